This design comes from an exercise in tuning for small area and a short achievable clock period on the open sky130 flow, not from production work.
At most, simulation tests tie the RTL to the original design; equivalence was not proved.
Runs are listed by start time; runs that overlapped did not see each other's results, and the first one shown may already differ from the original design.
Some runs may be left out. An edit can pass the tests and still lose a function that they never use.
The RTL of runs 5 to 8, 11, 12, 25, 27, 28 and 35 was laid out without a check of its function.

==> run.sh <==
#!/bin/bash
# synth_recipe.tcl (not shown) runs the flow's synth.tcl, then flattens the netlist and writes it again
# the make line also repeats each setting of config.mk as NAME=value (left out here)
make -C /OpenROAD-flow-scripts/flow DESIGN_CONFIG=/design/flow/config.mk WORK_HOME=/design/flow/orfs CLKGATE_MAP_FILE= SYNTH_SCRIPT=/design/flow/synth_recipe.tcl finish
==> config.mk <==
export PLATFORM = sky130hd
export DESIGN_NAME = flow_switch_top
export DESIGN_NICKNAME = flow_switch_top
export VERILOG_FILES = /design/flow/design.v
export SDC_FILE = /design/flow/constraint.sdc
export NUM_CORES = 4
export LEC_CHECK = 0
export CAP_MARGIN = 20
export CORE_MARGIN = 2
export CORE_UTILIZATION = 45
export PLACE_DENSITY = 0.6
export SLEW_MARGIN = 20
==> constraint.sdc <==
create_clock -name core_clock -period 5.0 [get_ports {clk}]
set_input_delay 1.0000 -clock core_clock [delete_from_list [all_inputs] [get_ports {clk}]]
set_output_delay 1.0000 -clock core_clock [all_outputs]
set_load 0.01 [all_outputs]
==> design.v <==
package flow_switch_pkg;
	typedef struct packed {
		logic [1:0] dest;
		logic [3:0] payload;
	} word_fields_t;
	typedef union packed {
		logic [6-1:0] raw;
		word_fields_t       fields;
	} word_u;
	typedef struct packed {
		logic full;
		logic empty;
		logic almost_full;
		logic almost_empty;
		logic error;
	} fifo_status_t;
	typedef struct packed {
		logic               psel;
		logic               penable;
		logic               pwrite;
		logic [4-1:0] paddr;
		logic [8-1:0] pwdata;
	} apb_req_t;
	typedef struct packed {
		logic [8-1:0] prdata;
		logic               pready;
		logic               pslverr;
	} apb_rsp_t;
	typedef struct packed {
		logic [5-1:0] af;
		logic [5-1:0] ae;
	} thresh_t;
endpackage
`timescale 1ns/1ps
module fifo16 (
	input  logic                          clk,
	input  logic                          reset_L,
	input  logic                          i_wr,
	input  flow_switch_pkg::word_u        i_wr_data,
	input  logic                          i_rd,
	output flow_switch_pkg::word_u        o_rd_data,
	input  flow_switch_pkg::thresh_t      i_thresh,
	output flow_switch_pkg::fifo_status_t o_status
);
	localparam int PTR_W = $clog2(16);
	logic [6-1:0] mem [16];
	logic [PTR_W-1:0] wr_ptr;
	logic [PTR_W-1:0] rd_ptr;
	logic [5-1:0] fill;
	logic overrun;
	logic underrun;
	logic full;
	logic empty;
	logic wr_ok;
	logic rd_ok;
	function automatic logic [PTR_W-1:0] next_ptr(input logic [PTR_W-1:0] ptr);
		if (ptr == PTR_W'(16 - 1))
			next_ptr = '0;
		else
			next_ptr = ptr + 1'b1;
	endfunction
	assign full  = (fill == 5'(16));
	assign empty = (fill == '0);
	assign wr_ok = i_wr && (!full || i_rd);
	assign rd_ok = i_rd && !empty;
	always_ff @(posedge clk) begin
		if (wr_ok)
			mem[wr_ptr] <= i_wr_data.raw;
	end
	assign o_rd_data.raw = mem[rd_ptr];
	always_ff @(posedge clk) begin
		if (!reset_L) begin
			wr_ptr  <= '0;
			overrun <= 1'b0;
		end else if (i_wr) begin
			if (wr_ok) begin
				wr_ptr  <= next_ptr(wr_ptr);
				overrun <= 1'b0;
			end else begin
				overrun <= 1'b1;
			end
		end
	end
	always_ff @(posedge clk) begin
		if (!reset_L) begin
			rd_ptr   <= '0;
			underrun <= 1'b0;
		end else if (i_rd) begin
			if (rd_ok) begin
				rd_ptr   <= next_ptr(rd_ptr);
				underrun <= 1'b0;
			end else begin
				underrun <= 1'b1;
			end
		end
	end
	always_ff @(posedge clk) begin
		if (!reset_L) begin
			fill <= '0;
		end else begin
			casez ({i_wr, i_rd, !full, !empty})
				4'b01?1: fill <= fill - 1'b1;
				4'b101?: fill <= fill + 1'b1;
				4'b1110: fill <= fill + 1'b1;
				default: fill <= fill;
			endcase
		end
	end
	assign o_status.full         = full;
	assign o_status.empty        = empty;
	assign o_status.almost_full  = (fill >= i_thresh.af);
	assign o_status.almost_empty = (fill <= i_thresh.ae);
	assign o_status.error        = overrun | underrun;
endmodule
`timescale 1ns/1ps
module vc_arbiter (
	input  logic                          clk,
	input  logic                          reset_L,
	input  logic                          i_enable,
	input  logic [4-1:0]              i_in_empty,
	input  logic [4-1:0][6-1:0] i_in_head,
	input  logic [4-1:0]              i_out_af,
	output logic [4-1:0]            o_in_pop,
	output logic [4-1:0]            o_out_wr,
	output flow_switch_pkg::word_u        o_out_data
);
	localparam int SEL_W = $clog2(4);
	logic [4-1:0] eligible;
	logic [SEL_W-1:0]   last_q;
	logic [SEL_W-1:0]   grant_idx;
	logic               grant_vld;
	logic [4-1:0] xfer_wr_q;
	flow_switch_pkg::word_u              xfer_word_q;
	flow_switch_pkg::word_u grant_word;
	always_comb begin
		for (int i = 0; i < 4; i++) begin
			eligible[i] = i_enable && !i_in_empty[i] &&
				!i_out_af[i_in_head[i][6-1 -: 2]];
		end
	end
	always_comb begin
		logic [SEL_W-1:0] idx;
		grant_vld = 1'b0;
		grant_idx = last_q;
		idx       = last_q;
		for (int k = 1; k <= 4; k++) begin
			idx = last_q + SEL_W'(k);
			if (!grant_vld && eligible[idx]) begin
				grant_vld = 1'b1;
				grant_idx = idx;
			end
		end
	end
	assign grant_word.raw = i_in_head[grant_idx];
	always_comb begin
		o_in_pop = '0;
		if (grant_vld)
			o_in_pop[grant_idx] = 1'b1;
	end
	always_ff @(posedge clk) begin
		if (!reset_L) begin
			last_q    <= SEL_W'(4 - 1);
			xfer_wr_q <= '0;
		end else begin
			xfer_wr_q <= '0;
			if (grant_vld) begin
				last_q <= grant_idx;
				xfer_wr_q[grant_word.fields.dest] <= 1'b1;
			end
		end
	end
	always_ff @(posedge clk) begin
		if (grant_vld)
			xfer_word_q <= grant_word;
	end
	assign o_out_wr   = xfer_wr_q;
	assign o_out_data = xfer_word_q;
endmodule
`timescale 1ns/1ps
module flow_ctrl_regs (
	input  logic                          clk,
	input  logic                          reset_L,
	input  flow_switch_pkg::apb_req_t     i_apb,
	output flow_switch_pkg::apb_rsp_t     o_apb,
	input  logic [4-1:0]            i_in_empty,
	input  logic [4-1:0]            i_in_error,
	input  logic [4-1:0]            i_out_empty,
	input  logic [4-1:0]            i_out_error,
	output logic                          o_enable,
	output flow_switch_pkg::thresh_t      o_thresh
);
	localparam int NIB_W = 8 / 2;
	localparam logic [4-1:0] ADDR_CTRL   = 4'('h0);
	localparam logic [4-1:0] ADDR_THRESH = 4'('h4);
	localparam logic [4-1:0] ADDR_STATUS = 4'('h8);
	localparam logic [4-1:0] ADDR_ERR    = 4'('hC);
	logic               enable_q;
	flow_switch_pkg::thresh_t            thresh_q;
	logic [8-1:0] err_q;
	logic [8-1:0] err_set;
	logic [8-1:0] err_clr;
	logic [8-1:0] status;
	logic [8-1:0] rd_mux;
	logic               access;
	logic               wr_en;
	logic               addr_ok;
	logic [NIB_W-1:0]   af_wr;
	assign access = i_apb.psel && i_apb.penable;
	assign wr_en  = access && i_apb.pwrite;
	assign addr_ok = (i_apb.paddr == ADDR_CTRL)   || (i_apb.paddr == ADDR_THRESH) ||
	                 (i_apb.paddr == ADDR_STATUS) || (i_apb.paddr == ADDR_ERR);
	assign af_wr = (i_apb.pwdata[NIB_W-1:0] == '0) ? NIB_W'(1) : i_apb.pwdata[NIB_W-1:0];
	always_comb begin
		for (int i = 0; i < 4; i++) begin
			status[i]          = i_out_empty[i];
			status[i + NIB_W]  = i_in_empty[i];
			err_set[i]         = i_in_error[i];
			err_set[i + NIB_W] = i_out_error[i];
		end
	end
	assign err_clr = (wr_en && i_apb.paddr == ADDR_ERR) ? i_apb.pwdata : '0;
	always_ff @(posedge clk) begin
		if (!reset_L) begin
			enable_q    <= 1'b0;
			thresh_q.af <= 5'(15);
			thresh_q.ae <= 5'(1);
			err_q       <= '0;
		end else begin
			if (wr_en && i_apb.paddr == ADDR_CTRL)
				enable_q <= i_apb.pwdata[0];
			if (wr_en && i_apb.paddr == ADDR_THRESH) begin
				thresh_q.af <= 5'(af_wr);
				thresh_q.ae <= 5'(i_apb.pwdata[8-1:NIB_W]);
			end
			err_q <= (err_q & ~err_clr) | err_set;
		end
	end
	always_comb begin
		case (i_apb.paddr)
			ADDR_CTRL:   rd_mux = 8'(enable_q);
			ADDR_THRESH: rd_mux = {thresh_q.ae[NIB_W-1:0], thresh_q.af[NIB_W-1:0]};
			ADDR_STATUS: rd_mux = status;
			ADDR_ERR:    rd_mux = err_q;
			default:     rd_mux = '0;
		endcase
	end
	assign o_apb.prdata  = (i_apb.psel && !i_apb.pwrite) ? rd_mux : '0;
	assign o_apb.pready  = 1'b1;
	assign o_apb.pslverr = access && !addr_ok;
	assign o_enable = enable_q;
	assign o_thresh = thresh_q;
endmodule
`timescale 1ns/1ps
module flow_switch_top (
	input  logic                        clk,
	input  logic                        reset_L,
	input  logic                        i_psel,
	input  logic                        i_penable,
	input  logic                        i_pwrite,
	input  logic [4-1:0]          i_paddr,
	input  logic [8-1:0]          i_pwdata,
	output logic [8-1:0]          o_prdata,
	output logic                        o_pready,
	output logic                        o_pslverr,
	input  logic [4-1:0]          i_push,
	input  logic [4*6-1:0]  i_in_data,
	input  logic [4-1:0]          i_pop,
	output logic [4*6-1:0]  o_out_data,
	output logic [4-1:0]          o_out_empty
);
	flow_switch_pkg::apb_req_t apb_req;
	flow_switch_pkg::apb_rsp_t apb_rsp;
	logic [4-1:0]              in_empty;
	logic [4-1:0]              in_error;
	logic [4-1:0][6-1:0] in_head;
	logic [4-1:0]              in_pop;
	logic [4-1:0]              out_empty;
	logic [4-1:0]              out_af;
	logic [4-1:0]              out_error;
	logic [4-1:0][6-1:0] out_head;
	logic [4-1:0]              out_wr;
	flow_switch_pkg::word_u   xfer_data;
	logic                     enable;
	flow_switch_pkg::thresh_t thresh;
	assign apb_req.psel    = i_psel;
	assign apb_req.penable = i_penable;
	assign apb_req.pwrite  = i_pwrite;
	assign apb_req.paddr   = i_paddr;
	assign apb_req.pwdata  = i_pwdata;
	assign o_prdata  = apb_rsp.prdata;
	assign o_pready  = apb_rsp.pready;
	assign o_pslverr = apb_rsp.pslverr;
	for (genvar g = 0; g < 4; g++) begin : g_ch
		flow_switch_pkg::word_u        in_wr_data;
		flow_switch_pkg::word_u        in_rd_data;
		flow_switch_pkg::word_u        out_rd_data;
		flow_switch_pkg::fifo_status_t in_st;
		flow_switch_pkg::fifo_status_t out_st;
		assign in_wr_data.raw = i_in_data[g*6 +: 6];
		fifo16 u_in_fifo (
			.clk       (clk),
			.reset_L   (reset_L),
			.i_wr      (i_push[g]),
			.i_wr_data (in_wr_data),
			.i_rd      (in_pop[g]),
			.o_rd_data (in_rd_data),
			.i_thresh  (thresh),
			.o_status  (in_st)
		);
		fifo16 u_out_fifo (
			.clk       (clk),
			.reset_L   (reset_L),
			.i_wr      (out_wr[g]),
			.i_wr_data (xfer_data),
			.i_rd      (i_pop[g]),
			.o_rd_data (out_rd_data),
			.i_thresh  (thresh),
			.o_status  (out_st)
		);
		assign in_head[g]   = in_rd_data.raw;
		assign in_empty[g]  = in_st.empty;
		assign in_error[g]  = in_st.error;
		assign out_head[g]  = out_rd_data.raw;
		assign out_empty[g] = out_st.empty;
		assign out_af[g]    = out_st.almost_full;
		assign out_error[g] = out_st.error;
		assign o_out_data[g*6 +: 6] = i_pop[g] ? out_head[g] : '0;
		assign o_out_empty[g] = out_empty[g];
	end
	vc_arbiter u_arbiter (
		.clk        (clk),
		.reset_L    (reset_L),
		.i_enable   (enable),
		.i_in_empty (in_empty),
		.i_in_head  (in_head),
		.i_out_af   (out_af),
		.o_in_pop   (in_pop),
		.o_out_wr   (out_wr),
		.o_out_data (xfer_data)
	);
	flow_ctrl_regs u_regs (
		.clk         (clk),
		.reset_L     (reset_L),
		.i_apb       (apb_req),
		.o_apb       (apb_rsp),
		.i_in_empty  (in_empty),
		.i_in_error  (in_error),
		.i_out_empty (out_empty),
		.i_out_error (out_error),
		.o_enable    (enable),
		.o_thresh    (thresh)
	);
endmodule
==> out/qor.yml, run 1 <==
drt:
  via_per_inst: 5.572
  antenna_left: 0
  drt-met1-wl_mm: 36.38
  wl_met3_mm: 4.359
  post-route-drc-count: 0
  vias: 20739
  dr_wl_met2_mm: 40.67
  wl_mm: 83.40
  firstDrtPassIters: 5
  dr.max_layer_used: "met5"
  wl_per_cell_um: 22.41
  dr.first_iter.drc_count: 1497
worst_setup_path:
  cp_top_family: "simple AND/OR/NAND/NOR gates"
  critical_path.cell_chain: "mux4_2 > mux4_2 > o21a_1 > o211a_1 > or2_4 > or2_1 > a221oi_4 > nor2_1 > inv_1 > ha_1 > nor2b_1 > o21ai_0 > nand2b_1 > nor3b_1 > o21ai_0 > o311a_1"
  path_max_fanout: 13
  crit_buf_inv: 1
  worstPathArrival_ns: 5.15
  cp-start-kind: "register"
  r2r_cells: 16
  critPathCaptureType: "register"
  critPathRequiredTime_ns: 5.54
  path_depth: 16
  max_stage_delay_ns: 0.57
  worstSetupPathType: "register to register"
  slowest_stage: "dfxtp_1"
synth:
  synth.top_cell.area_share: 0.5917
  synth_seq_cells: 949
  synth_edf_count: 774
  synth_top_flop_cell: "edfxtp_1"
  syn_area_um2: 39280
  synth-seq-area-share: 0.6809
  synth_area_leaders: "edfxtp_1, mux4_2, dfxtp_1"
  synth-async-reset-ratio: 0
  syn_area_per_cell_um2: 16.69
  netlist.top_cell.by_area: "edfxtp_1"
  ys_types: 74
  yosys_warnings: 3
  syn_inst: 2353
sta:
  hold_violations: 0
  timing.final.crit_share: 0.9215
  final.setup_skew_ns: 0.02488
  fmax_ghz: 0.2170
  setup_violations: 0
  fin_setup_tns_ns: 0
  finalCriticalPeriod_ns: 4.607
  rsz0062_at_grt: "false"
  tightest_slew_ns: 1.024
  slew_violations: 0
  slew_headroom: 0.3119
place:
  portBuffers: 85
  gp_congestion: 0.8197
  place_hpwl_mm: 55.27
floorplanning:
  initial_utilization: 0.4535
  boundaryPins: 87
  die_w_um: 299.4
  num_rows: 108
  dieArea_um2: 89670
  design.core.area_um2: 86620
  die_y_um: 299.4
clocking:
  cts_made_buffers: 98
  htree_levels: 3
  cts_max_path_buffers: 3
  cts_root_buf: "clkbuf_16"
  tritoncts: "done"
  insertion_delay_ns: 0.67
  ctsHoldBuffers: 0
  clk_pin_slew_worst_paths_ns: 0.06
  clock_sinks: 949
worst_hold_path:
  worst_hold_path_type: "register to register"
  hold_depth: 2
run:
  max_cap_violations: 0
global_routing:
  antenna_found_initial: 6
  grt_pass1_vias: 21294
  grt_pass1_wl_mm: 128.6
  grt_use_total: 0.1876
  grt_overflow: 0
  grt_max_degree: 75
outcome:
  status: "complete, no violations"
finish:
  drive_above_1_share: 0.1879
  syn_to_final_growth_pct: 13.97
  finish.net_count: 2619
## worst paths after layout
kind / start / to / slack [ns]
min reg2reg: g_ch[1].u_in_fifo.underrun$_SDFFE_PN0N_ / g_ch[1].u_in_fifo.underrun$_SDFFE_PN0N_ / 0.43
min: g_ch[1].u_in_fifo.underrun$_SDFFE_PN0N_ / g_ch[1].u_in_fifo.underrun$_SDFFE_PN0N_ / 0.43
max: register / g_ch[2].u_in_fifo.fill[4]$_SDFFE_PN0P_ / 0.39
max reg2reg: register / g_ch[2].u_in_fifo.fill[4]$_SDFFE_PN0P_ / 0.39
## logic make-up after synthesis
| group | Yosys count | share of synthesized area |
|---|---|---|
| AO/OA/AOI/OAI | 242 | 0.04144 |
| multiplexers | 307 | 0.1546 |
| buffers and inverters | 171 | 0.01796 |
| XOR/XNOR | 46 | 0.01026 |
| AND/OR/NAND/NOR | 549 | 0.06517 |
| adder cells (fa/ha/maj) | 88 | 0.02956 |
| flip-flops | 949 | 0.6809 |
| other | 1 | 0.00009547 |
## state kept, by name, indices dropped and copies added (netlist names), 6 cells and up, named ones only
| name | cells |
|---|---|
| g_ch.u_in_fifo.mem | 384 |
| g_ch.u_in_fifo.fill | 20 |
| u_regs.thresh_q | 8 |
| g_ch.u_in_fifo.rd_ptr | 16 |
| g_ch.u_in_fifo.wr_ptr | 16 |
| g_ch.u_out_fifo.rd_ptr | 16 |
| u_regs.err_q | 8 |
| u_arbiter.xfer_word_q | 6 |
| g_ch.u_out_fifo.wr_ptr | 16 |
| g_ch.u_out_fifo.mem | 384 |
| g_ch.u_out_fifo.fill | 20 |
## cell usage after synthesis (all sizes together), types with 50 or more instances
| cell | n |
|---|---|
| edfxtp | 774 |
| a21oi | 68 |
| mux2i | 68 |
| buf | 50 |
| o21ai | 54 |
| and2 | 64 |
| inv | 52 |
| mux4 | 237 |
| nand2 | 123 |
| dfxtp | 175 |
| clkbuf | 68 |
| nor2 | 215 |
| ha | 80 |
## layer usage
metal / up-vias / track usage
met5: - / 0
met4: 10 / 0.05310
met3: 136 / 0.03385
met2: 504 / 0.3062
met1: 10670 / 0.2601
li1: 9419 / -
## what timing repair did
action / in CTS / in global routing
setup buffers: 0 / 0
hold endpoints to repair: 0 / 0
endpoints found under the setup margin: 0 / 1
resized for setup: 0 / 6
## cells in the final DEF, fill, tap and decap left out, types with 13 or more instances in the layout
cell type and count:
ha_1 80, a211oi_1 21, clkbuf_16 105, mux2i_1 64, a21o_1 15, nand2_1 123, inv_1 51, nor2b_1 18
mux4_2 237, o21ai_0 45, clkdlybuf4s50_1 84, buf_4 61, clkinv_2 20, nor3_1 41, clkbuf_8 13, a21oi_1 65
dfxtp_1 173, clkbuf_1 22, nand2b_1 28, nor2_1 215, xor2_1 16, xnor2_1 30, and2_1 64, edfxtp_1 774
## per-stage QoR
step	cells	hold slack (ns)	setup slack, ns	instance area (µm²)	util
final	3722	0.4340	0.3927	44770	0.5169
after CTS	3720	0.4383	0.1585	44740	0.5166
after floorplan	2353	0.4095	0.7448	39280	-
after detailed placement	3537	0.4221	0.1960	41540	0.4796
after global routing	3720	0.4640	0.06021	44760	0.5168
after global placement	3537	0.4229	0.2638	41540	0.4796
## worst min-delay path, delay by kind of cell (launching register included)
family | cells | cell delay (ns)
flops | 1 | 0.31
simple gates | 2 | 0.08
## area by class of cell
class | count | area [µm²]
clock buffer | 140 | 2889
fill | 6944 | 41850
tap | 1155 | 1445
sequential | 949 | 26750
inverter | 53 | 201.4
multi-input combinational | 1233 | 11850
clock inverter | 43 | 309.0
antenna | 2 | 5.005
timing repair buffer | 147 | 1324
Power of run 1 is not shown: the default activity estimate is doubtful for this run.
==> run 2: changes to the inputs <==
==> design.v (replaced) <==
package flow_switch_pkg;
	typedef struct packed {
		logic [1:0] dest;
		logic [3:0] payload;
	} word_fields_t;
	typedef union packed {
		logic [6-1:0] raw;
		word_fields_t       fields;
	} word_u;
	typedef struct packed {
		logic full;
		logic empty;
		logic almost_full;
		logic almost_empty;
		logic error;
	} fifo_status_t;
	typedef struct packed {
		logic               psel;
		logic               penable;
		logic               pwrite;
		logic [4-1:0] paddr;
		logic [8-1:0] pwdata;
	} apb_req_t;
	typedef struct packed {
		logic [8-1:0] prdata;
		logic               pready;
		logic               pslverr;
	} apb_rsp_t;
	typedef struct packed {
		logic [5-1:0] af;
		logic [5-1:0] ae;
	} thresh_t;
endpackage
`timescale 1ns/1ps
module fifo16 #(
	parameter int W        = 6,
	parameter bit NO_OVERRUN = 1'b0
) (
	input  logic         clk,
	input  logic         reset_L,
	input  logic         i_wr,
	input  logic [W-1:0] i_wr_data,
	input  logic         i_rd,
	output logic [W-1:0] o_rd_data,
	output logic [4:0]   o_cnt,
	output logic         o_empty,
	output logic         o_overrun,
	output logic         o_underrun
);
	logic [W-1:0] mem [16];
	logic [4:0]   cnt;
	logic         overrun;
	logic         underrun;
	logic         full;
	logic         empty;
	logic         wr_ok;
	logic         rd_ok;
	assign empty = cnt[4];
	assign full  = (cnt == 5'd15);
	assign wr_ok = NO_OVERRUN ? i_wr : (i_wr && (!full || i_rd));
	assign rd_ok = i_rd && !empty;
	always_ff @(posedge clk) begin
		if (wr_ok) begin
			mem[0] <= i_wr_data;
			for (int k = 1; k < 16; k++)
				mem[k] <= mem[k-1];
		end
	end
	assign o_rd_data = mem[cnt[3:0]];
	always_ff @(posedge clk) begin
		if (!reset_L) begin
			cnt      <= 5'b11111;
			overrun  <= 1'b0;
			underrun <= 1'b0;
		end else begin
			if (wr_ok && !rd_ok)
				cnt <= cnt + 5'd1;
			else if (rd_ok && !wr_ok)
				cnt <= cnt - 5'd1;
			if (i_wr)
				overrun <= !wr_ok;
			if (i_rd)
				underrun <= empty;
		end
	end
	assign o_cnt      = cnt;
	assign o_empty    = empty;
	assign o_overrun  = NO_OVERRUN ? 1'b0 : overrun;
	assign o_underrun = underrun;
endmodule
`timescale 1ns/1ps
module vc_arbiter (
	input  logic                            clk,
	input  logic                            reset_L,
	input  logic                            i_enable,
	input  logic [4-1:0]              i_in_empty,
	input  logic [4-1:0][6-1:0] i_in_head,
	input  logic [4-1:0]              i_out_af,
	output logic [4-1:0]              o_in_pop,
	output logic [4-1:0]              o_out_wr,
	output logic [3:0]                      o_out_data
);
	logic [4-1:0] eligible;
	logic [1:0]         last_q;
	logic [1:0]         grant_idx;
	logic               grant_vld;
	logic [4-1:0] xfer_wr_q;
	logic [3:0]         xfer_pl_q;
	logic [6-1:0] grant_word;
	always_comb begin
		for (int i = 0; i < 4; i++)
			eligible[i] = i_enable && !i_in_empty[i] &&
				!i_out_af[i_in_head[i][6-1 -: 2]];
	end
	always_comb begin
		logic [1:0] idx;
		grant_vld = 1'b0;
		grant_idx = last_q;
		for (int k = 1; k <= 4; k++) begin
			idx = last_q + 2'(k);
			if (!grant_vld && eligible[idx]) begin
				grant_vld = 1'b1;
				grant_idx = idx;
			end
		end
	end
	assign grant_word = i_in_head[grant_idx];
	always_comb begin
		o_in_pop = '0;
		if (grant_vld)
			o_in_pop[grant_idx] = 1'b1;
	end
	always_ff @(posedge clk) begin
		if (!reset_L) begin
			last_q    <= 2'd3;
			xfer_wr_q <= '0;
		end else begin
			xfer_wr_q <= '0;
			if (grant_vld) begin
				last_q <= grant_idx;
				xfer_wr_q[grant_word[6-1 -: 2]] <= 1'b1;
			end
		end
	end
	always_ff @(posedge clk)
		xfer_pl_q <= grant_word[3:0];
	assign o_out_wr   = xfer_wr_q;
	assign o_out_data = xfer_pl_q;
endmodule
`timescale 1ns/1ps
module flow_ctrl_regs (
	input  logic               clk,
	input  logic               reset_L,
	input  logic               i_psel,
	input  logic               i_penable,
	input  logic               i_pwrite,
	input  logic [3:0]         i_paddr,
	input  logic [7:0]         i_pwdata,
	output logic [7:0]         o_prdata,
	output logic               o_pready,
	output logic               o_pslverr,
	input  logic [4-1:0] i_in_empty,
	input  logic [4-1:0] i_in_error,
	input  logic [4-1:0] i_out_empty,
	input  logic [4-1:0] i_out_error,
	output logic               o_enable,
	output logic [3:0]         o_af
);
	logic       enable_q;
	logic [3:0] af_q;
	logic [3:0] ae_q;
	logic [7:0] err_q;
	logic [7:0] err_clr;
	logic [7:0] rd_mux;
	logic       wr_en;
	assign wr_en = i_psel && i_penable && i_pwrite;
	assign err_clr = (wr_en && i_paddr == 4'hC) ? i_pwdata : '0;
	always_ff @(posedge clk) begin
		if (!reset_L) begin
			enable_q <= 1'b0;
			af_q     <= 4'd15;
			ae_q     <= 4'd1;
			err_q    <= '0;
		end else begin
			if (wr_en && i_paddr == 4'h0)
				enable_q <= i_pwdata[0];
			if (wr_en && i_paddr == 4'h4) begin
				af_q <= (i_pwdata[3:0] == 4'd0) ? 4'd1 : i_pwdata[3:0];
				ae_q <= i_pwdata[7:4];
			end
			err_q <= (err_q & ~err_clr) | {i_out_error, i_in_error};
		end
	end
	always_comb begin
		case (i_paddr)
			4'h0:    rd_mux = {7'd0, enable_q};
			4'h4:    rd_mux = {ae_q, af_q};
			4'h8:    rd_mux = {i_in_empty, i_out_empty};
			4'hC:    rd_mux = err_q;
			default: rd_mux = '0;
		endcase
	end
	assign o_prdata  = (i_psel && !i_pwrite) ? rd_mux : '0;
	assign o_pready  = 1'b1;
	assign o_pslverr = i_psel && i_penable && (i_paddr[1:0] != 2'b00);
	assign o_enable = enable_q;
	assign o_af     = af_q;
endmodule
`timescale 1ns/1ps
module flow_switch_top (
	input  logic                        clk,
	input  logic                        reset_L,
	input  logic                        i_psel,
	input  logic                        i_penable,
	input  logic                        i_pwrite,
	input  logic [4-1:0]          i_paddr,
	input  logic [8-1:0]          i_pwdata,
	output logic [8-1:0]          o_prdata,
	output logic                        o_pready,
	output logic                        o_pslverr,
	input  logic [4-1:0]          i_push,
	input  logic [4*6-1:0]  i_in_data,
	input  logic [4-1:0]          i_pop,
	output logic [4*6-1:0]  o_out_data,
	output logic [4-1:0]          o_out_empty
);
	logic [4-1:0]              in_empty;
	logic [4-1:0]              in_error;
	logic [4-1:0][6-1:0] in_head;
	logic [4-1:0]              in_pop;
	logic [4-1:0]              out_empty;
	logic [4-1:0]              out_af;
	logic [4-1:0]              out_error;
	logic [4-1:0]              out_wr;
	logic [3:0]                      xfer_data;
	logic                            enable;
	logic [3:0]                      af;
	for (genvar g = 0; g < 4; g++) begin : g_ch
		logic [3:0] out_head;
		logic [4:0] in_cnt;
		logic [4:0] out_cnt;
		logic       in_ovr;
		logic       in_unr;
		logic       out_ovr;
		logic       out_unr;
		fifo16 #(.W(6)) u_in_fifo (
			.clk        (clk),
			.reset_L    (reset_L),
			.i_wr       (i_push[g]),
			.i_wr_data  (i_in_data[g*6 +: 6]),
			.i_rd       (in_pop[g]),
			.o_rd_data  (in_head[g]),
			.o_cnt      (in_cnt),
			.o_empty    (in_empty[g]),
			.o_overrun  (in_ovr),
			.o_underrun (in_unr)
		);
		fifo16 #(.W(4), .NO_OVERRUN(1'b1)) u_out_fifo (
			.clk        (clk),
			.reset_L    (reset_L),
			.i_wr       (out_wr[g]),
			.i_wr_data  (xfer_data),
			.i_rd       (i_pop[g]),
			.o_rd_data  (out_head),
			.o_cnt      (out_cnt),
			.o_empty    (out_empty[g]),
			.o_overrun  (out_ovr),
			.o_underrun (out_unr)
		);
		assign in_error[g]  = in_ovr;
		assign out_error[g] = out_unr;
		assign out_af[g] = !out_cnt[4] && (out_cnt[3:0] >= af - 4'd1);
		assign o_out_data[g*6 +: 6] = i_pop[g] ? {2'(g), out_head} : '0;
		assign o_out_empty[g] = out_empty[g];
	end
	vc_arbiter u_arbiter (
		.clk        (clk),
		.reset_L    (reset_L),
		.i_enable   (enable),
		.i_in_empty (in_empty),
		.i_in_head  (in_head),
		.i_out_af   (out_af),
		.o_in_pop   (in_pop),
		.o_out_wr   (out_wr),
		.o_out_data (xfer_data)
	);
	flow_ctrl_regs u_regs (
		.clk         (clk),
		.reset_L     (reset_L),
		.i_psel      (i_psel),
		.i_penable   (i_penable),
		.i_pwrite    (i_pwrite),
		.i_paddr     (i_paddr),
		.i_pwdata    (i_pwdata),
		.o_prdata    (o_prdata),
		.o_pready    (o_pready),
		.o_pslverr   (o_pslverr),
		.i_in_empty  (in_empty),
		.i_in_error  (in_error),
		.i_out_empty (out_empty),
		.i_out_error (out_error),
		.o_enable    (enable),
		.o_af        (af)
	);
endmodule
==> out/qor.yml, run 2 <==
clocking:
  clock_sinks: 715  # was 949
  insertion_delay_ns: 0.62  # was 0.67 ns
  ctsHoldBuffers: 0  # unchanged
  cts_root_buf: "clkbuf_16"  # unchanged
  clk_pin_slew_worst_paths_ns: 0.06  # about the same
  cts_made_buffers: 78  # was 98
  cts_resized: 0  # unchanged
  htree_levels: 3  # unchanged
drt:
  wl_mm: 67.64  # was 83.40 mm
  firstDrtPassIters: 5  # unchanged
  post-route-drc-count: 0  # unchanged
  dr.first_iter.drc_count: 2099  # was 1497
  vias: 18860  # was 20739
  antenna_left: 0  # unchanged
  via_per_inst: 5.759  # was 5.572
  wl_per_cell_um: 20.65  # was 22.41 µm
synth:
  synth_seq_cells: 715  # was 949
  synth_top_flop_cell: "edfxtp_1"  # unchanged
  syn_area_um2: 30610  # was 39280 µm²
  syn_inst: 2227  # was 2353
  synth_area_leaders: "edfxtp_1, dfxtp_1, mux2i_1"  # was edfxtp_1, mux4_2, dfxtp_1
  netlist.top_cell.by_area: "edfxtp_1"  # unchanged
  synth-async-reset-ratio: 0  # unchanged
  syn_area_per_cell_um2: 13.74  # was 16.69 µm²
  synth_most_common_cell: "edfxtp_1"  # unchanged
  ys_types: 82  # was 74
  synth_edf_count: 640  # was 774
  yosys_warnings: 6  # was 3
  synth.top_cell.area_share: 0.6279  # was 0.5917
finish:
  reg.largest.list: "g_ch.u_in_fifo.mem: 384 flops, g_ch.u_out_fifo.mem: 256 flops"  # was g_ch.u_in_fifo.mem: 384 flops, g_ch.u_out_fifo.mem: 384 flops
  drive_above_1_share: 0.1341  # was 0.1879
  nFillCells: 5587  # was 6944
  final_cell_mix: "edfxtp_1, nand2_1, nor2_1, a21oi_1, o21ai_0"  # was edfxtp_1, mux4_2, nor2_1, dfxtp_1, nand2_1
  largest_register: "g_ch.u_in_fifo.mem"
worst_hold_path:
  hold_end: "g_ch[0].u_in_fifo.mem[7][3]$_DFFE_PP_"  # was g_ch[1].u_in_fifo.underrun$_SDFFE_PN0N_
  worst_hold_path_type: "register to register"  # unchanged
  hold_start: "g_ch[0].u_in_fifo.mem[6][3]$_DFFE_PP_"  # was g_ch[1].u_in_fifo.underrun$_SDFFE_PN0N_
run:
  max_cap_violations: 0  # unchanged
worst_setup_path:
  critical_path.cell_chain: "inv_4 > ha_4 > xnor2_4 > ha_1 > a21oi_1 > o21ai_1 > o21ai_1 > a21oi_2 > mux4_2 > nor3_2 > buf_4 > or2_4 > a2bb2oi_2 > a2111oi_4 > nor2b_4 > ha_1 > inv_2 > ha_1 > a21o_1 > a21oi_2 > xnor2_1 > or3_1 > nand3_1"  # was mux4_2 > mux4_2 > o21a_1 > o211a_1 > or2_4 > or2_1 > a221oi_4 > nor2_1 > inv_1 > ha_1 > nor2b_1 > o21ai_0 > nand2b_1 > nor3b_1 > o21ai_0 > o311a_1
  critPathCaptureType: "register"  # unchanged
  path_max_fanout: 5  # was 13
  critPathRequiredTime_ns: 5.54  # about the same
  timing.rr.start: "u_regs.af_q[0]$_SDFFE_PN1P_"
  cp-start-kind: "register"  # unchanged
  slowest_stage: "mux4_2"  # was dfxtp_1
  max_stage_delay_ns: 0.50  # was 0.57 ns
  worstPathArrival_ns: 5.25  # was 5.15 ns
  r2r_cells: 23  # was 16
place:
  portBuffers: 81  # was 85
  place_hpwl_mm: 44.52  # was 55.27 mm
sta:
  hold_violations: 0  # unchanged
  slew_headroom: 0.3931  # was 0.3119
  timing.final.crit_share: 0.9433  # was 0.9215
  slew_violations: 0  # unchanged
  final.setup_skew_ns: 0.02662  # was 0.02488 ns
  fmax_ghz: 0.2120  # was 0.2170 GHz
  tightest_slew_ns: 0.9103  # was 1.024 ns
  finalCriticalPeriod_ns: 4.716  # was 4.607 ns
  setup_violations: 0  # unchanged
floorplanning:
  dieArea_um2: 70120  # was 89670 µm²
  die_y_um: 264.8  # was 299.4 µm
  initial_utilization: 0.4549  # was 0.4535
  num_rows: 95  # was 108
  design.core.area_um2: 67280  # was 86620 µm²
outcome:
  status: "complete, no violations"  # unchanged
global_routing:
  grt_overflow: 0  # unchanged
  grt_use_total: 0.1917  # was 0.1876
  antenna_found_initial: 3  # was 6
  grt_pass1_vias: 18531  # was 21294
  grt_pass1_wl_mm: 106.6  # was 128.6 mm
  grt_max_degree: 97  # was 75
## run 2: cell types whose count changed after synthesis, moves of 59 or more
cell / before / now
a21oi_1: 66 / 125
o21ai_0: 45 / 107
edfxtp_1: 774 / 640
nor2_1: 215 / 122
mux4_2: 237 / 11
dfxtp_1: 175 / 75
## run 2: kinds of logic after synthesis
group / Yosys count / synth area share
muxes: 168 / 0.06222
adders and majority gates: 53 / 0.02363
DFF: 715 / 0.6770
AOI/OAI and AO/OA: 524 / 0.1143
other: 2 / 0.0002454
and+or+nand+nor: 542 / 0.08671
buffers and inverters: 189 / 0.02616
xor gates and xnor gates: 34 / 0.009729
## run 2: final cells by class
cell class                 count  area [µm²]  area share
sequential                   715       20730      0.5874
multi-input combinational   1326        9271      0.2627
clock buffer                  99        2062     0.05842
timing repair buffer         174        1548     0.04385
tap                          873        1092     0.03095
clock inverter                41       411.6     0.01166
inverter                      47       178.9    0.005070
## run 2: critical path: cells and delay by family (launching register included)
family	cells	cell delay, ns
AOI/OAI and AO/OA	8	1.43
xor gates and xnor gates	2	0.30
adders and majority gates	4	0.95
buffers and inverters	3	0.33
DFF	1	0.37
muxes	1	0.50
and+or+nand+nor	5	0.76
## run 2: metrics by stage
| step | setup slack [ns] | instance area (µm²) | cells | util | hold WS (ns) |
|---|---|---|---|---|---|
| after global placement | 0.2674 | 32760 | 3135 | 0.4869 | 0.4228 |
| after detailed placement | 0.05466 | 32760 | 3135 | 0.4869 | 0.4280 |
| after CTS | 0.03402 | 35230 | 3275 | 0.5237 | 0.4395 |
| final | 0.2836 | 35290 | 3275 | 0.5246 | 0.4368 |
| after floorplan | -0.5773 | 30760 | 2230 | - | 0.4168 |
| after global routing | -0.03907 | 35290 | 3275 | 0.5246 | 0.4438 |
## run 2: routing by layer
| metal | share of wire | global-route usage | vias to the layer above | wire length (µm) |
|---|---|---|---|---|
| li1 | - | - | 8797 | - |
| met5 | 0.00043 | 0 | - | 29 |
| met1 | 0.47 | 0.2861 | 9353 | 32110 |
| met3 | 0.054 | 0.03604 | 139 | 3659 |
| met2 | 0.44 | 0.2809 | 567 | 29850 |
| met4 | 0.030 | 0.06734 | 4 | 1996 |
Power of run 2 is not shown: the default activity estimate is doubtful for this run.
==> run 3: changes to the inputs <==
--- a/config.mk
+++ b/config.mk
@@ -11,2 +11,3 @@
 export PLACE_DENSITY = 0.6
+export SETUP_SLACK_MARGIN = 2.6
 export SLEW_MARGIN = 20
==> out/qor.yml, run 3 <==
synth:
  synth_edf_count: 640  # unchanged
  synth-async-reset-ratio: 0  # unchanged
  syn_area_per_cell_um2: 13.74  # unchanged
  synth_area_leaders: "edfxtp_1, dfxtp_1, mux2i_1"  # unchanged
  yosys_warnings: 6  # unchanged
  netlist.top_cell.by_area: "edfxtp_1"  # unchanged
  synth.top_cell.area_share: 0.6279  # unchanged
  synth_seq_cells: 715  # unchanged
  synth_most_common_cell: "edfxtp_1"  # unchanged
  ys_types: 82  # unchanged
  synth_common_cells: "edfxtp_1, nand2_1, a21oi_1"  # unchanged
  syn_inst: 2227  # unchanged
  synth_top_flop_cell: "edfxtp_1"  # unchanged
  synth-seq-area-share: 0.6770  # unchanged
  syn_area_um2: 30610  # unchanged
finish:
  finish.net_count: 2681  # was 2444
  syn_to_final_growth_pct: 31.60  # was 15.31%
  final_util: 0.5987  # was 0.5246
  reg.largest.list: "g_ch.u_in_fifo.mem: 384 flops, g_ch.u_out_fifo.mem: 256 flops"  # unchanged
  stdcell_area_um2: 40280  # was 35290 µm²
  final-instance-count-excl-fill: 3516  # was 3275
  drive_above_1_share: 0.2902  # was 0.1341
  largest_reg_flops: 384  # unchanged
worst_setup_path:
  critPathCaptureType: "register"  # unchanged
  cp_top_family: "compound AO/OA/AOI/OAI gates"  # unchanged
  max_stage_delay_ns: 0.53  # was 0.50 ns
  worstSetupPathType: "register to register"  # unchanged
  crit_buf_inv: 3  # unchanged
  path_max_fanout: 5  # unchanged
  crit_start: "u_regs.af_q[0]$_SDFFE_PN1P_"  # unchanged
  worstPathArrival_ns: 5.05  # was 5.25 ns
  cp-start-kind: "register"  # unchanged
  slowest_stage: "mux4_2"  # unchanged
drt:
  post-route-drc-count: 0  # unchanged
  wl_per_cell_um: 22.48  # was 20.65 µm
  via_per_inst: 5.909  # was 5.759
  vias: 20776  # was 18860
worst_hold_path:
  hold_start: "g_ch[3].u_in_fifo.mem[9][3]$_DFFE_PP_"  # was g_ch[0].u_in_fifo.mem[6][3]$_DFFE_PP_
  worst_hold_path_type: "register to register"  # unchanged
sta:
  hold_violations: 0  # unchanged
  slew_headroom: 0.3555  # was 0.3931
  final_critical_path_setup_slack_ns: 0.4970  # was 0.2836 ns
  setup_violations: 0  # unchanged
  slew_violations: 0  # unchanged
  rsz0062_at_grt: "true"
  timing.final.crit_share: 0.9006  # was 0.9433
global_routing:
  grt_overflow: 0  # unchanged
  antenna_found_initial: 2  # was 3
  busiest_layer: "met2"  # was met1
  grt_max_degree: 66  # was 97
  grt_use_total: 0.2143  # was 0.1917
  grt_pass1_vias: 20572  # was 18531
place:
  dp_slack_ns: 0.02624  # was 0.05466 ns
  place_hpwl_mm: 44.26  # was 44.52 mm
  portBuffers: 81  # unchanged
  dpl_cell_area_um2: 32730  # was 32760 µm²
  gp_congestion: 0.8954  # was 0.8543
clocking:
  cts_made_buffers: 76  # was 78
  ctsHoldBuffers: 0  # unchanged
  insertion_delay_ns: 0.63  # was 0.62 ns
  tritoncts: "done"  # unchanged
  cts_root_buf: "clkbuf_16"  # unchanged
  htree_levels: 3  # unchanged
  cts_max_path_buffers: 3  # unchanged
floorplanning:
  num_rows: 95  # unchanged
  initial_utilization: 0.4549  # unchanged
  die_w_um: 264.8  # unchanged
  design.core.area_um2: 67280  # unchanged
  dieArea_um2: 70120  # unchanged
  boundaryPins: 87  # unchanged
outcome:
  status: "complete, no violations"  # unchanged
[run 3: path summary, 6_finish.rpt]
check | to | slack (ns) | cells past startpoint
max reg2reg | g_ch[2].u_in_fifo.cnt[4]$_SDFFE_PN1P_ | 0.50 | 23
min reg2reg | g_ch[3].u_in_fifo.mem[10][3]$_DFFE_PP_ | 0.43 | 0
min | g_ch[3].u_in_fifo.mem[10][3]$_DFFE_PP_ | 0.43 | 0
max | g_ch[2].u_in_fifo.cnt[4]$_SDFFE_PN1P_ | 0.50 | 23
[run 3: cell type report]
cell class	count	area, µm²
Fill cell	5047	27000
Multi-Input combinational cell	1326	10120
Clock buffer	99	2156
Sequential cell	715	20820
Timing Repair Buffer	413	5448
Clock inverter	43	429.2
Tap cell	873	1092
Inverter	47	210.2
[run 3: cell families (layout without fill, tap and decap cells)]
family	Yosys count	after routing	share of synthesized area
buffers and inverters	189	602	0.02616
AOI/OAI and AO/OA	524	524	0.1143
xor gates and xnor gates	34	34	0.009729
other	2	5	0.0002454
adders and majority gates	53	53	0.02363
and+or+nand+nor	542	542	0.08671
muxes	168	168	0.06222
DFF	715	715	0.6770
[run 3: through the flow]
| step | TNS (ns) | hold WS, ns |
|---|---|---|
| after floorplan | -4.071 | 0.4168 |
| after global placement | 0 | 0.4233 |
| after detailed placement | 0 | 0.4280 |
| after CTS | 0 | 0.4318 |
| after global routing | 0 | 0.4400 |
| final | 0 | 0.4291 |
[run 3: per-layer routing]
layer	up-vias	share of wire
li1	9329	-
met1	10423	0.44
met2	848	0.47
met3	172	0.066
met4	4	0.029
met5	-	0.00030
[run 3: what timing repair did]
item,4_1_cts,5_1_grt
setup buffers,129,40
gates resized for setup,507,119
endpoints found under the setup margin,468,447
cloned,47,24
pin swaps,87,68
Power of run 3 is not shown: the default activity estimate is doubtful for this run.
==> run 4: changes to the inputs <==
--- a/config.mk
+++ b/config.mk
@@ -11,3 +11,3 @@
 export PLACE_DENSITY = 0.6
-export SETUP_SLACK_MARGIN = 2.6
+export SETUP_SLACK_MARGIN = 2.0
 export SLEW_MARGIN = 20
==> out/qor.yml, run 4 <==
outcome:
  status: "complete, no violations"  # unchanged
synth:
  ys_types: 82  # unchanged
  synth_area_leaders: "edfxtp_1, dfxtp_1, mux2i_1"  # unchanged
  synth_edf_count: 640  # unchanged
  synth-seq-area-share: 0.6770  # unchanged
  netlist.top_cell.by_area: "edfxtp_1"  # unchanged
  synth_most_common_cell: "edfxtp_1"  # unchanged
  synth.top_cell.area_share: 0.6279  # unchanged
  syn_area_per_cell_um2: 13.74  # unchanged
  syn_area_um2: 30610  # unchanged
  syn_inst: 2227  # unchanged
  synth_seq_cells: 715  # unchanged
finish:
  stdcell_area_um2: 40020  # was 40280 µm²
  clock_buffers: 99  # unchanged
  seq_share: 0.5198  # was 0.5169
  largest_reg_flops: 384  # unchanged
  finish.net_count: 2677  # was 2681
  multi_input_area_um2: 10120  # about the same
  ff_latch_area_um2: 20810  # was 20820 µm²
  reg.largest.list: "g_ch.u_in_fifo.mem: 384 flops, g_ch.u_out_fifo.mem: 256 flops"  # unchanged
  clkCellAreaFrac: 0.06458  # was 0.06418
  final_common_cell: "edfxtp_1"  # unchanged
  layout.comb_gates.multi_input: 1326  # unchanged
global_routing:
  grt_overflow: 0  # unchanged
  grt_pass1_vias: 20572  # unchanged
  grt_max_degree: 66  # unchanged
clocking:
  cts_made_buffers: 76  # unchanged
  tritoncts: "done"  # unchanged
  htree_levels: 3  # unchanged
  ctsHoldBuffers: 0  # unchanged
  clock_sinks: 715  # unchanged
  cts_root_buf: "clkbuf_16"  # unchanged
  insertion_delay_ns: 0.63  # about the same
  cts_max_path_buffers: 3  # unchanged
  clk_pin_slew_worst_paths_ns: 0.06  # about the same
sta:
  slew_headroom: 0.3707  # was 0.3555
  fmax_ghz: 0.2189  # was 0.2221 GHz
  finalCriticalPeriod_ns: 4.567  # was 4.503 ns
  final_critical_path_setup_slack_ns: 0.4326  # was 0.4970 ns
  rsz0062_at_grt: "true"  # unchanged
  setup_violations: 0  # unchanged
drt:
  firstDrtPassIters: 6  # unchanged
  wl_per_cell_um: 22.23  # was 22.48 µm
  wl_mm: 78.08  # was 79.03 mm
  vias: 20653  # was 20776
  via_per_inst: 5.881  # was 5.909
  drt-met1-wl_mm: 34.08  # was 34.52 mm
  wl_met3_mm: 5.082  # was 5.194 mm
  dr_wl_met2_mm: 36.45  # was 36.96 mm
  antenna_left: 0  # unchanged
  post-route-drc-count: 0  # unchanged
place:
  gp_congestion: 0.8954  # unchanged
  dp_slack_ns: 0.02624  # unchanged
  dpl_cell_area_um2: 32730  # unchanged
floorplanning:
  num_rows: 95  # unchanged
  boundaryPins: 87  # unchanged
  design.core.area_um2: 67280  # unchanged
  initial_utilization: 0.4549  # unchanged
worst_setup_path:
  r2r_slack_ns: 0.43  # was 0.50 ns
  slowest_stage: "a2111oi_4"  # was mux4_2
  r2r-end: "g_ch[2].u_in_fifo.cnt[4]$_SDFFE_PN1P_"  # unchanged
  critPathCaptureType: "register"  # unchanged
  crit_buf_inv: 4  # was 3
  max_stage_delay_ns: 0.44  # was 0.53 ns
  timing.rr.start: "u_regs.af_q[0]$_SDFFE_PN1P_"  # unchanged
  worstPathArrival_ns: 5.12  # was 5.05 ns
  worstSetupPathType: "register to register"  # unchanged
  r2r_cells: 24  # was 23
worst_hold_path:
  hold_start: "g_ch[3].u_in_fifo.mem[9][3]$_DFFE_PP_"  # unchanged
  hold_depth: 0  # unchanged
run:
  max_cap_violations: 0  # unchanged
## run 4: worst max-delay path by stage
| stage | end | slack [ns] | startpoint | depth (start not counted) |
|---|---|---|---|---|
| floorplan | g_ch[3].u_in_fifo.cnt[4]$_SDFFE_PN1P_ | -0.58 | u_regs.af_q[0]$_SDFFE_PN1P_ | 23 |
| global placement | g_ch[2].u_in_fifo.cnt[4]$_SDFFE_PN1P_ | 0.13 | u_regs.af_q[0]$_SDFFE_PN1P_ | 22 |
| detailed placement | g_ch[2].u_in_fifo.cnt[4]$_SDFFE_PN1P_ | 0.03 | u_regs.af_q[0]$_SDFFE_PN1P_ | 22 |
| CTS | g_ch[0].u_in_fifo.cnt[4]$_SDFFE_PN1P_ | 0.63 | u_regs.af_q[0]$_SDFFE_PN1P_ | 23 |
| global route | g_ch[2].u_in_fifo.cnt[4]$_SDFFE_PN1P_ | 0.21 | u_regs.af_q[0]$_SDFFE_PN1P_ | 24 |
| finish | g_ch[2].u_in_fifo.cnt[4]$_SDFFE_PN1P_ | 0.43 | u_regs.af_q[0]$_SDFFE_PN1P_ | 24 |
## run 4: stage by stage
stage	cells	util	TNS [ns]
floorplan	2230	-	-4.071
global placement	3134	0.4864	0
detailed placement	3134	0.4864	0
CTS	3452	0.5781	0
global route	3512	0.5949	0
finish	3512	0.5949	0
## run 4: what timing repair did
| item | CTS | global route |
|---|---|---|
| endpoints found under the hold margin | 0 | 0 |
| pin swaps | 85 | 70 |
| setup endpoints to repair | 447 | 440 |
| gates cloned | 47 | 18 |
| setup buffers | 129 | 42 |
| gates resized for setup | 439 | 117 |
## run 4: per-layer routing
metal	GRT usage	up-vias
li1	-	9317
met1	0.3011	10359
met2	0.3361	809
met3	0.04087	164
met4	0.07345	4
met5	0	-
## run 4: cell families (layout without fill, tap and decap cells)
kind of cell             Yosys count  after routing  share of synthesized area
XOR/XNOR                          34             34                   0.009729
buffers and inverters            189            598                    0.02616
other                              2              5                  0.0002454
multiplexers                     168            168                    0.06222
AND/OR/NAND/NOR                  542            542                    0.08671
adder cells (fa/ha/maj)           53             53                    0.02363
AO/OA/AOI/OAI                    524            524                     0.1143
flip-flops                       715            715                     0.6770
Power of run 4 is not shown: the default activity estimate is doubtful for this run.
--- run 5: outline of the changes from run 4 ---
design.v: 305 -> 356 lines; modules unchanged: 0
  fifo16: edited, 56 -> 74 lines, not shown
  vc_arbiter: edited, 58 -> 64 lines, not shown
  flow_ctrl_regs: edited, 58 -> 64 lines
  flow_switch_top: edited, 96 -> 117 lines, shown in part
==> module flow_ctrl_regs, changes in run 5 <==
@@ -16,3 +16,4 @@
 	output logic               o_enable,
-	output logic [3:0]         o_af
+	output logic [3:0]         o_af,
+	output logic [3:0]         o_af_next
 );
@@ -25,3 +26,7 @@
 	logic       wr_en;
+	logic       thr_wr;
+	logic [3:0] af_wr;
 	assign wr_en = i_psel && i_penable && i_pwrite;
+	assign thr_wr = wr_en && i_paddr == 4'h4;
+	assign af_wr  = (i_pwdata[3:0] == 4'd0) ? 4'd1 : i_pwdata[3:0];
 	assign err_clr = (wr_en && i_paddr == 4'hC) ? i_pwdata : '0;
@@ -36,4 +41,4 @@
 				enable_q <= i_pwdata[0];
-			if (wr_en && i_paddr == 4'h4) begin
-				af_q <= (i_pwdata[3:0] == 4'd0) ? 4'd1 : i_pwdata[3:0];
+			if (thr_wr) begin
+				af_q <= af_wr;
 				ae_q <= i_pwdata[7:4];
@@ -56,3 +61,4 @@
 	assign o_enable = enable_q;
-	assign o_af     = af_q;
+	assign o_af      = af_q;
+	assign o_af_next = thr_wr ? af_wr : af_q;
 endmodule
==> module flow_switch_top, changes in run 5, first 35 of 65 lines <==
@@ -28,6 +28,9 @@
 	logic [3:0]                      af;
+	logic [3:0]                      af_next;
 	for (genvar g = 0; g < 4; g++) begin : g_ch
 		logic [3:0] out_head;
-		logic [4:0] in_cnt;
-		logic [4:0] out_cnt;
+		logic       in_hv;
+		logic       out_hv;
+		logic [4:0] in_bcnt;
+		logic [4:0] out_bcnt;
 		logic       in_ovr;
@@ -42,5 +45,5 @@
 			.i_rd       (in_pop[g]),
-			.o_rd_data  (in_head[g]),
-			.o_cnt      (in_cnt),
-			.o_empty    (in_empty[g]),
+			.o_head     (in_head[g]),
+			.o_hv       (in_hv),
+			.o_bcnt     (in_bcnt),
 			.o_overrun  (in_ovr),
@@ -54,5 +57,5 @@
 			.i_rd       (i_pop[g]),
-			.o_rd_data  (out_head),
-			.o_cnt      (out_cnt),
-			.o_empty    (out_empty[g]),
+			.o_head     (out_head),
+			.o_hv       (out_hv),
+			.o_bcnt     (out_bcnt),
 			.o_overrun  (out_ovr),
@@ -60,5 +63,22 @@
 		);
+		assign in_empty[g]  = !in_hv;
+		assign out_empty[g] = !out_hv;
 		assign in_error[g]  = in_ovr;
--- a/config.mk
+++ b/config.mk
@@ -11,3 +11,2 @@
 export PLACE_DENSITY = 0.6
-export SETUP_SLACK_MARGIN = 2.0
 export SLEW_MARGIN = 20
==> out/qor.yml, run 5 <==
synth:
  synth_common_cells: "edfxtp_1, nand2_1, nor2_1"  # was edfxtp_1, nand2_1, a21oi_1
  synth-seq-area-share: 0.6557  # was 0.6770
  syn_inst: 2549  # was 2227
  synth_seq_cells: 729  # was 715
  ys_types: 85  # was 82
  yosys_warnings: 7  # was 6
  synth_area_leaders: "edfxtp_1, dfxtp_1, nand2_1"  # was edfxtp_1, dfxtp_1, mux2i_1
  synth.top_cell.area_share: 0.6000  # was 0.6279
  syn_area_um2: 32030  # was 30610 µm²
  netlist.top_cell.by_area: "edfxtp_1"  # unchanged
sta:
  slew_violations: 0  # unchanged
  slew_headroom: 0.3365  # was 0.3707
  setup_violations: 0  # unchanged
  hold_violations: 0  # unchanged
  fin_setup_tns_ns: 0  # unchanged
  fmax_ghz: 0.2423  # was 0.2189 GHz
  final.setup_skew_ns: 0.02398  # was 0.03263 ns
clocking:
  tritoncts: "done"  # unchanged
  cts_resized: 0  # was 439
  ctsHoldBuffers: 0  # unchanged
  cts_max_path_buffers: 3  # unchanged
  htree_levels: 3  # unchanged
  insertion_delay_ns: 0.62  # was 0.63 ns
drt:
  wl_mm: 73.00  # was 78.08 mm
  via_per_inst: 5.814  # was 5.881
  dr.first_iter.drc_count: 2072  # was 2141
  post-route-drc-count: 0  # unchanged
  antenna_left: 0  # unchanged
  vias: 20977  # was 20653
global_routing:
  grt_util_met2: 0.2987  # was 0.3361
  antenna_found_initial: 5  # was 2
  grt_pass1_wl_mm: 115.8  # was 117.8 mm
  grt_max_degree: 91  # was 66
  met1_usage: 0.2842  # was 0.3011
  met3_usage: 0.03399  # was 0.04087
  grt_overflow: 0  # unchanged
place:
  portBuffers: 81  # unchanged
  place_hpwl_mm: 46.60  # was 44.26 mm
  gp_congestion: 0.8432  # was 0.8954
worst_setup_path:
  critical_path.cell_chain: "clkdlybuf4s50_1 > nor2b_1 > a22oi_1 > nor2_1 > clkdlybuf4s50_1"  # was inv_4 > ha_4 > xnor2_4 > buf_12 > ha_4 > a21oi_2 > o21ai_2 > o21ai_1 > a21oi_2 > buf_4 > mux2_4 > a2111oi_4 > or2_4 > a2bb2oi_4 > a2111oi_4 > nor2b_4 > ha_4 > inv_4 > ha_4 > a21o_1 > a21oi_2 > xnor2_1 > or3_1 > nand3_1
  r2r_slack_ns: 1.51  # was 0.43 ns
  worstPathArrival_ns: 3.13  # was 5.12 ns
  timing.rr.start: "g_ch[0].u_in_fifo.head[4]$_DFFE_PP_"  # was u_regs.af_q[0]$_SDFFE_PN1P_
  max_stage_delay_ns: 0.80  # was 0.44 ns
  critPathCaptureType: "output port"  # was register
  path_max_fanout: 18  # was 4
  cp-start-kind: "primary input"  # was register
  crit_buf_inv: 2  # was 4
  cp_top_family: "buffers and inverters"  # was compound AO/OA/AOI/OAI gates
  r2r-end: "g_ch[0].u_in_fifo.bcnt[4]$_SDFFE_PN1P_"  # was g_ch[2].u_in_fifo.cnt[4]$_SDFFE_PN1P_
  worstSetupPathType: "primary input to output port"  # was register to register
outcome:
  status: "complete, no violations"  # unchanged
finish:
  nFillCells: 5946  # was 5084
  largest_reg_flops: 360  # was 384
  finish.net_count: 2719  # was 2677
  reg.largest.list: "g_ch.u_in_fifo.body: 360 flops, g_ch.u_out_fifo.body: 240 flops, g_ch.u_in_fifo.head: 24 flops"  # was g_ch.u_in_fifo.mem: 384 flops, g_ch.u_out_fifo.mem: 256 flops
  drive_above_1_share: 0.09186  # was 0.2853
  multi_input_area_um2: 10180  # was 10120 µm²
  ff_latch_area_um2: 21000  # was 20810 µm²
  final_util: 0.5182  # was 0.5949
floorplanning:
  die_w_um: 270.8  # was 264.8 µm
  boundaryPins: 87  # unchanged
  dieArea_um2: 73330  # was 70120 µm²
  die_y_um: 270.8  # was 264.8 µm
  initial_utilization: 0.4558  # was 0.4549
  num_rows: 97  # was 95
run:
  max_cap_violations: 0  # unchanged
worst_hold_path:
  worst_hold_path_type: "register to register"  # unchanged
  hold_end: "g_ch[3].u_in_fifo.body[10][5]$_DFFE_PN_"  # was g_ch[3].u_in_fifo.mem[10][3]$_DFFE_PP_
  hold_depth: 0  # unchanged
  hold_start: "g_ch[3].u_in_fifo.body[9][5]$_DFFE_PN_"  # was g_ch[3].u_in_fifo.mem[9][3]$_DFFE_PP_
==> run 5: cell type report <==
type                            instances  area share
Antenna cell                            1  0.00006872
Multi-Input combinational cell       1594      0.2797
Clock inverter                         36    0.009140
Tap cell                              940     0.03230
Sequential cell                       729      0.5767
Timing Repair Buffer                  129     0.03292
Clock buffer                          107     0.06171
Inverter                               72    0.007422
==> run 5: kinds of logic (layout without fill, tap and decap cells) <==
| kind of cell | after synthesis | in the layout | share of synthesized area |
|---|---|---|---|
| compound gates | 655 | 655 | 0.1332 |
| flops | 729 | 729 | 0.6557 |
| other cells | 2 | 6 | 0.0002345 |
| xor+xnor | 38 | 38 | 0.01039 |
| simple gates | 708 | 708 | 0.1014 |
| buf+inv | 229 | 344 | 0.02848 |
| mux | 123 | 123 | 0.04426 |
| fa+ha+maj | 65 | 65 | 0.02633 |
==> run 5: how the worst max path moves through the flow <==
stage / from / to / slack (ns) / cells past startpoint
after CTS: i_paddr[2] / o_prdata[3] / 0.88 / 5
after global routing: i_paddr[2] / g_ch[1].out_af_q$_SDFF_PN0_ / 0.72 / 12
after detailed placement: i_paddr[2] / g_ch[1].out_af_q$_SDFF_PN0_ / 0.35 / 13
final: i_paddr[2] / o_prdata[1] / 0.87 / 5
after floorplan: g_ch[0].u_in_fifo.head[4]$_DFFE_PP_ / g_ch[0].u_in_fifo.body[0][0]$_DFFE_PN_ / 0.15 / 7
after global placement: i_paddr[2] / g_ch[2].out_af_q$_SDFF_PN0_ / 0.56 / 14
==> run 5: metrics by stage <==
step | setup slack [ns] | hold WS (ns) | cells | area, µm²
after global routing | 0.7243 | 0.4495 | 3608 | 36410
after global placement | 0.5575 | 0.4239 | 3464 | 33820
final | 0.8732 | 0.4328 | 3608 | 36410
after detailed placement | 0.3457 | 0.4292 | 3464 | 33820
after floorplan | 0.1503 | 0.4168 | 2552 | 32060
after CTS | 0.8803 | 0.4344 | 3607 | 36400
==> run 5: layer usage <==
metal / routed length [µm] / vias up
met2: 33310 / 694
met4: 2062 / 4
met3: 3964 / 132
li1: - / 9818
met5: 27 / -
met1: 33630 / 10329
Power of run 5 is not shown: the default activity estimate is doubtful for this run.
==> run 6: changes to the inputs <==
--- a/config.mk
+++ b/config.mk
@@ -11,2 +11,3 @@
 export PLACE_DENSITY = 0.6
+export SETUP_SLACK_MARGIN = 2.2
 export SLEW_MARGIN = 20
==> out/qor.yml, run 6 <==
sta:
  slew_headroom: 0.3501  # was 0.3365
  rsz0062_at_grt: "true"  # was false
  setup_violations: 0  # unchanged
  finalCriticalPeriod_ns: 2.899  # was 4.127 ns
  timing.final.crit_share: 0.5797  # was 0.8254
  slew_violations: 0  # unchanged
  fin_setup_tns_ns: 0  # unchanged
  tightest_slew_ns: 0.9735  # was 0.9939 ns
finish:
  final_common_cell: "edfxtp_1"  # unchanged
  diodes: 0  # was 1
  drive_above_1_share: 0.1503  # was 0.09186
  largest_reg_flops: 360  # unchanged
  final_cell_mix: "edfxtp_1, nand2_1, nor2_1, o21ai_0, a21oi_1"  # unchanged
  final-instance-count-excl-fill: 3674  # was 3608
global_routing:
  grt_max_degree: 91  # unchanged
  grt_use_total: 0.1981  # was 0.1961
  grt_pass1_wl_mm: 116.9  # was 115.8 mm
  grt_overflow: 0  # unchanged
  grt_pass1_vias: 20844  # was 20556
drt:
  firstDrtPassIters: 6  # was 5
  antenna_left: 0  # unchanged
  dr.first_iter.drc_count: 2075  # was 2072
  vias: 21293  # was 20977
  wl_per_cell_um: 20.33  # was 20.23 µm
  wl_mm: 74.68  # was 73.00 mm
floorplanning:
  die_y_um: 270.8  # unchanged
  dieArea_um2: 73330  # unchanged
  boundaryPins: 87  # unchanged
  num_rows: 97  # unchanged
  initial_utilization: 0.4558  # unchanged
  design.core.area_um2: 70270  # unchanged
  die_w_um: 270.8  # unchanged
worst_setup_path:
  crit_start: "g_ch[0].u_in_fifo.head[4]$_DFFE_PP_"  # was i_paddr[2]
  r2r-end: "g_ch[0].u_in_fifo.bcnt[4]$_SDFFE_PN1P_"  # unchanged
  path_max_fanout: 5  # was 18
  max_stage_delay_ns: 0.52  # was 0.80 ns
  r2r_slack_ns: 2.10  # was 1.51 ns
  critPathCaptureType: "register"  # was output port
  crit_path_end: "g_ch[0].u_in_fifo.bcnt[4]$_SDFFE_PN1P_"  # was o_prdata[1]
  timing.rr.start: "g_ch[0].u_in_fifo.head[4]$_DFFE_PP_"  # unchanged
  worstSetupPathType: "register to register"  # was primary input to output port
  critPathRequiredTime_ns: 5.49  # was 4.00 ns
  critical_path.cell_chain: "mux4_2 > or2_4 > a211oi_2 > a22oi_2 > nand2b_4 > inv_4 > xnor2_2 > ha_2 > nor2_2 > o31ai_2 > a21o_1 > and3_1 > o21ai_1"  # was clkdlybuf4s50_1 > nor2b_1 > a22oi_1 > nor2_1 > clkdlybuf4s50_1
  worstPathArrival_ns: 3.39  # was 3.13 ns
clocking:
  cts_root_buf: "clkbuf_16"  # unchanged
  insertion_delay_ns: 0.63  # was 0.62 ns
  clock_sinks: 729  # unchanged
  cts_made_buffers: 77  # was 79
  clk_pin_slew_worst_paths_ns: 0.06  # about the same
  htree_levels: 3  # unchanged
  cts_max_path_buffers: 3  # unchanged
synth:
  synth_seq_cells: 729  # unchanged
  synth.top_cell.area_share: 0.6000  # unchanged
  synth_area_leaders: "edfxtp_1, dfxtp_1, nand2_1"  # unchanged
  syn_area_per_cell_um2: 12.57  # unchanged
  syn_area_um2: 32030  # unchanged
  netlist.top_cell.by_area: "edfxtp_1"  # unchanged
  synth_top_flop_cell: "edfxtp_1"  # unchanged
  yosys_warnings: 7  # unchanged
  ys_types: 85  # unchanged
  synth_most_common_cell: "edfxtp_1"  # unchanged
  synth-async-reset-ratio: 0  # unchanged
place:
  dp_cells: 3456  # was 3464
  place_hpwl_mm: 46.76  # was 46.60 mm
  portBuffers: 81  # unchanged
worst_hold_path:
  hold_depth: 0  # unchanged
  hold_start: "g_ch[0].u_out_fifo.body[1][2]$_DFFE_PP_"  # was g_ch[3].u_in_fifo.body[9][5]$_DFFE_PN_
  worst_hold_path_type: "register to register"  # unchanged
  hold_end: "g_ch[0].u_out_fifo.body[2][2]$_DFFE_PP_"  # was g_ch[3].u_in_fifo.body[10][5]$_DFFE_PN_
run:
  max_cap_violations: 0  # unchanged
outcome:
  status: "complete, no violations"  # unchanged
[run 6: timing repair]
| action | CTS | global route |
|---|---|---|
| pin swaps | 18 | 46 |
| endpoints found under the setup margin | 444 | 280 |
| gates cloned | 0 | 4 |
| setup buffers | 35 | 35 |
| gates resized for setup | 152 | 73 |
[run 6: layout make-up]
cell class,count,area (µm²)
timing repair buffer,195,1772
clock inverter,33,282.8
tap,940,1176
multi-input combinational,1594,10760
inverter,72,287.8
sequential,729,21030
clock buffer,111,2168
fill,5835,32800
[run 6: through the flow]
| stage | setup slack, ns | hold slack, ns | cell area [µm²] | util |
|---|---|---|---|---|
| floorplan | 1.366 | 0.4168 | 32420 | - |
| global placement | 0.8675 | 0.4239 | 34020 | 0.4841 |
| detailed placement | 0.7678 | 0.4258 | 34020 | 0.4841 |
| CTS | 2.143 | 0.4326 | 36850 | 0.5244 |
| global route | 2.021 | 0.4479 | 37470 | 0.5333 |
| finish | 2.101 | 0.4356 | 37470 | 0.5333 |
[run 6: metal layers]
| layer | routed length (µm) | track usage | share of wire |
|---|---|---|---|
| met1 | 33780 | 0.2823 | 0.45 |
| met2 | 34480 | 0.3072 | 0.46 |
| met3 | 4205 | 0.03337 | 0.056 |
| met4 | 2195 | 0.06935 | 0.029 |
| met5 | 13 | 0 | 0.00017 |
[run 6: logic make-up (layout without fill, tap and decap cells)]
logic type | count (synthesis) | after routing | synth area share
AOI/OAI and AO/OA | 655 | 655 | 0.1332
xor gates and xnor gates | 38 | 38 | 0.01039
adders and majority gates | 65 | 65 | 0.02633
buffers and inverters | 229 | 411 | 0.02848
DFF | 729 | 729 | 0.6557
muxes | 123 | 123 | 0.04426
other | 2 | 5 | 0.0002345
and+or+nand+nor | 708 | 708 | 0.1014
[run 6: critical path: cells and delay by family, from the launching register on]
kind | cells | cell delay, ns
xor+xnor | 1 | 0.11
mux | 1 | 0.52
fa+ha+maj | 1 | 0.21
compound gates | 5 | 0.77
buf+inv | 1 | 0.07
flops | 1 | 0.38
simple gates | 4 | 0.70
Power of run 6 is not shown: the default activity estimate is doubtful for this run.
==> run 7: changes to the inputs <==
--- a/config.mk
+++ b/config.mk
@@ -11,3 +11,3 @@
 export PLACE_DENSITY = 0.6
-export SETUP_SLACK_MARGIN = 2.2
+export SETUP_SLACK_MARGIN = 2.8
 export SLEW_MARGIN = 20
==> out/qor.yml, run 7 <==
place:
  dpl_cell_area_um2: 33850  # was 34020 µm²
  place_hpwl_mm: 46.54  # was 46.76 mm
  gp_congestion: 0.8555  # was 0.8519
worst_setup_path:
  worstPathArrival_ns: 3.44  # was 3.39 ns
  path_max_fanout: 4  # was 5
  critPathRequiredTime_ns: 5.45  # was 5.49 ns
  max_stage_delay_ns: 0.45  # was 0.52 ns
  cp_top_family: "compound AO/OA/AOI/OAI gates"  # unchanged
  worstSetupPathType: "register to register"  # unchanged
  slowest_stage: "edfxtp_1"  # was mux4_2
  critPathCaptureType: "register"  # unchanged
  crit_buf_inv: 2  # was 1
  cp-start-kind: "register"  # unchanged
global_routing:
  grt_use_total: 0.2119  # was 0.1981
  grt_overflow: 0  # unchanged
  grt_pass1_vias: 21987  # was 20844
  antenna_found_initial: 3  # was 4
  grt_max_degree: 62  # was 91
  grt_pass1_wl_mm: 124.5  # was 116.9 mm
synth:
  yosys_warnings: 7  # unchanged
  synth_most_common_cell: "edfxtp_1"  # unchanged
  syn_area_um2: 32030  # unchanged
  synth_area_leaders: "edfxtp_1, dfxtp_1, nand2_1"  # unchanged
  synth_seq_cells: 729  # unchanged
  synth_common_cells: "edfxtp_1, nand2_1, nor2_1"  # unchanged
  synth.top_cell.area_share: 0.6000  # unchanged
  synth-async-reset-ratio: 0  # unchanged
  synth_edf_count: 640  # unchanged
  netlist.top_cell.by_area: "edfxtp_1"  # unchanged
  synth_top_flop_cell: "edfxtp_1"  # unchanged
  synth-seq-area-share: 0.6557  # unchanged
  ys_types: 85  # unchanged
clocking:
  htree_levels: 3  # unchanged
  clk_pin_slew_worst_paths_ns: 0.06  # about the same
  tritoncts: "done"  # unchanged
  cts_max_path_buffers: 3  # unchanged
  cts_root_buf: "clkbuf_16"  # unchanged
  insertion_delay_ns: 0.62  # was 0.63 ns
  cts_made_buffers: 78  # was 77
  clock_sinks: 729  # unchanged
outcome:
  status: "complete, no violations"  # unchanged
floorplanning:
  initial_utilization: 0.4558  # unchanged
  design.core.area_um2: 70270  # unchanged
  die_w_um: 270.8  # unchanged
  boundaryPins: 87  # unchanged
  dieArea_um2: 73330  # unchanged
drt:
  wl_per_cell_um: 21.25  # was 20.33 µm
  dr.first_iter.drc_count: 2293  # was 2075
  antenna_left: 0  # unchanged
  via_per_inst: 5.862  # was 5.796
  firstDrtPassIters: 6  # unchanged
  wl_mm: 81.76  # was 74.68 mm
sta:
  setup_violations: 0  # unchanged
  final_critical_path_setup_slack_ns: 2.003  # was 2.101 ns
  timing.final.crit_share: 0.5994  # was 0.5797
  slew_violations: 0  # unchanged
  final.setup_skew_ns: 0.02816  # was 0.02582 ns
  slew_headroom: 0.3429  # was 0.3501
  hold_violations: 0  # unchanged
  finalCriticalPeriod_ns: 2.997  # was 2.899 ns
run:
  max_cap_violations: 0  # unchanged
finish:
  final_util: 0.5858  # was 0.5333
  largest_register: "g_ch.u_in_fifo.body"  # unchanged
  final_common_cell: "edfxtp_1"  # unchanged
  drive_above_1_share: 0.2567  # was 0.1503
  final_cell_mix: "edfxtp_1, nand2_1, nor2_1, a21oi_1, o21ai_0"  # was edfxtp_1, nand2_1, nor2_1, o21ai_0, a21oi_1
  syn_to_final_growth_pct: 28.52  # was 17.00%
  largest_reg_flops: 360  # unchanged
  finish.net_count: 2961  # was 2783
  stdcell_area_um2: 41170  # was 37470 µm²
worst_hold_path:
  worst_hold_path_type: "register to register"  # unchanged
run 7: cell counts after synthesis:
No cell type changed its count.
run 7: cells by family (layout without fill, tap and decap cells):
logic type,count (synthesis),in the layout,synth area share
flops,729,729,0.6557
simple gates,708,709,0.1014
compound gates,655,657,0.1332
buf+inv,229,580,0.02848
mux,123,123,0.04426
fa+ha+maj,65,65,0.02633
xor+xnor,38,38,0.01039
other cells,2,6,0.0002345
run 7: path summary, 6_finish.rpt:
| kind | startpoint | to | slack, ns | depth (start not counted) |
|---|---|---|---|---|
| hold reg to reg | g_ch[2].u_out_fifo.body[12][1]$_DFFE_PP_ | g_ch[2].u_out_fifo.body[13][1]$_DFFE_PP_ | 0.43 | 0 |
| setup / recovery | g_ch[3].u_in_fifo.head[5]$_DFFE_PP_ | g_ch[0].u_in_fifo.bcnt[4]$_SDFFE_PN1P_ | 2.00 | 14 |
| hold / removal | g_ch[2].u_out_fifo.body[12][1]$_DFFE_PP_ | g_ch[2].u_out_fifo.body[13][1]$_DFFE_PP_ | 0.43 | 0 |
| setup reg to reg | g_ch[3].u_in_fifo.head[5]$_DFFE_PP_ | g_ch[0].u_in_fifo.bcnt[4]$_SDFFE_PN1P_ | 2.00 | 14 |
run 7: cell type report:
cell class,instances,share of cell area
Sequential cell,729,0.5119
Multi-Input combinational cell,1597,0.2751
Timing Repair Buffer,369,0.1169
Clock buffer,103,0.05167
Tap cell,940,0.02857
Inverter,72,0.007933
Clock inverter,36,0.007903
Antenna cell,1,0.00006079
run 7: repair_timing:
item | 4_1_cts | 5_1_grt
gates cloned | 33 | 19
setup buffers | 132 | 62
setup endpoints to repair | 562 | 500
pin swaps | 76 | 69
hold buffers | 0 | 0
resized for setup | 591 | 178
run 7: through the flow:
| step | instances | hold WS [ns] |
|---|---|---|
| 3_5_place_dp | 3461 | 0.4260 |
| 4_1_cts | 3765 | 0.4309 |
| 3_3_place_gp | 3461 | 0.4219 |
| 5_1_grt | 3847 | 0.4467 |
| 6_report | 3847 | 0.4325 |
| 2_1_floorplan | 2552 | 0.4168 |
run 7: layer usage:
layer,track usage,up-vias,part of all wire
li1,-,10319,-
met1,0.2953,11282,0.44
met2,0.3408,786,0.48
met3,0.03044,160,0.055
met4,0.07270,4,0.028
met5,0,-,0.00027
Power of run 7 is not shown: the default activity estimate is doubtful for this run.
==> run 8: changes to the inputs <==
--- a/config.mk
+++ b/config.mk
@@ -11,3 +11,3 @@
 export PLACE_DENSITY = 0.6
-export SETUP_SLACK_MARGIN = 2.8
+export SETUP_SLACK_MARGIN = 2.5
 export SLEW_MARGIN = 20
==> out/qor.yml, run 8 <==
worst_hold_path:
  hold_end: "g_ch[2].u_in_fifo.body[11][1]$_DFFE_PN_"  # was g_ch[2].u_out_fifo.body[13][1]$_DFFE_PP_
  worst_hold_path_type: "register to register"  # unchanged
  hold_start: "g_ch[2].u_in_fifo.body[10][1]$_DFFE_PN_"  # was g_ch[2].u_out_fifo.body[12][1]$_DFFE_PP_
clocking:
  clock_sinks: 729  # unchanged
  htree_levels: 3  # unchanged
  cts_root_buf: "clkbuf_16"  # unchanged
  tritoncts: "done"  # unchanged
  clk_pin_slew_worst_paths_ns: 0.06  # about the same
  ctsHoldBuffers: 0  # unchanged
  cts_made_buffers: 78  # unchanged
floorplanning:
  initial_utilization: 0.4558  # unchanged
  boundaryPins: 87  # unchanged
  design.core.area_um2: 70270  # unchanged
  num_rows: 97  # unchanged
  tapCellCount: 940  # unchanged
synth:
  synth_area_leaders: "edfxtp_1, dfxtp_1, nand2_1"  # unchanged
  synth-async-reset-ratio: 0  # unchanged
  synth_most_common_cell: "edfxtp_1"  # unchanged
  synth_seq_cells: 729  # unchanged
  synth_edf_count: 640  # unchanged
  yosys_warnings: 7  # unchanged
finish:
  final_common_cell: "edfxtp_1"  # unchanged
  layout.comb_gates.multi_input: 1596  # was 1597
  largest_reg_flops: 360  # unchanged
  final_cell_mix: "edfxtp_1, nand2_1, nor2_1, o21ai_0, a21oi_1"  # was edfxtp_1, nand2_1, nor2_1, a21oi_1, o21ai_0
  diodes: 1  # unchanged
  multi_input_area_share: 0.2836  # was 0.2751
  clkCellAreaFrac: 0.06337  # was 0.05957
  inverters: 72  # unchanged
  finish.net_count: 2848  # was 2961
  signal_buffers: 257  # was 369
  seq_share: 0.5440  # was 0.5119
  syn_to_final_growth_pct: 20.82  # was 28.52%
  reg.largest.list: "g_ch.u_in_fifo.body: 360 flops, g_ch.u_out_fifo.body: 240 flops, g_ch.u_in_fifo.head: 24 flops"  # unchanged
  n_sequential_cell: 729  # unchanged
  nonClkBufAreaFrac: 0.07107  # was 0.1169
  ff_latch_area_um2: 21050  # was 21070 µm²
  multi_input_area_um2: 10980  # was 11320 µm²
sta:
  rsz0062_at_grt: "true"  # unchanged
  slew_violations: 0  # unchanged
  setup_violations: 0  # unchanged
  hold_violations: 0  # unchanged
  finalCriticalPeriod_ns: 3.046  # was 2.997 ns
  final.setup_skew_ns: 0.02587  # was 0.02816 ns
  fmax_ghz: 0.3283  # was 0.3337 GHz
  tightest_slew_ns: 0.9092  # was 0.9843 ns
  timing.final.crit_share: 0.6093  # was 0.5994
worst_setup_path:
  critPathCaptureType: "register"  # unchanged
  slowest_stage: "edfxtp_1"  # unchanged
  r2r_cells: 13  # was 14
  r2r_slack_ns: 1.95  # was 2.00 ns
  worstSetupPathType: "register to register"  # unchanged
  critPathRequiredTime_ns: 5.46  # was 5.45 ns
  r2r-end: "g_ch[0].u_in_fifo.bcnt[4]$_SDFFE_PN1P_"  # unchanged
  crit_buf_inv: 3  # was 2
  critical_path.cell_chain: "buf_4 > nand3_2 > a31oi_2 > a211o_1 > a22oi_2 > nand2b_4 > inv_4 > ha_1 > inv_1 > o31ai_1 > a21o_1 > and3_1 > o21ai_1"  # was mux2_4 > a21oi_4 > o211ai_1 > a22oi_2 > nand2b_4 > inv_4 > xnor2_2 > ha_2 > buf_4 > nand2_1 > o31ai_1 > a21o_1 > a21oi_1 > o21ai_1
  path_max_fanout: 4  # unchanged
  max_stage_delay_ns: 0.44  # was 0.45 ns
  timing.rr.start: "g_ch[1].u_in_fifo.head[5]$_DFFE_PP_"  # was g_ch[3].u_in_fifo.head[5]$_DFFE_PP_
  cp_top_family: "compound AO/OA/AOI/OAI gates"  # unchanged
global_routing:
  grt_max_degree: 62  # unchanged
  grt_use_total: 0.2023  # was 0.2119
  grt_overflow: 0  # unchanged
  grt_pass1_vias: 21261  # was 21987
  antenna_found_initial: 3  # unchanged
place:
  portBuffers: 81  # unchanged
  place_hpwl_mm: 46.54  # unchanged
  gp_congestion: 0.8555  # unchanged
drt:
  via_per_inst: 5.813  # was 5.862
  wl_per_cell_um: 20.68  # was 21.25 µm
outcome:
  status: "complete, no violations"  # unchanged
run 8: cell counts after synthesis:
No cell type changed its count.
run 8: cell families after synthesis:
logic type	count (synthesis)	synth area share
xor gates and xnor gates	38	0.01039
buffers and inverters	229	0.02848
muxes	123	0.04426
adders and majority gates	65	0.02633
other	2	0.0002345
DFF	729	0.6557
and+or+nand+nor	708	0.1014
AOI/OAI and AO/OA	655	0.1332
run 8: metrics by stage:
stage / cell area [µm²] / hold slack (ns) / worst slack, ns / util / cells
2_1_floorplan: 32180 / 0.4168 / 1.382 / - / 2552
4_1_cts: 37700 / 0.4309 / 2.093 / 0.5365 / 3684
3_3_place_gp: 33850 / 0.4219 / 0.6419 / 0.4817 / 3461
6_report: 38700 / 0.4279 / 1.954 / 0.5507 / 3734
5_1_grt: 38700 / 0.4488 / 1.882 / 0.5507 / 3734
3_5_place_dp: 33850 / 0.4260 / 0.5195 / 0.4817 / 3461
run 8: how the worst max path moves through the flow:
stage                                                   endpoint  cells past startpoint  slack (ns)                                 from
after floorplan           g_ch[0].u_in_fifo.body[0][0]$_DFFE_PN_                      7        1.38  g_ch[0].u_in_fifo.head[4]$_DFFE_PP_
after global placement               g_ch[2].out_af_q$_SDFF_PN0_                     12        0.64                           i_paddr[2]
after detailed placement             g_ch[2].out_af_q$_SDFF_PN0_                     12        0.52                           i_paddr[2]
after CTS                                            o_prdata[7]                      8        2.09                           i_paddr[2]
after global routing      g_ch[0].u_in_fifo.bcnt[4]$_SDFFE_PN1P_                     13        1.88  g_ch[1].u_in_fifo.head[5]$_DFFE_PP_
final                     g_ch[0].u_in_fifo.bcnt[4]$_SDFFE_PN1P_                     13        1.95  g_ch[1].u_in_fifo.head[5]$_DFFE_PP_
run 8: metal layers:
layer | global-route usage | share of wire
met5 | 0 | 0.00032
met2 | 0.3196 | 0.47
met1 | 0.2877 | 0.45
met4 | 0.06819 | 0.027
met3 | 0.02858 | 0.053
run 8: timing repair:
action,in CTS,in global routing
gates resized for setup,346,129
pin swaps,61,46
cloned,7,18
endpoints found under the hold margin,0,0
setup buffers,77,31
setup endpoints to repair,490,450
Power of run 8 is not shown: the default activity estimate is doubtful for this run.
==> run 9: changes to the inputs <==
--- a/design.v
+++ b/design.v
@@ -34,34 +34,33 @@
 `timescale 1ns/1ps
-module fifo16 #(
-	parameter int W          = 6,
-	parameter bit NO_OVERRUN = 1'b0
-) (
-	input  logic         clk,
-	input  logic         reset_L,
-	input  logic         i_wr,
-	input  logic [W-1:0] i_wr_data,
-	input  logic         i_rd,
-	output logic [W-1:0] o_head,
-	output logic         o_hv,
-	output logic [4:0]   o_bcnt,
-	output logic         o_overrun,
-	output logic         o_underrun
+module fifo16 (
+	input  logic               clk,
+	input  logic               reset_L,
+	input  logic               i_wr,
+	input  logic [6-1:0] i_wr_data,
+	input  logic               i_rd,
+	output logic [6-1:0] o_head,
+	output logic               o_hv,
+	output logic               o_overrun
 );
-	logic [W-1:0] head;
-	logic [W-1:0] body [16-1];
-	logic [W-1:0] body_head;
-	logic         hv;
-	logic [4:0]   bcnt;
-	logic [4:0]   bcnt_inc;
-	logic [4:0]   bcnt_dec;
-	logic         overrun;
-	logic         underrun;
-	logic         b_empty;
-	logic         full;
-	logic         wr_ok;
-	logic         rd_ok;
-	assign b_empty = bcnt[4];
-	assign full    = hv && (bcnt == 5'd14);
-	assign wr_ok = NO_OVERRUN ? i_wr : (i_wr && (!full || i_rd));
-	assign rd_ok = i_rd && hv;
+	logic [6-1:0] head;
+	logic [6-1:0] body [16-1];
+	logic [6-1:0] body_head;
+	logic               hv;
+	logic [7:0]         bcnt;
+	logic [15:0]        bsel;
+	logic               overrun;
+	logic               b_empty;
+	logic               full;
+	logic               wr_ok;
+	always_comb begin
+		bsel[0] = !bcnt[7] && !bcnt[0];
+		bsel[8] =  bcnt[7] &&  bcnt[0];
+		for (int k = 1; k < 8; k++) begin
+			bsel[k]     =  bcnt[k-1] && !bcnt[k];
+			bsel[k + 8] = !bcnt[k-1] &&  bcnt[k];
+		end
+	end
+	assign b_empty = bsel[0];
+	assign full    = hv && bsel[15];
+	assign wr_ok = i_wr && (!full || i_rd);
 	always_ff @(posedge clk) begin
@@ -73,36 +72,31 @@
 	end
-	assign body_head = body[bcnt[3:0]];
+	always_comb begin
+		body_head = '0;
+		for (int k = 1; k < 16; k++)
+			body_head = body_head | ({6{bsel[k]}} & body[k-1]);
+	end
 	always_ff @(posedge clk) begin
-		if (rd_ok && !b_empty)
+		if (i_rd && !b_empty)
 			head <= body_head;
-		else if (wr_ok && (!hv || rd_ok))
+		else if (wr_ok && (!hv || i_rd))
 			head <= i_wr_data;
 	end
-	assign bcnt_inc = bcnt + 5'd1;
-	assign bcnt_dec = bcnt - 5'd1;
 	always_ff @(posedge clk) begin
 		if (!reset_L) begin
-			hv       <= 1'b0;
-			bcnt     <= 5'b11111;
-			overrun  <= 1'b0;
-			underrun <= 1'b0;
+			hv      <= 1'b0;
+			bcnt    <= 8'd0;
+			overrun <= 1'b0;
 		end else begin
 			hv <= wr_ok || (hv && !(i_rd && b_empty));
-			if (rd_ok && !b_empty) begin
-				if (!wr_ok)
-					bcnt <= bcnt_dec;
-			end else if (wr_ok && hv && !rd_ok) begin
-				bcnt <= bcnt_inc;
-			end
+			if (wr_ok && hv && !i_rd)
+				bcnt <= {bcnt[6:0], !bcnt[7]};
+			else if (i_rd && !b_empty && !wr_ok)
+				bcnt <= {!bcnt[0], bcnt[7:1]};
 			if (i_wr)
 				overrun <= !wr_ok;
-			if (i_rd)
-				underrun <= !hv;
 		end
 	end
-	assign o_head     = head;
-	assign o_hv       = hv;
-	assign o_bcnt     = bcnt;
-	assign o_overrun  = NO_OVERRUN ? 1'b0 : overrun;
-	assign o_underrun = underrun;
+	assign o_head    = head;
+	assign o_hv      = hv;
+	assign o_overrun = overrun;
 endmodule
@@ -191,3 +185,4 @@
 	output logic [3:0]         o_af,
-	output logic [3:0]         o_af_next
+	output logic               o_af_wr,
+	output logic [3:0]         o_af_wdata
 );
@@ -236,3 +231,4 @@
 	assign o_af      = af_q;
-	assign o_af_next = thr_wr ? af_wr : af_q;
+	assign o_af_wr    = thr_wr;
+	assign o_af_wdata = af_wr;
 endmodule
@@ -267,3 +263,4 @@
 	logic [3:0]                      af;
-	logic [3:0]                      af_next;
+	logic                            af_wr;
+	logic [3:0]                      af_wdata;
 	for (genvar g = 0; g < 4; g++) begin : g_ch
@@ -271,10 +268,3 @@
 		logic       in_hv;
-		logic       out_hv;
-		logic [4:0] in_bcnt;
-		logic [4:0] out_bcnt;
-		logic       in_ovr;
-		logic       in_unr;
-		logic       out_ovr;
-		logic       out_unr;
-		fifo16 #(.W(6)) u_in_fifo (
+		fifo16 u_in_fifo (
 			.clk        (clk),
@@ -286,7 +276,5 @@
 			.o_hv       (in_hv),
-			.o_bcnt     (in_bcnt),
-			.o_overrun  (in_ovr),
-			.o_underrun (in_unr)
+			.o_overrun  (in_error[g])
 		);
-		fifo16 #(.W(4), .NO_OVERRUN(1'b1)) u_out_fifo (
+		fifo16_out u_out_fifo (
 			.clk        (clk),
@@ -296,28 +284,11 @@
 			.i_rd       (i_pop[g]),
+			.i_af       (af),
+			.i_af_wr    (af_wr),
+			.i_af_wdata (af_wdata),
 			.o_head     (out_head),
-			.o_hv       (out_hv),
-			.o_bcnt     (out_bcnt),
-			.o_overrun  (out_ovr),
-			.o_underrun (out_unr)
+			.o_empty    (out_empty[g]),
+			.o_af       (out_af[g]),
+			.o_underrun (out_error[g])
 		);
-		assign in_empty[g]  = !in_hv;
-		assign out_empty[g] = !out_hv;
-		assign in_error[g]  = in_ovr;
-		assign out_error[g] = out_unr;
-		logic [4:0] out_fill;
-		logic       out_rd_ok;
-		logic       out_af_q;
-		assign out_fill  = out_hv ? (out_bcnt + 5'd2) : 5'd0;
-		assign out_rd_ok = i_pop[g] && out_hv;
-		always_ff @(posedge clk) begin
-			if (!reset_L)
-				out_af_q <= 1'b0;
-			else if (out_wr[g] && !out_rd_ok)
-				out_af_q <= (out_fill + 5'd1 >= {1'b0, af_next});
-			else if (out_rd_ok && !out_wr[g])
-				out_af_q <= (out_fill > {1'b0, af_next});
-			else
-				out_af_q <= (out_fill >= {1'b0, af_next});
-		end
-		assign out_af[g] = out_af_q;
+		assign in_empty[g] = !in_hv;
 		assign o_out_data[g*6 +: 6] = i_pop[g] ? {2'(g), out_head} : '0;
@@ -353,4 +324,78 @@
 		.o_af        (af),
-		.o_af_next   (af_next)
+		.o_af_wr     (af_wr),
+		.o_af_wdata  (af_wdata)
 	);
 endmodule
+module fifo16_out (
+	input  logic       clk,
+	input  logic       reset_L,
+	input  logic       i_wr,
+	input  logic [3:0] i_wr_data,
+	input  logic       i_rd,
+	input  logic [3:0] i_af,
+	input  logic       i_af_wr,
+	input  logic [3:0] i_af_wdata,
+	output logic [3:0] o_head,
+	output logic       o_empty,
+	output logic       o_af,
+	output logic       o_underrun
+);
+	logic [3:0] head;
+	logic [3:0] body [16-1];
+	logic [4:0] fill;
+	logic [4:0] fill_next;
+	logic [3:0] bidx;
+	logic       empty;
+	logic       af;
+	logic       underrun;
+	logic       b_empty;
+	logic       rd_ok;
+	logic       up;
+	logic       dn;
+	logic       af_up;
+	logic       af_hold;
+	logic       af_dn;
+	assign b_empty = (fill[4:1] == 4'd0);
+	assign rd_ok   = i_rd && !empty;
+	assign up      = i_wr && !rd_ok;
+	assign dn      = rd_ok && !i_wr;
+	assign bidx    = 4'(fill - 5'd2);
+	always_ff @(posedge clk) begin
+		if (i_wr && !empty) begin
+			body[0] <= i_wr_data;
+			for (int k = 1; k < 16-1; k++)
+				body[k] <= body[k-1];
+		end
+	end
+	always_ff @(posedge clk) begin
+		if (rd_ok && !b_empty)
+			head <= body[bidx];
+		else if (i_wr && (empty || rd_ok))
+			head <= i_wr_data;
+	end
+	assign fill_next = up ? fill + 5'd1 : dn ? fill - 5'd1 : fill;
+	assign af_up   = ({1'b0, fill} + 6'd1 >= {2'b0, i_af});
+	assign af_hold = (fill >= {1'b0, i_af});
+	assign af_dn   = (fill > {1'b0, i_af});
+	always_ff @(posedge clk) begin
+		if (!reset_L) begin
+			fill     <= 5'd0;
+			empty    <= 1'b1;
+			af       <= 1'b0;
+			underrun <= 1'b0;
+		end else begin
+			fill  <= fill_next;
+			empty <= (fill_next == 5'd0);
+			if (i_af_wr)
+				af <= (fill_next >= {1'b0, i_af_wdata});
+			else
+				af <= up ? af_up : dn ? af_dn : af_hold;
+			if (i_rd)
+				underrun <= empty;
+		end
+	end
+	assign o_head     = head;
+	assign o_empty    = empty;
+	assign o_af       = af;
+	assign o_underrun = underrun;
+endmodule
==> out/qor.yml, run 9 <==
clocking:
  cts_max_path_buffers: 3  # unchanged
  tritoncts: "done"  # unchanged
  clock_sinks: 741  # was 729
  cts_root_buf: "clkbuf_16"  # unchanged
  clk_pin_slew_worst_paths_ns: 0.06  # about the same
  htree_levels: 3  # unchanged
  insertion_delay_ns: 0.63  # was 0.62 ns
  cts_made_buffers: 80  # was 78
global_routing:
  met1_usage: 0.2967  # was 0.2877
  grt_pass1_vias: 19903  # was 21261
  grt_util_met2: 0.3328  # was 0.3196
  grt_overflow: 0  # unchanged
  grt_max_degree: 61  # was 62
  grt_pass1_wl_mm: 116.2  # was 119.2 mm
  grt_use_total: 0.2088  # was 0.2023
  antenna_found_initial: 2  # was 3
  met3_usage: 0.03898  # was 0.02858
place:
  dp_cells: 3206  # was 3461
  portBuffers: 81  # unchanged
  dp_slack_ns: 0.8916  # was 0.5195 ns
  dpl_cell_area_um2: 32880  # was 33850 µm²
finish:
  reg.largest.list: "g_ch.u_in_fifo.body: 360 flops, g_ch.u_out_fifo.body: 240 flops, g_ch.u_in_fifo.bcnt: 32 flops"  # was g_ch.u_in_fifo.body: 360 flops, g_ch.u_out_fifo.body: 240 flops, g_ch.u_in_fifo.head: 24 flops
  final-instance-count-excl-fill: 3526  # was 3734
  finish.net_count: 2663  # was 2848
  diodes: 0  # was 1
  largest_reg_flops: 360  # unchanged
  syn_to_final_growth_pct: 23.86  # was 20.82%
  final_util: 0.5624  # was 0.5507
  multi_input_area_um2: 10160  # was 10980 µm²
  final_common_cell: "edfxtp_1"  # unchanged
  final_cell_mix: "edfxtp_1, nand2_1, nor2_1, a22oi_1, buf_4"  # was edfxtp_1, nand2_1, nor2_1, o21ai_0, a21oi_1
floorplanning:
  die_w_um: 267.1  # was 270.8 µm
  initial_utilization: 0.4540  # was 0.4558
  die_y_um: 267.1  # was 270.8 µm
  dieArea_um2: 71320  # was 73330 µm²
  boundaryPins: 87  # unchanged
  design.core.area_um2: 68590  # was 70270 µm²
sta:
  finalCriticalPeriod_ns: 2.917  # was 3.046 ns
  fmax_ghz: 0.3428  # was 0.3283 GHz
  slew_headroom: 0.2201  # was 0.3930
  hold_violations: 0  # unchanged
  final.setup_skew_ns: 0.02168  # was 0.02587 ns
  holdWs_ns: 0.4442  # was 0.4279 ns
  slew_violations: 0  # unchanged
  timing.final.crit_share: 0.5835  # was 0.6093
synth:
  synth_common_cells: "edfxtp_1, nand2_1, nor2_1"  # unchanged
  synth_top_flop_cell: "edfxtp_1"  # unchanged
  synth-async-reset-ratio: 0  # unchanged
  yosys_warnings: 6  # was 7
  syn_area_um2: 31140  # was 32030 µm²
  synth_area_leaders: "edfxtp_1, dfxtp_1, ha_1"  # was edfxtp_1, dfxtp_1, nand2_1
  synth_most_common_cell: "edfxtp_1"  # unchanged
  syn_area_per_cell_um2: 13.53  # was 12.57 µm²
  synth_seq_cells: 741  # was 729
  ys_types: 80  # was 85
  synth_edf_count: 640  # unchanged
drt:
  wl_per_cell_um: 22.69  # was 20.68 µm
  firstDrtPassIters: 6  # was 5
  wl_mm: 80.02  # was 77.22 mm
  vias: 20992  # was 21705
  post-route-drc-count: 0  # unchanged
worst_hold_path:
  hold_depth: 2  # was 0
  hold_start: "g_ch[0].u_in_fifo.head[1]$_DFFE_PP_"  # was g_ch[2].u_in_fifo.body[10][1]$_DFFE_PN_
worst_setup_path:
  timing.rr.start: "g_ch[3].u_in_fifo.head[4]$_DFFE_PP_"  # was g_ch[1].u_in_fifo.head[5]$_DFFE_PP_
  critPathCaptureType: "output port"  # was register
  r2r_slack_ns: 2.41  # was 1.95 ns
  r2r_cells: 8  # was 13
  cp-start-kind: "primary input"  # was register
  worstPathArrival_ns: 1.92  # was 3.50 ns
outcome:
  status: "complete, no violations"  # unchanged
run:
  max_cap_violations: 0  # unchanged
==> run 9: cell types whose count changed after synthesis, moves of 19 or more <==
cell      previous run  this run
a22oi_1             32       128
o21ai_0            179        94
nand2_1            253       186
mux2i_1             73        22
a221oi_1            36        73
nor2_1             190       161
a21oi_1            143       118
clkbuf_1           129       106
nor2b_1             35        14
nor3_1              42        22
ha_1                61        80
==> run 9: logic make-up (layout without fill, tap and decap cells) <==
group	count (synthesis)	in the layout	share of synthesized area
flip-flops	741	741	0.6821
AO/OA/AOI/OAI	641	645	0.1466
AND/OR/NAND/NOR	551	551	0.08112
buffers and inverters	196	482	0.02572
adder cells (fa/ha/maj)	82	82	0.03279
multiplexers	53	53	0.02130
XOR/XNOR	36	36	0.01013
other	2	5	0.0002412
==> run 9: repair_timing <==
item                                   in CTS  in global routing
setup buffers                              53                 82
cloned                                      6                 36
pin swaps                                  26                 72
hold buffers                                0                  0
resized for setup                         308                206
endpoints found under the hold margin       0                  0
setup endpoints to repair                 504                456
==> run 9: how the worst max path moves through the flow <==
stage | from | to | slack, ns | cells past startpoint
2_1_floorplan | g_ch[3].u_in_fifo.head[4]$_DFFE_PP_ | g_ch[3].u_in_fifo.body[0][0]$_DFFE_PN_ | 1.32 | 6
3_3_place_gp | i_paddr[3] | o_prdata[5] | 0.91 | 6
3_5_place_dp | i_paddr[3] | o_prdata[5] | 0.89 | 6
4_1_cts | i_paddr[3] | o_prdata[5] | 2.09 | 6
5_1_grt | i_paddr[3] | o_prdata[5] | 2.08 | 6
6_report | i_paddr[3] | o_prdata[5] | 2.08 | 6
==> run 9: worst max-delay path, cell delays in order <==
cell and delay (ns):
buf_12 0.11, mux2_4 0.30, a21oi_2 0.12, nor2_1 0.05
buf_4 0.18, buf_6 0.13
==> run 9: cell type report <==
class	count	area share
repair buffers	276	0.08175
inverters	63	0.007137
multi-input cells	1372	0.2635
clock inverters	39	0.008434
well taps	931	0.03020
clock buffers	104	0.05615
flip-flops and latches	741	0.5528
==> run 9: layer usage <==
layer | routed length [µm] | vias to the layer above
met5 | 26 | -
met4 | 1696 | 4
met3 | 5706 | 134
met2 | 37650 | 886
met1 | 34940 | 10496
li1 | - | 9472
Power of run 9 is not shown: the default activity estimate is doubtful for this run.
==> run 10: changes to the inputs <==
--- a/config.mk
+++ b/config.mk
@@ -10,2 +10,4 @@
 export CORE_UTILIZATION = 45
+export CTS_CLUSTER_DIAMETER = 100
+export CTS_CLUSTER_SIZE = 30
 export PLACE_DENSITY = 0.6
==> out/qor.yml, run 10 <==
outcome:
  status: "complete, no violations"  # unchanged
clocking:
  clock_sinks: 741  # unchanged
  tritoncts: "done"  # unchanged
  insertion_delay_ns: 0.64  # was 0.63 ns
  cts_root_buf: "clkbuf_16"  # unchanged
  clk_pin_slew_worst_paths_ns: 0.12  # was 0.06 ns
  htree_levels: 1  # was 3
synth:
  synth_common_cells: "edfxtp_1, nand2_1, nor2_1"  # unchanged
  synth.top_cell.area_share: 0.6172  # unchanged
  yosys_warnings: 6  # unchanged
  yosys.area_share.simple: 0.08112  # unchanged
  syn_area_per_cell_um2: 13.53  # unchanged
  syn_inst: 2302  # unchanged
  synth_seq_cells: 741  # unchanged
  synth_most_common_cell: "edfxtp_1"  # unchanged
  synth_mux_area_frac: 0.02130  # unchanged
  ys_types: 80  # unchanged
  synth_compound_area_frac: 0.1466  # unchanged
  synth_area_leaders: "edfxtp_1, dfxtp_1, ha_1"  # unchanged
  synth_comb_area_leader: "compound AO/OA/AOI/OAI gates"  # unchanged
worst_setup_path:
  r2r_cells: 10  # was 8
  r2r_slack_ns: 2.30  # was 2.41 ns
  path_depth: 6  # unchanged
  crit_buf_inv: 3  # unchanged
  crit_path_end: "o_prdata[5]"  # unchanged
  max_stage_delay_ns: 0.30  # about the same
  worstSetupPathType: "primary input to output port"  # unchanged
  r2r-end: "g_ch[0].u_in_fifo.body[10][5]$_DFFE_PN_"  # was g_ch[3].u_in_fifo.body[7][1]$_DFFE_PN_
  timing.rr.start: "g_ch[0].u_in_fifo.head[4]$_DFFE_PP_"  # was g_ch[3].u_in_fifo.head[4]$_DFFE_PP_
  path_max_fanout: 5  # unchanged
  critical_path.cell_chain: "buf_12 > mux2_4 > a21oi_2 > nor2_1 > buf_4 > buf_6"  # unchanged
  cp_top_family: "buffers and inverters"  # unchanged
  critPathCaptureType: "output port"  # unchanged
  crit_start: "i_paddr[3]"  # unchanged
finish:
  final_common_cell: "edfxtp_1"  # unchanged
  drive_above_1_share: 0.2151  # was 0.2243
  final_cell_mix: "edfxtp_1, nand2_1, nor2_1, a22oi_1, buf_4"  # unchanged
  syn_to_final_growth_pct: 20.22  # was 23.86%
  nFillCells: 5499  # was 5425
  finish.net_count: 2636  # was 2663
  stdcell_area_um2: 37440  # was 38570 µm²
  reg.largest.list: "g_ch.u_in_fifo.body: 360 flops, g_ch.u_out_fifo.body: 240 flops, g_ch.u_in_fifo.bcnt: 32 flops"  # unchanged
  final_util: 0.5458  # was 0.5624
global_routing:
  grt_max_degree: 61  # unchanged
  grt_pass1_wl_mm: 113.9  # was 116.2 mm
  grt_pass1_vias: 19440  # was 19903
place:
  place_hpwl_mm: 45.96  # unchanged
  dp_slack_ns: 0.8916  # unchanged
  gp_congestion: 0.8545  # unchanged
  portBuffers: 81  # unchanged
sta:
  rsz0062_at_grt: "true"  # unchanged
  slew_violations: 0  # unchanged
  final_critical_path_setup_slack_ns: 2.077  # was 2.083 ns
  finalCriticalPeriod_ns: 2.923  # was 2.917 ns
  tightest_slew_ns: 1.110  # was 1.166 ns
  timing.final.crit_share: 0.5846  # was 0.5835
  fin_setup_tns_ns: 0  # unchanged
  fmax_ghz: 0.3421  # was 0.3428 GHz
  slew_headroom: 0.2574  # was 0.2201
  final.setup_skew_ns: 0.02236  # was 0.02168 ns
floorplanning:
  design.core.area_um2: 68590  # unchanged
  initial_utilization: 0.4540  # unchanged
  dieArea_um2: 71320  # unchanged
  die_y_um: 267.1  # unchanged
  die_w_um: 267.1  # unchanged
drt:
  via_per_inst: 6.003  # was 5.953
  antenna_left: 0  # unchanged
  vias: 20770  # was 20992
  dr.first_iter.drc_count: 2400  # was 2231
worst_hold_path:
  worst_hold_path_type: "register to register"  # unchanged
  hold_start: "g_ch[1].u_out_fifo.body[11][3]$_DFFE_PP_"  # was g_ch[0].u_in_fifo.head[1]$_DFFE_PP_
==> run 10: cell counts after synthesis <==
No cell type changed its count.
==> run 10: worst min path at each step <==
stage	end	slack, ns	cells after the start
finish	g_ch[1].u_out_fifo.body[12][3]$_DFFE_PP_	0.45	0
global route	g_ch[2].u_in_fifo.body[5][2]$_DFFE_PN_	0.47	0
CTS	g_ch[3].u_out_fifo.body[14][0]$_DFFE_PP_	0.46	0
detailed placement	u_arbiter.xfer_pl_q[0]$_DFF_P_	0.42	2
global placement	g_ch[1].u_out_fifo.body[11][3]$_DFFE_PP_	0.42	0
floorplan	u_arbiter.xfer_pl_q[0]$_DFF_P_	0.41	2
==> run 10: repair_timing <==
item | CTS | global route
setup buffers | 60 | 87
cloned | 6 | 48
setup endpoints to repair | 499 | 473
gates resized for setup | 322 | 229
pin swaps | 30 | 67
==> run 10: stage by stage <==
| stage | hold slack [ns] | instances |
|---|---|---|
| finish | 0.4532 | 3460 |
| global route | 0.4676 | 3460 |
| CTS | 0.4560 | 3325 |
| detailed placement | 0.4191 | 3206 |
| global placement | 0.4234 | 3206 |
| floorplan | 0.4081 | 2305 |
==> run 10: cells by family (layout without fill, tap and decap cells) <==
logic type | Yosys count | count (layout)
XOR/XNOR | 36 | 36
AND/OR/NAND/NOR | 551 | 551
buffers and inverters | 196 | 415
AO/OA/AOI/OAI | 641 | 646
flip-flops | 741 | 741
other | 2 | 5
multiplexers | 53 | 53
adder cells (fa/ha/maj) | 82 | 82
==> run 10: area by class of cell <==
class                           count  area [µm²]  share of cell area
Timing Repair Buffer              299        3560             0.09508
Multi-Input combinational cell   1373       10240              0.2737
Clock inverter                      5       71.32            0.001905
Tap cell                          931        1165             0.03112
Inverter                           63       267.8            0.007152
Sequential cell                   741       21320              0.5695
Clock buffer                       48       807.0             0.02156
==> run 10: per-layer routing <==
metal  up-vias  global-route usage  wire (µm)
li1       9385                   -          -
met3       106             0.02712       5467
met2       829              0.3295      37140
met1     10446              0.2922      34280
met4         4             0.03948       1650
met5         -                   0         30
Power of run 10 is not shown: the default activity estimate is doubtful for this run.
==> run 11: changes to the inputs <==
--- a/design.v
+++ b/design.v
@@ -42,2 +42,3 @@
 	output logic               o_hv,
+	output logic               o_empty,
 	output logic               o_overrun
@@ -48,2 +49,4 @@
 	logic               hv;
+	logic               empty_q;
+	logic               hv_next;
 	logic [7:0]         bcnt;
@@ -83,2 +86,3 @@
 	end
+	assign hv_next = wr_ok || (hv && !(i_rd && b_empty));
 	always_ff @(posedge clk) begin
@@ -86,2 +90,3 @@
 			hv      <= 1'b0;
+			empty_q <= 1'b1;
 			bcnt    <= 8'd0;
@@ -89,3 +94,4 @@
 		end else begin
-			hv <= wr_ok || (hv && !(i_rd && b_empty));
+			hv      <= hv_next;
+			empty_q <= !hv_next;
 			if (wr_ok && hv && !i_rd)
@@ -100,2 +106,3 @@
 	assign o_hv      = hv;
+	assign o_empty   = empty_q;
 	assign o_overrun = overrun;
@@ -195,2 +202,4 @@
 	logic       wr_en;
+	logic       rd_en;
+	logic [3:0] af_n_q;
 	logic       thr_wr;
@@ -205,2 +214,3 @@
 			af_q     <= 4'd15;
+			af_n_q   <= ~4'd15;
 			ae_q     <= 4'd1;
@@ -211,3 +221,4 @@
 			if (thr_wr) begin
-				af_q <= af_wr;
+				af_q   <= af_wr;
+				af_n_q <= ~af_wr;
 				ae_q <= i_pwdata[7:4];
@@ -217,12 +228,8 @@
 	end
-	always_comb begin
-		case (i_paddr)
-			4'h0:    rd_mux = {7'd0, enable_q};
-			4'h4:    rd_mux = {ae_q, af_q};
-			4'h8:    rd_mux = {i_in_empty, i_out_empty};
-			4'hC:    rd_mux = err_q;
-			default: rd_mux = '0;
-		endcase
-	end
-	assign o_prdata  = (i_psel && !i_pwrite) ? rd_mux : '0;
+	assign rd_en = i_psel && !i_pwrite && (i_paddr[1:0] == 2'b00);
+	assign rd_mux = ({8{rd_en && i_paddr[3:2] == 2'd0}} & {7'd0, enable_q}) |
+	                ({8{rd_en && i_paddr[3:2] == 2'd1}} & {ae_q, af_q}) |
+	                ({8{rd_en && i_paddr[3:2] == 2'd2}} & {i_in_empty, i_out_empty}) |
+	                ({8{rd_en && i_paddr[3:2] == 2'd3}} & err_q);
+	assign o_prdata  = rd_mux;
 	assign o_pready  = 1'b1;
@@ -230,3 +237,3 @@
 	assign o_enable = enable_q;
-	assign o_af      = af_q;
+	assign o_af      = ~af_n_q;
 	assign o_af_wr    = thr_wr;
@@ -253,2 +260,3 @@
 	logic [4-1:0]              in_empty;
+	logic [4-1:0]              in_valid;
 	logic [4-1:0]              in_error;
@@ -267,3 +275,2 @@
 		logic [3:0] out_head;
-		logic       in_hv;
 		fifo16 u_in_fifo (
@@ -275,3 +282,4 @@
 			.o_head     (in_head[g]),
-			.o_hv       (in_hv),
+			.o_hv       (in_valid[g]),
+			.o_empty    (in_empty[g]),
 			.o_overrun  (in_error[g])
@@ -292,3 +300,2 @@
 		);
-		assign in_empty[g] = !in_hv;
 		assign o_out_data[g*6 +: 6] = i_pop[g] ? {2'(g), out_head} : '0;
@@ -300,3 +307,3 @@
 		.i_enable   (enable),
-		.i_in_valid (~in_empty),
+		.i_in_valid (in_valid),
 		.i_in_head  (in_head),
@@ -345,5 +352,8 @@
 	logic [4:0] fill;
-	logic [4:0] fill_next;
+	logic [4:0] fill_nr;
+	logic [4:0] fill_rd;
+	logic [3:0] af_next;
 	logic [3:0] bidx;
-	logic       empty;
+	logic       hv;
+	logic       empty_q;
 	logic       af;
@@ -352,14 +362,14 @@
 	logic       rd_ok;
-	logic       up;
-	logic       dn;
-	logic       af_up;
-	logic       af_hold;
-	logic       af_dn;
+	logic       hv_nr;
+	logic       hv_rd;
 	assign b_empty = (fill[4:1] == 4'd0);
-	assign rd_ok   = i_rd && !empty;
-	assign up      = i_wr && !rd_ok;
-	assign dn      = rd_ok && !i_wr;
+	assign rd_ok   = i_rd && hv;
 	assign bidx    = 4'(fill - 5'd2);
+	assign fill_nr = fill + {4'd0, i_wr};
+	assign fill_rd = fill_nr - 5'd1;
+	assign hv_nr   = hv || i_wr;
+	assign hv_rd   = (fill_nr[4:1] != 4'd0);
+	assign af_next = i_af_wr ? i_af_wdata : i_af;
 	always_ff @(posedge clk) begin
-		if (i_wr && !empty) begin
+		if (i_wr && hv) begin
 			body[0] <= i_wr_data;
@@ -372,9 +382,5 @@
 			head <= body[bidx];
-		else if (i_wr && (empty || rd_ok))
+		else if (i_wr && (!hv || rd_ok))
 			head <= i_wr_data;
 	end
-	assign fill_next = up ? fill + 5'd1 : dn ? fill - 5'd1 : fill;
-	assign af_up   = ({1'b0, fill} + 6'd1 >= {2'b0, i_af});
-	assign af_hold = (fill >= {1'b0, i_af});
-	assign af_dn   = (fill > {1'b0, i_af});
 	always_ff @(posedge clk) begin
@@ -382,3 +388,4 @@
 			fill     <= 5'd0;
-			empty    <= 1'b1;
+			hv       <= 1'b0;
+			empty_q  <= 1'b1;
 			af       <= 1'b0;
@@ -386,10 +393,15 @@
 		end else begin
-			fill  <= fill_next;
-			empty <= (fill_next == 5'd0);
-			if (i_af_wr)
-				af <= (fill_next >= {1'b0, i_af_wdata});
-			else
-				af <= up ? af_up : dn ? af_dn : af_hold;
+			if (rd_ok) begin
+				fill    <= fill_rd;
+				hv      <= hv_rd;
+				empty_q <= !hv_rd;
+				af      <= (fill_rd >= {1'b0, af_next});
+			end else begin
+				fill    <= fill_nr;
+				hv      <= hv_nr;
+				empty_q <= !hv_nr;
+				af      <= (fill_nr >= {1'b0, af_next});
+			end
 			if (i_rd)
-				underrun <= empty;
+				underrun <= !hv;
 		end
@@ -397,3 +409,3 @@
 	assign o_head     = head;
-	assign o_empty    = empty;
+	assign o_empty    = empty_q;
 	assign o_af       = af;
--- a/config.mk
+++ b/config.mk
@@ -10,6 +10,4 @@
 export CORE_UTILIZATION = 45
-export CTS_CLUSTER_DIAMETER = 100
-export CTS_CLUSTER_SIZE = 30
 export PLACE_DENSITY = 0.6
-export SETUP_SLACK_MARGIN = 2.5
+export SETUP_SLACK_MARGIN = 2.0
 export SLEW_MARGIN = 20
==> out/qor.yml, run 11 <==
worst_setup_path:
  critPathRequiredTime_ns: 5.46  # was 4.00 ns
  r2r_slack_ns: 2.13  # was 2.30 ns
  max_stage_delay_ns: 0.47  # was 0.30 ns
  critical_path.cell_chain: "clkdlybuf4s50_1 > nand4_1 > nand2b_4 > nor3_4 > a21oi_4 > ha_4 > nand2b_1 > a21o_1 > a21o_1 > a2111oi_2 > a311oi_1"  # was buf_12 > mux2_4 > a21oi_2 > nor2_1 > buf_4 > buf_6
  path_max_fanout: 12  # was 5
  path_common_cell: "a21o_1"
  worstSetupPathType: "primary input to register"  # was primary input to output port
  slowest_stage: "clkdlybuf4s50_1"  # was mux2_4
  timing.rr.start: "g_ch[1].u_in_fifo.head[4]$_DFFE_PP_"  # was g_ch[0].u_in_fifo.head[4]$_DFFE_PP_
  r2r_cells: 6  # was 10
finish:
  largest_register: "g_ch.u_in_fifo.body"  # unchanged
  final_util: 0.5242  # was 0.5458
  final_cell_mix: "edfxtp_1, nor2_1, nand2_1, dfxtp_1, a21oi_1"  # was edfxtp_1, nand2_1, nor2_1, a22oi_1, buf_4
  reg.largest.list: "g_ch.u_in_fifo.body: 360 flops, g_ch.u_out_fifo.body: 240 flops, g_ch.u_in_fifo.bcnt: 32 flops"  # unchanged
  drive_above_1_share: 0.1192  # was 0.2151
  syn_to_final_growth_pct: 14.90  # was 20.22%
  finish.net_count: 2495  # was 2636
  final_common_cell: "edfxtp_1"  # unchanged
  largest_reg_flops: 360  # unchanged
clocking:
  ctsHoldBuffers: 0  # unchanged
  tritoncts: "done"  # unchanged
  htree_levels: 3  # was 1
  clock_sinks: 753  # was 741
  cts_root_buf: "clkbuf_16"  # unchanged
  insertion_delay_ns: 0.63  # was 0.64 ns
  cts_max_path_buffers: 3  # unchanged
  clk_pin_slew_worst_paths_ns: 0.06  # was 0.12 ns
synth:
  synth_top_flop_cell: "edfxtp_1"  # unchanged
  netlist.top_cell.by_area: "edfxtp_1"  # unchanged
  synth.top_cell.area_share: 0.6120  # was 0.6172
  yosys_warnings: 6  # unchanged
  syn_inst: 2311  # was 2302
  synth_common_cells: "edfxtp_1, nor2_1, nand2_1"  # was edfxtp_1, nand2_1, nor2_1
  synth_edf_count: 640  # unchanged
  ys_types: 95  # was 80
  synth_most_common_cell: "edfxtp_1"  # unchanged
global_routing:
  grt_pass1_vias: 19376  # was 19440
  antenna_found_initial: 5  # was 2
  grt_max_degree: 91  # was 61
  grt_pass1_wl_mm: 111.4  # was 113.9 mm
  grt_use_total: 0.1980  # was 0.2022
sta:
  rsz0062_at_grt: "true"  # unchanged
  holdWs_ns: 0.4374  # was 0.4532 ns
  setup_violations: 0  # unchanged
  finalCriticalPeriod_ns: 2.961  # was 2.923 ns
  final_critical_path_setup_slack_ns: 2.039  # was 2.077 ns
  hold_violations: 0  # unchanged
  slew_headroom: 0.4653  # was 0.2574
  fmax_ghz: 0.3377  # was 0.3421 GHz
  final.setup_skew_ns: 0.02517  # was 0.02236 ns
  tightest_slew_ns: 0.8020  # was 1.110 ns
drt:
  firstDrtPassIters: 6  # was 7
  vias: 19907  # was 20770
  wl_per_cell_um: 21.16  # was 22.71 µm
  dr.first_iter.drc_count: 2075  # was 2400
  via_per_inst: 5.871  # was 6.003
place:
  dpl_cell_area_um2: 33230  # was 32880 µm²
  portBuffers: 81  # unchanged
  dp_slack_ns: 0.5797  # was 0.8916 ns
  gp_congestion: 0.8566  # was 0.8545
  place_hpwl_mm: 45.84  # was 45.96 mm
  dp_cells: 3225  # was 3206
floorplanning:
  num_rows: 96  # unchanged
  boundaryPins: 87  # unchanged
  initial_utilization: 0.4563  # was 0.4540
  design.core.area_um2: 68830  # was 68590 µm²
  die_y_um: 268.2  # was 267.1 µm
worst_hold_path:
  hold_depth: 0  # unchanged
  hold_end: "g_ch[0].u_in_fifo.body[7][3]$_DFFE_PN_"  # was g_ch[1].u_out_fifo.body[12][3]$_DFFE_PP_
outcome:
  status: "complete, no violations"  # unchanged
run:
  max_cap_violations: 0  # unchanged
==> run 11: layer usage <==
metal	up-vias	GRT usage	wire length, µm
met4	6	0.06070	1842
met2	607	0.3117	33430
met1	9967	0.2815	32300
met3	124	0.03445	4149
met5	-	0	37
li1	9203	-	-
==> run 11: critical path: cells and delay by family <==
kind	cells	cell delay (ns)
AND/OR/NAND/NOR	4	0.90
adder cells (fa/ha/maj)	1	0.23
buffers and inverters	1	0.47
AO/OA/AOI/OAI	5	0.80
==> run 11: worst max-delay path by stage <==
stage	cells past startpoint	end	slack, ns	from
after floorplan	5	g_ch[0].u_in_fifo.body[0][0]$_DFFE_PN_	1.52	g_ch[0].u_in_fifo.head[4]$_DFFE_PP_
after global placement	8	g_ch[1].u_out_fifo.af$_SDFF_PN0_	0.81	i_paddr[2]
after detailed placement	8	g_ch[1].u_out_fifo.af$_SDFF_PN0_	0.58	i_paddr[2]
after CTS	6	o_prdata[0]	2.00	i_pwrite
after global routing	11	g_ch[3].u_out_fifo.af$_SDFF_PN0_	1.97	i_penable
final	11	g_ch[1].u_out_fifo.af$_SDFF_PN0_	2.04	i_penable
==> run 11: cells by family (layout without fill, tap and decap cells) <==
group           count (synthesis)  count (layout)  synth area share
compound gates                632             633            0.1430
xor+xnor                       45              45           0.01255
fa+ha+maj                      52              52           0.02072
buf+inv                       211             354           0.02733
flops                         753             753            0.6840
mux                            71              71           0.02749
other cells                     2               6         0.0002392
simple gates                  545             546           0.08459
==> run 11: final cells by class <==
class / count / area (µm²) / area share
Multi-Input combinational cell: 1352 / 9305 / 0.2579
Tap cell: 931 / 1165 / 0.03228
Clock buffer: 113 / 2292 / 0.06353
Antenna cell: 1 / 2.502 / 0.00006936
Clock inverter: 34 / 380.4 / 0.01054
Timing Repair Buffer: 131 / 1169 / 0.03239
Sequential cell: 753 / 21480 / 0.5953
Inverter: 76 / 286.5 / 0.007941
==> run 11: what timing repair did <==
item,4_1_cts,5_1_grt
gates cloned,1,1
endpoints found under the setup margin,325,210
pin swaps,9,5
setup buffers,8,8
endpoints found under the hold margin,0,0
resized for setup,74,26
Power of run 11 is not shown: the default activity estimate is doubtful for this run.
==> run 12: changes to the inputs <==
--- a/config.mk
+++ b/config.mk
@@ -11,3 +11,3 @@
 export PLACE_DENSITY = 0.6
-export SETUP_SLACK_MARGIN = 2.0
+export SETUP_SLACK_MARGIN = 2.2
 export SLEW_MARGIN = 20
==> out/qor.yml, run 12 <==
worst_setup_path:
  path_max_fanout: 5  # was 12
  timing.rr.start: "g_ch[0].u_in_fifo.head[4]$_DFFE_PP_"  # was g_ch[1].u_in_fifo.head[4]$_DFFE_PP_
  critPathCaptureType: "output port"  # was register
  critPathRequiredTime_ns: 4.00  # was 5.46 ns
  critical_path.cell_chain: "buf_12 > mux4_2 > nor2b_2 > buf_2"  # was clkdlybuf4s50_1 > nand4_1 > nand2b_4 > nor3_4 > a21oi_4 > ha_4 > nand2b_1 > a21o_1 > a21o_1 > a2111oi_2 > a311oi_1
  worstPathArrival_ns: 1.88  # was 3.42 ns
  cp-start-kind: "primary input"  # unchanged
  r2r_slack_ns: 2.26  # was 2.13 ns
finish:
  final_util: 0.5301  # was 0.5242
  largest_register: "g_ch.u_in_fifo.body"  # unchanged
  final_common_cell: "edfxtp_1"  # unchanged
  final-instance-count-excl-fill: 3406  # was 3391
  drive_above_1_share: 0.1426  # was 0.1192
  stdcell_area_um2: 36490  # was 36080 µm²
  reg.largest.list: "g_ch.u_in_fifo.body: 360 flops, g_ch.u_out_fifo.body: 240 flops, g_ch.u_in_fifo.bcnt: 32 flops"  # unchanged
sta:
  rsz0062_at_grt: "true"  # unchanged
  fmax_ghz: 0.3476  # was 0.3377 GHz
  tightest_slew_ns: 0.9898  # was 0.8020 ns
  holdWs_ns: 0.4326  # was 0.4374 ns
  timing.final.crit_share: 0.5754  # was 0.5922
  slew_violations: 0  # unchanged
  setup_violations: 0  # unchanged
  fin_setup_tns_ns: 0  # unchanged
  final_critical_path_setup_slack_ns: 2.123  # was 2.039 ns
  slew_headroom: 0.3377  # was 0.4653
  finalCriticalPeriod_ns: 2.877  # was 2.961 ns
  final.setup_skew_ns: 0.02576  # was 0.02517 ns
place:
  dpl_cell_area_um2: 33260  # was 33230 µm²
  gp_congestion: 0.8661  # was 0.8566
  portBuffers: 81  # unchanged
  place_hpwl_mm: 46.28  # was 45.84 mm
  dp_cells: 3222  # was 3225
outcome:
  status: "complete, no violations"  # unchanged
global_routing:
  met1_usage: 0.2795  # was 0.2815
  grt_use_total: 0.1996  # was 0.1980
  antenna_found_initial: 2  # was 5
  grt_max_degree: 91  # unchanged
  grt_util_met2: 0.3156  # was 0.3117
  met3_usage: 0.03656  # was 0.03445
floorplanning:
  dieArea_um2: 71910  # unchanged
  design.core.area_um2: 68830  # unchanged
  boundaryPins: 87  # unchanged
  initial_utilization: 0.4563  # unchanged
  die_y_um: 268.2  # unchanged
  die_w_um: 268.2  # unchanged
  num_rows: 96  # unchanged
drt:
  vias: 20019  # was 19907
  via_per_inst: 5.878  # was 5.871
  post-route-drc-count: 0  # unchanged
  firstDrtPassIters: 5  # was 6
  antenna_left: 0  # unchanged
  dr.first_iter.drc_count: 1922  # was 2075
synth:
  syn_area_per_cell_um2: 13.59  # unchanged
  syn_area_um2: 31400  # unchanged
  synth-async-reset-ratio: 0  # unchanged
  yosys_warnings: 6  # unchanged
  synth_area_leaders: "edfxtp_1, dfxtp_1, a22oi_1"  # unchanged
  synth.top_cell.area_share: 0.6120  # unchanged
  synth-seq-area-share: 0.6840  # unchanged
  synth_common_cells: "edfxtp_1, nor2_1, nand2_1"  # unchanged
  synth_most_common_cell: "edfxtp_1"  # unchanged
  netlist.top_cell.by_area: "edfxtp_1"  # unchanged
  synth_top_flop_cell: "edfxtp_1"  # unchanged
worst_hold_path:
  hold_end: "g_ch[3].u_in_fifo.body[14][1]$_DFFE_PN_"  # was g_ch[0].u_in_fifo.body[7][3]$_DFFE_PN_
  worst_hold_path_type: "register to register"  # unchanged
  hold_start: "g_ch[3].u_in_fifo.body[13][1]$_DFFE_PN_"  # was g_ch[0].u_in_fifo.body[6][3]$_DFFE_PN_
clocking:
  insertion_delay_ns: 0.63  # about the same
  cts_root_buf: "clkbuf_16"  # unchanged
  clock_sinks: 753  # unchanged
  cts_made_buffers: 79  # was 80
  tritoncts: "done"  # unchanged
run 12: changes by cell type in the layout (fill, tap and decap cells not counted), moves of 5 or more:
cell / before / now
buf_4: 44 / 57
buf_6: 3 / 9
clkbuf_1: 22 / 15
clkbuf_8: 6 / 12
clkdlybuf4s50_1: 61 / 44
dfxtp_1: 113 / 107
dfxtp_2: 0 / 5
dlygate4sd2_1: 2 / 16
run 12: area by class of cell:
class / count / area (µm²)
clock inverters: 37 / 446.7
multi-input cells: 1352 / 9478
repair buffers: 149 / 1383
fillers: 5763 / 32340
well taps: 931 / 1165
inverters: 76 / 294.0
clock buffers: 108 / 2231
flip-flops and latches: 753 / 21490
run 12: logic make-up (layout without fill, tap and decap cells):
logic type,count (synthesis),after routing,synth area share
AND/OR/NAND/NOR,545,546,0.08459
buffers and inverters,211,370,0.02733
multiplexers,71,71,0.02749
AO/OA/AOI/OAI,632,633,0.1430
XOR/XNOR,45,45,0.01255
flip-flops,753,753,0.6840
other,2,5,0.0002392
adder cells (fa/ha/maj),52,52,0.02072
run 12: worst max-delay path by stage:
stage,slack [ns],cells after the start,to,from
final,2.12,4,o_prdata[0],i_paddr[2]
after global routing,2.07,7,o_prdata[4],i_paddr[1]
after CTS,2.09,6,o_prdata[2],i_paddr[2]
after detailed placement,0.59,8,g_ch[1].u_out_fifo.af$_SDFF_PN0_,i_paddr[2]
after global placement,0.79,8,g_ch[0].u_out_fifo.af$_SDFF_PN0_,i_paddr[2]
after floorplan,1.52,5,g_ch[0].u_in_fifo.body[0][0]$_DFFE_PN_,g_ch[0].u_in_fifo.head[4]$_DFFE_PP_
run 12: timing repair:
action | 4_1_cts | 5_1_grt
pin swaps | 11 | 14
setup buffers | 19 | 15
hold buffers | 0 | 0
setup endpoints to repair | 258 | 384
gates resized for setup | 139 | 46
gates cloned | 3 | 2
run 12: critical path, delay by kind of cell:
family | cells | cell delay, ns
simple gates | 1 | 0.16
mux | 1 | 0.49
buf+inv | 2 | 0.22
run 12: layer usage:
layer  wire length (µm)  vias up
met5                 13        -
met2              34150      660
met3               4461      132
met1              32340     9990
li1                   -     9235
met4               1802        2
Power of run 12 is not shown: the default activity estimate is doubtful for this run.
==> run 13: changes to the inputs <==
==> design.v: back to that of run 9 <==
==> out/qor.yml, run 13 <==
finish:
  finish.net_count: 2513  # was 2512
  syn_to_final_growth_pct: 15.88  # was 16.19%
  largest_reg_flops: 360  # unchanged
  final_cell_mix: "edfxtp_1, nand2_1, nor2_1, a22oi_1, a21oi_1"  # was edfxtp_1, nor2_1, nand2_1, dfxtp_1, a21oi_1
  largest_register: "g_ch.u_in_fifo.body"  # unchanged
  final-instance-count-excl-fill: 3376  # was 3406
  final_common_cell: "edfxtp_1"  # unchanged
  diodes: 0  # unchanged
  drive_above_1_share: 0.1321  # was 0.1426
run:
  max_cap_violations: 0  # unchanged
sta:
  tightest_slew_ns: 0.9336  # was 0.9898 ns
  hold_violations: 0  # unchanged
  slew_headroom: 0.3769  # was 0.3377
  slew_violations: 0  # unchanged
  finalCriticalPeriod_ns: 2.844  # was 2.877 ns
  fmax_ghz: 0.3516  # was 0.3476 GHz
  setup_violations: 0  # unchanged
  final.setup_skew_ns: 0.01842  # was 0.02576 ns
global_routing:
  grt_max_degree: 91  # unchanged
  grt_overflow: 0  # unchanged
  grt_pass1_vias: 19400  # was 19750
  antenna_found_initial: 3  # was 2
  grt_pass1_wl_mm: 113.0  # was 112.5 mm
  grt_util_met2: 0.3155  # was 0.3156
  met1_usage: 0.2872  # was 0.2795
  grt_use_total: 0.2029  # was 0.1996
  met3_usage: 0.04285  # was 0.03656
worst_setup_path:
  slowest_stage: "mux4_2"  # unchanged
  cp-start-kind: "primary input"  # unchanged
  critPathRequiredTime_ns: 4.00  # about the same
  path_max_fanout: 5  # unchanged
  critical_path.cell_chain: "buf_12 > mux4_2 > nor2b_4 > buf_6"  # was buf_12 > mux4_2 > nor2b_2 > buf_2
  r2r-end: "g_ch[0].u_in_fifo.head[5]$_DFFE_PP_"  # was g_ch[2].u_in_fifo.head[4]$_DFFE_PP_
  crit_buf_inv: 2  # unchanged
  max_stage_delay_ns: 0.50  # was 0.49 ns
  critPathCaptureType: "output port"  # unchanged
  r2r_slack_ns: 2.19  # was 2.26 ns
  worstPathArrival_ns: 1.84  # was 1.88 ns
  timing.rr.start: "g_ch[2].u_in_fifo.head[5]$_DFFE_PP_"  # was g_ch[0].u_in_fifo.head[4]$_DFFE_PP_
  worstSetupPathType: "primary input to output port"  # unchanged
place:
  gp_congestion: 0.8605  # was 0.8661
  portBuffers: 81  # unchanged
clocking:
  postCtsSetupBuffers: 10  # was 19
  ctsHoldBuffers: 0  # unchanged
  cts_resized: 178  # was 139
  cts_made_buffers: 78  # was 79
  htree_levels: 3  # unchanged
  cts_max_path_buffers: 3  # unchanged
  clk_pin_slew_worst_paths_ns: 0.06  # about the same
  insertion_delay_ns: 0.62  # was 0.63 ns
floorplanning:
  design.core.area_um2: 68590  # was 68830 µm²
  die_w_um: 267.1  # was 268.2 µm
  die_y_um: 267.1  # was 268.2 µm
  boundaryPins: 87  # unchanged
  initial_utilization: 0.4540  # was 0.4563
drt:
  vias: 19853  # was 20019
  wl_mm: 73.56  # was 72.76 mm
  firstDrtPassIters: 6  # was 5
  via_per_inst: 5.881  # was 5.878
  post-route-drc-count: 0  # unchanged
  antenna_left: 0  # unchanged
synth:
  syn_area_um2: 31140  # was 31400 µm²
  ys_types: 80  # was 95
  synth-seq-area-share: 0.6821  # was 0.6840
  synth_seq_cells: 741  # was 753
  synth_most_common_cell: "edfxtp_1"  # unchanged
  syn_inst: 2302  # was 2311
  synth-async-reset-ratio: 0  # unchanged
worst_hold_path:
  hold_end: "g_ch[3].u_in_fifo.body[12][4]$_DFFE_PN_"  # was g_ch[3].u_in_fifo.body[14][1]$_DFFE_PN_
  worst_hold_path_type: "register to register"  # unchanged
outcome:
  status: "complete, no violations"  # unchanged
## run 13: cell types whose count changed after synthesis, moves of 11 or more
cell and change:
nand2_1 +60, ha_1 +28, a221oi_1 +26, a22oi_1 +21, a222oi_1 +15, and3_1 -15
dfxtp_1 -12, a311oi_1 -11, inv_1 -11
## run 13: area by class of cell
class	instances	area, µm²
inverters	63	250.2
clock inverters	34	350.3
well taps	931	1165
repair buffers	132	1336
clock buffers	107	2156
fillers	5749	32500
multi-input cells	1368	9572
flip-flops and latches	741	21260
## run 13: cell families after synthesis
family	Yosys count	synth area share
flip-flops	741	0.6821
other	2	0.0002412
XOR/XNOR	36	0.01013
AO/OA/AOI/OAI	641	0.1466
buffers and inverters	196	0.02572
adder cells (fa/ha/maj)	82	0.03279
AND/OR/NAND/NOR	551	0.08112
multiplexers	53	0.02130
## run 13: through the flow
| step | setup WS [ns] | utilization | cell area, µm² | hold WS [ns] |
|---|---|---|---|---|
| 2_1_floorplan | 1.307 | - | 31340 | 0.4081 |
| 3_3_place_gp | 0.8719 | 0.4792 | 32860 | 0.4282 |
| 3_5_place_dp | 0.8664 | 0.4792 | 32860 | 0.4295 |
| 4_1_cts | 2.126 | 0.5205 | 35700 | 0.4425 |
| 5_1_grt | 2.087 | 0.5261 | 36080 | 0.4504 |
| 6_report | 2.156 | 0.5261 | 36080 | 0.4388 |
## run 13: metal layers
metal,share of wire,vias to the layer above,routed length [µm]
li1,-,9152,-
met1,0.45,9863,32980
met2,0.46,701,33630
met3,0.068,133,5013
met4,0.026,4,1898
met5,0.00045,-,33
## run 13: worst max path at each step
stage / depth (start not counted) / startpoint / end / slack, ns
after floorplan: 6 / g_ch[3].u_in_fifo.head[4]$_DFFE_PP_ / g_ch[3].u_in_fifo.body[0][0]$_DFFE_PN_ / 1.31
after global placement: 5 / i_paddr[3] / o_prdata[7] / 0.87
after detailed placement: 5 / i_paddr[3] / o_prdata[5] / 0.87
after CTS: 5 / i_paddr[3] / o_prdata[5] / 2.13
after global routing: 7 / g_ch[2].u_in_fifo.head[5]$_DFFE_PP_ / g_ch[0].u_in_fifo.body[0][2]$_DFFE_PN_ / 2.09
final: 4 / i_paddr[2] / o_prdata[0] / 2.16
Power of run 13 is not shown: the default activity estimate is doubtful for this run.
==> run 14: changes to the inputs <==
==> flow/run.sh (new file) <==
#!/bin/bash
# Standard synthesis, then the combinational logic re-mapped by ABC with a
# delay target (registers untouched), then the standard layout steps.
set -euo pipefail
W=$(pwd)
R=$W/orfs/results/$FLOW_PLATFORM/flow_switch_top/base
LIB=$FLOW_HOME/platforms/sky130hd/lib/sky130_fd_sc_hd__tt_025C_1v80.lib
DELAY=${REMAP_DELAY_PS:-2000}
bash standard.sh synth > $W/synth.log 2>&1
cp $R/1_2_yosys.v $W/std_synth.v
sed -e "s|@LIB@|$LIB|g" -e "s|@IN@|$W/std_synth.v|g" -e "s|@OUT@|$W/remap.v|g" \
    -e "s|@DELAY@|$DELAY|g" flow/remap.ys.in > $W/remap.ys
yosys -s $W/remap.ys > $W/remap.log 2>&1
cp $W/remap.v $R/1_2_yosys.v
rm -f $R/1_synth.odb $R/1_synth.sdc
bash standard.sh finish > $W/finish.log 2>&1
==> flow/remap.ys.in (new file) <==
# Re-map the combinational logic of the standard synthesis, delay first.
# Registers stay the instances the standard synthesis made.
read_liberty -ignore_miss_func @LIB@
read_verilog @IN@
hierarchy -top flow_switch_top
setattr -mod -set keep_hierarchy 1 sky130_fd_sc_hd__dfbbn_1 sky130_fd_sc_hd__dfbbn_2 sky130_fd_sc_hd__dfbbp_1 sky130_fd_sc_hd__dfrbp_1 sky130_fd_sc_hd__dfrbp_2 sky130_fd_sc_hd__dfrtn_1 sky130_fd_sc_hd__dfrtp_1 sky130_fd_sc_hd__dfrtp_2 sky130_fd_sc_hd__dfrtp_4 sky130_fd_sc_hd__dfsbp_1 sky130_fd_sc_hd__dfsbp_2 sky130_fd_sc_hd__dfstp_1 sky130_fd_sc_hd__dfstp_2 sky130_fd_sc_hd__dfstp_4 sky130_fd_sc_hd__dfxbp_1 sky130_fd_sc_hd__dfxbp_2 sky130_fd_sc_hd__dfxtp_1 sky130_fd_sc_hd__dfxtp_2 sky130_fd_sc_hd__dfxtp_4 sky130_fd_sc_hd__dlclkp_1 sky130_fd_sc_hd__dlclkp_2 sky130_fd_sc_hd__dlclkp_4 sky130_fd_sc_hd__dlrbn_1 sky130_fd_sc_hd__dlrbn_2 sky130_fd_sc_hd__dlrbp_1 sky130_fd_sc_hd__dlrbp_2 sky130_fd_sc_hd__dlrtn_1 sky130_fd_sc_hd__dlrtn_2 sky130_fd_sc_hd__dlrtn_4 sky130_fd_sc_hd__dlrtp_1 sky130_fd_sc_hd__dlrtp_2 sky130_fd_sc_hd__dlrtp_4 sky130_fd_sc_hd__dlxbn_1 sky130_fd_sc_hd__dlxbn_2 sky130_fd_sc_hd__dlxbp_1 sky130_fd_sc_hd__dlxtn_1 sky130_fd_sc_hd__dlxtn_2 sky130_fd_sc_hd__dlxtn_4 sky130_fd_sc_hd__dlxtp_1 sky130_fd_sc_hd__edfxbp_1 sky130_fd_sc_hd__edfxtp_1 sky130_fd_sc_hd__lpflow_inputisolatch_1 sky130_fd_sc_hd__sdfbbn_1 sky130_fd_sc_hd__sdfbbn_2 sky130_fd_sc_hd__sdfbbp_1 sky130_fd_sc_hd__sdfrbp_1 sky130_fd_sc_hd__sdfrbp_2 sky130_fd_sc_hd__sdfrtn_1 sky130_fd_sc_hd__sdfrtp_1 sky130_fd_sc_hd__sdfrtp_2 sky130_fd_sc_hd__sdfrtp_4 sky130_fd_sc_hd__sdfsbp_1 sky130_fd_sc_hd__sdfsbp_2 sky130_fd_sc_hd__sdfstp_1 sky130_fd_sc_hd__sdfstp_2 sky130_fd_sc_hd__sdfstp_4 sky130_fd_sc_hd__sdfxbp_1 sky130_fd_sc_hd__sdfxbp_2 sky130_fd_sc_hd__sdfxtp_1 sky130_fd_sc_hd__sdfxtp_2 sky130_fd_sc_hd__sdfxtp_4 sky130_fd_sc_hd__sdlclkp_1 sky130_fd_sc_hd__sdlclkp_2 sky130_fd_sc_hd__sdlclkp_4 sky130_fd_sc_hd__sedfxbp_1 sky130_fd_sc_hd__sedfxbp_2 sky130_fd_sc_hd__sedfxtp_1 sky130_fd_sc_hd__sedfxtp_2 sky130_fd_sc_hd__sedfxtp_4
setattr -set keep 1 t:sky130_fd_sc_hd__df* t:sky130_fd_sc_hd__edf* t:sky130_fd_sc_hd__sdf* t:sky130_fd_sc_hd__dl*
flatten
opt_clean
abc -D @DELAY@ -liberty @LIB@ -dont_use sky130_fd_sc_hd__probe_p_8 -dont_use sky130_fd_sc_hd__probec_p_8 -dont_use sky130_fd_sc_hd__lpflow_bleeder_1 -dont_use sky130_fd_sc_hd__lpflow_clkbufkapwr_1 -dont_use sky130_fd_sc_hd__lpflow_clkbufkapwr_16 -dont_use sky130_fd_sc_hd__lpflow_clkbufkapwr_2 -dont_use sky130_fd_sc_hd__lpflow_clkbufkapwr_4 -dont_use sky130_fd_sc_hd__lpflow_clkbufkapwr_8 -dont_use sky130_fd_sc_hd__lpflow_clkinvkapwr_1 -dont_use sky130_fd_sc_hd__lpflow_clkinvkapwr_16 -dont_use sky130_fd_sc_hd__lpflow_clkinvkapwr_2 -dont_use sky130_fd_sc_hd__lpflow_clkinvkapwr_4 -dont_use sky130_fd_sc_hd__lpflow_clkinvkapwr_8 -dont_use sky130_fd_sc_hd__lpflow_decapkapwr_12 -dont_use sky130_fd_sc_hd__lpflow_decapkapwr_3 -dont_use sky130_fd_sc_hd__lpflow_decapkapwr_4 -dont_use sky130_fd_sc_hd__lpflow_decapkapwr_6 -dont_use sky130_fd_sc_hd__lpflow_decapkapwr_8 -dont_use sky130_fd_sc_hd__lpflow_inputiso0n_1 -dont_use sky130_fd_sc_hd__lpflow_inputiso0p_1 -dont_use sky130_fd_sc_hd__lpflow_inputiso1n_1 -dont_use sky130_fd_sc_hd__lpflow_inputiso1p_1 -dont_use sky130_fd_sc_hd__lpflow_inputisolatch_1 -dont_use sky130_fd_sc_hd__lpflow_isobufsrc_1 -dont_use sky130_fd_sc_hd__lpflow_isobufsrc_16 -dont_use sky130_fd_sc_hd__lpflow_isobufsrc_2 -dont_use sky130_fd_sc_hd__lpflow_isobufsrc_4 -dont_use sky130_fd_sc_hd__lpflow_isobufsrc_8 -dont_use sky130_fd_sc_hd__lpflow_isobufsrckapwr_16 -dont_use sky130_fd_sc_hd__lpflow_lsbuf_lh_hl_isowell_tap_1 -dont_use sky130_fd_sc_hd__lpflow_lsbuf_lh_hl_isowell_tap_2 -dont_use sky130_fd_sc_hd__lpflow_lsbuf_lh_hl_isowell_tap_4 -dont_use sky130_fd_sc_hd__lpflow_lsbuf_lh_isowell_4 -dont_use sky130_fd_sc_hd__lpflow_lsbuf_lh_isowell_tap_1 -dont_use sky130_fd_sc_hd__lpflow_lsbuf_lh_isowell_tap_2 -dont_use sky130_fd_sc_hd__lpflow_lsbuf_lh_isowell_tap_4 -dont_use sky130_fd_sc_hd__fill_1 -dont_use sky130_fd_sc_hd__fill_2 -dont_use sky130_fd_sc_hd__fill_4 -dont_use sky130_fd_sc_hd__fill_8 
opt_clean -purge
splitnets
opt_clean -purge
hilomap -singleton -hicell sky130_fd_sc_hd__conb_1 HI -locell sky130_fd_sc_hd__conb_1 LO
insbuf -buf sky130_fd_sc_hd__buf_4 A X
rename -hide w:* i:* o:* %u %d
select flow_switch_top
stat -liberty @LIB@
write_verilog -noattr -nohex -nodec -selected @OUT@
==> standard.sh (new file) <==
#!/bin/bash
# synth_recipe.tcl (not shown) runs the flow's synth.tcl, then flattens the netlist and writes it again
# the make line also repeats each setting of config.mk as NAME=value (left out here)
make -C /OpenROAD-flow-scripts/flow DESIGN_CONFIG=/design/flow/config.mk WORK_HOME=/design/flow/orfs CLKGATE_MAP_FILE= SYNTH_SCRIPT=/design/flow/synth_recipe.tcl "${@:-finish}"
removed: run.sh
==> out/qor.yml, run 14 <==
outcome:
  status: "complete, no violations"  # unchanged
finish:
  reg.largest.list: "g_ch.u_in_fifo.body: 360 flops, g_ch.u_out_fifo.body: 240 flops, g_ch.u_in_fifo.bcnt: 32 flops"  # unchanged
  drive_above_1_share: 0.1156  # was 0.1321
  final_cell_mix: "edfxtp_1, nor2_1, a21oi_1, nand2_1, a22oi_1"  # was edfxtp_1, nand2_1, nor2_1, a22oi_1, a21oi_1
  syn_to_final_growth_pct: 17.90  # was 15.88%
  finish.net_count: 2286  # was 2513
  diodes: 0  # unchanged
  nFillCells: 5275  # was 5749
  largest_reg_flops: 360  # unchanged
  final_common_cell: "edfxtp_1"  # unchanged
  largest_register: "g_ch.u_in_fifo.body"  # unchanged
clocking:
  insertion_delay_ns: 0.62  # about the same
  cts_root_buf: "clkbuf_16"  # unchanged
  cts_made_buffers: 77  # was 78
  clk_pin_slew_worst_paths_ns: 0.06  # about the same
  tritoncts: "done"  # unchanged
  htree_levels: 3  # unchanged
  cts_max_path_buffers: 3  # unchanged
  clock_sinks: 741  # unchanged
worst_setup_path:
  cp-start-kind: "primary input"  # unchanged
  r2r_slack_ns: 2.24  # was 2.19 ns
  path_max_fanout: 3  # was 5
  worstSetupPathType: "primary input to output port"  # unchanged
  critPathRequiredTime_ns: 4.00  # about the same
  r2r_cells: 8  # was 7
  critPathCaptureType: "output port"  # unchanged
  worstPathArrival_ns: 1.84  # about the same
drt:
  wl_per_cell_um: 22.79  # was 21.79 µm
  firstDrtPassIters: 8  # was 6
  wl_met3_mm: 4.990  # was 5.013 mm
  wl_mm: 71.94  # was 73.56 mm
  dr_wl_met2_mm: 33.68  # was 33.63 mm
  vias: 19124  # was 19853
  antenna_left: 0  # unchanged
  drt-met1-wl_mm: 31.59  # was 32.98 mm
  dr.max_layer_used: "met5"  # unchanged
  post-route-drc-count: 0  # unchanged
  via_per_inst: 6.060  # was 5.881
  dr.first_iter.drc_count: 2429  # was 2023
global_routing:
  grt_pass1_wl_mm: 110.2  # was 113.0 mm
  grt_overflow: 0  # unchanged
  grt_use_total: 0.2117  # was 0.2029
  grt_max_degree: 91  # unchanged
  grt_pass1_vias: 18480  # was 19400
  antenna_found_initial: 2  # was 3
worst_hold_path:
  hold_depth: 0  # unchanged
  worst_hold_path_type: "register to register"  # unchanged
floorplanning:
  initial_utilization: 0.4534  # was 0.4540
  boundaryPins: 87  # unchanged
  die_y_um: 258.2  # was 267.1 µm
  num_rows: 93  # was 96
  dieArea_um2: 66650  # was 71320 µm²
  design.core.area_um2: 64120  # was 68590 µm²
  die_w_um: 258.2  # was 267.1 µm
run:
  max_cap_violations: 0  # unchanged
synth:
  yosys_warnings: 6  # unchanged
  syn_area_per_cell_um2: 14.24  # was 13.53 µm²
  syn_area_um2: 29070  # was 31140 µm²
  syn_inst: 2042  # was 2302
sta:
  final.setup_skew_ns: 0.02753  # was 0.01842 ns
  setup_violations: 0  # unchanged
  fin_setup_tns_ns: 0  # unchanged
  rsz0062_at_grt: "true"  # unchanged
  finalCriticalPeriod_ns: 2.838  # was 2.844 ns
  tightest_slew_ns: 1.026  # was 0.9336 ns
  hold_violations: 0  # unchanged
  slew_violations: 0  # unchanged
  slew_headroom: 0.3148  # was 0.3769
  timing.final.crit_share: 0.5676  # was 0.5688
  fmax_ghz: 0.3524  # was 0.3516 GHz
place:
  portBuffers: 81  # unchanged
  place_hpwl_mm: 45.36  # was 46.27 mm
  gp_congestion: 0.8970  # was 0.8605
==> run 14: cell types whose count changed in the layout (fill, tap and decap cells not counted), sizes merged, moves of 22 or more <==
cell    delta
ha        -80
a222oi    +36
mux2      -22
a21oi     +29
inv       -52
nand2     -56
a221oi    -33
nor2b     +42
a22oi     -31
clkinv    +48
==> run 14: final cells by class <==
type	count	area, µm²	area share
Clock inverter	46	465.4	0.01358
Sequential cell	741	21260	0.6204
Inverter	46	172.7	0.005038
Multi-Input combinational cell	1245	8009	0.2337
Timing Repair Buffer	126	1190	0.03472
Tap cell	855	1070	0.03121
Clock buffer	97	2105	0.06140
==> run 14: path summary, 6_finish.rpt <==
kind | from | to
min reg2reg | g_ch[3].u_in_fifo.body[12][3]$_DFFE_PN_ | g_ch[3].u_in_fifo.body[13][3]$_DFFE_PN_
max | i_paddr[0] | o_prdata[2]
max reg2reg | g_ch[3].u_in_fifo.head[4]$_DFFE_PP_ | g_ch[0].u_in_fifo.bcnt[2]$_SDFFE_PN0P_
min | g_ch[3].u_in_fifo.body[12][3]$_DFFE_PN_ | g_ch[3].u_in_fifo.body[13][3]$_DFFE_PN_
==> run 14: what timing repair did <==
item,CTS,global route
endpoints found under the setup margin,459,447
cloned,1,3
hold buffers,0,0
setup buffers,6,13
gates resized for setup,145,71
pin swaps,6,12
==> run 14: stage by stage <==
step	hold slack (ns)	instances	util	setup WS [ns]	instance area, µm²
5_1_grt	0.4484	3156	0.5346	2.093	34270
4_1_cts	0.4299	3140	0.5295	2.081	33950
3_5_place_dp	0.4324	2990	0.4866	1.140	31200
3_3_place_gp	0.4260	2990	0.4866	1.219	31200
2_1_floorplan	0.4081	2045	-	1.498	29230
6_report	0.4269	3156	0.5346	2.162	34270
==> run 14: per-layer routing <==
| layer | up-vias | GRT usage |
|---|---|---|
| met5 | - | 0 |
| met4 | 4 | 0.05861 |
| met3 | 129 | 0.04191 |
| met2 | 768 | 0.3324 |
| met1 | 9549 | 0.3020 |
| li1 | 8674 | - |
==> run 14: critical path, stage by stage <==
cell      delay (ns)
buf_6           0.09
nor2_4          0.09
nand3b_1        0.11
or2_4           0.28
nor3_2          0.11
buf_2           0.15
Power of run 14 is not shown: the default activity estimate is doubtful for this run.
==> run 15: changes to the inputs <==
==> run.sh (new file) <==
#!/bin/bash
# synth_recipe.tcl (not shown) runs the flow's synth.tcl, then flattens the netlist and writes it again
# the make line also repeats each setting of config.mk as NAME=value (left out here)
make -C /OpenROAD-flow-scripts/flow DESIGN_CONFIG=/design/flow/config.mk WORK_HOME=/design/flow/orfs CLKGATE_MAP_FILE= SYNTH_SCRIPT=/design/flow/synth_recipe.tcl finish
--- a/config.mk
+++ b/config.mk
@@ -10,2 +10,5 @@
 export CORE_UTILIZATION = 45
+export CTS_BUF_LIST = sky130_fd_sc_hd__clkbuf_8
+export CTS_CLUSTER_DIAMETER = 50
+export CTS_CLUSTER_SIZE = 16
 export PLACE_DENSITY = 0.6
removed: flow/run.sh
removed: flow/remap.ys.in
removed: standard.sh
==> out/qor.yml, run 15 <==
outcome:
  status: "complete, no violations"  # unchanged
global_routing:
  antenna_found_initial: 3  # was 2
  grt_overflow: 0  # unchanged
  grt_max_degree: 91  # unchanged
  grt_use_total: 0.2037  # was 0.2117
  grt_pass1_vias: 19430  # was 18480
finish:
  largest_reg_flops: 360  # unchanged
  drive_above_1_share: 0.1412  # was 0.1156
  final_cell_mix: "edfxtp_1, nand2_1, nor2_1, a22oi_1, a21oi_1"  # was edfxtp_1, nor2_1, a21oi_1, nand2_1, a22oi_1
  final_common_cell: "edfxtp_1"  # unchanged
  nFillCells: 5796  # was 5275
  multi_input_area_um2: 9588  # was 8009 µm²
  ff_latch_area_um2: 21280  # was 21260 µm²
  syn_to_final_growth_pct: 13.65  # was 17.90%
floorplanning:
  boundaryPins: 87  # unchanged
  die_y_um: 267.1  # was 258.2 µm
  die_w_um: 267.1  # was 258.2 µm
  dieArea_um2: 71320  # was 66650 µm²
  initial_utilization: 0.4540  # was 0.4534
  num_rows: 96  # was 93
worst_setup_path:
  crit_path_end: "o_prdata[0]"  # was o_prdata[2]
  worstSetupPathType: "primary input to output port"  # unchanged
  cp-start-kind: "primary input"  # unchanged
  r2r_cells: 7  # was 8
  critPathRequiredTime_ns: 4.00  # about the same
  cp_top_family: "multiplexers"  # was simple AND/OR/NAND/NOR gates
  path_depth: 4  # was 6
  r2r-end: "g_ch[2].u_in_fifo.body[8][1]$_DFFE_PN_"  # was g_ch[0].u_in_fifo.bcnt[2]$_SDFFE_PN0P_
  r2r_slack_ns: 2.27  # was 2.24 ns
  crit_start: "i_paddr[2]"  # was i_paddr[0]
synth:
  yosys_warnings: 6  # unchanged
  synth.top_cell.area_share: 0.6172
  synth_area_leaders: "edfxtp_1, dfxtp_1, ha_1"
  synth-async-reset-ratio: 0
  ys_types: 80
  netlist.top_cell.by_area: "edfxtp_1"
  synth_edf_count: 640
  syn_inst: 2302  # was 2042
  synth_top_flop_cell: "edfxtp_1"
  synth-seq-area-share: 0.6821
  synth_common_cells: "edfxtp_1, nand2_1, nor2_1"
  syn_area_per_cell_um2: 13.53  # was 14.24 µm²
drt:
  dr.first_iter.drc_count: 2020  # was 2429
  wl_mm: 73.55  # was 71.94 mm
  vias: 19935  # was 19124
  post-route-drc-count: 0  # unchanged
  via_per_inst: 5.891  # was 6.060
place:
  portBuffers: 81  # unchanged
  gp_congestion: 0.8605  # was 0.8970
  place_hpwl_mm: 46.27  # was 45.36 mm
worst_hold_path:
  worst_hold_path_type: "register to register"  # unchanged
  hold_start: "g_ch[0].u_out_fifo.body[11][1]$_DFFE_PP_"  # was g_ch[3].u_in_fifo.body[12][3]$_DFFE_PN_
  hold_depth: 0  # unchanged
sta:
  fin_setup_tns_ns: 0  # unchanged
  rsz0062_at_grt: "true"  # unchanged
  timing.final.crit_share: 0.5662  # was 0.5676
  finalCriticalPeriod_ns: 2.831  # was 2.838 ns
  slew_violations: 0  # unchanged
  final.setup_skew_ns: 0.03099  # was 0.02753 ns
  fmax_ghz: 0.3532  # was 0.3524 GHz
  tightest_slew_ns: 0.9796  # was 1.026 ns
clocking:
  ctsHoldBuffers: 0  # unchanged
  insertion_delay_ns: 0.70  # was 0.62 ns
  htree_levels: 3  # unchanged
  cts_max_path_buffers: 3  # unchanged
  clk_pin_slew_worst_paths_ns: 0.08  # was 0.06 ns
  cts_made_buffers: 77  # unchanged
  cts_root_buf: "clkbuf_8"  # was clkbuf_16
  tritoncts: "done"  # unchanged
  clock_sinks: 741  # unchanged
run:
  max_cap_violations: 0  # unchanged
==> run 15: repair_timing <==
| item | in CTS | in global routing |
|---|---|---|
| gates resized for setup | 177 | 71 |
| endpoints found under the setup margin | 349 | 343 |
| pin swaps | 7 | 18 |
| gates cloned | 2 | 3 |
| setup buffers | 13 | 17 |
==> run 15: kinds of logic after synthesis <==
| group | synth area share |
|---|---|
| DFF | 0.6821 |
| AOI/OAI and AO/OA | 0.1466 |
| and+or+nand+nor | 0.08112 |
| buffers and inverters | 0.02572 |
| adders and majority gates | 0.03279 |
| muxes | 0.02130 |
| xor gates and xnor gates | 0.01013 |
| other | 0.0002412 |
==> run 15: cell type report <==
type                       instances  share of cell area
antenna                            2           0.0001414
clock buffer                      82             0.03189
clock inverter                    60             0.01796
inverter                          63            0.007177
multi-input combinational       1368              0.2709
sequential                       741              0.6012
tap                              931             0.03292
timing repair buffer             137             0.03783
==> run 15: worst min path at each step <==
stage                                                    end  slack [ns]
floorplan                     u_arbiter.xfer_pl_q[0]$_DFF_P_        0.41
global placement      g_ch[2].u_in_fifo.body[4][3]$_DFFE_PN_        0.43
detailed placement  g_ch[3].u_out_fifo.body[10][3]$_DFFE_PP_        0.43
CTS                   g_ch[1].u_in_fifo.body[5][1]$_DFFE_PN_        0.43
global route          g_ch[3].u_in_fifo.body[3][2]$_DFFE_PN_        0.44
finish              g_ch[0].u_out_fifo.body[12][1]$_DFFE_PP_        0.44
==> run 15: per-layer routing <==
| metal | part of all wire | up-vias | global-route usage | wire length [µm] |
|---|---|---|---|---|
| met5 | 0.0033 | - | 0.02287 | 240 |
| met1 | 0.44 | 9859 | 0.2869 | 32670 |
| met3 | 0.072 | 160 | 0.04138 | 5263 |
| met2 | 0.45 | 755 | 0.3135 | 33060 |
| met4 | 0.031 | 4 | 0.06969 | 2310 |
| li1 | - | 9157 | - | - |
==> run 15: metrics by stage <==
step                instance area [µm²]  hold WS, ns  cells  setup WS, ns    util
floorplan                         31340       0.4081   2305         1.307       -
global placement                  32860       0.4282   3205        0.8719  0.4792
detailed placement                32860       0.4295   3205        0.8664  0.4792
CTS                               34960       0.4344   3362         2.124  0.5098
global route                      35390       0.4427   3384         2.089  0.5160
finish                            35390       0.4421   3384         2.169  0.5160
Power of run 15 is not shown: the default activity estimate is doubtful for this run.
==> run 16: changes to the inputs <==
==> flow/run.sh (new file) <==
#!/bin/bash
# Standard synthesis, then the combinational logic re-mapped by ABC with a
# delay target (registers untouched), then the standard layout steps.
set -euo pipefail
W=$(pwd)
R=$W/orfs/results/$FLOW_PLATFORM/flow_switch_top/base
LIB=$FLOW_HOME/platforms/sky130hd/lib/sky130_fd_sc_hd__tt_025C_1v80.lib
DELAY=${REMAP_DELAY_PS:-2000}
bash standard.sh synth > $W/synth.log 2>&1
cp $R/1_2_yosys.v $W/std_synth.v
sed -e "s|@LIB@|$LIB|g" -e "s|@IN@|$W/std_synth.v|g" -e "s|@OUT@|$W/remap.v|g" \
    -e "s|@DELAY@|$DELAY|g" flow/remap.ys.in > $W/remap.ys
yosys -s $W/remap.ys > $W/remap.log 2>&1
cp $W/remap.v $R/1_2_yosys.v
rm -f $R/1_synth.odb $R/1_synth.sdc
bash standard.sh finish > $W/finish.log 2>&1
==> flow/remap.ys.in: back to that of run 14 <==
==> standard.sh (new file) <==
#!/bin/bash
# synth_recipe.tcl (not shown) runs the flow's synth.tcl, then flattens the netlist and writes it again
# the make line also repeats each setting of config.mk as NAME=value (left out here)
make -C /OpenROAD-flow-scripts/flow DESIGN_CONFIG=/design/flow/config.mk WORK_HOME=/design/flow/orfs CLKGATE_MAP_FILE= SYNTH_SCRIPT=/design/flow/synth_recipe.tcl "${@:-finish}"
removed: run.sh
==> out/qor.yml, run 16 <==
global_routing:
  grt_max_degree: 91  # unchanged
  antenna_found_initial: 3  # unchanged
  grt_pass1_wl_mm: 109.7  # was 113.2 mm
  grt_use_total: 0.2109  # was 0.2037
  grt_pass1_vias: 18498  # was 19430
  grt_overflow: 0  # unchanged
synth:
  syn_area_um2: 29070  # was 31140 µm²
  yosys_warnings: 6  # unchanged
  syn_inst: 2042  # was 2302
  syn_area_per_cell_um2: 14.24  # was 13.53 µm²
drt:
  wl_per_cell_um: 22.74  # was 21.74 µm
  antenna_left: 0  # unchanged
  dr.first_iter.drc_count: 2298  # was 2020
  vias: 19088  # was 19935
  firstDrtPassIters: 8  # was 6
  wl_mm: 71.98  # was 73.55 mm
  post-route-drc-count: 0  # unchanged
  via_per_inst: 6.031  # was 5.891
worst_setup_path:
  critPathRequiredTime_ns: 4.00  # about the same
  critPathCaptureType: "output port"  # unchanged
  path_max_fanout: 7  # was 4
  worstSetupPathType: "primary input to output port"  # unchanged
  worstPathArrival_ns: 1.86  # was 1.83 ns
  cp-start-kind: "primary input"  # unchanged
floorplanning:
  design.core.area_um2: 64120  # was 68590 µm²
  boundaryPins: 87  # unchanged
  die_y_um: 258.2  # was 267.1 µm
  dieArea_um2: 66650  # was 71320 µm²
  num_rows: 93  # was 96
  die_w_um: 258.2  # was 267.1 µm
  initial_utilization: 0.4534  # was 0.4540
finish:
  final_common_cell: "edfxtp_1"  # unchanged
  final-instance-count-excl-fill: 3165  # was 3384
  nFillCells: 5354  # was 5796
  largest_reg_flops: 360  # unchanged
  syn_to_final_growth_pct: 15.56  # was 13.65%
  final_cell_mix: "edfxtp_1, nor2_1, a21oi_1, nand2_1, a22oi_1"  # was edfxtp_1, nand2_1, nor2_1, a22oi_1, a21oi_1
  largest_register: "g_ch.u_in_fifo.body"  # unchanged
  reg.largest.list: "g_ch.u_in_fifo.body: 360 flops, g_ch.u_out_fifo.body: 240 flops, g_ch.u_in_fifo.bcnt: 32 flops"  # unchanged
  multi_input_area_um2: 8029  # was 9588 µm²
  drive_above_1_share: 0.1265  # was 0.1412
  finish.net_count: 2294  # was 2517
  ff_latch_area_um2: 21270  # was 21280 µm²
clocking:
  tritoncts: "done"  # unchanged
  cts_max_path_buffers: 3  # unchanged
  ctsHoldBuffers: 0  # unchanged
  clock_sinks: 741  # unchanged
  cts_root_buf: "clkbuf_8"  # unchanged
  insertion_delay_ns: 0.70  # about the same
  cts_made_buffers: 77  # unchanged
  htree_levels: 3  # unchanged
  clk_pin_slew_worst_paths_ns: 0.09  # was 0.08 ns
sta:
  fmax_ghz: 0.3493  # was 0.3532 GHz
  timing.final.crit_share: 0.5726  # was 0.5662
  fin_setup_tns_ns: 0  # unchanged
  setup_violations: 0  # unchanged
  final.setup_skew_ns: 0.04773  # was 0.03099 ns
  rsz0062_at_grt: "true"  # unchanged
  hold_violations: 0  # unchanged
  slew_headroom: 0.3455  # was 0.3460
  finalCriticalPeriod_ns: 2.863  # was 2.831 ns
  slew_violations: 0  # unchanged
  tightest_slew_ns: 0.9798  # was 0.9796 ns
place:
  portBuffers: 81  # unchanged
  place_hpwl_mm: 45.36  # was 46.27 mm
  gp_congestion: 0.8970  # was 0.8605
  dp_cells: 2990  # was 3205
outcome:
  status: "complete, no violations"  # unchanged
worst_hold_path:
  worst_hold_path_type: "register to register"  # unchanged
run:
  max_cap_violations: 0  # unchanged
-- run 16: path summary, 6_finish.rpt --
| kind | from | to | slack, ns | cells past startpoint |
|---|---|---|---|---|
| setup reg to reg | g_ch[3].u_in_fifo.head[4]$_DFFE_PP_ | g_ch[1].u_in_fifo.head[0]$_DFFE_PP_ | 2.22 | 10 |
| hold reg to reg | g_ch[0].u_in_fifo.body[1][2]$_DFFE_PN_ | g_ch[0].u_in_fifo.body[2][2]$_DFFE_PN_ | 0.44 | 0 |
| hold / removal | g_ch[0].u_in_fifo.body[1][2]$_DFFE_PN_ | g_ch[0].u_in_fifo.body[2][2]$_DFFE_PN_ | 0.44 | 0 |
| setup / recovery | i_paddr[2] | o_prdata[5] | 2.14 | 6 |
-- run 16: area by class of cell --
cell class / count / share of cell area
repair buffers: 134 / 0.03967
clock inverters: 60 / 0.01721
multi-input cells: 1245 / 0.2390
clock buffers: 83 / 0.03401
diodes: 1 / 0.00007449
inverters: 46 / 0.005140
well taps: 855 / 0.03184
flip-flops and latches: 741 / 0.6331
-- run 16: what timing repair did --
action,in CTS,in global routing
setup buffers,8,17
endpoints found under the setup margin,459,447
pin swaps,6,17
cloned,1,5
gates resized for setup,159,73
-- run 16: routing by layer --
layer / track usage / up-vias / part of all wire
met5: 0 / - / 0.00036
met4: 0.06134 / 4 / 0.023
met3: 0.04015 / 148 / 0.074
met2: 0.3312 / 808 / 0.47
met1: 0.3005 / 9459 / 0.44
li1: - / 8669 / -
-- run 16: worst max-delay path, stage by stage --
cell,delay (ns)
buf_12,0.11
nor2b_4,0.15
buf_6,0.12
a221oi_2,0.26
nor2_1,0.07
buf_2,0.14
-- run 16: metrics by stage --
step	hold slack [ns]	util	instance area, µm²	setup WS [ns]
final	0.4440	0.5240	33590	2.137
after global routing	0.4388	0.5240	33590	2.093
after global placement	0.4260	0.4866	31200	1.219
after CTS	0.4377	0.5166	33120	2.031
after floorplan	0.4081	-	29230	1.498
after detailed placement	0.4324	0.4866	31200	1.140
Power of run 16 is not shown: the default activity estimate is doubtful for this run.
==> run 17: changes to the inputs <==
--- a/config.mk
+++ b/config.mk
@@ -14,3 +14,3 @@
 export PLACE_DENSITY = 0.6
-export SETUP_SLACK_MARGIN = 2.2
+export SETUP_SLACK_MARGIN = 2.5
 export SLEW_MARGIN = 20
==> out/qor.yml, run 17 <==
global_routing:
  grt_pass1_wl_mm: 115.3  # was 109.7 mm
  grt_pass1_vias: 19482  # was 18498
  antenna_found_initial: 6  # was 3
  grt_max_degree: 61  # was 91
  grt_overflow: 0  # unchanged
  grt_use_total: 0.2217  # was 0.2109
floorplanning:
  dieArea_um2: 66650  # unchanged
  initial_utilization: 0.4534  # unchanged
  design.core.area_um2: 64120  # unchanged
  die_y_um: 258.2  # unchanged
  num_rows: 93  # unchanged
  boundaryPins: 87  # unchanged
  die_w_um: 258.2  # unchanged
finish:
  largest_register: "g_ch.u_in_fifo.body"  # unchanged
  drive_above_1_share: 0.2364  # was 0.1265
  reg.largest.list: "g_ch.u_in_fifo.body: 360 flops, g_ch.u_out_fifo.body: 240 flops, g_ch.u_in_fifo.bcnt: 32 flops"  # unchanged
  final_common_cell: "edfxtp_1"  # unchanged
  syn_to_final_growth_pct: 26.04  # was 15.56%
  final-instance-count-excl-fill: 3307  # was 3165
  largest_reg_flops: 360  # unchanged
  finish.net_count: 2433  # was 2294
  final_cell_mix: "edfxtp_1, nor2_1, nand2_1, a21oi_1, a22oi_1"  # was edfxtp_1, nor2_1, a21oi_1, nand2_1, a22oi_1
worst_setup_path:
  max_stage_delay_ns: 0.28  # was 0.26 ns
  critPathCaptureType: "output port"  # unchanged
  slowest_stage: "or2_4"  # was a221oi_2
  path_max_fanout: 3  # was 7
  critical_path.cell_chain: "buf_6 > nor2_4 > nand3b_1 > or2_4 > nor3_2 > buf_2"  # was buf_12 > nor2b_4 > buf_6 > a221oi_2 > nor2_1 > buf_2
  critPathRequiredTime_ns: 4.00  # about the same
  worstPathArrival_ns: 1.88  # was 1.86 ns
  worstSetupPathType: "primary input to output port"  # unchanged
  cp-start-kind: "primary input"  # unchanged
clocking:
  ctsHoldBuffers: 0  # unchanged
  insertion_delay_ns: 0.72  # was 0.70 ns
  clk_pin_slew_worst_paths_ns: 0.09  # about the same
  clock_sinks: 741  # unchanged
  cts_root_buf: "clkbuf_8"  # unchanged
  cts_max_path_buffers: 3  # unchanged
  tritoncts: "done"  # unchanged
  cts_made_buffers: 79  # was 77
  htree_levels: 3  # unchanged
drt:
  wl_mm: 78.78  # was 71.98 mm
  via_per_inst: 6.101  # was 6.031
  vias: 20176  # was 19088
  antenna_left: 0  # unchanged
  wl_per_cell_um: 23.82  # was 22.74 µm
  firstDrtPassIters: 7  # was 8
  dr.first_iter.drc_count: 2172  # was 2298
  post-route-drc-count: 0  # unchanged
sta:
  tightest_slew_ns: 1.052  # was 0.9798 ns
  fmax_ghz: 0.3478  # was 0.3493 GHz
  final.setup_skew_ns: 0.05846  # was 0.04773 ns
  slew_headroom: 0.2972  # was 0.3455
  hold_violations: 0  # unchanged
  slew_violations: 0  # unchanged
  timing.final.crit_share: 0.5751  # was 0.5726
  rsz0062_at_grt: "true"  # unchanged
  fin_setup_tns_ns: 0  # unchanged
  setup_violations: 0  # unchanged
  finalCriticalPeriod_ns: 2.875  # was 2.863 ns
worst_hold_path:
  worst_hold_path_type: "register to register"  # unchanged
synth:
  syn_inst: 2042  # unchanged
  yosys_warnings: 6  # unchanged
  syn_area_per_cell_um2: 14.24  # unchanged
  syn_area_um2: 29070  # unchanged
place:
  place_hpwl_mm: 45.62  # was 45.36 mm
  portBuffers: 81  # unchanged
  dp_cells: 2987  # was 2990
  gp_congestion: 0.8744  # was 0.8970
run:
  max_cap_violations: 0  # unchanged
outcome:
  status: "complete, no violations"  # unchanged
-- run 17: cell type report --
type,instances,area (µm²)
inverters,46,185.2
multi-input cells,1249,8861
diodes,3,7.507
fillers,5009,27480
clock buffers,82,1129
clock inverters,64,605.6
well taps,855,1070
repair buffers,267,3485
flip-flops and latches,741,21300
-- run 17: what timing repair did --
action | CTS | global route
resized for setup | 350 | 190
endpoints found under the setup margin | 504 | 482
pin swaps | 44 | 57
endpoints found under the hold margin | 0 | 0
setup buffers | 68 | 46
gates cloned | 25 | 32
-- run 17: critical path, delay by kind of cell --
family | cells | cell delay (ns)
simple gates | 4 | 0.61
buf+inv | 2 | 0.25
-- run 17: final timing paths --
check	slack (ns)	cells past startpoint	from	end
min reg2reg	0.41	0	g_ch[0].u_in_fifo.body[6][0]$_DFFE_PN_	g_ch[0].u_in_fifo.body[7][0]$_DFFE_PN_
max reg2reg	2.21	11	g_ch[0].u_in_fifo.head[4]$_DFFE_PP_	g_ch[1].u_in_fifo.body[1][3]$_DFFE_PN_
max	2.12	6	i_paddr[1]	o_prdata[1]
min	0.41	0	g_ch[0].u_in_fifo.body[6][0]$_DFFE_PN_	g_ch[0].u_in_fifo.body[7][0]$_DFFE_PN_
-- run 17: through the flow --
| step | hold slack [ns] | cell area (µm²) | setup WS [ns] | util |
|---|---|---|---|---|
| global route | 0.4393 | 36640 | 2.094 | 0.5715 |
| floorplan | 0.4081 | 29330 | 1.498 | - |
| CTS | 0.4301 | 34830 | 2.152 | 0.5433 |
| global placement | 0.4270 | 31270 | 1.166 | 0.4877 |
| finish | 0.4148 | 36640 | 2.125 | 0.5715 |
| detailed placement | 0.4273 | 31270 | 1.119 | 0.4877 |
-- run 17: routing by layer --
metal	part of all wire	track usage	vias up
met5	0.00051	0	-
met3	0.071	0.04329	180
met4	0.032	0.08365	6
met1	0.42	0.3078	10108
met2	0.47	0.3477	896
li1	-	-	8986
Power of run 17 is not shown: the default activity estimate is doubtful for this run.
==> run 18: changes to the inputs <==
--- a/flow/run.sh
+++ b/flow/run.sh
@@ -15,2 +15,2 @@
 rm -f $R/1_synth.odb $R/1_synth.sdc
-bash standard.sh finish > $W/finish.log 2>&1
+bash standard.sh MATCH_CELL_FOOTPRINT=0 finish > $W/finish.log 2>&1
==> out/qor.yml, run 18 <==
floorplanning:
  die_w_um: 258.2  # unchanged
  die_y_um: 258.2  # unchanged
  design.core.area_um2: 64120  # unchanged
  num_rows: 93  # unchanged
  initial_utilization: 0.4534  # unchanged
  dieArea_um2: 66650  # unchanged
  boundaryPins: 87  # unchanged
global_routing:
  grt_max_degree: 61  # unchanged
  grt_overflow: 0  # unchanged
  grt_pass1_vias: 19098  # was 19482
  grt_use_total: 0.2176  # was 0.2217
  antenna_found_initial: 5  # was 6
  grt_pass1_wl_mm: 113.1  # was 115.3 mm
finish:
  largest_register: "g_ch.u_in_fifo.body"  # unchanged
  reg.largest.list: "g_ch.u_in_fifo.body: 360 flops, g_ch.u_out_fifo.body: 240 flops, g_ch.u_in_fifo.bcnt: 32 flops"  # unchanged
  drive_above_1_share: 0.1997  # was 0.2364
  syn_to_final_growth_pct: 22.96  # was 26.04%
  final_common_cell: "edfxtp_1"  # unchanged
  final_cell_mix: "edfxtp_1, nor2_1, nand2_1, a21oi_1, a22oi_1"  # unchanged
  finish.net_count: 2387  # was 2433
  largest_reg_flops: 360  # unchanged
sta:
  tightest_slew_ns: 0.9655  # was 1.052 ns
  final.setup_skew_ns: 0.03436  # was 0.05846 ns
  timing.final.crit_share: 0.5656  # was 0.5751
  slew_headroom: 0.3517  # was 0.2972
  fin_setup_tns_ns: 0  # unchanged
  slew_violations: 0  # unchanged
  finalCriticalPeriod_ns: 2.828  # was 2.875 ns
  hold_violations: 0  # unchanged
  setup_violations: 0  # unchanged
  rsz0062_at_grt: "true"  # unchanged
  fmax_ghz: 0.3536  # was 0.3478 GHz
clocking:
  htree_levels: 3  # unchanged
  clock_sinks: 741  # unchanged
  cts_max_path_buffers: 3  # unchanged
  cts_made_buffers: 74  # was 79
  ctsHoldBuffers: 0  # unchanged
  tritoncts: "done"  # unchanged
  clk_pin_slew_worst_paths_ns: 0.10  # was 0.09 ns
  insertion_delay_ns: 0.69  # was 0.72 ns
  cts_root_buf: "clkbuf_8"  # unchanged
drt:
  dr.first_iter.drc_count: 2373  # was 2172
  firstDrtPassIters: 7  # unchanged
  vias: 19818  # was 20176
  antenna_left: 0  # unchanged
  via_per_inst: 6.098  # was 6.101
  wl_per_cell_um: 23.66  # was 23.82 µm
  wl_mm: 76.89  # was 78.78 mm
  post-route-drc-count: 0  # unchanged
outcome:
  status: "complete, no violations"  # unchanged
worst_setup_path:
  path_max_fanout: 3  # unchanged
  worstPathArrival_ns: 1.83  # was 1.88 ns
  cp-start-kind: "primary input"  # unchanged
  cp_top_family: "simple AND/OR/NAND/NOR gates"  # unchanged
  critical_path.cell_chain: "buf_6 > nor2_4 > nand3b_1 > or2_4 > nor3_4 > buf_2"  # was buf_6 > nor2_4 > nand3b_1 > or2_4 > nor3_2 > buf_2
  slowest_stage: "or2_4"  # unchanged
  path_depth: 6  # unchanged
  critPathCaptureType: "output port"  # unchanged
  r2r_cells: 9  # was 11
  crit_buf_inv: 2  # unchanged
  worstSetupPathType: "primary input to output port"  # unchanged
  max_stage_delay_ns: 0.28  # about the same
  critPathRequiredTime_ns: 4.00  # about the same
synth:
  syn_area_um2: 29070  # unchanged
  yosys_warnings: 6  # unchanged
  syn_area_per_cell_um2: 14.24  # unchanged
  syn_inst: 2042  # unchanged
place:
  gp_congestion: 0.8734  # was 0.8744
  place_hpwl_mm: 45.46  # was 45.62 mm
  portBuffers: 81  # unchanged
worst_hold_path:
  hold_depth: 0  # unchanged
  worst_hold_path_type: "register to register"  # unchanged
run:
  max_cap_violations: 0  # unchanged
==> run 18: changes by cell type in the layout (fill, tap and decap cells not counted), moves of 6 or more <==
cell / before / now
a21oi_1: 114 / 122
buf_16: 23 / 4
buf_2: 21 / 9
buf_6: 50 / 25
clkbuf_16: 22 / 28
clkbuf_8: 82 / 74
dlygate4sd2_1: 8 / 0
dlymetal6s2s_1: 2 / 24
inv_1: 7 / 13
inv_6: 15 / 4
nor2_4: 27 / 21
o21ai_1: 3 / 12
o21ai_2: 17 / 8
==> run 18: layer usage <==
layer,part of all wire,up-vias,GRT usage
li1,-,8872,-
met5,0.00057,-,0
met2,0.47,876,0.3414
met3,0.073,164,0.04015
met1,0.43,9900,0.3099
met4,0.027,6,0.06696
==> run 18: layout make-up <==
cell class / count / area, µm²
clock buffer: 74 / 1018
fill: 5142 / 28370
tap: 855 / 1070
inverter: 46 / 180.2
timing repair buffer: 224 / 2894
multi-input combinational: 1251 / 8708
sequential: 741 / 21290
antenna: 2 / 5.005
clock inverter: 57 / 574.3
==> run 18: metrics by stage <==
step / utilization / cells / hold slack (ns) / setup WS, ns / area (µm²)
floorplan: - / 2045 / 0.4081 / 1.498 / 29330
global placement: 0.4879 / 2987 / 0.4278 / 1.163 / 31280
CTS: 0.5326 / 3178 / 0.4385 / 2.131 / 34150
detailed placement: 0.4879 / 2987 / 0.4285 / 1.106 / 31280
global route: 0.5575 / 3250 / 0.4445 / 2.100 / 35740
finish: 0.5575 / 3250 / 0.4414 / 2.172 / 35740
==> run 18: path summary, 6_finish.rpt <==
| check | to | slack [ns] | startpoint |
|---|---|---|---|
| min | g_ch[3].u_out_fifo.body[2][3]$_DFFE_PP_ | 0.44 | g_ch[3].u_out_fifo.body[1][3]$_DFFE_PP_ |
| min reg2reg | g_ch[3].u_out_fifo.body[2][3]$_DFFE_PP_ | 0.44 | g_ch[3].u_out_fifo.body[1][3]$_DFFE_PP_ |
| max reg2reg | g_ch[0].u_in_fifo.body[13][4]$_DFFE_PN_ | 2.38 | g_ch[3].u_in_fifo.head[5]$_DFFE_PP_ |
| max | o_prdata[1] | 2.17 | i_paddr[1] |
==> run 18: timing repair <==
item | 4_1_cts | 5_1_grt
cloned | 19 | 38
endpoints found under the setup margin | 506 | 468
setup buffers | 41 | 32
pin swaps | 39 | 56
resized for setup | 259 | 167
Power of run 18 is not shown: the default activity estimate is doubtful for this run.
==> run 19: changes to the inputs <==
--- a/config.mk
+++ b/config.mk
@@ -14,3 +14,3 @@
 export PLACE_DENSITY = 0.6
-export SETUP_SLACK_MARGIN = 2.5
+export SETUP_SLACK_MARGIN = 2.2
 export SLEW_MARGIN = 20
==> out/qor.yml, run 19 <==
floorplanning:
  design.core.area_um2: 64120  # unchanged
  die_y_um: 258.2  # unchanged
  die_w_um: 258.2  # unchanged
  boundaryPins: 87  # unchanged
  num_rows: 93  # unchanged
  dieArea_um2: 66650  # unchanged
  initial_utilization: 0.4534  # unchanged
place:
  portBuffers: 81  # unchanged
  place_hpwl_mm: 45.36  # was 45.46 mm
  gp_congestion: 0.8970  # was 0.8734
clocking:
  cts_max_path_buffers: 3  # unchanged
  cts_root_buf: "clkbuf_8"  # unchanged
  tritoncts: "done"  # unchanged
  ctsHoldBuffers: 0  # unchanged
  clk_pin_slew_worst_paths_ns: 0.10  # about the same
  cts_made_buffers: 77  # was 74
  clock_sinks: 741  # unchanged
  htree_levels: 3  # unchanged
  insertion_delay_ns: 0.71  # was 0.69 ns
drt:
  vias: 19101  # was 19818
  wl_per_cell_um: 22.83  # was 23.66 µm
  firstDrtPassIters: 8  # was 7
  wl_mm: 72.21  # was 76.89 mm
  dr.first_iter.drc_count: 2125  # was 2373
  post-route-drc-count: 0  # unchanged
  via_per_inst: 6.039  # was 6.098
  antenna_left: 0  # unchanged
worst_setup_path:
  cp_top_family: "simple AND/OR/NAND/NOR gates"  # unchanged
  critPathRequiredTime_ns: 4.00  # about the same
  r2r_cells: 10  # was 9
  critPathCaptureType: "output port"  # unchanged
  slowest_stage: "or2_4"  # unchanged
  path_depth: 6  # unchanged
  path_max_fanout: 3  # unchanged
  r2r-end: "g_ch[1].u_in_fifo.head[0]$_DFFE_PP_"  # was g_ch[0].u_in_fifo.body[13][4]$_DFFE_PN_
  critical_path.cell_chain: "buf_6 > nor2_4 > nand3b_1 > or2_4 > nor3_2 > buf_2"  # was buf_6 > nor2_4 > nand3b_1 > or2_4 > nor3_4 > buf_2
  worstPathArrival_ns: 1.85  # was 1.83 ns
  cp-start-kind: "primary input"  # unchanged
  crit_buf_inv: 2  # unchanged
  r2r_slack_ns: 2.22  # was 2.38 ns
  worstSetupPathType: "primary input to output port"  # unchanged
  timing.rr.start: "g_ch[3].u_in_fifo.head[4]$_DFFE_PP_"  # was g_ch[3].u_in_fifo.head[5]$_DFFE_PP_
  max_stage_delay_ns: 0.28  # about the same
worst_hold_path:
  hold_end: "g_ch[2].u_in_fifo.body[4][2]$_DFFE_PN_"  # was g_ch[3].u_out_fifo.body[2][3]$_DFFE_PP_
  hold_start: "g_ch[2].u_in_fifo.body[3][2]$_DFFE_PN_"  # was g_ch[3].u_out_fifo.body[1][3]$_DFFE_PP_
  hold_depth: 0  # unchanged
  worst_hold_path_type: "register to register"  # unchanged
sta:
  fin_setup_tns_ns: 0  # unchanged
  timing.final.crit_share: 0.5694  # was 0.5656
  rsz0062_at_grt: "true"  # unchanged
  slew_headroom: 0.3491  # was 0.3517
  fmax_ghz: 0.3513  # was 0.3536 GHz
  slew_violations: 0  # unchanged
  final.setup_skew_ns: 0.05349  # was 0.03436 ns
  finalCriticalPeriod_ns: 2.847  # was 2.828 ns
  tightest_slew_ns: 0.9743  # was 0.9655 ns
  setup_violations: 0  # unchanged
  hold_violations: 0  # unchanged
finish:
  final_util: 0.5248  # was 0.5575
  reg.largest.list: "g_ch.u_in_fifo.body: 360 flops, g_ch.u_out_fifo.body: 240 flops, g_ch.u_in_fifo.bcnt: 32 flops"  # unchanged
  largest_reg_flops: 360  # unchanged
  nFillCells: 5352  # was 5142
  finish.net_count: 2292  # was 2387
  final_cell_mix: "edfxtp_1, nor2_1, a21oi_1, nand2_1, a22oi_1"  # was edfxtp_1, nor2_1, nand2_1, a21oi_1, a22oi_1
  ff_latch_area_um2: 21270  # was 21290 µm²
  largest_register: "g_ch.u_in_fifo.body"  # unchanged
  syn_to_final_growth_pct: 15.74  # was 22.96%
  final_common_cell: "edfxtp_1"  # unchanged
  drive_above_1_share: 0.1266  # was 0.1997
  multi_input_area_um2: 8063  # was 8708 µm²
global_routing:
  grt_use_total: 0.2107  # was 0.2176
  grt_overflow: 0  # unchanged
  grt_max_degree: 91  # was 61
  antenna_found_initial: 3  # was 5
  grt_pass1_vias: 18467  # was 19098
  grt_pass1_wl_mm: 109.6  # was 113.1 mm
outcome:
  status: "complete, no violations"  # unchanged
synth:
  syn_inst: 2042  # unchanged
  syn_area_um2: 29070  # unchanged
  yosys_warnings: 6  # unchanged
  syn_area_per_cell_um2: 14.24  # unchanged
run:
  max_cap_violations: 0  # unchanged
run 19: cell types whose count changed in the layout (fill, tap and decap cells not counted), sizes merged, moves of 5 or more:
cell | before | now
clkinv | 62 | 70
buf | 131 | 63
clkbuf | 110 | 89
clkinvlp | 11 | 4
clkdlybuf4s50 | 33 | 43
dlymetal6s2s | 24 | 19
run 19: cell type report:
type                    instances  share of cell area
diodes                          1          0.00007437
clock buffers                  83             0.03395
clock inverters                60             0.01718
inverters                      46            0.005132
multi-input cells            1246              0.2396
flip-flops and latches        741              0.6321
well taps                     855             0.03179
repair buffers                131             0.04012
run 19: worst max path at each step:
stage	slack (ns)	startpoint	endpoint
after detailed placement	1.14	i_paddr[2]	o_prdata[4]
after global placement	1.22	i_paddr[0]	o_prdata[1]
after CTS	2.07	g_ch[0].u_in_fifo.head[5]$_DFFE_PP_	g_ch[0].u_in_fifo.body[1][2]$_DFFE_PN_
after global routing	2.07	i_paddr[0]	o_prdata[2]
final	2.15	i_paddr[0]	o_prdata[2]
after floorplan	1.50	g_ch[0].u_in_fifo.head[5]$_DFFE_PP_	g_ch[0].u_in_fifo.body[0][0]$_DFFE_PN_
run 19: what timing repair did:
action,in CTS,in global routing
hold endpoints to repair,0,0
gates resized for setup,131,85
pin swaps,6,14
setup buffers,9,13
cloned,0,7
setup endpoints to repair,459,447
run 19: per-stage QoR:
stage,worst slack (ns),area (µm²),hold slack [ns],cells
after CTS,2.073,33180,0.4377,3142
after floorplan,1.498,29230,0.4081,2045
after global placement,1.219,31200,0.4260,2990
after detailed placement,1.140,31200,0.4324,2990
final,2.153,33650,0.4414,3163
after global routing,2.071,33650,0.4388,3163
run 19: per-layer routing:
metal | GRT usage | vias up | routed length (µm) | part of all wire
li1 | - | 8673 | - | -
met1 | 0.3011 | 9491 | 31330 | 0.43
met2 | 0.3306 | 806 | 33800 | 0.47
met3 | 0.04015 | 127 | 5457 | 0.076
met4 | 0.06037 | 4 | 1595 | 0.022
met5 | 0 | - | 26 | 0.00036
Power of run 19 is not shown: the default activity estimate is doubtful for this run.
==> run 20: changes to the inputs <==
--- a/flow/run.sh
+++ b/flow/run.sh
@@ -15,2 +15,2 @@
 rm -f $R/1_synth.odb $R/1_synth.sdc
-bash standard.sh MATCH_CELL_FOOTPRINT=0 finish > $W/finish.log 2>&1
+bash standard.sh MATCH_CELL_FOOTPRINT=0 'BUFFER_PORTS_ARGS=-buffer_cell sky130_fd_sc_hd__buf_2' finish > $W/finish.log 2>&1
==> out/qor.yml, run 20 <==
sta:
  fin_setup_tns_ns: 0  # unchanged
  final.setup_skew_ns: 0.03659  # was 0.05349 ns
  setup_violations: 0  # unchanged
  final_critical_path_setup_slack_ns: 2.136  # was 2.153 ns
  fmax_ghz: 0.3491  # was 0.3513 GHz
  rsz0062_at_grt: "true"  # unchanged
  slew_headroom: 0.3377  # was 0.3491
  tightest_slew_ns: 0.9911  # was 0.9743 ns
  hold_violations: 0  # unchanged
  finalCriticalPeriod_ns: 2.864  # was 2.847 ns
  timing.final.crit_share: 0.5728  # was 0.5694
  slew_violations: 0  # unchanged
global_routing:
  grt_pass1_wl_mm: 110.2  # was 109.6 mm
  antenna_found_initial: 5  # was 3
  grt_overflow: 0  # unchanged
  grt_pass1_vias: 18456  # was 18467
  grt_use_total: 0.2112  # was 0.2107
  grt_max_degree: 91  # unchanged
place:
  dp_cells: 2992  # was 2990
  dp_slack_ns: 1.632  # was 1.140 ns
  dpl_cell_area_um2: 30840  # was 31200 µm²
  place_hpwl_mm: 46.46  # was 45.36 mm
  portBuffers: 81  # unchanged
  gp_congestion: 0.8566  # was 0.8970
clocking:
  clock_sinks: 741  # unchanged
  htree_levels: 3  # unchanged
  cts_root_buf: "clkbuf_8"  # unchanged
  clk_pin_slew_worst_paths_ns: 0.09  # was 0.10 ns
  cts_max_path_buffers: 3  # unchanged
  tritoncts: "done"  # unchanged
  cts_made_buffers: 75  # was 77
  ctsHoldBuffers: 0  # unchanged
  insertion_delay_ns: 0.70  # was 0.71 ns
finish:
  final_cell_mix: "edfxtp_1, nor2_1, a21oi_1, nand2_1, a22oi_1"  # unchanged
  final_common_cell: "edfxtp_1"  # unchanged
  largest_reg_flops: 360  # unchanged
  stdcell_area_um2: 33040  # was 33650 µm²
  largest_register: "g_ch.u_in_fifo.body"  # unchanged
  drive_above_1_share: 0.1432  # was 0.1266
  reg.largest.list: "g_ch.u_in_fifo.body: 360 flops, g_ch.u_out_fifo.body: 240 flops, g_ch.u_in_fifo.bcnt: 32 flops"  # unchanged
  finish.net_count: 2273  # was 2292
  final-instance-count-excl-fill: 3141  # was 3163
  syn_to_final_growth_pct: 13.67  # was 15.74%
  nFillCells: 5429  # was 5352
drt:
  via_per_inst: 6.088  # was 6.039
  dr.first_iter.drc_count: 2079  # was 2125
  vias: 19121  # was 19101
  firstDrtPassIters: 9  # was 8
  wl_per_cell_um: 22.91  # was 22.83 µm
  wl_mm: 71.97  # was 72.21 mm
  antenna_left: 0  # unchanged
  post-route-drc-count: 0  # unchanged
worst_setup_path:
  r2r_cells: 8  # was 10
  critPathRequiredTime_ns: 4.00  # about the same
  path_max_fanout: 3  # unchanged
  cp-start-kind: "primary input"  # unchanged
  timing.rr.start: "g_ch[1].u_out_fifo.fill[1]$_SDFF_PN0_"  # was g_ch[3].u_in_fifo.head[4]$_DFFE_PP_
  worstSetupPathType: "primary input to output port"  # unchanged
  critPathCaptureType: "output port"  # unchanged
  r2r-end: "g_ch[1].u_out_fifo.head[3]$_DFFE_PP_"  # was g_ch[1].u_in_fifo.head[0]$_DFFE_PP_
  worstPathArrival_ns: 1.86  # was 1.85 ns
  r2r_slack_ns: 2.32  # was 2.22 ns
floorplanning:
  boundaryPins: 87  # unchanged
  design.core.area_um2: 64120  # unchanged
  num_rows: 93  # unchanged
  die_y_um: 258.2  # unchanged
  die_w_um: 258.2  # unchanged
  initial_utilization: 0.4534  # unchanged
  dieArea_um2: 66650  # unchanged
synth:
  syn_area_um2: 29070  # unchanged
  syn_inst: 2042  # unchanged
  yosys_warnings: 6  # unchanged
  syn_area_per_cell_um2: 14.24  # unchanged
worst_hold_path:
  hold_start: "g_ch[0].u_in_fifo.body[1][2]$_DFFE_PN_"  # was g_ch[2].u_in_fifo.body[3][2]$_DFFE_PN_
  hold_depth: 0  # unchanged
  hold_end: "g_ch[0].u_in_fifo.body[2][2]$_DFFE_PN_"  # was g_ch[2].u_in_fifo.body[4][2]$_DFFE_PN_
  worst_hold_path_type: "register to register"  # unchanged
outcome:
  status: "complete, no violations"  # unchanged
run:
  max_cap_violations: 0  # unchanged
==> run 20: cell types whose count changed in the layout (fill, tap and decap cells not counted), sizes merged <==
cell,previous run,this run
clkinvlp,4,11
clkdlybuf4s50,43,0
clkbuf,89,80
bufinv,4,8
inv,28,27
dlymetal6s2s,19,0
buf,63,112
nor2,184,183
clkinv,70,59
a21oi,147,148
diode,1,2
==> run 20: cell type report <==
class                   instances  area, µm²  share of cell area
diodes                          2      5.005           0.0001515
clock buffers                  78       1074             0.03249
clock inverters                59      645.6             0.01954
inverters                      46      172.7            0.005225
multi-input cells            1246       8059              0.2439
flip-flops and latches        741      21260              0.6432
well taps                     855       1070             0.03237
repair buffers                114      763.2             0.02310
==> run 20: metal layers <==
| metal | part of all wire | global-route usage | up-vias |
|---|---|---|---|
| met3 | 0.081 | 0.04152 | 125 |
| met1 | 0.43 | 0.3024 | 9549 |
| met4 | 0.022 | 0.05861 | 6 |
| met2 | 0.46 | 0.3303 | 820 |
| li1 | - | - | 8621 |
| met5 | 0.00061 | 0 | - |
==> run 20: through the flow <==
step                        util  hold WS (ns)
after floorplan                -        0.4081
after global placement    0.4809        0.4263
after detailed placement  0.4809        0.4327
after CTS                 0.5112        0.4388
after global routing      0.5154        0.4531
final                     0.5154        0.4420
==> run 20: repair_timing <==
action / 4_1_cts / 5_1_grt
setup buffers: 6 / 1
gates resized for setup: 51 / 53
pin swaps: 10 / 4
cloned: 1 / 2
endpoints found under the setup margin: 403 / 356
==> run 20: worst max-delay path by stage <==
stage	start	to	slack, ns
after floorplan	g_ch[0].u_in_fifo.head[5]$_DFFE_PP_	g_ch[0].u_in_fifo.body[0][0]$_DFFE_PN_	1.50
after global placement	i_paddr[2]	o_prdata[4]	1.68
after detailed placement	g_ch[0].u_out_fifo.af$_SDFF_PN0_	g_ch[1].u_in_fifo.head[2]$_DFFE_PP_	1.63
after CTS	i_paddr[3]	o_prdata[7]	2.12
after global routing	i_paddr[0]	o_prdata[2]	2.06
final	i_paddr[1]	o_prdata[2]	2.14
==> run 20: worst max-delay path, cell delays in order <==
cell and delay, ns:
buf_6 0.10, nor2_4 0.11, nand3b_1 0.13, or2_4 0.27, nor3_2 0.11, buf_2 0.15
Power of run 20 is not shown: the default activity estimate is doubtful for this run.
==> run 21: changes to the inputs <==
--- a/flow/run.sh
+++ b/flow/run.sh
@@ -7,3 +7,3 @@
 LIB=$FLOW_HOME/platforms/sky130hd/lib/sky130_fd_sc_hd__tt_025C_1v80.lib
-DELAY=${REMAP_DELAY_PS:-2000}
+DELAY=${REMAP_DELAY_PS:-1000}
 bash standard.sh synth > $W/synth.log 2>&1
@@ -11,3 +11,3 @@
 sed -e "s|@LIB@|$LIB|g" -e "s|@IN@|$W/std_synth.v|g" -e "s|@OUT@|$W/remap.v|g" \
-    -e "s|@DELAY@|$DELAY|g" flow/remap.ys.in > $W/remap.ys
+    -e "s|@DELAY@|$DELAY|g" -e "s|@CONSTR@|$W/flow/abc.constr|g" flow/remap.ys.in > $W/remap.ys
 yosys -s $W/remap.ys > $W/remap.log 2>&1
==> flow/abc.constr (new file) <==
set_driving_cell sky130_fd_sc_hd__buf_1
set_load 5
--- a/flow/remap.ys.in
+++ b/flow/remap.ys.in
@@ -9,3 +9,3 @@
 opt_clean
-abc -D @DELAY@ -liberty @LIB@ -dont_use sky130_fd_sc_hd__probe_p_8 -dont_use sky130_fd_sc_hd__probec_p_8 -dont_use sky130_fd_sc_hd__lpflow_bleeder_1 -dont_use sky130_fd_sc_hd__lpflow_clkbufkapwr_1 -dont_use sky130_fd_sc_hd__lpflow_clkbufkapwr_16 -dont_use sky130_fd_sc_hd__lpflow_clkbufkapwr_2 -dont_use sky130_fd_sc_hd__lpflow_clkbufkapwr_4 -dont_use sky130_fd_sc_hd__lpflow_clkbufkapwr_8 -dont_use sky130_fd_sc_hd__lpflow_clkinvkapwr_1 -dont_use sky130_fd_sc_hd__lpflow_clkinvkapwr_16 -dont_use sky130_fd_sc_hd__lpflow_clkinvkapwr_2 -dont_use sky130_fd_sc_hd__lpflow_clkinvkapwr_4 -dont_use sky130_fd_sc_hd__lpflow_clkinvkapwr_8 -dont_use sky130_fd_sc_hd__lpflow_decapkapwr_12 -dont_use sky130_fd_sc_hd__lpflow_decapkapwr_3 -dont_use sky130_fd_sc_hd__lpflow_decapkapwr_4 -dont_use sky130_fd_sc_hd__lpflow_decapkapwr_6 -dont_use sky130_fd_sc_hd__lpflow_decapkapwr_8 -dont_use sky130_fd_sc_hd__lpflow_inputiso0n_1 -dont_use sky130_fd_sc_hd__lpflow_inputiso0p_1 -dont_use sky130_fd_sc_hd__lpflow_inputiso1n_1 -dont_use sky130_fd_sc_hd__lpflow_inputiso1p_1 -dont_use sky130_fd_sc_hd__lpflow_inputisolatch_1 -dont_use sky130_fd_sc_hd__lpflow_isobufsrc_1 -dont_use sky130_fd_sc_hd__lpflow_isobufsrc_16 -dont_use sky130_fd_sc_hd__lpflow_isobufsrc_2 -dont_use sky130_fd_sc_hd__lpflow_isobufsrc_4 -dont_use sky130_fd_sc_hd__lpflow_isobufsrc_8 -dont_use sky130_fd_sc_hd__lpflow_isobufsrckapwr_16 -dont_use sky130_fd_sc_hd__lpflow_lsbuf_lh_hl_isowell_tap_1 -dont_use sky130_fd_sc_hd__lpflow_lsbuf_lh_hl_isowell_tap_2 -dont_use sky130_fd_sc_hd__lpflow_lsbuf_lh_hl_isowell_tap_4 -dont_use sky130_fd_sc_hd__lpflow_lsbuf_lh_isowell_4 -dont_use sky130_fd_sc_hd__lpflow_lsbuf_lh_isowell_tap_1 -dont_use sky130_fd_sc_hd__lpflow_lsbuf_lh_isowell_tap_2 -dont_use sky130_fd_sc_hd__lpflow_lsbuf_lh_isowell_tap_4 -dont_use sky130_fd_sc_hd__fill_1 -dont_use sky130_fd_sc_hd__fill_2 -dont_use sky130_fd_sc_hd__fill_4 -dont_use sky130_fd_sc_hd__fill_8 
+abc -D @DELAY@ -constr @CONSTR@ -liberty @LIB@ -dont_use sky130_fd_sc_hd__probe_p_8 -dont_use sky130_fd_sc_hd__probec_p_8 -dont_use sky130_fd_sc_hd__lpflow_bleeder_1 -dont_use sky130_fd_sc_hd__lpflow_clkbufkapwr_1 -dont_use sky130_fd_sc_hd__lpflow_clkbufkapwr_16 -dont_use sky130_fd_sc_hd__lpflow_clkbufkapwr_2 -dont_use sky130_fd_sc_hd__lpflow_clkbufkapwr_4 -dont_use sky130_fd_sc_hd__lpflow_clkbufkapwr_8 -dont_use sky130_fd_sc_hd__lpflow_clkinvkapwr_1 -dont_use sky130_fd_sc_hd__lpflow_clkinvkapwr_16 -dont_use sky130_fd_sc_hd__lpflow_clkinvkapwr_2 -dont_use sky130_fd_sc_hd__lpflow_clkinvkapwr_4 -dont_use sky130_fd_sc_hd__lpflow_clkinvkapwr_8 -dont_use sky130_fd_sc_hd__lpflow_decapkapwr_12 -dont_use sky130_fd_sc_hd__lpflow_decapkapwr_3 -dont_use sky130_fd_sc_hd__lpflow_decapkapwr_4 -dont_use sky130_fd_sc_hd__lpflow_decapkapwr_6 -dont_use sky130_fd_sc_hd__lpflow_decapkapwr_8 -dont_use sky130_fd_sc_hd__lpflow_inputiso0n_1 -dont_use sky130_fd_sc_hd__lpflow_inputiso0p_1 -dont_use sky130_fd_sc_hd__lpflow_inputiso1n_1 -dont_use sky130_fd_sc_hd__lpflow_inputiso1p_1 -dont_use sky130_fd_sc_hd__lpflow_inputisolatch_1 -dont_use sky130_fd_sc_hd__lpflow_isobufsrc_1 -dont_use sky130_fd_sc_hd__lpflow_isobufsrc_16 -dont_use sky130_fd_sc_hd__lpflow_isobufsrc_2 -dont_use sky130_fd_sc_hd__lpflow_isobufsrc_4 -dont_use sky130_fd_sc_hd__lpflow_isobufsrc_8 -dont_use sky130_fd_sc_hd__lpflow_isobufsrckapwr_16 -dont_use sky130_fd_sc_hd__lpflow_lsbuf_lh_hl_isowell_tap_1 -dont_use sky130_fd_sc_hd__lpflow_lsbuf_lh_hl_isowell_tap_2 -dont_use sky130_fd_sc_hd__lpflow_lsbuf_lh_hl_isowell_tap_4 -dont_use sky130_fd_sc_hd__lpflow_lsbuf_lh_isowell_4 -dont_use sky130_fd_sc_hd__lpflow_lsbuf_lh_isowell_tap_1 -dont_use sky130_fd_sc_hd__lpflow_lsbuf_lh_isowell_tap_2 -dont_use sky130_fd_sc_hd__lpflow_lsbuf_lh_isowell_tap_4 -dont_use sky130_fd_sc_hd__fill_1 -dont_use sky130_fd_sc_hd__fill_2 -dont_use sky130_fd_sc_hd__fill_4 -dont_use sky130_fd_sc_hd__fill_8 
 opt_clean -purge
==> out/qor.yml, run 21 <==
drt:
  drt-met1-wl_mm: 31.53  # was 31.07 mm
  dr.first_iter.drc_count: 2466  # was 2079
  post-route-drc-count: 0  # unchanged
  wl_per_cell_um: 22.91  # about the same
  vias: 19255  # was 19121
  wl_mm: 72.43  # was 71.97 mm
  dr.max_layer_used: "met5"  # unchanged
  antenna_left: 0  # unchanged
  firstDrtPassIters: 8  # was 9
  wl_met3_mm: 4.999  # was 5.841 mm
  dr_wl_met2_mm: 33.53  # was 33.44 mm
  via_per_inst: 6.090  # was 6.088
floorplanning:
  design.core.area_um2: 64580  # was 64120 µm²
  num_rows: 93  # unchanged
  dieArea_um2: 67410  # was 66650 µm²
  die_y_um: 259.6  # was 258.2 µm
  die_w_um: 259.6  # was 258.2 µm
  boundaryPins: 87  # unchanged
  initial_utilization: 0.4553  # was 0.4534
worst_hold_path:
  hold_depth: 0  # unchanged
  hold_start: "g_ch[2].u_in_fifo.body[2][4]$_DFFE_PN_"  # was g_ch[0].u_in_fifo.body[1][2]$_DFFE_PN_
  hold_end: "g_ch[2].u_in_fifo.body[3][4]$_DFFE_PN_"  # was g_ch[0].u_in_fifo.body[2][2]$_DFFE_PN_
  worst_hold_path_type: "register to register"  # unchanged
global_routing:
  grt_pass1_wl_mm: 109.8  # was 110.2 mm
  grt_overflow: 0  # unchanged
  grt_max_degree: 91  # unchanged
  grt_use_total: 0.2095  # was 0.2112
  antenna_found_initial: 4  # was 5
  grt_pass1_vias: 18740  # was 18456
sta:
  fin_setup_tns_ns: 0  # unchanged
  setup_violations: 0  # unchanged
  slew_violations: 0  # unchanged
  finalCriticalPeriod_ns: 2.850  # was 2.864 ns
  timing.final.crit_share: 0.5700  # was 0.5728
  fmax_ghz: 0.3509  # was 0.3491 GHz
  holdWs_ns: 0.4348  # was 0.4420 ns
  slew_headroom: 0.2961  # was 0.3377
  final.setup_skew_ns: 0.05016  # was 0.03659 ns
  hold_violations: 0  # unchanged
  rsz0062_at_grt: "true"  # unchanged
  tightest_slew_ns: 1.054  # was 0.9911 ns
finish:
  syn_to_final_growth_pct: 12.90  # was 13.67%
  nFillCells: 5489  # was 5429
  final_common_cell: "edfxtp_1"  # unchanged
  largest_reg_flops: 360  # unchanged
  finish.net_count: 2292  # was 2273
  reg.largest.list: "g_ch.u_in_fifo.body: 360 flops, g_ch.u_out_fifo.body: 240 flops, g_ch.u_in_fifo.bcnt: 32 flops"  # unchanged
  drive_above_1_share: 0.1510  # was 0.1432
  largest_register: "g_ch.u_in_fifo.body"  # unchanged
  final_util: 0.5141  # was 0.5154
  final_cell_mix: "edfxtp_1, nor2_1, a21oi_1, nand2_1, a22oi_1"  # unchanged
  stdcell_area_um2: 33200  # was 33040 µm²
clocking:
  cts_made_buffers: 78  # was 75
  tritoncts: "done"  # unchanged
  ctsHoldBuffers: 0  # unchanged
  cts_max_path_buffers: 3  # unchanged
  clk_pin_slew_worst_paths_ns: 0.10  # was 0.09 ns
  insertion_delay_ns: 0.71  # was 0.70 ns
  cts_root_buf: "clkbuf_8"  # unchanged
  clock_sinks: 741  # unchanged
  htree_levels: 3  # unchanged
worst_setup_path:
  critPathCaptureType: "output port"  # unchanged
  path_max_fanout: 3  # unchanged
  crit_start: "i_paddr[1]"  # unchanged
  worstSetupPathType: "primary input to output port"  # unchanged
  critical_path.cell_chain: "buf_6 > nor2_4 > nand3b_1 > or2_4 > nor3_4 > buf_2"  # was buf_6 > nor2_4 > nand3b_1 > or2_4 > nor3_2 > buf_2
  r2r_cells: 7  # was 8
  critPathRequiredTime_ns: 4.00  # about the same
  cp-start-kind: "primary input"  # unchanged
  r2r-end: "g_ch[0].u_in_fifo.body[7][0]$_DFFE_PN_"  # was g_ch[1].u_out_fifo.head[3]$_DFFE_PP_
  worstPathArrival_ns: 1.85  # was 1.86 ns
  slowest_stage: "or2_4"  # unchanged
  max_stage_delay_ns: 0.28  # was 0.27 ns
  r2r_slack_ns: 2.24  # was 2.32 ns
  timing.rr.start: "g_ch[2].u_in_fifo.head[4]$_DFFE_PP_"  # was g_ch[1].u_out_fifo.fill[1]$_SDFF_PN0_
place:
  gp_congestion: 0.8819  # was 0.8566
  dpl_cell_area_um2: 30780  # was 30840 µm²
  portBuffers: 81  # unchanged
  place_hpwl_mm: 45.58  # was 46.46 mm
synth:
  syn_area_per_cell_um2: 13.90  # was 14.24 µm²
  syn_inst: 2116  # was 2042
  yosys_warnings: 6  # unchanged
  syn_area_um2: 29410  # was 29070 µm²
outcome:
  status: "complete, no violations"  # unchanged
run:
  max_cap_violations: 0  # unchanged
run 21: metrics by stage:
stage	std cells	setup WS, ns
after detailed placement	2994	1.429
after CTS	3141	2.101
after floorplan	2119	1.421
final	3162	2.150
after global routing	3162	2.076
after global placement	2994	1.563
run 21: area by class of cell:
type	count	area, µm²	share of cell area
Clock buffer	81	1115	0.03358
Clock inverter	60	596.8	0.01798
Multi-Input combinational cell	1247	8021	0.2416
Tap cell	855	1070	0.03222
Inverter	46	172.7	0.005201
Antenna cell	3	7.507	0.0002261
Sequential cell	741	21260	0.6403
Timing Repair Buffer	129	958.4	0.02887
run 21: worst max-delay path: cells and delay by family:
family / cells / cell delay, ns
and+or+nand+nor: 4 / 0.60
buffers and inverters: 2 / 0.25
run 21: routing by layer:
layer | vias to the layer above | global-route usage
met2 | 846 | 0.3213
met4 | 2 | 0.08254
met1 | 9582 | 0.2958
met5 | - | 0
met3 | 154 | 0.04006
li1 | 8671 | -
run 21: worst max-delay path by stage:
| stage | endpoint | slack, ns |
|---|---|---|
| 2_1_floorplan | g_ch[0].u_in_fifo.body[0][0]$_DFFE_PN_ | 1.42 |
| 3_3_place_gp | g_ch[1].u_in_fifo.head[4]$_DFFE_PP_ | 1.56 |
| 3_5_place_dp | g_ch[1].u_in_fifo.head[4]$_DFFE_PP_ | 1.43 |
| 4_1_cts | g_ch[2].u_in_fifo.body[2][4]$_DFFE_PN_ | 2.10 |
| 5_1_grt | o_prdata[1] | 2.08 |
| 6_report | o_prdata[1] | 2.15 |
run 21: what timing repair did:
item                                    4_1_cts  5_1_grt
pin swaps                                     8       12
gates cloned                                  2        6
gates resized for setup                      54       69
setup buffers                                 4       12
endpoints found under the setup margin      451      455
Power of run 21 is not shown: the default activity estimate is doubtful for this run.
--- run 22: outline of the changes from run 21 ---
changed, not shown: flow/remap.ys.in
--- a/flow/run.sh
+++ b/flow/run.sh
@@ -7,3 +7,3 @@
 LIB=$FLOW_HOME/platforms/sky130hd/lib/sky130_fd_sc_hd__tt_025C_1v80.lib
-DELAY=${REMAP_DELAY_PS:-1000}
+DELAY=${REMAP_DELAY_PS:-2000}
 bash standard.sh synth > $W/synth.log 2>&1
--- a/config.mk
+++ b/config.mk
@@ -14,3 +14,3 @@
 export PLACE_DENSITY = 0.6
-export SETUP_SLACK_MARGIN = 2.2
+export SETUP_SLACK_MARGIN = 2.4
 export SLEW_MARGIN = 20
==> out/qor.yml, run 22 <==
worst_setup_path:
  crit_buf_inv: 2  # unchanged
  crit_start: "i_paddr[3]"  # was i_paddr[1]
  r2r_cells: 10  # was 7
  slowest_stage: "or3b_4"  # was or2_4
  critical_path.cell_chain: "buf_12 > or3b_4 > o221ai_4 > a211oi_2 > buf_2"  # was buf_6 > nor2_4 > nand3b_1 > or2_4 > nor3_4 > buf_2
  worstPathArrival_ns: 1.81  # was 1.85 ns
  cp_top_family: "simple AND/OR/NAND/NOR gates"  # unchanged
  worstSetupPathType: "primary input to output port"  # unchanged
  max_stage_delay_ns: 0.38  # was 0.28 ns
  critPathRequiredTime_ns: 4.00  # about the same
  cp-start-kind: "primary input"  # unchanged
  path_max_fanout: 6  # was 3
  timing.rr.start: "g_ch[2].u_in_fifo.head[4]$_DFFE_PP_"  # unchanged
  path_depth: 5  # was 6
  critPathCaptureType: "output port"  # unchanged
drt:
  dr.first_iter.drc_count: 2447  # was 2466
  post-route-drc-count: 0  # unchanged
  via_per_inst: 6.085  # was 6.090
  vias: 19472  # was 19255
  antenna_left: 0  # unchanged
  wl_mm: 73.53  # was 72.43 mm
  wl_per_cell_um: 22.98  # was 22.91 µm
  firstDrtPassIters: 6  # was 8
clocking:
  ctsHoldBuffers: 0  # unchanged
  htree_levels: 3  # unchanged
  cts_root_buf: "clkbuf_8"  # unchanged
  tritoncts: "done"  # unchanged
  clock_sinks: 741  # unchanged
  insertion_delay_ns: 0.71  # about the same
  cts_max_path_buffers: 3  # unchanged
  cts_made_buffers: 79  # was 78
  clk_pin_slew_worst_paths_ns: 0.09  # was 0.10 ns
finish:
  drive_above_1_share: 0.1873  # was 0.1510
  syn_to_final_growth_pct: 16.98  # was 12.90%
  nFillCells: 5301  # was 5489
  final_common_cell: "edfxtp_1"  # unchanged
  finish.net_count: 2327  # was 2292
  ff_latch_area_um2: 21280  # was 21260 µm²
  final_util: 0.5308  # was 0.5141
  multi_input_area_um2: 8379  # was 8021 µm²
  largest_reg_flops: 360  # unchanged
  reg.largest.list: "g_ch.u_in_fifo.body: 360 flops, g_ch.u_out_fifo.body: 240 flops, g_ch.u_in_fifo.bcnt: 32 flops"  # unchanged
  final_cell_mix: "edfxtp_1, nor2_1, nand2_1, a21oi_1, o21ai_0"  # was edfxtp_1, nor2_1, a21oi_1, nand2_1, a22oi_1
  largest_register: "g_ch.u_in_fifo.body"  # unchanged
global_routing:
  grt_overflow: 0  # unchanged
  antenna_found_initial: 4  # unchanged
  grt_max_degree: 91  # unchanged
  grt_pass1_vias: 18651  # was 18740
  grt_pass1_wl_mm: 109.9  # was 109.8 mm
  grt_use_total: 0.2100  # was 0.2095
synth:
  yosys_warnings: 6  # unchanged
  syn_area_per_cell_um2: 14.30  # was 13.90 µm²
  syn_inst: 2042  # was 2116
  syn_area_um2: 29190  # was 29410 µm²
floorplanning:
  dieArea_um2: 66930  # was 67410 µm²
  initial_utilization: 0.4537  # was 0.4553
  num_rows: 93  # unchanged
  die_w_um: 258.7  # was 259.6 µm
  design.core.area_um2: 64350  # was 64580 µm²
  die_y_um: 258.7  # was 259.6 µm
  boundaryPins: 87  # unchanged
place:
  gp_congestion: 0.8963  # was 0.8819
  place_hpwl_mm: 45.20  # was 45.58 mm
  portBuffers: 81  # unchanged
worst_hold_path:
  hold_depth: 0  # unchanged
  worst_hold_path_type: "register to register"  # unchanged
  hold_start: "g_ch[3].u_in_fifo.body[7][2]$_DFFE_PN_"  # was g_ch[2].u_in_fifo.body[2][4]$_DFFE_PN_
sta:
  slew_headroom: 0.2739  # was 0.2961
  holdWs_ns: 0.4409  # was 0.4348 ns
  finalCriticalPeriod_ns: 2.814  # was 2.850 ns
  final.setup_skew_ns: 0.04070  # was 0.05016 ns
  slew_violations: 0  # unchanged
  setup_violations: 0  # unchanged
  fmax_ghz: 0.3553  # was 0.3509 GHz
  tightest_slew_ns: 1.087  # was 1.054 ns
  hold_violations: 0  # unchanged
  timing.final.crit_share: 0.5628  # was 0.5700
  rsz0062_at_grt: "true"  # unchanged
  fin_setup_tns_ns: 0  # unchanged
outcome:
  status: "complete, no violations"  # unchanged
run:
  max_cap_violations: 0  # unchanged
==> run 22: cell type report <==
| class | count | share of cell area |
|---|---|---|
| timing repair buffer | 163 | 0.04242 |
| clock inverter | 65 | 0.01989 |
| multi-input combinational | 1252 | 0.2453 |
| tap | 855 | 0.03132 |
| sequential | 741 | 0.6231 |
| antenna | 1 | 0.00007327 |
| clock buffer | 82 | 0.03305 |
| inverter | 41 | 0.004799 |
==> run 22: metrics by stage <==
stage | instances | area (µm²) | setup slack [ns]
2_1_floorplan | 2045 | 29400 | 1.400
3_3_place_gp | 2983 | 30900 | 1.500
3_5_place_dp | 2983 | 30900 | 1.573
4_1_cts | 3162 | 33430 | 2.178
5_1_grt | 3200 | 34150 | 2.162
6_report | 3200 | 34150 | 2.186
==> run 22: repair_timing <==
action,in CTS,in global routing
gates resized for setup,123,74
cloned,9,13
endpoints found under the setup margin,469,454
setup buffers,23,24
pin swaps,15,24
==> run 22: path summary, 6_finish.rpt <==
kind | end | slack [ns]
worst max register to register | g_ch[0].u_in_fifo.body[0][3]$_DFFE_PN_ | 2.24
worst min register to register | g_ch[3].u_in_fifo.body[8][2]$_DFFE_PN_ | 0.44
worst min-delay path | g_ch[3].u_in_fifo.body[8][2]$_DFFE_PN_ | 0.44
worst max-delay path | o_prdata[0] | 2.19
==> run 22: worst register-to-register path, cell delays in order, from the launching register on <==
cell       delay (ns)
edfxtp_1         0.47
mux2i_1          0.19
o211ai_1         0.41
o221ai_1         0.24
a311oi_2         0.35
or2_4            0.24
inv_4            0.05
a21oi_4          0.13
buf_12           0.16
buf_12           0.13
clkbuf_16        0.13
==> run 22: per-layer routing <==
metal  part of all wire  up-vias  GRT usage
met5            0.00041        -          0
met4              0.031        4    0.07755
met3              0.075      169    0.03570
met2               0.46      900     0.3260
met1               0.43     9656     0.2985
li1                   -     8743          -
Power of run 22 is not shown: the default activity estimate is doubtful for this run.
==> run 23: changes to the inputs <==
--- a/config.mk
+++ b/config.mk
@@ -14,3 +14,3 @@
 export PLACE_DENSITY = 0.6
-export SETUP_SLACK_MARGIN = 2.4
+export SETUP_SLACK_MARGIN = 2.6
 export SLEW_MARGIN = 20
==> out/qor.yml, run 23 <==
floorplanning:
  design.core.area_um2: 64350  # unchanged
  die_w_um: 258.7  # unchanged
  die_y_um: 258.7  # unchanged
  boundaryPins: 87  # unchanged
  dieArea_um2: 66930  # unchanged
  initial_utilization: 0.4537  # unchanged
  num_rows: 93  # unchanged
worst_setup_path:
  r2r-end: "g_ch[0].u_in_fifo.body[14][4]$_DFFE_PN_"  # was g_ch[0].u_in_fifo.body[0][3]$_DFFE_PN_
  slowest_stage: "edfxtp_1"  # was or3b_4
  cp_top_family: "compound AO/OA/AOI/OAI gates"  # was simple AND/OR/NAND/NOR gates
  critPathRequiredTime_ns: 5.43  # was 4.00 ns
  max_stage_delay_ns: 0.47  # was 0.38 ns
  worstPathArrival_ns: 3.27  # was 1.81 ns
  timing.rr.start: "g_ch[1].u_in_fifo.head[5]$_DFFE_PP_"  # was g_ch[2].u_in_fifo.head[4]$_DFFE_PP_
  r2r_slack_ns: 2.16  # was 2.24 ns
  critPathCaptureType: "register"  # was output port
  crit_buf_inv: 5  # was 2
  r2r_cells: 10  # unchanged
  crit_path_end: "g_ch[0].u_in_fifo.body[14][4]$_DFFE_PN_"  # was o_prdata[0]
  path_common_cell: "buf_8"
  worstSetupPathType: "register to register"  # was primary input to output port
  critical_path.cell_chain: "clkinv_1 > o211ai_1 > o221ai_2 > a311oi_4 > or2_4 > inv_4 > a21oi_4 > buf_8 > buf_6 > buf_8"  # was buf_12 > or3b_4 > o221ai_4 > a211oi_2 > buf_2
  path_max_fanout: 6  # unchanged
  cp-start-kind: "register"  # was primary input
  path_depth: 10  # was 5
  crit_start: "g_ch[1].u_in_fifo.head[5]$_DFFE_PP_"  # was i_paddr[3]
sta:
  fin_setup_tns_ns: 0  # unchanged
  slew_violations: 0  # unchanged
  timing.final.crit_share: 0.5688  # was 0.5628
  setup_violations: 0  # unchanged
  holdWs_ns: 0.4387  # was 0.4409 ns
  tightest_slew_ns: 0.9008  # was 1.087 ns
  fmax_ghz: 0.3516  # was 0.3553 GHz
  slew_headroom: 0.3982  # was 0.2739
  final.setup_skew_ns: 0.03372  # was 0.04070 ns
  hold_violations: 0  # unchanged
  finalCriticalPeriod_ns: 2.844  # was 2.814 ns
  rsz0062_at_grt: "true"  # unchanged
clocking:
  htree_levels: 3  # unchanged
  cts_made_buffers: 74  # was 79
  insertion_delay_ns: 0.71  # about the same
  clock_sinks: 741  # unchanged
  cts_max_path_buffers: 3  # unchanged
  clk_pin_slew_worst_paths_ns: 0.10  # was 0.09 ns
  cts_root_buf: "clkbuf_8"  # unchanged
  tritoncts: "done"  # unchanged
place:
  portBuffers: 81  # unchanged
  gp_congestion: 0.9056  # was 0.8963
  place_hpwl_mm: 45.87  # was 45.20 mm
  dpl_cell_area_um2: 31050  # was 30900 µm²
  dp_cells: 2986  # was 2983
outcome:
  status: "complete, no violations"  # unchanged
drt:
  firstDrtPassIters: 9  # was 6
  via_per_inst: 6.163  # was 6.085
  post-route-drc-count: 0  # unchanged
  dr.first_iter.drc_count: 2400  # was 2447
  vias: 20572  # was 19472
  wl_per_cell_um: 23.99  # was 22.98 µm
  antenna_left: 0  # unchanged
  wl_mm: 80.07  # was 73.53 mm
finish:
  final-instance-count-excl-fill: 3338  # was 3200
  largest_reg_flops: 360  # unchanged
  reg.largest.list: "g_ch.u_in_fifo.body: 360 flops, g_ch.u_out_fifo.body: 240 flops, g_ch.u_in_fifo.bcnt: 32 flops"  # unchanged
  ff_latch_area_um2: 21310  # was 21280 µm²
  multi_input_area_um2: 9080  # was 8379 µm²
  final_cell_mix: "edfxtp_1, nor2_1, nand2_1, a21oi_1, buf_4"  # was edfxtp_1, nor2_1, nand2_1, a21oi_1, o21ai_0
  stdcell_area_um2: 36840  # was 34150 µm²
  finish.net_count: 2466  # was 2327
  final_common_cell: "edfxtp_1"  # unchanged
  syn_to_final_growth_pct: 26.19  # was 16.98%
  nFillCells: 4960  # was 5301
  largest_register: "g_ch.u_in_fifo.body"  # unchanged
  drive_above_1_share: 0.2723  # was 0.1873
global_routing:
  grt_use_total: 0.2217  # was 0.2100
  grt_pass1_vias: 19323  # was 18651
  antenna_found_initial: 4  # unchanged
  grt_max_degree: 61  # was 91
  grt_overflow: 0  # unchanged
  grt_pass1_wl_mm: 114.7  # was 109.9 mm
synth:
  syn_area_um2: 29190  # unchanged
  syn_area_per_cell_um2: 14.30  # unchanged
  syn_inst: 2042  # unchanged
  yosys_warnings: 6  # unchanged
run:
  max_cap_violations: 0  # unchanged
worst_hold_path:
  worst_hold_path_type: "register to register"  # unchanged
==> run 23: routing by layer <==
layer | part of all wire | global-route usage
met5 | 0.00020 | 0
met4 | 0.032 | 0.08076
met3 | 0.080 | 0.04049
met2 | 0.47 | 0.3490
met1 | 0.41 | 0.3095
==> run 23: metrics by stage <==
| step | setup WS [ns] | utilization |
|---|---|---|
| after global routing | 2.094 | 0.5725 |
| after CTS | 2.172 | 0.5395 |
| after global placement | 1.810 | 0.4825 |
| final | 2.156 | 0.5725 |
| after floorplan | 1.411 | - |
| after detailed placement | 1.736 | 0.4825 |
==> run 23: layout make-up <==
cell class              instances  share of cell area
diodes                          4           0.0002717
well taps                     855             0.02904
clock buffers                  80             0.02989
repair buffers                305             0.09598
clock inverters                58             0.01535
flip-flops and latches        741              0.5784
inverters                      41            0.004653
multi-input cells            1254              0.2465
==> run 23: timing repair <==
item | 4_1_cts | 5_1_grt
pin swaps | 71 | 83
cloned | 30 | 42
setup buffers | 80 | 58
endpoints found under the setup margin | 498 | 545
hold buffers | 0 | 0
gates resized for setup | 249 | 211
==> run 23: how the worst min path moves through the flow <==
stage,startpoint,to,cells past startpoint
finish,g_ch[3].u_in_fifo.body[13][0]$_DFFE_PN_,g_ch[3].u_in_fifo.body[14][0]$_DFFE_PN_,0
global route,i_in_data[5],g_ch[0].u_in_fifo.body[0][5]$_DFFE_PN_,1
CTS,i_in_data[2],g_ch[0].u_in_fifo.body[0][2]$_DFFE_PN_,1
detailed placement,g_ch[0].u_in_fifo.head[2]$_DFFE_PP_,u_arbiter.xfer_pl_q[2]$_DFF_P_,2
global placement,g_ch[1].u_out_fifo.body[7][3]$_DFFE_PP_,g_ch[1].u_out_fifo.body[8][3]$_DFFE_PP_,0
floorplan,g_ch[2].u_in_fifo.head[0]$_DFFE_PP_,u_arbiter.xfer_pl_q[0]$_DFF_P_,2
Power of run 23 is not shown: the default activity estimate is doubtful for this run.
==> run 24: changes to the inputs <==
--- a/flow/remap.ys.in
+++ b/flow/remap.ys.in
@@ -12,3 +12,3 @@
 select -set rdcone o:o_prdata o:o_pslverr %u %ci*:-sky130_fd_sc_hd__dfxtp_1[Q,D]:-sky130_fd_sc_hd__edfxtp_1[Q,D,DE]
-abc -D 100 -constr @CONSTR@ -liberty @LIB@ -dont_use sky130_fd_sc_hd__probe_p_8 -dont_use sky130_fd_sc_hd__probec_p_8 -dont_use sky130_fd_sc_hd__lpflow_bleeder_1 -dont_use sky130_fd_sc_hd__lpflow_clkbufkapwr_1 -dont_use sky130_fd_sc_hd__lpflow_clkbufkapwr_16 -dont_use sky130_fd_sc_hd__lpflow_clkbufkapwr_2 -dont_use sky130_fd_sc_hd__lpflow_clkbufkapwr_4 -dont_use sky130_fd_sc_hd__lpflow_clkbufkapwr_8 -dont_use sky130_fd_sc_hd__lpflow_clkinvkapwr_1 -dont_use sky130_fd_sc_hd__lpflow_clkinvkapwr_16 -dont_use sky130_fd_sc_hd__lpflow_clkinvkapwr_2 -dont_use sky130_fd_sc_hd__lpflow_clkinvkapwr_4 -dont_use sky130_fd_sc_hd__lpflow_clkinvkapwr_8 -dont_use sky130_fd_sc_hd__lpflow_decapkapwr_12 -dont_use sky130_fd_sc_hd__lpflow_decapkapwr_3 -dont_use sky130_fd_sc_hd__lpflow_decapkapwr_4 -dont_use sky130_fd_sc_hd__lpflow_decapkapwr_6 -dont_use sky130_fd_sc_hd__lpflow_decapkapwr_8 -dont_use sky130_fd_sc_hd__lpflow_inputiso0n_1 -dont_use sky130_fd_sc_hd__lpflow_inputiso0p_1 -dont_use sky130_fd_sc_hd__lpflow_inputiso1n_1 -dont_use sky130_fd_sc_hd__lpflow_inputiso1p_1 -dont_use sky130_fd_sc_hd__lpflow_inputisolatch_1 -dont_use sky130_fd_sc_hd__lpflow_isobufsrc_1 -dont_use sky130_fd_sc_hd__lpflow_isobufsrc_16 -dont_use sky130_fd_sc_hd__lpflow_isobufsrc_2 -dont_use sky130_fd_sc_hd__lpflow_isobufsrc_4 -dont_use sky130_fd_sc_hd__lpflow_isobufsrc_8 -dont_use sky130_fd_sc_hd__lpflow_isobufsrckapwr_16 -dont_use sky130_fd_sc_hd__lpflow_lsbuf_lh_hl_isowell_tap_1 -dont_use sky130_fd_sc_hd__lpflow_lsbuf_lh_hl_isowell_tap_2 -dont_use sky130_fd_sc_hd__lpflow_lsbuf_lh_hl_isowell_tap_4 -dont_use sky130_fd_sc_hd__lpflow_lsbuf_lh_isowell_4 -dont_use sky130_fd_sc_hd__lpflow_lsbuf_lh_isowell_tap_1 -dont_use sky130_fd_sc_hd__lpflow_lsbuf_lh_isowell_tap_2 -dont_use sky130_fd_sc_hd__lpflow_lsbuf_lh_isowell_tap_4 -dont_use sky130_fd_sc_hd__fill_1 -dont_use sky130_fd_sc_hd__fill_2 -dont_use sky130_fd_sc_hd__fill_4 -dont_use sky130_fd_sc_hd__fill_8  @rdcone
+abc -D 100 -constr @CONSTR@ -dont_use sky130_fd_sc_hd__and3_1 -dont_use sky130_fd_sc_hd__and3_2 -dont_use sky130_fd_sc_hd__and3_4 -dont_use sky130_fd_sc_hd__and3b_1 -dont_use sky130_fd_sc_hd__and3b_2 -dont_use sky130_fd_sc_hd__and3b_4 -dont_use sky130_fd_sc_hd__and4_1 -dont_use sky130_fd_sc_hd__and4_2 -dont_use sky130_fd_sc_hd__and4_4 -dont_use sky130_fd_sc_hd__and4b_1 -dont_use sky130_fd_sc_hd__and4b_2 -dont_use sky130_fd_sc_hd__and4b_4 -dont_use sky130_fd_sc_hd__and4bb_1 -dont_use sky130_fd_sc_hd__and4bb_2 -dont_use sky130_fd_sc_hd__and4bb_4 -dont_use sky130_fd_sc_hd__or2_0 -dont_use sky130_fd_sc_hd__or2_1 -dont_use sky130_fd_sc_hd__or2_2 -dont_use sky130_fd_sc_hd__or2_4 -dont_use sky130_fd_sc_hd__or2b_1 -dont_use sky130_fd_sc_hd__or2b_2 -dont_use sky130_fd_sc_hd__or2b_4 -dont_use sky130_fd_sc_hd__or3_1 -dont_use sky130_fd_sc_hd__or3_2 -dont_use sky130_fd_sc_hd__or3_4 -dont_use sky130_fd_sc_hd__or3b_1 -dont_use sky130_fd_sc_hd__or3b_2 -dont_use sky130_fd_sc_hd__or3b_4 -dont_use sky130_fd_sc_hd__or4_1 -dont_use sky130_fd_sc_hd__or4_2 -dont_use sky130_fd_sc_hd__or4_4 -dont_use sky130_fd_sc_hd__or4b_1 -dont_use sky130_fd_sc_hd__or4b_2 -dont_use sky130_fd_sc_hd__or4b_4 -dont_use sky130_fd_sc_hd__or4bb_1 -dont_use sky130_fd_sc_hd__or4bb_2 -dont_use sky130_fd_sc_hd__or4bb_4  -liberty @LIB@ -dont_use sky130_fd_sc_hd__probe_p_8 -dont_use sky130_fd_sc_hd__probec_p_8 -dont_use sky130_fd_sc_hd__lpflow_bleeder_1 -dont_use sky130_fd_sc_hd__lpflow_clkbufkapwr_1 -dont_use sky130_fd_sc_hd__lpflow_clkbufkapwr_16 -dont_use sky130_fd_sc_hd__lpflow_clkbufkapwr_2 -dont_use sky130_fd_sc_hd__lpflow_clkbufkapwr_4 -dont_use sky130_fd_sc_hd__lpflow_clkbufkapwr_8 -dont_use sky130_fd_sc_hd__lpflow_clkinvkapwr_1 -dont_use sky130_fd_sc_hd__lpflow_clkinvkapwr_16 -dont_use sky130_fd_sc_hd__lpflow_clkinvkapwr_2 -dont_use sky130_fd_sc_hd__lpflow_clkinvkapwr_4 -dont_use sky130_fd_sc_hd__lpflow_clkinvkapwr_8 -dont_use sky130_fd_sc_hd__lpflow_decapkapwr_12 -dont_use sky130_fd_sc_hd__lpflow_decapkapwr_3 -dont_use sky130_fd_sc_hd__lpflow_decapkapwr_4 -dont_use sky130_fd_sc_hd__lpflow_decapkapwr_6 -dont_use sky130_fd_sc_hd__lpflow_decapkapwr_8 -dont_use sky130_fd_sc_hd__lpflow_inputiso0n_1 -dont_use sky130_fd_sc_hd__lpflow_inputiso0p_1 -dont_use sky130_fd_sc_hd__lpflow_inputiso1n_1 -dont_use sky130_fd_sc_hd__lpflow_inputiso1p_1 -dont_use sky130_fd_sc_hd__lpflow_inputisolatch_1 -dont_use sky130_fd_sc_hd__lpflow_isobufsrc_1 -dont_use sky130_fd_sc_hd__lpflow_isobufsrc_16 -dont_use sky130_fd_sc_hd__lpflow_isobufsrc_2 -dont_use sky130_fd_sc_hd__lpflow_isobufsrc_4 -dont_use sky130_fd_sc_hd__lpflow_isobufsrc_8 -dont_use sky130_fd_sc_hd__lpflow_isobufsrckapwr_16 -dont_use sky130_fd_sc_hd__lpflow_lsbuf_lh_hl_isowell_tap_1 -dont_use sky130_fd_sc_hd__lpflow_lsbuf_lh_hl_isowell_tap_2 -dont_use sky130_fd_sc_hd__lpflow_lsbuf_lh_hl_isowell_tap_4 -dont_use sky130_fd_sc_hd__lpflow_lsbuf_lh_isowell_4 -dont_use sky130_fd_sc_hd__lpflow_lsbuf_lh_isowell_tap_1 -dont_use sky130_fd_sc_hd__lpflow_lsbuf_lh_isowell_tap_2 -dont_use sky130_fd_sc_hd__lpflow_lsbuf_lh_isowell_tap_4 -dont_use sky130_fd_sc_hd__fill_1 -dont_use sky130_fd_sc_hd__fill_2 -dont_use sky130_fd_sc_hd__fill_4 -dont_use sky130_fd_sc_hd__fill_8  @rdcone
 select -clear
--- a/config.mk
+++ b/config.mk
@@ -14,3 +14,3 @@
 export PLACE_DENSITY = 0.6
-export SETUP_SLACK_MARGIN = 2.6
+export SETUP_SLACK_MARGIN = 2.2
 export SLEW_MARGIN = 20
==> out/qor.yml, run 24 <==
worst_hold_path:
  worst_hold_path_type: "register to register"  # unchanged
worst_setup_path:
  crit_path_end: "g_ch[0].u_in_fifo.body[9][2]$_DFFE_PN_"  # was g_ch[0].u_in_fifo.body[14][4]$_DFFE_PN_
  r2r-end: "g_ch[0].u_in_fifo.body[9][2]$_DFFE_PN_"  # was g_ch[0].u_in_fifo.body[14][4]$_DFFE_PN_
  crit_start: "g_ch[2].u_in_fifo.head[4]$_DFFE_PP_"  # was g_ch[1].u_in_fifo.head[5]$_DFFE_PP_
  r2r_slack_ns: 2.08  # was 2.16 ns
  worstPathArrival_ns: 3.32  # was 3.27 ns
  timing.rr.start: "g_ch[2].u_in_fifo.head[4]$_DFFE_PP_"  # was g_ch[1].u_in_fifo.head[5]$_DFFE_PP_
  path_max_fanout: 11  # was 6
  r2r_cells: 10  # unchanged
  cp-start-kind: "register"  # unchanged
  worstSetupPathType: "register to register"  # unchanged
  critPathCaptureType: "register"  # unchanged
  critPathRequiredTime_ns: 5.40  # was 5.43 ns
synth:
  syn_inst: 2041  # was 2042
  syn_area_um2: 29180  # was 29190 µm²
  syn_area_per_cell_um2: 14.30  # about the same
  yosys_warnings: 6  # unchanged
floorplanning:
  num_rows: 93  # unchanged
  design.core.area_um2: 64230  # was 64350 µm²
  boundaryPins: 87  # unchanged
  die_w_um: 258.6  # was 258.7 µm
  initial_utilization: 0.4543  # was 0.4537
  die_y_um: 258.6  # was 258.7 µm
  dieArea_um2: 66900  # was 66930 µm²
drt:
  wl_per_cell_um: 23.02  # was 23.99 µm
  via_per_inst: 6.048  # was 6.163
  post-route-drc-count: 0  # unchanged
  firstDrtPassIters: 6  # was 9
  wl_mm: 72.72  # was 80.07 mm
  vias: 19105  # was 20572
  dr.first_iter.drc_count: 2248  # was 2400
  antenna_left: 0  # unchanged
clocking:
  clock_sinks: 741  # unchanged
  cts_made_buffers: 75  # was 74
  insertion_delay_ns: 0.70  # was 0.71 ns
  tritoncts: "done"  # unchanged
  ctsHoldBuffers: 0  # unchanged
  cts_max_path_buffers: 3  # unchanged
  htree_levels: 3  # unchanged
  clk_pin_slew_worst_paths_ns: 0.10  # about the same
  cts_root_buf: "clkbuf_8"  # unchanged
finish:
  finish.net_count: 2290  # was 2466
  reg.largest.list: "g_ch.u_in_fifo.body: 360 flops, g_ch.u_out_fifo.body: 240 flops, g_ch.u_in_fifo.bcnt: 32 flops"  # unchanged
  nFillCells: 5435  # was 4960
  final-instance-count-excl-fill: 3159  # was 3338
  final_cell_mix: "edfxtp_1, nor2_1, nand2_1, a21oi_1"  # was edfxtp_1, nor2_1, nand2_1, a21oi_1, buf_4
  largest_register: "g_ch.u_in_fifo.body"  # unchanged
  final_util: 0.5206  # was 0.5725
  syn_to_final_growth_pct: 14.60  # was 26.19%
  largest_reg_flops: 360  # unchanged
  drive_above_1_share: 0.1516  # was 0.2723
  final_common_cell: "edfxtp_1"  # unchanged
sta:
  hold_violations: 0  # unchanged
  finalCriticalPeriod_ns: 2.921  # was 2.844 ns
  final.setup_skew_ns: 0.04606  # was 0.03372 ns
  setup_violations: 0  # unchanged
  fin_setup_tns_ns: 0  # unchanged
  holdWs_ns: 0.4320  # was 0.4387 ns
  rsz0062_at_grt: "true"  # unchanged
  tightest_slew_ns: 1.031  # was 0.9008 ns
  slew_violations: 0  # unchanged
  timing.final.crit_share: 0.5843  # was 0.5688
  fmax_ghz: 0.3423  # was 0.3516 GHz
  slew_headroom: 0.3114  # was 0.3982
global_routing:
  grt_use_total: 0.2104  # was 0.2217
  met3_usage: 0.03766  # was 0.04049
  grt_max_degree: 91  # was 61
  grt_pass1_vias: 18488  # was 19323
  busiest_layer: "met2"  # unchanged
  antenna_found_initial: 4  # unchanged
  grt_util_met2: 0.3287  # was 0.3490
  grt_pass1_wl_mm: 109.5  # was 114.7 mm
  grt_overflow: 0  # unchanged
  met1_usage: 0.3002  # was 0.3095
run:
  max_cap_violations: 0  # unchanged
place:
  place_hpwl_mm: 45.40  # was 45.87 mm
  gp_congestion: 0.8942  # was 0.9056
  portBuffers: 81  # unchanged
  dp_cells: 2982  # was 2986
outcome:
  status: "complete, no violations"  # unchanged
run 24: metrics by stage:
stage | setup slack (ns) | instance area, µm²
final | 2.079 | 33440
after global routing | 2.044 | 33440
after CTS | 2.139 | 32780
after detailed placement | 1.612 | 30810
after global placement | 1.652 | 30810
after floorplan | 1.400 | 29290
run 24: final cells by class:
cell class	instances	area [µm²]	area share
antenna	2	5.005	0.0001497
multi-input combinational	1248	8199	0.2452
tap	855	1070	0.03199
clock buffer	80	1101	0.03293
sequential	741	21270	0.6359
clock inverter	58	515.5	0.01542
inverter	41	156.4	0.004677
timing repair buffer	134	1127	0.03371
run 24: routing by layer:
metal,share of wire,wire length [µm]
met4,0.025,1840
met3,0.069,4993
met1,0.44,31970
met5,0.00043,31
met2,0.47,33880
run 24: repair_timing:
item	in CTS	in global routing
endpoints found under the setup margin	442	455
setup buffers	13	9
pin swaps	8	12
gates resized for setup	68	80
cloned	2	13
run 24: critical path, stage by stage, from the launching register on:
cell and delay (ns):
edfxtp_1 0.48, mux2i_1 0.16, o211ai_1 0.44, buf_4 0.21
o21ai_4 0.07, a311oi_4 0.36, or2_4 0.25, inv_4 0.05
a21oi_4 0.20, buf_12 0.20, clkbuf_16 0.18
run 24: worst min path at each step:
| stage | startpoint | endpoint | slack (ns) | cells after the start |
|---|---|---|---|---|
| floorplan | g_ch[2].u_in_fifo.head[0]$_DFFE_PP_ | u_arbiter.xfer_pl_q[0]$_DFF_P_ | 0.41 | 2 |
| global placement | g_ch[1].u_in_fifo.body[12][2]$_DFFE_PN_ | g_ch[1].u_in_fifo.body[13][2]$_DFFE_PN_ | 0.43 | 0 |
| detailed placement | g_ch[0].u_in_fifo.head[2]$_DFFE_PP_ | u_arbiter.xfer_pl_q[2]$_DFF_P_ | 0.42 | 2 |
| CTS | i_in_data[5] | g_ch[0].u_in_fifo.body[0][5]$_DFFE_PN_ | 0.43 | 1 |
| global route | g_ch[1].u_out_fifo.body[5][2]$_DFFE_PP_ | g_ch[1].u_out_fifo.body[6][2]$_DFFE_PP_ | 0.43 | 0 |
| finish | g_ch[2].u_in_fifo.body[7][2]$_DFFE_PN_ | g_ch[2].u_in_fifo.body[8][2]$_DFFE_PN_ | 0.43 | 0 |
Power of run 24 is not shown: the default activity estimate is doubtful for this run.
==> run 25: changes to the inputs <==
--- a/design.v
+++ b/design.v
@@ -354,5 +354,2 @@
 	logic       dn;
-	logic       af_up;
-	logic       af_hold;
-	logic       af_dn;
 	assign b_empty = (fill[4:1] == 4'd0);
@@ -376,5 +373,3 @@
 	assign fill_next = up ? fill + 5'd1 : dn ? fill - 5'd1 : fill;
-	assign af_up   = ({1'b0, fill} + 6'd1 >= {2'b0, i_af});
-	assign af_hold = (fill >= {1'b0, i_af});
-	assign af_dn   = (fill > {1'b0, i_af});
+	assign af = (fill >= {1'b0, i_af});
 	always_ff @(posedge clk) begin
@@ -383,3 +378,2 @@
 			empty    <= 1'b1;
-			af       <= 1'b0;
 			underrun <= 1'b0;
@@ -388,6 +382,2 @@
 			empty <= (fill_next == 5'd0);
-			if (i_af_wr)
-				af <= (fill_next >= {1'b0, i_af_wdata});
-			else
-				af <= up ? af_up : dn ? af_dn : af_hold;
 			if (i_rd)
==> flow/remap.ys.in: back to that of run 22 <==
==> out/qor.yml, run 25 <==
global_routing:
  grt_pass1_vias: 18480  # was 18488
  busiest_layer: "met2"  # unchanged
  grt_use_total: 0.2156  # was 0.2104
  grt_pass1_wl_mm: 110.8  # was 109.5 mm
  grt_max_degree: 61  # was 91
  grt_overflow: 0  # unchanged
  met3_usage: 0.04280  # was 0.03766
  met1_usage: 0.3088  # was 0.3002
  grt_util_met2: 0.3326  # was 0.3287
  antenna_found_initial: 3  # was 4
sta:
  timing.final.crit_share: 0.6151  # was 0.5843
  holdWs_ns: 0.4408  # was 0.4320 ns
  setup_violations: 0  # unchanged
  slew_headroom: 0.2933  # was 0.3114
  final.setup_skew_ns: 0.03453  # was 0.04606 ns
  fmax_ghz: 0.3251  # was 0.3423 GHz
  fin_setup_tns_ns: 0  # unchanged
  tightest_slew_ns: 1.052  # was 1.031 ns
  slew_violations: 0  # unchanged
  hold_violations: 0  # unchanged
  finalCriticalPeriod_ns: 3.076  # was 2.921 ns
  rsz0062_at_grt: "true"  # unchanged
clocking:
  clock_sinks: 737  # was 741
  clk_pin_slew_worst_paths_ns: 0.10  # about the same
  insertion_delay_ns: 0.70  # about the same
  cts_root_buf: "clkbuf_8"  # unchanged
  cts_resized: 102  # was 68
  htree_levels: 3  # unchanged
  ctsHoldBuffers: 0  # unchanged
  postCtsSetupBuffers: 35  # was 13
  tritoncts: "done"  # unchanged
  cts_made_buffers: 77  # was 75
  cts_max_path_buffers: 3  # unchanged
place:
  dpl_cell_area_um2: 30450  # was 30810 µm²
  portBuffers: 81  # unchanged
  place_hpwl_mm: 44.38  # was 45.40 mm
  gp_congestion: 0.9008  # was 0.8942
drt:
  antenna_left: 0  # unchanged
  firstDrtPassIters: 6  # unchanged
  wl_per_cell_um: 24.13  # was 23.02 µm
  wl_met3_mm: 6.739  # was 4.993 mm
  wl_mm: 77.09  # was 72.72 mm
  vias: 19791  # was 19105
  post-route-drc-count: 0  # unchanged
  dr.max_layer_used: "met5"  # unchanged
  dr_wl_met2_mm: 35.49  # was 33.88 mm
  via_per_inst: 6.196  # was 6.048
  dr.first_iter.drc_count: 2528  # was 2248
  drt-met1-wl_mm: 32.62  # was 31.97 mm
synth:
  syn_area_per_cell_um2: 14.70  # was 14.30 µm²
  syn_inst: 1953  # was 2041
  yosys_warnings: 6  # unchanged
  syn_area_um2: 28720  # was 29180 µm²
finish:
  stdcell_area_um2: 35010  # was 33440 µm²
  largest_register: "g_ch.u_in_fifo.body"  # unchanged
  reg.largest.list: "g_ch.u_in_fifo.body: 360 flops, g_ch.u_out_fifo.body: 240 flops, g_ch.u_in_fifo.bcnt: 32 flops"  # unchanged
  nFillCells: 5036  # was 5435
  drive_above_1_share: 0.2229  # was 0.1516
  final_util: 0.5550  # was 0.5206
  final_cell_mix: "edfxtp_1, nand2_1, nor2_1, a22oi_1, buf_4"  # was edfxtp_1, nor2_1, nand2_1, a21oi_1
  syn_to_final_growth_pct: 21.91  # was 14.60%
  finish.net_count: 2334  # was 2290
  largest_reg_flops: 360  # unchanged
  final_common_cell: "edfxtp_1"  # unchanged
floorplanning:
  initial_utilization: 0.4553  # was 0.4543
  dieArea_um2: 65860  # was 66900 µm²
  design.core.area_um2: 63080  # was 64230 µm²
  die_w_um: 256.6  # was 258.6 µm
  die_y_um: 256.6  # was 258.6 µm
  num_rows: 92  # was 93
  boundaryPins: 87  # unchanged
worst_setup_path:
  critPathRequiredTime_ns: 5.61  # was 5.40 ns
  timing.rr.start: "g_ch[3].u_out_fifo.fill[0]$_SDFF_PN0_"  # was g_ch[2].u_in_fifo.head[4]$_DFFE_PP_
  worstPathArrival_ns: 3.69  # was 3.32 ns
  worstSetupPathType: "register to register"  # unchanged
  r2r-end: "u_arbiter.last_q[2]$_SDFFE_PN0P_"  # was g_ch[0].u_in_fifo.body[9][2]$_DFFE_PN_
  critPathCaptureType: "register"  # unchanged
  r2r_slack_ns: 1.92  # was 2.08 ns
  r2r_cells: 16  # was 10
  cp-start-kind: "register"  # unchanged
  path_max_fanout: 13  # was 11
run:
  max_cap_violations: 0  # unchanged
outcome:
  status: "complete, no violations"  # unchanged
worst_hold_path:
  hold_depth: 0  # unchanged
  hold_end: "g_ch[2].u_in_fifo.body[4][3]$_DFFE_PP_"  # was g_ch[2].u_in_fifo.body[8][2]$_DFFE_PN_
  hold_start: "g_ch[2].u_in_fifo.body[3][3]$_DFFE_PP_"  # was g_ch[2].u_in_fifo.body[7][2]$_DFFE_PN_
  worst_hold_path_type: "register to register"  # unchanged
[run 25: cell count changes in the layout (fill, tap and decap cells not counted), sizes merged, moves of 11 or more]
cell    before  now
o211ai       9   25
o22ai       27   16
a21oi      122   93
or3          6   17
nor2       180  132
clkbuf      88  112
buf        126  226
[run 25: how the worst max path moves through the flow]
stage,from,to,slack [ns],cells past startpoint
2_1_floorplan,g_ch[1].u_out_fifo.fill[1]$_SDFF_PN0_,g_ch[3].u_in_fifo.body[0][0]$_DFFE_PP_,1.44,8
3_3_place_gp,u_regs.af_q[0]$_SDFFE_PN1P_,g_ch[1].u_in_fifo.body[9][2]$_DFFE_PP_,1.42,10
3_5_place_dp,g_ch[2].u_out_fifo.fill[3]$_SDFF_PN0_,g_ch[1].u_in_fifo.body[11][2]$_DFFE_PP_,1.24,9
4_1_cts,i_paddr[3],o_prdata[0],2.11,5
5_1_grt,u_regs.af_q[1]$_SDFFE_PN1P_,u_arbiter.last_q[2]$_SDFFE_PN0P_,1.89,17
6_report,g_ch[3].u_out_fifo.fill[0]$_SDFF_PN0_,u_arbiter.last_q[2]$_SDFFE_PN0P_,1.92,16
[run 25: through the flow]
stage | setup slack (ns) | instances
floorplan | 1.438 | 1956
global placement | 1.415 | 2888
CTS | 2.113 | 3079
finish | 1.924 | 3194
detailed placement | 1.245 | 2888
global route | 1.892 | 3194
[run 25: critical path, cell delays in order (launching register included)]
cell and delay (ns):
dfxtp_4 0.44, nor2b_1 0.07, o21a_2 0.27, o211ai_1 0.26, o211a_1 0.32, o211ai_1 0.20
buf_4 0.18, buf_4 0.12, buf_4 0.12, buf_4 0.13, buf_4 0.13, buf_4 0.12
buf_4 0.12, buf_4 0.13, a21oi_2 0.16, a41oi_1 0.07, nor2_1 0.18
[run 25: layout make-up]
| type | instances | area (µm²) | share of cell area |
|---|---|---|---|
| Antenna cell | 2 | 5.005 | 0.0001429 |
| Clock inverter | 59 | 598.1 | 0.01708 |
| Inverter | 23 | 101.3 | 0.002895 |
| Multi-Input combinational cell | 1187 | 8134 | 0.2323 |
| Sequential cell | 737 | 21230 | 0.6065 |
| Timing Repair inverter | 2 | 10.01 | 0.0002859 |
| Tap cell | 846 | 1059 | 0.03023 |
| Clock buffer | 81 | 1115 | 0.03184 |
| Timing Repair Buffer | 257 | 2756 | 0.07873 |
Power of run 25 is not shown: the default activity estimate is doubtful for this run.
==> run 26: changes to the inputs <==
--- a/design.v
+++ b/design.v
@@ -354,2 +354,5 @@
 	logic       dn;
+	logic       af_up;
+	logic       af_hold;
+	logic       af_dn;
 	assign b_empty = (fill[4:1] == 4'd0);
@@ -373,3 +376,5 @@
 	assign fill_next = up ? fill + 5'd1 : dn ? fill - 5'd1 : fill;
-	assign af = (fill >= {1'b0, i_af});
+	assign af_up   = ({1'b0, fill} + 6'd1 >= {2'b0, i_af});
+	assign af_hold = (fill >= {1'b0, i_af});
+	assign af_dn   = (fill > {1'b0, i_af});
 	always_ff @(posedge clk) begin
@@ -378,2 +383,3 @@
 			empty    <= 1'b1;
+			af       <= 1'b0;
 			underrun <= 1'b0;
@@ -382,2 +388,6 @@
 			empty <= (fill_next == 5'd0);
+			if (i_af_wr)
+				af <= (fill_next >= {1'b0, i_af_wdata});
+			else
+				af <= up ? af_up : dn ? af_dn : af_hold;
 			if (i_rd)
==> out/qor.yml, run 26 <==
global_routing:
  grt_overflow: 0  # unchanged
  grt_use_total: 0.2113  # was 0.2156
  grt_pass1_wl_mm: 110.0  # was 110.8 mm
  busiest_layer: "met2"  # unchanged
  antenna_found_initial: 4  # was 3
  grt_util_met2: 0.3245  # was 0.3326
  grt_max_degree: 91  # was 61
  grt_pass1_vias: 18695  # was 18480
  met3_usage: 0.04724  # was 0.04280
  met1_usage: 0.2983  # was 0.3088
worst_setup_path:
  critPathCaptureType: "output port"  # was register
  worstSetupPathType: "primary input to output port"  # was register to register
  r2r_cells: 9  # was 16
  r2r_slack_ns: 2.25  # was 1.92 ns
  r2r-end: "g_ch[0].u_in_fifo.body[3][1]$_DFFE_PN_"  # was u_arbiter.last_q[2]$_SDFFE_PN0P_
  cp-start-kind: "primary input"  # was register
  path_max_fanout: 6  # was 13
  timing.rr.start: "g_ch[2].u_in_fifo.head[4]$_DFFE_PP_"  # was g_ch[3].u_out_fifo.fill[0]$_SDFF_PN0_
  critPathRequiredTime_ns: 4.00  # was 5.61 ns
  crit_path_end: "o_prdata[0]"  # was u_arbiter.last_q[2]$_SDFFE_PN0P_
  crit_start: "i_paddr[3]"  # was g_ch[3].u_out_fifo.fill[0]$_SDFF_PN0_
  worstPathArrival_ns: 1.80  # was 3.69 ns
clocking:
  cts_root_buf: "clkbuf_8"  # unchanged
  cts_made_buffers: 75  # was 77
  clk_pin_slew_worst_paths_ns: 0.10  # about the same
  cts_max_path_buffers: 3  # unchanged
  clock_sinks: 741  # was 737
  tritoncts: "done"  # unchanged
  htree_levels: 3  # unchanged
  insertion_delay_ns: 0.71  # was 0.70 ns
finish:
  finish.net_count: 2292  # was 2334
  reg.largest.list: "g_ch.u_in_fifo.body: 360 flops, g_ch.u_out_fifo.body: 240 flops, g_ch.u_in_fifo.bcnt: 32 flops"  # unchanged
  final_cell_mix: "edfxtp_1, nor2_1, nand2_1, a21oi_1"  # was edfxtp_1, nand2_1, nor2_1, a22oi_1, buf_4
  nFillCells: 5435  # was 5036
  ff_latch_area_um2: 21260  # was 21230 µm²
  syn_to_final_growth_pct: 13.95  # was 21.91%
  multi_input_area_um2: 8117  # was 8134 µm²
  largest_reg_flops: 360  # unchanged
  drive_above_1_share: 0.1463  # was 0.2229
  final_common_cell: "edfxtp_1"  # unchanged
  largest_register: "g_ch.u_in_fifo.body"  # unchanged
  final_util: 0.5170  # was 0.5550
sta:
  timing.final.crit_share: 0.5597  # was 0.6151
  holdWs_ns: 0.4280  # was 0.4408 ns
  setup_violations: 0  # unchanged
  slew_violations: 0  # unchanged
  rsz0062_at_grt: "true"  # unchanged
  slew_headroom: 0.2530  # was 0.2933
  fmax_ghz: 0.3573  # was 0.3251 GHz
  tightest_slew_ns: 1.118  # was 1.052 ns
  hold_violations: 0  # unchanged
  fin_setup_tns_ns: 0  # unchanged
  final.setup_skew_ns: 0.03423  # was 0.03453 ns
  finalCriticalPeriod_ns: 2.799  # was 3.076 ns
synth:
  syn_area_um2: 29190  # was 28720 µm²
  syn_area_per_cell_um2: 14.30  # was 14.70 µm²
  syn_inst: 2042  # was 1953
  yosys_warnings: 6  # unchanged
drt:
  antenna_left: 0  # unchanged
  vias: 19299  # was 19791
  wl_per_cell_um: 22.94  # was 24.13 µm
  post-route-drc-count: 0  # unchanged
  firstDrtPassIters: 8  # was 6
  via_per_inst: 6.105  # was 6.196
  wl_mm: 72.52  # was 77.09 mm
  dr.first_iter.drc_count: 2476  # was 2528
floorplanning:
  dieArea_um2: 66930  # was 65860 µm²
  design.core.area_um2: 64350  # was 63080 µm²
  boundaryPins: 87  # unchanged
  initial_utilization: 0.4537  # was 0.4553
  die_w_um: 258.7  # was 256.6 µm
  num_rows: 93  # was 92
  die_y_um: 258.7  # was 256.6 µm
place:
  gp_congestion: 0.8885  # was 0.9008
  portBuffers: 81  # unchanged
  place_hpwl_mm: 45.61  # was 44.38 mm
worst_hold_path:
  worst_hold_path_type: "register to register"  # unchanged
run:
  max_cap_violations: 0  # unchanged
outcome:
  status: "complete, no violations"  # unchanged
==> run 26: layout make-up <==
type,count,share of cell area
multi-input cells,1250,0.2440
clock buffers,81,0.03351
diodes,3,0.0002257
well taps,855,0.03216
repair buffers,134,0.03024
flip-flops and latches,741,0.6391
inverters,41,0.004701
clock inverters,56,0.01606
==> run 26: what timing repair did <==
action                                  4_1_cts  5_1_grt
hold buffers                                  0        0
pin swaps                                     7       13
cloned                                        3        6
endpoints found under the setup margin      404      420
setup buffers                                11       11
resized for setup                            53       63
==> run 26: worst max-delay path, cell delays in order <==
cell and delay, ns:
buf_12 0.11, or3b_1 0.36, o221ai_2 0.08, a211oi_2 0.10, buf_2 0.14
==> run 26: stage by stage <==
stage / worst slack [ns] / instance area (µm²) / cells
global route: 2.143 / 33260 / 3160
finish: 2.201 / 33270 / 3161
global placement: 1.745 / 30870 / 2990
CTS: 2.181 / 32840 / 3141
floorplan: 1.400 / 29310 / 2045
detailed placement: 1.638 / 30870 / 2990
==> run 26: worst min-delay path by stage <==
| stage | start | endpoint | slack (ns) | cells past startpoint |
|---|---|---|---|---|
| after floorplan | g_ch[2].u_in_fifo.head[0]$_DFFE_PP_ | u_arbiter.xfer_pl_q[0]$_DFF_P_ | 0.41 | 2 |
| after global placement | g_ch[2].u_in_fifo.body[5][2]$_DFFE_PN_ | g_ch[2].u_in_fifo.body[6][2]$_DFFE_PN_ | 0.43 | 0 |
| after detailed placement | g_ch[1].u_out_fifo.body[7][3]$_DFFE_PP_ | g_ch[1].u_out_fifo.body[8][3]$_DFFE_PP_ | 0.43 | 0 |
| after CTS | i_in_data[4] | g_ch[0].u_in_fifo.body[0][4]$_DFFE_PN_ | 0.44 | 1 |
| after global routing | i_in_data[4] | g_ch[0].u_in_fifo.body[0][4]$_DFFE_PN_ | 0.44 | 1 |
| final | g_ch[0].u_out_fifo.body[3][0]$_DFFE_PP_ | g_ch[0].u_out_fifo.body[4][0]$_DFFE_PP_ | 0.43 | 0 |
==> run 26: layer usage <==
metal / vias to the layer above / part of all wire
li1: 8668 / -
met1: 9613 / 0.44
met2: 863 / 0.46
met3: 151 / 0.078
met4: 4 / 0.029
met5: - / 0.00040
Power of run 26 is not shown: the default activity estimate is doubtful for this run.
==> run 27: changes to the inputs <==
--- a/design.v
+++ b/design.v
@@ -53,3 +53,2 @@
 	logic               full;
-	logic               wr_ok;
 	always_comb begin
@@ -64,5 +63,21 @@
 	assign full    = hv && bsel[15];
-	assign wr_ok = i_wr && (!full || i_rd);
+	logic               body_en;
+	logic               head_en_rd, head_en_nr;
+	logic [6-1:0] head_d_rd, head_d_nr;
+	logic               hv_rd, hv_nr;
+	logic [7:0]         bcnt_rd, bcnt_nr;
+	logic               ovr_rd, ovr_nr;
+	assign hv_rd      = i_wr || !b_empty;
+	assign head_en_rd = i_wr || !b_empty;
+	assign head_d_rd  = b_empty ? i_wr_data : body_head;
+	assign bcnt_rd    = (!b_empty && !i_wr) ? {!bcnt[0], bcnt[7:1]} : bcnt;
+	assign ovr_rd     = i_wr ? 1'b0 : overrun;
+	assign hv_nr      = hv || (i_wr && !full);
+	assign head_en_nr = i_wr && !hv;
+	assign head_d_nr  = i_wr_data;
+	assign bcnt_nr    = (i_wr && hv && !full) ? {bcnt[6:0], !bcnt[7]} : bcnt;
+	assign ovr_nr     = i_wr ? full : overrun;
+	assign body_en = i_wr && (i_rd || (hv && !full));
 	always_ff @(posedge clk) begin
-		if (wr_ok && hv) begin
+		if (body_en) begin
 			body[0] <= i_wr_data;
@@ -78,6 +93,4 @@
 	always_ff @(posedge clk) begin
-		if (i_rd && !b_empty)
-			head <= body_head;
-		else if (wr_ok && (!hv || i_rd))
-			head <= i_wr_data;
+		if (i_rd ? head_en_rd : head_en_nr)
+			head <= i_rd ? head_d_rd : head_d_nr;
 	end
@@ -89,9 +102,5 @@
 		end else begin
-			hv <= wr_ok || (hv && !(i_rd && b_empty));
-			if (wr_ok && hv && !i_rd)
-				bcnt <= {bcnt[6:0], !bcnt[7]};
-			else if (i_rd && !b_empty && !wr_ok)
-				bcnt <= {!bcnt[0], bcnt[7:1]};
-			if (i_wr)
-				overrun <= !wr_ok;
+			hv      <= i_rd ? hv_rd   : hv_nr;
+			bcnt    <= i_rd ? bcnt_rd : bcnt_nr;
+			overrun <= i_rd ? ovr_rd  : ovr_nr;
 		end
==> out/qor.yml, run 27 <==
drt:
  firstDrtPassIters: 6  # was 8
  wl_per_cell_um: 22.99  # was 22.94 µm
  dr.first_iter.drc_count: 2434  # was 2476
  antenna_left: 0  # unchanged
  vias: 19286  # was 19299
  wl_mm: 73.19  # was 72.52 mm
  post-route-drc-count: 0  # unchanged
  via_per_inst: 6.057  # was 6.105
worst_setup_path:
  path_max_fanout: 6  # unchanged
  critPathCaptureType: "output port"  # unchanged
  critPathRequiredTime_ns: 4.00  # about the same
  worstSetupPathType: "primary input to output port"  # unchanged
  cp-start-kind: "primary input"  # unchanged
  worstPathArrival_ns: 1.85  # was 1.80 ns
sta:
  timing.final.crit_share: 0.5693  # was 0.5597
  rsz0062_at_grt: "true"  # unchanged
  fin_setup_tns_ns: 0  # unchanged
  slew_violations: 0  # unchanged
  hold_violations: 0  # unchanged
  tightest_slew_ns: 1.333  # was 1.118 ns
  slew_headroom: 0.1080  # was 0.2530
  setup_violations: 0  # unchanged
  fmax_ghz: 0.3513  # was 0.3573 GHz
  final.setup_skew_ns: 0.04102  # was 0.03423 ns
  finalCriticalPeriod_ns: 2.846  # was 2.799 ns
finish:
  nFillCells: 5365  # was 5435
  drive_above_1_share: 0.1560  # was 0.1463
  final_cell_mix: "edfxtp_1, nand2_1, nor2_1, a21oi_1, o21ai_0"  # was edfxtp_1, nor2_1, nand2_1, a21oi_1
  largest_reg_flops: 360  # unchanged
  finish.net_count: 2318  # was 2292
  reg.largest.list: "g_ch.u_in_fifo.body: 360 flops, g_ch.u_out_fifo.body: 240 flops, g_ch.u_in_fifo.bcnt: 32 flops"  # unchanged
  syn_to_final_growth_pct: 14.83  # was 13.95%
  largest_register: "g_ch.u_in_fifo.body"  # unchanged
  final_common_cell: "edfxtp_1"  # unchanged
clocking:
  clock_sinks: 741  # unchanged
  cts_made_buffers: 72  # was 75
  htree_levels: 3  # unchanged
  ctsHoldBuffers: 0  # unchanged
  cts_max_path_buffers: 3  # unchanged
  cts_root_buf: "clkbuf_8"  # unchanged
  tritoncts: "done"  # unchanged
  insertion_delay_ns: 0.70  # was 0.71 ns
  clk_pin_slew_worst_paths_ns: 0.10  # about the same
place:
  place_hpwl_mm: 44.81  # was 45.61 mm
  gp_congestion: 0.8352  # was 0.8885
  portBuffers: 81  # unchanged
global_routing:
  grt_use_total: 0.2147  # was 0.2113
  grt_pass1_wl_mm: 112.5  # was 110.0 mm
  antenna_found_initial: 4  # unchanged
  grt_pass1_vias: 18993  # was 18695
  grt_overflow: 0  # unchanged
  grt_max_degree: 91  # unchanged
synth:
  yosys_warnings: 6  # unchanged
  syn_area_um2: 29230  # was 29190 µm²
  syn_area_per_cell_um2: 14.25  # was 14.30 µm²
  syn_inst: 2051  # was 2042
floorplanning:
  die_y_um: 258.9  # was 258.7 µm
  num_rows: 93  # unchanged
  die_w_um: 258.9  # was 258.7 µm
  dieArea_um2: 67020  # was 66930 µm²
  design.core.area_um2: 64350  # unchanged
  initial_utilization: 0.4543  # was 0.4537
  boundaryPins: 87  # unchanged
run:
  max_cap_violations: 0  # unchanged
worst_hold_path:
  worst_hold_path_type: "register to register"  # unchanged
outcome:
  status: "complete, no violations"  # unchanged
[run 27: cell count changes in the layout (fill, tap and decap cells not counted), sizes merged, moves of 10 or more]
cell    before  now
a22oi       84   97
buf        129  139
a222oi      64   54
nand2      142  155
o21ai       95  129
nor2       176  142
[run 27: path summary, 6_finish.rpt]
kind                                                 from                                      end  slack [ns]  cells after the start
setup / recovery                               i_paddr[3]                              o_prdata[0]        2.15                      4
hold / removal    g_ch[2].u_in_fifo.body[13][1]$_DFFE_PP_  g_ch[2].u_in_fifo.body[14][1]$_DFFE_PP_        0.44                      0
setup reg to reg      g_ch[2].u_in_fifo.head[5]$_DFFE_PP_   g_ch[1].u_in_fifo.body[2][0]$_DFFE_PP_        2.19                      8
hold reg to reg   g_ch[2].u_in_fifo.body[13][1]$_DFFE_PP_  g_ch[2].u_in_fifo.body[14][1]$_DFFE_PP_        0.44                      0
[run 27: final cells by class]
type / count / area (µm²) / share of cell area
timing repair buffer: 146 / 1180 / 0.03515
inverter: 36 / 135.1 / 0.004026
clock inverter: 59 / 559.3 / 0.01666
tap: 855 / 1070 / 0.03187
clock buffer: 73 / 1005 / 0.02993
antenna: 2 / 5.005 / 0.0001491
multi-input combinational: 1272 / 8359 / 0.2490
sequential: 741 / 21260 / 0.6332
[run 27: what timing repair did]
item,in CTS,in global routing
cloned,10,8
pin swaps,8,14
resized for setup,57,63
setup endpoints to repair,425,431
setup buffers,17,19
[run 27: per-stage QoR]
stage | cells | setup slack (ns) | instance area [µm²] | utilization | hold slack [ns]
3_5_place_dp | 2996 | 1.474 | 30980 | 0.4814 | 0.4312
5_1_grt | 3184 | 2.086 | 33570 | 0.5217 | 0.4510
4_1_cts | 3155 | 2.155 | 33010 | 0.5130 | 0.4424
3_3_place_gp | 2996 | 1.598 | 30980 | 0.4814 | 0.4282
6_report | 3184 | 2.154 | 33570 | 0.5217 | 0.4425
2_1_floorplan | 2054 | 1.527 | 29440 | - | 0.4176
[run 27: layer usage]
metal,track usage,share of wire
met1,0.3078,0.44
met2,0.3376,0.47
met3,0.03658,0.072
met4,0.06262,0.024
met5,0,0.00036
[run 27: worst max-delay path, stage by stage]
cell and delay, ns:
buf_12 0.09, mux4_2 0.50, nor2b_4 0.14, buf_6 0.11
Power of run 27 is not shown: the default activity estimate is doubtful for this run.
==> run 28: changes to the inputs <==
--- a/design.v
+++ b/design.v
@@ -42,2 +42,3 @@
 	output logic               o_hv,
+	output logic [1:0]         o_dest,
 	output logic               o_overrun
@@ -53,2 +54,7 @@
 	logic               full;
+	logic               wr_ok;
+	logic               head_ld_body;
+	logic               head_ld_in;
+	logic [6-1:0] head_next;
+	logic [1:0]         dest_n;
 	always_comb begin
@@ -63,21 +69,5 @@
 	assign full    = hv && bsel[15];
-	logic               body_en;
-	logic               head_en_rd, head_en_nr;
-	logic [6-1:0] head_d_rd, head_d_nr;
-	logic               hv_rd, hv_nr;
-	logic [7:0]         bcnt_rd, bcnt_nr;
-	logic               ovr_rd, ovr_nr;
-	assign hv_rd      = i_wr || !b_empty;
-	assign head_en_rd = i_wr || !b_empty;
-	assign head_d_rd  = b_empty ? i_wr_data : body_head;
-	assign bcnt_rd    = (!b_empty && !i_wr) ? {!bcnt[0], bcnt[7:1]} : bcnt;
-	assign ovr_rd     = i_wr ? 1'b0 : overrun;
-	assign hv_nr      = hv || (i_wr && !full);
-	assign head_en_nr = i_wr && !hv;
-	assign head_d_nr  = i_wr_data;
-	assign bcnt_nr    = (i_wr && hv && !full) ? {bcnt[6:0], !bcnt[7]} : bcnt;
-	assign ovr_nr     = i_wr ? full : overrun;
-	assign body_en = i_wr && (i_rd || (hv && !full));
+	assign wr_ok = i_wr && (!full || i_rd);
 	always_ff @(posedge clk) begin
-		if (body_en) begin
+		if (wr_ok && hv) begin
 			body[0] <= i_wr_data;
@@ -92,5 +82,8 @@
 	end
+	assign head_ld_body = i_rd && !b_empty;
+	assign head_ld_in   = wr_ok && (!hv || i_rd);
+	assign head_next    = head_ld_body ? body_head : head_ld_in ? i_wr_data : head;
 	always_ff @(posedge clk) begin
-		if (i_rd ? head_en_rd : head_en_nr)
-			head <= i_rd ? head_d_rd : head_d_nr;
+		head   <= head_next;
+		dest_n <= ~head_next[6-1 -: 2];
 	end
@@ -102,5 +95,9 @@
 		end else begin
-			hv      <= i_rd ? hv_rd   : hv_nr;
-			bcnt    <= i_rd ? bcnt_rd : bcnt_nr;
-			overrun <= i_rd ? ovr_rd  : ovr_nr;
+			hv <= wr_ok || (hv && !(i_rd && b_empty));
+			if (wr_ok && hv && !i_rd)
+				bcnt <= {bcnt[6:0], !bcnt[7]};
+			else if (i_rd && !b_empty && !wr_ok)
+				bcnt <= {!bcnt[0], bcnt[7:1]};
+			if (i_wr)
+				overrun <= !wr_ok;
 		end
@@ -109,2 +106,3 @@
 	assign o_hv      = hv;
+	assign o_dest    = ~dest_n;
 	assign o_overrun = overrun;
@@ -119,2 +117,3 @@
 	input  logic [4-1:0]              i_out_af,
+	input  logic [4-1:0][1:0]         i_in_dest,
 	output logic [4-1:0]              o_in_pop,
@@ -134,3 +133,3 @@
 			eligible[i] = i_enable && i_in_valid[i] &&
-				!i_out_af[i_in_head[i][6-1 -: 2]];
+				!i_out_af[i_in_dest[i]];
 	end
@@ -155,3 +154,3 @@
 			if (grant[i]) begin
-				xfer_wr_d[i_in_head[i][6-1 -: 2]] = 1'b1;
+				xfer_wr_d[i_in_dest[i]] = 1'b1;
 				xfer_pl_d = xfer_pl_d | i_in_head[i][3:0];
@@ -264,2 +263,3 @@
 	logic [4-1:0][6-1:0] in_head;
+	logic [4-1:0][1:0]         in_dest;
 	logic [4-1:0]              in_pop;
@@ -285,2 +285,3 @@
 			.o_hv       (in_hv),
+			.o_dest     (in_dest[g]),
 			.o_overrun  (in_error[g])
@@ -312,2 +313,3 @@
 		.i_out_af   (out_af),
+		.i_in_dest  (in_dest),
 		.o_in_pop   (in_pop),
==> out/qor.yml, run 28 <==
synth:
  syn_area_um2: 29540  # was 29230 µm²
  syn_inst: 2060  # was 2051
  yosys_warnings: 6  # unchanged
  syn_area_per_cell_um2: 14.34  # was 14.25 µm²
worst_setup_path:
  slowest_stage: "or3b_4"  # was mux4_2
  max_stage_delay_ns: 0.38  # was 0.50 ns
  worstSetupPathType: "primary input to output port"  # unchanged
  critical_path.cell_chain: "buf_12 > or3b_4 > o221ai_2 > a211oi_2 > buf_2"  # was buf_12 > mux4_2 > nor2b_4 > buf_6
  critPathRequiredTime_ns: 4.00  # about the same
  path_max_fanout: 16  # was 6
  worstPathArrival_ns: 1.83  # was 1.85 ns
  cp_top_family: "simple AND/OR/NAND/NOR gates"  # was multiplexers
  crit_buf_inv: 2  # unchanged
  cp-start-kind: "primary input"  # unchanged
  critPathCaptureType: "output port"  # unchanged
sta:
  fmax_ghz: 0.3535  # was 0.3513 GHz
  finalCriticalPeriod_ns: 2.829  # was 2.846 ns
  setup_violations: 0  # unchanged
  hold_violations: 0  # unchanged
  rsz0062_at_grt: "true"  # unchanged
  slew_violations: 0  # unchanged
  timing.final.crit_share: 0.5658  # was 0.5693
  final.setup_skew_ns: 0.04117  # was 0.04102 ns
  tightest_slew_ns: 1.144  # was 1.333 ns
  fin_setup_tns_ns: 0  # unchanged
  slew_headroom: 0.2359  # was 0.1080
finish:
  largest_register: "g_ch.u_in_fifo.body"  # unchanged
  finish.net_count: 2290  # was 2318
  syn_to_final_growth_pct: 12.69  # was 14.83%
  reg.largest.list: "g_ch.u_in_fifo.body: 360 flops, g_ch.u_out_fifo.body: 240 flops, g_ch.u_in_fifo.bcnt: 32 flops"  # unchanged
  final_common_cell: "edfxtp_1"  # unchanged
  largest_reg_flops: 360  # unchanged
  drive_above_1_share: 0.1406  # was 0.1560
  final-instance-count-excl-fill: 3156  # was 3184
  final_cell_mix: "edfxtp_1, nand2_1, nor2_1, a21oi_1, o21ai_0"  # unchanged
global_routing:
  grt_pass1_vias: 18691  # was 18993
  grt_max_degree: 91  # unchanged
  antenna_found_initial: 5  # was 4
  grt_pass1_wl_mm: 110.2  # was 112.5 mm
  grt_use_total: 0.2099  # was 0.2147
  grt_overflow: 0  # unchanged
drt:
  dr.first_iter.drc_count: 2597  # was 2434
  via_per_inst: 6.094  # was 6.057
  antenna_left: 0  # unchanged
  vias: 19232  # was 19286
  firstDrtPassIters: 8  # was 6
  wl_per_cell_um: 22.89  # was 22.99 µm
  wl_mm: 72.24  # was 73.19 mm
  post-route-drc-count: 0  # unchanged
clocking:
  cts_root_buf: "clkbuf_8"  # unchanged
  insertion_delay_ns: 0.69  # was 0.70 ns
  ctsHoldBuffers: 0  # unchanged
  htree_levels: 3  # unchanged
  cts_max_path_buffers: 3  # unchanged
  tritoncts: "done"  # unchanged
  cts_made_buffers: 76  # was 72
  clk_pin_slew_worst_paths_ns: 0.10  # about the same
  clock_sinks: 749  # was 741
floorplanning:
  die_w_um: 260.2  # was 258.9 µm
  num_rows: 93  # unchanged
  die_y_um: 260.2  # was 258.9 µm
  initial_utilization: 0.4567  # was 0.4543
  design.core.area_um2: 64700  # was 64350 µm²
  dieArea_um2: 67720  # was 67020 µm²
  boundaryPins: 87  # unchanged
place:
  portBuffers: 81  # unchanged
  dp_cells: 3002  # was 2996
  place_hpwl_mm: 45.68  # was 44.81 mm
  gp_congestion: 0.8591  # was 0.8352
run:
  max_cap_violations: 0  # unchanged
outcome:
  status: "complete, no violations"  # unchanged
worst_hold_path:
  worst_hold_path_type: "register to register"  # unchanged
[run 28: timing repair]
item / 4_1_cts / 5_1_grt
gates resized for setup: 54 / 54
setup endpoints to repair: 401 / 393
cloned: 3 / 2
pin swaps: 5 / 3
setup buffers: 4 / 7
[run 28: metrics by stage]
stage               cell area, µm²    util  worst slack, ns  hold slack (ns)
finish                       33290  0.5146            2.171           0.4358
global route                 33290  0.5146            2.120           0.4550
CTS                          33030  0.5105            2.046           0.4239
detailed placement           31150  0.4815            1.689           0.4292
global placement             31150  0.4814            1.827           0.4269
floorplan                    29630       -            1.575           0.4081
[run 28: final timing paths]
check,startpoint,endpoint,slack [ns],cells past startpoint
max,i_paddr[2],o_prdata[0],2.17,5
min,g_ch[3].u_in_fifo.body[11][4]$_DFFE_PN_,g_ch[3].u_in_fifo.body[12][4]$_DFFE_PN_,0.44,0
min reg2reg,g_ch[3].u_in_fifo.body[11][4]$_DFFE_PN_,g_ch[3].u_in_fifo.body[12][4]$_DFFE_PN_,0.44,0
max reg2reg,g_ch[2].u_out_fifo.af$_SDFF_PN0_,g_ch[3].u_in_fifo.dest_n[0]$_DFF_P_,2.22,8
[run 28: area by class of cell]
cell class | count | area, µm²
sequential | 749 | 21350
multi-input combinational | 1270 | 8388
clock inverter | 57 | 570.5
clock buffer | 77 | 1060
fill | 5455 | 31400
tap | 855 | 1070
antenna | 4 | 10.01
timing repair buffer | 110 | 715.7
inverter | 34 | 131.4
[run 28: worst reg2reg max path, stage by stage, from the launching register on]
cell and delay [ns]:
dfxtp_1 0.44, mux2i_1 0.11, or2_0 0.25, and3_1 0.23, a31o_2 0.28, a211o_1 0.39, a211oi_4 0.34, mux2_1 0.37
a21oi_1 0.25
[run 28: metal layers]
| layer | vias up | track usage | part of all wire |
|---|---|---|---|
| li1 | 8705 | - | - |
| met5 | - | 0 | 0 |
| met2 | 814 | 0.3307 | 0.47 |
| met1 | 9580 | 0.2951 | 0.43 |
| met3 | 133 | 0.03596 | 0.069 |
| met4 | 0 | 0.07349 | 0.028 |
Power of run 28 is not shown: the default activity estimate is doubtful for this run.
==> run 29: changes to the inputs <==
--- a/design.v
+++ b/design.v
@@ -42,3 +42,2 @@
 	output logic               o_hv,
-	output logic [1:0]         o_dest,
 	output logic               o_overrun
@@ -55,6 +54,2 @@
 	logic               wr_ok;
-	logic               head_ld_body;
-	logic               head_ld_in;
-	logic [6-1:0] head_next;
-	logic [1:0]         dest_n;
 	always_comb begin
@@ -82,8 +77,7 @@
 	end
-	assign head_ld_body = i_rd && !b_empty;
-	assign head_ld_in   = wr_ok && (!hv || i_rd);
-	assign head_next    = head_ld_body ? body_head : head_ld_in ? i_wr_data : head;
 	always_ff @(posedge clk) begin
-		head   <= head_next;
-		dest_n <= ~head_next[6-1 -: 2];
+		if (i_rd && !b_empty)
+			head <= body_head;
+		else if (wr_ok && (!hv || i_rd))
+			head <= i_wr_data;
 	end
@@ -106,3 +100,2 @@
 	assign o_hv      = hv;
-	assign o_dest    = ~dest_n;
 	assign o_overrun = overrun;
@@ -117,3 +110,2 @@
 	input  logic [4-1:0]              i_out_af,
-	input  logic [4-1:0][1:0]         i_in_dest,
 	output logic [4-1:0]              o_in_pop,
@@ -133,3 +125,3 @@
 			eligible[i] = i_enable && i_in_valid[i] &&
-				!i_out_af[i_in_dest[i]];
+				!i_out_af[i_in_head[i][6-1 -: 2]];
 	end
@@ -154,3 +146,3 @@
 			if (grant[i]) begin
-				xfer_wr_d[i_in_dest[i]] = 1'b1;
+				xfer_wr_d[i_in_head[i][6-1 -: 2]] = 1'b1;
 				xfer_pl_d = xfer_pl_d | i_in_head[i][3:0];
@@ -263,3 +255,2 @@
 	logic [4-1:0][6-1:0] in_head;
-	logic [4-1:0][1:0]         in_dest;
 	logic [4-1:0]              in_pop;
@@ -285,3 +276,2 @@
 			.o_hv       (in_hv),
-			.o_dest     (in_dest[g]),
 			.o_overrun  (in_error[g])
@@ -313,3 +303,2 @@
 		.i_out_af   (out_af),
-		.i_in_dest  (in_dest),
 		.o_in_pop   (in_pop),
--- a/config.mk
+++ b/config.mk
@@ -9,3 +9,3 @@
 export CORE_MARGIN = 2
-export CORE_UTILIZATION = 45
+export CORE_UTILIZATION = 60
 export CTS_BUF_LIST = sky130_fd_sc_hd__clkbuf_8
@@ -13,3 +13,3 @@
 export CTS_CLUSTER_SIZE = 16
-export PLACE_DENSITY = 0.6
+export PLACE_DENSITY = 0.7
 export SETUP_SLACK_MARGIN = 2.2
==> out/qor.yml, run 29 <==
worst_setup_path:
  r2r_slack_ns: 2.15  # was 2.22 ns
  critPathRequiredTime_ns: 4.00  # about the same
  slowest_stage: "a211oi_4"  # was or3b_4
  worstPathArrival_ns: 1.91  # was 1.83 ns
  max_stage_delay_ns: 0.32  # was 0.38 ns
  cp-start-kind: "primary input"  # unchanged
  worstSetupPathType: "primary input to output port"  # unchanged
  critPathCaptureType: "output port"  # unchanged
  critical_path.cell_chain: "buf_12 > inv_1 > o221ai_2 > a211oi_4 > buf_2"  # was buf_12 > or3b_4 > o221ai_2 > a211oi_2 > buf_2
  path_max_fanout: 7  # was 16
place:
  place_hpwl_mm: 44.59  # was 45.68 mm
  gp_congestion: 0.9518  # was 0.8591
  portBuffers: 81  # unchanged
floorplanning:
  boundaryPins: 87  # unchanged
  die_w_um: 224.6  # was 260.2 µm
  initial_utilization: 0.6102  # was 0.4567
  dieArea_um2: 50440  # was 67720 µm²
  num_rows: 80  # was 93
  die_y_um: 224.6  # was 260.2 µm
  design.core.area_um2: 47850  # was 64700 µm²
global_routing:
  grt_pass1_wl_mm: 106.5  # was 110.2 mm
  antenna_found_initial: 5  # unchanged
  grt_overflow: 0  # unchanged
  grt_max_degree: 91  # unchanged
  grt_pass1_vias: 18418  # was 18691
  grt_use_total: 0.2730  # was 0.2099
sta:
  fin_setup_tns_ns: 0  # unchanged
  holdWs_ns: 0.4391  # was 0.4358 ns
  slew_headroom: 0.3243  # was 0.2359
  timing.final.crit_share: 0.5826  # was 0.5658
  hold_violations: 0  # unchanged
  finalCriticalPeriod_ns: 2.913  # was 2.829 ns
  tightest_slew_ns: 1.011  # was 1.144 ns
  final.setup_skew_ns: 0.02581  # was 0.04117 ns
  setup_violations: 0  # unchanged
  rsz0062_at_grt: "true"  # unchanged
  slew_violations: 0  # unchanged
  fmax_ghz: 0.3433  # was 0.3535 GHz
clocking:
  clock_sinks: 741  # was 749
  ctsHoldBuffers: 0  # unchanged
  cts_made_buffers: 60  # was 76
  htree_levels: 2  # was 3
  clk_pin_slew_worst_paths_ns: 0.10  # about the same
  tritoncts: "done"  # unchanged
  cts_root_buf: "clkbuf_8"  # unchanged
  insertion_delay_ns: 0.70  # was 0.69 ns
  cts_max_path_buffers: 3  # unchanged
drt:
  vias: 19310  # was 19232
  dr.first_iter.drc_count: 2872  # was 2597
  firstDrtPassIters: 6  # was 8
  via_per_inst: 6.659  # was 6.094
  wl_mm: 70.38  # was 72.24 mm
  antenna_left: 0  # unchanged
  wl_per_cell_um: 24.27  # was 22.89 µm
  post-route-drc-count: 0  # unchanged
finish:
  largest_reg_flops: 360  # unchanged
  largest_register: "g_ch.u_in_fifo.body"  # unchanged
  drive_above_1_share: 0.1332  # was 0.1406
  syn_to_final_growth_pct: 11.56  # was 12.69%
  final_common_cell: "edfxtp_1"  # unchanged
  final_cell_mix: "edfxtp_1, nor2_1, nand2_1, a21oi_1, dfxtp_1"  # was edfxtp_1, nand2_1, nor2_1, a21oi_1, o21ai_0
  finish.net_count: 2281  # was 2290
  reg.largest.list: "g_ch.u_in_fifo.body: 360 flops, g_ch.u_out_fifo.body: 240 flops, g_ch.u_in_fifo.bcnt: 32 flops"  # unchanged
synth:
  syn_area_per_cell_um2: 14.30  # was 14.34 µm²
  syn_inst: 2042  # was 2060
  syn_area_um2: 29190  # was 29540 µm²
  yosys_warnings: 6  # unchanged
worst_hold_path:
  worst_hold_path_type: "register to register"  # unchanged
outcome:
  status: "complete, no violations"  # unchanged
run:
  max_cap_violations: 0  # unchanged
-- run 29: final cells by class --
type | count | area, µm²
Clock inverter | 49 | 349.1
Antenna cell | 3 | 7.507
Multi-Input combinational cell | 1251 | 8173
Tap cell | 615 | 769.5
Timing Repair Buffer | 137 | 993.5
Inverter | 41 | 156.4
Sequential cell | 741 | 21250
Fill cell | 3359 | 15280
Clock buffer | 63 | 867.1
-- run 29: per-stage QoR --
step | utilization | setup WS, ns | std cells | cell area (µm²)
after floorplan | - | 1.400 | 2045 | 29310
after global placement | 0.6386 | 1.460 | 2748 | 30550
after detailed placement | 0.6387 | 1.606 | 2748 | 30560
after CTS | 0.6734 | 2.138 | 2880 | 32220
after global routing | 0.6807 | 2.041 | 2900 | 32570
final | 0.6807 | 2.087 | 2900 | 32570
-- run 29: path summary, 6_finish.rpt --
kind                                                             start                                      to  cells after the start
worst max-delay path                                        i_paddr[3]                             o_prdata[0]                      5
worst min-delay path            g_ch[0].u_in_fifo.body[2][1]$_DFFE_PN_  g_ch[0].u_in_fifo.body[3][1]$_DFFE_PN_                      0
worst max register to register     g_ch[3].u_in_fifo.head[4]$_DFFE_PP_     g_ch[0].u_in_fifo.head[4]$_DFFE_PP_                     10
worst min register to register  g_ch[0].u_in_fifo.body[2][1]$_DFFE_PN_  g_ch[0].u_in_fifo.body[3][1]$_DFFE_PN_                      0
-- run 29: metal layers --
metal	vias to the layer above	GRT usage	wire length, µm
met1	9523	0.3933	29080
met2	995	0.4272	32720
met3	155	0.04598	6416
li1	8633	-	-
met4	4	0.09485	2138
met5	-	0	27
-- run 29: what timing repair did --
action | CTS | global route
endpoints found under the setup margin | 380 | 330
gates cloned | 4 | 4
resized for setup | 68 | 49
pin swaps | 9 | 10
setup buffers | 16 | 13
-- run 29: worst max-delay path, delay by kind of cell --
family	cells	cell delay (ns)
buffers and inverters	3	0.44
AOI/OAI and AO/OA	2	0.46
Power of run 29 is not shown: the default activity estimate is doubtful for this run.
==> run 30: changes to the inputs <==
--- a/config.mk
+++ b/config.mk
@@ -9,7 +9,7 @@
 export CORE_MARGIN = 2
-export CORE_UTILIZATION = 60
-export CTS_BUF_LIST = sky130_fd_sc_hd__clkbuf_8
+export CORE_UTILIZATION = 45
+export CTS_BUF_LIST = sky130_fd_sc_hd__clkbuf_4 sky130_fd_sc_hd__clkbuf_8
 export CTS_CLUSTER_DIAMETER = 50
 export CTS_CLUSTER_SIZE = 16
-export PLACE_DENSITY = 0.7
+export PLACE_DENSITY = 0.6
 export SETUP_SLACK_MARGIN = 2.2
==> out/qor.yml, run 30 <==
synth:
  syn_area_per_cell_um2: 14.30  # unchanged
  syn_area_um2: 29190  # unchanged
  syn_inst: 2042  # unchanged
  yosys_warnings: 6  # unchanged
global_routing:
  grt_pass1_wl_mm: 110.0  # was 106.5 mm
  met1_usage: 0.2981  # was 0.3933
  grt_overflow: 0  # unchanged
  busiest_layer: "met2"  # unchanged
  grt_util_met2: 0.3244  # was 0.4272
  grt_pass1_vias: 18695  # was 18418
  grt_max_degree: 91  # unchanged
  grt_use_total: 0.2112  # was 0.2730
  antenna_found_initial: 4  # was 5
  met3_usage: 0.04705  # was 0.04598
clocking:
  clk_pin_slew_worst_paths_ns: 0.09  # was 0.10 ns
  tritoncts: "done"  # unchanged
  insertion_delay_ns: 0.70  # about the same
  clock_sinks: 741  # unchanged
  cts_root_buf: "clkbuf_8"  # unchanged
  cts_max_path_buffers: 3  # unchanged
  ctsHoldBuffers: 0  # unchanged
  htree_levels: 3  # was 2
  cts_made_buffers: 75  # was 60
sta:
  fin_setup_tns_ns: 0  # unchanged
  hold_violations: 0  # unchanged
  slew_headroom: 0.2608  # was 0.3243
  fmax_ghz: 0.3583  # was 0.3433 GHz
  setup_violations: 0  # unchanged
  timing.final.crit_share: 0.5582  # was 0.5826
  final_critical_path_setup_slack_ns: 2.209  # was 2.087 ns
  tightest_slew_ns: 1.106  # was 1.011 ns
  rsz0062_at_grt: "true"  # unchanged
  slew_violations: 0  # unchanged
  final.setup_skew_ns: 0.03262  # was 0.02581 ns
  finalCriticalPeriod_ns: 2.791  # was 2.913 ns
finish:
  syn_to_final_growth_pct: 14.00  # was 11.56%
  largest_reg_flops: 360  # unchanged
  ff_latch_area_um2: 21260  # was 21250 µm²
  multi_input_area_um2: 8090  # was 8173 µm²
  nFillCells: 5430  # was 3359
  final_cell_mix: "edfxtp_1, nor2_1, nand2_1, a21oi_1"  # was edfxtp_1, nor2_1, nand2_1, a21oi_1, dfxtp_1
  reg.largest.list: "g_ch.u_in_fifo.body: 360 flops, g_ch.u_out_fifo.body: 240 flops, g_ch.u_in_fifo.bcnt: 32 flops"  # unchanged
  largest_register: "g_ch.u_in_fifo.body"  # unchanged
  final_common_cell: "edfxtp_1"  # unchanged
  finish.net_count: 2292  # was 2281
  drive_above_1_share: 0.1511  # was 0.1332
drt:
  firstDrtPassIters: 8  # was 6
  via_per_inst: 6.089  # was 6.659
  post-route-drc-count: 0  # unchanged
  vias: 19248  # was 19310
  wl_mm: 72.37  # was 70.38 mm
  dr.first_iter.drc_count: 2503  # was 2872
  wl_per_cell_um: 22.90  # was 24.27 µm
  antenna_left: 0  # unchanged
floorplanning:
  initial_utilization: 0.4537  # was 0.6102
  design.core.area_um2: 64350  # was 47850 µm²
  die_y_um: 258.7  # was 224.6 µm
  num_rows: 93  # was 80
  die_w_um: 258.7  # was 224.6 µm
  boundaryPins: 87  # unchanged
  dieArea_um2: 66930  # was 50440 µm²
worst_setup_path:
  cp-start-kind: "primary input"  # unchanged
  worstPathArrival_ns: 1.79  # was 1.91 ns
  worstSetupPathType: "primary input to output port"  # unchanged
  critPathCaptureType: "output port"  # unchanged
  critPathRequiredTime_ns: 4.00  # about the same
  path_max_fanout: 6  # was 7
place:
  dp_slack_ns: 1.638  # was 1.606 ns
  portBuffers: 81  # unchanged
  gp_congestion: 0.8885  # was 0.9518
  place_hpwl_mm: 45.61  # was 44.59 mm
run:
  max_cap_violations: 0  # unchanged
worst_hold_path:
  worst_hold_path_type: "register to register"  # unchanged
outcome:
  status: "complete, no violations"  # unchanged
[run 30: cell types whose count changed in the layout (fill, tap and decap cells not counted), moves of 6 or more]
cell / change
clkbuf_8: +18
inv_1: -26
clkinv_4: +6
inv_6: +6
clkbuf_4: +11
nor2_1: +6
[run 30: cell type report]
class                      count  share of cell area
clock buffer                  92             0.03598
sequential                   741              0.6388
multi-input combinational   1250              0.2431
tap                          855             0.03214
timing repair buffer         134             0.03023
inverter                      41            0.004699
clock inverter                45             0.01481
antenna                        3           0.0002256
[run 30: per-stage QoR]
step / std cells / hold slack [ns] / area, µm² / util
3_5_place_dp: 2990 / 0.4293 / 30870 / 0.4798
2_1_floorplan: 2045 / 0.4081 / 29310 / -
5_1_grt: 3160 / 0.4426 / 33280 / 0.5172
3_3_place_gp: 2990 / 0.4275 / 30870 / 0.4797
4_1_cts: 3141 / 0.4351 / 32880 / 0.5110
6_report: 3161 / 0.4357 / 33280 / 0.5172
[run 30: routing by layer]
layer / vias to the layer above / wire (µm)
li1: 8651 / -
met1: 9599 / 31650
met2: 846 / 33020
met3: 148 / 5564
met4: 4 / 2113
met5: - / 29
[run 30: timing repair]
action                                  4_1_cts  5_1_grt
setup buffers                                11       11
gates resized for setup                      53       60
endpoints found under the setup margin      404      420
pin swaps                                     7       13
cloned                                        3        6
[run 30: final timing paths]
path	startpoint	to	slack (ns)	cells past startpoint
max	i_paddr[3]	o_prdata[0]	2.21	5
min	g_ch[1].u_out_fifo.body[7][3]$_DFFE_PP_	g_ch[1].u_out_fifo.body[8][3]$_DFFE_PP_	0.44	0
max reg2reg	g_ch[2].u_in_fifo.head[4]$_DFFE_PP_	g_ch[0].u_in_fifo.body[3][1]$_DFFE_PN_	2.25	9
min reg2reg	g_ch[1].u_out_fifo.body[7][3]$_DFFE_PP_	g_ch[1].u_out_fifo.body[8][3]$_DFFE_PP_	0.44	0
[run 30: critical path: stages]
cell	delay (ns)
buf_12	0.11
or3b_1	0.35
o221ai_2	0.08
a211oi_2	0.10
buf_2	0.14
Power of run 30 is not shown: the default activity estimate is doubtful for this run.
==> run 31: changes to the inputs <==
--- a/config.mk
+++ b/config.mk
@@ -10,5 +10,5 @@
 export CORE_UTILIZATION = 45
-export CTS_BUF_LIST = sky130_fd_sc_hd__clkbuf_4 sky130_fd_sc_hd__clkbuf_8
-export CTS_CLUSTER_DIAMETER = 50
-export CTS_CLUSTER_SIZE = 16
+export CTS_BUF_LIST = sky130_fd_sc_hd__clkbuf_4
+export CTS_CLUSTER_DIAMETER = 40
+export CTS_CLUSTER_SIZE = 10
 export PLACE_DENSITY = 0.6
==> out/qor.yml, run 31 <==
outcome:
  status: "complete, no violations"  # unchanged
sta:
  fin_setup_tns_ns: 0  # unchanged
  hold_violations: 0  # unchanged
  slew_violations: 0  # unchanged
  slew_headroom: 0.2267  # was 0.2608
  final.setup_skew_ns: 0.05524  # was 0.03262 ns
  setup_violations: 0  # unchanged
  timing.final.crit_share: 0.5873  # was 0.5582
  rsz0062_at_grt: "true"  # unchanged
  fmax_ghz: 0.3406  # was 0.3583 GHz
  tightest_slew_ns: 1.158  # was 1.106 ns
  finalCriticalPeriod_ns: 2.936  # was 2.791 ns
global_routing:
  grt_use_total: 0.2110  # was 0.2112
  grt_pass1_vias: 18907  # was 18695
  grt_pass1_wl_mm: 110.3  # was 110.0 mm
  antenna_found_initial: 5  # was 4
  grt_max_degree: 91  # unchanged
  grt_overflow: 0  # unchanged
worst_setup_path:
  critical_path.cell_chain: "or3b_1 > o221ai_2 > a211oi_2 > buf_2"  # was buf_12 > or3b_1 > o221ai_2 > a211oi_2 > buf_2
  cp_top_family: "flip-flops"  # was simple AND/OR/NAND/NOR gates
  max_stage_delay_ns: 0.36  # was 0.35 ns
  path_max_fanout: 2  # was 6
  crit_buf_inv: 1  # was 2
  slowest_stage: "dfxtp_4"  # was or3b_1
  critPathCaptureType: "output port"  # unchanged
  cp-start-kind: "register"  # was primary input
  r2r-end: "g_ch[0].u_in_fifo.body[4][0]$_DFFE_PN_"  # was g_ch[0].u_in_fifo.body[3][1]$_DFFE_PN_
  worstPathArrival_ns: 1.94  # was 1.79 ns
  r2r_cells: 9  # unchanged
  timing.rr.start: "g_ch[2].u_in_fifo.head[4]$_DFFE_PP_"  # unchanged
  r2r_slack_ns: 2.23  # was 2.25 ns
  worstSetupPathType: "register to output port"  # was primary input to output port
  critPathRequiredTime_ns: 4.00  # about the same
place:
  place_hpwl_mm: 45.61  # unchanged
  portBuffers: 81  # unchanged
  gp_congestion: 0.8885  # unchanged
drt:
  post-route-drc-count: 0  # unchanged
  firstDrtPassIters: 9  # was 8
  wl_mm: 72.09  # was 72.37 mm
  antenna_left: 0  # unchanged
  via_per_inst: 6.050  # was 6.089
  vias: 19426  # was 19248
  dr.first_iter.drc_count: 2397  # was 2503
  wl_per_cell_um: 22.45  # was 22.90 µm
finish:
  nFillCells: 5529  # was 5430
  largest_register: "g_ch.u_in_fifo.body"  # unchanged
  syn_to_final_growth_pct: 13.33  # was 14.00%
  final_cell_mix: "edfxtp_1, nor2_1, nand2_1, clkbuf_4, a21oi_1"  # was edfxtp_1, nor2_1, nand2_1, a21oi_1
  ff_latch_area_um2: 21280  # was 21260 µm²
  final_common_cell: "edfxtp_1"  # unchanged
  reg.largest.list: "g_ch.u_in_fifo.body: 360 flops, g_ch.u_out_fifo.body: 240 flops, g_ch.u_in_fifo.bcnt: 32 flops"  # unchanged
  largest_reg_flops: 360  # unchanged
  drive_above_1_share: 0.1711  # was 0.1511
  multi_input_area_um2: 8100  # was 8090 µm²
  finish.net_count: 2312  # was 2292
floorplanning:
  boundaryPins: 87  # unchanged
  die_w_um: 258.7  # unchanged
  die_y_um: 258.7  # unchanged
  design.core.area_um2: 64350  # unchanged
  num_rows: 93  # unchanged
  initial_utilization: 0.4537  # unchanged
  dieArea_um2: 66930  # unchanged
clocking:
  cts_max_path_buffers: 3  # unchanged
  cts_root_buf: "clkbuf_4"  # was clkbuf_8
  htree_levels: 3  # unchanged
  clk_pin_slew_worst_paths_ns: 0.11  # was 0.09 ns
  cts_made_buffers: 103  # was 75
  insertion_delay_ns: 0.91  # was 0.70 ns
  tritoncts: "done"  # unchanged
  clock_sinks: 741  # unchanged
synth:
  syn_area_um2: 29190  # unchanged
  yosys_warnings: 6  # unchanged
  syn_area_per_cell_um2: 14.30  # unchanged
  syn_inst: 2042  # unchanged
run:
  max_cap_violations: 0  # unchanged
worst_hold_path:
  hold_depth: 1  # was 0
  hold_start: "i_in_data[10]"  # was g_ch[1].u_out_fifo.body[7][3]$_DFFE_PP_
  worst_hold_path_type: "primary input to register"  # was register to register
  hold_end: "g_ch[1].u_in_fifo.body[0][4]$_DFFE_PN_"  # was g_ch[1].u_out_fifo.body[8][3]$_DFFE_PP_
run 31: worst reg2reg max path, stage by stage (launching register included):
cell      delay [ns]
edfxtp_1        0.51
mux2i_1         0.17
o211ai_1        0.36
buf_4           0.21
o21ai_4         0.07
a311oi_2        0.30
or2_4           0.21
inv_4           0.04
a21oi_4         0.27
buf_12          0.30
run 31: how the worst max path moves through the flow:
stage                                              from  cells after the start                                 endpoint  slack (ns)
finish                      u_regs.af_q[0]$_SDFFE_PN1P_                      4                              o_prdata[0]        2.06
global route                u_regs.af_q[0]$_SDFFE_PN1P_                      4                              o_prdata[0]        1.95
CTS                         u_regs.af_q[0]$_SDFFE_PN1P_                      4                              o_prdata[0]        1.98
detailed placement  g_ch[2].u_in_fifo.head[4]$_DFFE_PP_                      8  g_ch[0].u_in_fifo.body[10][4]$_DFFE_PN_        1.64
global placement    g_ch[2].u_in_fifo.head[4]$_DFFE_PP_                      8   g_ch[0].u_in_fifo.body[8][5]$_DFFE_PN_        1.74
floorplan           g_ch[2].u_in_fifo.head[4]$_DFFE_PP_                      7   g_ch[0].u_in_fifo.body[0][0]$_DFFE_PN_        1.40
run 31: layout make-up:
type                    count  share of cell area
clock inverters            52             0.01705
well taps                 855             0.03233
flip-flops and latches    741              0.6433
multi-input cells        1250              0.2448
clock buffers             139             0.03154
repair buffers            126             0.02571
inverters                  41            0.004727
diodes                      7           0.0005294
run 31: layer usage:
metal | track usage | share of wire
met3 | 0.04773 | 0.079
met2 | 0.3228 | 0.46
met5 | 0 | 0.00049
met1 | 0.2973 | 0.43
met4 | 0.07547 | 0.030
run 31: what timing repair did:
item / CTS / global route
setup buffers: 10 / 8
endpoints found under the setup margin: 405 / 426
resized for setup: 54 / 66
cloned: 2 / 3
pin swaps: 8 / 9
hold buffers: 0 / 0
run 31: metrics by stage:
step	hold WS (ns)	utilization	cell area, µm²	worst slack [ns]	cells
finish	0.2803	0.5142	33090	2.064	3211
global route	0.1894	0.5140	33080	1.946	3207
CTS	0.1965	0.5087	32730	1.980	3193
detailed placement	0.4293	0.4798	30870	1.638	2990
global placement	0.4275	0.4797	30870	1.745	2990
floorplan	0.4081	-	29310	1.400	2045
Power of run 31 is not shown: the default activity estimate is doubtful for this run.
==> run 32: changes to the inputs <==
--- a/config.mk
+++ b/config.mk
@@ -10,7 +10,7 @@
 export CORE_UTILIZATION = 45
-export CTS_BUF_LIST = sky130_fd_sc_hd__clkbuf_4
-export CTS_CLUSTER_DIAMETER = 40
-export CTS_CLUSTER_SIZE = 10
+export CTS_BUF_LIST = sky130_fd_sc_hd__clkbuf_8
+export CTS_CLUSTER_DIAMETER = 50
+export CTS_CLUSTER_SIZE = 16
 export PLACE_DENSITY = 0.6
-export SETUP_SLACK_MARGIN = 2.2
+export SETUP_SLACK_MARGIN = 2.3
 export SLEW_MARGIN = 20
==> out/qor.yml, run 32 <==
finish:
  largest_register: "g_ch.u_in_fifo.body"  # unchanged
  finish.net_count: 2305  # was 2312
  largest_reg_flops: 360  # unchanged
  reg.largest.list: "g_ch.u_in_fifo.body: 360 flops, g_ch.u_out_fifo.body: 240 flops, g_ch.u_in_fifo.bcnt: 32 flops"  # unchanged
  syn_to_final_growth_pct: 15.33  # was 13.33%
  drive_above_1_share: 0.1682  # was 0.1711
  final_common_cell: "edfxtp_1"  # unchanged
  nFillCells: 5391  # was 5529
  final_cell_mix: "edfxtp_1, nor2_1, nand2_1, a21oi_1, o21ai_0"  # was edfxtp_1, nor2_1, nand2_1, clkbuf_4, a21oi_1
sta:
  setup_violations: 0  # unchanged
  tightest_slew_ns: 1.028  # was 1.158 ns
  fmax_ghz: 0.3562  # was 0.3406 GHz
  final.setup_skew_ns: 0.03886  # was 0.05524 ns
  fin_setup_tns_ns: 0  # unchanged
  finalCriticalPeriod_ns: 2.807  # was 2.936 ns
  slew_headroom: 0.3099  # was 0.2267
  rsz0062_at_grt: "true"  # unchanged
  slew_violations: 0  # unchanged
  timing.final.crit_share: 0.5614  # was 0.5873
  hold_violations: 0  # unchanged
drt:
  post-route-drc-count: 0  # unchanged
  wl_per_cell_um: 22.94  # was 22.45 µm
  via_per_inst: 6.061  # was 6.050
  dr.first_iter.drc_count: 2502  # was 2397
  wl_mm: 72.94  # was 72.09 mm
  firstDrtPassIters: 10  # was 9
  vias: 19275  # was 19426
  antenna_left: 0  # unchanged
worst_setup_path:
  slowest_stage: "or3b_1"  # was dfxtp_4
  critPathRequiredTime_ns: 4.00  # about the same
  crit_start: "i_paddr[3]"  # was u_regs.af_q[0]$_SDFFE_PN1P_
  max_stage_delay_ns: 0.36  # about the same
  worstPathArrival_ns: 1.81  # was 1.94 ns
  cp-start-kind: "primary input"  # was register
  critPathCaptureType: "output port"  # unchanged
  r2r_cells: 10  # was 9
  r2r-end: "g_ch[0].u_in_fifo.bcnt[3]$_SDFFE_PN0P_"  # was g_ch[0].u_in_fifo.body[4][0]$_DFFE_PN_
  worstSetupPathType: "primary input to output port"  # was register to output port
  timing.rr.start: "g_ch[3].u_in_fifo.head[4]$_DFFE_PP_"  # was g_ch[2].u_in_fifo.head[4]$_DFFE_PP_
  r2r_slack_ns: 2.28  # was 2.23 ns
  path_max_fanout: 7  # was 2
  critical_path.cell_chain: "buf_12 > or3b_1 > o221ai_2 > a211oi_2 > buf_2"  # was or3b_1 > o221ai_2 > a211oi_2 > buf_2
global_routing:
  grt_max_degree: 91  # unchanged
  grt_overflow: 0  # unchanged
  grt_use_total: 0.2111  # was 0.2110
  grt_pass1_vias: 18730  # was 18907
  antenna_found_initial: 5  # unchanged
  grt_pass1_wl_mm: 110.0  # was 110.3 mm
clocking:
  insertion_delay_ns: 0.70  # was 0.91 ns
  cts_max_path_buffers: 3  # unchanged
  cts_made_buffers: 80  # was 103
  tritoncts: "done"  # unchanged
  htree_levels: 3  # unchanged
  cts_root_buf: "clkbuf_8"  # was clkbuf_4
  clk_pin_slew_worst_paths_ns: 0.09  # was 0.11 ns
  ctsHoldBuffers: 0  # unchanged
  clock_sinks: 741  # unchanged
floorplanning:
  dieArea_um2: 66930  # unchanged
  die_w_um: 258.7  # unchanged
  design.core.area_um2: 64350  # unchanged
  initial_utilization: 0.4537  # unchanged
  boundaryPins: 87  # unchanged
  num_rows: 93  # unchanged
  die_y_um: 258.7  # unchanged
worst_hold_path:
  hold_end: "g_ch[3].u_in_fifo.body[14][4]$_DFFE_PN_"  # was g_ch[1].u_in_fifo.body[0][4]$_DFFE_PN_
  worst_hold_path_type: "register to register"  # was primary input to register
  hold_start: "g_ch[3].u_in_fifo.body[13][4]$_DFFE_PN_"  # was i_in_data[10]
  hold_depth: 0  # was 1
synth:
  yosys_warnings: 6  # unchanged
  syn_inst: 2042  # unchanged
  syn_area_um2: 29190  # unchanged
  syn_area_per_cell_um2: 14.30  # unchanged
place:
  portBuffers: 81  # unchanged
  gp_congestion: 0.8873  # was 0.8885
  place_hpwl_mm: 45.93  # was 45.61 mm
outcome:
  status: "complete, no violations"  # unchanged
run:
  max_cap_violations: 0  # unchanged
## run 32: metal layers
metal | up-vias | share of wire | GRT usage
li1 | 8705 | - | -
met4 | 6 | 0.030 | 0.07771
met5 | - | 0.00044 | 0
met2 | 863 | 0.46 | 0.3269
met3 | 154 | 0.075 | 0.04088
met1 | 9547 | 0.43 | 0.2977
## run 32: area by class of cell
cell class / count / area (µm²) / area share
clock buffer: 84 / 1156 / 0.03434
timing repair buffer: 141 / 1061 / 0.03151
antenna: 1 / 2.502 / 0.00007432
clock inverter: 66 / 674.4 / 0.02003
inverter: 41 / 156.4 / 0.004645
sequential: 741 / 21270 / 0.6317
tap: 855 / 1070 / 0.03177
multi-input combinational: 1251 / 8282 / 0.2460
## run 32: metrics by stage
step	hold WS [ns]	cell area, µm²	instances	utilization	worst slack (ns)
floorplan	0.4081	29320	2045	-	1.400
global placement	0.4284	30850	2986	0.4794	1.672
detailed placement	0.4331	30860	2987	0.4796	1.647
CTS	0.4185	33180	3152	0.5157	2.132
global route	0.4445	33670	3180	0.5233	2.155
finish	0.4231	33670	3180	0.5233	2.193
## run 32: critical path, delay by kind of cell
kind                   cells  cell delay [ns]
AND/OR/NAND/NOR            1             0.36
AO/OA/AOI/OAI              2             0.18
buffers and inverters      2             0.26
## run 32: timing repair
item / 4_1_cts / 5_1_grt
setup endpoints to repair: 449 / 435
resized for setup: 97 / 57
pin swaps: 9 / 20
cloned: 4 / 5
setup buffers: 11 / 21
hold endpoints to repair: 0 / 0
## run 32: worst max path at each step
stage | endpoint | slack, ns | depth (start not counted)
floorplan | g_ch[0].u_in_fifo.body[0][0]$_DFFE_PN_ | 1.40 | 7
global placement | g_ch[0].u_in_fifo.head[0]$_DFFE_PP_ | 1.67 | 6
detailed placement | g_ch[0].u_in_fifo.head[3]$_DFFE_PP_ | 1.65 | 6
CTS | g_ch[0].u_in_fifo.body[8][5]$_DFFE_PN_ | 2.13 | 8
global route | o_prdata[0] | 2.16 | 4
finish | o_prdata[0] | 2.19 | 5
Power of run 32 is not shown: the default activity estimate is doubtful for this run.
==> run 33: changes to the inputs <==
--- a/config.mk
+++ b/config.mk
@@ -14,3 +14,3 @@
 export PLACE_DENSITY = 0.6
-export SETUP_SLACK_MARGIN = 2.3
+export SETUP_SLACK_MARGIN = 2.1
 export SLEW_MARGIN = 20
==> out/qor.yml, run 33 <==
drt:
  wl_mm: 71.76  # was 72.94 mm
  dr.first_iter.drc_count: 2385  # was 2502
  via_per_inst: 6.076  # was 6.061
  firstDrtPassIters: 6  # was 10
  wl_per_cell_um: 22.69  # was 22.94 µm
  post-route-drc-count: 0  # unchanged
  antenna_left: 0  # unchanged
  vias: 19219  # was 19275
worst_setup_path:
  critPathRequiredTime_ns: 5.59  # was 4.00 ns
  worstPathArrival_ns: 3.48  # was 1.81 ns
  critPathCaptureType: "register"  # was output port
  r2r_cells: 8  # was 10
  crit_start: "g_ch[2].u_in_fifo.hv$_SDFF_PN0_"  # was i_paddr[3]
  path_max_fanout: 5  # was 7
  r2r-end: "g_ch[3].u_in_fifo.bcnt[2]$_SDFFE_PN0P_"  # was g_ch[0].u_in_fifo.bcnt[3]$_SDFFE_PN0P_
  cp-start-kind: "register"  # was primary input
  timing.rr.start: "g_ch[2].u_in_fifo.hv$_SDFF_PN0_"  # was g_ch[3].u_in_fifo.head[4]$_DFFE_PP_
  crit_path_end: "g_ch[3].u_in_fifo.bcnt[2]$_SDFFE_PN0P_"  # was o_prdata[0]
  r2r_slack_ns: 2.11  # was 2.28 ns
  worstSetupPathType: "register to register"  # was primary input to output port
worst_hold_path:
  worst_hold_path_type: "register to register"  # unchanged
  hold_depth: 0  # unchanged
run:
  max_cap_violations: 0  # unchanged
place:
  portBuffers: 81  # unchanged
  gp_congestion: 0.8798  # was 0.8873
  place_hpwl_mm: 45.92  # was 45.93 mm
sta:
  slew_headroom: 0.2749  # was 0.3099
  rsz0062_at_grt: "true"  # unchanged
  final.setup_skew_ns: 0.03126  # was 0.03886 ns
  hold_violations: 0  # unchanged
  fmax_ghz: 0.3462  # was 0.3562 GHz
  slew_violations: 0  # unchanged
  tightest_slew_ns: 1.086  # was 1.028 ns
  timing.final.crit_share: 0.5777  # was 0.5614
  finalCriticalPeriod_ns: 2.888  # was 2.807 ns
  fin_setup_tns_ns: 0  # unchanged
  setup_violations: 0  # unchanged
clocking:
  ctsHoldBuffers: 0  # unchanged
  clock_sinks: 741  # unchanged
  cts_root_buf: "clkbuf_8"  # unchanged
  tritoncts: "done"  # unchanged
  cts_resized: 28  # was 97
  htree_levels: 3  # unchanged
  postCtsSetupBuffers: 2  # was 11
  insertion_delay_ns: 0.69  # was 0.70 ns
  cts_max_path_buffers: 3  # unchanged
  clk_pin_slew_worst_paths_ns: 0.10  # was 0.09 ns
  cts_made_buffers: 78  # was 80
floorplanning:
  boundaryPins: 87  # unchanged
  dieArea_um2: 66930  # unchanged
  design.core.area_um2: 64350  # unchanged
  initial_utilization: 0.4537  # unchanged
  die_y_um: 258.7  # unchanged
  die_w_um: 258.7  # unchanged
  num_rows: 93  # unchanged
global_routing:
  antenna_found_initial: 4  # was 5
  grt_pass1_wl_mm: 109.4  # was 110.0 mm
  grt_overflow: 0  # unchanged
  grt_use_total: 0.2102  # was 0.2111
  grt_max_degree: 91  # unchanged
  grt_pass1_vias: 18724  # was 18730
finish:
  final_common_cell: "edfxtp_1"  # unchanged
  reg.largest.list: "g_ch.u_in_fifo.body: 360 flops, g_ch.u_out_fifo.body: 240 flops, g_ch.u_in_fifo.bcnt: 32 flops"  # unchanged
  final_cell_mix: "edfxtp_1, nor2_1, nand2_1, a21oi_1, dfxtp_1"  # was edfxtp_1, nor2_1, nand2_1, a21oi_1, o21ai_0
  finish.net_count: 2289  # was 2305
  largest_register: "g_ch.u_in_fifo.body"  # unchanged
  largest_reg_flops: 360  # unchanged
  drive_above_1_share: 0.1362  # was 0.1682
  syn_to_final_growth_pct: 13.20  # was 15.33%
synth:
  syn_area_per_cell_um2: 14.30  # unchanged
  syn_area_um2: 29190  # unchanged
  syn_inst: 2042  # unchanged
  yosys_warnings: 6  # unchanged
outcome:
  status: "complete, no violations"  # unchanged
==> run 33: worst min path at each step <==
stage / from / endpoint / slack, ns
CTS: g_ch[1].u_in_fifo.body[6][0]$_DFFE_PN_ / g_ch[1].u_in_fifo.body[7][0]$_DFFE_PN_ / 0.44
global placement: g_ch[3].u_in_fifo.body[12][2]$_DFFE_PN_ / g_ch[3].u_in_fifo.body[13][2]$_DFFE_PN_ / 0.43
floorplan: g_ch[2].u_in_fifo.head[0]$_DFFE_PP_ / u_arbiter.xfer_pl_q[0]$_DFF_P_ / 0.41
detailed placement: g_ch[1].u_out_fifo.body[1][2]$_DFFE_PP_ / g_ch[1].u_out_fifo.body[2][2]$_DFFE_PP_ / 0.43
global route: g_ch[1].u_out_fifo.body[2][1]$_DFFE_PP_ / g_ch[1].u_out_fifo.body[3][1]$_DFFE_PP_ / 0.45
finish: g_ch[1].u_in_fifo.body[6][0]$_DFFE_PN_ / g_ch[1].u_in_fifo.body[7][0]$_DFFE_PN_ / 0.44
==> run 33: final cells by class <==
class | instances | area [µm²]
Timing Repair Buffer | 127 | 847.1
Inverter | 41 | 156.4
Clock inverter | 60 | 576.8
Clock buffer | 86 | 1184
Fill cell | 5447 | 31300
Tap cell | 855 | 1070
Antenna cell | 2 | 5.005
Sequential cell | 741 | 21250
Multi-Input combinational cell | 1251 | 7960
==> run 33: metal layers <==
metal  up-vias  routed length [µm]  track usage
met3       145                5745      0.04441
met5         -                  26            0
met2       870               32930       0.3234
met1      9543               31170       0.2974
met4         4                1890      0.07338
li1       8657                   -            -
==> run 33: worst max-delay path, cell delays in order (launching register included) <==
cell and delay, ns:
dfxtp_1 0.59, o211ai_1 0.20, buf_4 0.19, o21ai_1 0.26, nand2_1 0.20, o2111a_1 0.37
a311oi_1 0.66, a22oi_1 0.18, o21ai_0 0.13
==> run 33: metrics by stage <==
step | util | setup WS [ns] | instances | hold WS [ns] | area [µm²]
6_report | 0.5136 | 2.112 | 3163 | 0.4414 | 33050
5_1_grt | 0.5136 | 1.934 | 3163 | 0.4550 | 33050
4_1_cts | 0.5096 | 2.102 | 3143 | 0.4401 | 32790
3_5_place_dp | 0.4802 | 1.621 | 2992 | 0.4300 | 30900
3_3_place_gp | 0.4802 | 1.743 | 2992 | 0.4275 | 30900
2_1_floorplan | - | 1.400 | 2045 | 0.4081 | 29300
Power of run 33 is not shown: the default activity estimate is doubtful for this run.
==> run 34: changes to the inputs <==
--- a/flow/run.sh
+++ b/flow/run.sh
@@ -11,3 +11,3 @@
 sed -e "s|@LIB@|$LIB|g" -e "s|@IN@|$W/std_synth.v|g" -e "s|@OUT@|$W/remap.v|g" \
-    -e "s|@DELAY@|$DELAY|g" -e "s|@CONSTR@|$W/flow/abc.constr|g" flow/remap.ys.in > $W/remap.ys
+    -e "s|@DELAY@|$DELAY|g" -e "s|@CONSTR@|$W/flow/abc.constr|g" -e "s|@RDSCRIPT@|$W/flow/rdcone.abc|g" flow/remap.ys.in > $W/remap.ys
 yosys -s $W/remap.ys > $W/remap.log 2>&1
==> flow/rdcone.abc (new file) <==
strash
dch
map -D 100
buffer
upsize -D 100
--- a/flow/remap.ys.in
+++ b/flow/remap.ys.in
@@ -12,3 +12,3 @@
 select -set rdcone o:o_prdata o:o_pslverr %u %ci*:-sky130_fd_sc_hd__dfxtp_1[Q,D]:-sky130_fd_sc_hd__edfxtp_1[Q,D,DE]
-abc -D 100 -constr @CONSTR@ -liberty @LIB@ -dont_use sky130_fd_sc_hd__probe_p_8 -dont_use sky130_fd_sc_hd__probec_p_8 -dont_use sky130_fd_sc_hd__lpflow_bleeder_1 -dont_use sky130_fd_sc_hd__lpflow_clkbufkapwr_1 -dont_use sky130_fd_sc_hd__lpflow_clkbufkapwr_16 -dont_use sky130_fd_sc_hd__lpflow_clkbufkapwr_2 -dont_use sky130_fd_sc_hd__lpflow_clkbufkapwr_4 -dont_use sky130_fd_sc_hd__lpflow_clkbufkapwr_8 -dont_use sky130_fd_sc_hd__lpflow_clkinvkapwr_1 -dont_use sky130_fd_sc_hd__lpflow_clkinvkapwr_16 -dont_use sky130_fd_sc_hd__lpflow_clkinvkapwr_2 -dont_use sky130_fd_sc_hd__lpflow_clkinvkapwr_4 -dont_use sky130_fd_sc_hd__lpflow_clkinvkapwr_8 -dont_use sky130_fd_sc_hd__lpflow_decapkapwr_12 -dont_use sky130_fd_sc_hd__lpflow_decapkapwr_3 -dont_use sky130_fd_sc_hd__lpflow_decapkapwr_4 -dont_use sky130_fd_sc_hd__lpflow_decapkapwr_6 -dont_use sky130_fd_sc_hd__lpflow_decapkapwr_8 -dont_use sky130_fd_sc_hd__lpflow_inputiso0n_1 -dont_use sky130_fd_sc_hd__lpflow_inputiso0p_1 -dont_use sky130_fd_sc_hd__lpflow_inputiso1n_1 -dont_use sky130_fd_sc_hd__lpflow_inputiso1p_1 -dont_use sky130_fd_sc_hd__lpflow_inputisolatch_1 -dont_use sky130_fd_sc_hd__lpflow_isobufsrc_1 -dont_use sky130_fd_sc_hd__lpflow_isobufsrc_16 -dont_use sky130_fd_sc_hd__lpflow_isobufsrc_2 -dont_use sky130_fd_sc_hd__lpflow_isobufsrc_4 -dont_use sky130_fd_sc_hd__lpflow_isobufsrc_8 -dont_use sky130_fd_sc_hd__lpflow_isobufsrckapwr_16 -dont_use sky130_fd_sc_hd__lpflow_lsbuf_lh_hl_isowell_tap_1 -dont_use sky130_fd_sc_hd__lpflow_lsbuf_lh_hl_isowell_tap_2 -dont_use sky130_fd_sc_hd__lpflow_lsbuf_lh_hl_isowell_tap_4 -dont_use sky130_fd_sc_hd__lpflow_lsbuf_lh_isowell_4 -dont_use sky130_fd_sc_hd__lpflow_lsbuf_lh_isowell_tap_1 -dont_use sky130_fd_sc_hd__lpflow_lsbuf_lh_isowell_tap_2 -dont_use sky130_fd_sc_hd__lpflow_lsbuf_lh_isowell_tap_4 -dont_use sky130_fd_sc_hd__fill_1 -dont_use sky130_fd_sc_hd__fill_2 -dont_use sky130_fd_sc_hd__fill_4 -dont_use sky130_fd_sc_hd__fill_8  @rdcone
+abc -constr @CONSTR@ -script @RDSCRIPT@ -liberty @LIB@ -dont_use sky130_fd_sc_hd__probe_p_8 -dont_use sky130_fd_sc_hd__probec_p_8 -dont_use sky130_fd_sc_hd__lpflow_bleeder_1 -dont_use sky130_fd_sc_hd__lpflow_clkbufkapwr_1 -dont_use sky130_fd_sc_hd__lpflow_clkbufkapwr_16 -dont_use sky130_fd_sc_hd__lpflow_clkbufkapwr_2 -dont_use sky130_fd_sc_hd__lpflow_clkbufkapwr_4 -dont_use sky130_fd_sc_hd__lpflow_clkbufkapwr_8 -dont_use sky130_fd_sc_hd__lpflow_clkinvkapwr_1 -dont_use sky130_fd_sc_hd__lpflow_clkinvkapwr_16 -dont_use sky130_fd_sc_hd__lpflow_clkinvkapwr_2 -dont_use sky130_fd_sc_hd__lpflow_clkinvkapwr_4 -dont_use sky130_fd_sc_hd__lpflow_clkinvkapwr_8 -dont_use sky130_fd_sc_hd__lpflow_decapkapwr_12 -dont_use sky130_fd_sc_hd__lpflow_decapkapwr_3 -dont_use sky130_fd_sc_hd__lpflow_decapkapwr_4 -dont_use sky130_fd_sc_hd__lpflow_decapkapwr_6 -dont_use sky130_fd_sc_hd__lpflow_decapkapwr_8 -dont_use sky130_fd_sc_hd__lpflow_inputiso0n_1 -dont_use sky130_fd_sc_hd__lpflow_inputiso0p_1 -dont_use sky130_fd_sc_hd__lpflow_inputiso1n_1 -dont_use sky130_fd_sc_hd__lpflow_inputiso1p_1 -dont_use sky130_fd_sc_hd__lpflow_inputisolatch_1 -dont_use sky130_fd_sc_hd__lpflow_isobufsrc_1 -dont_use sky130_fd_sc_hd__lpflow_isobufsrc_16 -dont_use sky130_fd_sc_hd__lpflow_isobufsrc_2 -dont_use sky130_fd_sc_hd__lpflow_isobufsrc_4 -dont_use sky130_fd_sc_hd__lpflow_isobufsrc_8 -dont_use sky130_fd_sc_hd__lpflow_isobufsrckapwr_16 -dont_use sky130_fd_sc_hd__lpflow_lsbuf_lh_hl_isowell_tap_1 -dont_use sky130_fd_sc_hd__lpflow_lsbuf_lh_hl_isowell_tap_2 -dont_use sky130_fd_sc_hd__lpflow_lsbuf_lh_hl_isowell_tap_4 -dont_use sky130_fd_sc_hd__lpflow_lsbuf_lh_isowell_4 -dont_use sky130_fd_sc_hd__lpflow_lsbuf_lh_isowell_tap_1 -dont_use sky130_fd_sc_hd__lpflow_lsbuf_lh_isowell_tap_2 -dont_use sky130_fd_sc_hd__lpflow_lsbuf_lh_isowell_tap_4 -dont_use sky130_fd_sc_hd__fill_1 -dont_use sky130_fd_sc_hd__fill_2 -dont_use sky130_fd_sc_hd__fill_4 -dont_use sky130_fd_sc_hd__fill_8  @rdcone
 select -clear
--- a/config.mk
+++ b/config.mk
@@ -14,3 +14,3 @@
 export PLACE_DENSITY = 0.6
-export SETUP_SLACK_MARGIN = 2.1
+export SETUP_SLACK_MARGIN = 2.2
 export SLEW_MARGIN = 20
==> out/qor.yml, run 34 <==
global_routing:
  grt_use_total: 0.2124  # was 0.2102
  grt_max_degree: 91  # unchanged
  antenna_found_initial: 7  # was 4
  grt_pass1_wl_mm: 110.4  # was 109.4 mm
  grt_overflow: 0  # unchanged
  grt_pass1_vias: 18648  # was 18724
floorplanning:
  boundaryPins: 87  # unchanged
  dieArea_um2: 67130  # was 66930 µm²
  design.core.area_um2: 64350  # unchanged
  die_y_um: 259.1  # was 258.7 µm
  num_rows: 93  # unchanged
  initial_utilization: 0.4551  # was 0.4537
  die_w_um: 259.1  # was 258.7 µm
drt:
  vias: 19176  # was 19219
  dr.first_iter.drc_count: 2194  # was 2385
  wl_mm: 73.25  # was 71.76 mm
  wl_per_cell_um: 23.08  # was 22.69 µm
  post-route-drc-count: 0  # unchanged
  antenna_left: 0  # unchanged
  via_per_inst: 6.042  # was 6.076
  firstDrtPassIters: 6  # unchanged
clocking:
  ctsHoldBuffers: 0  # unchanged
  cts_max_path_buffers: 3  # unchanged
  htree_levels: 3  # unchanged
  cts_made_buffers: 78  # unchanged
  tritoncts: "done"  # unchanged
  clk_pin_slew_worst_paths_ns: 0.08  # was 0.10 ns
  cts_root_buf: "clkbuf_8"  # unchanged
  insertion_delay_ns: 0.71  # was 0.69 ns
  clock_sinks: 741  # unchanged
place:
  gp_congestion: 0.9219  # was 0.8798
  portBuffers: 81  # unchanged
  place_hpwl_mm: 45.99  # was 45.92 mm
worst_setup_path:
  critical_path.cell_chain: "buf_6 > nor2_4 > nand3b_4 > buf_12 > a21oi_4 > buf_6"  # was o211ai_1 > buf_4 > o21ai_1 > nand2_1 > o2111a_1 > a311oi_1 > a22oi_1 > o21ai_0
  worstSetupPathType: "primary input to output port"  # was register to register
  path_common_cell: "buf_6"
  max_stage_delay_ns: 0.18  # was 0.66 ns
  critPathRequiredTime_ns: 4.00  # was 5.59 ns
  slowest_stage: "buf_12"  # was a311oi_1
  path_max_fanout: 6  # was 5
  worstPathArrival_ns: 1.86  # was 3.48 ns
  critPathCaptureType: "output port"  # was register
  cp-start-kind: "primary input"  # was register
finish:
  final_cell_mix: "edfxtp_1, nor2_1, nand2_1, a21oi_1"  # was edfxtp_1, nor2_1, nand2_1, a21oi_1, dfxtp_1
  final_common_cell: "edfxtp_1"  # unchanged
  drive_above_1_share: 0.1490  # was 0.1362
  reg.largest.list: "g_ch.u_in_fifo.body: 360 flops, g_ch.u_out_fifo.body: 240 flops, g_ch.u_in_fifo.bcnt: 32 flops"  # unchanged
  finish.net_count: 2301  # was 2289
  largest_reg_flops: 360  # unchanged
  syn_to_final_growth_pct: 14.44  # was 13.20%
  largest_register: "g_ch.u_in_fifo.body"  # unchanged
sta:
  slew_headroom: 0.3418  # was 0.2749
  slew_violations: 0  # unchanged
  timing.final.crit_share: 0.5715  # was 0.5777
  hold_violations: 0  # unchanged
  tightest_slew_ns: 0.9853  # was 1.086 ns
  fin_setup_tns_ns: 0  # unchanged
  fmax_ghz: 0.3500  # was 0.3462 GHz
  setup_violations: 0  # unchanged
  rsz0062_at_grt: "true"  # unchanged
  finalCriticalPeriod_ns: 2.857  # was 2.888 ns
  final.setup_skew_ns: 0.03476  # was 0.03126 ns
synth:
  syn_area_per_cell_um2: 14.26  # was 14.30 µm²
  syn_inst: 2054  # was 2042
  yosys_warnings: 6  # unchanged
  syn_area_um2: 29280  # was 29190 µm²
run:
  max_cap_violations: 0  # unchanged
worst_hold_path:
  worst_hold_path_type: "register to register"  # unchanged
outcome:
  status: "complete, no violations"  # unchanged
run 34: cell type report:
class	instances	area, µm²
well taps	855	1070
clock inverters	64	745.7
flip-flops and latches	741	21260
clock buffers	80	1101
inverters	42	172.7
repair buffers	130	979.7
fillers	5407	30840
diodes	3	7.507
multi-input cells	1259	8174
run 34: worst max-delay path, delay by kind of cell:
| kind | cells | cell delay, ns |
|---|---|---|
| simple gates | 2 | 0.28 |
| buf+inv | 3 | 0.40 |
| compound gates | 1 | 0.17 |
run 34: stage by stage:
step,instances,hold slack (ns),setup slack [ns],instance area [µm²],utilization
after floorplan,2057,0.4081,1.400,29390,-
after global placement,2999,0.4263,1.753,30930,0.4807
after detailed placement,2999,0.4295,1.659,30930,0.4807
after CTS,3149,0.4252,2.122,33050,0.5137
after global routing,3174,0.4312,2.093,33510,0.5208
final,3174,0.4407,2.143,33510,0.5208
run 34: path summary, 6_finish.rpt:
check | end | start | slack [ns] | cells past startpoint
hold reg to reg | g_ch[0].u_out_fifo.body[5][1]$_DFFE_PP_ | g_ch[0].u_out_fifo.body[4][1]$_DFFE_PP_ | 0.44 | 0
hold / removal | g_ch[0].u_out_fifo.body[5][1]$_DFFE_PP_ | g_ch[0].u_out_fifo.body[4][1]$_DFFE_PP_ | 0.44 | 0
setup reg to reg | g_ch[1].u_in_fifo.body[12][2]$_DFFE_PN_ | g_ch[2].u_in_fifo.head[4]$_DFFE_PP_ | 2.26 | 7
setup / recovery | o_prdata[4] | i_paddr[0] | 2.14 | 6
run 34: per-layer routing:
metal  up-vias  wire [µm]  track usage  part of all wire
li1       8704          -            -                 -
met1      9501      31550       0.2958              0.43
met2       810      34030       0.3299              0.46
met3       153       5669      0.04882             0.077
met4         8       1945      0.07161             0.027
met5         -         44            0           0.00060
run 34: timing repair:
action | in CTS | in global routing
setup endpoints to repair | 331 | 434
cloned | 1 | 5
gates resized for setup | 63 | 56
pin swaps | 6 | 13
setup buffers | 5 | 17
Power of run 34 is not shown: the default activity estimate is doubtful for this run.
==> run 35: changes to the inputs <==
--- a/design.v
+++ b/design.v
@@ -42,2 +42,3 @@
 	output logic               o_hv,
+	output logic [1:0]         o_dest,
 	output logic               o_overrun
@@ -54,2 +55,6 @@
 	logic               wr_ok;
+	logic               head_ld_body;
+	logic               head_ld_in;
+	logic [6-1:0] head_next;
+	logic [1:0]         dest_n;
 	always_comb begin
@@ -77,7 +82,8 @@
 	end
+	assign head_ld_body = i_rd && !b_empty;
+	assign head_ld_in   = wr_ok && (!hv || i_rd);
+	assign head_next    = head_ld_body ? body_head : head_ld_in ? i_wr_data : head;
 	always_ff @(posedge clk) begin
-		if (i_rd && !b_empty)
-			head <= body_head;
-		else if (wr_ok && (!hv || i_rd))
-			head <= i_wr_data;
+		head   <= head_next;
+		dest_n <= ~head_next[6-1 -: 2];
 	end
@@ -100,2 +106,3 @@
 	assign o_hv      = hv;
+	assign o_dest    = ~dest_n;
 	assign o_overrun = overrun;
@@ -110,2 +117,3 @@
 	input  logic [4-1:0]              i_out_af,
+	input  logic [4-1:0][1:0]         i_in_dest,
 	output logic [4-1:0]              o_in_pop,
@@ -125,3 +133,3 @@
 			eligible[i] = i_enable && i_in_valid[i] &&
-				!i_out_af[i_in_head[i][6-1 -: 2]];
+				!i_out_af[i_in_dest[i]];
 	end
@@ -146,3 +154,3 @@
 			if (grant[i]) begin
-				xfer_wr_d[i_in_head[i][6-1 -: 2]] = 1'b1;
+				xfer_wr_d[i_in_dest[i]] = 1'b1;
 				xfer_pl_d = xfer_pl_d | i_in_head[i][3:0];
@@ -255,2 +263,3 @@
 	logic [4-1:0][6-1:0] in_head;
+	logic [4-1:0][1:0]         in_dest;
 	logic [4-1:0]              in_pop;
@@ -276,2 +285,3 @@
 			.o_hv       (in_hv),
+			.o_dest     (in_dest[g]),
 			.o_overrun  (in_error[g])
@@ -303,2 +313,3 @@
 		.i_out_af   (out_af),
+		.i_in_dest  (in_dest),
 		.o_in_pop   (in_pop),
==> out/qor.yml, run 35 <==
outcome:
  status: "complete, no violations"  # unchanged
run:
  max_cap_violations: 0  # unchanged
finish:
  multi_input_area_um2: 8388  # was 8174 µm²
  final-instance-count-excl-fill: 3197  # was 3174
  largest_reg_flops: 360  # unchanged
  finish.net_count: 2312  # was 2301
  syn_to_final_growth_pct: 13.25  # was 14.44%
  largest_register: "g_ch.u_in_fifo.body"  # unchanged
  drive_above_1_share: 0.1472  # was 0.1490
  ff_latch_area_um2: 21350  # was 21260 µm²
  final_cell_mix: "edfxtp_1, nand2_1, nor2_1, a21oi_1, dfxtp_1"  # was edfxtp_1, nor2_1, nand2_1, a21oi_1
  final_common_cell: "edfxtp_1"  # unchanged
  reg.largest.list: "g_ch.u_in_fifo.body: 360 flops, g_ch.u_out_fifo.body: 240 flops, g_ch.u_in_fifo.bcnt: 32 flops"  # unchanged
  nFillCells: 5532  # was 5407
drt:
  wl_per_cell_um: 22.81  # was 23.08 µm
  vias: 19388  # was 19176
  wl_mm: 72.92  # was 73.25 mm
  via_per_inst: 6.064  # was 6.042
  antenna_left: 0  # unchanged
  firstDrtPassIters: 6  # unchanged
  post-route-drc-count: 0  # unchanged
  dr.first_iter.drc_count: 2442  # was 2194
sta:
  final.setup_skew_ns: 0.03066  # was 0.03476 ns
  timing.final.crit_share: 0.5621  # was 0.5715
  rsz0062_at_grt: "true"  # unchanged
  slew_headroom: 0.2571  # was 0.3418
  fmax_ghz: 0.3558  # was 0.3500 GHz
  tightest_slew_ns: 1.112  # was 0.9853 ns
  finalCriticalPeriod_ns: 2.811  # was 2.857 ns
  hold_violations: 0  # unchanged
  setup_violations: 0  # unchanged
  fin_setup_tns_ns: 0  # unchanged
  slew_violations: 0  # unchanged
worst_setup_path:
  critPathCaptureType: "output port"  # unchanged
  critical_path.cell_chain: "buf_12 > nor2_4 > nand3b_4 > buf_6 > a21oi_2 > buf_2"  # was buf_6 > nor2_4 > nand3b_4 > buf_12 > a21oi_4 > buf_6
  worstSetupPathType: "primary input to output port"  # unchanged
  r2r_slack_ns: 2.21  # was 2.26 ns
  cp-start-kind: "primary input"  # unchanged
  path_max_fanout: 8  # was 6
  worstPathArrival_ns: 1.81  # was 1.86 ns
  slowest_stage: "nand3b_4"  # was buf_12
  max_stage_delay_ns: 0.15  # was 0.18 ns
  critPathRequiredTime_ns: 4.00  # about the same
global_routing:
  grt_use_total: 0.2128  # was 0.2124
  grt_pass1_vias: 18517  # was 18648
  grt_pass1_wl_mm: 111.7  # was 110.4 mm
  antenna_found_initial: 3  # was 7
  grt_max_degree: 91  # unchanged
  grt_overflow: 0  # unchanged
place:
  gp_congestion: 0.8698  # was 0.9219
  place_hpwl_mm: 46.50  # was 45.99 mm
  portBuffers: 81  # unchanged
  dp_cells: 3022  # was 2999
synth:
  syn_inst: 2072  # was 2054
  syn_area_um2: 29610  # was 29280 µm²
  yosys_warnings: 6  # unchanged
  syn_area_per_cell_um2: 14.29  # was 14.26 µm²
clocking:
  cts_made_buffers: 83  # was 78
  cts_max_path_buffers: 3  # unchanged
  htree_levels: 3  # unchanged
  tritoncts: "done"  # unchanged
  insertion_delay_ns: 0.70  # was 0.71 ns
  ctsHoldBuffers: 0  # unchanged
  cts_root_buf: "clkbuf_8"  # unchanged
  clk_pin_slew_worst_paths_ns: 0.11  # was 0.08 ns
  clock_sinks: 749  # was 741
floorplanning:
  initial_utilization: 0.4520  # was 0.4551
  die_w_um: 260.5  # was 259.1 µm
  die_y_um: 260.5  # was 259.1 µm
  boundaryPins: 87  # unchanged
  design.core.area_um2: 65510  # was 64350 µm²
  dieArea_um2: 67880  # was 67130 µm²
  num_rows: 94  # was 93
worst_hold_path:
  worst_hold_path_type: "register to register"  # unchanged
-- run 35: changes by cell type in the layout (fill, tap and decap cells not counted), sizes merged, moves of 9 or more --
cell,delta
a21oi,-11
a22o,-10
a22oi,+10
buf,-12
dfxtp,+16
mux2,+9
mux2i,+16
nand3,+14
nand4,+10
nor2,-43
o21ai,+12
-- run 35: per-layer routing --
metal	share of wire	vias up	global-route usage
met5	0.00037	-	0
met3	0.082	138	0.04769
met2	0.46	811	0.3261
met1	0.43	9674	0.3059
li1	-	8761	-
met4	0.022	4	0.05984
-- run 35: metrics by stage --
stage	area (µm²)	hold WS, ns	setup WS [ns]	utilization
global route	33530	0.4523	2.076	0.5119
finish	33540	0.4366	2.189	0.5119
detailed placement	31200	0.4326	1.732	0.4763
CTS	33300	0.4334	2.015	0.5083
floorplan	29700	0.4081	1.575	-
global placement	31200	0.4281	1.743	0.4762
-- run 35: repair_timing --
item	4_1_cts	5_1_grt
setup buffers	9	7
resized for setup	55	55
pin swaps	7	6
setup endpoints to repair	408	327
cloned	3	1
-- run 35: path summary, 6_finish.rpt --
check,from,endpoint,depth (start not counted)
setup / recovery,i_paddr[0],o_prdata[2],6
hold / removal,g_ch[3].u_in_fifo.body[12][1]$_DFFE_PN_,g_ch[3].u_in_fifo.body[13][1]$_DFFE_PN_,0
setup reg to reg,g_ch[0].u_in_fifo.dest_n[1]$_DFF_P_,g_ch[0].u_in_fifo.body[1][0]$_DFFE_PN_,6
hold reg to reg,g_ch[3].u_in_fifo.body[12][1]$_DFFE_PN_,g_ch[3].u_in_fifo.body[13][1]$_DFFE_PN_,0
-- run 35: worst max-delay path, delay by kind of cell --
family	cells	cell delay, ns
simple gates	2	0.28
buf+inv	3	0.42
compound gates	1	0.11
-- run 35: layout make-up --
type                       count  share of cell area
timing repair buffer         115             0.02216
tap                          864             0.03223
clock buffer                  88             0.03611
inverter                      35            0.004104
antenna                        3           0.0002238
clock inverter                64             0.01858
multi-input combinational   1279              0.2501
sequential                   749              0.6365
Power of run 35 is not shown: the default activity estimate is doubtful for this run.
==> run 36: changes to the inputs <==
--- a/design.v
+++ b/design.v
@@ -42,3 +42,2 @@
 	output logic               o_hv,
-	output logic [1:0]         o_dest,
 	output logic               o_overrun
@@ -55,6 +54,2 @@
 	logic               wr_ok;
-	logic               head_ld_body;
-	logic               head_ld_in;
-	logic [6-1:0] head_next;
-	logic [1:0]         dest_n;
 	always_comb begin
@@ -82,8 +77,7 @@
 	end
-	assign head_ld_body = i_rd && !b_empty;
-	assign head_ld_in   = wr_ok && (!hv || i_rd);
-	assign head_next    = head_ld_body ? body_head : head_ld_in ? i_wr_data : head;
 	always_ff @(posedge clk) begin
-		head   <= head_next;
-		dest_n <= ~head_next[6-1 -: 2];
+		if (i_rd && !b_empty)
+			head <= body_head;
+		else if (wr_ok && (!hv || i_rd))
+			head <= i_wr_data;
 	end
@@ -106,3 +100,2 @@
 	assign o_hv      = hv;
-	assign o_dest    = ~dest_n;
 	assign o_overrun = overrun;
@@ -117,3 +110,2 @@
 	input  logic [4-1:0]              i_out_af,
-	input  logic [4-1:0][1:0]         i_in_dest,
 	output logic [4-1:0]              o_in_pop,
@@ -133,3 +125,3 @@
 			eligible[i] = i_enable && i_in_valid[i] &&
-				!i_out_af[i_in_dest[i]];
+				!i_out_af[i_in_head[i][6-1 -: 2]];
 	end
@@ -154,3 +146,3 @@
 			if (grant[i]) begin
-				xfer_wr_d[i_in_dest[i]] = 1'b1;
+				xfer_wr_d[i_in_head[i][6-1 -: 2]] = 1'b1;
 				xfer_pl_d = xfer_pl_d | i_in_head[i][3:0];
@@ -263,3 +255,2 @@
 	logic [4-1:0][6-1:0] in_head;
-	logic [4-1:0][1:0]         in_dest;
 	logic [4-1:0]              in_pop;
@@ -285,3 +276,2 @@
 			.o_hv       (in_hv),
-			.o_dest     (in_dest[g]),
 			.o_overrun  (in_error[g])
@@ -313,3 +303,2 @@
 		.i_out_af   (out_af),
-		.i_in_dest  (in_dest),
 		.o_in_pop   (in_pop),
@@ -365,5 +354,3 @@
 	logic       dn;
-	logic       af_up;
-	logic       af_hold;
-	logic       af_dn;
+	logic [3:0] af_next;
 	assign b_empty = (fill[4:1] == 4'd0);
@@ -387,5 +374,3 @@
 	assign fill_next = up ? fill + 5'd1 : dn ? fill - 5'd1 : fill;
-	assign af_up   = ({1'b0, fill} + 6'd1 >= {2'b0, i_af});
-	assign af_hold = (fill >= {1'b0, i_af});
-	assign af_dn   = (fill > {1'b0, i_af});
+	assign af_next = i_af_wr ? i_af_wdata : i_af;
 	always_ff @(posedge clk) begin
@@ -399,6 +384,3 @@
 			empty <= (fill_next == 5'd0);
-			if (i_af_wr)
-				af <= (fill_next >= {1'b0, i_af_wdata});
-			else
-				af <= up ? af_up : dn ? af_dn : af_hold;
+			af    <= (fill_next >= {1'b0, af_next});
 			if (i_rd)
--- a/flow/run.sh
+++ b/flow/run.sh
@@ -11,3 +11,3 @@
 sed -e "s|@LIB@|$LIB|g" -e "s|@IN@|$W/std_synth.v|g" -e "s|@OUT@|$W/remap.v|g" \
-    -e "s|@DELAY@|$DELAY|g" -e "s|@CONSTR@|$W/flow/abc.constr|g" -e "s|@RDSCRIPT@|$W/flow/rdcone.abc|g" flow/remap.ys.in > $W/remap.ys
+    -e "s|@DELAY@|$DELAY|g" -e "s|@CONSTR@|$W/flow/abc.constr|g" flow/remap.ys.in > $W/remap.ys
 yosys -s $W/remap.ys > $W/remap.log 2>&1
==> flow/remap.ys.in: back to that of run 22 <==
removed: flow/rdcone.abc
==> out/qor.yml, run 36 <==
global_routing:
  grt_overflow: 0  # unchanged
  grt_pass1_wl_mm: 106.6  # was 111.7 mm
  grt_use_total: 0.2069  # was 0.2128
  grt_pass1_vias: 17963  # was 18517
  antenna_found_initial: 4  # was 3
  grt_max_degree: 91  # unchanged
worst_setup_path:
  cp-start-kind: "primary input"  # unchanged
  path_common_cell: "buf_2"
  r2r_slack_ns: 2.15  # was 2.21 ns
  path_max_fanout: 2  # was 8
  critPathCaptureType: "output port"  # unchanged
  r2r-end: "g_ch[3].u_in_fifo.bcnt[4]$_SDFFE_PN0P_"  # was g_ch[0].u_in_fifo.body[1][0]$_DFFE_PN_
  worstPathArrival_ns: 1.94  # was 1.81 ns
  slowest_stage: "or4_4"  # was nand3b_4
  critPathRequiredTime_ns: 4.00  # about the same
  critical_path.cell_chain: "buf_2 > or4_4 > a21oi_2 > buf_2"  # was buf_12 > nor2_4 > nand3b_4 > buf_6 > a21oi_2 > buf_2
  r2r_cells: 8  # was 6
  crit_buf_inv: 2  # was 3
  worstSetupPathType: "primary input to output port"  # unchanged
  max_stage_delay_ns: 0.53  # was 0.15 ns
  cp_top_family: "simple AND/OR/NAND/NOR gates"  # was buffers and inverters
  timing.rr.start: "g_ch[2].u_in_fifo.head[4]$_DFFE_PP_"  # was g_ch[0].u_in_fifo.dest_n[1]$_DFF_P_
place:
  place_hpwl_mm: 44.14  # was 46.50 mm
  portBuffers: 81  # unchanged
  gp_congestion: 0.8751  # was 0.8698
  dp_slack_ns: 1.701  # was 1.732 ns
sta:
  setup_violations: 0  # unchanged
  fin_setup_tns_ns: 0  # unchanged
  slew_violations: 0  # unchanged
  fmax_ghz: 0.3404  # was 0.3558 GHz
  holdWs_ns: 0.4266  # was 0.4366 ns
  tightest_slew_ns: 1.021  # was 1.112 ns
  slew_headroom: 0.3165  # was 0.2571
  hold_violations: 0  # unchanged
  finalCriticalPeriod_ns: 2.938  # was 2.811 ns
  rsz0062_at_grt: "true"  # unchanged
  final.setup_skew_ns: 0.03798  # was 0.03066 ns
  timing.final.crit_share: 0.5875  # was 0.5621
  final_critical_path_setup_slack_ns: 2.062  # was 2.189 ns
clocking:
  htree_levels: 3  # unchanged
  clk_pin_slew_worst_paths_ns: 0.10  # was 0.11 ns
  cts_made_buffers: 76  # was 83
  clock_sinks: 741  # was 749
  insertion_delay_ns: 0.70  # about the same
  cts_max_path_buffers: 3  # unchanged
  cts_root_buf: "clkbuf_8"  # unchanged
  tritoncts: "done"  # unchanged
finish:
  drive_above_1_share: 0.1468  # was 0.1472
  final_cell_mix: "edfxtp_1, nor2_1, nand2_1, o21ai_0, a22oi_1"  # was edfxtp_1, nand2_1, nor2_1, a21oi_1, dfxtp_1
  final_common_cell: "edfxtp_1"  # unchanged
  nFillCells: 5278  # was 5532
  largest_reg_flops: 360  # unchanged
  syn_to_final_growth_pct: 13.76  # was 13.25%
  finish.net_count: 2225  # was 2312
  ff_latch_area_um2: 21260  # was 21350 µm²
  reg.largest.list: "g_ch.u_in_fifo.body: 360 flops, g_ch.u_out_fifo.body: 240 flops, g_ch.u_in_fifo.bcnt: 32 flops"  # unchanged
  largest_register: "g_ch.u_in_fifo.body"  # unchanged
  multi_input_area_um2: 7811  # was 8388 µm²
outcome:
  status: "complete, no violations"  # unchanged
drt:
  dr.first_iter.drc_count: 2115  # was 2442
  wl_per_cell_um: 22.65  # was 22.81 µm
  wl_mm: 69.84  # was 72.92 mm
  via_per_inst: 6.042  # was 6.064
  antenna_left: 0  # unchanged
  firstDrtPassIters: 9  # was 6
  post-route-drc-count: 0  # unchanged
  vias: 18635  # was 19388
worst_hold_path:
  worst_hold_path_type: "register to register"  # unchanged
  hold_start: "g_ch[1].u_out_fifo.body[9][2]$_DFFE_PP_"  # was g_ch[3].u_in_fifo.body[12][1]$_DFFE_PN_
  hold_end: "g_ch[1].u_out_fifo.body[10][2]$_DFFE_PP_"  # was g_ch[3].u_in_fifo.body[13][1]$_DFFE_PN_
  hold_depth: 0  # unchanged
floorplanning:
  boundaryPins: 87  # unchanged
  initial_utilization: 0.4566  # was 0.4520
  design.core.area_um2: 63200  # was 65510 µm²
  die_y_um: 257.2  # was 260.5 µm
  num_rows: 92  # was 94
  dieArea_um2: 66160  # was 67880 µm²
  die_w_um: 257.2  # was 260.5 µm
synth:
  syn_inst: 1985  # was 2072
  yosys_warnings: 6  # unchanged
  syn_area_um2: 28850  # was 29610 µm²
  syn_area_per_cell_um2: 14.54  # was 14.29 µm²
run:
  max_cap_violations: 0  # unchanged
==> run 36: worst max-delay path by stage <==
stage                     slack [ns]  cells past startpoint                                      to                                start
after floorplan                 1.59                      6  g_ch[1].u_in_fifo.body[0][0]$_DFFE_PN_  g_ch[2].u_in_fifo.head[4]$_DFFE_PP_
after global placement          1.82                      8  g_ch[0].u_in_fifo.body[6][4]$_DFFE_PN_  g_ch[2].u_in_fifo.head[4]$_DFFE_PP_
after detailed placement        1.70                      8  g_ch[0].u_in_fifo.body[6][4]$_DFFE_PN_  g_ch[2].u_in_fifo.head[4]$_DFFE_PP_
after CTS                       2.03                      5                             o_prdata[0]                           i_paddr[3]
after global routing            2.03                      4                             o_prdata[0]         u_regs.enable_q$_SDFFE_PN0P_
final                           2.06                      4                             o_prdata[0]                           i_paddr[0]
==> run 36: cell type report <==
type,instances,share of cell area
diodes,3,0.0002287
multi-input cells,1193,0.2380
clock buffers,80,0.03355
flip-flops and latches,741,0.6477
repair buffers,123,0.02619
clock inverters,57,0.01734
inverters,41,0.004803
well taps,846,0.03225
==> run 36: stage by stage <==
stage	cell area, µm²	util	std cells
2_1_floorplan	29040	-	1988
4_1_cts	32570	0.5154	3070
5_1_grt	32820	0.5193	3083
3_5_place_dp	30570	0.4837	2920
6_report	32820	0.5194	3084
3_3_place_gp	30570	0.4837	2920
==> run 36: worst register-to-register path, stage by stage, from the launching register on <==
cell	delay, ns
edfxtp_1	0.46
mux2_1	0.37
a21oi_2	0.22
and2_4	0.24
nor3_4	0.07
o31a_4	0.36
or3_1	0.44
and3_1	0.25
a221o_1	0.35
==> run 36: layer usage <==
layer	track usage	wire, µm	part of all wire
met3	0.04245	5178	0.074
met2	0.3116	31580	0.45
met1	0.3017	31150	0.45
met4	0.06621	1934	0.028
met5	0	0	0
==> run 36: what timing repair did <==
item,CTS,global route
endpoints found under the setup margin,366,368
hold endpoints to repair,0,0
cloned,4,0
hold buffers,0,0
pin swaps,9,7
setup buffers,9,11
resized for setup,53,44
Power of run 36 is not shown: the default activity estimate is doubtful for this run.
==> run 37: changes to the inputs <==
--- a/config.mk
+++ b/config.mk
@@ -14,3 +14,3 @@
 export PLACE_DENSITY = 0.6
-export SETUP_SLACK_MARGIN = 2.2
+export SETUP_SLACK_MARGIN = 2.3
 export SLEW_MARGIN = 20
==> out/qor.yml, run 37 <==
worst_hold_path:
  hold_start: "g_ch[2].u_in_fifo.body[9][0]$_DFFE_PN_"  # was g_ch[1].u_out_fifo.body[9][2]$_DFFE_PP_
  worst_hold_path_type: "register to register"  # unchanged
  hold_depth: 0  # unchanged
sta:
  finalCriticalPeriod_ns: 2.928  # was 2.938 ns
  slew_headroom: 0.3615  # was 0.3165
  hold_violations: 0  # unchanged
  fmax_ghz: 0.3415  # was 0.3404 GHz
  tightest_slew_ns: 0.9505  # was 1.021 ns
  fin_setup_tns_ns: 0  # unchanged
  final_critical_path_setup_slack_ns: 2.072  # was 2.062 ns
  slew_violations: 0  # unchanged
  rsz0062_at_grt: "true"  # unchanged
  timing.final.crit_share: 0.5856  # was 0.5875
  final.setup_skew_ns: 0.04113  # was 0.03798 ns
  setup_violations: 0  # unchanged
finish:
  final_common_cell: "edfxtp_1"  # unchanged
  final_cell_mix: "edfxtp_1, nor2_1, nand2_1, o21ai_0, a22oi_1"  # unchanged
  largest_reg_flops: 360  # unchanged
  drive_above_1_share: 0.1705  # was 0.1468
  largest_register: "g_ch.u_in_fifo.body"  # unchanged
  nFillCells: 5174  # was 5278
  finish.net_count: 2253  # was 2225
  syn_to_final_growth_pct: 15.03  # was 13.76%
  reg.largest.list: "g_ch.u_in_fifo.body: 360 flops, g_ch.u_out_fifo.body: 240 flops, g_ch.u_in_fifo.bcnt: 32 flops"  # unchanged
  final_util: 0.5252  # was 0.5194
  stdcell_area_um2: 33190  # was 32820 µm²
synth:
  syn_inst: 1985  # unchanged
  yosys_warnings: 6  # unchanged
  syn_area_per_cell_um2: 14.54  # unchanged
  syn_area_um2: 28850  # unchanged
place:
  place_hpwl_mm: 44.62  # was 44.14 mm
  gp_congestion: 0.8682  # was 0.8751
  dp_slack_ns: 1.764  # was 1.701 ns
  dpl_cell_area_um2: 30640  # was 30570 µm²
  portBuffers: 81  # unchanged
drt:
  dr.first_iter.drc_count: 2298  # was 2115
  via_per_inst: 6.028  # was 6.042
  vias: 18753  # was 18635
  antenna_left: 0  # unchanged
  wl_per_cell_um: 22.87  # was 22.65 µm
  post-route-drc-count: 0  # unchanged
  wl_mm: 71.16  # was 69.84 mm
  firstDrtPassIters: 8  # was 9
clocking:
  cts_max_path_buffers: 3  # unchanged
  clk_pin_slew_worst_paths_ns: 0.10  # about the same
  cts_root_buf: "clkbuf_8"  # unchanged
  clock_sinks: 741  # unchanged
  tritoncts: "done"  # unchanged
  cts_made_buffers: 74  # was 76
  htree_levels: 3  # unchanged
  ctsHoldBuffers: 0  # unchanged
  insertion_delay_ns: 0.70  # about the same
worst_setup_path:
  worstPathArrival_ns: 1.93  # was 1.94 ns
  critPathRequiredTime_ns: 4.00  # about the same
  crit_start: "i_paddr[3]"  # was i_paddr[0]
  cp-start-kind: "primary input"  # unchanged
  timing.rr.start: "g_ch[1].u_in_fifo.head[4]$_DFFE_PP_"  # was g_ch[2].u_in_fifo.head[4]$_DFFE_PP_
  critPathCaptureType: "output port"  # unchanged
  r2r_slack_ns: 2.30  # was 2.15 ns
  path_max_fanout: 11  # was 2
  r2r_cells: 9  # was 8
  worstSetupPathType: "primary input to output port"  # unchanged
run:
  max_cap_violations: 0  # unchanged
outcome:
  status: "complete, no violations"  # unchanged
global_routing:
  grt_use_total: 0.2084  # was 0.2069
  grt_pass1_wl_mm: 108.0  # was 106.6 mm
  grt_overflow: 0  # unchanged
  antenna_found_initial: 4  # unchanged
  grt_pass1_vias: 18088  # was 17963
  grt_max_degree: 91  # unchanged
floorplanning:
  dieArea_um2: 66160  # unchanged
  initial_utilization: 0.4566  # unchanged
  die_y_um: 257.2  # unchanged
  die_w_um: 257.2  # unchanged
  design.core.area_um2: 63200  # unchanged
  num_rows: 92  # unchanged
  boundaryPins: 87  # unchanged
[run 37: what timing repair did]
action,CTS,global route
setup buffers,20,22
pin swaps,14,18
endpoints found under the setup margin,342,442
gates resized for setup,72,57
endpoints found under the hold margin,0,0
cloned,4,6
[run 37: critical path: stages]
cell     delay (ns)
buf_12         0.13
mux2i_1        0.11
or4_4          0.42
a21oi_2        0.12
buf_2          0.14
[run 37: routing by layer]
metal	wire, µm	up-vias	track usage
li1	-	8447	-
met1	31730	9406	0.3016
met2	32710	759	0.3197
met3	4847	139	0.03684
met4	1860	2	0.06944
met5	13	-	0
[run 37: final timing paths]
check | to
setup / recovery | o_prdata[0]
hold / removal | g_ch[2].u_in_fifo.body[10][0]$_DFFE_PN_
hold reg to reg | g_ch[2].u_in_fifo.body[10][0]$_DFFE_PN_
setup reg to reg | g_ch[3].u_in_fifo.bcnt[2]$_SDFFE_PN0P_
[run 37: layout make-up]
type,count,area (µm²),area share
diodes,1,2.502,0.00007540
clock buffers,79,1087,0.03276
clock inverters,57,549.3,0.01655
inverters,41,157.7,0.004750
multi-input cells,1193,7925,0.2388
flip-flops and latches,741,21270,0.6409
well taps,846,1059,0.03189
repair buffers,153,1139,0.03431
[run 37: through the flow]
step,instances,hold slack [ns]
finish,3111,0.4230
global route,3111,0.4443
CTS,3082,0.4250
detailed placement,2922,0.4316
global placement,2922,0.4262
floorplan,1988,0.4168
Power of run 37 is not shown: the default activity estimate is doubtful for this run.
## Run 38: large edit since run 37, in outline
changed, not shown: flow/remap.ys.in
--- a/design.v
+++ b/design.v
@@ -354,3 +354,5 @@
 	logic       dn;
-	logic [3:0] af_next;
+	logic       af_up;
+	logic       af_hold;
+	logic       af_dn;
 	assign b_empty = (fill[4:1] == 4'd0);
@@ -374,3 +376,5 @@
 	assign fill_next = up ? fill + 5'd1 : dn ? fill - 5'd1 : fill;
-	assign af_next = i_af_wr ? i_af_wdata : i_af;
+	assign af_up   = ({1'b0, fill} + 6'd1 >= {2'b0, i_af});
+	assign af_hold = (fill >= {1'b0, i_af});
+	assign af_dn   = (fill > {1'b0, i_af});
 	always_ff @(posedge clk) begin
@@ -384,3 +388,6 @@
 			empty <= (fill_next == 5'd0);
-			af    <= (fill_next >= {1'b0, af_next});
+			if (i_af_wr)
+				af <= (fill_next >= {1'b0, i_af_wdata});
+			else
+				af <= up ? af_up : dn ? af_dn : af_hold;
 			if (i_rd)
--- a/flow/run.sh
+++ b/flow/run.sh
@@ -11,3 +11,3 @@
 sed -e "s|@LIB@|$LIB|g" -e "s|@IN@|$W/std_synth.v|g" -e "s|@OUT@|$W/remap.v|g" \
-    -e "s|@DELAY@|$DELAY|g" -e "s|@CONSTR@|$W/flow/abc.constr|g" flow/remap.ys.in > $W/remap.ys
+    -e "s|@DELAY@|$DELAY|g" -e "s|@CONSTR@|$W/flow/abc.constr|g" -e "s|@RDSCRIPT@|$W/flow/rdcone.abc|g" flow/remap.ys.in > $W/remap.ys
 yosys -s $W/remap.ys > $W/remap.log 2>&1
==> flow/rdcone.abc (new file) <==
strash
dch
map -D 100
buffer
upsize -D 100
--- a/config.mk
+++ b/config.mk
@@ -14,3 +14,3 @@
 export PLACE_DENSITY = 0.6
-export SETUP_SLACK_MARGIN = 2.3
+export SETUP_SLACK_MARGIN = 2.2
 export SLEW_MARGIN = 20
==> out/qor.yml, run 38 <==
finish:
  drive_above_1_share: 0.1499  # was 0.1705
  reg.largest.list: "g_ch.u_in_fifo.body: 360 flops, g_ch.u_out_fifo.body: 240 flops, g_ch.u_in_fifo.bcnt: 32 flops"  # unchanged
  finish.net_count: 2293  # was 2253
  largest_register: "g_ch.u_in_fifo.body"  # unchanged
  final_common_cell: "edfxtp_1"  # unchanged
  syn_to_final_growth_pct: 13.91  # was 15.03%
  nFillCells: 5358  # was 5174
  final_util: 0.5173  # was 0.5252
  multi_input_area_um2: 8145  # was 7925 µm²
  ff_latch_area_um2: 21260  # was 21270 µm²
  largest_reg_flops: 360  # unchanged
  final_cell_mix: "edfxtp_1, nor2_1, nand2_1, a21oi_1, dfxtp_1"  # was edfxtp_1, nor2_1, nand2_1, o21ai_0, a22oi_1
place:
  dp_slack_ns: 1.643  # was 1.764 ns
  gp_congestion: 0.9039  # was 0.8682
  portBuffers: 81  # unchanged
  place_hpwl_mm: 45.56  # was 44.62 mm
global_routing:
  grt_pass1_wl_mm: 109.5  # was 108.0 mm
  grt_max_degree: 91  # unchanged
  busiest_layer: "met2"  # unchanged
  met3_usage: 0.04118  # was 0.03684
  grt_use_total: 0.2097  # was 0.2084
  grt_util_met2: 0.3249  # was 0.3197
  grt_overflow: 0  # unchanged
  grt_pass1_vias: 18622  # was 18088
  antenna_found_initial: 6  # was 4
  met1_usage: 0.2964  # was 0.3016
clocking:
  htree_levels: 3  # unchanged
  tritoncts: "done"  # unchanged
  clk_pin_slew_worst_paths_ns: 0.10  # about the same
  cts_max_path_buffers: 3  # unchanged
  clock_sinks: 741  # unchanged
  insertion_delay_ns: 0.71  # was 0.70 ns
  cts_made_buffers: 77  # was 74
  ctsHoldBuffers: 0  # unchanged
  cts_root_buf: "clkbuf_8"  # unchanged
drt:
  dr.first_iter.drc_count: 2202  # was 2298
  wl_mm: 71.52  # was 71.16 mm
  post-route-drc-count: 0  # unchanged
  via_per_inst: 6.066  # was 6.028
  wl_per_cell_um: 22.60  # was 22.87 µm
  firstDrtPassIters: 5  # was 8
  vias: 19192  # was 18753
  antenna_left: 0  # unchanged
worst_setup_path:
  r2r_slack_ns: 2.22  # was 2.30 ns
  critPathCaptureType: "output port"  # unchanged
  critPathRequiredTime_ns: 4.00  # about the same
  r2r_cells: 9  # unchanged
  cp-start-kind: "primary input"  # unchanged
  worstSetupPathType: "primary input to output port"  # unchanged
  path_max_fanout: 6  # was 11
  r2r-end: "g_ch[2].u_in_fifo.head[4]$_DFFE_PP_"  # was g_ch[3].u_in_fifo.bcnt[2]$_SDFFE_PN0P_
  worstPathArrival_ns: 1.90  # was 1.93 ns
  timing.rr.start: "g_ch[0].u_in_fifo.head[5]$_DFFE_PP_"  # was g_ch[1].u_in_fifo.head[4]$_DFFE_PP_
synth:
  syn_inst: 2047  # was 1985
  yosys_warnings: 6  # unchanged
  syn_area_per_cell_um2: 14.28  # was 14.54 µm²
  syn_area_um2: 29230  # was 28850 µm²
worst_hold_path:
  hold_end: "g_ch[3].u_in_fifo.body[10][2]$_DFFE_PN_"  # was g_ch[2].u_in_fifo.body[10][0]$_DFFE_PN_
  hold_start: "g_ch[3].u_in_fifo.body[9][2]$_DFFE_PN_"  # was g_ch[2].u_in_fifo.body[9][0]$_DFFE_PN_
  worst_hold_path_type: "register to register"  # unchanged
  hold_depth: 0  # unchanged
floorplanning:
  boundaryPins: 87  # unchanged
  dieArea_um2: 67000  # was 66160 µm²
  num_rows: 93  # was 92
  die_w_um: 258.8  # was 257.2 µm
  design.core.area_um2: 64350  # was 63200 µm²
  die_y_um: 258.8  # was 257.2 µm
  initial_utilization: 0.4542  # was 0.4566
outcome:
  status: "complete, no violations"  # unchanged
sta:
  timing.final.crit_share: 0.5791  # was 0.5856
  hold_violations: 0  # unchanged
  rsz0062_at_grt: "true"  # unchanged
  fmax_ghz: 0.3454  # was 0.3415 GHz
  final_critical_path_setup_slack_ns: 2.105  # was 2.072 ns
  slew_headroom: 0.2864  # was 0.3615
  final.setup_skew_ns: 0.05132  # was 0.04113 ns
  slew_violations: 0  # unchanged
  setup_violations: 0  # unchanged
  finalCriticalPeriod_ns: 2.895  # was 2.928 ns
  tightest_slew_ns: 1.068  # was 0.9505 ns
  fin_setup_tns_ns: 0  # unchanged
run:
  max_cap_violations: 0  # unchanged
run 38: routing by layer:
| layer | routed length [µm] | part of all wire | vias up |
|---|---|---|---|
| li1 | - | - | 8695 |
| met1 | 30980 | 0.43 | 9513 |
| met2 | 33140 | 0.46 | 816 |
| met3 | 5247 | 0.073 | 162 |
| met4 | 2105 | 0.029 | 6 |
| met5 | 46 | 0.00064 | - |
run 38: metrics by stage:
step / instance area (µm²) / hold slack (ns) / std cells
2_1_floorplan: 29340 / 0.4081 / 2050
3_3_place_gp: 30890 / 0.4286 / 2993
3_5_place_dp: 30890 / 0.4265 / 2993
4_1_cts: 32880 / 0.4230 / 3145
5_1_grt: 33290 / 0.4428 / 3164
6_report: 33290 / 0.4191 / 3164
run 38: layout make-up:
type | instances | area share
Antenna cell | 1 | 0.00007517
Clock buffer | 82 | 0.03390
Clock inverter | 61 | 0.01609
Inverter | 42 | 0.004961
Multi-Input combinational cell | 1252 | 0.2447
Sequential cell | 741 | 0.6387
Tap cell | 855 | 0.03214
Timing Repair Buffer | 130 | 0.02950
run 38: what timing repair did:
item	CTS	global route
setup buffers	7	14
cloned	2	4
gates resized for setup	67	54
endpoints found under the setup margin	402	421
pin swaps	10	7
run 38: critical path, stage by stage:
cell and delay (ns):
buf_6 0.09, nor2_4 0.13, nand3b_4 0.19, buf_6 0.18, a21oi_4 0.14, buf_2 0.16
run 38: how the worst max path moves through the flow:
stage / slack, ns / endpoint / startpoint
after global routing: 2.06 / g_ch[2].u_in_fifo.head[4]$_DFFE_PP_ / g_ch[0].u_in_fifo.head[5]$_DFFE_PP_
after CTS: 2.04 / o_prdata[0] / i_paddr[1]
final: 2.10 / o_prdata[3] / i_paddr[0]
after floorplan: 1.40 / g_ch[0].u_in_fifo.body[0][0]$_DFFE_PN_ / g_ch[2].u_in_fifo.head[4]$_DFFE_PP_
after detailed placement: 1.64 / g_ch[0].u_in_fifo.body[11][2]$_DFFE_PN_ / g_ch[2].u_in_fifo.head[4]$_DFFE_PP_
after global placement: 1.66 / o_prdata[0] / i_paddr[3]
Power of run 38 is not shown: the default activity estimate is doubtful for this run.
==> run 39: changes to the inputs <==
--- a/design.v
+++ b/design.v
@@ -354,5 +354,3 @@
 	logic       dn;
-	logic       af_up;
-	logic       af_hold;
-	logic       af_dn;
+	logic [3:0] af_next;
 	assign b_empty = (fill[4:1] == 4'd0);
@@ -376,5 +374,3 @@
 	assign fill_next = up ? fill + 5'd1 : dn ? fill - 5'd1 : fill;
-	assign af_up   = ({1'b0, fill} + 6'd1 >= {2'b0, i_af});
-	assign af_hold = (fill >= {1'b0, i_af});
-	assign af_dn   = (fill > {1'b0, i_af});
+	assign af_next = i_af_wr ? i_af_wdata : i_af;
 	always_ff @(posedge clk) begin
@@ -388,6 +384,3 @@
 			empty <= (fill_next == 5'd0);
-			if (i_af_wr)
-				af <= (fill_next >= {1'b0, i_af_wdata});
-			else
-				af <= up ? af_up : dn ? af_dn : af_hold;
+			af    <= (fill_next >= {1'b0, af_next});
 			if (i_rd)
==> out/qor.yml, run 39 <==
worst_setup_path:
  crit_start: "i_paddr[3]"  # was i_paddr[0]
  cp-start-kind: "primary input"  # unchanged
  crit_path_end: "o_prdata[5]"  # was o_prdata[3]
  path_max_fanout: 5  # was 6
  r2r_slack_ns: 2.23  # was 2.22 ns
  critical_path.cell_chain: "buf_16 > inv_6 > nor2_4 > buf_4 > nand2b_4 > a21oi_1 > buf_2"  # was buf_6 > nor2_4 > nand3b_4 > buf_6 > a21oi_4 > buf_2
  worstSetupPathType: "primary input to output port"  # unchanged
  r2r_cells: 8  # was 9
  r2r-end: "g_ch[0].u_in_fifo.body[7][4]$_DFFE_PN_"  # was g_ch[2].u_in_fifo.head[4]$_DFFE_PP_
  critPathCaptureType: "output port"  # unchanged
  worstPathArrival_ns: 1.90  # about the same
  max_stage_delay_ns: 0.24  # was 0.19 ns
  path_depth: 7  # was 6
  timing.rr.start: "g_ch[2].u_in_fifo.head[4]$_DFFE_PP_"  # was g_ch[0].u_in_fifo.head[5]$_DFFE_PP_
  cp_top_family: "buffers and inverters"  # unchanged
  crit_buf_inv: 4  # was 3
  critPathRequiredTime_ns: 4.00  # about the same
  slowest_stage: "nor2_4"  # was nand3b_4
sta:
  hold_violations: 0  # unchanged
  setup_violations: 0  # unchanged
  fmax_ghz: 0.3443  # was 0.3454 GHz
  final.setup_skew_ns: 0.04956  # was 0.05132 ns
  rsz0062_at_grt: "true"  # unchanged
  final_critical_path_setup_slack_ns: 2.095  # was 2.105 ns
  tightest_slew_ns: 1.049  # was 1.068 ns
  finalCriticalPeriod_ns: 2.905  # was 2.895 ns
  slew_headroom: 0.2950  # was 0.2864
  fin_setup_tns_ns: 0  # unchanged
  timing.final.crit_share: 0.5810  # was 0.5791
  slew_violations: 0  # unchanged
finish:
  multi_input_area_um2: 7815  # was 8145 µm²
  reg.largest.list: "g_ch.u_in_fifo.body: 360 flops, g_ch.u_out_fifo.body: 240 flops, g_ch.u_in_fifo.bcnt: 32 flops"  # unchanged
  largest_reg_flops: 360  # unchanged
  finish.net_count: 2231  # was 2293
  nFillCells: 5323  # was 5358
  syn_to_final_growth_pct: 13.15  # was 13.91%
  final_cell_mix: "edfxtp_1, nand2_1, nor2_1, o21ai_0, a21oi_1"  # was edfxtp_1, nor2_1, nand2_1, a21oi_1, dfxtp_1
  largest_register: "g_ch.u_in_fifo.body"  # unchanged
  stdcell_area_um2: 32760  # was 33290 µm²
  drive_above_1_share: 0.1449  # was 0.1499
  final_common_cell: "edfxtp_1"  # unchanged
  ff_latch_area_um2: 21250  # was 21260 µm²
  final-instance-count-excl-fill: 3092  # was 3164
synth:
  syn_area_um2: 28960  # was 29230 µm²
  syn_inst: 1996  # was 2047
  syn_area_per_cell_um2: 14.51  # was 14.28 µm²
  yosys_warnings: 6  # unchanged
place:
  dp_cells: 2932  # was 2993
  place_hpwl_mm: 43.64  # was 45.56 mm
  dp_slack_ns: 1.702  # was 1.643 ns
  dpl_cell_area_um2: 30640  # was 30890 µm²
  gp_congestion: 0.8851  # was 0.9039
  portBuffers: 81  # unchanged
clocking:
  insertion_delay_ns: 0.70  # was 0.71 ns
  ctsHoldBuffers: 0  # unchanged
  tritoncts: "done"  # unchanged
  clock_sinks: 741  # unchanged
  cts_root_buf: "clkbuf_8"  # unchanged
  cts_made_buffers: 74  # was 77
  htree_levels: 3  # unchanged
  clk_pin_slew_worst_paths_ns: 0.10  # about the same
  cts_max_path_buffers: 3  # unchanged
drt:
  firstDrtPassIters: 8  # was 5
  dr.first_iter.drc_count: 2197  # was 2202
  via_per_inst: 5.979  # was 6.066
  wl_mm: 68.85  # was 71.52 mm
  antenna_left: 0  # unchanged
  wl_per_cell_um: 22.27  # was 22.60 µm
  post-route-drc-count: 0  # unchanged
  vias: 18488  # was 19192
global_routing:
  grt_max_degree: 91  # unchanged
  grt_pass1_vias: 17979  # was 18622
  antenna_found_initial: 6  # unchanged
  grt_overflow: 0  # unchanged
  grt_pass1_wl_mm: 105.7  # was 109.5 mm
  grt_use_total: 0.2030  # was 0.2097
floorplanning:
  num_rows: 92  # was 93
  design.core.area_um2: 63310  # was 64350 µm²
  initial_utilization: 0.4574  # was 0.4542
  dieArea_um2: 66390  # was 67000 µm²
  die_w_um: 257.7  # was 258.8 µm
  die_y_um: 257.7  # was 258.8 µm
  boundaryPins: 87  # unchanged
run:
  max_cap_violations: 0  # unchanged
worst_hold_path:
  worst_hold_path_type: "register to register"  # unchanged
outcome:
  status: "complete, no violations"  # unchanged
==> run 39: worst register-to-register path, stage by stage (launching register included) <==
cell and delay (ns):
edfxtp_1 0.45, mux2i_1 0.14, or2_1 0.25, and2_4 0.18
or3_1 0.47, a21oi_4 0.28, nand2_1 0.17, o21ai_4 0.17
clkbuf_16 0.33
==> run 39: cell type report <==
type | instances | share of cell area
diodes | 3 | 0.0002291
clock buffers | 76 | 0.03193
clock inverters | 61 | 0.01684
inverters | 43 | 0.005194
multi-input cells | 1199 | 0.2385
flip-flops and latches | 741 | 0.6485
well taps | 846 | 0.03231
repair buffers | 123 | 0.02650
==> run 39: what timing repair did <==
item	in CTS	in global routing
setup buffers	7	10
endpoints found under the setup margin	409	418
gates resized for setup	44	49
cloned	1	2
pin swaps	3	11
==> run 39: through the flow <==
step                hold WS, ns  utilization
CTS                      0.4365       0.5130
global route             0.4454       0.5175
floorplan                0.4168            -
global placement         0.4267       0.4840
finish                   0.4289       0.5175
detailed placement       0.4260       0.4840
==> run 39: worst min-delay path by stage <==
stage,to,slack (ns),startpoint,depth (start not counted)
finish,g_ch[3].u_out_fifo.body[14][3]$_DFFE_PP_,0.43,g_ch[3].u_out_fifo.body[13][3]$_DFFE_PP_,0
global route,g_ch[3].u_out_fifo.body[14][3]$_DFFE_PP_,0.45,g_ch[3].u_out_fifo.body[13][3]$_DFFE_PP_,0
floorplan,g_ch[1].u_out_fifo.body[14][1]$_DFFE_PP_,0.42,g_ch[1].u_out_fifo.body[13][1]$_DFFE_PP_,0
global placement,g_ch[1].u_out_fifo.body[14][1]$_DFFE_PP_,0.43,g_ch[1].u_out_fifo.body[13][1]$_DFFE_PP_,0
CTS,g_ch[3].u_out_fifo.body[14][3]$_DFFE_PP_,0.44,g_ch[3].u_out_fifo.body[13][3]$_DFFE_PP_,0
detailed placement,g_ch[1].u_out_fifo.body[14][1]$_DFFE_PP_,0.43,g_ch[1].u_out_fifo.body[13][1]$_DFFE_PP_,0
==> run 39: routing by layer <==
layer  track usage  up-vias  routed length, µm
li1              -     8394                  -
met5             0        -                 39
met1        0.2923     9128              30080
met4       0.07258        6               1776
met3       0.03700      140               5237
met2        0.3105      820              31720
Power of run 39 is not shown: the default activity estimate is doubtful for this run.
==> run 40: changes to the inputs <==
==> flow/remap.ys.in: back to that of run 34 <==
==> out/qor.yml, run 40 <==
synth:
  syn_inst: 1997  # was 1996
  yosys_warnings: 6  # unchanged
  syn_area_per_cell_um2: 14.47  # was 14.51 µm²
  syn_area_um2: 28890  # was 28960 µm²
sta:
  finalCriticalPeriod_ns: 2.801  # was 2.905 ns
  rsz0062_at_grt: "true"  # unchanged
  final.setup_skew_ns: 0.03909  # was 0.04956 ns
  slew_headroom: 0.3153  # was 0.2950
  timing.final.crit_share: 0.5601  # was 0.5810
  fmax_ghz: 0.3571  # was 0.3443 GHz
  tightest_slew_ns: 1.019  # was 1.049 ns
  hold_violations: 0  # unchanged
  setup_violations: 0  # unchanged
  fin_setup_tns_ns: 0  # unchanged
  slew_violations: 0  # unchanged
worst_setup_path:
  slowest_stage: "edfxtp_1"  # was nor2_4
  critPathRequiredTime_ns: 5.56  # was 4.00 ns
  max_stage_delay_ns: 0.51  # was 0.24 ns
  worstSetupPathType: "register to register"  # was primary input to output port
  r2r-end: "g_ch[3].u_in_fifo.bcnt[4]$_SDFFE_PN0P_"  # was g_ch[0].u_in_fifo.body[7][4]$_DFFE_PN_
  critical_path.cell_chain: "inv_2 > and3_2 > nor4_4 > buf_12 > nor3_4 > o31a_4 > or3_4 > and3_4 > a221o_1"  # was buf_16 > inv_6 > nor2_4 > buf_4 > nand2b_4 > a21oi_1 > buf_2
  path_max_fanout: 8  # was 5
  cp_top_family: "simple AND/OR/NAND/NOR gates"  # was buffers and inverters
  crit_buf_inv: 2  # was 4
  r2r_slack_ns: 2.20  # was 2.23 ns
  critPathCaptureType: "register"  # was output port
  timing.rr.start: "g_ch[1].u_in_fifo.head[5]$_DFFE_PP_"  # was g_ch[2].u_in_fifo.head[4]$_DFFE_PP_
  r2r_cells: 9  # was 8
  worstPathArrival_ns: 3.36  # was 1.90 ns
  cp-start-kind: "register"  # was primary input
outcome:
  status: "complete, no violations"  # unchanged
worst_hold_path:
  worst_hold_path_type: "register to register"  # unchanged
  hold_depth: 0  # unchanged
  hold_end: "g_ch[0].u_in_fifo.body[14][4]$_DFFE_PN_"  # was g_ch[3].u_out_fifo.body[14][3]$_DFFE_PP_
  hold_start: "g_ch[0].u_in_fifo.body[13][4]$_DFFE_PN_"  # was g_ch[3].u_out_fifo.body[13][3]$_DFFE_PP_
floorplanning:
  dieArea_um2: 66250  # was 66390 µm²
  die_w_um: 257.4  # was 257.7 µm
  initial_utilization: 0.4564  # was 0.4574
  design.core.area_um2: 63310  # unchanged
  boundaryPins: 87  # unchanged
  die_y_um: 257.4  # was 257.7 µm
  num_rows: 92  # unchanged
drt:
  via_per_inst: 6.033  # was 5.979
  antenna_left: 0  # unchanged
  firstDrtPassIters: 8  # unchanged
  vias: 18637  # was 18488
  wl_mm: 69.20  # was 68.85 mm
  wl_per_cell_um: 22.40  # was 22.27 µm
  post-route-drc-count: 0  # unchanged
  dr.first_iter.drc_count: 2488  # was 2197
run:
  max_cap_violations: 0  # unchanged
global_routing:
  antenna_found_initial: 3  # was 6
  grt_use_total: 0.2035  # was 0.2030
  grt_max_degree: 91  # unchanged
  grt_overflow: 0  # unchanged
  grt_pass1_wl_mm: 105.3  # was 105.7 mm
  grt_pass1_vias: 17805  # was 17979
place:
  place_hpwl_mm: 43.77  # was 43.64 mm
  dp_cells: 2934  # was 2932
  portBuffers: 81  # unchanged
  gp_congestion: 0.8897  # was 0.8851
finish:
  final_common_cell: "edfxtp_1"  # unchanged
  multi_input_area_um2: 7757  # was 7815 µm²
  finish.net_count: 2238  # was 2231
  largest_reg_flops: 360  # unchanged
  drive_above_1_share: 0.1384  # was 0.1449
  reg.largest.list: "g_ch.u_in_fifo.body: 360 flops, g_ch.u_out_fifo.body: 240 flops, g_ch.u_in_fifo.bcnt: 32 flops"  # unchanged
  final_cell_mix: "edfxtp_1, nand2_1, nor2_1, o21ai_0, a21oi_1"  # unchanged
  largest_register: "g_ch.u_in_fifo.body"  # unchanged
  final-instance-count-excl-fill: 3089  # was 3092
  syn_to_final_growth_pct: 12.83  # was 13.15%
  nFillCells: 5416  # was 5323
  ff_latch_area_um2: 21250  # unchanged
clocking:
  insertion_delay_ns: 0.69  # was 0.70 ns
  clock_sinks: 741  # unchanged
  tritoncts: "done"  # unchanged
  cts_made_buffers: 68  # was 74
  cts_root_buf: "clkbuf_8"  # unchanged
  clk_pin_slew_worst_paths_ns: 0.11  # was 0.10 ns
  ctsHoldBuffers: 0  # unchanged
  htree_levels: 3  # unchanged
  cts_max_path_buffers: 3  # unchanged
## run 40: through the flow
step | instance area [µm²] | hold slack (ns) | setup WS (ns) | util
floorplan | 29080 | 0.4168 | 1.588 | -
global placement | 30600 | 0.4247 | 1.794 | 0.4834
detailed placement | 30600 | 0.4235 | 1.629 | 0.4834
CTS | 32260 | 0.4348 | 2.200 | 0.5095
global route | 32600 | 0.4457 | 2.134 | 0.5149
finish | 32600 | 0.4392 | 2.199 | 0.5150
## run 40: worst max path at each step
stage | start | to | slack, ns | cells past startpoint
after global routing | g_ch[1].u_in_fifo.head[5]$_DFFE_PP_ | g_ch[3].u_in_fifo.bcnt[4]$_SDFFE_PN0P_ | 2.13 | 9
after global placement | u_regs.enable_q$_SDFFE_PN0P_ | g_ch[2].u_in_fifo.body[11][4]$_DFFE_PN_ | 1.79 | 7
after detailed placement | u_regs.enable_q$_SDFFE_PN0P_ | g_ch[2].u_in_fifo.body[9][4]$_DFFE_PN_ | 1.63 | 7
final | g_ch[1].u_in_fifo.head[5]$_DFFE_PP_ | g_ch[3].u_in_fifo.bcnt[4]$_SDFFE_PN0P_ | 2.20 | 9
after floorplan | g_ch[2].u_in_fifo.head[4]$_DFFE_PP_ | g_ch[1].u_in_fifo.body[0][0]$_DFFE_PN_ | 1.59 | 6
after CTS | g_ch[1].u_in_fifo.head[5]$_DFFE_PP_ | g_ch[3].u_in_fifo.bcnt[4]$_SDFFE_PN0P_ | 2.20 | 8
## run 40: cell type report
cell class	count	area share
timing repair buffer	133	0.02863
antenna	3	0.0002303
sequential	741	0.6517
clock inverter	47	0.01232
tap	846	0.03247
multi-input combinational	1198	0.2379
inverter	47	0.005488
clock buffer	74	0.03124
## run 40: repair_timing
action	CTS	global route
setup endpoints to repair	400	358
pin swaps	4	10
setup buffers	11	17
gates resized for setup	28	52
cloned	2	1
## run 40: per-layer routing
metal	up-vias	GRT usage	wire length [µm]
met5	-	0	10
met4	2	0.06904	2085
met3	154	0.03418	5306
met2	867	0.3106	31590
met1	9208	0.2968	30200
li1	8406	-	-
Power of run 40 is not shown: the default activity estimate is doubtful for this run.
==> run 41: changes to the inputs <==
--- a/design.v
+++ b/design.v
@@ -42,2 +42,3 @@
 	output logic               o_hv,
+	output logic [1:0]         o_dest,
 	output logic               o_overrun
@@ -54,2 +55,6 @@
 	logic               wr_ok;
+	logic               head_ld_body;
+	logic               head_ld_in;
+	logic [6-1:0] head_next;
+	logic [1:0]         dest_n;
 	always_comb begin
@@ -77,7 +82,8 @@
 	end
+	assign head_ld_body = i_rd && !b_empty;
+	assign head_ld_in   = wr_ok && (!hv || i_rd);
+	assign head_next    = head_ld_body ? body_head : head_ld_in ? i_wr_data : head;
 	always_ff @(posedge clk) begin
-		if (i_rd && !b_empty)
-			head <= body_head;
-		else if (wr_ok && (!hv || i_rd))
-			head <= i_wr_data;
+		head   <= head_next;
+		dest_n <= ~head_next[6-1 -: 2];
 	end
@@ -100,2 +106,3 @@
 	assign o_hv      = hv;
+	assign o_dest    = ~dest_n;
 	assign o_overrun = overrun;
@@ -110,2 +117,3 @@
 	input  logic [4-1:0]              i_out_af,
+	input  logic [4-1:0][1:0]         i_in_dest,
 	output logic [4-1:0]              o_in_pop,
@@ -125,3 +133,3 @@
 			eligible[i] = i_enable && i_in_valid[i] &&
-				!i_out_af[i_in_head[i][6-1 -: 2]];
+				!i_out_af[i_in_dest[i]];
 	end
@@ -146,3 +154,3 @@
 			if (grant[i]) begin
-				xfer_wr_d[i_in_head[i][6-1 -: 2]] = 1'b1;
+				xfer_wr_d[i_in_dest[i]] = 1'b1;
 				xfer_pl_d = xfer_pl_d | i_in_head[i][3:0];
@@ -255,2 +263,3 @@
 	logic [4-1:0][6-1:0] in_head;
+	logic [4-1:0][1:0]         in_dest;
 	logic [4-1:0]              in_pop;
@@ -276,2 +285,3 @@
 			.o_hv       (in_hv),
+			.o_dest     (in_dest[g]),
 			.o_overrun  (in_error[g])
@@ -303,2 +313,3 @@
 		.i_out_af   (out_af),
+		.i_in_dest  (in_dest),
 		.o_in_pop   (in_pop),
--- a/config.mk
+++ b/config.mk
@@ -14,3 +14,3 @@
 export PLACE_DENSITY = 0.6
-export SETUP_SLACK_MARGIN = 2.2
+export SETUP_SLACK_MARGIN = 2.3
 export SLEW_MARGIN = 20
==> out/qor.yml, run 41 <==
global_routing:
  met3_usage: 0.04169  # was 0.03418
  grt_pass1_wl_mm: 108.1  # was 105.3 mm
  grt_util_met2: 0.3268  # was 0.3106
  antenna_found_initial: 5  # was 3
  busiest_layer: "met2"  # unchanged
  grt_pass1_vias: 18358  # was 17805
  grt_overflow: 0  # unchanged
  grt_max_degree: 91  # unchanged
  grt_use_total: 0.2058  # was 0.2035
  met1_usage: 0.2884  # was 0.2968
finish:
  largest_reg_flops: 360  # unchanged
  syn_to_final_growth_pct: 13.56  # was 12.83%
  finish.net_count: 2261  # was 2238
  reg.largest.list: "g_ch.u_in_fifo.body: 360 flops, g_ch.u_out_fifo.body: 240 flops, g_ch.u_in_fifo.bcnt: 32 flops"  # unchanged
  nFillCells: 5403  # was 5416
  largest_register: "g_ch.u_in_fifo.body"  # unchanged
  ff_latch_area_um2: 21350  # was 21250 µm²
  final_cell_mix: "edfxtp_1, nand2_1, a21oi_1, nor2_1, dfxtp_1"  # was edfxtp_1, nand2_1, nor2_1, o21ai_0, a21oi_1
  drive_above_1_share: 0.1614  # was 0.1384
  final_common_cell: "edfxtp_1"  # unchanged
  multi_input_area_um2: 8294  # was 7757 µm²
clocking:
  clock_sinks: 749  # was 741
  tritoncts: "done"  # unchanged
  cts_max_path_buffers: 3  # unchanged
  cts_root_buf: "clkbuf_8"  # unchanged
  insertion_delay_ns: 0.71  # was 0.69 ns
  htree_levels: 3  # unchanged
  clk_pin_slew_worst_paths_ns: 0.09  # was 0.11 ns
  cts_made_buffers: 76  # was 68
sta:
  slew_headroom: 0.3326  # was 0.3153
  hold_violations: 0  # unchanged
  rsz0062_at_grt: "true"  # unchanged
  final.setup_skew_ns: 0.03441  # was 0.03909 ns
  timing.final.crit_share: 0.5630  # was 0.5601
  finalCriticalPeriod_ns: 2.815  # was 2.801 ns
  slew_violations: 0  # unchanged
  setup_violations: 0  # unchanged
  fmax_ghz: 0.3553  # was 0.3571 GHz
  tightest_slew_ns: 0.9991  # was 1.019 ns
  fin_setup_tns_ns: 0  # unchanged
floorplanning:
  die_y_um: 259.2  # was 257.4 µm
  num_rows: 93  # was 92
  initial_utilization: 0.4547  # was 0.4564
  design.core.area_um2: 64460  # was 63310 µm²
  die_w_um: 259.2  # was 257.4 µm
  boundaryPins: 87  # unchanged
  dieArea_um2: 67200  # was 66250 µm²
synth:
  syn_inst: 2019  # was 1997
  syn_area_per_cell_um2: 14.52  # was 14.47 µm²
  syn_area_um2: 29310  # was 28890 µm²
  yosys_warnings: 6  # unchanged
outcome:
  status: "complete, no violations"  # unchanged
worst_setup_path:
  max_stage_delay_ns: 0.22  # was 0.51 ns
  worstPathArrival_ns: 1.81  # was 3.36 ns
  slowest_stage: "nor2_4"  # was edfxtp_1
  critPathRequiredTime_ns: 4.00  # was 5.56 ns
  cp_top_family: "simple AND/OR/NAND/NOR gates"  # unchanged
  worstSetupPathType: "primary input to output port"  # was register to register
  critPathCaptureType: "output port"  # was register
  crit_buf_inv: 2  # unchanged
  cp-start-kind: "primary input"  # was register
  critical_path.cell_chain: "buf_6 > nor2_4 > nand3b_4 > a21oi_2 > buf_2"  # was inv_2 > and3_2 > nor4_4 > buf_12 > nor3_4 > o31a_4 > or3_4 > and3_4 > a221o_1
  path_max_fanout: 8  # unchanged
place:
  portBuffers: 81  # unchanged
  place_hpwl_mm: 44.57  # was 43.77 mm
  gp_congestion: 0.8703  # was 0.8897
worst_hold_path:
  worst_hold_path_type: "register to register"  # unchanged
drt:
  wl_per_cell_um: 22.58  # was 22.40 µm
  wl_mm: 70.68  # was 69.20 mm
  dr.first_iter.drc_count: 2144  # was 2488
  antenna_left: 0  # unchanged
  firstDrtPassIters: 6  # was 8
  post-route-drc-count: 0  # unchanged
  vias: 18781  # was 18637
  via_per_inst: 6.000  # was 6.033
run:
  max_cap_violations: 0  # unchanged
run 41: what timing repair did:
| item | 4_1_cts | 5_1_grt |
|---|---|---|
| setup buffers | 7 | 16 |
| hold buffers | 0 | 0 |
| gates cloned | 3 | 2 |
| pin swaps | 11 | 8 |
| endpoints found under the hold margin | 0 | 0 |
| endpoints found under the setup margin | 438 | 383 |
| resized for setup | 66 | 57 |
run 41: worst reg2reg max path, delay by kind of cell, from the launching register on:
family          cells  cell delay (ns)
buf+inv             1             0.09
flops               1             0.37
simple gates        4             0.95
compound gates      4             1.15
run 41: worst paths after layout:
kind	cells past startpoint	startpoint	endpoint	slack, ns
max	5	i_paddr[1]	o_prdata[0]	2.19
min reg2reg	0	g_ch[2].u_in_fifo.body[3][3]$_DFFE_PN_	g_ch[2].u_in_fifo.body[4][3]$_DFFE_PN_	0.44
max reg2reg	9	g_ch[3].u_in_fifo.dest_n[0]$_DFF_P_	g_ch[2].u_in_fifo.head[5]$_DFF_P_	2.33
min	0	g_ch[2].u_in_fifo.body[3][3]$_DFFE_PN_	g_ch[2].u_in_fifo.body[4][3]$_DFFE_PN_	0.44
run 41: cell type report:
type | instances | share of cell area
Antenna cell | 1 | 0.00007518
Clock buffer | 76 | 0.03142
Clock inverter | 64 | 0.01650
Inverter | 42 | 0.004886
Multi-Input combinational cell | 1220 | 0.2492
Sequential cell | 749 | 0.6413
Tap cell | 855 | 0.03214
Timing Repair Buffer | 123 | 0.02455
run 41: layer usage:
layer | vias up | wire [µm]
li1 | 8513 | -
met1 | 9396 | 30800
met3 | 139 | 4836
met4 | 6 | 1645
met2 | 727 | 33360
met5 | - | 31
run 41: per-stage QoR:
step           instance area [µm²]    util  instances  setup WS [ns]  hold WS (ns)
6_report                     33290  0.5164       3130          2.185        0.4388
5_1_grt                      33290  0.5164       3130          2.115        0.4341
4_1_cts                      32960  0.5113       3111          2.194        0.4273
3_5_place_dp                 31030  0.4814       2961          1.716        0.4253
3_3_place_gp                 31030  0.4814       2961          1.869        0.4227
2_1_floorplan                29530       -       2022          1.809        0.4081
Power of run 41 is not shown: the default activity estimate is doubtful for this run.
==> run 42: changes to the inputs <==
--- a/config.mk
+++ b/config.mk
@@ -14,3 +14,3 @@
 export PLACE_DENSITY = 0.6
-export SETUP_SLACK_MARGIN = 2.3
+export SETUP_SLACK_MARGIN = 2.4
 export SLEW_MARGIN = 20
==> out/qor.yml, run 42 <==
worst_setup_path:
  cp-start-kind: "primary input"  # unchanged
  critPathRequiredTime_ns: 4.00  # about the same
  critPathCaptureType: "output port"  # unchanged
  crit_start: "i_paddr[1]"  # unchanged
  r2r-end: "u_arbiter.xfer_wr_q[0]$_SDFF_PN0_"  # was g_ch[2].u_in_fifo.head[5]$_DFF_P_
  worstPathArrival_ns: 1.85  # was 1.81 ns
  r2r_cells: 10  # was 9
  r2r_slack_ns: 2.35  # was 2.33 ns
  worstSetupPathType: "primary input to output port"  # unchanged
  path_max_fanout: 5  # was 8
  timing.rr.start: "g_ch[3].u_in_fifo.dest_n[0]$_DFF_P_"  # unchanged
global_routing:
  grt_overflow: 0  # unchanged
  grt_use_total: 0.2081  # was 0.2058
  antenna_found_initial: 5  # unchanged
  grt_max_degree: 91  # unchanged
  grt_pass1_vias: 18437  # was 18358
  grt_pass1_wl_mm: 109.0  # was 108.1 mm
finish:
  syn_to_final_growth_pct: 14.68  # was 13.56%
  largest_reg_flops: 360  # unchanged
  drive_above_1_share: 0.1754  # was 0.1614
  final_common_cell: "edfxtp_1"  # unchanged
  finish.net_count: 2266  # was 2261
  largest_register: "g_ch.u_in_fifo.body"  # unchanged
  nFillCells: 5410  # was 5403
  final_cell_mix: "edfxtp_1, nand2_1, a21oi_1, nor2_1, dfxtp_1"  # unchanged
  reg.largest.list: "g_ch.u_in_fifo.body: 360 flops, g_ch.u_out_fifo.body: 240 flops, g_ch.u_in_fifo.bcnt: 32 flops"  # unchanged
sta:
  tightest_slew_ns: 1.099  # was 0.9991 ns
  rsz0062_at_grt: "true"  # unchanged
  finalCriticalPeriod_ns: 2.853  # was 2.815 ns
  hold_violations: 0  # unchanged
  timing.final.crit_share: 0.5706  # was 0.5630
  slew_headroom: 0.2661  # was 0.3326
  fin_setup_tns_ns: 0  # unchanged
  final.setup_skew_ns: 0.02451  # was 0.03441 ns
  setup_violations: 0  # unchanged
  fmax_ghz: 0.3505  # was 0.3553 GHz
  slew_violations: 0  # unchanged
floorplanning:
  die_y_um: 259.2  # unchanged
  boundaryPins: 87  # unchanged
  dieArea_um2: 67200  # unchanged
  initial_utilization: 0.4547  # unchanged
  num_rows: 93  # unchanged
  die_w_um: 259.2  # unchanged
  design.core.area_um2: 64460  # unchanged
place:
  place_hpwl_mm: 44.73  # was 44.57 mm
  portBuffers: 81  # unchanged
  gp_congestion: 0.8653  # was 0.8703
worst_hold_path:
  hold_end: "g_ch[0].u_in_fifo.body[14][1]$_DFFE_PN_"  # was g_ch[2].u_in_fifo.body[4][3]$_DFFE_PN_
  worst_hold_path_type: "register to register"  # unchanged
  hold_start: "g_ch[0].u_in_fifo.body[13][1]$_DFFE_PN_"  # was g_ch[2].u_in_fifo.body[3][3]$_DFFE_PN_
  hold_depth: 0  # unchanged
synth:
  yosys_warnings: 6  # unchanged
  syn_area_per_cell_um2: 14.52  # unchanged
  syn_area_um2: 29310  # unchanged
  syn_inst: 2019  # unchanged
drt:
  dr.first_iter.drc_count: 2113  # was 2144
  post-route-drc-count: 0  # unchanged
  via_per_inst: 6.024  # was 6.000
  firstDrtPassIters: 14  # was 6
  wl_mm: 71.18  # was 70.68 mm
  wl_per_cell_um: 22.69  # was 22.58 µm
  vias: 18898  # was 18781
  antenna_left: 0  # unchanged
clocking:
  insertion_delay_ns: 0.69  # was 0.71 ns
  cts_max_path_buffers: 3  # unchanged
  cts_made_buffers: 76  # unchanged
  clock_sinks: 749  # unchanged
  htree_levels: 3  # unchanged
  tritoncts: "done"  # unchanged
  clk_pin_slew_worst_paths_ns: 0.10  # was 0.09 ns
  ctsHoldBuffers: 0  # unchanged
  cts_root_buf: "clkbuf_8"  # unchanged
run:
  max_cap_violations: 0  # unchanged
outcome:
  status: "complete, no violations"  # unchanged
## run 42: cell count changes in the layout (fill, tap and decap cells not counted), sizes merged
cell / delta
a21oi: +1
and2: +1
buf: +4
bufinv: +2
clkbuf: +5
clkinv: -3
clkinvlp: -3
diode: +1
or3: -1
## run 42: layout make-up
| cell class | count | area [µm²] | share of cell area |
|---|---|---|---|
| inverter | 42 | 160.2 | 0.004765 |
| timing repair buffer | 127 | 867.1 | 0.02580 |
| clock inverter | 60 | 586.8 | 0.01746 |
| multi-input combinational | 1221 | 8453 | 0.2515 |
| clock buffer | 81 | 1115 | 0.03317 |
| sequential | 749 | 21360 | 0.6354 |
| tap | 855 | 1070 | 0.03183 |
| antenna | 2 | 5.005 | 0.0001489 |
## run 42: through the flow
stage	setup WS, ns	hold WS [ns]	instances	instance area (µm²)	utilization
2_1_floorplan	1.809	0.4081	2022	29560	-
3_3_place_gp	1.825	0.4232	2959	31070	0.4819
3_5_place_dp	1.796	0.4282	2959	31070	0.4819
4_1_cts	2.167	0.4452	3118	33180	0.5147
5_1_grt	2.120	0.4563	3137	33610	0.5214
6_report	2.147	0.4405	3137	33610	0.5214
## run 42: worst max-delay path, stage by stage
cell and delay, ns:
buf_6 0.10, nor2_4 0.24, o2111ai_4 0.16, a21oi_2 0.20, buf_2 0.15
## run 42: repair_timing
action	in CTS	in global routing
gates resized for setup	74	87
pin swaps	8	16
setup endpoints to repair	435	271
gates cloned	5	1
setup buffers	13	16
hold endpoints to repair	0	0
## run 42: how the worst max path moves through the flow
stage | end | slack (ns)
after floorplan | g_ch[1].u_in_fifo.body[0][0]$_DFFE_PN_ | 1.81
after CTS | o_prdata[0] | 2.17
after global routing | o_prdata[0] | 2.12
final | o_prdata[0] | 2.15
after global placement | g_ch[1].u_in_fifo.dest_n[1]$_DFF_P_ | 1.83
after detailed placement | g_ch[0].u_in_fifo.body[1][0]$_DFFE_PN_ | 1.80
## run 42: per-layer routing
layer / global-route usage / vias up / share of wire
met4: 0.06481 / 4 / 0.025
met1: 0.2945 / 9509 / 0.44
li1: - / 8549 / -
met3: 0.03945 / 131 / 0.064
met2: 0.3272 / 705 / 0.47
met5: 0 / - / 0.00042
Power of run 42 is not shown: the default activity estimate is doubtful for this run.
==> run 43: changes to the inputs <==
--- a/config.mk
+++ b/config.mk
@@ -14,3 +14,3 @@
 export PLACE_DENSITY = 0.6
-export SETUP_SLACK_MARGIN = 2.4
+export SETUP_SLACK_MARGIN = 2.2
 export SLEW_MARGIN = 20
==> out/qor.yml, run 43 <==
finish:
  syn_to_final_growth_pct: 12.87  # was 14.68%
  final_cell_mix: "edfxtp_1, nand2_1, nor2_1, a21oi_1, dfxtp_1"  # was edfxtp_1, nand2_1, a21oi_1, nor2_1, dfxtp_1
  reg.largest.list: "g_ch.u_in_fifo.body: 360 flops, g_ch.u_out_fifo.body: 240 flops, g_ch.u_in_fifo.bcnt: 32 flops"  # unchanged
  largest_register: "g_ch.u_in_fifo.body"  # unchanged
  final_common_cell: "edfxtp_1"  # unchanged
  drive_above_1_share: 0.1462  # was 0.1754
  final_util: 0.5132  # was 0.5214
  final-instance-count-excl-fill: 3107  # was 3137
  finish.net_count: 2240  # was 2266
  largest_reg_flops: 360  # unchanged
sta:
  setup_violations: 0  # unchanged
  finalCriticalPeriod_ns: 2.740  # was 2.853 ns
  final.setup_skew_ns: 0.03331  # was 0.02451 ns
  timing.final.crit_share: 0.5480  # was 0.5706
  slew_violations: 0  # unchanged
  rsz0062_at_grt: "true"  # unchanged
  slew_headroom: 0.2625  # was 0.2661
  fin_setup_tns_ns: 0  # unchanged
  fmax_ghz: 0.3650  # was 0.3505 GHz
  tightest_slew_ns: 1.104  # was 1.099 ns
  holdWs_ns: 0.4342  # was 0.4405 ns
  hold_violations: 0  # unchanged
global_routing:
  grt_pass1_vias: 18098  # was 18437
  met1_usage: 0.2880  # was 0.2945
  grt_use_total: 0.2036  # was 0.2081
  grt_overflow: 0  # unchanged
  antenna_found_initial: 5  # unchanged
  met3_usage: 0.03896  # was 0.03945
  grt_util_met2: 0.3222  # was 0.3272
  busiest_layer: "met2"  # unchanged
  grt_pass1_wl_mm: 106.8  # was 109.0 mm
  grt_max_degree: 91  # unchanged
synth:
  yosys_warnings: 6  # unchanged
  syn_area_um2: 29310  # unchanged
  syn_inst: 2019  # unchanged
  syn_area_per_cell_um2: 14.52  # unchanged
drt:
  via_per_inst: 6.018  # was 6.024
  post-route-drc-count: 0  # unchanged
  vias: 18699  # was 18898
  dr.first_iter.drc_count: 2194  # was 2113
  wl_per_cell_um: 22.37  # was 22.69 µm
  antenna_left: 0  # unchanged
  firstDrtPassIters: 6  # was 14
  wl_mm: 69.50  # was 71.18 mm
worst_setup_path:
  slowest_stage: "nor2_4"  # unchanged
  timing.rr.start: "g_ch[1].u_out_fifo.af$_SDFF_PN0_"  # was g_ch[3].u_in_fifo.dest_n[0]$_DFF_P_
  path_common_cell: "buf_2"
  max_stage_delay_ns: 0.16  # was 0.24 ns
  r2r-end: "g_ch[3].u_in_fifo.body[11][3]$_DFFE_PN_"  # was u_arbiter.xfer_wr_q[0]$_SDFF_PN0_
  worstSetupPathType: "primary input to output port"  # unchanged
  cp_top_family: "simple AND/OR/NAND/NOR gates"  # was compound AO/OA/AOI/OAI gates
  path_max_fanout: 8  # was 5
  critPathRequiredTime_ns: 4.00  # about the same
  cp-start-kind: "primary input"  # unchanged
  crit_buf_inv: 2  # unchanged
  r2r_cells: 7  # was 10
  critical_path.cell_chain: "buf_2 > nor2_4 > nand3b_4 > a21oi_1 > buf_2"  # was buf_6 > nor2_4 > o2111ai_4 > a21oi_2 > buf_2
  r2r_slack_ns: 2.31  # was 2.35 ns
  worstPathArrival_ns: 1.74  # was 1.85 ns
  critPathCaptureType: "output port"  # unchanged
clocking:
  cts_made_buffers: 74  # was 76
  clock_sinks: 749  # unchanged
  ctsHoldBuffers: 0  # unchanged
  cts_root_buf: "clkbuf_8"  # unchanged
  htree_levels: 3  # unchanged
  cts_max_path_buffers: 3  # unchanged
  tritoncts: "done"  # unchanged
  insertion_delay_ns: 0.69  # about the same
  clk_pin_slew_worst_paths_ns: 0.11  # was 0.10 ns
floorplanning:
  num_rows: 93  # unchanged
  die_w_um: 259.2  # unchanged
  boundaryPins: 87  # unchanged
  initial_utilization: 0.4547  # unchanged
  die_y_um: 259.2  # unchanged
  dieArea_um2: 67200  # unchanged
  design.core.area_um2: 64460  # unchanged
place:
  gp_congestion: 0.8620  # was 0.8653
  dp_cells: 2960  # was 2959
  place_hpwl_mm: 44.55  # was 44.73 mm
  portBuffers: 81  # unchanged
run:
  max_cap_violations: 0  # unchanged
worst_hold_path:
  worst_hold_path_type: "register to register"  # unchanged
  hold_end: "g_ch[0].u_in_fifo.body[3][2]$_DFFE_PN_"  # was g_ch[0].u_in_fifo.body[14][1]$_DFFE_PN_
  hold_start: "g_ch[0].u_in_fifo.body[2][2]$_DFFE_PN_"  # was g_ch[0].u_in_fifo.body[13][1]$_DFFE_PN_
  hold_depth: 0  # unchanged
outcome:
  status: "complete, no violations"  # unchanged
## run 43: metal layers
| metal | part of all wire | routed length [µm] |
|---|---|---|
| met5 | 0.00040 | 28 |
| met1 | 0.44 | 30600 |
| met2 | 0.47 | 32510 |
| met4 | 0.023 | 1597 |
| met3 | 0.069 | 4767 |
## run 43: layout make-up
cell class                      count  area [µm²]
Multi-Input combinational cell   1217        8157
Clock buffer                       80        1101
Sequential cell                   749       21340
Tap cell                          855        1070
Fill cell                        5441       31380
Timing Repair Buffer              107       654.4
Inverter                           42       160.2
Antenna cell                        1       2.502
Clock inverter                     56       604.3
## run 43: worst max path at each step
stage                                             start                                endpoint  slack (ns)  depth (start not counted)
floorplan           g_ch[1].u_in_fifo.dest_n[0]$_DFF_P_  g_ch[1].u_in_fifo.body[0][0]$_DFFE_PN_        1.81                          5
global placement                             i_paddr[0]        g_ch[1].u_out_fifo.af$_SDFF_PN0_        1.82                          9
detailed placement                           i_paddr[0]        g_ch[2].u_out_fifo.af$_SDFF_PN0_        1.78                         10
CTS                 g_ch[3].u_in_fifo.dest_n[0]$_DFF_P_       g_ch[2].u_in_fifo.head[5]$_DFF_P_        2.21                          9
global route           g_ch[1].u_out_fifo.af$_SDFF_PN0_  g_ch[3].u_in_fifo.body[3][3]$_DFFE_PN_        2.15                          7
finish                                       i_paddr[1]                             o_prdata[7]        2.26                          5
## run 43: per-stage QoR
step | worst slack (ns) | instance area (µm²)
detailed placement | 1.777 | 31010
CTS | 2.208 | 32840
floorplan | 1.809 | 29490
global route | 2.153 | 33090
global placement | 1.824 | 31010
finish | 2.260 | 33090
## run 43: what timing repair did
item | 4_1_cts | 5_1_grt
gates cloned | 1 | 0
gates resized for setup | 32 | 56
setup endpoints to repair | 393 | 132
setup buffers | 2 | 7
pin swaps | 3 | 7
## run 43: worst register-to-register path, cell delays in order, from the launching register on
cell and delay, ns:
dfxtp_1 0.42, mux2i_1 0.12, or2_0 0.26, a21boi_2 0.28, or3_1 0.24, o21ai_2 0.15, a21oi_4 0.19, buf_6 0.60
Power of run 43 is not shown: the default activity estimate is doubtful for this run.
==> run 44: changes to the inputs <==
--- a/config.mk
+++ b/config.mk
@@ -10,5 +10,5 @@
 export CORE_UTILIZATION = 45
-export CTS_BUF_LIST = sky130_fd_sc_hd__clkbuf_8
-export CTS_CLUSTER_DIAMETER = 50
-export CTS_CLUSTER_SIZE = 16
+export CTS_BUF_LIST = sky130_fd_sc_hd__clkbuf_8 sky130_fd_sc_hd__clkbuf_16
+export CTS_CLUSTER_DIAMETER = 55
+export CTS_CLUSTER_SIZE = 20
 export PLACE_DENSITY = 0.6
==> out/qor.yml, run 44 <==
drt:
  dr.first_iter.drc_count: 2130  # was 2194
  wl_per_cell_um: 22.47  # was 22.37 µm
  vias: 18566  # was 18699
  wl_mm: 69.24  # was 69.50 mm
  firstDrtPassIters: 8  # was 6
  antenna_left: 0  # unchanged
  post-route-drc-count: 0  # unchanged
  via_per_inst: 6.024  # was 6.018
clocking:
  tritoncts: "done"  # unchanged
  cts_root_buf: "clkbuf_16"  # was clkbuf_8
  clock_sinks: 749  # unchanged
  htree_levels: 2  # was 3
  insertion_delay_ns: 0.64  # was 0.69 ns
  clk_pin_slew_worst_paths_ns: 0.08  # was 0.11 ns
  cts_made_buffers: 59  # was 74
  cts_max_path_buffers: 3  # unchanged
floorplanning:
  dieArea_um2: 67200  # unchanged
  die_w_um: 259.2  # unchanged
  die_y_um: 259.2  # unchanged
  design.core.area_um2: 64460  # unchanged
  boundaryPins: 87  # unchanged
  num_rows: 93  # unchanged
  initial_utilization: 0.4547  # unchanged
run:
  max_cap_violations: 0  # unchanged
finish:
  reg.largest.list: "g_ch.u_in_fifo.body: 360 flops, g_ch.u_out_fifo.body: 240 flops, g_ch.u_in_fifo.bcnt: 32 flops"  # unchanged
  finish.net_count: 2226  # was 2240
  largest_register: "g_ch.u_in_fifo.body"  # unchanged
  final_common_cell: "edfxtp_1"  # unchanged
  largest_reg_flops: 360  # unchanged
  drive_above_1_share: 0.1356  # was 0.1462
  final-instance-count-excl-fill: 3082  # was 3107
  diodes: 0  # was 1
  syn_to_final_growth_pct: 14.21  # was 12.87%
  nFillCells: 5373  # was 5441
  final_cell_mix: "edfxtp_1, nand2_1, nor2_1, a21oi_1, dfxtp_1"  # unchanged
sta:
  fin_setup_tns_ns: 0  # unchanged
  slew_headroom: 0.2188  # was 0.2625
  hold_violations: 0  # unchanged
  rsz0062_at_grt: "true"  # unchanged
  slew_violations: 0  # unchanged
  holdWs_ns: 0.4310  # was 0.4342 ns
  tightest_slew_ns: 1.169  # was 1.104 ns
  fmax_ghz: 0.3618  # was 0.3650 GHz
  setup_violations: 0  # unchanged
  finalCriticalPeriod_ns: 2.764  # was 2.740 ns
  timing.final.crit_share: 0.5529  # was 0.5480
  final.setup_skew_ns: 0.01972  # was 0.03331 ns
global_routing:
  grt_pass1_vias: 17912  # was 18098
  antenna_found_initial: 5  # unchanged
  grt_use_total: 0.2015  # was 0.2036
  grt_max_degree: 91  # unchanged
  grt_overflow: 0  # unchanged
  grt_pass1_wl_mm: 106.2  # was 106.8 mm
place:
  dp_cells: 2960  # unchanged
  gp_congestion: 0.8620  # unchanged
  place_hpwl_mm: 44.55  # unchanged
  portBuffers: 81  # unchanged
synth:
  yosys_warnings: 6  # unchanged
  syn_inst: 2019  # unchanged
  syn_area_um2: 29310  # unchanged
  syn_area_per_cell_um2: 14.52  # unchanged
worst_setup_path:
  crit_path_end: "o_prdata[5]"  # was o_prdata[7]
  worstPathArrival_ns: 1.76  # was 1.74 ns
  r2r_cells: 8  # was 7
  cp-start-kind: "primary input"  # unchanged
  timing.rr.start: "g_ch[3].u_in_fifo.dest_n[0]$_DFF_P_"  # was g_ch[1].u_out_fifo.af$_SDFF_PN0_
  crit_start: "i_paddr[3]"  # was i_paddr[1]
  r2r_slack_ns: 2.31  # about the same
  r2r-end: "g_ch[0].u_in_fifo.head[5]$_DFF_P_"  # was g_ch[3].u_in_fifo.body[11][3]$_DFFE_PN_
  critPathRequiredTime_ns: 4.00  # about the same
  critPathCaptureType: "output port"  # unchanged
  worstSetupPathType: "primary input to output port"  # unchanged
  path_max_fanout: 15  # was 8
outcome:
  status: "complete, no violations"  # unchanged
worst_hold_path:
  worst_hold_path_type: "register to register"  # unchanged
run 44: worst min path at each step:
stage                                                 start                                       end  depth (start not counted)
global placement    g_ch[1].u_out_fifo.body[9][3]$_DFFE_PP_  g_ch[1].u_out_fifo.body[10][3]$_DFFE_PP_                          0
CTS                  g_ch[0].u_in_fifo.body[5][2]$_DFFE_PN_    g_ch[0].u_in_fifo.body[6][2]$_DFFE_PN_                          0
floorplan               g_ch[3].u_in_fifo.head[0]$_DFFE_PP_            u_arbiter.xfer_pl_q[0]$_DFF_P_                          2
detailed placement  g_ch[1].u_out_fifo.body[9][3]$_DFFE_PP_  g_ch[1].u_out_fifo.body[10][3]$_DFFE_PP_                          0
global route         g_ch[0].u_in_fifo.body[5][2]$_DFFE_PN_    g_ch[0].u_in_fifo.body[6][2]$_DFFE_PN_                          0
finish               g_ch[0].u_in_fifo.body[5][2]$_DFFE_PN_    g_ch[0].u_in_fifo.body[6][2]$_DFFE_PN_                          0
run 44: layer usage:
layer | global-route usage | wire length (µm) | vias to the layer above
met5 | 0 | 42 | -
met4 | 0.04997 | 1453 | 6
met3 | 0.03632 | 4629 | 115
met2 | 0.3223 | 32440 | 717
met1 | 0.2868 | 30670 | 9285
li1 | - | - | 8443
run 44: worst max-delay path, cell delays in order:
cell	delay [ns]
buf_8	0.12
inv_4	0.07
nor2_4	0.19
nand2_1	0.10
a21oi_2	0.14
buf_2	0.14
run 44: final cells by class:
type	instances	area [µm²]	area share
clock buffers	68	1668	0.04982
flip-flops and latches	749	21330	0.6373
inverters	42	160.2	0.004784
repair buffers	108	659.4	0.01970
clock inverters	43	462.9	0.01383
multi-input cells	1217	8123	0.2426
well taps	855	1070	0.03196
run 44: what timing repair did:
| item | 4_1_cts | 5_1_grt |
|---|---|---|
| endpoints found under the setup margin | 393 | 137 |
| hold buffers | 0 | 0 |
| pin swaps | 3 | 7 |
| resized for setup | 27 | 51 |
| setup buffers | 2 | 8 |
| gates cloned | 1 | 0 |
run 44: through the flow:
step / cell area, µm² / util / worst slack [ns]
floorplan: 29490 / - / 1.809
global placement: 31010 / 0.4811 / 1.824
detailed placement: 31010 / 0.4811 / 1.777
CTS: 33250 / 0.5158 / 2.102
global route: 33480 / 0.5193 / 2.139
finish: 33480 / 0.5193 / 2.236
Power of run 44 is not shown: the default activity estimate is doubtful for this run.
==> run 45: changes to the inputs <==
--- a/config.mk
+++ b/config.mk
@@ -10,5 +10,6 @@
 export CORE_UTILIZATION = 45
-export CTS_BUF_LIST = sky130_fd_sc_hd__clkbuf_8 sky130_fd_sc_hd__clkbuf_16
-export CTS_CLUSTER_DIAMETER = 55
-export CTS_CLUSTER_SIZE = 20
+export CTS_BUF_LIST = sky130_fd_sc_hd__clkbuf_8
+export CTS_CLUSTER_DIAMETER = 50
+export CTS_CLUSTER_SIZE = 16
+export GPL_ROUTABILITY_DRIVEN = 0
 export PLACE_DENSITY = 0.6
==> out/qor.yml, run 45 <==
finish:
  drive_above_1_share: 0.1462  # was 0.1356
  largest_reg_flops: 360  # unchanged
  syn_to_final_growth_pct: 12.87  # was 14.21%
  finish.net_count: 2240  # was 2226
  reg.largest.list: "g_ch.u_in_fifo.body: 360 flops, g_ch.u_out_fifo.body: 240 flops, g_ch.u_in_fifo.bcnt: 32 flops"  # unchanged
  final_cell_mix: "edfxtp_1, nand2_1, nor2_1, a21oi_1, dfxtp_1"  # unchanged
  final_common_cell: "edfxtp_1"  # unchanged
  largest_register: "g_ch.u_in_fifo.body"  # unchanged
worst_hold_path:
  worst_hold_path_type: "register to register"  # unchanged
synth:
  syn_inst: 2019  # unchanged
  syn_area_um2: 29310  # unchanged
  syn_area_per_cell_um2: 14.52  # unchanged
  yosys_warnings: 6  # unchanged
drt:
  post-route-drc-count: 0  # unchanged
  antenna_left: 0  # unchanged
  wl_mm: 69.50  # was 69.24 mm
  dr.first_iter.drc_count: 2194  # was 2130
  via_per_inst: 6.018  # was 6.024
  wl_per_cell_um: 22.37  # was 22.47 µm
  vias: 18699  # was 18566
  firstDrtPassIters: 6  # was 8
clocking:
  tritoncts: "done"  # unchanged
  ctsHoldBuffers: 0  # unchanged
  clock_sinks: 749  # unchanged
  cts_root_buf: "clkbuf_8"  # was clkbuf_16
  htree_levels: 3  # was 2
  cts_max_path_buffers: 3  # unchanged
  cts_made_buffers: 74  # was 59
  clk_pin_slew_worst_paths_ns: 0.11  # was 0.08 ns
  insertion_delay_ns: 0.69  # was 0.64 ns
floorplanning:
  die_w_um: 259.2  # unchanged
  initial_utilization: 0.4547  # unchanged
  die_y_um: 259.2  # unchanged
  boundaryPins: 87  # unchanged
  design.core.area_um2: 64460  # unchanged
  dieArea_um2: 67200  # unchanged
  num_rows: 93  # unchanged
global_routing:
  grt_max_degree: 91  # unchanged
  grt_overflow: 0  # unchanged
  grt_use_total: 0.2036  # was 0.2015
  grt_pass1_vias: 18098  # was 17912
  grt_pass1_wl_mm: 106.8  # was 106.2 mm
  antenna_found_initial: 5  # unchanged
sta:
  slew_violations: 0  # unchanged
  finalCriticalPeriod_ns: 2.740  # was 2.764 ns
  holdWs_ns: 0.4342  # was 0.4310 ns
  hold_violations: 0  # unchanged
  tightest_slew_ns: 1.104  # was 1.169 ns
  fin_setup_tns_ns: 0  # unchanged
  setup_violations: 0  # unchanged
  rsz0062_at_grt: "true"  # unchanged
  timing.final.crit_share: 0.5480  # was 0.5529
  final.setup_skew_ns: 0.03331  # was 0.01972 ns
  fmax_ghz: 0.3650  # was 0.3618 GHz
  slew_headroom: 0.2625  # was 0.2188
place:
  place_hpwl_mm: 44.55  # unchanged
  portBuffers: 81  # unchanged
outcome:
  status: "complete, no violations"  # unchanged
worst_setup_path:
  path_max_fanout: 8  # was 15
  critPathRequiredTime_ns: 4.00  # about the same
  worstSetupPathType: "primary input to output port"  # unchanged
  worstPathArrival_ns: 1.74  # was 1.76 ns
  critPathCaptureType: "output port"  # unchanged
  cp-start-kind: "primary input"  # unchanged
run:
  max_cap_violations: 0  # unchanged
[run 45: cell types whose count changed in the layout (fill, tap and decap cells not counted), moves of 4 or more]
cell,previous run,this run
bufinv_16,3,7
inv_8,8,3
clkbuf_16,65,0
clkbuf_8,3,80
inv_6,7,13
clkinv_4,4,11
[run 45: cell type report]
class	count	area (µm²)
diodes	1	2.502
clock buffers	80	1101
clock inverters	56	604.3
fillers	5441	31380
inverters	42	160.2
multi-input cells	1217	8157
flip-flops and latches	749	21340
well taps	855	1070
repair buffers	107	654.4
[run 45: per-stage QoR]
step           worst slack (ns)  utilization  instance area, µm²  cells
5_1_grt                   2.153       0.5132               33090   3107
6_report                  2.260       0.5132               33090   3107
2_1_floorplan             1.809            -               29490   2022
4_1_cts                   2.208       0.5095               32840   3099
3_3_place_gp              1.824       0.4811               31010   2960
3_5_place_dp              1.777       0.4811               31010   2960
[run 45: layer usage]
metal	GRT usage	part of all wire	wire length, µm	vias up
met2	0.3222	0.47	32510	760
met3	0.03896	0.069	4767	126
met1	0.2880	0.44	30600	9334
li1	-	-	-	8475
met4	0.05795	0.023	1597	4
met5	0	0.00040	28	-
[run 45: worst paths after layout]
check / startpoint / endpoint / slack, ns / cells past startpoint
setup / recovery: i_paddr[1] / o_prdata[7] / 2.26 / 5
hold / removal: g_ch[0].u_in_fifo.body[2][2]$_DFFE_PN_ / g_ch[0].u_in_fifo.body[3][2]$_DFFE_PN_ / 0.43 / 0
setup reg to reg: g_ch[1].u_out_fifo.af$_SDFF_PN0_ / g_ch[3].u_in_fifo.body[11][3]$_DFFE_PN_ / 2.31 / 7
hold reg to reg: g_ch[0].u_in_fifo.body[2][2]$_DFFE_PN_ / g_ch[0].u_in_fifo.body[3][2]$_DFFE_PN_ / 0.43 / 0
[run 45: worst max-delay path, cell delays in order]
cell and delay (ns):
buf_2 0.11, nor2_4 0.16, nand3b_4 0.16, a21oi_1 0.15, buf_2 0.15
[run 45: repair_timing]
| item | in CTS | in global routing |
|---|---|---|
| endpoints found under the setup margin | 393 | 132 |
| cloned | 1 | 0 |
| pin swaps | 3 | 7 |
| setup buffers | 2 | 7 |
| resized for setup | 32 | 56 |
Power of run 45 is not shown: the default activity estimate is doubtful for this run.
==> run 46: changes to the inputs <==
--- a/config.mk
+++ b/config.mk
@@ -13,4 +13,3 @@
 export CTS_CLUSTER_SIZE = 16
-export GPL_ROUTABILITY_DRIVEN = 0
-export PLACE_DENSITY = 0.6
+export PLACE_DENSITY = 0.7
 export SETUP_SLACK_MARGIN = 2.2
==> out/qor.yml, run 46 <==
worst_hold_path:
  hold_depth: 0  # unchanged
  hold_end: "g_ch[2].u_out_fifo.body[4][2]$_DFFE_PP_"  # was g_ch[0].u_in_fifo.body[3][2]$_DFFE_PN_
  worst_hold_path_type: "register to register"  # unchanged
  hold_start: "g_ch[2].u_out_fifo.body[3][2]$_DFFE_PP_"  # was g_ch[0].u_in_fifo.body[2][2]$_DFFE_PN_
place:
  portBuffers: 81  # unchanged
  dp_cells: 2958  # was 2960
  place_hpwl_mm: 43.92  # was 44.55 mm
  gp_congestion: 0.8956
floorplanning:
  initial_utilization: 0.4547  # unchanged
  boundaryPins: 87  # unchanged
  num_rows: 93  # unchanged
  design.core.area_um2: 64460  # unchanged
  dieArea_um2: 67200  # unchanged
  die_y_um: 259.2  # unchanged
  die_w_um: 259.2  # unchanged
drt:
  post-route-drc-count: 0  # unchanged
  wl_mm: 68.97  # was 69.50 mm
  vias: 18926  # was 18699
  via_per_inst: 6.121  # was 6.018
  firstDrtPassIters: 8  # was 6
  dr.first_iter.drc_count: 2584  # was 2194
  antenna_left: 0  # unchanged
  wl_per_cell_um: 22.30  # was 22.37 µm
clocking:
  insertion_delay_ns: 0.68  # was 0.69 ns
  clk_pin_slew_worst_paths_ns: 0.10  # was 0.11 ns
  clock_sinks: 749  # unchanged
  cts_made_buffers: 72  # was 74
  cts_max_path_buffers: 3  # unchanged
  cts_root_buf: "clkbuf_8"  # unchanged
  tritoncts: "done"  # unchanged
  htree_levels: 3  # unchanged
finish:
  final_common_cell: "edfxtp_1"  # unchanged
  largest_reg_flops: 360  # unchanged
  reg.largest.list: "g_ch.u_in_fifo.body: 360 flops, g_ch.u_out_fifo.body: 240 flops, g_ch.u_in_fifo.bcnt: 32 flops"  # unchanged
  nFillCells: 5420  # was 5441
  finish.net_count: 2232  # was 2240
  final_cell_mix: "edfxtp_1, nand2_1, nor2_1, a21oi_1, dfxtp_1"  # unchanged
  largest_register: "g_ch.u_in_fifo.body"  # unchanged
  final-instance-count-excl-fill: 3092  # was 3107
  diodes: 0  # was 1
  syn_to_final_growth_pct: 11.83  # was 12.87%
  drive_above_1_share: 0.1359  # was 0.1462
global_routing:
  grt_use_total: 0.2000  # was 0.2036
  grt_pass1_vias: 18358  # was 18098
  grt_pass1_wl_mm: 106.0  # was 106.8 mm
  grt_overflow: 0  # unchanged
  antenna_found_initial: 2  # was 5
  grt_max_degree: 91  # unchanged
worst_setup_path:
  crit_buf_inv: 2  # unchanged
  slowest_stage: "nor2_4"  # unchanged
  cp_top_family: "compound AO/OA/AOI/OAI gates"  # was simple AND/OR/NAND/NOR gates
  critPathCaptureType: "output port"  # unchanged
  r2r_slack_ns: 2.24  # was 2.31 ns
  path_common_cell: "buf_2"  # unchanged
  critical_path.cell_chain: "buf_2 > nor2_4 > o2111ai_2 > a21oi_2 > buf_2"  # was buf_2 > nor2_4 > nand3b_4 > a21oi_1 > buf_2
  r2r-end: "g_ch[0].u_in_fifo.dest_n[1]$_DFF_P_"  # was g_ch[3].u_in_fifo.body[11][3]$_DFFE_PN_
  worstSetupPathType: "primary input to output port"  # unchanged
  cp-start-kind: "primary input"  # unchanged
  worstPathArrival_ns: 1.77  # was 1.74 ns
  r2r_cells: 8  # was 7
  critPathRequiredTime_ns: 4.00  # about the same
  timing.rr.start: "g_ch[3].u_in_fifo.dest_n[0]$_DFF_P_"  # was g_ch[1].u_out_fifo.af$_SDFF_PN0_
  max_stage_delay_ns: 0.19  # was 0.16 ns
  path_max_fanout: 6  # was 8
sta:
  hold_violations: 0  # unchanged
  rsz0062_at_grt: "true"  # unchanged
  fin_setup_tns_ns: 0  # unchanged
  fmax_ghz: 0.3616  # was 0.3650 GHz
  finalCriticalPeriod_ns: 2.765  # was 2.740 ns
  tightest_slew_ns: 1.077  # was 1.104 ns
  slew_violations: 0  # unchanged
  timing.final.crit_share: 0.5530  # was 0.5480
  slew_headroom: 0.2808  # was 0.2625
  setup_violations: 0  # unchanged
  final.setup_skew_ns: 0.03510  # was 0.03331 ns
synth:
  syn_inst: 2019  # unchanged
  yosys_warnings: 6  # unchanged
  syn_area_per_cell_um2: 14.52  # unchanged
  syn_area_um2: 29310  # unchanged
outcome:
  status: "complete, no violations"  # unchanged
run:
  max_cap_violations: 0  # unchanged
-- run 46: final cells by class --
class                           count  area [µm²]  area share
Inverter                           42       160.2    0.004886
Timing Repair Buffer              100       588.1     0.01794
Tap cell                          855        1070     0.03263
Clock buffer                       75        1032     0.03149
Sequential cell                   749       21330      0.6508
Multi-Input combinational cell   1218        8137      0.2482
Clock inverter                     53       459.2     0.01401
-- run 46: per-layer routing --
| layer | GRT usage | vias to the layer above | routed length (µm) |
|---|---|---|---|
| met5 | 0 | - | 24 |
| met4 | 0.06386 | 4 | 1683 |
| met3 | 0.03720 | 140 | 5565 |
| met2 | 0.3154 | 877 | 32120 |
| met1 | 0.2821 | 9460 | 29580 |
| li1 | - | 8445 | - |
-- run 46: worst max-delay path by stage --
stage | start | end | depth (start not counted)
final | i_paddr[0] | o_prdata[0] | 5
after global routing | g_ch[3].u_in_fifo.dest_n[0]$_DFF_P_ | g_ch[0].u_in_fifo.head[4]$_DFF_P_ | 8
after CTS | g_ch[3].u_in_fifo.dest_n[0]$_DFF_P_ | g_ch[2].u_in_fifo.head[5]$_DFF_P_ | 9
after detailed placement | g_ch[1].u_in_fifo.dest_n[0]$_DFF_P_ | g_ch[0].u_in_fifo.body[0][1]$_DFFE_PN_ | 6
after global placement | g_ch[1].u_in_fifo.dest_n[0]$_DFF_P_ | g_ch[0].u_in_fifo.body[0][1]$_DFFE_PN_ | 6
after floorplan | g_ch[1].u_in_fifo.dest_n[0]$_DFF_P_ | g_ch[1].u_in_fifo.body[0][0]$_DFFE_PN_ | 5
-- run 46: per-stage QoR --
| step | area [µm²] | worst slack [ns] | hold WS (ns) | utilization |
|---|---|---|---|---|
| 3_3_place_gp | 30970 | 1.824 | 0.4241 | 0.4805 |
| 3_5_place_dp | 30970 | 1.702 | 0.4289 | 0.4805 |
| 6_report | 32780 | 2.235 | 0.4405 | 0.5085 |
| 4_1_cts | 32570 | 2.180 | 0.4278 | 0.5053 |
| 2_1_floorplan | 29490 | 1.809 | 0.4081 | - |
| 5_1_grt | 32780 | 2.152 | 0.4476 | 0.5085 |
-- run 46: timing repair --
action / 4_1_cts / 5_1_grt
endpoints found under the setup margin: 434 / 242
pin swaps: 3 / 5
cloned: 1 / 1
setup buffers: 2 / 2
hold buffers: 0 / 0
resized for setup: 29 / 53
Power of run 46 is not shown: the default activity estimate is doubtful for this run.
==> run 47: changes to the inputs <==
--- a/flow/remap.ys.in
+++ b/flow/remap.ys.in
@@ -14,3 +14,3 @@
 select -clear
-abc -D @DELAY@ -liberty @LIB@ -dont_use sky130_fd_sc_hd__probe_p_8 -dont_use sky130_fd_sc_hd__probec_p_8 -dont_use sky130_fd_sc_hd__lpflow_bleeder_1 -dont_use sky130_fd_sc_hd__lpflow_clkbufkapwr_1 -dont_use sky130_fd_sc_hd__lpflow_clkbufkapwr_16 -dont_use sky130_fd_sc_hd__lpflow_clkbufkapwr_2 -dont_use sky130_fd_sc_hd__lpflow_clkbufkapwr_4 -dont_use sky130_fd_sc_hd__lpflow_clkbufkapwr_8 -dont_use sky130_fd_sc_hd__lpflow_clkinvkapwr_1 -dont_use sky130_fd_sc_hd__lpflow_clkinvkapwr_16 -dont_use sky130_fd_sc_hd__lpflow_clkinvkapwr_2 -dont_use sky130_fd_sc_hd__lpflow_clkinvkapwr_4 -dont_use sky130_fd_sc_hd__lpflow_clkinvkapwr_8 -dont_use sky130_fd_sc_hd__lpflow_decapkapwr_12 -dont_use sky130_fd_sc_hd__lpflow_decapkapwr_3 -dont_use sky130_fd_sc_hd__lpflow_decapkapwr_4 -dont_use sky130_fd_sc_hd__lpflow_decapkapwr_6 -dont_use sky130_fd_sc_hd__lpflow_decapkapwr_8 -dont_use sky130_fd_sc_hd__lpflow_inputiso0n_1 -dont_use sky130_fd_sc_hd__lpflow_inputiso0p_1 -dont_use sky130_fd_sc_hd__lpflow_inputiso1n_1 -dont_use sky130_fd_sc_hd__lpflow_inputiso1p_1 -dont_use sky130_fd_sc_hd__lpflow_inputisolatch_1 -dont_use sky130_fd_sc_hd__lpflow_isobufsrc_1 -dont_use sky130_fd_sc_hd__lpflow_isobufsrc_16 -dont_use sky130_fd_sc_hd__lpflow_isobufsrc_2 -dont_use sky130_fd_sc_hd__lpflow_isobufsrc_4 -dont_use sky130_fd_sc_hd__lpflow_isobufsrc_8 -dont_use sky130_fd_sc_hd__lpflow_isobufsrckapwr_16 -dont_use sky130_fd_sc_hd__lpflow_lsbuf_lh_hl_isowell_tap_1 -dont_use sky130_fd_sc_hd__lpflow_lsbuf_lh_hl_isowell_tap_2 -dont_use sky130_fd_sc_hd__lpflow_lsbuf_lh_hl_isowell_tap_4 -dont_use sky130_fd_sc_hd__lpflow_lsbuf_lh_isowell_4 -dont_use sky130_fd_sc_hd__lpflow_lsbuf_lh_isowell_tap_1 -dont_use sky130_fd_sc_hd__lpflow_lsbuf_lh_isowell_tap_2 -dont_use sky130_fd_sc_hd__lpflow_lsbuf_lh_isowell_tap_4 -dont_use sky130_fd_sc_hd__fill_1 -dont_use sky130_fd_sc_hd__fill_2 -dont_use sky130_fd_sc_hd__fill_4 -dont_use sky130_fd_sc_hd__fill_8 
+abc -D @DELAY@ -dont_use sky130_fd_sc_hd__and2_0 -dont_use sky130_fd_sc_hd__and2_1 -dont_use sky130_fd_sc_hd__and2_2 -dont_use sky130_fd_sc_hd__and2_4 -dont_use sky130_fd_sc_hd__and2b_1 -dont_use sky130_fd_sc_hd__and2b_2 -dont_use sky130_fd_sc_hd__and2b_4 -dont_use sky130_fd_sc_hd__and3_1 -dont_use sky130_fd_sc_hd__and3_2 -dont_use sky130_fd_sc_hd__and3_4 -dont_use sky130_fd_sc_hd__and3b_1 -dont_use sky130_fd_sc_hd__and3b_2 -dont_use sky130_fd_sc_hd__and3b_4 -dont_use sky130_fd_sc_hd__and4_1 -dont_use sky130_fd_sc_hd__and4_2 -dont_use sky130_fd_sc_hd__and4_4 -dont_use sky130_fd_sc_hd__and4b_1 -dont_use sky130_fd_sc_hd__and4b_2 -dont_use sky130_fd_sc_hd__and4b_4 -dont_use sky130_fd_sc_hd__and4bb_1 -dont_use sky130_fd_sc_hd__and4bb_2 -dont_use sky130_fd_sc_hd__and4bb_4 -dont_use sky130_fd_sc_hd__or2_0 -dont_use sky130_fd_sc_hd__or2_1 -dont_use sky130_fd_sc_hd__or2_2 -dont_use sky130_fd_sc_hd__or2_4 -dont_use sky130_fd_sc_hd__or2b_1 -dont_use sky130_fd_sc_hd__or2b_2 -dont_use sky130_fd_sc_hd__or2b_4 -dont_use sky130_fd_sc_hd__or3_1 -dont_use sky130_fd_sc_hd__or3_2 -dont_use sky130_fd_sc_hd__or3_4 -dont_use sky130_fd_sc_hd__or3b_1 -dont_use sky130_fd_sc_hd__or3b_2 -dont_use sky130_fd_sc_hd__or3b_4 -dont_use sky130_fd_sc_hd__or4_1 -dont_use sky130_fd_sc_hd__or4_2 -dont_use sky130_fd_sc_hd__or4_4 -dont_use sky130_fd_sc_hd__or4b_1 -dont_use sky130_fd_sc_hd__or4b_2 -dont_use sky130_fd_sc_hd__or4b_4 -dont_use sky130_fd_sc_hd__or4bb_1 -dont_use sky130_fd_sc_hd__or4bb_2 -dont_use sky130_fd_sc_hd__or4bb_4  -liberty @LIB@ -dont_use sky130_fd_sc_hd__probe_p_8 -dont_use sky130_fd_sc_hd__probec_p_8 -dont_use sky130_fd_sc_hd__lpflow_bleeder_1 -dont_use sky130_fd_sc_hd__lpflow_clkbufkapwr_1 -dont_use sky130_fd_sc_hd__lpflow_clkbufkapwr_16 -dont_use sky130_fd_sc_hd__lpflow_clkbufkapwr_2 -dont_use sky130_fd_sc_hd__lpflow_clkbufkapwr_4 -dont_use sky130_fd_sc_hd__lpflow_clkbufkapwr_8 -dont_use sky130_fd_sc_hd__lpflow_clkinvkapwr_1 -dont_use sky130_fd_sc_hd__lpflow_clkinvkapwr_16 -dont_use sky130_fd_sc_hd__lpflow_clkinvkapwr_2 -dont_use sky130_fd_sc_hd__lpflow_clkinvkapwr_4 -dont_use sky130_fd_sc_hd__lpflow_clkinvkapwr_8 -dont_use sky130_fd_sc_hd__lpflow_decapkapwr_12 -dont_use sky130_fd_sc_hd__lpflow_decapkapwr_3 -dont_use sky130_fd_sc_hd__lpflow_decapkapwr_4 -dont_use sky130_fd_sc_hd__lpflow_decapkapwr_6 -dont_use sky130_fd_sc_hd__lpflow_decapkapwr_8 -dont_use sky130_fd_sc_hd__lpflow_inputiso0n_1 -dont_use sky130_fd_sc_hd__lpflow_inputiso0p_1 -dont_use sky130_fd_sc_hd__lpflow_inputiso1n_1 -dont_use sky130_fd_sc_hd__lpflow_inputiso1p_1 -dont_use sky130_fd_sc_hd__lpflow_inputisolatch_1 -dont_use sky130_fd_sc_hd__lpflow_isobufsrc_1 -dont_use sky130_fd_sc_hd__lpflow_isobufsrc_16 -dont_use sky130_fd_sc_hd__lpflow_isobufsrc_2 -dont_use sky130_fd_sc_hd__lpflow_isobufsrc_4 -dont_use sky130_fd_sc_hd__lpflow_isobufsrc_8 -dont_use sky130_fd_sc_hd__lpflow_isobufsrckapwr_16 -dont_use sky130_fd_sc_hd__lpflow_lsbuf_lh_hl_isowell_tap_1 -dont_use sky130_fd_sc_hd__lpflow_lsbuf_lh_hl_isowell_tap_2 -dont_use sky130_fd_sc_hd__lpflow_lsbuf_lh_hl_isowell_tap_4 -dont_use sky130_fd_sc_hd__lpflow_lsbuf_lh_isowell_4 -dont_use sky130_fd_sc_hd__lpflow_lsbuf_lh_isowell_tap_1 -dont_use sky130_fd_sc_hd__lpflow_lsbuf_lh_isowell_tap_2 -dont_use sky130_fd_sc_hd__lpflow_lsbuf_lh_isowell_tap_4 -dont_use sky130_fd_sc_hd__fill_1 -dont_use sky130_fd_sc_hd__fill_2 -dont_use sky130_fd_sc_hd__fill_4 -dont_use sky130_fd_sc_hd__fill_8 
 opt_clean -purge
--- a/config.mk
+++ b/config.mk
@@ -13,3 +13,3 @@
 export CTS_CLUSTER_SIZE = 16
-export PLACE_DENSITY = 0.7
+export PLACE_DENSITY = 0.6
 export SETUP_SLACK_MARGIN = 2.2
==> out/qor.yml, run 47 <==
outcome:
  status: "complete, no violations"  # unchanged
clocking:
  cts_made_buffers: 78  # was 72
  clock_sinks: 749  # unchanged
  insertion_delay_ns: 0.69  # was 0.68 ns
  tritoncts: "done"  # unchanged
  cts_max_path_buffers: 3  # unchanged
  htree_levels: 3  # unchanged
  cts_root_buf: "clkbuf_8"  # unchanged
drt:
  firstDrtPassIters: 6  # was 8
  via_per_inst: 5.969  # was 6.121
  antenna_left: 0  # unchanged
  post-route-drc-count: 0  # unchanged
  dr.first_iter.drc_count: 2269  # was 2584
  dr.max_layer_used: "met4"  # was met5
  wl_mm: 70.48  # was 68.97 mm
  drt-met1-wl_mm: 31.40  # was 29.58 mm
  dr_wl_met2_mm: 31.48  # was 32.12 mm
  wl_per_cell_um: 22.32  # was 22.30 µm
worst_hold_path:
  hold_start: "g_ch[3].u_in_fifo.body[10][3]$_DFFE_PN_"  # was g_ch[2].u_out_fifo.body[3][2]$_DFFE_PP_
  worst_hold_path_type: "register to register"  # unchanged
  hold_end: "g_ch[3].u_in_fifo.body[11][3]$_DFFE_PN_"  # was g_ch[2].u_out_fifo.body[4][2]$_DFFE_PP_
  hold_depth: 0  # unchanged
sta:
  slew_headroom: 0.2742  # was 0.2808
  final.setup_skew_ns: 0.04420  # was 0.03510 ns
  final_critical_path_setup_slack_ns: 2.173  # was 2.235 ns
  tightest_slew_ns: 1.086  # was 1.077 ns
  hold_violations: 0  # unchanged
  setup_violations: 0  # unchanged
  fin_setup_tns_ns: 0  # unchanged
  rsz0062_at_grt: "true"  # unchanged
  slew_violations: 0  # unchanged
finish:
  final_cell_mix: "edfxtp_1, nand2_1, nor2_1, dfxtp_1, a21oi_1"  # was edfxtp_1, nand2_1, nor2_1, a21oi_1, dfxtp_1
  final_util: 0.5127  # was 0.5085
  largest_register: "g_ch.u_in_fifo.body"  # unchanged
  syn_to_final_growth_pct: 12.81  # was 11.83%
  drive_above_1_share: 0.1379  # was 0.1359
  finish.net_count: 2289  # was 2232
  reg.largest.list: "g_ch.u_in_fifo.body: 360 flops, g_ch.u_out_fifo.body: 240 flops, g_ch.u_in_fifo.bcnt: 32 flops"  # unchanged
  nFillCells: 5466  # was 5420
worst_setup_path:
  r2r-end: "g_ch[2].u_in_fifo.body[7][2]$_DFFE_PN_"  # was g_ch[0].u_in_fifo.dest_n[1]$_DFF_P_
  worstPathArrival_ns: 1.83  # was 1.77 ns
  cp-start-kind: "primary input"  # unchanged
  r2r_cells: 7  # was 8
  path_max_fanout: 8  # was 6
  critical_path.cell_chain: "buf_6 > nor2_4 > nand3b_4 > a21oi_1 > buf_2"  # was buf_2 > nor2_4 > o2111ai_2 > a21oi_2 > buf_2
  worstSetupPathType: "primary input to output port"  # unchanged
  slowest_stage: "nor2_4"  # unchanged
  max_stage_delay_ns: 0.23  # was 0.19 ns
  r2r_slack_ns: 2.30  # was 2.24 ns
  timing.rr.start: "g_ch[3].u_in_fifo.dest_n[1]$_DFF_P_"  # was g_ch[3].u_in_fifo.dest_n[0]$_DFF_P_
floorplanning:
  initial_utilization: 0.4544  # was 0.4547
  die_w_um: 259.2  # about the same
  boundaryPins: 87  # unchanged
  dieArea_um2: 67160  # was 67200 µm²
  num_rows: 93  # unchanged
global_routing:
  grt_overflow: 0  # unchanged
  busiest_layer: "met2"  # unchanged
  grt_max_degree: 91  # unchanged
  met3_usage: 0.03847  # was 0.03720
  grt_util_met2: 0.3082  # was 0.3154
  met1_usage: 0.2961  # was 0.2821
  antenna_found_initial: 4  # was 2
  grt_pass1_vias: 18235  # was 18358
  grt_use_total: 0.2047  # was 0.2000
place:
  place_hpwl_mm: 45.32  # was 43.92 mm
  dp_slack_ns: 1.752  # was 1.702 ns
  gp_congestion: 0.8956  # unchanged
synth:
  syn_area_per_cell_um2: 14.20  # was 14.52 µm²
  syn_inst: 2063  # was 2019
  syn_area_um2: 29300  # was 29310 µm²
  yosys_warnings: 6  # unchanged
==> run 47: cell types whose count changed in the layout (fill, tap and decap cells not counted), sizes merged, moves of 9 or more <==
cell / before / now
a22o: 34 / 25
a32oi: 8 / 21
and2: 43 / 0
and3: 9 / 0
buf: 99 / 109
clkinv: 49 / 86
nand2: 150 / 168
nand3: 41 / 54
nor2: 125 / 143
nor2b: 63 / 74
o21ai: 95 / 104
or3: 10 / 0
==> run 47: worst max path at each step <==
stage / startpoint / cells after the start / to / slack (ns)
after floorplan: g_ch[1].u_in_fifo.dest_n[0]$_DFF_P_ / 4 / g_ch[1].u_in_fifo.body[0][0]$_DFFE_PN_ / 1.64
after global placement: g_ch[2].u_in_fifo.dest_n[1]$_DFF_P_ / 7 / g_ch[1].u_in_fifo.head[2]$_DFFE_PP_ / 1.56
after detailed placement: g_ch[3].u_in_fifo.dest_n[1]$_DFF_P_ / 8 / g_ch[0].u_in_fifo.head[5]$_DFF_P_ / 1.75
after CTS: i_paddr[0] / 5 / o_prdata[0] / 2.20
after global routing: i_paddr[0] / 5 / o_prdata[0] / 2.11
final: i_paddr[0] / 5 / o_prdata[3] / 2.17
==> run 47: worst max-delay path, delay by kind of cell <==
family	cells	cell delay, ns
AND/OR/NAND/NOR	2	0.40
AO/OA/AOI/OAI	1	0.17
buffers and inverters	2	0.25
==> run 47: final cells by class <==
type / count / area [µm²] / area share
Sequential cell: 749 / 21330 / 0.6455
Multi-Input combinational cell: 1223 / 7941 / 0.2403
Clock buffer: 81 / 1115 / 0.03373
Tap cell: 855 / 1070 / 0.03237
Timing Repair Buffer: 109 / 690.7 / 0.02090
Clock inverter: 58 / 593.1 / 0.01795
Inverter: 79 / 299.0 / 0.009049
Antenna cell: 3 / 7.507 / 0.0002272
==> run 47: metrics by stage <==
step / hold slack (ns) / cells / cell area (µm²)
final: 0.4274 / 3157 / 33050
after global placement: 0.4254 / 3005 / 30920
after floorplan: 0.4081 / 2066 / 29410
after detailed placement: 0.4275 / 3005 / 30930
after CTS: 0.4091 / 3146 / 32830
after global routing: 0.4344 / 3156 / 33050
==> run 47: what timing repair did <==
item                                    CTS  global route
endpoints found under the setup margin  346           395
endpoints found under the hold margin     0             0
setup buffers                             2             8
gates resized for setup                  48            36
pin swaps                                 4            11
Power of run 47 is not shown: the default activity estimate is doubtful for this run.
==> run 48: changes to the inputs <==
--- a/config.mk
+++ b/config.mk
@@ -14,3 +14,3 @@
 export PLACE_DENSITY = 0.6
-export SETUP_SLACK_MARGIN = 2.2
+export SETUP_SLACK_MARGIN = 2.3
 export SLEW_MARGIN = 20
==> out/qor.yml, run 48 <==
worst_setup_path:
  r2r_cells: 8  # was 7
  critPathCaptureType: "register"  # was output port
  r2r_slack_ns: 2.22  # was 2.30 ns
  critPathRequiredTime_ns: 5.58  # was 4.00 ns
  worstPathArrival_ns: 3.36  # was 1.83 ns
  worstSetupPathType: "register to register"  # was primary input to output port
  crit_start: "g_ch[1].u_in_fifo.dest_n[0]$_DFF_P_"  # was i_paddr[0]
  path_max_fanout: 10  # was 8
  timing.rr.start: "g_ch[1].u_in_fifo.dest_n[0]$_DFF_P_"  # was g_ch[3].u_in_fifo.dest_n[1]$_DFF_P_
  r2r-end: "g_ch[2].u_in_fifo.head[5]$_DFF_P_"  # was g_ch[2].u_in_fifo.body[7][2]$_DFFE_PN_
  cp-start-kind: "register"  # was primary input
drt:
  drt-met1-wl_mm: 31.14  # was 31.40 mm
  via_per_inst: 6.003  # was 5.969
  firstDrtPassIters: 8  # was 6
  vias: 19060  # was 18845
  dr_wl_met2_mm: 32.97  # was 31.48 mm
  wl_met3_mm: 5.232  # was 5.532 mm
  wl_per_cell_um: 22.44  # was 22.32 µm
  wl_mm: 71.25  # was 70.48 mm
  post-route-drc-count: 0  # unchanged
  antenna_left: 0  # unchanged
  dr.max_layer_used: "met5"  # was met4
  dr.first_iter.drc_count: 2252  # was 2269
run:
  max_cap_violations: 0  # unchanged
place:
  portBuffers: 81  # unchanged
  place_hpwl_mm: 45.36  # was 45.32 mm
  gp_congestion: 0.8813  # was 0.8956
  dp_slack_ns: 1.632  # was 1.752 ns
finish:
  reg.largest.list: "g_ch.u_in_fifo.body: 360 flops, g_ch.u_out_fifo.body: 240 flops, g_ch.u_in_fifo.bcnt: 32 flops"  # unchanged
  finish.net_count: 2309  # was 2289
  nFillCells: 5442  # was 5466
  largest_reg_flops: 360  # unchanged
  final_common_cell: "edfxtp_1"  # unchanged
  final_util: 0.5177  # was 0.5127
  drive_above_1_share: 0.1519  # was 0.1379
  syn_to_final_growth_pct: 13.92  # was 12.81%
  largest_register: "g_ch.u_in_fifo.body"  # unchanged
  final_cell_mix: "edfxtp_1, nand2_1, nor2_1, a21oi_1, dfxtp_1"  # was edfxtp_1, nand2_1, nor2_1, dfxtp_1, a21oi_1
sta:
  finalCriticalPeriod_ns: 2.775  # was 2.827 ns
  slew_violations: 0  # unchanged
  timing.final.crit_share: 0.5551  # was 0.5653
  fmax_ghz: 0.3603  # was 0.3538 GHz
  tightest_slew_ns: 1.172  # was 1.086 ns
  rsz0062_at_grt: "true"  # unchanged
  final.setup_skew_ns: 0.02976  # was 0.04420 ns
  hold_violations: 0  # unchanged
  fin_setup_tns_ns: 0  # unchanged
  final_critical_path_setup_slack_ns: 2.225  # was 2.173 ns
  slew_headroom: 0.2170  # was 0.2742
  setup_violations: 0  # unchanged
worst_hold_path:
  worst_hold_path_type: "register to register"  # unchanged
  hold_start: "g_ch[3].u_in_fifo.body[3][1]$_DFFE_PN_"  # was g_ch[3].u_in_fifo.body[10][3]$_DFFE_PN_
  hold_end: "g_ch[3].u_in_fifo.body[4][1]$_DFFE_PN_"  # was g_ch[3].u_in_fifo.body[11][3]$_DFFE_PN_
  hold_depth: 0  # unchanged
clocking:
  cts_max_path_buffers: 3  # unchanged
  cts_made_buffers: 75  # was 78
  clk_pin_slew_worst_paths_ns: 0.10  # about the same
  tritoncts: "done"  # unchanged
  ctsHoldBuffers: 0  # unchanged
  clock_sinks: 749  # unchanged
  htree_levels: 3  # unchanged
  cts_root_buf: "clkbuf_8"  # unchanged
  insertion_delay_ns: 0.68  # was 0.69 ns
synth:
  syn_inst: 2063  # unchanged
  syn_area_per_cell_um2: 14.20  # unchanged
  syn_area_um2: 29300  # unchanged
  yosys_warnings: 6  # unchanged
floorplanning:
  dieArea_um2: 67160  # unchanged
  num_rows: 93  # unchanged
  die_w_um: 259.2  # unchanged
  die_y_um: 259.2  # unchanged
  design.core.area_um2: 64460  # unchanged
  initial_utilization: 0.4544  # unchanged
  boundaryPins: 87  # unchanged
outcome:
  status: "complete, no violations"  # unchanged
global_routing:
  grt_overflow: 0  # unchanged
  grt_use_total: 0.2078  # was 0.2047
  antenna_found_initial: 6  # was 4
  grt_pass1_wl_mm: 109.1  # was 107.0 mm
  grt_max_degree: 91  # unchanged
  grt_pass1_vias: 18679  # was 18235
[run 48: critical path, cell delays in order, from the launching register on]
cell	delay, ns
dfxtp_2	0.38
mux4_2	0.54
nand3b_1	0.25
o21ai_1	0.44
nor2b_4	0.14
o21a_1	0.23
nor2_1	0.18
clkinv_1	0.23
o221a_1	0.30
[run 48: per-layer routing]
layer | vias to the layer above | GRT usage
li1 | 8635 | -
met1 | 9475 | 0.2955
met2 | 798 | 0.3257
met5 | - | 0
met4 | 6 | 0.06881
met3 | 146 | 0.03583
[run 48: metrics by stage]
stage | hold WS, ns | area [µm²] | cells
finish | 0.4474 | 33370 | 3175
detailed placement | 0.4266 | 30990 | 3009
global placement | 0.4255 | 30970 | 3008
global route | 0.4449 | 33370 | 3175
floorplan | 0.4081 | 29440 | 2066
CTS | 0.4345 | 32980 | 3151
[run 48: worst max-delay path by stage]
stage / endpoint / slack (ns) / depth (start not counted)
2_1_floorplan: g_ch[1].u_in_fifo.body[0][0]$_DFFE_PN_ / 1.64 / 4
3_3_place_gp: g_ch[1].u_in_fifo.dest_n[0]$_DFF_P_ / 1.54 / 7
3_5_place_dp: g_ch[0].u_out_fifo.af$_SDFF_PN0_ / 1.63 / 8
4_1_cts: g_ch[2].u_in_fifo.bcnt[5]$_SDFFE_PN0P_ / 2.19 / 7
5_1_grt: g_ch[2].u_in_fifo.head[5]$_DFF_P_ / 2.15 / 8
6_report: g_ch[2].u_in_fifo.head[5]$_DFF_P_ / 2.22 / 8
[run 48: timing repair]
item | CTS | global route
cloned | 2 | 3
gates resized for setup | 73 | 49
setup endpoints to repair | 434 | 454
pin swaps | 15 | 13
setup buffers | 6 | 18
[run 48: final cells by class]
class,instances,area (µm²),area share
Tap cell,855,1070,0.03205
Antenna cell,3,7.507,0.0002249
Clock buffer,80,1101,0.03299
Sequential cell,749,21340,0.6395
Multi-Input combinational cell,1223,8029,0.2406
Clock inverter,54,556.8,0.01668
Inverter,79,304.0,0.009110
Timing Repair Buffer,132,963.4,0.02887
Power of run 48 is not shown: the default activity estimate is doubtful for this run.
==> run 49: changes to the inputs <==
--- a/flow/run.sh
+++ b/flow/run.sh
@@ -1,4 +1,9 @@
 #!/bin/bash
-# Standard synthesis, then the combinational logic re-mapped by ABC with a
-# delay target (registers untouched), then the standard layout steps.
+# Standard synthesis (standard.sh synth, unchanged), then its combinational
+# logic re-mapped by ABC (flow/remap.ys.in: the APB read-data cone first, for
+# delay, then the rest; every register stays the instance and cell type the
+# standard synthesis made), then the standard layout steps on that netlist,
+# with sizing free to change a cell's footprint and the port buffers built
+# from buf_2. Each tool's output goes to its own log here: synth.log,
+# remap.log, finish.log.
 set -euo pipefail
==> flow/remap.ys.in: back to that of run 34 <==
--- a/config.mk
+++ b/config.mk
@@ -14,3 +14,3 @@
 export PLACE_DENSITY = 0.6
-export SETUP_SLACK_MARGIN = 2.3
+export SETUP_SLACK_MARGIN = 2.2
 export SLEW_MARGIN = 20
==> out/qor.yml, run 49 <==
outcome:
  status: "complete, no violations"  # unchanged
clocking:
  insertion_delay_ns: 0.69  # was 0.68 ns
  clk_pin_slew_worst_paths_ns: 0.11  # was 0.10 ns
  cts_made_buffers: 74  # was 75
  cts_max_path_buffers: 3  # unchanged
  cts_root_buf: "clkbuf_8"  # unchanged
  htree_levels: 3  # unchanged
  tritoncts: "done"  # unchanged
  clock_sinks: 749  # unchanged
  ctsHoldBuffers: 0  # unchanged
sta:
  slew_headroom: 0.2625  # was 0.2170
  timing.final.crit_share: 0.5480  # was 0.5551
  fmax_ghz: 0.3650  # was 0.3603 GHz
  fin_setup_tns_ns: 0  # unchanged
  setup_violations: 0  # unchanged
  hold_violations: 0  # unchanged
  final.setup_skew_ns: 0.03331  # was 0.02976 ns
  finalCriticalPeriod_ns: 2.740  # was 2.775 ns
  rsz0062_at_grt: "true"  # unchanged
  slew_violations: 0  # unchanged
  tightest_slew_ns: 1.104  # was 1.172 ns
drt:
  vias: 18699  # was 19060
  drt-met1-wl_mm: 30.60  # was 31.14 mm
  wl_per_cell_um: 22.37  # was 22.44 µm
  via_per_inst: 6.018  # was 6.003
  dr.max_layer_used: "met5"  # unchanged
  wl_met3_mm: 4.767  # was 5.232 mm
  antenna_left: 0  # unchanged
  dr_wl_met2_mm: 32.51  # was 32.97 mm
  post-route-drc-count: 0  # unchanged
  dr.first_iter.drc_count: 2194  # was 2252
  wl_mm: 69.50  # was 71.25 mm
  firstDrtPassIters: 6  # was 8
global_routing:
  antenna_found_initial: 5  # was 6
  grt_pass1_wl_mm: 106.8  # was 109.1 mm
  grt_use_total: 0.2036  # was 0.2078
  grt_max_degree: 91  # unchanged
  grt_overflow: 0  # unchanged
  grt_pass1_vias: 18098  # was 18679
worst_setup_path:
  slowest_stage: "nor2_4"  # was mux4_2
  path_max_fanout: 8  # was 10
  critical_path.cell_chain: "buf_2 > nor2_4 > nand3b_4 > a21oi_1 > buf_2"  # was mux4_2 > nand3b_1 > o21ai_1 > nor2b_4 > o21a_1 > nor2_1 > clkinv_1 > o221a_1
  crit_path_end: "o_prdata[7]"  # was g_ch[2].u_in_fifo.head[5]$_DFF_P_
  crit_buf_inv: 2  # was 1
  path_depth: 5  # was 8
  r2r-end: "g_ch[3].u_in_fifo.body[11][3]$_DFFE_PN_"  # was g_ch[2].u_in_fifo.head[5]$_DFF_P_
  r2r_slack_ns: 2.31  # was 2.22 ns
  timing.rr.start: "g_ch[1].u_out_fifo.af$_SDFF_PN0_"  # was g_ch[1].u_in_fifo.dest_n[0]$_DFF_P_
  critPathRequiredTime_ns: 4.00  # was 5.58 ns
  cp-start-kind: "primary input"  # was register
  cp_top_family: "simple AND/OR/NAND/NOR gates"  # was compound AO/OA/AOI/OAI gates
  critPathCaptureType: "output port"  # was register
  r2r_cells: 7  # was 8
  path_common_cell: "buf_2"
  max_stage_delay_ns: 0.16  # was 0.54 ns
  crit_start: "i_paddr[1]"  # was g_ch[1].u_in_fifo.dest_n[0]$_DFF_P_
  worstSetupPathType: "primary input to output port"  # was register to register
  worstPathArrival_ns: 1.74  # was 3.36 ns
floorplanning:
  initial_utilization: 0.4547  # was 0.4544
  die_y_um: 259.2  # about the same
  die_w_um: 259.2  # about the same
  num_rows: 93  # unchanged
  boundaryPins: 87  # unchanged
  dieArea_um2: 67200  # was 67160 µm²
  design.core.area_um2: 64460  # unchanged
synth:
  syn_area_per_cell_um2: 14.52  # was 14.20 µm²
  syn_area_um2: 29310  # was 29300 µm²
  syn_inst: 2019  # was 2063
  yosys_warnings: 6  # unchanged
worst_hold_path:
  worst_hold_path_type: "register to register"  # unchanged
finish:
  drive_above_1_share: 0.1462  # was 0.1519
  multi_input_area_um2: 8157  # was 8029 µm²
  syn_to_final_growth_pct: 12.87  # was 13.92%
  reg.largest.list: "g_ch.u_in_fifo.body: 360 flops, g_ch.u_out_fifo.body: 240 flops, g_ch.u_in_fifo.bcnt: 32 flops"  # unchanged
  final_common_cell: "edfxtp_1"  # unchanged
  largest_reg_flops: 360  # unchanged
  final-instance-count-excl-fill: 3107  # was 3175
  nFillCells: 5441  # was 5442
  ff_latch_area_um2: 21340  # about the same
  finish.net_count: 2240  # was 2309
  largest_register: "g_ch.u_in_fifo.body"  # unchanged
  final_cell_mix: "edfxtp_1, nand2_1, nor2_1, a21oi_1, dfxtp_1"  # unchanged
place:
  gp_congestion: 0.8620  # was 0.8813
  dp_cells: 2960  # was 3009
  portBuffers: 81  # unchanged
  place_hpwl_mm: 44.55  # was 45.36 mm
run:
  max_cap_violations: 0  # unchanged
## run 49: area by class of cell
cell class | count | area share
clock inverter | 56 | 0.01827
timing repair buffer | 107 | 0.01978
clock buffer | 80 | 0.03328
multi-input combinational | 1217 | 0.2465
sequential | 749 | 0.6449
tap | 855 | 0.03233
inverter | 42 | 0.004841
antenna | 1 | 0.00007563
## run 49: worst min-delay path by stage
stage | depth (start not counted) | startpoint | endpoint | slack (ns)
2_1_floorplan | 2 | g_ch[3].u_in_fifo.head[0]$_DFFE_PP_ | u_arbiter.xfer_pl_q[0]$_DFF_P_ | 0.41
3_3_place_gp | 0 | g_ch[1].u_out_fifo.body[9][3]$_DFFE_PP_ | g_ch[1].u_out_fifo.body[10][3]$_DFFE_PP_ | 0.42
3_5_place_dp | 0 | g_ch[1].u_out_fifo.body[9][3]$_DFFE_PP_ | g_ch[1].u_out_fifo.body[10][3]$_DFFE_PP_ | 0.43
4_1_cts | 0 | g_ch[0].u_in_fifo.body[2][2]$_DFFE_PN_ | g_ch[0].u_in_fifo.body[3][2]$_DFFE_PN_ | 0.44
5_1_grt | 0 | g_ch[0].u_in_fifo.body[2][2]$_DFFE_PN_ | g_ch[0].u_in_fifo.body[3][2]$_DFFE_PN_ | 0.45
6_report | 0 | g_ch[0].u_in_fifo.body[2][2]$_DFFE_PN_ | g_ch[0].u_in_fifo.body[3][2]$_DFFE_PN_ | 0.43
## run 49: layer usage
metal | vias to the layer above | global-route usage
li1 | 8475 | -
met1 | 9334 | 0.2880
met2 | 760 | 0.3222
met5 | - | 0
met4 | 4 | 0.05795
met3 | 126 | 0.03896
## run 49: what timing repair did
item	4_1_cts	5_1_grt
gates cloned	1	0
setup endpoints to repair	393	132
pin swaps	3	7
endpoints found under the hold margin	0	0
gates resized for setup	32	56
setup buffers	2	7
## run 49: metrics by stage
| step | hold WS (ns) | cell area (µm²) | worst slack (ns) | util |
|---|---|---|---|---|
| after floorplan | 0.4081 | 29490 | 1.809 | - |
| after global placement | 0.4248 | 31010 | 1.824 | 0.4811 |
| after detailed placement | 0.4264 | 31010 | 1.777 | 0.4811 |
| after CTS | 0.4362 | 32840 | 2.208 | 0.5095 |
| after global routing | 0.4510 | 33090 | 2.153 | 0.5132 |
| final | 0.4342 | 33090 | 2.260 | 0.5132 |
Power of run 49 is not shown: the default activity estimate is doubtful for this run.
==> run 50: changes to the inputs <==
--- a/config.mk
+++ b/config.mk
@@ -14,3 +14,4 @@
 export PLACE_DENSITY = 0.6
-export SETUP_SLACK_MARGIN = 2.2
+export SETUP_SLACK_MARGIN = 2.3
 export SLEW_MARGIN = 20
+export TNS_END_PERCENT = 20
==> out/qor.yml, run 50 <==
outcome:
  status: "complete, no violations"  # unchanged
sta:
  slew_violations: 0  # unchanged
  hold_violations: 0  # unchanged
  rsz0062_at_grt: "true"  # unchanged
  holdWs_ns: 0.4480  # was 0.4342 ns
  fmax_ghz: 0.3534  # was 0.3650 GHz
  final.setup_skew_ns: 0.03029  # was 0.03331 ns
  slew_headroom: 0.2886  # was 0.2625
  timing.final.crit_share: 0.5659  # was 0.5480
  fin_setup_tns_ns: 0  # unchanged
  setup_violations: 0  # unchanged
  tightest_slew_ns: 1.067  # was 1.104 ns
  finalCriticalPeriod_ns: 2.829  # was 2.740 ns
floorplanning:
  die_w_um: 259.2  # unchanged
  dieArea_um2: 67200  # unchanged
  initial_utilization: 0.4547  # unchanged
  boundaryPins: 87  # unchanged
  die_y_um: 259.2  # unchanged
  num_rows: 93  # unchanged
  design.core.area_um2: 64460  # unchanged
place:
  dp_cells: 2965  # was 2960
  portBuffers: 81  # unchanged
  gp_congestion: 0.8680  # was 0.8620
  place_hpwl_mm: 44.33  # was 44.55 mm
drt:
  antenna_left: 0  # unchanged
  firstDrtPassIters: 6  # unchanged
  via_per_inst: 6.030  # was 6.018
  dr.first_iter.drc_count: 2233  # was 2194
  vias: 18766  # was 18699
  wl_mm: 69.91  # was 69.50 mm
  post-route-drc-count: 0  # unchanged
  wl_per_cell_um: 22.46  # was 22.37 µm
clocking:
  insertion_delay_ns: 0.69  # about the same
  cts_root_buf: "clkbuf_8"  # unchanged
  ctsHoldBuffers: 0  # unchanged
  cts_max_path_buffers: 3  # unchanged
  tritoncts: "done"  # unchanged
  htree_levels: 3  # unchanged
  cts_made_buffers: 77  # was 74
  clock_sinks: 749  # unchanged
  clk_pin_slew_worst_paths_ns: 0.10  # was 0.11 ns
worst_setup_path:
  crit_start: "i_paddr[3]"  # was i_paddr[1]
  max_stage_delay_ns: 0.18  # was 0.16 ns
  worstPathArrival_ns: 1.83  # was 1.74 ns
  worstSetupPathType: "primary input to output port"  # unchanged
  critPathRequiredTime_ns: 4.00  # about the same
  slowest_stage: "nor2_4"  # unchanged
  timing.rr.start: "g_ch[3].u_in_fifo.dest_n[0]$_DFF_P_"  # was g_ch[1].u_out_fifo.af$_SDFF_PN0_
  cp-start-kind: "primary input"  # unchanged
  path_max_fanout: 15  # was 8
  critical_path.cell_chain: "buf_4 > inv_4 > nor2_4 > nand2_1 > a21oi_1 > buf_2"  # was buf_2 > nor2_4 > nand3b_4 > a21oi_1 > buf_2
  critPathCaptureType: "output port"  # unchanged
synth:
  yosys_warnings: 6  # unchanged
  syn_area_um2: 29310  # unchanged
  syn_inst: 2019  # unchanged
  syn_area_per_cell_um2: 14.52  # unchanged
global_routing:
  grt_overflow: 0  # unchanged
  grt_use_total: 0.2040  # was 0.2036
  grt_max_degree: 91  # unchanged
  antenna_found_initial: 4  # was 5
  grt_pass1_wl_mm: 106.7  # was 106.8 mm
  grt_pass1_vias: 18136  # was 18098
finish:
  final_common_cell: "edfxtp_1"  # unchanged
  finish.net_count: 2243  # was 2240
  final_util: 0.5103  # was 0.5132
  reg.largest.list: "g_ch.u_in_fifo.body: 360 flops, g_ch.u_out_fifo.body: 240 flops, g_ch.u_in_fifo.bcnt: 32 flops"  # unchanged
  final_cell_mix: "edfxtp_1, nand2_1, nor2_1, a21oi_1, dfxtp_1"  # unchanged
  largest_register: "g_ch.u_in_fifo.body"  # unchanged
  drive_above_1_share: 0.1348  # was 0.1462
  largest_reg_flops: 360  # unchanged
  final-instance-count-excl-fill: 3112  # was 3107
  syn_to_final_growth_pct: 12.23  # was 12.87%
worst_hold_path:
  hold_start: "g_ch[2].u_in_fifo.body[8][3]$_DFFE_PN_"  # was g_ch[0].u_in_fifo.body[2][2]$_DFFE_PN_
  worst_hold_path_type: "register to register"  # unchanged
run:
  max_cap_violations: 0  # unchanged
-- run 50: changes by cell type in the layout (fill, tap and decap cells not counted), moves of 6 or more --
cell,change
a21oi_2,-7
o21ai_1,-6
clkinvlp_4,+6
clkinv_4,-6
a21oi_1,+6
-- run 50: stage by stage --
step / area [µm²] / setup slack, ns
2_1_floorplan: 29420 / 1.460
3_3_place_gp: 30980 / 1.709
3_5_place_dp: 30980 / 1.648
4_1_cts: 32770 / 2.130
5_1_grt: 32900 / 2.099
6_report: 32900 / 2.171
-- run 50: area by class of cell --
cell class | count | area (µm²)
clock buffer | 78 | 1074
fill | 5540 | 31570
multi-input combinational | 1218 | 8019
timing repair buffer | 106 | 633.1
tap | 855 | 1070
inverter | 42 | 160.2
antenna | 1 | 2.502
clock inverter | 63 | 606.8
sequential | 749 | 21330
-- run 50: path summary, 6_finish.rpt --
kind                                            end  slack, ns  depth (start not counted)
max                                     o_prdata[6]       2.17                          6
min reg2reg  g_ch[2].u_in_fifo.body[9][3]$_DFFE_PN_       0.45                          0
max reg2reg       g_ch[0].u_in_fifo.head[4]$_DFF_P_       2.18                          8
min          g_ch[2].u_in_fifo.body[9][3]$_DFFE_PN_       0.45                          0
-- run 50: per-layer routing --
| layer | GRT usage | up-vias | share of wire |
|---|---|---|---|
| met5 | 0 | - | 0.00040 |
| met4 | 0.07870 | 4 | 0.028 |
| met3 | 0.03534 | 127 | 0.071 |
| met2 | 0.3183 | 689 | 0.47 |
| met1 | 0.2867 | 9456 | 0.43 |
| li1 | - | 8490 | - |
-- run 50: critical path, delay by kind of cell --
kind                   cells  cell delay [ns]
AND/OR/NAND/NOR            2             0.25
buffers and inverters      3             0.40
AO/OA/AOI/OAI              1             0.17
-- run 50: repair_timing --
item                                    CTS  global route
endpoints found under the setup margin  448           398
resized for setup                        30            27
cloned                                    2             1
pin swaps                                 1             1
endpoints found under the hold margin     0             0
setup buffers                             1             1
Power of run 50 is not shown: the default activity estimate is doubtful for this run.
==> run 51: changes to the inputs <==
--- a/config.mk
+++ b/config.mk
@@ -14,4 +14,4 @@
 export PLACE_DENSITY = 0.6
-export SETUP_SLACK_MARGIN = 2.3
+export SETUP_SLACK_MARGIN = 2.4
 export SLEW_MARGIN = 20
-export TNS_END_PERCENT = 20
+export TNS_END_PERCENT = 10
==> out/qor.yml, run 51 <==
worst_hold_path:
  hold_depth: 0  # unchanged
  hold_end: "g_ch[3].u_out_fifo.body[5][0]$_DFFE_PP_"  # was g_ch[2].u_in_fifo.body[9][3]$_DFFE_PN_
  hold_start: "g_ch[3].u_out_fifo.body[4][0]$_DFFE_PP_"  # was g_ch[2].u_in_fifo.body[8][3]$_DFFE_PN_
  worst_hold_path_type: "register to register"  # unchanged
outcome:
  status: "complete, no violations"  # unchanged
floorplanning:
  dieArea_um2: 67200  # unchanged
  die_w_um: 259.2  # unchanged
  num_rows: 93  # unchanged
  boundaryPins: 87  # unchanged
  initial_utilization: 0.4547  # unchanged
  die_y_um: 259.2  # unchanged
  design.core.area_um2: 64460  # unchanged
worst_setup_path:
  worstSetupPathType: "primary input to output port"  # unchanged
  cp-start-kind: "primary input"  # unchanged
  critPathRequiredTime_ns: 4.00  # about the same
  r2r_cells: 7  # was 8
  path_max_fanout: 8  # was 15
  critPathCaptureType: "output port"  # unchanged
  r2r-end: "g_ch[0].u_in_fifo.body[3][2]$_DFFE_PN_"  # was g_ch[0].u_in_fifo.head[4]$_DFF_P_
  r2r_slack_ns: 2.29  # was 2.18 ns
  timing.rr.start: "g_ch[2].u_out_fifo.af$_SDFF_PN0_"  # was g_ch[3].u_in_fifo.dest_n[0]$_DFF_P_
  worstPathArrival_ns: 1.73  # was 1.83 ns
clocking:
  clock_sinks: 749  # unchanged
  tritoncts: "done"  # unchanged
  cts_root_buf: "clkbuf_8"  # unchanged
  insertion_delay_ns: 0.70  # was 0.69 ns
  htree_levels: 3  # unchanged
  ctsHoldBuffers: 0  # unchanged
  cts_made_buffers: 76  # was 77
  cts_max_path_buffers: 3  # unchanged
  clk_pin_slew_worst_paths_ns: 0.10  # about the same
global_routing:
  grt_use_total: 0.2029  # was 0.2040
  grt_overflow: 0  # unchanged
  grt_pass1_wl_mm: 106.3  # was 106.7 mm
  grt_pass1_vias: 18027  # was 18136
  antenna_found_initial: 2  # was 4
  grt_max_degree: 91  # unchanged
sta:
  rsz0062_at_grt: "true"  # unchanged
  final_critical_path_setup_slack_ns: 2.266  # was 2.171 ns
  fin_setup_tns_ns: 0  # unchanged
  tightest_slew_ns: 1.057  # was 1.067 ns
  timing.final.crit_share: 0.5469  # was 0.5659
  setup_violations: 0  # unchanged
  finalCriticalPeriod_ns: 2.734  # was 2.829 ns
  slew_headroom: 0.2940  # was 0.2886
  final.setup_skew_ns: 0.04393  # was 0.03029 ns
  fmax_ghz: 0.3657  # was 0.3534 GHz
  slew_violations: 0  # unchanged
  hold_violations: 0  # unchanged
finish:
  reg.largest.list: "g_ch.u_in_fifo.body: 360 flops, g_ch.u_out_fifo.body: 240 flops, g_ch.u_in_fifo.bcnt: 32 flops"  # unchanged
  stdcell_area_um2: 33350  # was 32900 µm²
  diodes: 0  # was 1
  syn_to_final_growth_pct: 13.76  # was 12.23%
  drive_above_1_share: 0.1544  # was 0.1348
  final_common_cell: "edfxtp_1"  # unchanged
  final_cell_mix: "edfxtp_1, nand2_1, nor2_1, a21oi_1, dfxtp_1"  # unchanged
  finish.net_count: 2264  # was 2243
  largest_reg_flops: 360  # unchanged
  largest_register: "g_ch.u_in_fifo.body"  # unchanged
drt:
  wl_mm: 69.78  # was 69.91 mm
  antenna_left: 0  # unchanged
  post-route-drc-count: 0  # unchanged
  dr.first_iter.drc_count: 2017  # was 2233
  firstDrtPassIters: 7  # was 6
  vias: 18725  # was 18766
  wl_per_cell_um: 22.30  # was 22.46 µm
  via_per_inst: 5.984  # was 6.030
synth:
  yosys_warnings: 6  # unchanged
  syn_inst: 2019  # unchanged
  syn_area_per_cell_um2: 14.52  # unchanged
  syn_area_um2: 29310  # unchanged
place:
  place_hpwl_mm: 44.29  # was 44.33 mm
  portBuffers: 81  # unchanged
  dpl_cell_area_um2: 30960  # was 30980 µm²
  gp_congestion: 0.8930  # was 0.8680
  dp_slack_ns: 1.683  # was 1.648 ns
run:
  max_cap_violations: 0  # unchanged
-- run 51: cell count changes in the layout (fill, tap and decap cells not counted), sizes merged --
cell,delta
or3,+1
buf,+23
clkinvlp,-4
bufinv,+3
o211a,-1
diode,-1
clkbuf,+4
inv,-8
-- run 51: cell type report --
cell class,count,area (µm²)
Sequential cell,749,21350
Multi-Input combinational cell,1218,8162
Tap cell,855,1070
Fill cell,5436,31120
Inverter,42,160.2
Clock buffer,83,1142
Timing Repair Buffer,128,843.3
Clock inverter,54,621.8
-- run 51: routing by layer --
layer / global-route usage / wire [µm] / share of wire / up-vias
li1: - / - / - / 8511
met2: 0.3169 / 32590 / 0.47 / 746
met3: 0.03661 / 4743 / 0.068 / 135
met5: 0 / 27 / 0.00039 / -
met1: 0.2897 / 30620 / 0.44 / 9329
met4: 0.06434 / 1790 / 0.026 / 4
-- run 51: critical path, stage by stage --
cell and delay (ns):
buf_6 0.10, nor2_4 0.19, nand3b_4 0.15, a21oi_1 0.14
buf_2 0.15
-- run 51: per-stage QoR --
stage / std cells / utilization / hold slack (ns)
4_1_cts: 3108 / 0.5116 / 0.4412
3_5_place_dp: 2966 / 0.4802 / 0.4221
2_1_floorplan: 2022 / - / 0.4081
6_report: 3129 / 0.5173 / 0.4362
3_3_place_gp: 2966 / 0.4802 / 0.4238
5_1_grt: 3129 / 0.5173 / 0.4511
-- run 51: repair_timing --
action | in CTS | in global routing
pin swaps | 10 | 11
gates cloned | 1 | 1
resized for setup | 68 | 51
setup buffers | 4 | 20
setup endpoints to repair | 469 | 422
-- run 51: how the worst max path moves through the flow --
stage               slack (ns)                                       to                         startpoint
floorplan                 1.46  g_ch[1].u_out_fifo.body[0][0]$_DFFE_PP_  u_arbiter.xfer_wr_q[1]$_SDFF_PN0_
global placement          1.71         g_ch[2].u_out_fifo.af$_SDFF_PN0_                         i_paddr[0]
detailed placement        1.68         g_ch[2].u_out_fifo.af$_SDFF_PN0_                         i_paddr[0]
CTS                       2.26                              o_prdata[0]                         i_paddr[1]
global route              2.19                              o_prdata[2]                         i_paddr[3]
finish                    2.27                              o_prdata[1]                         i_paddr[0]
Power of run 51 is not shown: the default activity estimate is doubtful for this run.
==> run 52: changes to the inputs <==
==> flow/run.sh (replaced) <==
#!/bin/bash
# Standard synthesis, then the combinational logic re-mapped by ABC with a
# delay target (registers untouched), then the standard layout steps.
set -euo pipefail
W=$(pwd)
R=$W/orfs/results/$FLOW_PLATFORM/flow_switch_top/base
LIB=$FLOW_HOME/platforms/sky130hd/lib/sky130_fd_sc_hd__tt_025C_1v80.lib
DELAY=${REMAP_DELAY_PS:-2000}
bash standard.sh synth > $W/synth.log 2>&1
cp $R/1_2_yosys.v $W/std_synth.v
sed -e "s|@LIB@|$LIB|g" -e "s|@IN@|$W/std_synth.v|g" -e "s|@OUT@|$W/remap.v|g" \
    -e "s|@DELAY@|$DELAY|g" -e "s|@CONSTR@|$W/flow/abc.constr|g" flow/remap.ys.in > $W/remap.ys
yosys -s $W/remap.ys > $W/remap.log 2>&1
cp $W/remap.v $R/1_2_yosys.v
rm -f $R/1_synth.odb $R/1_synth.sdc
bash standard.sh MATCH_CELL_FOOTPRINT=0 'BUFFER_PORTS_ARGS=-buffer_cell sky130_fd_sc_hd__buf_2' finish > $W/finish.log 2>&1
==> flow/remap.ys.in: back to that of run 22 <==
--- a/config.mk
+++ b/config.mk
@@ -14,4 +14,3 @@
 export PLACE_DENSITY = 0.6
-export SETUP_SLACK_MARGIN = 2.4
+export SETUP_SLACK_MARGIN = 2.2
 export SLEW_MARGIN = 20
-export TNS_END_PERCENT = 10
removed: flow/rdcone.abc
==> out/qor.yml, run 52 <==
outcome:
  status: "complete, no violations"  # unchanged
sta:
  fin_setup_tns_ns: 0  # unchanged
  finalCriticalPeriod_ns: 2.938  # was 2.734 ns
  slew_headroom: 0.2644  # was 0.2940
  tightest_slew_ns: 1.101  # was 1.057 ns
  final_critical_path_setup_slack_ns: 2.062  # was 2.266 ns
  hold_violations: 0  # unchanged
  slew_violations: 0  # unchanged
  setup_violations: 0  # unchanged
  fmax_ghz: 0.3404  # was 0.3657 GHz
  final.setup_skew_ns: 0.05348  # was 0.04393 ns
  timing.final.crit_share: 0.5876  # was 0.5469
  holdWs_ns: 0.4134  # was 0.4362 ns
  rsz0062_at_grt: "true"  # unchanged
drt:
  vias: 18839  # was 18725
  via_per_inst: 6.044  # was 5.984
  wl_per_cell_um: 22.27  # was 22.30 µm
  dr.first_iter.drc_count: 2279  # was 2017
  antenna_left: 0  # unchanged
  wl_mm: 69.42  # was 69.78 mm
  post-route-drc-count: 0  # unchanged
  firstDrtPassIters: 6  # was 7
place:
  dp_cells: 2952  # was 2966
  gp_congestion: 0.8654  # was 0.8930
  dpl_cell_area_um2: 30980  # was 30960 µm²
  portBuffers: 81  # unchanged
  place_hpwl_mm: 43.72  # was 44.29 mm
  dp_slack_ns: 1.732  # was 1.683 ns
worst_setup_path:
  critPathCaptureType: "output port"  # unchanged
  r2r_cells: 8  # was 7
  timing.rr.start: "g_ch[3].u_in_fifo.dest_n[0]$_DFF_P_"  # was g_ch[2].u_out_fifo.af$_SDFF_PN0_
  critPathRequiredTime_ns: 4.00  # about the same
  worstPathArrival_ns: 1.94  # was 1.73 ns
  cp-start-kind: "primary input"  # unchanged
  r2r_slack_ns: 2.29  # about the same
  crit_start: "i_paddr[3]"  # was i_paddr[0]
  crit_path_end: "o_prdata[0]"  # was o_prdata[1]
  path_max_fanout: 5  # was 8
  worstSetupPathType: "primary input to output port"  # unchanged
  r2r-end: "g_ch[0].u_in_fifo.dest_n[0]$_DFF_P_"  # was g_ch[0].u_in_fifo.body[3][2]$_DFFE_PN_
global_routing:
  grt_pass1_vias: 18249  # was 18027
  grt_use_total: 0.2027  # was 0.2029
  grt_pass1_wl_mm: 106.4  # was 106.3 mm
  grt_max_degree: 91  # unchanged
  antenna_found_initial: 4  # was 2
  grt_overflow: 0  # unchanged
clocking:
  clk_pin_slew_worst_paths_ns: 0.11  # was 0.10 ns
  htree_levels: 3  # unchanged
  insertion_delay_ns: 0.71  # was 0.70 ns
  tritoncts: "done"  # unchanged
  cts_made_buffers: 79  # was 76
  cts_max_path_buffers: 3  # unchanged
  cts_root_buf: "clkbuf_8"  # unchanged
  clock_sinks: 749  # unchanged
floorplanning:
  design.core.area_um2: 64350  # was 64460 µm²
  dieArea_um2: 67110  # was 67200 µm²
  die_y_um: 259.1  # was 259.2 µm
  die_w_um: 259.1  # was 259.2 µm
  boundaryPins: 87  # unchanged
  initial_utilization: 0.4550  # was 0.4547
  num_rows: 93  # unchanged
run:
  max_cap_violations: 0  # unchanged
finish:
  reg.largest.list: "g_ch.u_in_fifo.body: 360 flops, g_ch.u_out_fifo.body: 240 flops, g_ch.u_in_fifo.bcnt: 32 flops"  # unchanged
  largest_reg_flops: 360  # unchanged
  final_common_cell: "edfxtp_1"  # unchanged
  final_util: 0.5167  # was 0.5173
  finish.net_count: 2246  # was 2264
  final_cell_mix: "edfxtp_1, nand2_1, nor2_1, a21oi_1, dfxtp_1"  # unchanged
  syn_to_final_growth_pct: 13.57  # was 13.76%
  stdcell_area_um2: 33250  # was 33350 µm²
  largest_register: "g_ch.u_in_fifo.body"  # unchanged
  nFillCells: 5338  # was 5436
  final-instance-count-excl-fill: 3117  # was 3129
  drive_above_1_share: 0.1527  # was 0.1544
synth:
  syn_area_um2: 29280  # was 29310 µm²
  syn_inst: 2010  # was 2019
  syn_area_per_cell_um2: 14.57  # was 14.52 µm²
  yosys_warnings: 6  # unchanged
worst_hold_path:
  worst_hold_path_type: "register to register"  # unchanged
run 52: area by class of cell:
cell class                      count  area, µm²  area share
Inverter                           39      146.4    0.004403
Sequential cell                   749      21340      0.6419
Timing Repair Buffer              116      729.5     0.02194
Tap cell                          855       1070     0.03217
Clock buffer                       82       1129     0.03394
Clock inverter                     62      705.7     0.02122
Antenna cell                        2      5.005   0.0001505
Multi-Input combinational cell   1212       8122      0.2443
run 52: repair_timing:
item / 4_1_cts / 5_1_grt
pin swaps: 10 / 4
hold buffers: 0 / 0
gates resized for setup: 47 / 35
setup endpoints to repair: 432 / 241
cloned: 1 / 1
setup buffers: 11 / 6
run 52: worst max-delay path: stages:
cell and delay (ns):
buf_12 0.11, mux2i_2 0.15, or4_4 0.42, a21oi_2 0.12, buf_2 0.13
run 52: per-layer routing:
layer / track usage / part of all wire / vias to the layer above
met5: 0 / 0.00043 / -
met4: 0.07482 / 0.029 / 4
met3: 0.03847 / 0.070 / 145
met2: 0.3139 / 0.47 / 795
met1: 0.2858 / 0.43 / 9397
li1: - / - / 8498
run 52: worst min path at each step:
stage / from / end / slack (ns) / cells after the start
5_1_grt: g_ch[2].u_in_fifo.body[9][1]$_DFFE_PN_ / g_ch[2].u_in_fifo.body[10][1]$_DFFE_PN_ / 0.43 / 0
3_5_place_dp: g_ch[2].u_out_fifo.body[12][1]$_DFFE_PP_ / g_ch[2].u_out_fifo.body[13][1]$_DFFE_PP_ / 0.43 / 0
3_3_place_gp: g_ch[3].u_out_fifo.body[13][1]$_DFFE_PP_ / g_ch[3].u_out_fifo.body[14][1]$_DFFE_PP_ / 0.43 / 0
6_report: g_ch[1].u_in_fifo.body[10][5]$_DFFE_PN_ / g_ch[1].u_in_fifo.body[11][5]$_DFFE_PN_ / 0.41 / 0
2_1_floorplan: g_ch[3].u_in_fifo.head[0]$_DFFE_PP_ / u_arbiter.xfer_pl_q[0]$_DFF_P_ / 0.41 / 2
4_1_cts: g_ch[1].u_in_fifo.body[10][5]$_DFFE_PN_ / g_ch[1].u_in_fifo.body[11][5]$_DFFE_PN_ / 0.41 / 0
Power of run 52 is not shown: the default activity estimate is doubtful for this run.
--- run 53: outline of the changes from run 52 ---
changed, not shown: flow/remap.ys.in
--- a/flow/run.sh
+++ b/flow/run.sh
@@ -1,4 +1,9 @@
 #!/bin/bash
-# Standard synthesis, then the combinational logic re-mapped by ABC with a
-# delay target (registers untouched), then the standard layout steps.
+# Standard synthesis (standard.sh synth, unchanged), then its combinational
+# logic re-mapped by ABC (flow/remap.ys.in: the APB read-data cone first, for
+# delay, then the rest; every register stays the instance and cell type the
+# standard synthesis made), then the standard layout steps on that netlist,
+# with sizing free to change a cell's footprint and the port buffers built
+# from buf_2. Each tool's output goes to its own log here: synth.log,
+# remap.log, finish.log.
 set -euo pipefail
@@ -11,3 +16,3 @@
 sed -e "s|@LIB@|$LIB|g" -e "s|@IN@|$W/std_synth.v|g" -e "s|@OUT@|$W/remap.v|g" \
-    -e "s|@DELAY@|$DELAY|g" -e "s|@CONSTR@|$W/flow/abc.constr|g" flow/remap.ys.in > $W/remap.ys
+    -e "s|@DELAY@|$DELAY|g" -e "s|@CONSTR@|$W/flow/abc.constr|g" -e "s|@RDSCRIPT@|$W/flow/rdcone.abc|g" -e "s|@ARBSCRIPT@|$W/flow/arbcone.abc|g" flow/remap.ys.in > $W/remap.ys
 yosys -s $W/remap.ys > $W/remap.log 2>&1
==> flow/arbcone.abc (new file) <==
strash
&get -n
&dch -f
&nf -D 100
&put
==> flow/rdcone.abc (new file) <==
strash
dch
map -D 100
buffer
upsize -D 100
==> out/qor.yml, run 53 <==
clocking:
  tritoncts: "done"  # unchanged
  clock_sinks: 749  # unchanged
  cts_made_buffers: 82  # was 79
  clk_pin_slew_worst_paths_ns: 0.10  # was 0.11 ns
  cts_max_path_buffers: 3  # unchanged
  htree_levels: 3  # unchanged
  insertion_delay_ns: 0.72  # was 0.71 ns
  cts_root_buf: "clkbuf_8"  # unchanged
  ctsHoldBuffers: 0  # unchanged
floorplanning:
  dieArea_um2: 68260  # was 67110 µm²
  die_w_um: 261.3  # was 259.1 µm
  die_y_um: 261.3  # was 259.1 µm
  num_rows: 94  # was 93
  design.core.area_um2: 65630  # was 64350 µm²
  initial_utilization: 0.4539  # was 0.4550
  boundaryPins: 87  # unchanged
drt:
  vias: 19550  # was 18839
  wl_per_cell_um: 23.07  # was 22.27 µm
  wl_mm: 74.10  # was 69.42 mm
  via_per_inst: 6.087  # was 6.044
  antenna_left: 0  # unchanged
  firstDrtPassIters: 9  # was 6
  post-route-drc-count: 0  # unchanged
  dr.first_iter.drc_count: 2188  # was 2279
sta:
  timing.final.crit_share: 0.5752  # was 0.5876
  hold_violations: 0  # unchanged
  final.setup_skew_ns: 0.03374  # was 0.05348 ns
  setup_violations: 0  # unchanged
  fin_setup_tns_ns: 0  # unchanged
  rsz0062_at_grt: "true"  # unchanged
  slew_violations: 0  # unchanged
  fmax_ghz: 0.3477  # was 0.3404 GHz
  tightest_slew_ns: 1.114  # was 1.101 ns
  finalCriticalPeriod_ns: 2.876  # was 2.938 ns
  holdWs_ns: 0.4386  # was 0.4134 ns
  slew_headroom: 0.2556  # was 0.2644
synth:
  syn_inst: 2071  # was 2010
  yosys_warnings: 6  # unchanged
  syn_area_um2: 29790  # was 29280 µm²
  syn_area_per_cell_um2: 14.38  # was 14.57 µm²
worst_setup_path:
  cp_top_family: "simple AND/OR/NAND/NOR gates"  # unchanged
  critical_path.cell_chain: "buf_6 > nor2_4 > nand3b_4 > a21oi_4 > buf_6"  # was buf_12 > mux2i_2 > or4_4 > a21oi_2 > buf_2
  crit_buf_inv: 2  # unchanged
  worstSetupPathType: "primary input to output port"  # unchanged
  critPathRequiredTime_ns: 4.00  # about the same
  slowest_stage: "a21oi_4"  # was or4_4
  critPathCaptureType: "output port"  # unchanged
  max_stage_delay_ns: 0.30  # was 0.42 ns
  path_max_fanout: 8  # was 5
  cp-start-kind: "primary input"  # unchanged
  path_common_cell: "buf_6"
  worstPathArrival_ns: 1.88  # was 1.94 ns
finish:
  final_common_cell: "edfxtp_1"  # unchanged
  largest_reg_flops: 360  # unchanged
  finish.net_count: 2324  # was 2246
  final_cell_mix: "edfxtp_1, nand2_1, dfxtp_1, nor2_1, a22oi_1"  # was edfxtp_1, nand2_1, nor2_1, a21oi_1, dfxtp_1
  drive_above_1_share: 0.1553  # was 0.1527
  final-instance-count-excl-fill: 3212  # was 3117
  reg.largest.list: "g_ch.u_in_fifo.body: 360 flops, g_ch.u_out_fifo.body: 240 flops, g_ch.u_in_fifo.bcnt: 32 flops"  # unchanged
  largest_register: "g_ch.u_in_fifo.body"  # unchanged
  syn_to_final_growth_pct: 14.58  # was 13.57%
worst_hold_path:
  worst_hold_path_type: "register to register"  # unchanged
place:
  gp_congestion: 0.9066  # was 0.8654
  dp_cells: 3022  # was 2952
  portBuffers: 81  # unchanged
  place_hpwl_mm: 46.25  # was 43.72 mm
global_routing:
  grt_pass1_wl_mm: 113.2  # was 106.4 mm
  grt_use_total: 0.2148  # was 0.2027
  grt_pass1_vias: 18923  # was 18249
  grt_max_degree: 91  # unchanged
  grt_overflow: 0  # unchanged
  antenna_found_initial: 6  # was 4
outcome:
  status: "complete, no violations"  # unchanged
run:
  max_cap_violations: 0  # unchanged
run 53: through the flow:
| step | area, µm² | worst slack [ns] | util |
|---|---|---|---|
| finish | 34130 | 2.124 | 0.5200 |
| global route | 34120 | 2.094 | 0.5200 |
| CTS | 33860 | 2.051 | 0.5159 |
| detailed placement | 31460 | 1.569 | 0.4794 |
| global placement | 31460 | 1.613 | 0.4793 |
| floorplan | 29940 | 1.400 | - |
run 53: timing repair:
| item | CTS | global route |
|---|---|---|
| gates resized for setup | 65 | 50 |
| gates cloned | 7 | 0 |
| setup buffers | 13 | 13 |
| setup endpoints to repair | 410 | 319 |
| pin swaps | 15 | 18 |
run 53: final cells by class:
class / count / area, µm²
diodes: 4 / 10.01
multi-input cells: 1255 / 8586
repair buffers: 129 / 969.7
fillers: 5511 / 31500
clock inverters: 67 / 737.0
well taps: 864 / 1081
clock buffers: 86 / 1184
flip-flops and latches: 749 / 21340
inverters: 58 / 225.2
run 53: worst register-to-register path: cells and delay by family (launching register included):
kind            cells  cell delay, ns
compound gates      3            1.08
simple gates        3            0.99
flops               1            0.43
run 53: final timing paths:
kind	from	end	slack, ns	cells after the start
hold reg to reg	g_ch[1].u_out_fifo.body[5][3]$_DFFE_PP_	g_ch[1].u_out_fifo.body[6][3]$_DFFE_PP_	0.44	0
setup / recovery	i_paddr[0]	o_prdata[5]	2.12	5
setup reg to reg	u_arbiter.last_q[2]$_SDFFE_PN0P_	g_ch[1].u_in_fifo.head[1]$_DFFE_PP_	2.25	6
hold / removal	g_ch[1].u_out_fifo.body[5][3]$_DFFE_PP_	g_ch[1].u_out_fifo.body[6][3]$_DFFE_PP_	0.44	0
run 53: metal layers:
layer,GRT usage,share of wire
met5,0,0.00036
met4,0.06929,0.027
met3,0.04152,0.074
met2,0.3367,0.47
met1,0.3033,0.43
Power of run 53 is not shown: the default activity estimate is doubtful for this run.
==> run 54: changes to the inputs <==
--- a/flow/run.sh
+++ b/flow/run.sh
@@ -16,3 +16,3 @@
 sed -e "s|@LIB@|$LIB|g" -e "s|@IN@|$W/std_synth.v|g" -e "s|@OUT@|$W/remap.v|g" \
-    -e "s|@DELAY@|$DELAY|g" -e "s|@CONSTR@|$W/flow/abc.constr|g" -e "s|@RDSCRIPT@|$W/flow/rdcone.abc|g" -e "s|@ARBSCRIPT@|$W/flow/arbcone.abc|g" flow/remap.ys.in > $W/remap.ys
+    -e "s|@DELAY@|$DELAY|g" -e "s|@CONSTR@|$W/flow/abc.constr|g" -e "s|@RDSCRIPT@|$W/flow/rdcone.abc|g" flow/remap.ys.in > $W/remap.ys
 yosys -s $W/remap.ys > $W/remap.log 2>&1
==> flow/remap.ys.in: back to that of run 34 <==
--- a/config.mk
+++ b/config.mk
@@ -14,3 +14,3 @@
 export PLACE_DENSITY = 0.6
-export SETUP_SLACK_MARGIN = 2.2
+export SETUP_SLACK_MARGIN = 2.25
 export SLEW_MARGIN = 20
removed: flow/arbcone.abc
==> out/qor.yml, run 54 <==
worst_setup_path:
  worstPathArrival_ns: 3.42  # was 1.88 ns
  worstSetupPathType: "register to register"  # was primary input to output port
  slowest_stage: "or4_4"  # was a21oi_4
  path_max_fanout: 7  # was 8
  critPathRequiredTime_ns: 5.58  # was 4.00 ns
  critical_path.cell_chain: "nor2b_4 > a22o_4 > or4_4 > a311o_1 > and2_4 > buf_6 > or3_4 > o21ai_1 > a21oi_1"  # was buf_6 > nor2_4 > nand3b_4 > a21oi_4 > buf_6
  cp-start-kind: "register"  # was primary input
  critPathCaptureType: "register"  # was output port
  max_stage_delay_ns: 0.58  # was 0.30 ns
global_routing:
  grt_pass1_vias: 18425  # was 18923
  grt_pass1_wl_mm: 107.5  # was 113.2 mm
  grt_overflow: 0  # unchanged
  antenna_found_initial: 3  # was 6
  grt_max_degree: 91  # unchanged
  grt_use_total: 0.2040  # was 0.2148
drt:
  dr.first_iter.drc_count: 2075  # was 2188
  wl_per_cell_um: 22.28  # was 23.07 µm
  antenna_left: 0  # unchanged
  wl_mm: 69.86  # was 74.10 mm
  firstDrtPassIters: 6  # was 9
  via_per_inst: 5.990  # was 6.087
  vias: 18784  # was 19550
  post-route-drc-count: 0  # unchanged
clocking:
  clk_pin_slew_worst_paths_ns: 0.10  # about the same
  insertion_delay_ns: 0.71  # was 0.72 ns
  cts_max_path_buffers: 3  # unchanged
  htree_levels: 3  # unchanged
  cts_made_buffers: 75  # was 82
  tritoncts: "done"  # unchanged
  cts_root_buf: "clkbuf_8"  # unchanged
  clock_sinks: 749  # unchanged
synth:
  syn_inst: 2019  # was 2071
  yosys_warnings: 6  # unchanged
  syn_area_um2: 29310  # was 29790 µm²
  syn_area_per_cell_um2: 14.52  # was 14.38 µm²
sta:
  slew_headroom: 0.3007  # was 0.2556
  final.setup_skew_ns: 0.04797  # was 0.03374 ns
  timing.final.crit_share: 0.5688  # was 0.5752
  tightest_slew_ns: 1.047  # was 1.114 ns
  slew_violations: 0  # unchanged
  finalCriticalPeriod_ns: 2.844  # was 2.876 ns
  fin_setup_tns_ns: 0  # unchanged
  fmax_ghz: 0.3516  # was 0.3477 GHz
  hold_violations: 0  # unchanged
  setup_violations: 0  # unchanged
  rsz0062_at_grt: "true"  # unchanged
floorplanning:
  dieArea_um2: 67200  # was 68260 µm²
  design.core.area_um2: 64460  # was 65630 µm²
  die_y_um: 259.2  # was 261.3 µm
  boundaryPins: 87  # unchanged
  num_rows: 93  # was 94
  die_w_um: 259.2  # was 261.3 µm
  initial_utilization: 0.4547  # was 0.4539
finish:
  final_cell_mix: "edfxtp_1, nand2_1, nor2_1, a21oi_1, dfxtp_1"  # was edfxtp_1, nand2_1, dfxtp_1, nor2_1, a22oi_1
  drive_above_1_share: 0.1585  # was 0.1553
  reg.largest.list: "g_ch.u_in_fifo.body: 360 flops, g_ch.u_out_fifo.body: 240 flops, g_ch.u_in_fifo.bcnt: 32 flops"  # unchanged
  syn_to_final_growth_pct: 13.74  # was 14.58%
  nFillCells: 5488  # was 5511
  final_common_cell: "edfxtp_1"  # unchanged
  finish.net_count: 2266  # was 2324
  largest_register: "g_ch.u_in_fifo.body"  # unchanged
  largest_reg_flops: 360  # unchanged
outcome:
  status: "complete, no violations"  # unchanged
worst_hold_path:
  worst_hold_path_type: "register to register"  # unchanged
place:
  portBuffers: 81  # unchanged
  gp_congestion: 0.8711  # was 0.9066
  place_hpwl_mm: 44.09  # was 46.25 mm
run:
  max_cap_violations: 0  # unchanged
-- run 54: critical path, delay by kind of cell (launching register included) --
kind,cells,cell delay (ns)
flip-flops,1,0.36
buffers and inverters,1,0.14
AND/OR/NAND/NOR,4,1.36
AO/OA/AOI/OAI,4,0.86
-- run 54: layout make-up --
type	instances	area, µm²	area share
multi-input combinational	1219	8237	0.2470
timing repair buffer	130	827.0	0.02481
tap	855	1070	0.03209
clock buffer	77	1060	0.03179
clock inverter	61	631.9	0.01895
inverter	42	162.7	0.004879
antenna	3	7.507	0.0002252
sequential	749	21350	0.6402
-- run 54: stage by stage --
step	hold slack [ns]	utilization	setup slack [ns]	area [µm²]	instances
floorplan	0.4081	-	1.809	29500	2022
global placement	0.4255	0.4814	1.777	31030	2964
detailed placement	0.4253	0.4814	1.666	31030	2964
CTS	0.4201	0.5107	2.204	32920	3108
global route	0.4440	0.5172	2.099	33340	3135
finish	0.4373	0.5172	2.156	33340	3136
-- run 54: timing repair --
action                     4_1_cts  5_1_grt
resized for setup               44       67
setup buffers                    4       24
pin swaps                        8       18
cloned                           2        1
setup endpoints to repair      437      308
hold buffers                     0        0
-- run 54: worst paths after layout --
check                                                            start                                      to  slack [ns]  depth (start not counted)
worst max-delay path               g_ch[3].u_in_fifo.dest_n[0]$_DFF_P_  g_ch[2].u_in_fifo.bcnt[4]$_SDFFE_PN0P_        2.16                          9
worst min register to register  g_ch[1].u_in_fifo.body[6][4]$_DFFE_PN_  g_ch[1].u_in_fifo.body[7][4]$_DFFE_PN_        0.44                          0
worst max register to register     g_ch[3].u_in_fifo.dest_n[0]$_DFF_P_  g_ch[2].u_in_fifo.bcnt[4]$_SDFFE_PN0P_        2.16                          9
worst min-delay path            g_ch[1].u_in_fifo.body[6][4]$_DFFE_PN_  g_ch[1].u_in_fifo.body[7][4]$_DFFE_PN_        0.44                          0
-- run 54: metal layers --
layer,part of all wire,vias up,GRT usage
li1,-,8524,-
met1,0.44,9458,0.2884
met2,0.47,672,0.3234
met3,0.064,128,0.03622
met4,0.021,2,0.06274
met5,0.00019,-,0
Power of run 54 is not shown: the default activity estimate is doubtful for this run.
==> run 55: changes to the inputs <==
--- a/config.mk
+++ b/config.mk
@@ -14,3 +14,3 @@
 export PLACE_DENSITY = 0.6
-export SETUP_SLACK_MARGIN = 2.25
+export SETUP_SLACK_MARGIN = 2.15
 export SLEW_MARGIN = 20
==> out/qor.yml, run 55 <==
outcome:
  status: "complete, no violations"  # unchanged
floorplanning:
  dieArea_um2: 67200  # unchanged
  die_w_um: 259.2  # unchanged
  initial_utilization: 0.4547  # unchanged
  num_rows: 93  # unchanged
  design.core.area_um2: 64460  # unchanged
  die_y_um: 259.2  # unchanged
worst_setup_path:
  cp_top_family: "simple AND/OR/NAND/NOR gates"  # unchanged
  max_stage_delay_ns: 0.20  # was 0.58 ns
  critPathRequiredTime_ns: 4.00  # was 5.58 ns
  timing.rr.start: "g_ch[3].u_in_fifo.dest_n[0]$_DFF_P_"  # unchanged
  worstSetupPathType: "primary input to output port"  # was register to register
  critPathCaptureType: "output port"  # was register
  worstPathArrival_ns: 1.79  # was 3.42 ns
  path_max_fanout: 8  # was 7
  crit_buf_inv: 2  # was 1
  r2r_slack_ns: 2.21  # was 2.16 ns
  r2r-end: "g_ch[0].u_in_fifo.head[5]$_DFF_P_"  # was g_ch[2].u_in_fifo.bcnt[4]$_SDFFE_PN0P_
  critical_path.cell_chain: "buf_2 > nor2_4 > nand3b_4 > a21oi_1 > buf_2"  # was nor2b_4 > a22o_4 > or4_4 > a311o_1 > and2_4 > buf_6 > or3_4 > o21ai_1 > a21oi_1
  r2r_cells: 8  # was 9
  path_common_cell: "buf_2"
  slowest_stage: "nor2_4"  # was or4_4
finish:
  reg.largest.list: "g_ch.u_in_fifo.body: 360 flops, g_ch.u_out_fifo.body: 240 flops, g_ch.u_in_fifo.bcnt: 32 flops"  # unchanged
  drive_above_1_share: 0.1386  # was 0.1585
  final_common_cell: "edfxtp_1"  # unchanged
  syn_to_final_growth_pct: 12.38  # was 13.74%
  stdcell_area_um2: 32940  # was 33340 µm²
  nFillCells: 5486  # was 5488
  multi_input_area_um2: 8020  # was 8237 µm²
  finish.net_count: 2246  # was 2266
  final_util: 0.5110  # was 0.5172
  final_cell_mix: "edfxtp_1, nand2_1, nor2_1, a21oi_1, dfxtp_1"  # unchanged
drt:
  firstDrtPassIters: 9  # was 6
  wl_per_cell_um: 22.43  # was 22.28 µm
  post-route-drc-count: 0  # unchanged
  via_per_inst: 6.039  # was 5.990
  dr.first_iter.drc_count: 2254  # was 2075
sta:
  final.setup_skew_ns: 0.04284  # was 0.04797 ns
  finalCriticalPeriod_ns: 2.788  # was 2.844 ns
  hold_violations: 0  # unchanged
  timing.final.crit_share: 0.5576  # was 0.5688
  slew_headroom: 0.2062  # was 0.3007
  slew_violations: 0  # unchanged
  tightest_slew_ns: 1.188  # was 1.047 ns
  setup_violations: 0  # unchanged
  rsz0062_at_grt: "true"  # unchanged
  fmax_ghz: 0.3587  # was 0.3516 GHz
place:
  portBuffers: 81  # unchanged
  dp_slack_ns: 1.734  # was 1.666 ns
  dpl_cell_area_um2: 31010  # was 31030 µm²
  dp_cells: 2963  # was 2964
  gp_congestion: 0.8770  # was 0.8711
  place_hpwl_mm: 44.41  # was 44.09 mm
synth:
  syn_area_per_cell_um2: 14.52  # unchanged
  syn_area_um2: 29310  # unchanged
  syn_inst: 2019  # unchanged
clocking:
  cts_max_path_buffers: 3  # unchanged
  clk_pin_slew_worst_paths_ns: 0.09  # was 0.10 ns
  ctsHoldBuffers: 0  # unchanged
  clock_sinks: 749  # unchanged
  cts_root_buf: "clkbuf_8"  # unchanged
  cts_made_buffers: 78  # was 75
  htree_levels: 3  # unchanged
global_routing:
  grt_pass1_vias: 18263  # was 18425
  grt_overflow: 0  # unchanged
  antenna_found_initial: 5  # was 3
  grt_use_total: 0.2037  # was 0.2040
run:
  max_cap_violations: 0  # unchanged
worst_hold_path:
  hold_start: "g_ch[1].u_in_fifo.head[4]$_DFF_P_"  # was g_ch[1].u_in_fifo.body[6][4]$_DFFE_PN_
  worst_hold_path_type: "register to register"  # unchanged
  hold_depth: 1  # was 0
run 55: cell types whose count changed in the layout (fill, tap and decap cells not counted), moves of 3 or more:
cell,change
clkbuf_8,+4
mux2i_1,+3
or3_4,-3
inv_1,-3
a21oi_2,-6
bufinv_16,-3
buf_4,-21
a21oi_1,+7
dfxtp_4,-3
clkinv_2,-3
inv_6,+7
dfxtp_1,+4
o21ai_0,+3
run 55: worst max-delay path by stage:
stage	to	cells past startpoint	startpoint	slack (ns)
2_1_floorplan	g_ch[1].u_in_fifo.body[0][0]$_DFFE_PN_	5	g_ch[1].u_in_fifo.dest_n[0]$_DFF_P_	1.81
3_3_place_gp	g_ch[2].u_out_fifo.af$_SDFF_PN0_	10	i_paddr[0]	1.84
3_5_place_dp	g_ch[2].u_in_fifo.head[5]$_DFF_P_	8	u_regs.enable_q$_SDFFE_PN0P_	1.73
4_1_cts	g_ch[1].u_in_fifo.bcnt[0]$_SDFFE_PN0P_	8	g_ch[3].u_in_fifo.dest_n[0]$_DFF_P_	2.10
5_1_grt	g_ch[0].u_in_fifo.head[5]$_DFF_P_	8	g_ch[3].u_in_fifo.dest_n[0]$_DFF_P_	2.07
6_report	o_prdata[0]	5	i_paddr[1]	2.21
run 55: worst register-to-register path, stage by stage (launching register included):
cell,delay (ns)
dfxtp_2,0.36
nor2b_4,0.13
a22o_1,0.32
or4_4,0.48
o221ai_1,0.24
o311a_1,0.29
nand2b_4,0.22
mux2_1,0.35
mux2_1,0.29
run 55: layer usage:
| layer | vias to the layer above | routed length [µm] | track usage |
|---|---|---|---|
| met3 | 157 | 5010 | 0.03534 |
| li1 | 8496 | - | - |
| met4 | 4 | 2205 | 0.07360 |
| met1 | 9378 | 30460 | 0.2896 |
| met5 | - | 29 | 0 |
| met2 | 783 | 32180 | 0.3166 |
run 55: area by class of cell:
cell class                      count  area share
Sequential cell                   749      0.6476
Inverter                           42    0.004862
Clock inverter                     61     0.01804
Multi-Input combinational cell   1217      0.2435
Clock buffer                       81     0.03384
Timing Repair Buffer              109     0.01956
Tap cell                          855     0.03248
Antenna cell                        2   0.0001519
run 55: repair_timing:
action | 4_1_cts | 5_1_grt
gates resized for setup | 22 | 32
setup buffers | 2 | 6
cloned | 1 | 0
pin swaps | 3 | 3
setup endpoints to repair | 368 | 331
Power of run 55 is not shown: the default activity estimate is doubtful for this run.

static timing again, ports no longer ideal:
How much do the figures lean on ideal ports? The routed layouts below were timed once more, with nothing changed but the port constraints.
Step 1, drivers: a clkbuf_16 drives clk and a buf_2 each remaining input, both assumed.
Step 2 also shifts input and output timing later by t, the mid clock arrival at the registers, as if the neighbouring blocks saw the same clock.
a / b / c = ideal ports / drivers / drivers and shift; a / b = the first two.
| run | t, ns | setup slack, ns | hold slack, ns | worst data-port slew with drivers (ns) | cell pins on the clock port's net |
|---|---|---|---|---|---|
| run 1 | 0.720 | 0.393 / 0.393 / 0.393 | 0.434 / 0.434 / 0.434 | 0.14 | 1 |
| run 2 | 0.672 | 0.284 / 0.284 / 0.284 | 0.437 / 0.437 / 0.437 | 0.11 | 1 |
| run 3 | 0.675 | 0.497 / 0.497 / 0.497 | 0.429 / 0.429 / 0.429 | 0.14 | 1 |
| run 4 | 0.674 | 0.433 / 0.433 / 0.433 | 0.431 / 0.431 / 0.431 | 0.14 | 1 |
| run 5 | 0.669 | 0.873 / 0.850 / 0.280 | 0.433 / 0.433 / 0.433 | 0.08 | 1 |
| run 6 | 0.681 | 2.101 / 2.052 / 1.519 | 0.436 / 0.436 / 0.436 | 0.10 | 1 |
| run 7 | 0.673 | 2.003 / 2.003 / 1.474 | 0.433 / 0.433 / 0.433 | 0.09 | 1 |
| run 8 | 0.669 | 1.954 / 1.954 / 1.473 | 0.428 / 0.428 / 0.428 | 0.09 | 1 |
| run 9 | 0.677 | 2.083 / 2.031 / 1.942 | 0.444 / 0.444 / 0.444 | 0.11 | 1 |
| run 10 | 0.688 | 2.077 / 2.029 / 1.933 | 0.453 / 0.453 / 0.453 | 0.11 | 1 |
| run 11 | 0.682 | 2.039 / 2.025 / 1.390 | 0.437 / 0.437 / 0.437 | 0.12 | 1 |
| run 12 | 0.683 | 2.123 / 1.818 / 1.442 | 0.433 / 0.433 / 0.433 | 0.33 | 1 |
| run 13 | 0.669 | 2.156 / 1.940 / 1.655 | 0.439 / 0.439 / 0.439 | 0.30 | 1 |
| run 14 | 0.674 | 2.162 / 2.126 / 1.650 | 0.427 / 0.427 / 0.427 | 0.08 | 1 |
| run 15 | 0.740 | 2.169 / 1.905 / 1.556 | 0.442 / 0.442 / 0.442 | 0.33 | 1 |
| run 16 | 0.736 | 2.137 / 2.081 / 1.578 | 0.444 / 0.444 / 0.444 | 0.07 | 1 |
| run 17 | 0.754 | 2.125 / 2.092 / 1.765 | 0.415 / 0.415 / 0.415 | 0.11 | 1 |
| run 18 | 0.734 | 2.172 / 2.140 / 1.957 | 0.441 / 0.441 / 0.441 | 0.09 | 1 |
| run 19 | 0.743 | 2.153 / 2.117 / 1.600 | 0.441 / 0.441 / 0.441 | 0.08 | 1 |
| run 20 | 0.744 | 2.136 / 2.098 / 1.810 | 0.442 / 0.442 / 0.442 | 0.08 | 1 |
| run 21 | 0.752 | 2.150 / 2.114 / 1.730 | 0.435 / 0.435 / 0.435 | 0.10 | 1 |
| run 22 | 0.752 | 2.186 / 2.100 / 1.835 | 0.441 / 0.441 / 0.441 | 0.13 | 1 |
| run 23 | 0.762 | 2.156 / 2.070 / 1.987 | 0.439 / 0.439 / 0.439 | 0.13 | 1 |
| run 24 | 0.737 | 2.079 / 2.079 / 1.686 | 0.432 / 0.432 / 0.432 | 0.11 | 1 |
| run 25 | 0.746 | 1.924 / 1.924 / 1.709 | 0.441 / 0.441 / 0.441 | 0.13 | 1 |
| run 26 | 0.749 | 2.201 / 2.124 / 1.839 | 0.428 / 0.428 / 0.428 | 0.11 | 1 |
| run 27 | 0.742 | 2.154 / 2.037 / 1.652 | 0.442 / 0.442 / 0.442 | 0.11 | 1 |
| run 28 | 0.738 | 2.171 / 2.106 / 1.815 | 0.436 / 0.436 / 0.436 | 0.10 | 1 |
| run 29 | 0.750 | 2.087 / 1.983 / 1.797 | 0.439 / 0.439 / 0.439 | 0.16 | 1 |
| run 30 | 0.746 | 2.209 / 2.133 / 1.836 | 0.436 / 0.436 / 0.436 | 0.11 | 1 |
| run 31 | 0.947 | 2.064 / 2.002 / 1.853 | 0.280 / 0.244 / 0.417 | 0.10 | 1 |
| run 32 | 0.753 | 2.193 / 2.112 / 1.722 | 0.423 / 0.423 / 0.423 | 0.12 | 1 |
| run 33 | 0.739 | 2.112 / 2.112 / 1.873 | 0.441 / 0.441 / 0.441 | 0.08 | 1 |
| run 34 | 0.756 | 2.143 / 2.110 / 1.760 | 0.441 / 0.441 / 0.441 | 0.11 | 1 |
| run 35 | 0.734 | 2.189 / 2.141 / 1.836 | 0.437 / 0.437 / 0.437 | 0.09 | 1 |
| run 36 | 0.739 | 2.062 / 2.008 / 1.759 | 0.427 / 0.427 / 0.427 | 0.10 | 1 |
| run 37 | 0.734 | 2.072 / 2.017 / 1.709 | 0.423 / 0.423 / 0.423 | 0.11 | 1 |
| run 38 | 0.742 | 2.105 / 2.072 / 1.867 | 0.419 / 0.419 / 0.419 | 0.11 | 1 |
| run 39 | 0.738 | 2.095 / 1.956 / 1.683 | 0.429 / 0.429 / 0.429 | 0.14 | 1 |
| run 40 | 0.731 | 2.199 / 2.182 / 1.804 | 0.439 / 0.439 / 0.439 | 0.09 | 1 |
| run 41 | 0.754 | 2.185 / 2.134 / 1.747 | 0.439 / 0.439 / 0.439 | 0.12 | 1 |
| run 42 | 0.746 | 2.147 / 2.103 / 1.745 | 0.440 / 0.440 / 0.440 | 0.09 | 1 |
| run 43 | 0.736 | 2.260 / 2.187 / 1.654 | 0.434 / 0.434 / 0.434 | 0.12 | 1 |
| run 44 | 0.691 | 2.236 / 2.180 / 1.731 | 0.431 / 0.431 / 0.431 | 0.13 | 1 |
| run 45 | 0.736 | 2.260 / 2.187 / 1.654 | 0.434 / 0.434 / 0.434 | 0.12 | 1 |
| run 46 | 0.724 | 2.235 / 2.203 / 1.694 | 0.440 / 0.440 / 0.440 | 0.10 | 1 |
| run 47 | 0.729 | 2.173 / 2.120 / 1.755 | 0.427 / 0.427 / 0.427 | 0.10 | 1 |
| run 48 | 0.730 | 2.225 / 2.162 / 1.739 | 0.447 / 0.447 / 0.447 | 0.11 | 1 |
| run 49 | 0.736 | 2.260 / 2.187 / 1.654 | 0.434 / 0.434 / 0.434 | 0.12 | 1 |
| run 50 | 0.730 | 2.171 / 2.131 / 1.615 | 0.448 / 0.448 / 0.448 | 0.08 | 1 |
| run 51 | 0.740 | 2.266 / 2.219 / 1.741 | 0.436 / 0.436 / 0.436 | 0.09 | 1 |
| run 52 | 0.742 | 2.062 / 2.011 / 1.881 | 0.413 / 0.413 / 0.413 | 0.09 | 1 |
| run 53 | 0.768 | 2.124 / 2.051 / 1.738 | 0.439 / 0.439 / 0.439 | 0.10 | 1 |
| run 54 | 0.748 | 2.156 / 2.156 / 1.670 | 0.437 / 0.437 / 0.437 | 0.09 | 1 |
| run 55 | 0.744 | 2.212 / 2.185 / 1.714 | 0.428 / 0.428 / 0.428 | 0.10 | 1 |
After both steps setup and hold are still met in every run listed. For run 12, which loses most, drivers alone change the setup slack by -0.305 ns; drivers and shift together by -0.681 ns.
